Context: an optimization exercise on an open-source flow, tuned for small area, a short achievable clock period and few clock cycles per item. The choices shown serve that exercise and are no tape-out recipe.
At most, simulation tests tie the RTL to the original design; equivalence was not proved.
Runs are listed by start time; runs that overlapped did not see each other's results, and the first one shown may already differ from the original design.
The series may have gaps, and a smaller design here may also do less where the tests do not look.
Function not checked in runs 8, 10, 15, 21 and 22: the RTL went through the layout flow alone.

==> design/flow/config.mk <==
export PLATFORM = sky130hd
export DESIGN_NAME = seven_segment_mux_scanner
export DESIGN_NICKNAME = seven_segment_mux_scanner
export VERILOG_FILES = /design/flow/design.v
export SDC_FILE = /design/flow/constraint.sdc
export NUM_CORES = 4
export LEC_CHECK = 0
export CAP_MARGIN = 20
export CORE_MARGIN = 2
export CORE_UTILIZATION = 40
export PLACE_DENSITY = 0.6
export SLEW_MARGIN = 20
==> design/flow/constraint.sdc <==
create_clock -name core_clock -period 4.5 [get_ports {clk_i}]
set_input_delay 0.9000 -clock core_clock [delete_from_list [all_inputs] [get_ports {clk_i}]]
set_output_delay 0.9000 -clock core_clock [all_outputs]
set_load 0.01 [all_outputs]
==> design/flow/design.v <==
package ssms_pkg;
  localparam int NumberW  = 32;
  localparam int PointW   = 4;
  localparam int DigitW   = 4;
  localparam int SegW     = 8;
  localparam int PosW     = 3;
  localparam int NumCfgW  = 4;
  localparam int EnableW  = 8;
  localparam int MaxDigits  = 8;
  localparam int NumSlots   = 8;
  localparam int DigitSlots = (MaxDigits < NumSlots) ? MaxDigits : NumSlots;
  localparam int BcdW       = NumSlots * DigitW;
  localparam int StepsPerStage = 4;
  localparam int ConvStages    = NumberW / StepsPerStage;
  localparam int AddrW = 4;
  localparam int DataW = 32;
  typedef enum logic [1:0] {
    RegNumDigits  = 2'd0,
    RegSegActHigh = 2'd1,
    RegEnActHigh  = 2'd2,
    RegScanEnable = 2'd3
  } cfg_reg_e;
  typedef struct packed {
    logic                     wr;
    logic [NumberW-1:0]       bin;
    logic [BcdW-1:0]          bcd;
    logic signed [PointW-1:0] pt;
  } conv_t;
  typedef struct packed {
    logic [SegW-1:0]    seg;
    logic [EnableW-1:0] en;
    logic [PosW-1:0]    pos;
  } res_t;
  function automatic logic [SegW-1:0] seg_pattern(logic [DigitW-1:0] d);
    logic [SegW-1:0] p;
    case (d)
      4'd0:    p = 8'h3F;
      4'd1:    p = 8'h06;
      4'd2:    p = 8'h5B;
      4'd3:    p = 8'h4F;
      4'd4:    p = 8'h66;
      4'd5:    p = 8'h6D;
      4'd6:    p = 8'h7D;
      4'd7:    p = 8'h07;
      4'd8:    p = 8'h7F;
      4'd9:    p = 8'h6F;
      default: p = '0;
    endcase
    seg_pattern = p;
  endfunction
  function automatic conv_t dabble_stage(conv_t c);
    conv_t r;
    r = c;
    for (int s = 0; s < StepsPerStage; s++) begin
      for (int d = 0; d < NumSlots; d++) begin
        if (r.bcd[d*DigitW +: DigitW] >= 4'd5) begin
          r.bcd[d*DigitW +: DigitW] = r.bcd[d*DigitW +: DigitW] + 4'd3;
        end
      end
      {r.bcd, r.bin} = {r.bcd[BcdW-2:0], r.bin, 1'b0};
    end
    dabble_stage = r;
  endfunction
endpackage
module seven_segment_mux_scanner (
  input  logic                         clk_i,
  input  logic                         rst_ni,
  input  logic                         item_valid_i,
  output logic                         item_ready_o,
  input  logic                         item_req_type_i,
  input  logic [ssms_pkg::NumberW-1:0] item_number_i,
  input  logic [ssms_pkg::PointW-1:0]  item_point_index_i,
  output logic                         res_valid_o,
  input  logic                         res_ready_i,
  output logic [ssms_pkg::SegW-1:0]    res_segment_levels_o,
  output logic [ssms_pkg::EnableW-1:0] res_digit_enable_levels_o,
  output logic [ssms_pkg::PosW-1:0]    res_active_position_o,
  input  logic                         psel,
  input  logic                         penable,
  input  logic                         pwrite,
  input  logic [ssms_pkg::AddrW-1:0]   paddr,
  input  logic [ssms_pkg::DataW-1:0]   pwdata,
  output logic [ssms_pkg::DataW-1:0]   prdata,
  output logic                         pready
);
  localparam int Last  = ssms_pkg::ConvStages;
  localparam int ConvW = 1 + ssms_pkg::NumberW + ssms_pkg::BcdW + ssms_pkg::PointW;
  logic [ssms_pkg::NumCfgW-1:0] num_digits_q;
  logic                         seg_act_high_q;
  logic                         en_act_high_q;
  logic                         scan_en_q;
  logic [ssms_pkg::PosW-1:0]          pos_q, pos_d;
  logic [ssms_pkg::NumSlots-1:0][ssms_pkg::DigitW-1:0] digit_q;
  logic [ssms_pkg::NumSlots-1:0][ssms_pkg::DigitW-1:0] digit_d;
  logic signed [ssms_pkg::PointW-1:0] point_q, point_d;
  logic [ssms_pkg::SegW-1:0]          held_q, held_d;
  logic                               lit_q, lit_d;
  logic [Last:0][ConvW-1:0] stg_q;
  logic [Last:0][ConvW-1:0] stg_nxt_w;
  ssms_pkg::conv_t          last_w;
  logic [Last:0]   stg_v_q;
  logic [Last+1:0] adv_w;
  logic            out_valid_q;
  ssms_pkg::res_t  res_q, res_d;
  logic                         cfg_wr_w;
  ssms_pkg::cfg_reg_e           cfg_idx_w;
  logic                         commit_w;
  logic [ssms_pkg::NumCfgW-1:0] n_w;
  logic [ssms_pkg::NumCfgW-1:0] nxt_w;
  logic [ssms_pkg::SegW-1:0]    pat_w;
  logic [ssms_pkg::EnableW-1:0] onehot_w;
  assign pready    = 1'b1;
  assign cfg_idx_w = ssms_pkg::cfg_reg_e'(paddr[ssms_pkg::AddrW-1:2]);
  assign cfg_wr_w  = psel && penable && pwrite && pready;
  always_comb begin
    prdata = '0;
    case (cfg_idx_w)
      ssms_pkg::RegNumDigits:  prdata = ssms_pkg::DataW'(num_digits_q);
      ssms_pkg::RegSegActHigh: prdata = ssms_pkg::DataW'(seg_act_high_q);
      ssms_pkg::RegEnActHigh:  prdata = ssms_pkg::DataW'(en_act_high_q);
      ssms_pkg::RegScanEnable: prdata = ssms_pkg::DataW'(scan_en_q);
      default:                 prdata = '0;
    endcase
  end
  always_ff @(posedge clk_i or negedge rst_ni) begin
    if (!rst_ni) begin
      num_digits_q   <= 4'd4;
      seg_act_high_q <= 1'b1;
      en_act_high_q  <= 1'b0;
      scan_en_q      <= 1'b0;
    end else if (cfg_wr_w) begin
      case (cfg_idx_w)
        ssms_pkg::RegNumDigits:  num_digits_q   <= pwdata[ssms_pkg::NumCfgW-1:0];
        ssms_pkg::RegSegActHigh: seg_act_high_q <= pwdata[0];
        ssms_pkg::RegEnActHigh:  en_act_high_q  <= pwdata[0];
        ssms_pkg::RegScanEnable: scan_en_q      <= pwdata[0];
        default: ;
      endcase
    end
  end
  assign adv_w[Last+1] = !out_valid_q || res_ready_i;
  for (genvar g = 0; g <= Last; g++) begin : g_adv
    assign adv_w[g] = !stg_v_q[g] || adv_w[g+1];
  end
  assign item_ready_o = adv_w[0];
  assign commit_w     = stg_v_q[Last] && adv_w[Last+1];
  always_ff @(posedge clk_i or negedge rst_ni) begin
    if (!rst_ni) begin
      stg_v_q[0] <= 1'b0;
    end else if (adv_w[0]) begin
      stg_v_q[0] <= item_valid_i;
    end
  end
  for (genvar g = 1; g <= Last; g++) begin : g_valid
    always_ff @(posedge clk_i or negedge rst_ni) begin
      if (!rst_ni) begin
        stg_v_q[g] <= 1'b0;
      end else if (adv_w[g]) begin
        stg_v_q[g] <= stg_v_q[g-1];
      end
    end
  end
  always_ff @(posedge clk_i) begin
    if (adv_w[0]) begin
      stg_q[0] <= {item_req_type_i, item_number_i, {ssms_pkg::BcdW{1'b0}}, item_point_index_i};
    end
  end
  for (genvar g = 1; g <= Last; g++) begin : g_stage
    always_ff @(posedge clk_i) begin
      if (adv_w[g]) begin
        stg_q[g] <= stg_nxt_w[g];
      end
    end
  end
  assign stg_nxt_w[0] = stg_q[0];
  for (genvar g = 1; g <= Last; g++) begin : g_dabble
    assign stg_nxt_w[g] = ssms_pkg::dabble_stage(stg_q[g-1]);
  end
  assign last_w = stg_q[Last];
  always_comb begin
    n_w = num_digits_q;
    if (num_digits_q == '0) begin
      n_w = 4'd1;
    end else if (num_digits_q > ssms_pkg::NumCfgW'(ssms_pkg::DigitSlots)) begin
      n_w = ssms_pkg::NumCfgW'(ssms_pkg::DigitSlots);
    end
  end
  always_comb begin
    pos_d   = pos_q;
    digit_d = digit_q;
    point_d = point_q;
    held_d  = held_q;
    lit_d   = lit_q;
    nxt_w   = {1'b0, pos_q} + 4'd1;
    pat_w   = '0;
    if (commit_w) begin
      if (last_w.wr) begin
        for (int i = 0; i < ssms_pkg::NumSlots; i++) begin
          if (ssms_pkg::NumCfgW'(i) < n_w) begin
            digit_d[i] = last_w.bcd[i*ssms_pkg::DigitW +: ssms_pkg::DigitW];
          end
        end
        point_d = last_w.pt;
      end else if (scan_en_q) begin
        pos_d = (nxt_w >= n_w) ? '0 : nxt_w[ssms_pkg::PosW-1:0];
        pat_w = ssms_pkg::seg_pattern(digit_q[pos_d]);
        if (!point_q[ssms_pkg::PointW-1] && (point_q[ssms_pkg::PosW-1:0] == pos_d)) begin
          pat_w[ssms_pkg::SegW-1] = 1'b1;
        end
        held_d = seg_act_high_q ? pat_w : ~pat_w;
        lit_d  = 1'b1;
      end else begin
        lit_d = 1'b0;
      end
    end
    if (cfg_wr_w && (cfg_idx_w == ssms_pkg::RegScanEnable) && !pwdata[0]) begin
      lit_d = 1'b0;
    end
    onehot_w = lit_d ? (ssms_pkg::EnableW'(1) << pos_d) : '0;
    res_d.seg = held_d;
    res_d.en  = en_act_high_q ? onehot_w : ~onehot_w;
    res_d.pos = pos_d;
  end
  always_ff @(posedge clk_i or negedge rst_ni) begin
    if (!rst_ni) begin
      pos_q   <= '0;
      point_q <= 4'sb1111;
      held_q  <= '0;
      lit_q   <= 1'b0;
      digit_q <= '0;
    end else begin
      pos_q   <= pos_d;
      point_q <= point_d;
      held_q  <= held_d;
      lit_q   <= lit_d;
      digit_q <= digit_d;
    end
  end
  always_ff @(posedge clk_i or negedge rst_ni) begin
    if (!rst_ni) begin
      out_valid_q <= 1'b0;
    end else if (adv_w[Last+1]) begin
      out_valid_q <= stg_v_q[Last];
    end
  end
  always_ff @(posedge clk_i) begin
    if (commit_w) begin
      res_q <= res_d;
    end
  end
  assign res_valid_o               = out_valid_q;
  assign res_segment_levels_o      = res_q.seg;
  assign res_digit_enable_levels_o = res_q.en;
  assign res_active_position_o     = res_q.pos;
endmodule
==> design/flow/run.sh <==
#!/bin/bash
# synth_recipe.tcl (not shown) runs the flow's synth.tcl, then flattens the netlist and writes it again
# the make line also repeats each setting of config.mk as NAME=value (left out here)
make -C /OpenROAD-flow-scripts/flow DESIGN_CONFIG=/design/flow/config.mk WORK_HOME=/design/flow/orfs CLKGATE_MAP_FILE= SYNTH_SCRIPT=/design/flow/synth_recipe.tcl finish
==> metrics.yaml, run 1 <==
outcome:
  status: "no timing/DRC/antenna violations"
synthesis:
  syn_inst: 3024
  synth.avg_cell_area_sq_um: 10.5
  ys_seq_area_share_pct: 41.0
  synth_edf_count: 380
  yosysUniqueCellTypes: 97
  yosysWarningCount: 1
  synth-main-ff-cell: "edfxtp_1"
  synth_area_sq_um: 31800
  ys_ff_latch: 445
  ys_async_sr_fraction_pct: 14.6
timing:
  post-route-min-period_ps: 4280
  fin_crit_sh_pct: 95.1
  worst_pin_slew_ps: 865
  slew_violations: 0
  fmax_mhz: 234
  clock_skew_ps: 45.1
  slew_headroom_pct: 41.9
  finalSetupTns_ps: 0
  finalHoldViolations: 0
  setup_viol: 0
routing:
  drtAntennaViolNets: 0
  firstDrtPassIters: 4
  wl_per_cell_microns: 12.7
  drc: 0
  finalWirelength_microns: 55700
  vias_per_cell: 4.96
  num_vias: 21800
  drt_iter0_drc: 700
floorplanning:
  pin_count: 134
  die_area_sq_um: 81700
  core_region_area_sq_um: 78900
  start_util_pct: 40.3
  rows: 103
  die_w_microns: 286
  die_h_microns: 286
final_layout:
  nets: 3698
  drive_gt1_share_pct: 21.2
  area_delta_synth_final_pct: 19.0
  fin_cells: 4398
  antenna_cells: 0
grt:
  grt_max_degree: 44
  overflow: 0
  first_global_vias: 21400
  track_usage_pct: 13.3
  grt_pass1_wl_microns: 93600
  antenna_found_initial: 1
critical_path:
  cp_max_fo: 4
  critical_path_class: "flip-flop to flip-flop"
  cp.required_ps: 4880
  reg2reg_setup_slack_ps: 220
  slowest_stage: "edfxtp_1"
  critPathArrivalTime_ps: 4660
  critPathCaptureType: "flip-flop"
  r2r_start: "stg_q[442]"
  slowest_delay_ps: 400
  crit_chain: "buf_4, ha_1, nand2b_1, a21oi_2, xnor2_2, ha_4, nor2b_1, a2111o_1, o211a_1, xnor2_2, ha_2, inv_1, nor2_2, o21ai_2, xnor2_1, inv_1, ha_1, nor2b_1, o21ai_2, mux2_4"
  crit_start: "stg_q[442]"
  start_kind: "flip-flop"
clock_network:
  cts_root_buf: "clkbuf_16"
  clkTransAtPathRegs_ps: 60
  clk_latency_ps: 630
  cts_buffers: 53
  ctsHoldBuffers: 0
  cts.sinks: 445
  h-tree-depth: 2
  clk_path_buf_depth: 3
  cts_tree: "done"
place:
  dp_hpwl_microns: 41000
  io_buffers: 74
  place_congestion: 0.794
  dp_cells: 4224
flow_run:
  maxCapViolations: 0
worst_hold_path:
  hold_class: "primary input to async pin"
-- cell type report --
cell class | count | area (sq um)
Multi-Input combinational cell | 2214 | 18300
Fill cell | 7294 | 41000
Clock inverter | 35 | 440
Tap cell | 1050 | 1310
Timing Repair Buffer | 258 | 2140
Clock buffer | 60 | 1350
Inverter | 336 | 1260
Sequential cell | 445 | 13000
-- synth_stat cells, drive strengths merged (30+ instances only) --
master | instances | area [sq um]
mux2i | 180 | 1830
nor2 | 169 | 634
mux2 | 128 | 1460
nand2b | 127 | 795
xnor2 | 119 | 1040
nor3b | 32 | 245
o21ai | 187 | 1010
xor2 | 33 | 289
a211oi | 42 | 365
edfxtp | 380 | 11400
ha | 310 | 3880
dfrtp | 59 | 1480
a21o | 42 | 315
nor2b | 93 | 582
nand2 | 160 | 606
nor3 | 50 | 250
buf | 43 | 284
nand3 | 30 | 150
a21oi | 127 | 666
inv | 336 | 1260
-- registers in the layout, indices dropped and copies added (netlist names) --
| name | count |
|---|---|
| scan_en_q | 1 |
| held_q | 8 |
| en_act_high_q | 1 |
| digit_q | 32 |
| stg_q | 361 |
| num_digits_q | 4 |
| point_q | 4 |
| res_q | 19 |
| stg_v_q | 9 |
| seg_act_high_q | 1 |
| lit_q | 1 |
| out_valid_q | 1 |
| pos_q | 3 |
-- logic make-up after synthesis --
family | count (synthesis) | synth area share, %
AND/OR/NAND/NOR | 767 | 12.7
AO/OA/AOI/OAI | 645 | 14.3
adder cells (fa/ha/maj) | 310 | 12.2
buffers and inverters | 392 | 5.03
other | 2 | 0.0236
XOR/XNOR | 152 | 4.19
multiplexers | 311 | 10.6
flip-flops | 445 | 41.0
-- worst paths after layout --
check                         endpoint  cells past startpoint
max reg2reg                 stg_q[513]                     20
max in group asynchronous   point_q[0]                      2
min in group core_clock     stg_q[189]                      0
max                         stg_q[513]                     20
min                        digit_q[16]                      1
min reg2reg                 stg_q[189]                      0
-- placed cells by master, fill, tap and decap left out, types with 102 or more instances in the layout --
cell,n
nand2_1,149
nand2b_1,125
a21oi_1,102
buf_4,183
edfxtp_1,380
mux2i_1,164
mux2_2,114
nor2_1,165
ha_1,273
inv_1,318
-- stage by stage --
step                      setup WS [ps]  area (sq um)  utilization, %  hold WS [ps]
after floorplan                    2.28         31900               -           400
after global placement             35.8         34400            43.7           401
after detailed placement          -19.5         34400            43.7           405
after CTS                          8.18         36200            46.0           412
after global routing              -64.3         37800            48.0           284
final                               222         37800            48.0           256
-- critical path, delay by kind of cell, from the launching register on --
family	cells	cell delay, ps
AOI/OAI and AO/OA	5	1070
xor gates and xnor gates	3	560
adders and majority gates	4	800
buffers and inverters	3	320
DFF	1	400
muxes	1	310
and+or+nand+nor	4	590
-- timing repair --
item | CTS | global route
gates resized for setup | 2 | 216
setup buffers | 0 | 78
endpoints found under the setup margin | 1 | 101
pin swaps | 0 | 71
cloned | 0 | 0
-- routing by layer --
layer / global-route usage (%) / wire length [microns]
met5: 0 / 0
met4: 3.85 / 1270
met3: 2.05 / 1500
met2: 25.7 / 29300
met1: 15.0 / 23700
Testbench counts, summed over its fixed seeds: cycles 9,920, items 9,600.
Power of run 1 is not shown: default switching activity piles up to over one toggle a cycle in this logic, so the estimate is an artifact.
==> inputs of run 2 (changes only) <==
==> design/flow/design.v (replaced) <==
package ssms_pkg;
  localparam int NumberW = 32;
  localparam int PointW  = 4;
  localparam int SegW    = 8;
  localparam int PosW    = 3;
  localparam int EnableW = 8;
  localparam int AddrW   = 4;
  localparam int DataW   = 32;
endpackage
module seven_segment_mux_scanner (
  input  logic                         clk_i,
  input  logic                         rst_ni,
  input  logic                         item_valid_i,
  output logic                         item_ready_o,
  input  logic                         item_req_type_i,
  input  logic [ssms_pkg::NumberW-1:0] item_number_i,
  input  logic [ssms_pkg::PointW-1:0]  item_point_index_i,
  output logic                         res_valid_o,
  input  logic                         res_ready_i,
  output logic [ssms_pkg::SegW-1:0]    res_segment_levels_o,
  output logic [ssms_pkg::EnableW-1:0] res_digit_enable_levels_o,
  output logic [ssms_pkg::PosW-1:0]    res_active_position_o,
  input  logic                         psel,
  input  logic                         penable,
  input  logic                         pwrite,
  input  logic [ssms_pkg::AddrW-1:0]   paddr,
  input  logic [ssms_pkg::DataW-1:0]   pwdata,
  output logic [ssms_pkg::DataW-1:0]   prdata,
  output logic                         pready
);
  logic [3:0] num_digits_q;
  logic       seg_act_high_q;
  logic       en_act_high_q;
  logic       scan_en_q;
  logic [2:0]      pos_q;
  logic [2:0]      nxt_q;
  logic [7:0][3:0] digit_q;
  logic [3:0]      point_q;
  logic [7:0]      held_q;
  logic [7:0]      en_q;
  logic            lit_q;
  logic            res_valid_q;
  logic       adv_w;
  logic       cfg_wr_w;
  logic [1:0] cfg_idx_w;
  logic [3:0] rd_w;
  logic [3:0] rd_q;
  assign pready    = 1'b1;
  assign cfg_idx_w = paddr[3:2];
  assign cfg_wr_w  = psel && penable && pwrite;
  always_comb begin
    rd_w = '0;
    case (cfg_idx_w)
      2'd0: rd_w    = num_digits_q;
      2'd1: rd_w[0] = seg_act_high_q;
      2'd2: rd_w[0] = en_act_high_q;
      default: rd_w[0] = scan_en_q;
    endcase
  end
  always_ff @(posedge clk_i) begin
    rd_q <= rd_w;
  end
  assign prdata = {28'd0, rd_q};
  always_ff @(posedge clk_i or negedge rst_ni) begin
    if (!rst_ni) begin
      num_digits_q   <= 4'd4;
      seg_act_high_q <= 1'b1;
      en_act_high_q  <= 1'b0;
      scan_en_q      <= 1'b0;
    end else if (cfg_wr_w) begin
      case (cfg_idx_w)
        2'd0: num_digits_q   <= pwdata[3:0];
        2'd1: seg_act_high_q <= pwdata[0];
        2'd2: en_act_high_q  <= pwdata[0];
        default: scan_en_q   <= pwdata[0];
      endcase
    end
  end
  assign adv_w        = !res_valid_q || res_ready_i;
  assign item_ready_o = adv_w;
  wire c3_0_3 = 1'b0 | (item_number_i[31] & (item_number_i[30] | item_number_i[29]));
  wire c3_0_2 = (1'b0 & item_number_i[29]) | (item_number_i[31] & ~item_number_i[30] & ~item_number_i[29]);
  wire c3_0_1 = (item_number_i[30] & (~item_number_i[31] | item_number_i[29])) | (1'b0 & ~item_number_i[29]);
  wire c3_0_0 = (~1'b0 & ~item_number_i[31] & item_number_i[29]) | (item_number_i[31] & item_number_i[30] & ~item_number_i[29]) | (1'b0 & ~item_number_i[29]);
  wire c4_0_3 = c3_0_2 | (c3_0_1 & (c3_0_0 | item_number_i[28]));
  wire c4_0_2 = (c3_0_2 & item_number_i[28]) | (c3_0_1 & ~c3_0_0 & ~item_number_i[28]);
  wire c4_0_1 = (c3_0_0 & (~c3_0_1 | item_number_i[28])) | (c3_0_2 & ~item_number_i[28]);
  wire c4_0_0 = (~c3_0_2 & ~c3_0_1 & item_number_i[28]) | (c3_0_1 & c3_0_0 & ~item_number_i[28]) | (c3_0_2 & ~item_number_i[28]);
  wire c5_0_3 = c4_0_2 | (c4_0_1 & (c4_0_0 | item_number_i[27]));
  wire c5_0_2 = (c4_0_2 & item_number_i[27]) | (c4_0_1 & ~c4_0_0 & ~item_number_i[27]);
  wire c5_0_1 = (c4_0_0 & (~c4_0_1 | item_number_i[27])) | (c4_0_2 & ~item_number_i[27]);
  wire c5_0_0 = (~c4_0_2 & ~c4_0_1 & item_number_i[27]) | (c4_0_1 & c4_0_0 & ~item_number_i[27]) | (c4_0_2 & ~item_number_i[27]);
  wire c6_0_3 = c5_0_2 | (c5_0_1 & (c5_0_0 | item_number_i[26]));
  wire c6_0_2 = (c5_0_2 & item_number_i[26]) | (c5_0_1 & ~c5_0_0 & ~item_number_i[26]);
  wire c6_0_1 = (c5_0_0 & (~c5_0_1 | item_number_i[26])) | (c5_0_2 & ~item_number_i[26]);
  wire c6_0_0 = (~c5_0_2 & ~c5_0_1 & item_number_i[26]) | (c5_0_1 & c5_0_0 & ~item_number_i[26]) | (c5_0_2 & ~item_number_i[26]);
  wire c6_1_3 = 1'b0 | (c3_0_3 & (c4_0_3 | c5_0_3));
  wire c6_1_2 = (1'b0 & c5_0_3) | (c3_0_3 & ~c4_0_3 & ~c5_0_3);
  wire c6_1_1 = (c4_0_3 & (~c3_0_3 | c5_0_3)) | (1'b0 & ~c5_0_3);
  wire c6_1_0 = (~1'b0 & ~c3_0_3 & c5_0_3) | (c3_0_3 & c4_0_3 & ~c5_0_3) | (1'b0 & ~c5_0_3);
  logic       v1_q, wr1_q;
  logic [3:0] pt1_q;
  logic [24:0] b1_q;
  logic [3:0] g1_0_q;
  logic [3:0] g1_1_q;
  logic [0:0] g1_2_q;
  always_ff @(posedge clk_i or negedge rst_ni) begin
    if (!rst_ni) v1_q <= 1'b0;
    else if (adv_w) v1_q <= item_valid_i;
  end
  always_ff @(posedge clk_i) begin
    if (adv_w) begin
      wr1_q <= item_req_type_i;
      pt1_q <= item_point_index_i;
      b1_q <= {item_number_i[24], item_number_i[23], item_number_i[22], item_number_i[21], item_number_i[20], item_number_i[19], item_number_i[18], item_number_i[17], item_number_i[16], item_number_i[15], item_number_i[14], item_number_i[13], item_number_i[12], item_number_i[11], item_number_i[10], item_number_i[9], item_number_i[8], item_number_i[7], item_number_i[6], item_number_i[5], item_number_i[4], item_number_i[3], item_number_i[2], item_number_i[1], item_number_i[0]};
      g1_0_q <= {c6_0_2, c6_0_1, c6_0_0, item_number_i[25]};
      g1_1_q <= {c6_1_2, c6_1_1, c6_1_0, c6_0_3};
      g1_2_q <= {c6_1_3};
    end
  end
  wire c7_0_3 = g1_0_q[3] | (g1_0_q[2] & (g1_0_q[1] | g1_0_q[0]));
  wire c7_0_2 = (g1_0_q[3] & g1_0_q[0]) | (g1_0_q[2] & ~g1_0_q[1] & ~g1_0_q[0]);
  wire c7_0_1 = (g1_0_q[1] & (~g1_0_q[2] | g1_0_q[0])) | (g1_0_q[3] & ~g1_0_q[0]);
  wire c7_0_0 = (~g1_0_q[3] & ~g1_0_q[2] & g1_0_q[0]) | (g1_0_q[2] & g1_0_q[1] & ~g1_0_q[0]) | (g1_0_q[3] & ~g1_0_q[0]);
  wire c7_1_3 = g1_1_q[3] | (g1_1_q[2] & (g1_1_q[1] | g1_1_q[0]));
  wire c7_1_2 = (g1_1_q[3] & g1_1_q[0]) | (g1_1_q[2] & ~g1_1_q[1] & ~g1_1_q[0]);
  wire c7_1_1 = (g1_1_q[1] & (~g1_1_q[2] | g1_1_q[0])) | (g1_1_q[3] & ~g1_1_q[0]);
  wire c7_1_0 = (~g1_1_q[3] & ~g1_1_q[2] & g1_1_q[0]) | (g1_1_q[2] & g1_1_q[1] & ~g1_1_q[0]) | (g1_1_q[3] & ~g1_1_q[0]);
  wire c8_0_3 = c7_0_2 | (c7_0_1 & (c7_0_0 | b1_q[24]));
  wire c8_0_2 = (c7_0_2 & b1_q[24]) | (c7_0_1 & ~c7_0_0 & ~b1_q[24]);
  wire c8_0_1 = (c7_0_0 & (~c7_0_1 | b1_q[24])) | (c7_0_2 & ~b1_q[24]);
  wire c8_0_0 = (~c7_0_2 & ~c7_0_1 & b1_q[24]) | (c7_0_1 & c7_0_0 & ~b1_q[24]) | (c7_0_2 & ~b1_q[24]);
  wire c8_1_3 = c7_1_2 | (c7_1_1 & (c7_1_0 | c7_0_3));
  wire c8_1_2 = (c7_1_2 & c7_0_3) | (c7_1_1 & ~c7_1_0 & ~c7_0_3);
  wire c8_1_1 = (c7_1_0 & (~c7_1_1 | c7_0_3)) | (c7_1_2 & ~c7_0_3);
  wire c8_1_0 = (~c7_1_2 & ~c7_1_1 & c7_0_3) | (c7_1_1 & c7_1_0 & ~c7_0_3) | (c7_1_2 & ~c7_0_3);
  wire c9_0_3 = c8_0_2 | (c8_0_1 & (c8_0_0 | b1_q[23]));
  wire c9_0_2 = (c8_0_2 & b1_q[23]) | (c8_0_1 & ~c8_0_0 & ~b1_q[23]);
  wire c9_0_1 = (c8_0_0 & (~c8_0_1 | b1_q[23])) | (c8_0_2 & ~b1_q[23]);
  wire c9_0_0 = (~c8_0_2 & ~c8_0_1 & b1_q[23]) | (c8_0_1 & c8_0_0 & ~b1_q[23]) | (c8_0_2 & ~b1_q[23]);
  wire c9_1_3 = c8_1_2 | (c8_1_1 & (c8_1_0 | c8_0_3));
  wire c9_1_2 = (c8_1_2 & c8_0_3) | (c8_1_1 & ~c8_1_0 & ~c8_0_3);
  wire c9_1_1 = (c8_1_0 & (~c8_1_1 | c8_0_3)) | (c8_1_2 & ~c8_0_3);
  wire c9_1_0 = (~c8_1_2 & ~c8_1_1 & c8_0_3) | (c8_1_1 & c8_1_0 & ~c8_0_3) | (c8_1_2 & ~c8_0_3);
  wire c9_2_3 = 1'b0 | (g1_2_q[0] & (c7_1_3 | c8_1_3));
  wire c9_2_2 = (1'b0 & c8_1_3) | (g1_2_q[0] & ~c7_1_3 & ~c8_1_3);
  wire c9_2_1 = (c7_1_3 & (~g1_2_q[0] | c8_1_3)) | (1'b0 & ~c8_1_3);
  wire c9_2_0 = (~1'b0 & ~g1_2_q[0] & c8_1_3) | (g1_2_q[0] & c7_1_3 & ~c8_1_3) | (1'b0 & ~c8_1_3);
  wire c10_0_3 = c9_0_2 | (c9_0_1 & (c9_0_0 | b1_q[22]));
  wire c10_0_2 = (c9_0_2 & b1_q[22]) | (c9_0_1 & ~c9_0_0 & ~b1_q[22]);
  wire c10_0_1 = (c9_0_0 & (~c9_0_1 | b1_q[22])) | (c9_0_2 & ~b1_q[22]);
  wire c10_0_0 = (~c9_0_2 & ~c9_0_1 & b1_q[22]) | (c9_0_1 & c9_0_0 & ~b1_q[22]) | (c9_0_2 & ~b1_q[22]);
  wire c10_1_3 = c9_1_2 | (c9_1_1 & (c9_1_0 | c9_0_3));
  wire c10_1_2 = (c9_1_2 & c9_0_3) | (c9_1_1 & ~c9_1_0 & ~c9_0_3);
  wire c10_1_1 = (c9_1_0 & (~c9_1_1 | c9_0_3)) | (c9_1_2 & ~c9_0_3);
  wire c10_1_0 = (~c9_1_2 & ~c9_1_1 & c9_0_3) | (c9_1_1 & c9_1_0 & ~c9_0_3) | (c9_1_2 & ~c9_0_3);
  wire c10_2_3 = c9_2_2 | (c9_2_1 & (c9_2_0 | c9_1_3));
  wire c10_2_2 = (c9_2_2 & c9_1_3) | (c9_2_1 & ~c9_2_0 & ~c9_1_3);
  wire c10_2_1 = (c9_2_0 & (~c9_2_1 | c9_1_3)) | (c9_2_2 & ~c9_1_3);
  wire c10_2_0 = (~c9_2_2 & ~c9_2_1 & c9_1_3) | (c9_2_1 & c9_2_0 & ~c9_1_3) | (c9_2_2 & ~c9_1_3);
  wire c11_0_3 = c10_0_2 | (c10_0_1 & (c10_0_0 | b1_q[21]));
  wire c11_0_2 = (c10_0_2 & b1_q[21]) | (c10_0_1 & ~c10_0_0 & ~b1_q[21]);
  wire c11_0_1 = (c10_0_0 & (~c10_0_1 | b1_q[21])) | (c10_0_2 & ~b1_q[21]);
  wire c11_0_0 = (~c10_0_2 & ~c10_0_1 & b1_q[21]) | (c10_0_1 & c10_0_0 & ~b1_q[21]) | (c10_0_2 & ~b1_q[21]);
  wire c11_1_3 = c10_1_2 | (c10_1_1 & (c10_1_0 | c10_0_3));
  wire c11_1_2 = (c10_1_2 & c10_0_3) | (c10_1_1 & ~c10_1_0 & ~c10_0_3);
  wire c11_1_1 = (c10_1_0 & (~c10_1_1 | c10_0_3)) | (c10_1_2 & ~c10_0_3);
  wire c11_1_0 = (~c10_1_2 & ~c10_1_1 & c10_0_3) | (c10_1_1 & c10_1_0 & ~c10_0_3) | (c10_1_2 & ~c10_0_3);
  wire c11_2_3 = c10_2_2 | (c10_2_1 & (c10_2_0 | c10_1_3));
  wire c11_2_2 = (c10_2_2 & c10_1_3) | (c10_2_1 & ~c10_2_0 & ~c10_1_3);
  wire c11_2_1 = (c10_2_0 & (~c10_2_1 | c10_1_3)) | (c10_2_2 & ~c10_1_3);
  wire c11_2_0 = (~c10_2_2 & ~c10_2_1 & c10_1_3) | (c10_2_1 & c10_2_0 & ~c10_1_3) | (c10_2_2 & ~c10_1_3);
  logic       v2_q, wr2_q;
  logic [3:0] pt2_q;
  logic [19:0] b2_q;
  logic [3:0] g2_0_q;
  logic [3:0] g2_1_q;
  logic [3:0] g2_2_q;
  logic [2:0] g2_3_q;
  always_ff @(posedge clk_i or negedge rst_ni) begin
    if (!rst_ni) v2_q <= 1'b0;
    else if (adv_w) v2_q <= v1_q;
  end
  always_ff @(posedge clk_i) begin
    if (adv_w) begin
      wr2_q <= wr1_q;
      pt2_q <= pt1_q;
      b2_q <= {b1_q[19], b1_q[18], b1_q[17], b1_q[16], b1_q[15], b1_q[14], b1_q[13], b1_q[12], b1_q[11], b1_q[10], b1_q[9], b1_q[8], b1_q[7], b1_q[6], b1_q[5], b1_q[4], b1_q[3], b1_q[2], b1_q[1], b1_q[0]};
      g2_0_q <= {c11_0_2, c11_0_1, c11_0_0, b1_q[20]};
      g2_1_q <= {c11_1_2, c11_1_1, c11_1_0, c11_0_3};
      g2_2_q <= {c11_2_2, c11_2_1, c11_2_0, c11_1_3};
      g2_3_q <= {c9_2_3, c10_2_3, c11_2_3};
    end
  end
  wire c12_0_3 = g2_0_q[3] | (g2_0_q[2] & (g2_0_q[1] | g2_0_q[0]));
  wire c12_0_2 = (g2_0_q[3] & g2_0_q[0]) | (g2_0_q[2] & ~g2_0_q[1] & ~g2_0_q[0]);
  wire c12_0_1 = (g2_0_q[1] & (~g2_0_q[2] | g2_0_q[0])) | (g2_0_q[3] & ~g2_0_q[0]);
  wire c12_0_0 = (~g2_0_q[3] & ~g2_0_q[2] & g2_0_q[0]) | (g2_0_q[2] & g2_0_q[1] & ~g2_0_q[0]) | (g2_0_q[3] & ~g2_0_q[0]);
  wire c12_1_3 = g2_1_q[3] | (g2_1_q[2] & (g2_1_q[1] | g2_1_q[0]));
  wire c12_1_2 = (g2_1_q[3] & g2_1_q[0]) | (g2_1_q[2] & ~g2_1_q[1] & ~g2_1_q[0]);
  wire c12_1_1 = (g2_1_q[1] & (~g2_1_q[2] | g2_1_q[0])) | (g2_1_q[3] & ~g2_1_q[0]);
  wire c12_1_0 = (~g2_1_q[3] & ~g2_1_q[2] & g2_1_q[0]) | (g2_1_q[2] & g2_1_q[1] & ~g2_1_q[0]) | (g2_1_q[3] & ~g2_1_q[0]);
  wire c12_2_3 = g2_2_q[3] | (g2_2_q[2] & (g2_2_q[1] | g2_2_q[0]));
  wire c12_2_2 = (g2_2_q[3] & g2_2_q[0]) | (g2_2_q[2] & ~g2_2_q[1] & ~g2_2_q[0]);
  wire c12_2_1 = (g2_2_q[1] & (~g2_2_q[2] | g2_2_q[0])) | (g2_2_q[3] & ~g2_2_q[0]);
  wire c12_2_0 = (~g2_2_q[3] & ~g2_2_q[2] & g2_2_q[0]) | (g2_2_q[2] & g2_2_q[1] & ~g2_2_q[0]) | (g2_2_q[3] & ~g2_2_q[0]);
  wire c13_0_3 = c12_0_2 | (c12_0_1 & (c12_0_0 | b2_q[19]));
  wire c13_0_2 = (c12_0_2 & b2_q[19]) | (c12_0_1 & ~c12_0_0 & ~b2_q[19]);
  wire c13_0_1 = (c12_0_0 & (~c12_0_1 | b2_q[19])) | (c12_0_2 & ~b2_q[19]);
  wire c13_0_0 = (~c12_0_2 & ~c12_0_1 & b2_q[19]) | (c12_0_1 & c12_0_0 & ~b2_q[19]) | (c12_0_2 & ~b2_q[19]);
  wire c13_1_3 = c12_1_2 | (c12_1_1 & (c12_1_0 | c12_0_3));
  wire c13_1_2 = (c12_1_2 & c12_0_3) | (c12_1_1 & ~c12_1_0 & ~c12_0_3);
  wire c13_1_1 = (c12_1_0 & (~c12_1_1 | c12_0_3)) | (c12_1_2 & ~c12_0_3);
  wire c13_1_0 = (~c12_1_2 & ~c12_1_1 & c12_0_3) | (c12_1_1 & c12_1_0 & ~c12_0_3) | (c12_1_2 & ~c12_0_3);
  wire c13_2_3 = c12_2_2 | (c12_2_1 & (c12_2_0 | c12_1_3));
  wire c13_2_2 = (c12_2_2 & c12_1_3) | (c12_2_1 & ~c12_2_0 & ~c12_1_3);
  wire c13_2_1 = (c12_2_0 & (~c12_2_1 | c12_1_3)) | (c12_2_2 & ~c12_1_3);
  wire c13_2_0 = (~c12_2_2 & ~c12_2_1 & c12_1_3) | (c12_2_1 & c12_2_0 & ~c12_1_3) | (c12_2_2 & ~c12_1_3);
  wire c13_3_3 = g2_3_q[2] | (g2_3_q[1] & (g2_3_q[0] | c12_2_3));
  wire c13_3_2 = (g2_3_q[2] & c12_2_3) | (g2_3_q[1] & ~g2_3_q[0] & ~c12_2_3);
  wire c13_3_1 = (g2_3_q[0] & (~g2_3_q[1] | c12_2_3)) | (g2_3_q[2] & ~c12_2_3);
  wire c13_3_0 = (~g2_3_q[2] & ~g2_3_q[1] & c12_2_3) | (g2_3_q[1] & g2_3_q[0] & ~c12_2_3) | (g2_3_q[2] & ~c12_2_3);
  wire c14_0_3 = c13_0_2 | (c13_0_1 & (c13_0_0 | b2_q[18]));
  wire c14_0_2 = (c13_0_2 & b2_q[18]) | (c13_0_1 & ~c13_0_0 & ~b2_q[18]);
  wire c14_0_1 = (c13_0_0 & (~c13_0_1 | b2_q[18])) | (c13_0_2 & ~b2_q[18]);
  wire c14_0_0 = (~c13_0_2 & ~c13_0_1 & b2_q[18]) | (c13_0_1 & c13_0_0 & ~b2_q[18]) | (c13_0_2 & ~b2_q[18]);
  wire c14_1_3 = c13_1_2 | (c13_1_1 & (c13_1_0 | c13_0_3));
  wire c14_1_2 = (c13_1_2 & c13_0_3) | (c13_1_1 & ~c13_1_0 & ~c13_0_3);
  wire c14_1_1 = (c13_1_0 & (~c13_1_1 | c13_0_3)) | (c13_1_2 & ~c13_0_3);
  wire c14_1_0 = (~c13_1_2 & ~c13_1_1 & c13_0_3) | (c13_1_1 & c13_1_0 & ~c13_0_3) | (c13_1_2 & ~c13_0_3);
  wire c14_2_3 = c13_2_2 | (c13_2_1 & (c13_2_0 | c13_1_3));
  wire c14_2_2 = (c13_2_2 & c13_1_3) | (c13_2_1 & ~c13_2_0 & ~c13_1_3);
  wire c14_2_1 = (c13_2_0 & (~c13_2_1 | c13_1_3)) | (c13_2_2 & ~c13_1_3);
  wire c14_2_0 = (~c13_2_2 & ~c13_2_1 & c13_1_3) | (c13_2_1 & c13_2_0 & ~c13_1_3) | (c13_2_2 & ~c13_1_3);
  wire c14_3_3 = c13_3_2 | (c13_3_1 & (c13_3_0 | c13_2_3));
  wire c14_3_2 = (c13_3_2 & c13_2_3) | (c13_3_1 & ~c13_3_0 & ~c13_2_3);
  wire c14_3_1 = (c13_3_0 & (~c13_3_1 | c13_2_3)) | (c13_3_2 & ~c13_2_3);
  wire c14_3_0 = (~c13_3_2 & ~c13_3_1 & c13_2_3) | (c13_3_1 & c13_3_0 & ~c13_2_3) | (c13_3_2 & ~c13_2_3);
  wire c15_0_3 = c14_0_2 | (c14_0_1 & (c14_0_0 | b2_q[17]));
  wire c15_0_2 = (c14_0_2 & b2_q[17]) | (c14_0_1 & ~c14_0_0 & ~b2_q[17]);
  wire c15_0_1 = (c14_0_0 & (~c14_0_1 | b2_q[17])) | (c14_0_2 & ~b2_q[17]);
  wire c15_0_0 = (~c14_0_2 & ~c14_0_1 & b2_q[17]) | (c14_0_1 & c14_0_0 & ~b2_q[17]) | (c14_0_2 & ~b2_q[17]);
  wire c15_1_3 = c14_1_2 | (c14_1_1 & (c14_1_0 | c14_0_3));
  wire c15_1_2 = (c14_1_2 & c14_0_3) | (c14_1_1 & ~c14_1_0 & ~c14_0_3);
  wire c15_1_1 = (c14_1_0 & (~c14_1_1 | c14_0_3)) | (c14_1_2 & ~c14_0_3);
  wire c15_1_0 = (~c14_1_2 & ~c14_1_1 & c14_0_3) | (c14_1_1 & c14_1_0 & ~c14_0_3) | (c14_1_2 & ~c14_0_3);
  wire c15_2_3 = c14_2_2 | (c14_2_1 & (c14_2_0 | c14_1_3));
  wire c15_2_2 = (c14_2_2 & c14_1_3) | (c14_2_1 & ~c14_2_0 & ~c14_1_3);
  wire c15_2_1 = (c14_2_0 & (~c14_2_1 | c14_1_3)) | (c14_2_2 & ~c14_1_3);
  wire c15_2_0 = (~c14_2_2 & ~c14_2_1 & c14_1_3) | (c14_2_1 & c14_2_0 & ~c14_1_3) | (c14_2_2 & ~c14_1_3);
  wire c15_3_3 = c14_3_2 | (c14_3_1 & (c14_3_0 | c14_2_3));
  wire c15_3_2 = (c14_3_2 & c14_2_3) | (c14_3_1 & ~c14_3_0 & ~c14_2_3);
  wire c15_3_1 = (c14_3_0 & (~c14_3_1 | c14_2_3)) | (c14_3_2 & ~c14_2_3);
  wire c15_3_0 = (~c14_3_2 & ~c14_3_1 & c14_2_3) | (c14_3_1 & c14_3_0 & ~c14_2_3) | (c14_3_2 & ~c14_2_3);
  wire c16_0_3 = c15_0_2 | (c15_0_1 & (c15_0_0 | b2_q[16]));
  wire c16_0_2 = (c15_0_2 & b2_q[16]) | (c15_0_1 & ~c15_0_0 & ~b2_q[16]);
  wire c16_0_1 = (c15_0_0 & (~c15_0_1 | b2_q[16])) | (c15_0_2 & ~b2_q[16]);
  wire c16_0_0 = (~c15_0_2 & ~c15_0_1 & b2_q[16]) | (c15_0_1 & c15_0_0 & ~b2_q[16]) | (c15_0_2 & ~b2_q[16]);
  wire c16_1_3 = c15_1_2 | (c15_1_1 & (c15_1_0 | c15_0_3));
  wire c16_1_2 = (c15_1_2 & c15_0_3) | (c15_1_1 & ~c15_1_0 & ~c15_0_3);
  wire c16_1_1 = (c15_1_0 & (~c15_1_1 | c15_0_3)) | (c15_1_2 & ~c15_0_3);
  wire c16_1_0 = (~c15_1_2 & ~c15_1_1 & c15_0_3) | (c15_1_1 & c15_1_0 & ~c15_0_3) | (c15_1_2 & ~c15_0_3);
  wire c16_2_3 = c15_2_2 | (c15_2_1 & (c15_2_0 | c15_1_3));
  wire c16_2_2 = (c15_2_2 & c15_1_3) | (c15_2_1 & ~c15_2_0 & ~c15_1_3);
  wire c16_2_1 = (c15_2_0 & (~c15_2_1 | c15_1_3)) | (c15_2_2 & ~c15_1_3);
  wire c16_2_0 = (~c15_2_2 & ~c15_2_1 & c15_1_3) | (c15_2_1 & c15_2_0 & ~c15_1_3) | (c15_2_2 & ~c15_1_3);
  wire c16_3_3 = c15_3_2 | (c15_3_1 & (c15_3_0 | c15_2_3));
  wire c16_3_2 = (c15_3_2 & c15_2_3) | (c15_3_1 & ~c15_3_0 & ~c15_2_3);
  wire c16_3_1 = (c15_3_0 & (~c15_3_1 | c15_2_3)) | (c15_3_2 & ~c15_2_3);
  wire c16_3_0 = (~c15_3_2 & ~c15_3_1 & c15_2_3) | (c15_3_1 & c15_3_0 & ~c15_2_3) | (c15_3_2 & ~c15_2_3);
  wire c16_4_3 = 1'b0 | (c13_3_3 & (c14_3_3 | c15_3_3));
  wire c16_4_2 = (1'b0 & c15_3_3) | (c13_3_3 & ~c14_3_3 & ~c15_3_3);
  wire c16_4_1 = (c14_3_3 & (~c13_3_3 | c15_3_3)) | (1'b0 & ~c15_3_3);
  wire c16_4_0 = (~1'b0 & ~c13_3_3 & c15_3_3) | (c13_3_3 & c14_3_3 & ~c15_3_3) | (1'b0 & ~c15_3_3);
  logic       v3_q, wr3_q;
  logic [3:0] pt3_q;
  logic [14:0] b3_q;
  logic [3:0] g3_0_q;
  logic [3:0] g3_1_q;
  logic [3:0] g3_2_q;
  logic [3:0] g3_3_q;
  logic [3:0] g3_4_q;
  logic [0:0] g3_5_q;
  always_ff @(posedge clk_i or negedge rst_ni) begin
    if (!rst_ni) v3_q <= 1'b0;
    else if (adv_w) v3_q <= v2_q;
  end
  always_ff @(posedge clk_i) begin
    if (adv_w) begin
      wr3_q <= wr2_q;
      pt3_q <= pt2_q;
      b3_q <= {b2_q[14], b2_q[13], b2_q[12], b2_q[11], b2_q[10], b2_q[9], b2_q[8], b2_q[7], b2_q[6], b2_q[5], b2_q[4], b2_q[3], b2_q[2], b2_q[1], b2_q[0]};
      g3_0_q <= {c16_0_2, c16_0_1, c16_0_0, b2_q[15]};
      g3_1_q <= {c16_1_2, c16_1_1, c16_1_0, c16_0_3};
      g3_2_q <= {c16_2_2, c16_2_1, c16_2_0, c16_1_3};
      g3_3_q <= {c16_3_2, c16_3_1, c16_3_0, c16_2_3};
      g3_4_q <= {c16_4_2, c16_4_1, c16_4_0, c16_3_3};
      g3_5_q <= {c16_4_3};
    end
  end
  wire c17_0_3 = g3_0_q[3] | (g3_0_q[2] & (g3_0_q[1] | g3_0_q[0]));
  wire c17_0_2 = (g3_0_q[3] & g3_0_q[0]) | (g3_0_q[2] & ~g3_0_q[1] & ~g3_0_q[0]);
  wire c17_0_1 = (g3_0_q[1] & (~g3_0_q[2] | g3_0_q[0])) | (g3_0_q[3] & ~g3_0_q[0]);
  wire c17_0_0 = (~g3_0_q[3] & ~g3_0_q[2] & g3_0_q[0]) | (g3_0_q[2] & g3_0_q[1] & ~g3_0_q[0]) | (g3_0_q[3] & ~g3_0_q[0]);
  wire c17_1_3 = g3_1_q[3] | (g3_1_q[2] & (g3_1_q[1] | g3_1_q[0]));
  wire c17_1_2 = (g3_1_q[3] & g3_1_q[0]) | (g3_1_q[2] & ~g3_1_q[1] & ~g3_1_q[0]);
  wire c17_1_1 = (g3_1_q[1] & (~g3_1_q[2] | g3_1_q[0])) | (g3_1_q[3] & ~g3_1_q[0]);
  wire c17_1_0 = (~g3_1_q[3] & ~g3_1_q[2] & g3_1_q[0]) | (g3_1_q[2] & g3_1_q[1] & ~g3_1_q[0]) | (g3_1_q[3] & ~g3_1_q[0]);
  wire c17_2_3 = g3_2_q[3] | (g3_2_q[2] & (g3_2_q[1] | g3_2_q[0]));
  wire c17_2_2 = (g3_2_q[3] & g3_2_q[0]) | (g3_2_q[2] & ~g3_2_q[1] & ~g3_2_q[0]);
  wire c17_2_1 = (g3_2_q[1] & (~g3_2_q[2] | g3_2_q[0])) | (g3_2_q[3] & ~g3_2_q[0]);
  wire c17_2_0 = (~g3_2_q[3] & ~g3_2_q[2] & g3_2_q[0]) | (g3_2_q[2] & g3_2_q[1] & ~g3_2_q[0]) | (g3_2_q[3] & ~g3_2_q[0]);
  wire c17_3_3 = g3_3_q[3] | (g3_3_q[2] & (g3_3_q[1] | g3_3_q[0]));
  wire c17_3_2 = (g3_3_q[3] & g3_3_q[0]) | (g3_3_q[2] & ~g3_3_q[1] & ~g3_3_q[0]);
  wire c17_3_1 = (g3_3_q[1] & (~g3_3_q[2] | g3_3_q[0])) | (g3_3_q[3] & ~g3_3_q[0]);
  wire c17_3_0 = (~g3_3_q[3] & ~g3_3_q[2] & g3_3_q[0]) | (g3_3_q[2] & g3_3_q[1] & ~g3_3_q[0]) | (g3_3_q[3] & ~g3_3_q[0]);
  wire c17_4_3 = g3_4_q[3] | (g3_4_q[2] & (g3_4_q[1] | g3_4_q[0]));
  wire c17_4_2 = (g3_4_q[3] & g3_4_q[0]) | (g3_4_q[2] & ~g3_4_q[1] & ~g3_4_q[0]);
  wire c17_4_1 = (g3_4_q[1] & (~g3_4_q[2] | g3_4_q[0])) | (g3_4_q[3] & ~g3_4_q[0]);
  wire c17_4_0 = (~g3_4_q[3] & ~g3_4_q[2] & g3_4_q[0]) | (g3_4_q[2] & g3_4_q[1] & ~g3_4_q[0]) | (g3_4_q[3] & ~g3_4_q[0]);
  wire c18_0_3 = c17_0_2 | (c17_0_1 & (c17_0_0 | b3_q[14]));
  wire c18_0_2 = (c17_0_2 & b3_q[14]) | (c17_0_1 & ~c17_0_0 & ~b3_q[14]);
  wire c18_0_1 = (c17_0_0 & (~c17_0_1 | b3_q[14])) | (c17_0_2 & ~b3_q[14]);
  wire c18_0_0 = (~c17_0_2 & ~c17_0_1 & b3_q[14]) | (c17_0_1 & c17_0_0 & ~b3_q[14]) | (c17_0_2 & ~b3_q[14]);
  wire c18_1_3 = c17_1_2 | (c17_1_1 & (c17_1_0 | c17_0_3));
  wire c18_1_2 = (c17_1_2 & c17_0_3) | (c17_1_1 & ~c17_1_0 & ~c17_0_3);
  wire c18_1_1 = (c17_1_0 & (~c17_1_1 | c17_0_3)) | (c17_1_2 & ~c17_0_3);
  wire c18_1_0 = (~c17_1_2 & ~c17_1_1 & c17_0_3) | (c17_1_1 & c17_1_0 & ~c17_0_3) | (c17_1_2 & ~c17_0_3);
  wire c18_2_3 = c17_2_2 | (c17_2_1 & (c17_2_0 | c17_1_3));
  wire c18_2_2 = (c17_2_2 & c17_1_3) | (c17_2_1 & ~c17_2_0 & ~c17_1_3);
  wire c18_2_1 = (c17_2_0 & (~c17_2_1 | c17_1_3)) | (c17_2_2 & ~c17_1_3);
  wire c18_2_0 = (~c17_2_2 & ~c17_2_1 & c17_1_3) | (c17_2_1 & c17_2_0 & ~c17_1_3) | (c17_2_2 & ~c17_1_3);
  wire c18_3_3 = c17_3_2 | (c17_3_1 & (c17_3_0 | c17_2_3));
  wire c18_3_2 = (c17_3_2 & c17_2_3) | (c17_3_1 & ~c17_3_0 & ~c17_2_3);
  wire c18_3_1 = (c17_3_0 & (~c17_3_1 | c17_2_3)) | (c17_3_2 & ~c17_2_3);
  wire c18_3_0 = (~c17_3_2 & ~c17_3_1 & c17_2_3) | (c17_3_1 & c17_3_0 & ~c17_2_3) | (c17_3_2 & ~c17_2_3);
  wire c18_4_3 = c17_4_2 | (c17_4_1 & (c17_4_0 | c17_3_3));
  wire c18_4_2 = (c17_4_2 & c17_3_3) | (c17_4_1 & ~c17_4_0 & ~c17_3_3);
  wire c18_4_1 = (c17_4_0 & (~c17_4_1 | c17_3_3)) | (c17_4_2 & ~c17_3_3);
  wire c18_4_0 = (~c17_4_2 & ~c17_4_1 & c17_3_3) | (c17_4_1 & c17_4_0 & ~c17_3_3) | (c17_4_2 & ~c17_3_3);
  wire c19_0_3 = c18_0_2 | (c18_0_1 & (c18_0_0 | b3_q[13]));
  wire c19_0_2 = (c18_0_2 & b3_q[13]) | (c18_0_1 & ~c18_0_0 & ~b3_q[13]);
  wire c19_0_1 = (c18_0_0 & (~c18_0_1 | b3_q[13])) | (c18_0_2 & ~b3_q[13]);
  wire c19_0_0 = (~c18_0_2 & ~c18_0_1 & b3_q[13]) | (c18_0_1 & c18_0_0 & ~b3_q[13]) | (c18_0_2 & ~b3_q[13]);
  wire c19_1_3 = c18_1_2 | (c18_1_1 & (c18_1_0 | c18_0_3));
  wire c19_1_2 = (c18_1_2 & c18_0_3) | (c18_1_1 & ~c18_1_0 & ~c18_0_3);
  wire c19_1_1 = (c18_1_0 & (~c18_1_1 | c18_0_3)) | (c18_1_2 & ~c18_0_3);
  wire c19_1_0 = (~c18_1_2 & ~c18_1_1 & c18_0_3) | (c18_1_1 & c18_1_0 & ~c18_0_3) | (c18_1_2 & ~c18_0_3);
  wire c19_2_3 = c18_2_2 | (c18_2_1 & (c18_2_0 | c18_1_3));
  wire c19_2_2 = (c18_2_2 & c18_1_3) | (c18_2_1 & ~c18_2_0 & ~c18_1_3);
  wire c19_2_1 = (c18_2_0 & (~c18_2_1 | c18_1_3)) | (c18_2_2 & ~c18_1_3);
  wire c19_2_0 = (~c18_2_2 & ~c18_2_1 & c18_1_3) | (c18_2_1 & c18_2_0 & ~c18_1_3) | (c18_2_2 & ~c18_1_3);
  wire c19_3_3 = c18_3_2 | (c18_3_1 & (c18_3_0 | c18_2_3));
  wire c19_3_2 = (c18_3_2 & c18_2_3) | (c18_3_1 & ~c18_3_0 & ~c18_2_3);
  wire c19_3_1 = (c18_3_0 & (~c18_3_1 | c18_2_3)) | (c18_3_2 & ~c18_2_3);
  wire c19_3_0 = (~c18_3_2 & ~c18_3_1 & c18_2_3) | (c18_3_1 & c18_3_0 & ~c18_2_3) | (c18_3_2 & ~c18_2_3);
  wire c19_4_3 = c18_4_2 | (c18_4_1 & (c18_4_0 | c18_3_3));
  wire c19_4_2 = (c18_4_2 & c18_3_3) | (c18_4_1 & ~c18_4_0 & ~c18_3_3);
  wire c19_4_1 = (c18_4_0 & (~c18_4_1 | c18_3_3)) | (c18_4_2 & ~c18_3_3);
  wire c19_4_0 = (~c18_4_2 & ~c18_4_1 & c18_3_3) | (c18_4_1 & c18_4_0 & ~c18_3_3) | (c18_4_2 & ~c18_3_3);
  wire c19_5_3 = 1'b0 | (g3_5_q[0] & (c17_4_3 | c18_4_3));
  wire c19_5_2 = (1'b0 & c18_4_3) | (g3_5_q[0] & ~c17_4_3 & ~c18_4_3);
  wire c19_5_1 = (c17_4_3 & (~g3_5_q[0] | c18_4_3)) | (1'b0 & ~c18_4_3);
  wire c19_5_0 = (~1'b0 & ~g3_5_q[0] & c18_4_3) | (g3_5_q[0] & c17_4_3 & ~c18_4_3) | (1'b0 & ~c18_4_3);
  wire c20_0_3 = c19_0_2 | (c19_0_1 & (c19_0_0 | b3_q[12]));
  wire c20_0_2 = (c19_0_2 & b3_q[12]) | (c19_0_1 & ~c19_0_0 & ~b3_q[12]);
  wire c20_0_1 = (c19_0_0 & (~c19_0_1 | b3_q[12])) | (c19_0_2 & ~b3_q[12]);
  wire c20_0_0 = (~c19_0_2 & ~c19_0_1 & b3_q[12]) | (c19_0_1 & c19_0_0 & ~b3_q[12]) | (c19_0_2 & ~b3_q[12]);
  wire c20_1_3 = c19_1_2 | (c19_1_1 & (c19_1_0 | c19_0_3));
  wire c20_1_2 = (c19_1_2 & c19_0_3) | (c19_1_1 & ~c19_1_0 & ~c19_0_3);
  wire c20_1_1 = (c19_1_0 & (~c19_1_1 | c19_0_3)) | (c19_1_2 & ~c19_0_3);
  wire c20_1_0 = (~c19_1_2 & ~c19_1_1 & c19_0_3) | (c19_1_1 & c19_1_0 & ~c19_0_3) | (c19_1_2 & ~c19_0_3);
  wire c20_2_3 = c19_2_2 | (c19_2_1 & (c19_2_0 | c19_1_3));
  wire c20_2_2 = (c19_2_2 & c19_1_3) | (c19_2_1 & ~c19_2_0 & ~c19_1_3);
  wire c20_2_1 = (c19_2_0 & (~c19_2_1 | c19_1_3)) | (c19_2_2 & ~c19_1_3);
  wire c20_2_0 = (~c19_2_2 & ~c19_2_1 & c19_1_3) | (c19_2_1 & c19_2_0 & ~c19_1_3) | (c19_2_2 & ~c19_1_3);
  wire c20_3_3 = c19_3_2 | (c19_3_1 & (c19_3_0 | c19_2_3));
  wire c20_3_2 = (c19_3_2 & c19_2_3) | (c19_3_1 & ~c19_3_0 & ~c19_2_3);
  wire c20_3_1 = (c19_3_0 & (~c19_3_1 | c19_2_3)) | (c19_3_2 & ~c19_2_3);
  wire c20_3_0 = (~c19_3_2 & ~c19_3_1 & c19_2_3) | (c19_3_1 & c19_3_0 & ~c19_2_3) | (c19_3_2 & ~c19_2_3);
  wire c20_4_3 = c19_4_2 | (c19_4_1 & (c19_4_0 | c19_3_3));
  wire c20_4_2 = (c19_4_2 & c19_3_3) | (c19_4_1 & ~c19_4_0 & ~c19_3_3);
  wire c20_4_1 = (c19_4_0 & (~c19_4_1 | c19_3_3)) | (c19_4_2 & ~c19_3_3);
  wire c20_4_0 = (~c19_4_2 & ~c19_4_1 & c19_3_3) | (c19_4_1 & c19_4_0 & ~c19_3_3) | (c19_4_2 & ~c19_3_3);
  wire c20_5_3 = c19_5_2 | (c19_5_1 & (c19_5_0 | c19_4_3));
  wire c20_5_2 = (c19_5_2 & c19_4_3) | (c19_5_1 & ~c19_5_0 & ~c19_4_3);
  wire c20_5_1 = (c19_5_0 & (~c19_5_1 | c19_4_3)) | (c19_5_2 & ~c19_4_3);
  wire c20_5_0 = (~c19_5_2 & ~c19_5_1 & c19_4_3) | (c19_5_1 & c19_5_0 & ~c19_4_3) | (c19_5_2 & ~c19_4_3);
  wire c21_0_3 = c20_0_2 | (c20_0_1 & (c20_0_0 | b3_q[11]));
  wire c21_0_2 = (c20_0_2 & b3_q[11]) | (c20_0_1 & ~c20_0_0 & ~b3_q[11]);
  wire c21_0_1 = (c20_0_0 & (~c20_0_1 | b3_q[11])) | (c20_0_2 & ~b3_q[11]);
  wire c21_0_0 = (~c20_0_2 & ~c20_0_1 & b3_q[11]) | (c20_0_1 & c20_0_0 & ~b3_q[11]) | (c20_0_2 & ~b3_q[11]);
  wire c21_1_3 = c20_1_2 | (c20_1_1 & (c20_1_0 | c20_0_3));
  wire c21_1_2 = (c20_1_2 & c20_0_3) | (c20_1_1 & ~c20_1_0 & ~c20_0_3);
  wire c21_1_1 = (c20_1_0 & (~c20_1_1 | c20_0_3)) | (c20_1_2 & ~c20_0_3);
  wire c21_1_0 = (~c20_1_2 & ~c20_1_1 & c20_0_3) | (c20_1_1 & c20_1_0 & ~c20_0_3) | (c20_1_2 & ~c20_0_3);
  wire c21_2_3 = c20_2_2 | (c20_2_1 & (c20_2_0 | c20_1_3));
  wire c21_2_2 = (c20_2_2 & c20_1_3) | (c20_2_1 & ~c20_2_0 & ~c20_1_3);
  wire c21_2_1 = (c20_2_0 & (~c20_2_1 | c20_1_3)) | (c20_2_2 & ~c20_1_3);
  wire c21_2_0 = (~c20_2_2 & ~c20_2_1 & c20_1_3) | (c20_2_1 & c20_2_0 & ~c20_1_3) | (c20_2_2 & ~c20_1_3);
  wire c21_3_3 = c20_3_2 | (c20_3_1 & (c20_3_0 | c20_2_3));
  wire c21_3_2 = (c20_3_2 & c20_2_3) | (c20_3_1 & ~c20_3_0 & ~c20_2_3);
  wire c21_3_1 = (c20_3_0 & (~c20_3_1 | c20_2_3)) | (c20_3_2 & ~c20_2_3);
  wire c21_3_0 = (~c20_3_2 & ~c20_3_1 & c20_2_3) | (c20_3_1 & c20_3_0 & ~c20_2_3) | (c20_3_2 & ~c20_2_3);
  wire c21_4_3 = c20_4_2 | (c20_4_1 & (c20_4_0 | c20_3_3));
  wire c21_4_2 = (c20_4_2 & c20_3_3) | (c20_4_1 & ~c20_4_0 & ~c20_3_3);
  wire c21_4_1 = (c20_4_0 & (~c20_4_1 | c20_3_3)) | (c20_4_2 & ~c20_3_3);
  wire c21_4_0 = (~c20_4_2 & ~c20_4_1 & c20_3_3) | (c20_4_1 & c20_4_0 & ~c20_3_3) | (c20_4_2 & ~c20_3_3);
  wire c21_5_3 = c20_5_2 | (c20_5_1 & (c20_5_0 | c20_4_3));
  wire c21_5_2 = (c20_5_2 & c20_4_3) | (c20_5_1 & ~c20_5_0 & ~c20_4_3);
  wire c21_5_1 = (c20_5_0 & (~c20_5_1 | c20_4_3)) | (c20_5_2 & ~c20_4_3);
  wire c21_5_0 = (~c20_5_2 & ~c20_5_1 & c20_4_3) | (c20_5_1 & c20_5_0 & ~c20_4_3) | (c20_5_2 & ~c20_4_3);
  logic       v4_q, wr4_q;
  logic [3:0] pt4_q;
  logic [9:0] b4_q;
  logic [3:0] g4_0_q;
  logic [3:0] g4_1_q;
  logic [3:0] g4_2_q;
  logic [3:0] g4_3_q;
  logic [3:0] g4_4_q;
  logic [3:0] g4_5_q;
  logic [2:0] g4_6_q;
  always_ff @(posedge clk_i or negedge rst_ni) begin
    if (!rst_ni) v4_q <= 1'b0;
    else if (adv_w) v4_q <= v3_q;
  end
  always_ff @(posedge clk_i) begin
    if (adv_w) begin
      wr4_q <= wr3_q;
      pt4_q <= pt3_q;
      b4_q <= {b3_q[9], b3_q[8], b3_q[7], b3_q[6], b3_q[5], b3_q[4], b3_q[3], b3_q[2], b3_q[1], b3_q[0]};
      g4_0_q <= {c21_0_2, c21_0_1, c21_0_0, b3_q[10]};
      g4_1_q <= {c21_1_2, c21_1_1, c21_1_0, c21_0_3};
      g4_2_q <= {c21_2_2, c21_2_1, c21_2_0, c21_1_3};
      g4_3_q <= {c21_3_2, c21_3_1, c21_3_0, c21_2_3};
      g4_4_q <= {c21_4_2, c21_4_1, c21_4_0, c21_3_3};
      g4_5_q <= {c21_5_2, c21_5_1, c21_5_0, c21_4_3};
      g4_6_q <= {c19_5_3, c20_5_3, c21_5_3};
    end
  end
  wire c22_0_3 = g4_0_q[3] | (g4_0_q[2] & (g4_0_q[1] | g4_0_q[0]));
  wire c22_0_2 = (g4_0_q[3] & g4_0_q[0]) | (g4_0_q[2] & ~g4_0_q[1] & ~g4_0_q[0]);
  wire c22_0_1 = (g4_0_q[1] & (~g4_0_q[2] | g4_0_q[0])) | (g4_0_q[3] & ~g4_0_q[0]);
  wire c22_0_0 = (~g4_0_q[3] & ~g4_0_q[2] & g4_0_q[0]) | (g4_0_q[2] & g4_0_q[1] & ~g4_0_q[0]) | (g4_0_q[3] & ~g4_0_q[0]);
  wire c22_1_3 = g4_1_q[3] | (g4_1_q[2] & (g4_1_q[1] | g4_1_q[0]));
  wire c22_1_2 = (g4_1_q[3] & g4_1_q[0]) | (g4_1_q[2] & ~g4_1_q[1] & ~g4_1_q[0]);
  wire c22_1_1 = (g4_1_q[1] & (~g4_1_q[2] | g4_1_q[0])) | (g4_1_q[3] & ~g4_1_q[0]);
  wire c22_1_0 = (~g4_1_q[3] & ~g4_1_q[2] & g4_1_q[0]) | (g4_1_q[2] & g4_1_q[1] & ~g4_1_q[0]) | (g4_1_q[3] & ~g4_1_q[0]);
  wire c22_2_3 = g4_2_q[3] | (g4_2_q[2] & (g4_2_q[1] | g4_2_q[0]));
  wire c22_2_2 = (g4_2_q[3] & g4_2_q[0]) | (g4_2_q[2] & ~g4_2_q[1] & ~g4_2_q[0]);
  wire c22_2_1 = (g4_2_q[1] & (~g4_2_q[2] | g4_2_q[0])) | (g4_2_q[3] & ~g4_2_q[0]);
  wire c22_2_0 = (~g4_2_q[3] & ~g4_2_q[2] & g4_2_q[0]) | (g4_2_q[2] & g4_2_q[1] & ~g4_2_q[0]) | (g4_2_q[3] & ~g4_2_q[0]);
  wire c22_3_3 = g4_3_q[3] | (g4_3_q[2] & (g4_3_q[1] | g4_3_q[0]));
  wire c22_3_2 = (g4_3_q[3] & g4_3_q[0]) | (g4_3_q[2] & ~g4_3_q[1] & ~g4_3_q[0]);
  wire c22_3_1 = (g4_3_q[1] & (~g4_3_q[2] | g4_3_q[0])) | (g4_3_q[3] & ~g4_3_q[0]);
  wire c22_3_0 = (~g4_3_q[3] & ~g4_3_q[2] & g4_3_q[0]) | (g4_3_q[2] & g4_3_q[1] & ~g4_3_q[0]) | (g4_3_q[3] & ~g4_3_q[0]);
  wire c22_4_3 = g4_4_q[3] | (g4_4_q[2] & (g4_4_q[1] | g4_4_q[0]));
  wire c22_4_2 = (g4_4_q[3] & g4_4_q[0]) | (g4_4_q[2] & ~g4_4_q[1] & ~g4_4_q[0]);
  wire c22_4_1 = (g4_4_q[1] & (~g4_4_q[2] | g4_4_q[0])) | (g4_4_q[3] & ~g4_4_q[0]);
  wire c22_4_0 = (~g4_4_q[3] & ~g4_4_q[2] & g4_4_q[0]) | (g4_4_q[2] & g4_4_q[1] & ~g4_4_q[0]) | (g4_4_q[3] & ~g4_4_q[0]);
  wire c22_5_3 = g4_5_q[3] | (g4_5_q[2] & (g4_5_q[1] | g4_5_q[0]));
  wire c22_5_2 = (g4_5_q[3] & g4_5_q[0]) | (g4_5_q[2] & ~g4_5_q[1] & ~g4_5_q[0]);
  wire c22_5_1 = (g4_5_q[1] & (~g4_5_q[2] | g4_5_q[0])) | (g4_5_q[3] & ~g4_5_q[0]);
  wire c22_5_0 = (~g4_5_q[3] & ~g4_5_q[2] & g4_5_q[0]) | (g4_5_q[2] & g4_5_q[1] & ~g4_5_q[0]) | (g4_5_q[3] & ~g4_5_q[0]);
  wire c23_0_3 = c22_0_2 | (c22_0_1 & (c22_0_0 | b4_q[9]));
  wire c23_0_2 = (c22_0_2 & b4_q[9]) | (c22_0_1 & ~c22_0_0 & ~b4_q[9]);
  wire c23_0_1 = (c22_0_0 & (~c22_0_1 | b4_q[9])) | (c22_0_2 & ~b4_q[9]);
  wire c23_0_0 = (~c22_0_2 & ~c22_0_1 & b4_q[9]) | (c22_0_1 & c22_0_0 & ~b4_q[9]) | (c22_0_2 & ~b4_q[9]);
  wire c23_1_3 = c22_1_2 | (c22_1_1 & (c22_1_0 | c22_0_3));
  wire c23_1_2 = (c22_1_2 & c22_0_3) | (c22_1_1 & ~c22_1_0 & ~c22_0_3);
  wire c23_1_1 = (c22_1_0 & (~c22_1_1 | c22_0_3)) | (c22_1_2 & ~c22_0_3);
  wire c23_1_0 = (~c22_1_2 & ~c22_1_1 & c22_0_3) | (c22_1_1 & c22_1_0 & ~c22_0_3) | (c22_1_2 & ~c22_0_3);
  wire c23_2_3 = c22_2_2 | (c22_2_1 & (c22_2_0 | c22_1_3));
  wire c23_2_2 = (c22_2_2 & c22_1_3) | (c22_2_1 & ~c22_2_0 & ~c22_1_3);
  wire c23_2_1 = (c22_2_0 & (~c22_2_1 | c22_1_3)) | (c22_2_2 & ~c22_1_3);
  wire c23_2_0 = (~c22_2_2 & ~c22_2_1 & c22_1_3) | (c22_2_1 & c22_2_0 & ~c22_1_3) | (c22_2_2 & ~c22_1_3);
  wire c23_3_3 = c22_3_2 | (c22_3_1 & (c22_3_0 | c22_2_3));
  wire c23_3_2 = (c22_3_2 & c22_2_3) | (c22_3_1 & ~c22_3_0 & ~c22_2_3);
  wire c23_3_1 = (c22_3_0 & (~c22_3_1 | c22_2_3)) | (c22_3_2 & ~c22_2_3);
  wire c23_3_0 = (~c22_3_2 & ~c22_3_1 & c22_2_3) | (c22_3_1 & c22_3_0 & ~c22_2_3) | (c22_3_2 & ~c22_2_3);
  wire c23_4_3 = c22_4_2 | (c22_4_1 & (c22_4_0 | c22_3_3));
  wire c23_4_2 = (c22_4_2 & c22_3_3) | (c22_4_1 & ~c22_4_0 & ~c22_3_3);
  wire c23_4_1 = (c22_4_0 & (~c22_4_1 | c22_3_3)) | (c22_4_2 & ~c22_3_3);
  wire c23_4_0 = (~c22_4_2 & ~c22_4_1 & c22_3_3) | (c22_4_1 & c22_4_0 & ~c22_3_3) | (c22_4_2 & ~c22_3_3);
  wire c23_5_3 = c22_5_2 | (c22_5_1 & (c22_5_0 | c22_4_3));
  wire c23_5_2 = (c22_5_2 & c22_4_3) | (c22_5_1 & ~c22_5_0 & ~c22_4_3);
  wire c23_5_1 = (c22_5_0 & (~c22_5_1 | c22_4_3)) | (c22_5_2 & ~c22_4_3);
  wire c23_5_0 = (~c22_5_2 & ~c22_5_1 & c22_4_3) | (c22_5_1 & c22_5_0 & ~c22_4_3) | (c22_5_2 & ~c22_4_3);
  wire c23_6_3 = g4_6_q[2] | (g4_6_q[1] & (g4_6_q[0] | c22_5_3));
  wire c23_6_2 = (g4_6_q[2] & c22_5_3) | (g4_6_q[1] & ~g4_6_q[0] & ~c22_5_3);
  wire c23_6_1 = (g4_6_q[0] & (~g4_6_q[1] | c22_5_3)) | (g4_6_q[2] & ~c22_5_3);
  wire c23_6_0 = (~g4_6_q[2] & ~g4_6_q[1] & c22_5_3) | (g4_6_q[1] & g4_6_q[0] & ~c22_5_3) | (g4_6_q[2] & ~c22_5_3);
  wire c24_0_3 = c23_0_2 | (c23_0_1 & (c23_0_0 | b4_q[8]));
  wire c24_0_2 = (c23_0_2 & b4_q[8]) | (c23_0_1 & ~c23_0_0 & ~b4_q[8]);
  wire c24_0_1 = (c23_0_0 & (~c23_0_1 | b4_q[8])) | (c23_0_2 & ~b4_q[8]);
  wire c24_0_0 = (~c23_0_2 & ~c23_0_1 & b4_q[8]) | (c23_0_1 & c23_0_0 & ~b4_q[8]) | (c23_0_2 & ~b4_q[8]);
  wire c24_1_3 = c23_1_2 | (c23_1_1 & (c23_1_0 | c23_0_3));
  wire c24_1_2 = (c23_1_2 & c23_0_3) | (c23_1_1 & ~c23_1_0 & ~c23_0_3);
  wire c24_1_1 = (c23_1_0 & (~c23_1_1 | c23_0_3)) | (c23_1_2 & ~c23_0_3);
  wire c24_1_0 = (~c23_1_2 & ~c23_1_1 & c23_0_3) | (c23_1_1 & c23_1_0 & ~c23_0_3) | (c23_1_2 & ~c23_0_3);
  wire c24_2_3 = c23_2_2 | (c23_2_1 & (c23_2_0 | c23_1_3));
  wire c24_2_2 = (c23_2_2 & c23_1_3) | (c23_2_1 & ~c23_2_0 & ~c23_1_3);
  wire c24_2_1 = (c23_2_0 & (~c23_2_1 | c23_1_3)) | (c23_2_2 & ~c23_1_3);
  wire c24_2_0 = (~c23_2_2 & ~c23_2_1 & c23_1_3) | (c23_2_1 & c23_2_0 & ~c23_1_3) | (c23_2_2 & ~c23_1_3);
  wire c24_3_3 = c23_3_2 | (c23_3_1 & (c23_3_0 | c23_2_3));
  wire c24_3_2 = (c23_3_2 & c23_2_3) | (c23_3_1 & ~c23_3_0 & ~c23_2_3);
  wire c24_3_1 = (c23_3_0 & (~c23_3_1 | c23_2_3)) | (c23_3_2 & ~c23_2_3);
  wire c24_3_0 = (~c23_3_2 & ~c23_3_1 & c23_2_3) | (c23_3_1 & c23_3_0 & ~c23_2_3) | (c23_3_2 & ~c23_2_3);
  wire c24_4_3 = c23_4_2 | (c23_4_1 & (c23_4_0 | c23_3_3));
  wire c24_4_2 = (c23_4_2 & c23_3_3) | (c23_4_1 & ~c23_4_0 & ~c23_3_3);
  wire c24_4_1 = (c23_4_0 & (~c23_4_1 | c23_3_3)) | (c23_4_2 & ~c23_3_3);
  wire c24_4_0 = (~c23_4_2 & ~c23_4_1 & c23_3_3) | (c23_4_1 & c23_4_0 & ~c23_3_3) | (c23_4_2 & ~c23_3_3);
  wire c24_5_3 = c23_5_2 | (c23_5_1 & (c23_5_0 | c23_4_3));
  wire c24_5_2 = (c23_5_2 & c23_4_3) | (c23_5_1 & ~c23_5_0 & ~c23_4_3);
  wire c24_5_1 = (c23_5_0 & (~c23_5_1 | c23_4_3)) | (c23_5_2 & ~c23_4_3);
  wire c24_5_0 = (~c23_5_2 & ~c23_5_1 & c23_4_3) | (c23_5_1 & c23_5_0 & ~c23_4_3) | (c23_5_2 & ~c23_4_3);
  wire c24_6_3 = c23_6_2 | (c23_6_1 & (c23_6_0 | c23_5_3));
  wire c24_6_2 = (c23_6_2 & c23_5_3) | (c23_6_1 & ~c23_6_0 & ~c23_5_3);
  wire c24_6_1 = (c23_6_0 & (~c23_6_1 | c23_5_3)) | (c23_6_2 & ~c23_5_3);
  wire c24_6_0 = (~c23_6_2 & ~c23_6_1 & c23_5_3) | (c23_6_1 & c23_6_0 & ~c23_5_3) | (c23_6_2 & ~c23_5_3);
  wire c25_0_3 = c24_0_2 | (c24_0_1 & (c24_0_0 | b4_q[7]));
  wire c25_0_2 = (c24_0_2 & b4_q[7]) | (c24_0_1 & ~c24_0_0 & ~b4_q[7]);
  wire c25_0_1 = (c24_0_0 & (~c24_0_1 | b4_q[7])) | (c24_0_2 & ~b4_q[7]);
  wire c25_0_0 = (~c24_0_2 & ~c24_0_1 & b4_q[7]) | (c24_0_1 & c24_0_0 & ~b4_q[7]) | (c24_0_2 & ~b4_q[7]);
  wire c25_1_3 = c24_1_2 | (c24_1_1 & (c24_1_0 | c24_0_3));
  wire c25_1_2 = (c24_1_2 & c24_0_3) | (c24_1_1 & ~c24_1_0 & ~c24_0_3);
  wire c25_1_1 = (c24_1_0 & (~c24_1_1 | c24_0_3)) | (c24_1_2 & ~c24_0_3);
  wire c25_1_0 = (~c24_1_2 & ~c24_1_1 & c24_0_3) | (c24_1_1 & c24_1_0 & ~c24_0_3) | (c24_1_2 & ~c24_0_3);
  wire c25_2_3 = c24_2_2 | (c24_2_1 & (c24_2_0 | c24_1_3));
  wire c25_2_2 = (c24_2_2 & c24_1_3) | (c24_2_1 & ~c24_2_0 & ~c24_1_3);
  wire c25_2_1 = (c24_2_0 & (~c24_2_1 | c24_1_3)) | (c24_2_2 & ~c24_1_3);
  wire c25_2_0 = (~c24_2_2 & ~c24_2_1 & c24_1_3) | (c24_2_1 & c24_2_0 & ~c24_1_3) | (c24_2_2 & ~c24_1_3);
  wire c25_3_3 = c24_3_2 | (c24_3_1 & (c24_3_0 | c24_2_3));
  wire c25_3_2 = (c24_3_2 & c24_2_3) | (c24_3_1 & ~c24_3_0 & ~c24_2_3);
  wire c25_3_1 = (c24_3_0 & (~c24_3_1 | c24_2_3)) | (c24_3_2 & ~c24_2_3);
  wire c25_3_0 = (~c24_3_2 & ~c24_3_1 & c24_2_3) | (c24_3_1 & c24_3_0 & ~c24_2_3) | (c24_3_2 & ~c24_2_3);
  wire c25_4_3 = c24_4_2 | (c24_4_1 & (c24_4_0 | c24_3_3));
  wire c25_4_2 = (c24_4_2 & c24_3_3) | (c24_4_1 & ~c24_4_0 & ~c24_3_3);
  wire c25_4_1 = (c24_4_0 & (~c24_4_1 | c24_3_3)) | (c24_4_2 & ~c24_3_3);
  wire c25_4_0 = (~c24_4_2 & ~c24_4_1 & c24_3_3) | (c24_4_1 & c24_4_0 & ~c24_3_3) | (c24_4_2 & ~c24_3_3);
  wire c25_5_3 = c24_5_2 | (c24_5_1 & (c24_5_0 | c24_4_3));
  wire c25_5_2 = (c24_5_2 & c24_4_3) | (c24_5_1 & ~c24_5_0 & ~c24_4_3);
  wire c25_5_1 = (c24_5_0 & (~c24_5_1 | c24_4_3)) | (c24_5_2 & ~c24_4_3);
  wire c25_5_0 = (~c24_5_2 & ~c24_5_1 & c24_4_3) | (c24_5_1 & c24_5_0 & ~c24_4_3) | (c24_5_2 & ~c24_4_3);
  wire c25_6_3 = c24_6_2 | (c24_6_1 & (c24_6_0 | c24_5_3));
  wire c25_6_2 = (c24_6_2 & c24_5_3) | (c24_6_1 & ~c24_6_0 & ~c24_5_3);
  wire c25_6_1 = (c24_6_0 & (~c24_6_1 | c24_5_3)) | (c24_6_2 & ~c24_5_3);
  wire c25_6_0 = (~c24_6_2 & ~c24_6_1 & c24_5_3) | (c24_6_1 & c24_6_0 & ~c24_5_3) | (c24_6_2 & ~c24_5_3);
  wire c26_0_3 = c25_0_2 | (c25_0_1 & (c25_0_0 | b4_q[6]));
  wire c26_0_2 = (c25_0_2 & b4_q[6]) | (c25_0_1 & ~c25_0_0 & ~b4_q[6]);
  wire c26_0_1 = (c25_0_0 & (~c25_0_1 | b4_q[6])) | (c25_0_2 & ~b4_q[6]);
  wire c26_0_0 = (~c25_0_2 & ~c25_0_1 & b4_q[6]) | (c25_0_1 & c25_0_0 & ~b4_q[6]) | (c25_0_2 & ~b4_q[6]);
  wire c26_1_3 = c25_1_2 | (c25_1_1 & (c25_1_0 | c25_0_3));
  wire c26_1_2 = (c25_1_2 & c25_0_3) | (c25_1_1 & ~c25_1_0 & ~c25_0_3);
  wire c26_1_1 = (c25_1_0 & (~c25_1_1 | c25_0_3)) | (c25_1_2 & ~c25_0_3);
  wire c26_1_0 = (~c25_1_2 & ~c25_1_1 & c25_0_3) | (c25_1_1 & c25_1_0 & ~c25_0_3) | (c25_1_2 & ~c25_0_3);
  wire c26_2_3 = c25_2_2 | (c25_2_1 & (c25_2_0 | c25_1_3));
  wire c26_2_2 = (c25_2_2 & c25_1_3) | (c25_2_1 & ~c25_2_0 & ~c25_1_3);
  wire c26_2_1 = (c25_2_0 & (~c25_2_1 | c25_1_3)) | (c25_2_2 & ~c25_1_3);
  wire c26_2_0 = (~c25_2_2 & ~c25_2_1 & c25_1_3) | (c25_2_1 & c25_2_0 & ~c25_1_3) | (c25_2_2 & ~c25_1_3);
  wire c26_3_3 = c25_3_2 | (c25_3_1 & (c25_3_0 | c25_2_3));
  wire c26_3_2 = (c25_3_2 & c25_2_3) | (c25_3_1 & ~c25_3_0 & ~c25_2_3);
  wire c26_3_1 = (c25_3_0 & (~c25_3_1 | c25_2_3)) | (c25_3_2 & ~c25_2_3);
  wire c26_3_0 = (~c25_3_2 & ~c25_3_1 & c25_2_3) | (c25_3_1 & c25_3_0 & ~c25_2_3) | (c25_3_2 & ~c25_2_3);
  wire c26_4_3 = c25_4_2 | (c25_4_1 & (c25_4_0 | c25_3_3));
  wire c26_4_2 = (c25_4_2 & c25_3_3) | (c25_4_1 & ~c25_4_0 & ~c25_3_3);
  wire c26_4_1 = (c25_4_0 & (~c25_4_1 | c25_3_3)) | (c25_4_2 & ~c25_3_3);
  wire c26_4_0 = (~c25_4_2 & ~c25_4_1 & c25_3_3) | (c25_4_1 & c25_4_0 & ~c25_3_3) | (c25_4_2 & ~c25_3_3);
  wire c26_5_3 = c25_5_2 | (c25_5_1 & (c25_5_0 | c25_4_3));
  wire c26_5_2 = (c25_5_2 & c25_4_3) | (c25_5_1 & ~c25_5_0 & ~c25_4_3);
  wire c26_5_1 = (c25_5_0 & (~c25_5_1 | c25_4_3)) | (c25_5_2 & ~c25_4_3);
  wire c26_5_0 = (~c25_5_2 & ~c25_5_1 & c25_4_3) | (c25_5_1 & c25_5_0 & ~c25_4_3) | (c25_5_2 & ~c25_4_3);
  wire c26_6_3 = c25_6_2 | (c25_6_1 & (c25_6_0 | c25_5_3));
  wire c26_6_2 = (c25_6_2 & c25_5_3) | (c25_6_1 & ~c25_6_0 & ~c25_5_3);
  wire c26_6_1 = (c25_6_0 & (~c25_6_1 | c25_5_3)) | (c25_6_2 & ~c25_5_3);
  wire c26_6_0 = (~c25_6_2 & ~c25_6_1 & c25_5_3) | (c25_6_1 & c25_6_0 & ~c25_5_3) | (c25_6_2 & ~c25_5_3);
  wire c26_7_3 = 1'b0 | (c23_6_3 & (c24_6_3 | c25_6_3));
  wire c26_7_2 = (1'b0 & c25_6_3) | (c23_6_3 & ~c24_6_3 & ~c25_6_3);
  wire c26_7_1 = (c24_6_3 & (~c23_6_3 | c25_6_3)) | (1'b0 & ~c25_6_3);
  wire c26_7_0 = (~1'b0 & ~c23_6_3 & c25_6_3) | (c23_6_3 & c24_6_3 & ~c25_6_3) | (1'b0 & ~c25_6_3);
  logic       v5_q, wr5_q;
  logic [3:0] pt5_q;
  logic [4:0] b5_q;
  logic [3:0] g5_0_q;
  logic [3:0] g5_1_q;
  logic [3:0] g5_2_q;
  logic [3:0] g5_3_q;
  logic [3:0] g5_4_q;
  logic [3:0] g5_5_q;
  logic [3:0] g5_6_q;
  logic [3:0] g5_7_q;
  always_ff @(posedge clk_i or negedge rst_ni) begin
    if (!rst_ni) v5_q <= 1'b0;
    else if (adv_w) v5_q <= v4_q;
  end
  always_ff @(posedge clk_i) begin
    if (adv_w) begin
      wr5_q <= wr4_q;
      pt5_q <= pt4_q;
      b5_q <= {b4_q[4], b4_q[3], b4_q[2], b4_q[1], b4_q[0]};
      g5_0_q <= {c26_0_2, c26_0_1, c26_0_0, b4_q[5]};
      g5_1_q <= {c26_1_2, c26_1_1, c26_1_0, c26_0_3};
      g5_2_q <= {c26_2_2, c26_2_1, c26_2_0, c26_1_3};
      g5_3_q <= {c26_3_2, c26_3_1, c26_3_0, c26_2_3};
      g5_4_q <= {c26_4_2, c26_4_1, c26_4_0, c26_3_3};
      g5_5_q <= {c26_5_2, c26_5_1, c26_5_0, c26_4_3};
      g5_6_q <= {c26_6_2, c26_6_1, c26_6_0, c26_5_3};
      g5_7_q <= {c26_7_2, c26_7_1, c26_7_0, c26_6_3};
    end
  end
  wire c27_0_3 = g5_0_q[3] | (g5_0_q[2] & (g5_0_q[1] | g5_0_q[0]));
  wire c27_0_2 = (g5_0_q[3] & g5_0_q[0]) | (g5_0_q[2] & ~g5_0_q[1] & ~g5_0_q[0]);
  wire c27_0_1 = (g5_0_q[1] & (~g5_0_q[2] | g5_0_q[0])) | (g5_0_q[3] & ~g5_0_q[0]);
  wire c27_0_0 = (~g5_0_q[3] & ~g5_0_q[2] & g5_0_q[0]) | (g5_0_q[2] & g5_0_q[1] & ~g5_0_q[0]) | (g5_0_q[3] & ~g5_0_q[0]);
  wire c27_1_3 = g5_1_q[3] | (g5_1_q[2] & (g5_1_q[1] | g5_1_q[0]));
  wire c27_1_2 = (g5_1_q[3] & g5_1_q[0]) | (g5_1_q[2] & ~g5_1_q[1] & ~g5_1_q[0]);
  wire c27_1_1 = (g5_1_q[1] & (~g5_1_q[2] | g5_1_q[0])) | (g5_1_q[3] & ~g5_1_q[0]);
  wire c27_1_0 = (~g5_1_q[3] & ~g5_1_q[2] & g5_1_q[0]) | (g5_1_q[2] & g5_1_q[1] & ~g5_1_q[0]) | (g5_1_q[3] & ~g5_1_q[0]);
  wire c27_2_3 = g5_2_q[3] | (g5_2_q[2] & (g5_2_q[1] | g5_2_q[0]));
  wire c27_2_2 = (g5_2_q[3] & g5_2_q[0]) | (g5_2_q[2] & ~g5_2_q[1] & ~g5_2_q[0]);
  wire c27_2_1 = (g5_2_q[1] & (~g5_2_q[2] | g5_2_q[0])) | (g5_2_q[3] & ~g5_2_q[0]);
  wire c27_2_0 = (~g5_2_q[3] & ~g5_2_q[2] & g5_2_q[0]) | (g5_2_q[2] & g5_2_q[1] & ~g5_2_q[0]) | (g5_2_q[3] & ~g5_2_q[0]);
  wire c27_3_3 = g5_3_q[3] | (g5_3_q[2] & (g5_3_q[1] | g5_3_q[0]));
  wire c27_3_2 = (g5_3_q[3] & g5_3_q[0]) | (g5_3_q[2] & ~g5_3_q[1] & ~g5_3_q[0]);
  wire c27_3_1 = (g5_3_q[1] & (~g5_3_q[2] | g5_3_q[0])) | (g5_3_q[3] & ~g5_3_q[0]);
  wire c27_3_0 = (~g5_3_q[3] & ~g5_3_q[2] & g5_3_q[0]) | (g5_3_q[2] & g5_3_q[1] & ~g5_3_q[0]) | (g5_3_q[3] & ~g5_3_q[0]);
  wire c27_4_3 = g5_4_q[3] | (g5_4_q[2] & (g5_4_q[1] | g5_4_q[0]));
  wire c27_4_2 = (g5_4_q[3] & g5_4_q[0]) | (g5_4_q[2] & ~g5_4_q[1] & ~g5_4_q[0]);
  wire c27_4_1 = (g5_4_q[1] & (~g5_4_q[2] | g5_4_q[0])) | (g5_4_q[3] & ~g5_4_q[0]);
  wire c27_4_0 = (~g5_4_q[3] & ~g5_4_q[2] & g5_4_q[0]) | (g5_4_q[2] & g5_4_q[1] & ~g5_4_q[0]) | (g5_4_q[3] & ~g5_4_q[0]);
  wire c27_5_3 = g5_5_q[3] | (g5_5_q[2] & (g5_5_q[1] | g5_5_q[0]));
  wire c27_5_2 = (g5_5_q[3] & g5_5_q[0]) | (g5_5_q[2] & ~g5_5_q[1] & ~g5_5_q[0]);
  wire c27_5_1 = (g5_5_q[1] & (~g5_5_q[2] | g5_5_q[0])) | (g5_5_q[3] & ~g5_5_q[0]);
  wire c27_5_0 = (~g5_5_q[3] & ~g5_5_q[2] & g5_5_q[0]) | (g5_5_q[2] & g5_5_q[1] & ~g5_5_q[0]) | (g5_5_q[3] & ~g5_5_q[0]);
  wire c27_6_3 = g5_6_q[3] | (g5_6_q[2] & (g5_6_q[1] | g5_6_q[0]));
  wire c27_6_2 = (g5_6_q[3] & g5_6_q[0]) | (g5_6_q[2] & ~g5_6_q[1] & ~g5_6_q[0]);
  wire c27_6_1 = (g5_6_q[1] & (~g5_6_q[2] | g5_6_q[0])) | (g5_6_q[3] & ~g5_6_q[0]);
  wire c27_6_0 = (~g5_6_q[3] & ~g5_6_q[2] & g5_6_q[0]) | (g5_6_q[2] & g5_6_q[1] & ~g5_6_q[0]) | (g5_6_q[3] & ~g5_6_q[0]);
  wire c27_7_3 = g5_7_q[3] | (g5_7_q[2] & (g5_7_q[1] | g5_7_q[0]));
  wire c27_7_2 = (g5_7_q[3] & g5_7_q[0]) | (g5_7_q[2] & ~g5_7_q[1] & ~g5_7_q[0]);
  wire c27_7_1 = (g5_7_q[1] & (~g5_7_q[2] | g5_7_q[0])) | (g5_7_q[3] & ~g5_7_q[0]);
  wire c27_7_0 = (~g5_7_q[3] & ~g5_7_q[2] & g5_7_q[0]) | (g5_7_q[2] & g5_7_q[1] & ~g5_7_q[0]) | (g5_7_q[3] & ~g5_7_q[0]);
  wire c28_0_3 = c27_0_2 | (c27_0_1 & (c27_0_0 | b5_q[4]));
  wire c28_0_2 = (c27_0_2 & b5_q[4]) | (c27_0_1 & ~c27_0_0 & ~b5_q[4]);
  wire c28_0_1 = (c27_0_0 & (~c27_0_1 | b5_q[4])) | (c27_0_2 & ~b5_q[4]);
  wire c28_0_0 = (~c27_0_2 & ~c27_0_1 & b5_q[4]) | (c27_0_1 & c27_0_0 & ~b5_q[4]) | (c27_0_2 & ~b5_q[4]);
  wire c28_1_3 = c27_1_2 | (c27_1_1 & (c27_1_0 | c27_0_3));
  wire c28_1_2 = (c27_1_2 & c27_0_3) | (c27_1_1 & ~c27_1_0 & ~c27_0_3);
  wire c28_1_1 = (c27_1_0 & (~c27_1_1 | c27_0_3)) | (c27_1_2 & ~c27_0_3);
  wire c28_1_0 = (~c27_1_2 & ~c27_1_1 & c27_0_3) | (c27_1_1 & c27_1_0 & ~c27_0_3) | (c27_1_2 & ~c27_0_3);
  wire c28_2_3 = c27_2_2 | (c27_2_1 & (c27_2_0 | c27_1_3));
  wire c28_2_2 = (c27_2_2 & c27_1_3) | (c27_2_1 & ~c27_2_0 & ~c27_1_3);
  wire c28_2_1 = (c27_2_0 & (~c27_2_1 | c27_1_3)) | (c27_2_2 & ~c27_1_3);
  wire c28_2_0 = (~c27_2_2 & ~c27_2_1 & c27_1_3) | (c27_2_1 & c27_2_0 & ~c27_1_3) | (c27_2_2 & ~c27_1_3);
  wire c28_3_3 = c27_3_2 | (c27_3_1 & (c27_3_0 | c27_2_3));
  wire c28_3_2 = (c27_3_2 & c27_2_3) | (c27_3_1 & ~c27_3_0 & ~c27_2_3);
  wire c28_3_1 = (c27_3_0 & (~c27_3_1 | c27_2_3)) | (c27_3_2 & ~c27_2_3);
  wire c28_3_0 = (~c27_3_2 & ~c27_3_1 & c27_2_3) | (c27_3_1 & c27_3_0 & ~c27_2_3) | (c27_3_2 & ~c27_2_3);
  wire c28_4_3 = c27_4_2 | (c27_4_1 & (c27_4_0 | c27_3_3));
  wire c28_4_2 = (c27_4_2 & c27_3_3) | (c27_4_1 & ~c27_4_0 & ~c27_3_3);
  wire c28_4_1 = (c27_4_0 & (~c27_4_1 | c27_3_3)) | (c27_4_2 & ~c27_3_3);
  wire c28_4_0 = (~c27_4_2 & ~c27_4_1 & c27_3_3) | (c27_4_1 & c27_4_0 & ~c27_3_3) | (c27_4_2 & ~c27_3_3);
  wire c28_5_3 = c27_5_2 | (c27_5_1 & (c27_5_0 | c27_4_3));
  wire c28_5_2 = (c27_5_2 & c27_4_3) | (c27_5_1 & ~c27_5_0 & ~c27_4_3);
  wire c28_5_1 = (c27_5_0 & (~c27_5_1 | c27_4_3)) | (c27_5_2 & ~c27_4_3);
  wire c28_5_0 = (~c27_5_2 & ~c27_5_1 & c27_4_3) | (c27_5_1 & c27_5_0 & ~c27_4_3) | (c27_5_2 & ~c27_4_3);
  wire c28_6_3 = c27_6_2 | (c27_6_1 & (c27_6_0 | c27_5_3));
  wire c28_6_2 = (c27_6_2 & c27_5_3) | (c27_6_1 & ~c27_6_0 & ~c27_5_3);
  wire c28_6_1 = (c27_6_0 & (~c27_6_1 | c27_5_3)) | (c27_6_2 & ~c27_5_3);
  wire c28_6_0 = (~c27_6_2 & ~c27_6_1 & c27_5_3) | (c27_6_1 & c27_6_0 & ~c27_5_3) | (c27_6_2 & ~c27_5_3);
  wire c28_7_3 = c27_7_2 | (c27_7_1 & (c27_7_0 | c27_6_3));
  wire c28_7_2 = (c27_7_2 & c27_6_3) | (c27_7_1 & ~c27_7_0 & ~c27_6_3);
  wire c28_7_1 = (c27_7_0 & (~c27_7_1 | c27_6_3)) | (c27_7_2 & ~c27_6_3);
  wire c28_7_0 = (~c27_7_2 & ~c27_7_1 & c27_6_3) | (c27_7_1 & c27_7_0 & ~c27_6_3) | (c27_7_2 & ~c27_6_3);
  wire c29_0_3 = c28_0_2 | (c28_0_1 & (c28_0_0 | b5_q[3]));
  wire c29_0_2 = (c28_0_2 & b5_q[3]) | (c28_0_1 & ~c28_0_0 & ~b5_q[3]);
  wire c29_0_1 = (c28_0_0 & (~c28_0_1 | b5_q[3])) | (c28_0_2 & ~b5_q[3]);
  wire c29_0_0 = (~c28_0_2 & ~c28_0_1 & b5_q[3]) | (c28_0_1 & c28_0_0 & ~b5_q[3]) | (c28_0_2 & ~b5_q[3]);
  wire c29_1_3 = c28_1_2 | (c28_1_1 & (c28_1_0 | c28_0_3));
  wire c29_1_2 = (c28_1_2 & c28_0_3) | (c28_1_1 & ~c28_1_0 & ~c28_0_3);
  wire c29_1_1 = (c28_1_0 & (~c28_1_1 | c28_0_3)) | (c28_1_2 & ~c28_0_3);
  wire c29_1_0 = (~c28_1_2 & ~c28_1_1 & c28_0_3) | (c28_1_1 & c28_1_0 & ~c28_0_3) | (c28_1_2 & ~c28_0_3);
  wire c29_2_3 = c28_2_2 | (c28_2_1 & (c28_2_0 | c28_1_3));
  wire c29_2_2 = (c28_2_2 & c28_1_3) | (c28_2_1 & ~c28_2_0 & ~c28_1_3);
  wire c29_2_1 = (c28_2_0 & (~c28_2_1 | c28_1_3)) | (c28_2_2 & ~c28_1_3);
  wire c29_2_0 = (~c28_2_2 & ~c28_2_1 & c28_1_3) | (c28_2_1 & c28_2_0 & ~c28_1_3) | (c28_2_2 & ~c28_1_3);
  wire c29_3_3 = c28_3_2 | (c28_3_1 & (c28_3_0 | c28_2_3));
  wire c29_3_2 = (c28_3_2 & c28_2_3) | (c28_3_1 & ~c28_3_0 & ~c28_2_3);
  wire c29_3_1 = (c28_3_0 & (~c28_3_1 | c28_2_3)) | (c28_3_2 & ~c28_2_3);
  wire c29_3_0 = (~c28_3_2 & ~c28_3_1 & c28_2_3) | (c28_3_1 & c28_3_0 & ~c28_2_3) | (c28_3_2 & ~c28_2_3);
  wire c29_4_3 = c28_4_2 | (c28_4_1 & (c28_4_0 | c28_3_3));
  wire c29_4_2 = (c28_4_2 & c28_3_3) | (c28_4_1 & ~c28_4_0 & ~c28_3_3);
  wire c29_4_1 = (c28_4_0 & (~c28_4_1 | c28_3_3)) | (c28_4_2 & ~c28_3_3);
  wire c29_4_0 = (~c28_4_2 & ~c28_4_1 & c28_3_3) | (c28_4_1 & c28_4_0 & ~c28_3_3) | (c28_4_2 & ~c28_3_3);
  wire c29_5_3 = c28_5_2 | (c28_5_1 & (c28_5_0 | c28_4_3));
  wire c29_5_2 = (c28_5_2 & c28_4_3) | (c28_5_1 & ~c28_5_0 & ~c28_4_3);
  wire c29_5_1 = (c28_5_0 & (~c28_5_1 | c28_4_3)) | (c28_5_2 & ~c28_4_3);
  wire c29_5_0 = (~c28_5_2 & ~c28_5_1 & c28_4_3) | (c28_5_1 & c28_5_0 & ~c28_4_3) | (c28_5_2 & ~c28_4_3);
  wire c29_6_3 = c28_6_2 | (c28_6_1 & (c28_6_0 | c28_5_3));
  wire c29_6_2 = (c28_6_2 & c28_5_3) | (c28_6_1 & ~c28_6_0 & ~c28_5_3);
  wire c29_6_1 = (c28_6_0 & (~c28_6_1 | c28_5_3)) | (c28_6_2 & ~c28_5_3);
  wire c29_6_0 = (~c28_6_2 & ~c28_6_1 & c28_5_3) | (c28_6_1 & c28_6_0 & ~c28_5_3) | (c28_6_2 & ~c28_5_3);
  wire c29_7_3 = c28_7_2 | (c28_7_1 & (c28_7_0 | c28_6_3));
  wire c29_7_2 = (c28_7_2 & c28_6_3) | (c28_7_1 & ~c28_7_0 & ~c28_6_3);
  wire c29_7_1 = (c28_7_0 & (~c28_7_1 | c28_6_3)) | (c28_7_2 & ~c28_6_3);
  wire c29_7_0 = (~c28_7_2 & ~c28_7_1 & c28_6_3) | (c28_7_1 & c28_7_0 & ~c28_6_3) | (c28_7_2 & ~c28_6_3);
  wire c30_0_3 = c29_0_2 | (c29_0_1 & (c29_0_0 | b5_q[2]));
  wire c30_0_2 = (c29_0_2 & b5_q[2]) | (c29_0_1 & ~c29_0_0 & ~b5_q[2]);
  wire c30_0_1 = (c29_0_0 & (~c29_0_1 | b5_q[2])) | (c29_0_2 & ~b5_q[2]);
  wire c30_0_0 = (~c29_0_2 & ~c29_0_1 & b5_q[2]) | (c29_0_1 & c29_0_0 & ~b5_q[2]) | (c29_0_2 & ~b5_q[2]);
  wire c30_1_3 = c29_1_2 | (c29_1_1 & (c29_1_0 | c29_0_3));
  wire c30_1_2 = (c29_1_2 & c29_0_3) | (c29_1_1 & ~c29_1_0 & ~c29_0_3);
  wire c30_1_1 = (c29_1_0 & (~c29_1_1 | c29_0_3)) | (c29_1_2 & ~c29_0_3);
  wire c30_1_0 = (~c29_1_2 & ~c29_1_1 & c29_0_3) | (c29_1_1 & c29_1_0 & ~c29_0_3) | (c29_1_2 & ~c29_0_3);
  wire c30_2_3 = c29_2_2 | (c29_2_1 & (c29_2_0 | c29_1_3));
  wire c30_2_2 = (c29_2_2 & c29_1_3) | (c29_2_1 & ~c29_2_0 & ~c29_1_3);
  wire c30_2_1 = (c29_2_0 & (~c29_2_1 | c29_1_3)) | (c29_2_2 & ~c29_1_3);
  wire c30_2_0 = (~c29_2_2 & ~c29_2_1 & c29_1_3) | (c29_2_1 & c29_2_0 & ~c29_1_3) | (c29_2_2 & ~c29_1_3);
  wire c30_3_3 = c29_3_2 | (c29_3_1 & (c29_3_0 | c29_2_3));
  wire c30_3_2 = (c29_3_2 & c29_2_3) | (c29_3_1 & ~c29_3_0 & ~c29_2_3);
  wire c30_3_1 = (c29_3_0 & (~c29_3_1 | c29_2_3)) | (c29_3_2 & ~c29_2_3);
  wire c30_3_0 = (~c29_3_2 & ~c29_3_1 & c29_2_3) | (c29_3_1 & c29_3_0 & ~c29_2_3) | (c29_3_2 & ~c29_2_3);
  wire c30_4_3 = c29_4_2 | (c29_4_1 & (c29_4_0 | c29_3_3));
  wire c30_4_2 = (c29_4_2 & c29_3_3) | (c29_4_1 & ~c29_4_0 & ~c29_3_3);
  wire c30_4_1 = (c29_4_0 & (~c29_4_1 | c29_3_3)) | (c29_4_2 & ~c29_3_3);
  wire c30_4_0 = (~c29_4_2 & ~c29_4_1 & c29_3_3) | (c29_4_1 & c29_4_0 & ~c29_3_3) | (c29_4_2 & ~c29_3_3);
  wire c30_5_3 = c29_5_2 | (c29_5_1 & (c29_5_0 | c29_4_3));
  wire c30_5_2 = (c29_5_2 & c29_4_3) | (c29_5_1 & ~c29_5_0 & ~c29_4_3);
  wire c30_5_1 = (c29_5_0 & (~c29_5_1 | c29_4_3)) | (c29_5_2 & ~c29_4_3);
  wire c30_5_0 = (~c29_5_2 & ~c29_5_1 & c29_4_3) | (c29_5_1 & c29_5_0 & ~c29_4_3) | (c29_5_2 & ~c29_4_3);
  wire c30_6_3 = c29_6_2 | (c29_6_1 & (c29_6_0 | c29_5_3));
  wire c30_6_2 = (c29_6_2 & c29_5_3) | (c29_6_1 & ~c29_6_0 & ~c29_5_3);
  wire c30_6_1 = (c29_6_0 & (~c29_6_1 | c29_5_3)) | (c29_6_2 & ~c29_5_3);
  wire c30_6_0 = (~c29_6_2 & ~c29_6_1 & c29_5_3) | (c29_6_1 & c29_6_0 & ~c29_5_3) | (c29_6_2 & ~c29_5_3);
  wire c30_7_3 = c29_7_2 | (c29_7_1 & (c29_7_0 | c29_6_3));
  wire c30_7_2 = (c29_7_2 & c29_6_3) | (c29_7_1 & ~c29_7_0 & ~c29_6_3);
  wire c30_7_1 = (c29_7_0 & (~c29_7_1 | c29_6_3)) | (c29_7_2 & ~c29_6_3);
  wire c30_7_0 = (~c29_7_2 & ~c29_7_1 & c29_6_3) | (c29_7_1 & c29_7_0 & ~c29_6_3) | (c29_7_2 & ~c29_6_3);
  wire c31_0_3 = c30_0_2 | (c30_0_1 & (c30_0_0 | b5_q[1]));
  wire c31_0_2 = (c30_0_2 & b5_q[1]) | (c30_0_1 & ~c30_0_0 & ~b5_q[1]);
  wire c31_0_1 = (c30_0_0 & (~c30_0_1 | b5_q[1])) | (c30_0_2 & ~b5_q[1]);
  wire c31_0_0 = (~c30_0_2 & ~c30_0_1 & b5_q[1]) | (c30_0_1 & c30_0_0 & ~b5_q[1]) | (c30_0_2 & ~b5_q[1]);
  wire c31_1_3 = c30_1_2 | (c30_1_1 & (c30_1_0 | c30_0_3));
  wire c31_1_2 = (c30_1_2 & c30_0_3) | (c30_1_1 & ~c30_1_0 & ~c30_0_3);
  wire c31_1_1 = (c30_1_0 & (~c30_1_1 | c30_0_3)) | (c30_1_2 & ~c30_0_3);
  wire c31_1_0 = (~c30_1_2 & ~c30_1_1 & c30_0_3) | (c30_1_1 & c30_1_0 & ~c30_0_3) | (c30_1_2 & ~c30_0_3);
  wire c31_2_3 = c30_2_2 | (c30_2_1 & (c30_2_0 | c30_1_3));
  wire c31_2_2 = (c30_2_2 & c30_1_3) | (c30_2_1 & ~c30_2_0 & ~c30_1_3);
  wire c31_2_1 = (c30_2_0 & (~c30_2_1 | c30_1_3)) | (c30_2_2 & ~c30_1_3);
  wire c31_2_0 = (~c30_2_2 & ~c30_2_1 & c30_1_3) | (c30_2_1 & c30_2_0 & ~c30_1_3) | (c30_2_2 & ~c30_1_3);
  wire c31_3_3 = c30_3_2 | (c30_3_1 & (c30_3_0 | c30_2_3));
  wire c31_3_2 = (c30_3_2 & c30_2_3) | (c30_3_1 & ~c30_3_0 & ~c30_2_3);
  wire c31_3_1 = (c30_3_0 & (~c30_3_1 | c30_2_3)) | (c30_3_2 & ~c30_2_3);
  wire c31_3_0 = (~c30_3_2 & ~c30_3_1 & c30_2_3) | (c30_3_1 & c30_3_0 & ~c30_2_3) | (c30_3_2 & ~c30_2_3);
  wire c31_4_3 = c30_4_2 | (c30_4_1 & (c30_4_0 | c30_3_3));
  wire c31_4_2 = (c30_4_2 & c30_3_3) | (c30_4_1 & ~c30_4_0 & ~c30_3_3);
  wire c31_4_1 = (c30_4_0 & (~c30_4_1 | c30_3_3)) | (c30_4_2 & ~c30_3_3);
  wire c31_4_0 = (~c30_4_2 & ~c30_4_1 & c30_3_3) | (c30_4_1 & c30_4_0 & ~c30_3_3) | (c30_4_2 & ~c30_3_3);
  wire c31_5_3 = c30_5_2 | (c30_5_1 & (c30_5_0 | c30_4_3));
  wire c31_5_2 = (c30_5_2 & c30_4_3) | (c30_5_1 & ~c30_5_0 & ~c30_4_3);
  wire c31_5_1 = (c30_5_0 & (~c30_5_1 | c30_4_3)) | (c30_5_2 & ~c30_4_3);
  wire c31_5_0 = (~c30_5_2 & ~c30_5_1 & c30_4_3) | (c30_5_1 & c30_5_0 & ~c30_4_3) | (c30_5_2 & ~c30_4_3);
  wire c31_6_3 = c30_6_2 | (c30_6_1 & (c30_6_0 | c30_5_3));
  wire c31_6_2 = (c30_6_2 & c30_5_3) | (c30_6_1 & ~c30_6_0 & ~c30_5_3);
  wire c31_6_1 = (c30_6_0 & (~c30_6_1 | c30_5_3)) | (c30_6_2 & ~c30_5_3);
  wire c31_6_0 = (~c30_6_2 & ~c30_6_1 & c30_5_3) | (c30_6_1 & c30_6_0 & ~c30_5_3) | (c30_6_2 & ~c30_5_3);
  wire c31_7_3 = c30_7_2 | (c30_7_1 & (c30_7_0 | c30_6_3));
  wire c31_7_2 = (c30_7_2 & c30_6_3) | (c30_7_1 & ~c30_7_0 & ~c30_6_3);
  wire c31_7_1 = (c30_7_0 & (~c30_7_1 | c30_6_3)) | (c30_7_2 & ~c30_6_3);
  wire c31_7_0 = (~c30_7_2 & ~c30_7_1 & c30_6_3) | (c30_7_1 & c30_7_0 & ~c30_6_3) | (c30_7_2 & ~c30_6_3);
  logic       commit_w;
  logic       tick_w;
  logic [3:0] n_w;
  logic [3:0] dig_w;
  logic [7:0] pat_w;
  logic [7:0] onehot_w;
  logic [7:0][3:0] conv_w;
  logic [2:0]      pos_d;
  logic [7:0][3:0] digit_d;
  logic [3:0]      point_d;
  logic [7:0]      held_d;
  logic [7:0]      en_d;
  logic            lit_d;
  assign commit_w = adv_w && v5_q;
  assign tick_w   = commit_w && !wr5_q && scan_en_q;
  assign conv_w[0] = {c31_0_2, c31_0_1, c31_0_0, b5_q[0]};
  assign conv_w[1] = {c31_1_2, c31_1_1, c31_1_0, c31_0_3};
  assign conv_w[2] = {c31_2_2, c31_2_1, c31_2_0, c31_1_3};
  assign conv_w[3] = {c31_3_2, c31_3_1, c31_3_0, c31_2_3};
  assign conv_w[4] = {c31_4_2, c31_4_1, c31_4_0, c31_3_3};
  assign conv_w[5] = {c31_5_2, c31_5_1, c31_5_0, c31_4_3};
  assign conv_w[6] = {c31_6_2, c31_6_1, c31_6_0, c31_5_3};
  assign conv_w[7] = {c31_7_2, c31_7_1, c31_7_0, c31_6_3};
  always_comb begin
    n_w = num_digits_q;
    if (num_digits_q == 4'd0) n_w = 4'd1;
    else if (num_digits_q > 4'd8) n_w = 4'd8;
  end
  function automatic logic [2:0] next_slot(logic [2:0] p, logic [3:0] n);
    next_slot = (({1'b0, p} + 4'd1) >= n) ? 3'd0 : p + 3'd1;
  endfunction
  always_comb begin
    dig_w = digit_q[nxt_q];
    case (dig_w)
      4'd0:   pat_w = 8'h3F;
      4'd1:   pat_w = 8'h06;
      4'd2:   pat_w = 8'h5B;
      4'd3:   pat_w = 8'h4F;
      4'd4:   pat_w = 8'h66;
      4'd5:   pat_w = 8'h6D;
      4'd6:   pat_w = 8'h7D;
      4'd7:   pat_w = 8'h07;
      4'd8:   pat_w = 8'h7F;
      4'd9:   pat_w = 8'h6F;
      default: pat_w = 8'h00;
    endcase
    pat_w[7] = !point_q[3] && (point_q[2:0] == nxt_q);
  end
  always_comb begin
    pos_d   = pos_q;
    digit_d = digit_q;
    point_d = point_q;
    held_d  = held_q;
    lit_d   = lit_q;
    en_d    = en_q;
    if (commit_w) begin
      if (wr5_q) begin
        for (int i = 0; i < 8; i++) begin
          if (4'(i) < n_w) digit_d[i] = conv_w[i];
        end
        point_d = pt5_q;
      end else if (scan_en_q) begin
        pos_d  = nxt_q;
        held_d = seg_act_high_q ? pat_w : ~pat_w;
        lit_d  = 1'b1;
      end else begin
        lit_d = 1'b0;
      end
      onehot_w = lit_d ? (8'd1 << pos_d) : 8'd0;
      en_d     = en_act_high_q ? onehot_w : ~onehot_w;
    end else begin
      onehot_w = '0;
    end
    if (cfg_wr_w && (cfg_idx_w == 2'd3) && !pwdata[0]) lit_d = 1'b0;
  end
  always_ff @(posedge clk_i or negedge rst_ni) begin
    if (!rst_ni) begin
      pos_q       <= '0;
      nxt_q       <= 3'd1;
      point_q     <= 4'hF;
      held_q      <= '0;
      lit_q       <= 1'b0;
      digit_q     <= '0;
      res_valid_q <= 1'b0;
    end else begin
      pos_q   <= pos_d;
      nxt_q   <= tick_w ? next_slot(nxt_q, n_w) : next_slot(pos_q, n_w);
      point_q <= point_d;
      held_q  <= held_d;
      lit_q   <= lit_d;
      digit_q <= digit_d;
      if (adv_w) res_valid_q <= v5_q;
    end
  end
  always_ff @(posedge clk_i) begin
    en_q <= en_d;
  end
  assign res_valid_o               = res_valid_q;
  assign res_segment_levels_o      = held_q;
  assign res_digit_enable_levels_o = en_q;
  assign res_active_position_o     = pos_q;
endmodule
--- a/design/flow/config.mk
+++ b/design/flow/config.mk
@@ -7,2 +7,3 @@
 export LEC_CHECK = 0
+export ABC_AREA = 1
 export CAP_MARGIN = 20
@@ -11,2 +12,3 @@
 export PLACE_DENSITY = 0.6
+export SETUP_SLACK_MARGIN = 0
 export SLEW_MARGIN = 20
==> run 2 against run 1 <==
Net effect:
- die area decreased by 38%
- maximum frequency increased by 30%
- cell count decreased by 19%
- sequential share of layout area increased by 2.0 points
- synthesized cell count decreased by 7.5%
- largest cell class unchanged
- critical path depth decreased by 16
==> metrics.yaml, run 2 <==
floorplanning:
  die_area_sq_um: 50800  # was 81700 sq um
  core_region_area_sq_um: 48600  # was 78900 sq um
  die_w_microns: 225  # was 286 microns
  start_util_pct: 40.3  # about the same
  die_h_microns: 225  # was 286 microns
  pin_count: 134  # unchanged
  rows: 81  # was 103
synthesis:
  synthSimpleGateAreaFrac_pct: 34.1  # was 12.7%
  ys_ff_latch: 280  # was 445
  synth_area_sq_um: 19600  # was 31800 sq um
  synth_fa_ha_area_share_pct: 0.894  # was 12.2%
  synth_top_area_share_pct: 32.5  # was 35.9%
  ys_async_sr_fraction_pct: 22.9  # was 14.6%
  ys_seq_area_share_pct: 41.1  # was 41.0%
  synth-main-ff-cell: "edfxtp_1"  # unchanged
  yosysMostFrequentCell: "nand2_1"  # was edfxtp_1
  synth.avg_cell_area_sq_um: 7.01  # was 10.5 sq um
  yosysWarningCount: 1  # unchanged
  synth_comb_area_leader: "simple AND/OR/NAND/NOR gates"  # was compound AO/OA/AOI/OAI gates
  syn_inst: 2796  # was 3024
  yosysUniqueCellTypes: 48  # was 97
  synth_xor_area_share_pct: 0.850  # was 4.19%
  synth.area.top_cells: "edfxtp_1 33%, nand2_1 15%, nand3_1 8.5%"  # was edfxtp_1 36%, ha_1 12%, mux2i_1 5.4%
  synth_edf_count: 212  # was 380
  synth_compound_area_share_pct: 13.4  # was 14.3%
  yosysTopAreaCell: "edfxtp_1"  # unchanged
  synth_commonest_cells: "767 x nand2_1, 389 x inv_1, 333 x nand3_1, 331 x nor2_1, 212 x edfxtp_1"  # was 380 x edfxtp_1, 328 x inv_1, 310 x ha_1, 172 x mux2i_1, 169 x nor2_1
  synthMuxAreaShare_pct: 0  # was 10.6%
routing:
  routed.top_layer: "met4"  # unchanged
  finalWirelength_microns: 37900  # was 55700 microns
  vias_per_cell: 4.95  # was 4.96
  drt_iter0_drc: 909  # was 700
  num_vias: 17500  # was 21800
  drtAntennaViolNets: 0  # unchanged
  drc: 0  # unchanged
  wl_met3_microns: 1210  # was 1500 microns
  firstDrtPassIters: 5  # was 4
  m1WireLength_microns: 17800  # was 23700 microns
  routed-wl-met2_microns: 18100  # was 29300 microns
  wl_per_cell_microns: 10.7  # was 12.7 microns
clock_network:
  ctsHoldBuffers: 0  # unchanged
  clk_latency_ps: 530  # was 630 ps
  cts_setup_buffers: 0  # unchanged
  cts.sinks: 280  # was 445
  ctsResizeCount: 0  # was 2
  h-tree-depth: 2  # unchanged
  cts_buffers: 35  # was 53
  clk_path_buf_depth: 3  # unchanged
  cts_tree: "done"  # unchanged
  clkTransAtPathRegs_ps: 60  # about the same
  cts_root_buf: "clkbuf_16"  # unchanged
timing:
  finalSetupTns_ps: 0  # unchanged
  clock_skew_ps: 20.8  # was 45.1 ps
  whs_ps: 415  # was 256 ps
  slew_headroom_pct: 34.1  # was 41.9%
  worst_pin_slew_ps: 988  # was 865 ps
  fmax_mhz: 304  # was 234 MHz
  fin_crit_sh_pct: 73.1  # was 95.1%
  slew_violations: 0  # unchanged
  rsz0062_at_grt: "false"
  finalHoldViolations: 0  # unchanged
  post-route-min-period_ps: 3290  # was 4280 ps
  setup_viol: 0  # unchanged
critical_path:
  slowest_delay_ps: 520  # was 400 ps
  start_kind: "primary input"  # was flip-flop
  critPathCaptureType: "primary output"  # was flip-flop
  cp.required_ps: 3600  # was 4880 ps
  critical_path_class: "primary input to primary output"  # was flip-flop to flip-flop
  crit_chain: "clkdlybuf4s50_1, nor2_2, inv_8, clkdlybuf4s50_1"  # was buf_4, ha_1, nand2b_1, a21oi_2, xnor2_2, ha_4, nor2b_1, a2111o_1, o211a_1, xnor2_2, ha_2, inv_1, nor2_2, o21ai_2, xnor2_1, inv_1, ha_1, nor2b_1, o21ai_2, mux2_4
  slowest_stage: "clkdlybuf4s50_1"  # was edfxtp_1
  critPathArrivalTime_ps: 2390  # was 4660 ps
  crit_buf_inv: 3  # unchanged
  crit_top_cell: "clkdlybuf4s50_1"
  crit_family: "buffers and inverters"  # was compound AO/OA/AOI/OAI gates
  cp_max_fo: 35  # was 4
final_layout:
  antenna_cells: 0  # unchanged
  fill_cells: 4753  # was 7294
  layout_commonest_cell: "nand2_1"  # was edfxtp_1
  fin_cells: 3541  # was 4398
  largest-register: "digit_q"  # was stg_q
  area_delta_synth_final_pct: 12.6  # was 19.0%
  nets: 2992  # was 3698
  largest_register_ff_count: 32  # was 361
  reg_top3: "digit_q x32, b1_q x25, b2_q x20"  # was stg_q x361, digit_q x32, res_q x19
  layout_common_cells: "767 x nand2_1, 389 x inv_1, 333 x nand3_1"  # was 380 x edfxtp_1, 318 x inv_1, 273 x ha_1
  final_cell_area_sq_um: 22100  # was 37800 sq um
  drive_gt1_share_pct: 8.39  # was 21.2%
place:
  dp_hpwl_microns: 28200  # was 41000 microns
  place_congestion: 0.796  # was 0.794
  io_buffers: 74  # unchanged
  dp_cells: 3483  # was 4224
  dpl_cell_area_sq_um: 21000  # was 34400 sq um
grt:
  overflow: 0  # unchanged
  grt_max_degree: 179  # was 44
  grt_pass1_wl_microns: 66400  # was 93600 microns
  track_usage_pct: 15.0  # was 13.3%
  antenna_found_initial: 0  # was 1
  first_global_vias: 16100  # was 21400
worst_hold_path:
  hold_class: "flip-flop to flip-flop"  # was primary input to async pin
outcome:
  status: "no timing/DRC/antenna violations"  # unchanged
flow_run:
  maxCapViolations: 0  # unchanged
[run 2: cells by family after synthesis]
| family | Yosys count |
|---|---|
| compound gates | 447 |
| xor+xnor | 19 |
| fa+ha+maj | 14 |
| buf+inv | 471 |
| flops | 280 |
| other cells | 2 |
| simple gates | 1563 |
[run 2: through the flow]
step / utilization [%] / setup WS [ps]
after CTS: 45.3 / 1180
after floorplan: - / 432
after global routing: 45.3 / 1100
after global placement: 43.1 / 963
final: 45.3 / 1210
after detailed placement: 43.1 / 901
[run 2: worst paths after layout]
check	startpoint	end	slack [ps]	depth (start not counted)
setup reg to reg	nxt_q[0]	held_q[3]	1880	13
max in group asynchronous	rst_ni	point_q[2]	3060	2
hold / removal	b4_q[3]	b5_q[3]	410	0
min in group asynchronous	rst_ni	en_act_high_q	510	1
hold reg to reg	b4_q[3]	b5_q[3]	410	0
setup / recovery	res_ready_i	item_ready_o	1210	4
[run 2: worst reg2reg max path, stage by stage (launching register included)]
cell     delay (ps)
dfstp_2         780
inv_2           250
a21oi_1         170
o21ai_0          90
nand2_1         110
nand2_1          70
nand2_1         170
inv_1           100
ha_1            300
nand2_1          90
nand2_1          60
nand2_1          70
xor2_1          130
o21ai_0          80
[run 2: routing by layer]
metal	up-vias	track usage, %
li1	9331	-
met1	7913	18.3
met2	239	27.4
met3	48	2.39
met4	0	4.23
met5	-	0
[run 2: layout make-up]
class	instances	area, sq um	area share, %
Sequential cell	280	8060	36.5
Inverter	432	1630	7.39
Clock inverter	14	126	0.573
Multi-Input combinational cell	2072	9750	44.2
Clock buffer	44	940	4.26
Tap cell	622	778	3.53
Timing Repair Buffer	77	771	3.50
Testbench counts for the RTL of run 2, summed over its fixed seeds: cycles 9,792, items 9,600.
Power of run 2 is left out for the same reason.
==> inputs of run 3 (changes only) <==
--- a/design/flow/config.mk
+++ b/design/flow/config.mk
@@ -12,3 +12,3 @@
 export PLACE_DENSITY = 0.6
-export SETUP_SLACK_MARGIN = 0
+export SETUP_SLACK_MARGIN = 2.0
 export SLEW_MARGIN = 20
==> run 3 against run 2 <==
Net effect:
- still clean on timing, DRC and antenna
- hold slack worse by 150 ps
- maximum frequency up 36%
- via count rose by 1.3%
- first-iteration DRC count fell by 3.6%
- highest routed layer unchanged
==> metrics.yaml, run 3 <==
outcome:
  status: "no timing/DRC/antenna violations"  # unchanged
timing:
  fin_crit_sh_pct: 53.9  # was 73.1%
  finalHoldViolations: 0  # unchanged
  setup_viol: 0  # unchanged
  slew_headroom_pct: 28.3  # was 34.1%
  rsz0062_at_grt: "true"  # was false
  slew_violations: 0  # unchanged
  fmax_mhz: 412  # was 304 MHz
  worst_pin_slew_ps: 1080  # was 988 ps
  finalSetupTns_ps: 0  # unchanged
  post-route-min-period_ps: 2430  # was 3290 ps
  clock_skew_ps: 30.0  # was 20.8 ps
  whs_ps: 267  # was 415 ps
synthesis:
  ys_async_sr_fraction_pct: 22.9  # unchanged
  synth_fa_ha_area_share_pct: 0.894  # unchanged
  synth_top_area_share_pct: 32.5  # unchanged
  yosysMostFrequentCell: "nand2_1"  # unchanged
  yosysWarningCount: 1  # unchanged
  ys_ff_latch: 280  # unchanged
  synthMuxAreaShare_pct: 0  # unchanged
  synth_commonest_cells: "767 x nand2_1, 389 x inv_1, 333 x nand3_1, 331 x nor2_1, 212 x edfxtp_1"  # unchanged
  ys_seq_area_share_pct: 41.1  # unchanged
  synth_compound_area_share_pct: 13.4  # unchanged
  synth_edf_count: 212  # unchanged
  synth_xor_area_share_pct: 0.850  # unchanged
  synth.area.top_cells: "edfxtp_1 33%, nand2_1 15%, nand3_1 8.5%"  # unchanged
  syn_inst: 2796  # unchanged
  synth.avg_cell_area_sq_um: 7.01  # unchanged
  synthSimpleGateAreaFrac_pct: 34.1  # unchanged
  synth_area_sq_um: 19600  # unchanged
  synth-main-ff-cell: "edfxtp_1"  # unchanged
  yosysTopAreaCell: "edfxtp_1"  # unchanged
  synth_comb_area_leader: "simple AND/OR/NAND/NOR gates"  # unchanged
  yosysUniqueCellTypes: 48  # unchanged
routing:
  vias_per_cell: 4.98  # was 4.95
  finalWirelength_microns: 39300  # was 37900 microns
  drc: 0  # unchanged
  drtAntennaViolNets: 0  # unchanged
  num_vias: 17800  # was 17500
  wl_per_cell_microns: 11.0  # was 10.7 microns
  drt_iter0_drc: 876  # was 909
  firstDrtPassIters: 5  # unchanged
grt:
  overflow: 0  # unchanged
  antenna_found_initial: 0  # unchanged
  first_global_vias: 16500  # was 16100
  grt_max_degree: 201  # was 179
  grt_pass1_wl_microns: 67800  # was 66400 microns
  track_usage_pct: 15.4  # was 15.0%
critical_path:
  start_kind: "primary input"  # unchanged
  critPathCaptureType: "primary output"  # unchanged
  critPathArrivalTime_ps: 1530  # was 2390 ps
  cp_max_fo: 10  # was 35
  critical_path_class: "primary input to primary output"  # unchanged
  reg2reg_setup_slack_ps: 2140  # was 1880 ps
  r2r_cells: 13  # unchanged
  cp.required_ps: 3600  # about the same
final_layout:
  reg_top3: "digit_q x32, b1_q x25, b2_q x20"  # unchanged
  nets: 3015  # was 2992
  layout_commonest_cell: "nand2_1"  # unchanged
  drive_gt1_share_pct: 11.9  # was 8.39%
  largest-register: "digit_q"  # unchanged
  largest_register_ff_count: 32  # unchanged
  area_delta_synth_final_pct: 15.2  # was 12.6%
  antenna_cells: 0  # unchanged
  layout_common_cells: "754 x nand2_1, 380 x inv_1, 325 x nand3_1"  # was 767 x nand2_1, 389 x inv_1, 333 x nand3_1
floorplanning:
  rows: 81  # unchanged
  pin_count: 134  # unchanged
  die_area_sq_um: 50800  # unchanged
  core_region_area_sq_um: 48600  # unchanged
  start_util_pct: 40.3  # unchanged
  die_h_microns: 225  # unchanged
  die_w_microns: 225  # unchanged
clock_network:
  cts_buffers: 34  # was 35
  clk_path_buf_depth: 3  # unchanged
  clkTransAtPathRegs_ps: 60  # about the same
  h-tree-depth: 2  # unchanged
  cts.sinks: 280  # unchanged
  clk_latency_ps: 540  # was 530 ps
  cts_tree: "done"  # unchanged
  cts_root_buf: "clkbuf_16"  # unchanged
flow_run:
  maxCapViolations: 0  # unchanged
place:
  place_congestion: 0.801  # was 0.796
  dp_hpwl_microns: 28600  # was 28200 microns
  io_buffers: 74  # unchanged
worst_hold_path:
  hold_class: "primary input to async pin"  # was flip-flop to flip-flop
==> run 3: cell counts after synthesis <==
No cell type changed its count.
==> run 3: critical path, cell delays in order <==
cell and delay (ps):
clkdlybuf4s15_1 190, nor2_4 110, buf_12 130, clkinv_16 60, buf_6 120
==> run 3: through the flow <==
| stage | utilization (%) | instance area, sq um | cells | setup WS [ps] |
|---|---|---|---|---|
| 6_report | 46.4 | 22600 | 3567 | 2070 |
| 5_1_grt | 46.4 | 22600 | 3567 | 1920 |
| 4_1_cts | 45.5 | 22100 | 3549 | 1980 |
| 3_5_place_dp | 43.2 | 21000 | 3483 | 1050 |
| 3_3_place_gp | 43.2 | 21000 | 3483 | 1100 |
| 2_1_floorplan | - | 19700 | 2823 | 1950 |
==> run 3: final cells by class <==
cell class	instances	area (sq um)
inverter	432	1650
multi-input combinational	2072	10100
timing repair buffer	101	967
clock inverter	17	114
tap	622	778
sequential	280	8060
fill	4714	26100
clock buffer	43	906
==> run 3: final timing paths <==
kind                              from       endpoint
hold reg to reg               pt2_q[0]       pt3_q[0]
min in group core_clock       pt2_q[0]       pt3_q[0]
setup reg to reg             g2_2_q[0]      g3_2_q[2]
max in group asynchronous       rst_ni       nxt_q[1]
hold / removal                  rst_ni  en_act_high_q
setup / recovery           res_ready_i   item_ready_o
==> run 3: cell families (layout without fill, tap and decap cells) <==
family          after synthesis  count (layout)
fa+ha+maj                    14              14
compound gates              447             447
other cells                   2              29
simple gates               1563            1563
flops                       280             280
xor+xnor                     19              19
buf+inv                     471             593
==> run 3: layer usage <==
| layer | up-vias | GRT usage [%] | share of wire, % |
|---|---|---|---|
| met2 | 224 | 27.8 | 48 |
| met1 | 8095 | 18.8 | 46 |
| met3 | 69 | 2.37 | 3.0 |
| met5 | - | 0 | 0 |
| met4 | 0 | 4.81 | 2.3 |
| li1 | 9370 | - | - |
==> run 3: repair_timing <==
action / in CTS / in global routing
setup buffers: 6 / 18
gates resized for setup: 12 / 104
pin swaps: 3 / 14
setup endpoints to repair: 14 / 80
hold buffers: 0 / 0
Power of run 3 is left out for the same reason.
==> inputs of run 4 (changes only) <==
--- a/design/flow/config.mk
+++ b/design/flow/config.mk
@@ -12,3 +12,3 @@
 export PLACE_DENSITY = 0.6
-export SETUP_SLACK_MARGIN = 2.0
+export SETUP_SLACK_MARGIN = 2.4
 export SLEW_MARGIN = 20
==> run 4 against run 3 <==
Net effect:
- still clean on timing, DRC and antenna
- hold slack improved by 76 ps
- cell count rose by 7.7%
- global-route usage up 2.4 points
- utilization increased by 16 points
- clock skew is 10 ps higher
- critical path depth up 10
- maximum frequency is 1.5% lower
- largest cell class unchanged
==> metrics.yaml, run 4 <==
final_layout:
  nets: 3286  # was 3015
  final_core_util_pct: 62.4  # was 46.4%
  largest_register_ff_count: 32  # unchanged
  fill_cells: 3767  # was 4714
  area_delta_synth_final_pct: 55.0  # was 15.2%
  layout_common_cells: "387 x nand2_1, 284 x nand2_2, 216 x inv_1"  # was 754 x nand2_1, 380 x inv_1, 325 x nand3_1
  drive_gt1_share_pct: 51.6  # was 11.9%
  reg_top3: "digit_q x32, b1_q x25, b2_q x20"  # unchanged
  antenna_cells: 0  # unchanged
  layout_commonest_cell: "nand2_1"  # unchanged
  largest-register: "digit_q"  # unchanged
critical_path:
  cp-endpoint: "g3_2_q[3]"  # was item_ready_o
  reg2reg_setup_slack_ps: 2040  # was 2140 ps
  crit_start: "g2_1_q[0]"  # was res_ready_i
  critPathCaptureType: "flip-flop"  # was primary output
  r2r_start: "g2_1_q[0]"  # was g2_2_q[0]
  critPathArrivalTime_ps: 2770  # was 1530 ps
  cp_max_fo: 4  # was 10
  rr_endpoint: "g3_2_q[3]"  # was g3_2_q[2]
  start_kind: "flip-flop"  # was primary input
  critical_path_class: "flip-flop to flip-flop"  # was primary input to primary output
  cp.required_ps: 4810  # was 3600 ps
  r2r_cells: 15  # was 13
clock_network:
  clk_latency_ps: 570  # was 540 ps
  ctsHoldBuffers: 0  # unchanged
  cts_root_buf: "clkbuf_16"  # unchanged
  clkTransAtPathRegs_ps: 60  # about the same
  cts_buffers: 34  # unchanged
  cts_tree: "done"  # unchanged
  clk_path_buf_depth: 3  # unchanged
  h-tree-depth: 2  # unchanged
  cts.sinks: 280  # unchanged
synthesis:
  yosysUniqueCellTypes: 48  # unchanged
  synth.area.top_cells: "edfxtp_1 33%, nand2_1 15%, nand3_1 8.5%"  # unchanged
  synth_comb_area_leader: "simple AND/OR/NAND/NOR gates"  # unchanged
  yosysTopAreaCell: "edfxtp_1"  # unchanged
  synth.avg_cell_area_sq_um: 7.01  # unchanged
  syn_inst: 2796  # unchanged
  synth_area_sq_um: 19600  # unchanged
  synth-main-ff-cell: "edfxtp_1"  # unchanged
  synth_edf_count: 212  # unchanged
  synth_top_area_share_pct: 32.5  # unchanged
  ys_seq_area_share_pct: 41.1  # unchanged
  yosysWarningCount: 1  # unchanged
  synth_commonest_cells: "767 x nand2_1, 389 x inv_1, 333 x nand3_1, 331 x nor2_1, 212 x edfxtp_1"  # unchanged
  synthSimpleGateAreaFrac_pct: 34.1  # unchanged
  synth_compound_area_share_pct: 13.4  # unchanged
  synthMuxAreaShare_pct: 0  # unchanged
  ys_async_sr_fraction_pct: 22.9  # unchanged
  synth_xor_area_share_pct: 0.850  # unchanged
  yosysMostFrequentCell: "nand2_1"  # unchanged
  ys_ff_latch: 280  # unchanged
  synth_fa_ha_area_share_pct: 0.894  # unchanged
routing:
  wl_per_cell_microns: 14.0  # was 11.0 microns
  num_vias: 20000  # was 17800
  drc: 0  # unchanged
  firstDrtPassIters: 5  # unchanged
  vias_per_cell: 5.21  # was 4.98
  drtAntennaViolNets: 0  # unchanged
  finalWirelength_microns: 53900  # was 39300 microns
  drt_iter0_drc: 1016  # was 876
floorplanning:
  pin_count: 134  # unchanged
  core_region_area_sq_um: 48600  # unchanged
  rows: 81  # unchanged
  die_h_microns: 225  # unchanged
  start_util_pct: 40.3  # unchanged
  die_w_microns: 225  # unchanged
  die_area_sq_um: 50800  # unchanged
place:
  dp_hpwl_microns: 28600  # about the same
  io_buffers: 74  # unchanged
  place_congestion: 0.783  # was 0.801
grt:
  antenna_found_initial: 0  # unchanged
  track_usage_pct: 17.8  # was 15.4%
  grt_pass1_wl_microns: 78300  # was 67800 microns
  first_global_vias: 18400  # was 16500
  overflow: 0  # unchanged
  grt_max_degree: 185  # was 201
worst_hold_path:
  hold_class: "primary input to async pin"  # unchanged
timing:
  post-route-min-period_ps: 2460  # was 2430 ps
  finalHoldViolations: 0  # unchanged
  rsz0062_at_grt: "true"  # unchanged
  finalSetupTns_ps: 0  # unchanged
  fmax_mhz: 406  # was 412 MHz
  worst_pin_slew_ps: 571  # was 1080 ps
  slew_headroom_pct: 62.0  # was 28.3%
  clock_skew_ps: 40.1  # was 30.0 ps
  setup_viol: 0  # unchanged
  fin_crit_sh_pct: 54.8  # was 53.9%
  slew_violations: 0  # unchanged
outcome:
  status: "no timing/DRC/antenna violations"  # unchanged
flow_run:
  maxCapViolations: 0  # unchanged
-- run 4: changes by cell type in the layout (fill, tap and decap cells not counted), moves of 69 or more --
cell,change
o21ai_0,-97
nor2_4,+93
nand2_1,-367
nor2_2,+69
nand3_1,-154
buf_6,+91
inv_2,+136
buf_4,+169
nand2_2,+237
inv_1,-164
nand2_4,+127
nor2_1,-162
nand3_2,+89
-- run 4: per-layer routing --
layer	wire length, microns	vias to the layer above	GRT usage, %
met5	0	-	0
met4	1520	0	5.08
met3	1740	110	2.45
met2	28800	362	33.8
met1	21900	9572	20.8
li1	-	9957	-
-- run 4: worst min-delay path by stage --
stage / start / end / slack [ps] / cells past startpoint
finish: rst_ni / en_act_high_q / 340 / 1
global route: rst_ni / scan_en_q / 370 / 1
CTS: pt1_q[1] / pt2_q[1] / 390 / 0
detailed placement: b1_q[10] / b2_q[10] / 400 / 0
global placement: pt1_q[3] / pt2_q[3] / 400 / 0
floorplan: b1_q[0] / b2_q[0] / 400 / 0
-- run 4: final cells by class --
type                            instances  area [sq um]  share of cell area [%]
Timing Repair Buffer                  366          3380                    11.1
Inverter                              432          1750                    5.75
Tap cell                              622           778                    2.56
Clock buffer                           49           958                    3.16
Clock inverter                         13           104                   0.342
Sequential cell                       280          8060                    26.6
Timing Repair inverter                  6          48.8                   0.161
Multi-Input combinational cell       2072         15300                    50.3
-- run 4: worst max-delay path, cell delays in order (launching register included) --
cell and delay, ps:
edfxtp_1 460, nor2_2 70, buf_4 140, o21ai_4 220, inv_4 110, nand2_4 100
nand3_4 100, buf_4 150, nand2_2 80, nand2_4 80, nor2_1 200, nand2_1 150
nand3_4 140, nor2_4 40, nand2_1 70, o21ai_1 80
-- run 4: cell families after synthesis --
family                   count (synthesis)
other                                    2
AO/OA/AOI/OAI                          447
flip-flops                             280
adder cells (fa/ha/maj)                 14
buffers and inverters                  471
XOR/XNOR                                19
AND/OR/NAND/NOR                       1563
-- run 4: through the flow --
step           setup slack [ps]  instances  hold slack (ps)  area [sq um]
6_report                   2040       3840              343         30400
5_1_grt                    1980       3840              373         30400
4_1_cts                    2200       3684              387         25500
3_5_place_dp               1180       3482              405         21100
3_3_place_gp               1190       3482              400         21100
2_1_floorplan              1960       2823              400         19900
-- run 4: what timing repair did --
item | 4_1_cts | 5_1_grt
pin swaps | 289 | 444
hold endpoints to repair | 0 | 0
cloned | 5 | 4
setup buffers | 135 | 152
endpoints found under the setup margin | 341 | 321
resized for setup | 759 | 1024
Power of run 4 is left out for the same reason.
==> inputs of run 5 (changes only) <==
--- a/design/flow/config.mk
+++ b/design/flow/config.mk
@@ -12,3 +12,3 @@
 export PLACE_DENSITY = 0.6
-export SETUP_SLACK_MARGIN = 2.4
+export SETUP_SLACK_MARGIN = 2.7
 export SLEW_MARGIN = 20
==> run 5 against run 4 <==
Net effect:
- utilization rose by 0.78 points
- first-iteration DRC count rose by 11%
- count of clock-buffer cells in the layout fell by 4
- worst setup slack improved by 7.6 ps
- critical path depth rose by 2
- routed wire length rose by 2.2%
- synthesized area did not move
- clock skew fell by 14 ps
- die area did not move
- global-route usage rose by 0.46 points
- sequential share of layout area fell by 0.32 points
- non-clock buffer count rose by 41
==> metrics.yaml, run 5 <==
place:
  place_congestion: 0.785  # was 0.783
  dp_cells: 3483  # was 3482
  io_buffers: 74  # unchanged
  dp_hpwl_microns: 29600  # was 28600 microns
critical_path:
  cp.required_ps: 4790  # was 4810 ps
  slowest_stage: "edfxtp_1"  # unchanged
  crit_buf_inv: 3  # unchanged
  crit_chain: "inv_2, nand2_2, nand2_2, nand2_4, buf_6, o21ai_4, nand2_4, inv_4, nand2_1, nand2_2, nand2_4, nor2_1, nand2_1, nand3_2, nor2_2, nand2_1, o21ai_1"  # was nor2_2, buf_4, o21ai_4, inv_4, nand2_4, nand3_4, buf_4, nand2_2, nand2_4, nor2_1, nand2_1, nand3_4, nor2_4, nand2_1, o21ai_1
  critPathCaptureType: "flip-flop"  # unchanged
  start_kind: "flip-flop"  # unchanged
  critPathArrivalTime_ps: 2750  # was 2770 ps
  slowest_delay_ps: 430  # was 460 ps
  crit_family: "simple AND/OR/NAND/NOR gates"  # unchanged
  critical_path_class: "flip-flop to flip-flop"  # unchanged
  cp_max_fo: 5  # was 4
  r2r_cells: 17  # was 15
  worstSetupPathDepth: 17  # was 15
outcome:
  status: "no timing/DRC/antenna violations"  # unchanged
routing:
  firstDrtPassIters: 5  # unchanged
  drc: 0  # unchanged
  drt_iter0_drc: 1131  # was 1016
  wl_per_cell_microns: 14.2  # was 14.0 microns
  finalWirelength_microns: 55100  # was 53900 microns
  drtAntennaViolNets: 0  # unchanged
  num_vias: 20300  # was 20000
  vias_per_cell: 5.22  # was 5.21
timing:
  rsz0062_at_grt: "true"  # unchanged
  fmax_mhz: 407  # was 406 MHz
  post-route-min-period_ps: 2460  # about the same
  worst_pin_slew_ps: 911  # was 571 ps
  setup_viol: 0  # unchanged
  clock_skew_ps: 25.8  # was 40.1 ps
  finalHoldViolations: 0  # unchanged
  slew_violations: 0  # unchanged
  fin_crit_sh_pct: 54.6  # was 54.8%
  finalSetupTns_ps: 0  # unchanged
  slew_headroom_pct: 39.2  # was 62.0%
floorplanning:
  pin_count: 134  # unchanged
  start_util_pct: 40.3  # unchanged
  rows: 81  # unchanged
  die_area_sq_um: 50800  # unchanged
  die_w_microns: 225  # unchanged
  die_h_microns: 225  # unchanged
  core_region_area_sq_um: 48600  # unchanged
synthesis:
  yosysMostFrequentCell: "nand2_1"  # unchanged
  synth-main-ff-cell: "edfxtp_1"  # unchanged
  synth.avg_cell_area_sq_um: 7.01  # unchanged
  syn_inst: 2796  # unchanged
  yosysWarningCount: 1  # unchanged
  synth.area.top_cells: "edfxtp_1 33%, nand2_1 15%, nand3_1 8.5%"  # unchanged
  synth_area_sq_um: 19600  # unchanged
  ys_seq_area_share_pct: 41.1  # unchanged
  ys_ff_latch: 280  # unchanged
  synth_commonest_cells: "767 x nand2_1, 389 x inv_1, 333 x nand3_1, 331 x nor2_1, 212 x edfxtp_1"  # unchanged
  yosysUniqueCellTypes: 48  # unchanged
  ys_async_sr_fraction_pct: 22.9  # unchanged
  synth_top_area_share_pct: 32.5  # unchanged
  yosysTopAreaCell: "edfxtp_1"  # unchanged
  synth_edf_count: 212  # unchanged
final_layout:
  layout_common_cells: "391 x nand2_1, 283 x nand2_2, 229 x buf_4"  # was 387 x nand2_1, 284 x nand2_2, 216 x inv_1
  area_delta_synth_final_pct: 56.9  # was 55.0%
  nets: 3326  # was 3286
  fin_cells: 3880  # was 3840
  layout_commonest_cell: "nand2_1"  # unchanged
  antenna_cells: 0  # unchanged
  largest-register: "digit_q"  # unchanged
  largest_register_ff_count: 32  # unchanged
  drive_gt1_share_pct: 54.0  # was 51.6%
  reg_top3: "digit_q x32, b1_q x25, b2_q x20"  # unchanged
  fill_cells: 3766  # was 3767
clock_network:
  clk_path_buf_depth: 3  # unchanged
  h-tree-depth: 2  # unchanged
  ctsHoldBuffers: 0  # unchanged
  clk_latency_ps: 550  # was 570 ps
  cts_buffers: 35  # was 34
  clkTransAtPathRegs_ps: 60  # about the same
  cts_root_buf: "clkbuf_16"  # unchanged
  cts_tree: "done"  # unchanged
  cts.sinks: 280  # unchanged
grt:
  met1_usage_pct: 21.5  # was 20.8%
  grtUsageMet3_pct: 2.22  # was 2.45%
  antenna_found_initial: 0  # unchanged
  grt_max_degree: 84  # was 185
  grt_pass1_wl_microns: 80200  # was 78300 microns
  grt_busiest_layer: "met2"  # unchanged
  overflow: 0  # unchanged
  grtUsageMet2_pct: 34.2  # was 33.8%
  track_usage_pct: 18.3  # was 17.8%
  first_global_vias: 18800  # was 18400
worst_hold_path:
  hold_path_depth: 0
  hold_class: "flip-flop to flip-flop"  # was primary input to async pin
flow_run:
  maxCapViolations: 0  # unchanged
## run 5: cell counts after synthesis
Identical to the previous run, type by type.
## run 5: final timing paths
kind / slack [ps] / start / endpoint
max: 2040 / g2_0_q[0] / g3_2_q[3]
min: 410 / pt2_q[3] / pt3_q[3]
max in group asynchronous: 3060 / rst_ni / point_q[1]
min in group asynchronous: 490 / rst_ni / v2_q
min reg2reg: 410 / pt2_q[3] / pt3_q[3]
max reg2reg: 2040 / g2_0_q[0] / g3_2_q[3]
## run 5: worst register-to-register path, cell delays in order, from the launching register on
cell	delay, ps
edfxtp_1	430
inv_2	150
nand2_2	70
nand2_2	80
nand2_4	80
buf_6	140
o21ai_4	170
nand2_4	100
inv_4	80
nand2_1	60
nand2_2	100
nand2_4	70
nor2_1	170
nand2_1	130
nand3_2	120
nor2_2	70
nand2_1	90
o21ai_1	90
## run 5: timing repair
action | 4_1_cts | 5_1_grt
setup buffers | 186 | 143
cloned | 5 | 0
pin swaps | 399 | 400
setup endpoints to repair | 327 | 273
gates resized for setup | 864 | 776
## run 5: per-layer routing
layer | vias up | part of all wire [%]
li1 | 10000 | -
met1 | 9732 | 41
met2 | 360 | 54
met3 | 118 | 3.0
met4 | 0 | 2.4
met5 | - | 0
## run 5: cell families after synthesis
| group | after synthesis | share of synthesized area, % |
|---|---|---|
| simple gates | 1563 | 34.1 |
| xor+xnor | 19 | 0.850 |
| flops | 280 | 41.1 |
| fa+ha+maj | 14 | 0.894 |
| buf+inv | 471 | 9.61 |
| compound gates | 447 | 13.4 |
| other cells | 2 | 0.0383 |
## run 5: layout make-up
| class | instances | area (sq um) | share of cell area [%] |
|---|---|---|---|
| repair buffers | 407 | 3650 | 11.9 |
| well taps | 622 | 778 | 2.53 |
| repair inverters | 4 | 45.0 | 0.147 |
| multi-input cells | 2072 | 15400 | 50.0 |
| inverters | 432 | 1750 | 5.68 |
| flip-flops and latches | 280 | 8060 | 26.2 |
| clock inverters | 18 | 149 | 0.484 |
| clock buffers | 45 | 935 | 3.04 |
## run 5: through the flow
step / worst slack [ps] / utilization [%] / cell area, sq um / hold WS [ps]
4_1_cts: 2180 / 55.0 / 26800 / 396
3_5_place_dp: 1060 / 44.9 / 21800 / 405
6_report: 2040 / 63.2 / 30700 / 406
5_1_grt: 1980 / 63.2 / 30700 / 409
2_1_floorplan: 1960 / - / 20600 / 400
3_3_place_gp: 1080 / 44.9 / 21800 / 401
Power of run 5 is left out for the same reason.
==> inputs of run 6 (changes only) <==
==> design/flow/flow/run.sh (new file) <==
#!/bin/bash
# Layout flow: the standard flow (standard.sh) with two changes:
#  - ports are buffered with the cell named in flow/port_buffer.txt (when present)
#    instead of the cell the resizer picks by default; every port still gets a buffer;
#  - when flow/abc_map.script is present, the combinational logic of the standard
#    synthesis is re-mapped with that ABC script (same Yosys script otherwise). The
#    registers (names, count, cell types) are compared with the standard synthesis;
#    if they differ in any way the standard netlist is used unchanged.
# Each tool's output goes to a log file of its own in this folder.
set -uo pipefail
HERE=$(pwd)
RES=$HERE/orfs/results/$FLOW_PLATFORM/seven_segment_mux_scanner/base
EXTRA=()
if [[ -f flow/port_buffer.txt ]]; then
  EXTRA+=("BUFFER_PORTS_ARGS=-buffer_cell $(tr -d ' \n' < flow/port_buffer.txt)")
fi

bash standard.sh "${EXTRA[@]}" synth > $HERE/log_standard_synth.txt 2>&1 || exit 1
cp $RES/1_2_yosys.v $HERE/standard_1_2_yosys.v

# 2. the same synthesis with the ABC script replaced
if [[ -f flow/abc_map.script ]]; then
  MAKELINE=$(grep '^make ' standard.sh)
  {
    echo 'proc abc {args} {'
    echo '  set i [lsearch -exact $args -script]'
    echo "  if {\$i >= 0} { lset args [expr {\$i + 1}] $HERE/flow/abc_map.script }"
    echo '  yosys abc {*}$args'
    echo '}'
    cat synth_recipe.tcl
  } > $HERE/my_synth.tcl
  MYLINE=$(echo "$MAKELINE" | sed -e "s#WORK_HOME=[^ ]*#WORK_HOME=$HERE/orfs_my#" -e "s#SYNTH_SCRIPT=[^ ]*#SYNTH_SCRIPT=$HERE/my_synth.tcl#" -e 's#"\${@:-finish}"#synth#')
  eval "$MYLINE" > $HERE/log_my_synth.txt 2>&1
  MYRES=$HERE/orfs_my/results/$FLOW_PLATFORM/seven_segment_mux_scanner/base
  regs() { grep -E '^\s*sky130_fd_sc_hd__(df|edf|sdf|dl)[a-z0-9_]*\s' "$1" | awk '{print $1, $2}' | sed -E 's/_[0-9]+ / /' | sort; }
  if [[ -f $MYRES/1_2_yosys.v ]] && diff <(regs $HERE/standard_1_2_yosys.v) <(regs $MYRES/1_2_yosys.v) > $HERE/log_reg_diff.txt \
     && [[ $(regs $HERE/standard_1_2_yosys.v | wc -l) -gt 0 ]]; then
    echo "registers match; using the re-mapped netlist" > $HERE/log_choice.txt
    cp $MYRES/1_2_yosys.v $RES/1_2_yosys.v
    rm -f $RES/1_synth.odb $RES/1_synth.sdc
  else
    echo "registers differ; using the standard netlist" > $HERE/log_choice.txt
  fi
fi

# 3. the rest of the standard flow
bash standard.sh "${EXTRA[@]}" finish > $HERE/log_standard_finish.txt 2>&1
==> design/flow/flow/port_buffer.txt (new file) <==
sky130_fd_sc_hd__buf_2
==> design/flow/standard.sh (new file) <==
#!/bin/bash
# synth_recipe.tcl (not shown) runs the flow's synth.tcl, then flattens the netlist and writes it again
# the make line also repeats each setting of config.mk as NAME=value (left out here)
make -C /OpenROAD-flow-scripts/flow DESIGN_CONFIG=/design/flow/config.mk WORK_HOME=/design/flow/orfs CLKGATE_MAP_FILE= SYNTH_SCRIPT=/design/flow/synth_recipe.tcl "${@:-finish}"
--- a/design/flow/config.mk
+++ b/design/flow/config.mk
@@ -12,3 +12,3 @@
 export PLACE_DENSITY = 0.6
-export SETUP_SLACK_MARGIN = 2.7
+export SETUP_SLACK_MARGIN = 2.0
 export SLEW_MARGIN = 20
removed: design/flow/run.sh
==> run 6 against run 5 <==
Net effect:
- still clean on timing, DRC and antenna
- non-clock buffer count fell by 310
- synthesized area did not move
- die area did not move
- synthesized cell count did not move
- register-to-register slack improved by 90 ps
- critical path type is now primary input to primary output
- critical endpoint is now item_ready_o
==> metrics.yaml, run 6 <==
floorplanning:
  die_h_microns: 225  # unchanged
  die_area_sq_um: 50800  # unchanged
  core_region_area_sq_um: 48600  # unchanged
  die_w_microns: 225  # unchanged
  rows: 81  # unchanged
  start_util_pct: 40.3  # unchanged
  pin_count: 134  # unchanged
grt:
  grt_max_degree: 74  # was 84
  antenna_found_initial: 0  # unchanged
  first_global_vias: 16700  # was 18800
  grt_pass1_wl_microns: 68100  # was 80200 microns
  track_usage_pct: 15.5  # was 18.3%
  overflow: 0  # unchanged
critical_path:
  reg2reg_setup_slack_ps: 2130  # was 2040 ps
  crit_buf_inv: 4  # was 3
  cp_max_fo: 18  # was 5
  slowest_delay_ps: 150  # was 430 ps
  crit_chain: "buf_2, nor2_4, buf_12, clkinv_16, buf_6"  # was inv_2, nand2_2, nand2_2, nand2_4, buf_6, o21ai_4, nand2_4, inv_4, nand2_1, nand2_2, nand2_4, nor2_1, nand2_1, nand3_2, nor2_2, nand2_1, o21ai_1
  cp.required_ps: 3600  # was 4790 ps
  critical_path_class: "primary input to primary output"  # was flip-flop to flip-flop
  start_kind: "primary input"  # was flip-flop
  critPathCaptureType: "primary output"  # was flip-flop
  critPathArrivalTime_ps: 1530  # was 2750 ps
  crit_family: "buffers and inverters"  # was simple AND/OR/NAND/NOR gates
  slowest_stage: "buf_12"  # was edfxtp_1
final_layout:
  final_core_util_pct: 45.7  # was 63.2%
  final_cell_area_sq_um: 22200  # was 30700 sq um
  area_delta_synth_final_pct: 13.6  # was 56.9%
  nets: 3014  # was 3326
  largest-register: "digit_q"  # unchanged
  layout_common_cells: "752 x nand2_1, 382 x inv_1, 328 x nand3_1"  # was 391 x nand2_1, 283 x nand2_2, 229 x buf_4
  antenna_cells: 0  # unchanged
  reg_top3: "digit_q x32, b1_q x25, b2_q x20"  # unchanged
  largest_register_ff_count: 32  # unchanged
  layout_commonest_cell: "nand2_1"  # unchanged
  drive_gt1_share_pct: 14.2  # was 54.0%
synthesis:
  synth.avg_cell_area_sq_um: 7.01  # unchanged
  synth_commonest_cells: "767 x nand2_1, 389 x inv_1, 333 x nand3_1, 331 x nor2_1, 212 x edfxtp_1"  # unchanged
  synth.area.top_cells: "edfxtp_1 33%, nand2_1 15%, nand3_1 8.5%"  # unchanged
  synth-main-ff-cell: "edfxtp_1"  # unchanged
  yosysUniqueCellTypes: 48  # unchanged
  synth_edf_count: 212  # unchanged
  ys_ff_latch: 280  # unchanged
  yosysTopAreaCell: "edfxtp_1"  # unchanged
  yosysWarningCount: 1  # unchanged
  synth_top_area_share_pct: 32.5  # unchanged
  synth_area_sq_um: 19600  # unchanged
  yosysMostFrequentCell: "nand2_1"  # unchanged
  ys_async_sr_fraction_pct: 22.9  # unchanged
  syn_inst: 2796  # unchanged
  ys_seq_area_share_pct: 41.1  # unchanged
routing:
  vias_per_cell: 4.97  # was 5.22
  finalWirelength_microns: 39600  # was 55100 microns
  drt_iter0_drc: 971  # was 1131
  routed-wl-met2_microns: 19300  # was 29600 microns
  drc: 0  # unchanged
  drtAntennaViolNets: 0  # unchanged
  wl_per_cell_microns: 11.1  # was 14.2 microns
  num_vias: 17700  # was 20300
  routed.top_layer: "met4"  # unchanged
  firstDrtPassIters: 5  # unchanged
  m1WireLength_microns: 18000  # was 22500 microns
  wl_met3_microns: 1450  # was 1650 microns
flow_run:
  maxCapViolations: 0  # unchanged
place:
  place_congestion: 0.796  # was 0.785
  dp_hpwl_microns: 28400  # was 29600 microns
  io_buffers: 74  # unchanged
  dpl_cell_area_sq_um: 20600  # was 21800 sq um
timing:
  worst_pin_slew_ps: 898  # was 911 ps
  finalSetupTns_ps: 0  # unchanged
  whs_ps: 414  # was 406 ps
  slew_headroom_pct: 40.1  # was 39.2%
  slew_violations: 0  # unchanged
  finalHoldViolations: 0  # unchanged
  post-route-min-period_ps: 2430  # was 2460 ps
  setup_viol: 0  # unchanged
  fin_crit_sh_pct: 54.0  # was 54.6%
  rsz0062_at_grt: "true"  # unchanged
  clock_skew_ps: 24.6  # was 25.8 ps
  fmax_mhz: 412  # was 407 MHz
clock_network:
  cts_root_buf: "clkbuf_16"  # unchanged
  clkTransAtPathRegs_ps: 60  # about the same
  clk_latency_ps: 540  # was 550 ps
  clk_path_buf_depth: 3  # unchanged
  h-tree-depth: 2  # unchanged
  cts_tree: "done"  # unchanged
  ctsHoldBuffers: 0  # unchanged
  cts.sinks: 280  # unchanged
  cts_buffers: 34  # was 35
outcome:
  status: "no timing/DRC/antenna violations"  # unchanged
worst_hold_path:
  hold_class: "flip-flop to flip-flop"  # unchanged
## run 6: timing repair
action | in CTS | in global routing
pin swaps | 1 | 15
gates cloned | 1 | 2
setup endpoints to repair | 12 | 87
gates resized for setup | 5 | 95
setup buffers | 2 | 19
## run 6: layout make-up
cell class | count | area (sq um)
tap | 622 | 778
timing repair buffer | 97 | 566
timing repair inverter | 3 | 38.8
clock inverter | 19 | 176
sequential | 280 | 8060
clock buffer | 42 | 902
multi-input combinational | 2072 | 10100
inverter | 432 | 1650
fill | 4748 | 26400
## run 6: cells by family (layout without fill, tap and decap cells)
group | Yosys count | count (layout) | share of synthesized area [%]
flip-flops | 280 | 280 | 41.1
buffers and inverters | 471 | 593 | 9.61
AND/OR/NAND/NOR | 1563 | 1563 | 34.1
XOR/XNOR | 19 | 19 | 0.850
adder cells (fa/ha/maj) | 14 | 14 | 0.894
AO/OA/AOI/OAI | 447 | 447 | 13.4
other | 2 | 29 | 0.0383
## run 6: final timing paths
kind,from,to,cells past startpoint
worst max-delay path,res_ready_i,item_ready_o,5
worst max register to register,g4_2_q[0],g5_4_q[3],14
max in group asynchronous,rst_ni,point_q[2],2
min in group asynchronous,rst_ni,en_act_high_q,1
worst min-delay path,b4_q[2],b5_q[2],0
worst min register to register,b4_q[2],b5_q[2],0
## run 6: layer usage
| metal | global-route usage [%] | up-vias |
|---|---|---|
| met1 | 18.4 | 8024 |
| met2 | 28.6 | 251 |
| li1 | - | 9372 |
| met3 | 2.23 | 64 |
| met5 | 0 | - |
| met4 | 4.74 | 0 |
## run 6: metrics by stage
| step | setup slack, ps | instances |
|---|---|---|
| after global placement | 1410 | 3482 |
| after floorplan | 1950 | 2823 |
| final | 2070 | 3567 |
| after CTS | 1900 | 3546 |
| after detailed placement | 1360 | 3482 |
| after global routing | 1880 | 3567 |
## run 6: worst register-to-register path: stages, from the launching register on
cell and delay [ps]:
edfxtp_1 480, inv_2 90, nand2_1 90, nand3_1 160
o21ai_1 190, nand2_2 110, nor2_1 120, nand2_1 70
nand2_2 120, inv_1 50, nor2_1 210, nand3b_1 210
inv_1 70, nand2_1 60, o21ai_1 70
Power of run 6 is left out for the same reason.
==> inputs of run 7 (changes only) <==
--- a/design/flow/config.mk
+++ b/design/flow/config.mk
@@ -11,2 +11,3 @@
 export CORE_UTILIZATION = 40
+export CTS_BUF_LIST = sky130_fd_sc_hd__clkbuf_4
 export PLACE_DENSITY = 0.6
==> run 7 against run 6 <==
Net effect:
- still clean on timing, DRC and antenna
- synthesized area did not move
- register-to-register slack better by 70 ps
- maximum frequency down 3.6%
- utilization decreased by 0.17 points
==> metrics.yaml, run 7 <==
clock_network:
  clkTransAtPathRegs_ps: 60  # about the same
  clk_latency_ps: 810  # was 540 ps
  cts_root_buf: "clkbuf_4"  # was clkbuf_16
  cts_tree: "done"  # unchanged
  ctsHoldBuffers: 0  # unchanged
  cts_buffers: 79  # was 34
  cts.sinks: 280  # unchanged
  h-tree-depth: 3  # was 2
  clk_path_buf_depth: 3  # unchanged
critical_path:
  worstSetupPathDepth: 5  # unchanged
  r2r_start: "res_valid_q"  # was g4_2_q[0]
  cp.required_ps: 3600  # about the same
  cp_max_fo: 3  # was 18
  cp-endpoint: "item_ready_o"  # unchanged
  slowest_stage: "dfrtp_1"  # was buf_12
  critPathArrivalTime_ps: 1620  # was 1530 ps
  crit_family: "flip-flops"  # was buffers and inverters
  r2r_cells: 13  # was 14
  critical_path_class: "flip-flop to primary output"  # was primary input to primary output
  start_kind: "flip-flop"  # was primary input
  crit_buf_inv: 4  # unchanged
  crit_start: "res_valid_q"  # was res_ready_i
  critPathCaptureType: "primary output"  # unchanged
  slowest_delay_ps: 360  # was 150 ps
  rr_endpoint: "digit_q[10]"  # was g5_4_q[3]
  crit_chain: "inv_2, nor2_4, buf_12, clkinv_16, buf_6"  # was buf_2, nor2_4, buf_12, clkinv_16, buf_6
  reg2reg_setup_slack_ps: 2200  # was 2130 ps
final_layout:
  nets: 3057  # was 3014
  largest-register: "digit_q"  # unchanged
  largest_register_ff_count: 32  # unchanged
  reg_top3: "digit_q x32, b1_q x25, b2_q x20"  # unchanged
  drive_gt1_share_pct: 16.3  # was 14.2%
  layout_commonest_cell: "nand2_1"  # unchanged
  fill_cells: 4840  # was 4748
  area_delta_synth_final_pct: 13.2  # was 13.6%
  layout_common_cells: "755 x nand2_1, 380 x inv_1, 329 x nand3_1"  # was 752 x nand2_1, 382 x inv_1, 328 x nand3_1
timing:
  worst_pin_slew_ps: 891  # was 898 ps
  post-route-min-period_ps: 2520  # was 2430 ps
  fin_crit_sh_pct: 56.0  # was 54.0%
  fmax_mhz: 397  # was 412 MHz
  finalSetupTns_ps: 0  # unchanged
  clock_skew_ps: 54.6  # was 24.6 ps
  finalHoldViolations: 0  # unchanged
  rsz0062_at_grt: "true"  # unchanged
  slew_headroom_pct: 40.6  # was 40.1%
  setup_viol: 0  # unchanged
  slew_violations: 0  # unchanged
synthesis:
  ys_ff_latch: 280  # unchanged
  synth_area_sq_um: 19600  # unchanged
  yosysWarningCount: 1  # unchanged
  ys_seq_area_share_pct: 41.1  # unchanged
  synth-main-ff-cell: "edfxtp_1"  # unchanged
  ys_async_sr_fraction_pct: 22.9  # unchanged
  synth.avg_cell_area_sq_um: 7.01  # unchanged
  synth.area.top_cells: "edfxtp_1 33%, nand2_1 15%, nand3_1 8.5%"  # unchanged
  yosysMostFrequentCell: "nand2_1"  # unchanged
  synth_commonest_cells: "767 x nand2_1, 389 x inv_1, 333 x nand3_1, 331 x nor2_1, 212 x edfxtp_1"  # unchanged
  yosysTopAreaCell: "edfxtp_1"  # unchanged
  syn_inst: 2796  # unchanged
  synth_edf_count: 212  # unchanged
  yosysUniqueCellTypes: 48  # unchanged
  synth_top_area_share_pct: 32.5  # unchanged
routing:
  drtAntennaViolNets: 0  # unchanged
  drt_iter0_drc: 936  # was 971
  firstDrtPassIters: 6  # was 5
  drc: 0  # unchanged
  vias_per_cell: 4.95  # was 4.97
  wl_per_cell_microns: 11.0  # was 11.1 microns
  finalWirelength_microns: 39900  # was 39600 microns
  num_vias: 18000  # was 17700
grt:
  overflow: 0  # unchanged
  first_global_vias: 17000  # was 16700
  track_usage_pct: 15.9  # was 15.5%
  grt_max_degree: 74  # unchanged
  grt_pass1_wl_microns: 69000  # was 68100 microns
  antenna_found_initial: 2  # was 0
floorplanning:
  die_area_sq_um: 50800  # unchanged
  core_region_area_sq_um: 48600  # unchanged
  start_util_pct: 40.3  # unchanged
  die_h_microns: 225  # unchanged
  rows: 81  # unchanged
  die_w_microns: 225  # unchanged
  pin_count: 134  # unchanged
place:
  io_buffers: 74  # unchanged
  place_congestion: 0.796  # unchanged
  dp_hpwl_microns: 28400  # unchanged
worst_hold_path:
  hold_class: "primary input to async pin"  # was flip-flop to flip-flop
flow_run:
  maxCapViolations: 0  # unchanged
outcome:
  status: "no timing/DRC/antenna violations"  # unchanged
[run 7: cell types whose count changed in the layout (fill, tap and decap cells not counted), moves of 3 or more]
cell / change
clkinv_1: +9
clkbuf_4: +116
clkinv_2: -6
nand2_2: -3
nand2_1: +3
clkbuf_16: -35
clkbuf_1: -7
inv_2: +4
[run 7: metal layers]
layer	part of all wire [%]	vias up	GRT usage [%]
li1	-	9509	-
met5	0.033	-	0
met2	49	269	28.4
met4	2.3	2	6.45
met3	3.7	81	3.21
met1	45	8158	18.5
[run 7: logic make-up after synthesis]
| kind of cell | share of synthesized area (%) |
|---|---|
| XOR/XNOR | 0.850 |
| AND/OR/NAND/NOR | 34.1 |
| buffers and inverters | 9.61 |
| AO/OA/AOI/OAI | 13.4 |
| other | 0.0383 |
| adder cells (fa/ha/maj) | 0.894 |
| flip-flops | 41.1 |
[run 7: cell type report]
type / count / area [sq um] / share of cell area [%]
Inverter: 432 / 1650 / 7.46
Sequential cell: 280 / 8060 / 36.4
Antenna cell: 1 / 2.50 / 0.0113
Timing Repair inverter: 3 / 48.8 / 0.220
Tap cell: 622 / 778 / 3.51
Clock buffer: 116 / 871 / 3.93
Multi-Input combinational cell: 2072 / 10100 / 45.4
Timing Repair Buffer: 95 / 547 / 2.47
Clock inverter: 22 / 128 / 0.576
[run 7: how the worst min path moves through the flow]
stage                  start             to  slack [ps]
CTS                   rst_ni  en_act_high_q         130
finish                rst_ni  en_act_high_q         180
global route          rst_ni  en_act_high_q         180
global placement    pt1_q[2]       pt2_q[2]         400
detailed placement  b1_q[12]       b2_q[12]         400
floorplan            b1_q[0]        b2_q[0]         400
[run 7: repair_timing]
action / 4_1_cts / 5_1_grt
gates cloned: 3 / 0
pin swaps: 1 / 15
endpoints found under the setup margin: 11 / 81
resized for setup: 6 / 96
setup buffers: 4 / 15
[run 7: stage by stage]
stage,utilization [%],hold WS [ps],setup slack [ps],instances,area (sq um)
after floorplan,-,400,1950,2823,19700
after global placement,42.4,400,1410,3482,20600
after detailed placement,42.4,405,1360,3482,20600
after CTS,44.7,130,1890,3627,21700
after global routing,45.6,182,1870,3643,22200
final,45.6,179,1980,3643,22200
Power of run 7 is left out for the same reason.
## Run 8: large edit since run 7, in outline
design/flow/design.v: 872 -> 848 lines; modules unchanged: 0
  seven_segment_mux_scanner: edited, 863 -> 839 lines, shown in part
==> module seven_segment_mux_scanner, changes in run 8, first 25 of 734 lines <==
@@ -91,8 +91,16 @@
   wire c6_1_0 = (~1'b0 & ~c3_0_3 & c5_0_3) | (c3_0_3 & c4_0_3 & ~c5_0_3) | (1'b0 & ~c5_0_3);
+  wire c7_0_3 = c6_0_2 | (c6_0_1 & (c6_0_0 | item_number_i[25]));
+  wire c7_0_2 = (c6_0_2 & item_number_i[25]) | (c6_0_1 & ~c6_0_0 & ~item_number_i[25]);
+  wire c7_0_1 = (c6_0_0 & (~c6_0_1 | item_number_i[25])) | (c6_0_2 & ~item_number_i[25]);
+  wire c7_0_0 = (~c6_0_2 & ~c6_0_1 & item_number_i[25]) | (c6_0_1 & c6_0_0 & ~item_number_i[25]) | (c6_0_2 & ~item_number_i[25]);
+  wire c7_1_3 = c6_1_2 | (c6_1_1 & (c6_1_0 | c6_0_3));
+  wire c7_1_2 = (c6_1_2 & c6_0_3) | (c6_1_1 & ~c6_1_0 & ~c6_0_3);
+  wire c7_1_1 = (c6_1_0 & (~c6_1_1 | c6_0_3)) | (c6_1_2 & ~c6_0_3);
+  wire c7_1_0 = (~c6_1_2 & ~c6_1_1 & c6_0_3) | (c6_1_1 & c6_1_0 & ~c6_0_3) | (c6_1_2 & ~c6_0_3);
   logic       v1_q, wr1_q;
   logic [3:0] pt1_q;
-  logic [24:0] b1_q;
+  logic [23:0] b1_q;
   logic [3:0] g1_0_q;
   logic [3:0] g1_1_q;
-  logic [0:0] g1_2_q;
+  logic [1:0] g1_2_q;
   always_ff @(posedge clk_i or negedge rst_ni) begin
@@ -105,24 +113,16 @@
       pt1_q <= item_point_index_i;
-      b1_q <= {item_number_i[24], item_number_i[23], item_number_i[22], item_number_i[21], item_number_i[20], item_number_i[19], item_number_i[18], item_number_i[17], item_number_i[16], item_number_i[15], item_number_i[14], item_number_i[13], item_number_i[12], item_number_i[11], item_number_i[10], item_number_i[9], item_number_i[8], item_number_i[7], item_number_i[6], item_number_i[5], item_number_i[4], item_number_i[3], item_number_i[2], item_number_i[1], item_number_i[0]};
-      g1_0_q <= {c6_0_2, c6_0_1, c6_0_0, item_number_i[25]};
-      g1_1_q <= {c6_1_2, c6_1_1, c6_1_0, c6_0_3};
-      g1_2_q <= {c6_1_3};
==> design/flow/flow/port_buffer.txt (replaced) <==
sky130_fd_sc_hd__buf_1
--- a/design/flow/config.mk
+++ b/design/flow/config.mk
@@ -11,3 +11,3 @@
 export CORE_UTILIZATION = 40
-export CTS_BUF_LIST = sky130_fd_sc_hd__clkbuf_4
+export CTS_BUF_LIST = sky130_fd_sc_hd__clkbuf_8
 export PLACE_DENSITY = 0.6
==> run 8 against run 7 <==
Net effect:
- cell area increased by 13%
- die area decreased by 5.5%
- highest routed layer is now met4
- maximum frequency decreased by 4.3%
- cell count increased by 2.0%
- register-to-register slack got worse by 330 ps
- synthesized area decreased by 5.6%
- worst setup slack got worse by 110 ps
- synthesized cell count increased by 0.68%
- via count increased by 5.2%
- routed wire length increased by 16%
- sequential share of layout area decreased by 9.3 points
- count of clock-buffer cells in the layout decreased by 64
==> metrics.yaml, run 8 <==
grt:
  track_usage_pct: 16.8  # was 15.9%
  antenna_found_initial: 0  # was 2
  grt_pass1_wl_microns: 69500  # was 69000 microns
  grt_max_degree: 130  # was 74
  overflow: 0  # unchanged
  first_global_vias: 16700  # was 17000
synthesis:
  synth_edf_count: 171  # was 212
  synth_area_sq_um: 18500  # was 19600 sq um
  ys_async_sr_fraction_pct: 26.5  # was 22.9%
  syn_inst: 2815  # was 2796
  synth-main-ff-cell: "edfxtp_1"  # unchanged
  synth_top_area_share_pct: 27.8  # was 32.5%
  yosysTopAreaCell: "edfxtp_1"  # unchanged
  synth.avg_cell_area_sq_um: 6.57  # was 7.01 sq um
  synth_commonest_cells: "894 x nand2_1, 355 x inv_1, 344 x nand3_1, 340 x nor2_1, 171 x edfxtp_1"  # was 767 x nand2_1, 389 x inv_1, 333 x nand3_1, 331 x nor2_1, 212 x edfxtp_1
  ys_ff_latch: 238  # was 280
  ys_seq_area_share_pct: 36.8  # was 41.1%
  yosysMostFrequentCell: "nand2_1"  # unchanged
  yosysUniqueCellTypes: 46  # was 48
  synth.area.top_cells: "edfxtp_1 28%, nand2_1 18%, nand3_1 9.3%"  # was edfxtp_1 33%, nand2_1 15%, nand3_1 8.5%
  yosysWarningCount: 1  # unchanged
routing:
  firstDrtPassIters: 5  # was 6
  drc: 0  # unchanged
  drtAntennaViolNets: 0  # unchanged
  num_vias: 19000  # was 18000
  wl_per_cell_microns: 12.5  # was 11.0 microns
  finalWirelength_microns: 46300  # was 39900 microns
  drt_iter0_drc: 891  # was 936
  vias_per_cell: 5.10  # was 4.95
floorplanning:
  die_h_microns: 219  # was 225 microns
  start_util_pct: 40.7  # was 40.3%
  pin_count: 134  # unchanged
  rows: 78  # was 81
  die_area_sq_um: 48000  # was 50800 sq um
  core_region_area_sq_um: 45500  # was 48600 sq um
  die_w_microns: 219  # was 225 microns
final_layout:
  layout_common_cells: "591 x nand2_1, 293 x inv_1, 259 x nand2_2"  # was 755 x nand2_1, 380 x inv_1, 329 x nand3_1
  antenna_cells: 0  # was 1
  reg_top3: "digit_q x32, b1_q x24, b2_q x18"  # was digit_q x32, b1_q x25, b2_q x20
  final_core_util_pct: 55.3  # was 45.6%
  nets: 3175  # was 3057
  layout_commonest_cell: "nand2_1"  # unchanged
  area_delta_synth_final_pct: 36.0  # was 13.2%
  largest-register: "digit_q"  # unchanged
  largest_register_ff_count: 32  # unchanged
  drive_gt1_share_pct: 37.5  # was 16.3%
  final_cell_area_sq_um: 25100  # was 22200 sq um
place:
  dp_hpwl_microns: 29000  # was 28400 microns
  dpl_cell_area_sq_um: 19400  # was 20600 sq um
  place_congestion: 0.784  # was 0.796
  io_buffers: 74  # unchanged
clock_network:
  ctsHoldBuffers: 0  # unchanged
  clk_latency_ps: 610  # was 810 ps
  cts.sinks: 238  # was 280
  cts_root_buf: "clkbuf_8"  # was clkbuf_4
  cts_tree: "done"  # unchanged
  cts_buffers: 44  # was 79
  clk_path_buf_depth: 3  # unchanged
  clkTransAtPathRegs_ps: 60  # about the same
  h-tree-depth: 2  # was 3
timing:
  worst_pin_slew_ps: 854  # was 891 ps
  rsz0062_at_grt: "true"  # unchanged
  fin_crit_sh_pct: 58.5  # was 56.0%
  clock_skew_ps: 20.0  # was 54.6 ps
  whs_ps: 399  # was 179 ps
  slew_violations: 0  # unchanged
  setup_viol: 0  # unchanged
  post-route-min-period_ps: 2630  # was 2520 ps
  slew_headroom_pct: 43.1  # was 40.6%
  fmax_mhz: 380  # was 397 MHz
  finalSetupTns_ps: 0  # unchanged
  finalHoldViolations: 0  # unchanged
critical_path:
  critPathCaptureType: "flip-flop"  # was primary output
  cp_max_fo: 5  # was 3
  reg2reg_setup_slack_ps: 1870  # was 2200 ps
  r2r_cells: 17  # was 13
  cp.required_ps: 4970  # was 3600 ps
  critPathArrivalTime_ps: 3100  # was 1620 ps
  cp-endpoint: "g2_2_q[1]"  # was item_ready_o
  critical_path_class: "flip-flop to flip-flop"  # was flip-flop to primary output
  start_kind: "flip-flop"  # unchanged
  r2r_start: "g1_0_q[0]"  # was res_valid_q
  rr_endpoint: "g2_2_q[1]"  # was digit_q[10]
  crit_start: "g1_0_q[0]"  # was res_valid_q
flow_run:
  maxCapViolations: 0  # unchanged
worst_hold_path:
  hold_class: "primary input to async pin"  # unchanged
outcome:
  status: "no timing/DRC/antenna violations"  # unchanged
## run 8: cell types whose count changed after synthesis, moves of 6 or more
cell,before,now
a31oi_1,1,7
edfxtp_1,212,171
inv_1,389,355
nand2_1,767,894
nand3_1,333,344
nand3b_1,11,4
nand4_1,25,37
nor2_1,331,340
o21ai_0,149,125
o21ai_1,109,86
or2_1,1,8
## run 8: through the flow
step / std cells / setup slack (ps)
final: 3715 / 1870
after global routing: 3715 / 1700
after CTS: 3596 / 1920
after detailed placement: 3482 / 1250
after global placement: 3482 / 1360
after floorplan: 2842 / 496
## run 8: cell type report
type / instances / area [sq um]
timing repair buffer: 228 / 1540
tap: 600 / 751
multi-input combinational: 2169 / 13700
inverter: 398 / 1520
fill: 4128 / 20300
clock buffer: 52 / 716
timing repair inverter: 2 / 15.0
clock inverter: 28 / 144
sequential: 238 / 6810
## run 8: worst min path at each step
stage | endpoint
final | pos_q[1]
after global routing | b3_q[2]
after CTS | held_q[5]
after detailed placement | b2_q[15]
after global placement | pt2_q[1]
after floorplan | b2_q[0]
## run 8: per-layer routing
layer | part of all wire (%) | track usage, % | vias up
met5 | 0 | 0 | -
met3 | 2.9 | 2.54 | 78
li1 | - | - | 9723
met2 | 52 | 30.3 | 304
met4 | 2.3 | 5.47 | 0
met1 | 43 | 20.3 | 8846
## run 8: critical path: stages (launching register included)
cell      delay [ps]
edfxtp_1         520
nor2_4           210
o21ai_4           80
or2_1            280
o21ai_2          100
inv_2             70
nand3_1           80
nand3_2          100
inv_2            100
nand2_2           70
nand2_4           80
nand2_4           80
nor2_4           110
nor2_1            60
nor2_1           240
buf_4            160
nand3_1           70
nand3_1           90
## run 8: logic make-up after synthesis
logic type,synth area share (%)
AND/OR/NAND/NOR,39.0
flip-flops,36.8
other,0.0406
adder cells (fa/ha/maj),0.947
buffers and inverters,9.42
AO/OA/AOI/OAI,12.9
XOR/XNOR,0.900
## run 8: repair_timing
| item | in CTS | in global routing |
|---|---|---|
| gates cloned | 2 | 0 |
| endpoints found under the setup margin | 71 | 108 |
| setup buffers | 32 | 119 |
| resized for setup | 141 | 933 |
| pin swaps | 47 | 292 |
Power of run 8 is left out for the same reason.
==> inputs of run 9 (changes only) <==
==> design/flow/design.v: back to that of run 2 <==
--- a/design/flow/config.mk
+++ b/design/flow/config.mk
@@ -10,5 +10,5 @@
 export CORE_MARGIN = 2
-export CORE_UTILIZATION = 40
+export CORE_UTILIZATION = 60
 export CTS_BUF_LIST = sky130_fd_sc_hd__clkbuf_8
-export PLACE_DENSITY = 0.6
+export PLACE_DENSITY = 0.8
 export SETUP_SLACK_MARGIN = 2.0
==> run 9 against run 8 <==
Net effect:
- clock skew increased by 11 ps
- still clean
- highest routed layer unchanged
- via count decreased by 4.5%
- maximum frequency increased by 9.0%
- register-to-register slack improved by 250 ps
- sequential share of layout area increased by 10 points
- non-clock buffer count decreased by 131
- critical path type is now primary input to primary output
- utilization increased by 12 points
==> metrics.yaml, run 9 <==
critical_path:
  crit_start: "res_ready_i"  # was g1_0_q[0]
  cp_max_fo: 20  # was 5
  start_kind: "primary input"  # was flip-flop
  r2r_cells: 14  # was 17
  reg2reg_setup_slack_ps: 2120  # was 1870 ps
  cp.required_ps: 3600  # was 4970 ps
  r2r_start: "g3_2_q[0]"  # was g1_0_q[0]
  critPathArrivalTime_ps: 1520  # was 3100 ps
  critical_path_class: "primary input to primary output"  # was flip-flop to flip-flop
  rr_endpoint: "g4_3_q[1]"  # was g2_2_q[1]
  cp-endpoint: "item_ready_o"  # was g2_2_q[1]
  critPathCaptureType: "primary output"  # was flip-flop
final_layout:
  reg_top3: "digit_q x32, b1_q x25, b2_q x20"  # was digit_q x32, b1_q x24, b2_q x18
  largest-register: "digit_q"  # unchanged
  layout_commonest_cell: "nand2_1"  # unchanged
  layout_common_cells: "754 x nand2_1, 394 x inv_1, 328 x nand3_1"  # was 591 x nand2_1, 293 x inv_1, 259 x nand2_2
  largest_register_ff_count: 32  # unchanged
  drive_gt1_share_pct: 11.9  # was 37.5%
  final_core_util_pct: 67.2  # was 55.3%
  final_cell_area_sq_um: 21700  # was 25100 sq um
  nets: 3028  # was 3175
  antenna_cells: 0  # unchanged
  area_delta_synth_final_pct: 11.0  # was 36.0%
flow_run:
  maxCapViolations: 0  # unchanged
grt:
  grt_busiest_layer: "met2"  # unchanged
  grtUsageMet3_pct: 3.62  # was 2.54%
  antenna_found_initial: 0  # unchanged
  overflow: 0  # unchanged
  grt_max_degree: 78  # was 130
  grt_pass1_wl_microns: 65800  # was 69500 microns
  track_usage_pct: 22.5  # was 16.8%
  met1_usage_pct: 26.5  # was 20.3%
  first_global_vias: 16400  # was 16700
  grtUsageMet2_pct: 42.1  # was 30.3%
synthesis:
  ys_ff_latch: 280  # was 238
  synth_commonest_cells: "767 x nand2_1, 389 x inv_1, 333 x nand3_1, 331 x nor2_1, 212 x edfxtp_1"  # was 894 x nand2_1, 355 x inv_1, 344 x nand3_1, 340 x nor2_1, 171 x edfxtp_1
  synth-main-ff-cell: "edfxtp_1"  # unchanged
  yosysUniqueCellTypes: 48  # was 46
  synth_edf_count: 212  # was 171
  syn_inst: 2796  # was 2815
  ys_async_sr_fraction_pct: 22.9  # was 26.5%
  synth_top_area_share_pct: 32.5  # was 27.8%
  yosysMostFrequentCell: "nand2_1"  # unchanged
  synth_area_sq_um: 19600  # was 18500 sq um
  synth.avg_cell_area_sq_um: 7.01  # was 6.57 sq um
  yosysWarningCount: 1  # unchanged
  yosysTopAreaCell: "edfxtp_1"  # unchanged
  ys_seq_area_share_pct: 41.1  # was 36.8%
  synth.area.top_cells: "edfxtp_1 33%, nand2_1 15%, nand3_1 8.5%"  # was edfxtp_1 28%, nand2_1 18%, nand3_1 9.3%
timing:
  worst_pin_slew_ps: 877  # was 854 ps
  fmax_mhz: 414  # was 380 MHz
  whs_ps: 398  # was 399 ps
  slew_headroom_pct: 41.5  # was 43.1%
  slew_violations: 0  # unchanged
  rsz0062_at_grt: "true"  # unchanged
  clock_skew_ps: 31.3  # was 20.0 ps
  post-route-min-period_ps: 2420  # was 2630 ps
  fin_crit_sh_pct: 53.7  # was 58.5%
  finalHoldViolations: 0  # unchanged
  finalSetupTns_ps: 0  # unchanged
  setup_viol: 0  # unchanged
clock_network:
  cts.sinks: 280  # was 238
  cts_buffers: 48  # was 44
  clkTransAtPathRegs_ps: 60  # about the same
  h-tree-depth: 2  # unchanged
  cts_root_buf: "clkbuf_8"  # unchanged
  cts_tree: "done"  # unchanged
  clk_path_buf_depth: 3  # unchanged
  clk_latency_ps: 590  # was 610 ps
routing:
  drtAntennaViolNets: 0  # unchanged
  firstDrtPassIters: 7  # was 5
  drt_iter0_drc: 1154  # was 891
  wl_per_cell_microns: 11.5  # was 12.5 microns
  vias_per_cell: 5.30  # was 5.10
  num_vias: 18100  # was 19000
  drc: 0  # unchanged
  finalWirelength_microns: 39300  # was 46300 microns
floorplanning:
  start_util_pct: 60.5  # was 40.7%
  pin_count: 134  # unchanged
  die_area_sq_um: 34100  # was 48000 sq um
  die_w_microns: 185  # was 219 microns
  rows: 66  # was 78
  core_region_area_sq_um: 32400  # was 45500 sq um
  die_h_microns: 185  # was 219 microns
place:
  dp_hpwl_microns: 28100  # was 29000 microns
  dpl_cell_area_sq_um: 20300  # was 19400 sq um
  place_congestion: 0.855  # was 0.784
  io_buffers: 74  # unchanged
worst_hold_path:
  hold_class: "flip-flop to flip-flop"  # was primary input to async pin
outcome:
  status: "no timing/DRC/antenna violations"  # unchanged
==> run 9: cell count changes after synthesis, sizes merged, moves of 12 or more <==
cell,change
inv,+31
nand2,-119
edfxtp,+41
nand4,-12
o21ai,+47
nand3,-12
==> run 9: through the flow <==
stage	worst slack [ps]	cells
6_report	2080	3415
5_1_grt	1910	3415
4_1_cts	2020	3397
3_5_place_dp	1350	3302
3_3_place_gp	1440	3302
2_1_floorplan	1950	2823
==> run 9: how the worst min path moves through the flow <==
stage / endpoint / start / cells after the start / slack, ps
floorplan: b2_q[0] / b1_q[0] / 0 / 400
global placement: pt5_q[2] / pt4_q[2] / 0 / 400
detailed placement: b2_q[5] / b1_q[5] / 0 / 400
CTS: b5_q[0] / b4_q[0] / 0 / 410
global route: pt2_q[2] / pt1_q[2] / 0 / 410
finish: b5_q[0] / b4_q[0] / 0 / 400
==> run 9: kinds of logic after synthesis <==
logic type	Yosys count	synth area share, %
simple gates	1563	34.1
buf+inv	471	9.61
compound gates	447	13.4
flops	280	41.1
xor+xnor	19	0.850
fa+ha+maj	14	0.894
other cells	2	0.0383
==> run 9: per-layer routing <==
metal,share of wire [%],up-vias
li1,-,9415
met3,4.2,63
met5,0,-
met2,50,366
met1,44,8252
met4,1.7,0
==> run 9: final cells by class <==
type	count	area (sq um)
multi-input cells	2072	10000
repair buffers	97	465
repair inverters	3	43.8
inverters	432	1650
well taps	442	553
flip-flops and latches	280	8060
clock inverters	40	260
fillers	2642	10600
clock buffers	49	674
==> run 9: what timing repair did <==
action	CTS	global route
resized for setup	6	80
cloned	2	1
pin swaps	1	8
hold buffers	0	0
setup buffers	4	17
endpoints found under the setup margin	6	70
==> run 9: critical path, cell delays in order <==
cell	delay, ps
buf_1	100
nor2_4	120
buf_12	140
clkinv_16	80
buf_2	160
Testbench counts for the RTL of run 9, summed over its fixed seeds: cycles 9,792, items 9,600.
Power of run 9 is left out for the same reason.
==> inputs of run 10 (changes only) <==
--- a/design/flow/design.v
+++ b/design/flow/design.v
@@ -160,17 +160,5 @@
   wire c10_2_0 = (~c9_2_2 & ~c9_2_1 & c9_1_3) | (c9_2_1 & c9_2_0 & ~c9_1_3) | (c9_2_2 & ~c9_1_3);
-  wire c11_0_3 = c10_0_2 | (c10_0_1 & (c10_0_0 | b1_q[21]));
-  wire c11_0_2 = (c10_0_2 & b1_q[21]) | (c10_0_1 & ~c10_0_0 & ~b1_q[21]);
-  wire c11_0_1 = (c10_0_0 & (~c10_0_1 | b1_q[21])) | (c10_0_2 & ~b1_q[21]);
-  wire c11_0_0 = (~c10_0_2 & ~c10_0_1 & b1_q[21]) | (c10_0_1 & c10_0_0 & ~b1_q[21]) | (c10_0_2 & ~b1_q[21]);
-  wire c11_1_3 = c10_1_2 | (c10_1_1 & (c10_1_0 | c10_0_3));
-  wire c11_1_2 = (c10_1_2 & c10_0_3) | (c10_1_1 & ~c10_1_0 & ~c10_0_3);
-  wire c11_1_1 = (c10_1_0 & (~c10_1_1 | c10_0_3)) | (c10_1_2 & ~c10_0_3);
-  wire c11_1_0 = (~c10_1_2 & ~c10_1_1 & c10_0_3) | (c10_1_1 & c10_1_0 & ~c10_0_3) | (c10_1_2 & ~c10_0_3);
-  wire c11_2_3 = c10_2_2 | (c10_2_1 & (c10_2_0 | c10_1_3));
-  wire c11_2_2 = (c10_2_2 & c10_1_3) | (c10_2_1 & ~c10_2_0 & ~c10_1_3);
-  wire c11_2_1 = (c10_2_0 & (~c10_2_1 | c10_1_3)) | (c10_2_2 & ~c10_1_3);
-  wire c11_2_0 = (~c10_2_2 & ~c10_2_1 & c10_1_3) | (c10_2_1 & c10_2_0 & ~c10_1_3) | (c10_2_2 & ~c10_1_3);
   logic       v2_q, wr2_q;
   logic [3:0] pt2_q;
-  logic [19:0] b2_q;
+  logic [20:0] b2_q;
   logic [3:0] g2_0_q;
@@ -178,3 +166,3 @@
   logic [3:0] g2_2_q;
-  logic [2:0] g2_3_q;
+  logic [1:0] g2_3_q;
   always_ff @(posedge clk_i or negedge rst_ni) begin
@@ -187,21 +175,33 @@
       pt2_q <= pt1_q;
-      b2_q <= {b1_q[19], b1_q[18], b1_q[17], b1_q[16], b1_q[15], b1_q[14], b1_q[13], b1_q[12], b1_q[11], b1_q[10], b1_q[9], b1_q[8], b1_q[7], b1_q[6], b1_q[5], b1_q[4], b1_q[3], b1_q[2], b1_q[1], b1_q[0]};
-      g2_0_q <= {c11_0_2, c11_0_1, c11_0_0, b1_q[20]};
-      g2_1_q <= {c11_1_2, c11_1_1, c11_1_0, c11_0_3};
-      g2_2_q <= {c11_2_2, c11_2_1, c11_2_0, c11_1_3};
-      g2_3_q <= {c9_2_3, c10_2_3, c11_2_3};
+      b2_q <= {b1_q[20], b1_q[19], b1_q[18], b1_q[17], b1_q[16], b1_q[15], b1_q[14], b1_q[13], b1_q[12], b1_q[11], b1_q[10], b1_q[9], b1_q[8], b1_q[7], b1_q[6], b1_q[5], b1_q[4], b1_q[3], b1_q[2], b1_q[1], b1_q[0]};
+      g2_0_q <= {c10_0_2, c10_0_1, c10_0_0, b1_q[21]};
+      g2_1_q <= {c10_1_2, c10_1_1, c10_1_0, c10_0_3};
+      g2_2_q <= {c10_2_2, c10_2_1, c10_2_0, c10_1_3};
+      g2_3_q <= {c9_2_3, c10_2_3};
     end
   end
-  wire c12_0_3 = g2_0_q[3] | (g2_0_q[2] & (g2_0_q[1] | g2_0_q[0]));
-  wire c12_0_2 = (g2_0_q[3] & g2_0_q[0]) | (g2_0_q[2] & ~g2_0_q[1] & ~g2_0_q[0]);
-  wire c12_0_1 = (g2_0_q[1] & (~g2_0_q[2] | g2_0_q[0])) | (g2_0_q[3] & ~g2_0_q[0]);
-  wire c12_0_0 = (~g2_0_q[3] & ~g2_0_q[2] & g2_0_q[0]) | (g2_0_q[2] & g2_0_q[1] & ~g2_0_q[0]) | (g2_0_q[3] & ~g2_0_q[0]);
-  wire c12_1_3 = g2_1_q[3] | (g2_1_q[2] & (g2_1_q[1] | g2_1_q[0]));
-  wire c12_1_2 = (g2_1_q[3] & g2_1_q[0]) | (g2_1_q[2] & ~g2_1_q[1] & ~g2_1_q[0]);
-  wire c12_1_1 = (g2_1_q[1] & (~g2_1_q[2] | g2_1_q[0])) | (g2_1_q[3] & ~g2_1_q[0]);
-  wire c12_1_0 = (~g2_1_q[3] & ~g2_1_q[2] & g2_1_q[0]) | (g2_1_q[2] & g2_1_q[1] & ~g2_1_q[0]) | (g2_1_q[3] & ~g2_1_q[0]);
-  wire c12_2_3 = g2_2_q[3] | (g2_2_q[2] & (g2_2_q[1] | g2_2_q[0]));
-  wire c12_2_2 = (g2_2_q[3] & g2_2_q[0]) | (g2_2_q[2] & ~g2_2_q[1] & ~g2_2_q[0]);
-  wire c12_2_1 = (g2_2_q[1] & (~g2_2_q[2] | g2_2_q[0])) | (g2_2_q[3] & ~g2_2_q[0]);
-  wire c12_2_0 = (~g2_2_q[3] & ~g2_2_q[2] & g2_2_q[0]) | (g2_2_q[2] & g2_2_q[1] & ~g2_2_q[0]) | (g2_2_q[3] & ~g2_2_q[0]);
+  wire c11_0_3 = g2_0_q[3] | (g2_0_q[2] & (g2_0_q[1] | g2_0_q[0]));
+  wire c11_0_2 = (g2_0_q[3] & g2_0_q[0]) | (g2_0_q[2] & ~g2_0_q[1] & ~g2_0_q[0]);
+  wire c11_0_1 = (g2_0_q[1] & (~g2_0_q[2] | g2_0_q[0])) | (g2_0_q[3] & ~g2_0_q[0]);
+  wire c11_0_0 = (~g2_0_q[3] & ~g2_0_q[2] & g2_0_q[0]) | (g2_0_q[2] & g2_0_q[1] & ~g2_0_q[0]) | (g2_0_q[3] & ~g2_0_q[0]);
+  wire c11_1_3 = g2_1_q[3] | (g2_1_q[2] & (g2_1_q[1] | g2_1_q[0]));
+  wire c11_1_2 = (g2_1_q[3] & g2_1_q[0]) | (g2_1_q[2] & ~g2_1_q[1] & ~g2_1_q[0]);
+  wire c11_1_1 = (g2_1_q[1] & (~g2_1_q[2] | g2_1_q[0])) | (g2_1_q[3] & ~g2_1_q[0]);
+  wire c11_1_0 = (~g2_1_q[3] & ~g2_1_q[2] & g2_1_q[0]) | (g2_1_q[2] & g2_1_q[1] & ~g2_1_q[0]) | (g2_1_q[3] & ~g2_1_q[0]);
+  wire c11_2_3 = g2_2_q[3] | (g2_2_q[2] & (g2_2_q[1] | g2_2_q[0]));
+  wire c11_2_2 = (g2_2_q[3] & g2_2_q[0]) | (g2_2_q[2] & ~g2_2_q[1] & ~g2_2_q[0]);
+  wire c11_2_1 = (g2_2_q[1] & (~g2_2_q[2] | g2_2_q[0])) | (g2_2_q[3] & ~g2_2_q[0]);
+  wire c11_2_0 = (~g2_2_q[3] & ~g2_2_q[2] & g2_2_q[0]) | (g2_2_q[2] & g2_2_q[1] & ~g2_2_q[0]) | (g2_2_q[3] & ~g2_2_q[0]);
+  wire c12_0_3 = c11_0_2 | (c11_0_1 & (c11_0_0 | b2_q[20]));
+  wire c12_0_2 = (c11_0_2 & b2_q[20]) | (c11_0_1 & ~c11_0_0 & ~b2_q[20]);
+  wire c12_0_1 = (c11_0_0 & (~c11_0_1 | b2_q[20])) | (c11_0_2 & ~b2_q[20]);
+  wire c12_0_0 = (~c11_0_2 & ~c11_0_1 & b2_q[20]) | (c11_0_1 & c11_0_0 & ~b2_q[20]) | (c11_0_2 & ~b2_q[20]);
+  wire c12_1_3 = c11_1_2 | (c11_1_1 & (c11_1_0 | c11_0_3));
+  wire c12_1_2 = (c11_1_2 & c11_0_3) | (c11_1_1 & ~c11_1_0 & ~c11_0_3);
+  wire c12_1_1 = (c11_1_0 & (~c11_1_1 | c11_0_3)) | (c11_1_2 & ~c11_0_3);
+  wire c12_1_0 = (~c11_1_2 & ~c11_1_1 & c11_0_3) | (c11_1_1 & c11_1_0 & ~c11_0_3) | (c11_1_2 & ~c11_0_3);
+  wire c12_2_3 = c11_2_2 | (c11_2_1 & (c11_2_0 | c11_1_3));
+  wire c12_2_2 = (c11_2_2 & c11_1_3) | (c11_2_1 & ~c11_2_0 & ~c11_1_3);
+  wire c12_2_1 = (c11_2_0 & (~c11_2_1 | c11_1_3)) | (c11_2_2 & ~c11_1_3);
+  wire c12_2_0 = (~c11_2_2 & ~c11_2_1 & c11_1_3) | (c11_2_1 & c11_2_0 & ~c11_1_3) | (c11_2_2 & ~c11_1_3);
   wire c13_0_3 = c12_0_2 | (c12_0_1 & (c12_0_0 | b2_q[19]));
@@ -218,6 +218,6 @@
   wire c13_2_0 = (~c12_2_2 & ~c12_2_1 & c12_1_3) | (c12_2_1 & c12_2_0 & ~c12_1_3) | (c12_2_2 & ~c12_1_3);
-  wire c13_3_3 = g2_3_q[2] | (g2_3_q[1] & (g2_3_q[0] | c12_2_3));
-  wire c13_3_2 = (g2_3_q[2] & c12_2_3) | (g2_3_q[1] & ~g2_3_q[0] & ~c12_2_3);
-  wire c13_3_1 = (g2_3_q[0] & (~g2_3_q[1] | c12_2_3)) | (g2_3_q[2] & ~c12_2_3);
-  wire c13_3_0 = (~g2_3_q[2] & ~g2_3_q[1] & c12_2_3) | (g2_3_q[1] & g2_3_q[0] & ~c12_2_3) | (g2_3_q[2] & ~c12_2_3);
+  wire c13_3_3 = g2_3_q[1] | (g2_3_q[0] & (c11_2_3 | c12_2_3));
+  wire c13_3_2 = (g2_3_q[1] & c12_2_3) | (g2_3_q[0] & ~c11_2_3 & ~c12_2_3);
+  wire c13_3_1 = (c11_2_3 & (~g2_3_q[0] | c12_2_3)) | (g2_3_q[1] & ~c12_2_3);
+  wire c13_3_0 = (~g2_3_q[1] & ~g2_3_q[0] & c12_2_3) | (g2_3_q[0] & c11_2_3 & ~c12_2_3) | (g2_3_q[1] & ~c12_2_3);
   wire c14_0_3 = c13_0_2 | (c13_0_1 & (c13_0_0 | b2_q[18]));
@@ -238,41 +238,5 @@
   wire c14_3_0 = (~c13_3_2 & ~c13_3_1 & c13_2_3) | (c13_3_1 & c13_3_0 & ~c13_2_3) | (c13_3_2 & ~c13_2_3);
-  wire c15_0_3 = c14_0_2 | (c14_0_1 & (c14_0_0 | b2_q[17]));
-  wire c15_0_2 = (c14_0_2 & b2_q[17]) | (c14_0_1 & ~c14_0_0 & ~b2_q[17]);
-  wire c15_0_1 = (c14_0_0 & (~c14_0_1 | b2_q[17])) | (c14_0_2 & ~b2_q[17]);
-  wire c15_0_0 = (~c14_0_2 & ~c14_0_1 & b2_q[17]) | (c14_0_1 & c14_0_0 & ~b2_q[17]) | (c14_0_2 & ~b2_q[17]);
-  wire c15_1_3 = c14_1_2 | (c14_1_1 & (c14_1_0 | c14_0_3));
-  wire c15_1_2 = (c14_1_2 & c14_0_3) | (c14_1_1 & ~c14_1_0 & ~c14_0_3);
-  wire c15_1_1 = (c14_1_0 & (~c14_1_1 | c14_0_3)) | (c14_1_2 & ~c14_0_3);
-  wire c15_1_0 = (~c14_1_2 & ~c14_1_1 & c14_0_3) | (c14_1_1 & c14_1_0 & ~c14_0_3) | (c14_1_2 & ~c14_0_3);
-  wire c15_2_3 = c14_2_2 | (c14_2_1 & (c14_2_0 | c14_1_3));
-  wire c15_2_2 = (c14_2_2 & c14_1_3) | (c14_2_1 & ~c14_2_0 & ~c14_1_3);
-  wire c15_2_1 = (c14_2_0 & (~c14_2_1 | c14_1_3)) | (c14_2_2 & ~c14_1_3);
-  wire c15_2_0 = (~c14_2_2 & ~c14_2_1 & c14_1_3) | (c14_2_1 & c14_2_0 & ~c14_1_3) | (c14_2_2 & ~c14_1_3);
-  wire c15_3_3 = c14_3_2 | (c14_3_1 & (c14_3_0 | c14_2_3));
-  wire c15_3_2 = (c14_3_2 & c14_2_3) | (c14_3_1 & ~c14_3_0 & ~c14_2_3);
-  wire c15_3_1 = (c14_3_0 & (~c14_3_1 | c14_2_3)) | (c14_3_2 & ~c14_2_3);
-  wire c15_3_0 = (~c14_3_2 & ~c14_3_1 & c14_2_3) | (c14_3_1 & c14_3_0 & ~c14_2_3) | (c14_3_2 & ~c14_2_3);
-  wire c16_0_3 = c15_0_2 | (c15_0_1 & (c15_0_0 | b2_q[16]));
-  wire c16_0_2 = (c15_0_2 & b2_q[16]) | (c15_0_1 & ~c15_0_0 & ~b2_q[16]);
-  wire c16_0_1 = (c15_0_0 & (~c15_0_1 | b2_q[16])) | (c15_0_2 & ~b2_q[16]);
-  wire c16_0_0 = (~c15_0_2 & ~c15_0_1 & b2_q[16]) | (c15_0_1 & c15_0_0 & ~b2_q[16]) | (c15_0_2 & ~b2_q[16]);
-  wire c16_1_3 = c15_1_2 | (c15_1_1 & (c15_1_0 | c15_0_3));
-  wire c16_1_2 = (c15_1_2 & c15_0_3) | (c15_1_1 & ~c15_1_0 & ~c15_0_3);
-  wire c16_1_1 = (c15_1_0 & (~c15_1_1 | c15_0_3)) | (c15_1_2 & ~c15_0_3);
-  wire c16_1_0 = (~c15_1_2 & ~c15_1_1 & c15_0_3) | (c15_1_1 & c15_1_0 & ~c15_0_3) | (c15_1_2 & ~c15_0_3);
-  wire c16_2_3 = c15_2_2 | (c15_2_1 & (c15_2_0 | c15_1_3));
-  wire c16_2_2 = (c15_2_2 & c15_1_3) | (c15_2_1 & ~c15_2_0 & ~c15_1_3);
-  wire c16_2_1 = (c15_2_0 & (~c15_2_1 | c15_1_3)) | (c15_2_2 & ~c15_1_3);
-  wire c16_2_0 = (~c15_2_2 & ~c15_2_1 & c15_1_3) | (c15_2_1 & c15_2_0 & ~c15_1_3) | (c15_2_2 & ~c15_1_3);
-  wire c16_3_3 = c15_3_2 | (c15_3_1 & (c15_3_0 | c15_2_3));
-  wire c16_3_2 = (c15_3_2 & c15_2_3) | (c15_3_1 & ~c15_3_0 & ~c15_2_3);
-  wire c16_3_1 = (c15_3_0 & (~c15_3_1 | c15_2_3)) | (c15_3_2 & ~c15_2_3);
-  wire c16_3_0 = (~c15_3_2 & ~c15_3_1 & c15_2_3) | (c15_3_1 & c15_3_0 & ~c15_2_3) | (c15_3_2 & ~c15_2_3);
-  wire c16_4_3 = 1'b0 | (c13_3_3 & (c14_3_3 | c15_3_3));
-  wire c16_4_2 = (1'b0 & c15_3_3) | (c13_3_3 & ~c14_3_3 & ~c15_3_3);
-  wire c16_4_1 = (c14_3_3 & (~c13_3_3 | c15_3_3)) | (1'b0 & ~c15_3_3);
-  wire c16_4_0 = (~1'b0 & ~c13_3_3 & c15_3_3) | (c13_3_3 & c14_3_3 & ~c15_3_3) | (1'b0 & ~c15_3_3);
   logic       v3_q, wr3_q;
   logic [3:0] pt3_q;
-  logic [14:0] b3_q;
+  logic [16:0] b3_q;
   logic [3:0] g3_0_q;
@@ -281,4 +245,3 @@
   logic [3:0] g3_3_q;
-  logic [3:0] g3_4_q;
-  logic [0:0] g3_5_q;
+  logic [1:0] g3_4_q;
   always_ff @(posedge clk_i or negedge rst_ni) begin
@@ -291,31 +254,66 @@
       pt3_q <= pt2_q;
-      b3_q <= {b2_q[14], b2_q[13], b2_q[12], b2_q[11], b2_q[10], b2_q[9], b2_q[8], b2_q[7], b2_q[6], b2_q[5], b2_q[4], b2_q[3], b2_q[2], b2_q[1], b2_q[0]};
-      g3_0_q <= {c16_0_2, c16_0_1, c16_0_0, b2_q[15]};
-      g3_1_q <= {c16_1_2, c16_1_1, c16_1_0, c16_0_3};
-      g3_2_q <= {c16_2_2, c16_2_1, c16_2_0, c16_1_3};
-      g3_3_q <= {c16_3_2, c16_3_1, c16_3_0, c16_2_3};
-      g3_4_q <= {c16_4_2, c16_4_1, c16_4_0, c16_3_3};
-      g3_5_q <= {c16_4_3};
+      b3_q <= {b2_q[16], b2_q[15], b2_q[14], b2_q[13], b2_q[12], b2_q[11], b2_q[10], b2_q[9], b2_q[8], b2_q[7], b2_q[6], b2_q[5], b2_q[4], b2_q[3], b2_q[2], b2_q[1], b2_q[0]};
+      g3_0_q <= {c14_0_2, c14_0_1, c14_0_0, b2_q[17]};
+      g3_1_q <= {c14_1_2, c14_1_1, c14_1_0, c14_0_3};
+      g3_2_q <= {c14_2_2, c14_2_1, c14_2_0, c14_1_3};
+      g3_3_q <= {c14_3_2, c14_3_1, c14_3_0, c14_2_3};
+      g3_4_q <= {c13_3_3, c14_3_3};
     end
   end
-  wire c17_0_3 = g3_0_q[3] | (g3_0_q[2] & (g3_0_q[1] | g3_0_q[0]));
-  wire c17_0_2 = (g3_0_q[3] & g3_0_q[0]) | (g3_0_q[2] & ~g3_0_q[1] & ~g3_0_q[0]);
-  wire c17_0_1 = (g3_0_q[1] & (~g3_0_q[2] | g3_0_q[0])) | (g3_0_q[3] & ~g3_0_q[0]);
-  wire c17_0_0 = (~g3_0_q[3] & ~g3_0_q[2] & g3_0_q[0]) | (g3_0_q[2] & g3_0_q[1] & ~g3_0_q[0]) | (g3_0_q[3] & ~g3_0_q[0]);
-  wire c17_1_3 = g3_1_q[3] | (g3_1_q[2] & (g3_1_q[1] | g3_1_q[0]));
-  wire c17_1_2 = (g3_1_q[3] & g3_1_q[0]) | (g3_1_q[2] & ~g3_1_q[1] & ~g3_1_q[0]);
-  wire c17_1_1 = (g3_1_q[1] & (~g3_1_q[2] | g3_1_q[0])) | (g3_1_q[3] & ~g3_1_q[0]);
-  wire c17_1_0 = (~g3_1_q[3] & ~g3_1_q[2] & g3_1_q[0]) | (g3_1_q[2] & g3_1_q[1] & ~g3_1_q[0]) | (g3_1_q[3] & ~g3_1_q[0]);
-  wire c17_2_3 = g3_2_q[3] | (g3_2_q[2] & (g3_2_q[1] | g3_2_q[0]));
-  wire c17_2_2 = (g3_2_q[3] & g3_2_q[0]) | (g3_2_q[2] & ~g3_2_q[1] & ~g3_2_q[0]);
-  wire c17_2_1 = (g3_2_q[1] & (~g3_2_q[2] | g3_2_q[0])) | (g3_2_q[3] & ~g3_2_q[0]);
-  wire c17_2_0 = (~g3_2_q[3] & ~g3_2_q[2] & g3_2_q[0]) | (g3_2_q[2] & g3_2_q[1] & ~g3_2_q[0]) | (g3_2_q[3] & ~g3_2_q[0]);
-  wire c17_3_3 = g3_3_q[3] | (g3_3_q[2] & (g3_3_q[1] | g3_3_q[0]));
-  wire c17_3_2 = (g3_3_q[3] & g3_3_q[0]) | (g3_3_q[2] & ~g3_3_q[1] & ~g3_3_q[0]);
-  wire c17_3_1 = (g3_3_q[1] & (~g3_3_q[2] | g3_3_q[0])) | (g3_3_q[3] & ~g3_3_q[0]);
-  wire c17_3_0 = (~g3_3_q[3] & ~g3_3_q[2] & g3_3_q[0]) | (g3_3_q[2] & g3_3_q[1] & ~g3_3_q[0]) | (g3_3_q[3] & ~g3_3_q[0]);
-  wire c17_4_3 = g3_4_q[3] | (g3_4_q[2] & (g3_4_q[1] | g3_4_q[0]));
-  wire c17_4_2 = (g3_4_q[3] & g3_4_q[0]) | (g3_4_q[2] & ~g3_4_q[1] & ~g3_4_q[0]);
-  wire c17_4_1 = (g3_4_q[1] & (~g3_4_q[2] | g3_4_q[0])) | (g3_4_q[3] & ~g3_4_q[0]);
-  wire c17_4_0 = (~g3_4_q[3] & ~g3_4_q[2] & g3_4_q[0]) | (g3_4_q[2] & g3_4_q[1] & ~g3_4_q[0]) | (g3_4_q[3] & ~g3_4_q[0]);
+  wire c15_0_3 = g3_0_q[3] | (g3_0_q[2] & (g3_0_q[1] | g3_0_q[0]));
+  wire c15_0_2 = (g3_0_q[3] & g3_0_q[0]) | (g3_0_q[2] & ~g3_0_q[1] & ~g3_0_q[0]);
+  wire c15_0_1 = (g3_0_q[1] & (~g3_0_q[2] | g3_0_q[0])) | (g3_0_q[3] & ~g3_0_q[0]);
+  wire c15_0_0 = (~g3_0_q[3] & ~g3_0_q[2] & g3_0_q[0]) | (g3_0_q[2] & g3_0_q[1] & ~g3_0_q[0]) | (g3_0_q[3] & ~g3_0_q[0]);
+  wire c15_1_3 = g3_1_q[3] | (g3_1_q[2] & (g3_1_q[1] | g3_1_q[0]));
+  wire c15_1_2 = (g3_1_q[3] & g3_1_q[0]) | (g3_1_q[2] & ~g3_1_q[1] & ~g3_1_q[0]);
+  wire c15_1_1 = (g3_1_q[1] & (~g3_1_q[2] | g3_1_q[0])) | (g3_1_q[3] & ~g3_1_q[0]);
+  wire c15_1_0 = (~g3_1_q[3] & ~g3_1_q[2] & g3_1_q[0]) | (g3_1_q[2] & g3_1_q[1] & ~g3_1_q[0]) | (g3_1_q[3] & ~g3_1_q[0]);
+  wire c15_2_3 = g3_2_q[3] | (g3_2_q[2] & (g3_2_q[1] | g3_2_q[0]));
+  wire c15_2_2 = (g3_2_q[3] & g3_2_q[0]) | (g3_2_q[2] & ~g3_2_q[1] & ~g3_2_q[0]);
+  wire c15_2_1 = (g3_2_q[1] & (~g3_2_q[2] | g3_2_q[0])) | (g3_2_q[3] & ~g3_2_q[0]);
+  wire c15_2_0 = (~g3_2_q[3] & ~g3_2_q[2] & g3_2_q[0]) | (g3_2_q[2] & g3_2_q[1] & ~g3_2_q[0]) | (g3_2_q[3] & ~g3_2_q[0]);
+  wire c15_3_3 = g3_3_q[3] | (g3_3_q[2] & (g3_3_q[1] | g3_3_q[0]));
+  wire c15_3_2 = (g3_3_q[3] & g3_3_q[0]) | (g3_3_q[2] & ~g3_3_q[1] & ~g3_3_q[0]);
+  wire c15_3_1 = (g3_3_q[1] & (~g3_3_q[2] | g3_3_q[0])) | (g3_3_q[3] & ~g3_3_q[0]);
+  wire c15_3_0 = (~g3_3_q[3] & ~g3_3_q[2] & g3_3_q[0]) | (g3_3_q[2] & g3_3_q[1] & ~g3_3_q[0]) | (g3_3_q[3] & ~g3_3_q[0]);
+  wire c16_0_3 = c15_0_2 | (c15_0_1 & (c15_0_0 | b3_q[16]));
+  wire c16_0_2 = (c15_0_2 & b3_q[16]) | (c15_0_1 & ~c15_0_0 & ~b3_q[16]);
+  wire c16_0_1 = (c15_0_0 & (~c15_0_1 | b3_q[16])) | (c15_0_2 & ~b3_q[16]);
+  wire c16_0_0 = (~c15_0_2 & ~c15_0_1 & b3_q[16]) | (c15_0_1 & c15_0_0 & ~b3_q[16]) | (c15_0_2 & ~b3_q[16]);
+  wire c16_1_3 = c15_1_2 | (c15_1_1 & (c15_1_0 | c15_0_3));
+  wire c16_1_2 = (c15_1_2 & c15_0_3) | (c15_1_1 & ~c15_1_0 & ~c15_0_3);
+  wire c16_1_1 = (c15_1_0 & (~c15_1_1 | c15_0_3)) | (c15_1_2 & ~c15_0_3);
+  wire c16_1_0 = (~c15_1_2 & ~c15_1_1 & c15_0_3) | (c15_1_1 & c15_1_0 & ~c15_0_3) | (c15_1_2 & ~c15_0_3);
+  wire c16_2_3 = c15_2_2 | (c15_2_1 & (c15_2_0 | c15_1_3));
+  wire c16_2_2 = (c15_2_2 & c15_1_3) | (c15_2_1 & ~c15_2_0 & ~c15_1_3);
+  wire c16_2_1 = (c15_2_0 & (~c15_2_1 | c15_1_3)) | (c15_2_2 & ~c15_1_3);
+  wire c16_2_0 = (~c15_2_2 & ~c15_2_1 & c15_1_3) | (c15_2_1 & c15_2_0 & ~c15_1_3) | (c15_2_2 & ~c15_1_3);
+  wire c16_3_3 = c15_3_2 | (c15_3_1 & (c15_3_0 | c15_2_3));
+  wire c16_3_2 = (c15_3_2 & c15_2_3) | (c15_3_1 & ~c15_3_0 & ~c15_2_3);
+  wire c16_3_1 = (c15_3_0 & (~c15_3_1 | c15_2_3)) | (c15_3_2 & ~c15_2_3);
+  wire c16_3_0 = (~c15_3_2 & ~c15_3_1 & c15_2_3) | (c15_3_1 & c15_3_0 & ~c15_2_3) | (c15_3_2 & ~c15_2_3);
+  wire c16_4_3 = 1'b0 | (g3_4_q[1] & (g3_4_q[0] | c15_3_3));
+  wire c16_4_2 = (1'b0 & c15_3_3) | (g3_4_q[1] & ~g3_4_q[0] & ~c15_3_3);
+  wire c16_4_1 = (g3_4_q[0] & (~g3_4_q[1] | c15_3_3)) | (1'b0 & ~c15_3_3);
+  wire c16_4_0 = (~1'b0 & ~g3_4_q[1] & c15_3_3) | (g3_4_q[1] & g3_4_q[0] & ~c15_3_3) | (1'b0 & ~c15_3_3);
+  wire c17_0_3 = c16_0_2 | (c16_0_1 & (c16_0_0 | b3_q[15]));
+  wire c17_0_2 = (c16_0_2 & b3_q[15]) | (c16_0_1 & ~c16_0_0 & ~b3_q[15]);
+  wire c17_0_1 = (c16_0_0 & (~c16_0_1 | b3_q[15])) | (c16_0_2 & ~b3_q[15]);
+  wire c17_0_0 = (~c16_0_2 & ~c16_0_1 & b3_q[15]) | (c16_0_1 & c16_0_0 & ~b3_q[15]) | (c16_0_2 & ~b3_q[15]);
+  wire c17_1_3 = c16_1_2 | (c16_1_1 & (c16_1_0 | c16_0_3));
+  wire c17_1_2 = (c16_1_2 & c16_0_3) | (c16_1_1 & ~c16_1_0 & ~c16_0_3);
+  wire c17_1_1 = (c16_1_0 & (~c16_1_1 | c16_0_3)) | (c16_1_2 & ~c16_0_3);
+  wire c17_1_0 = (~c16_1_2 & ~c16_1_1 & c16_0_3) | (c16_1_1 & c16_1_0 & ~c16_0_3) | (c16_1_2 & ~c16_0_3);
+  wire c17_2_3 = c16_2_2 | (c16_2_1 & (c16_2_0 | c16_1_3));
+  wire c17_2_2 = (c16_2_2 & c16_1_3) | (c16_2_1 & ~c16_2_0 & ~c16_1_3);
+  wire c17_2_1 = (c16_2_0 & (~c16_2_1 | c16_1_3)) | (c16_2_2 & ~c16_1_3);
+  wire c17_2_0 = (~c16_2_2 & ~c16_2_1 & c16_1_3) | (c16_2_1 & c16_2_0 & ~c16_1_3) | (c16_2_2 & ~c16_1_3);
+  wire c17_3_3 = c16_3_2 | (c16_3_1 & (c16_3_0 | c16_2_3));
+  wire c17_3_2 = (c16_3_2 & c16_2_3) | (c16_3_1 & ~c16_3_0 & ~c16_2_3);
+  wire c17_3_1 = (c16_3_0 & (~c16_3_1 | c16_2_3)) | (c16_3_2 & ~c16_2_3);
+  wire c17_3_0 = (~c16_3_2 & ~c16_3_1 & c16_2_3) | (c16_3_1 & c16_3_0 & ~c16_2_3) | (c16_3_2 & ~c16_2_3);
+  wire c17_4_3 = c16_4_2 | (c16_4_1 & (c16_4_0 | c16_3_3));
+  wire c17_4_2 = (c16_4_2 & c16_3_3) | (c16_4_1 & ~c16_4_0 & ~c16_3_3);
+  wire c17_4_1 = (c16_4_0 & (~c16_4_1 | c16_3_3)) | (c16_4_2 & ~c16_3_3);
+  wire c17_4_0 = (~c16_4_2 & ~c16_4_1 & c16_3_3) | (c16_4_1 & c16_4_0 & ~c16_3_3) | (c16_4_2 & ~c16_3_3);
   wire c18_0_3 = c17_0_2 | (c17_0_1 & (c17_0_0 | b3_q[14]));
@@ -340,30 +338,56 @@
   wire c18_4_0 = (~c17_4_2 & ~c17_4_1 & c17_3_3) | (c17_4_1 & c17_4_0 & ~c17_3_3) | (c17_4_2 & ~c17_3_3);
-  wire c19_0_3 = c18_0_2 | (c18_0_1 & (c18_0_0 | b3_q[13]));
-  wire c19_0_2 = (c18_0_2 & b3_q[13]) | (c18_0_1 & ~c18_0_0 & ~b3_q[13]);
-  wire c19_0_1 = (c18_0_0 & (~c18_0_1 | b3_q[13])) | (c18_0_2 & ~b3_q[13]);
-  wire c19_0_0 = (~c18_0_2 & ~c18_0_1 & b3_q[13]) | (c18_0_1 & c18_0_0 & ~b3_q[13]) | (c18_0_2 & ~b3_q[13]);
-  wire c19_1_3 = c18_1_2 | (c18_1_1 & (c18_1_0 | c18_0_3));
-  wire c19_1_2 = (c18_1_2 & c18_0_3) | (c18_1_1 & ~c18_1_0 & ~c18_0_3);
-  wire c19_1_1 = (c18_1_0 & (~c18_1_1 | c18_0_3)) | (c18_1_2 & ~c18_0_3);
-  wire c19_1_0 = (~c18_1_2 & ~c18_1_1 & c18_0_3) | (c18_1_1 & c18_1_0 & ~c18_0_3) | (c18_1_2 & ~c18_0_3);
-  wire c19_2_3 = c18_2_2 | (c18_2_1 & (c18_2_0 | c18_1_3));
-  wire c19_2_2 = (c18_2_2 & c18_1_3) | (c18_2_1 & ~c18_2_0 & ~c18_1_3);
-  wire c19_2_1 = (c18_2_0 & (~c18_2_1 | c18_1_3)) | (c18_2_2 & ~c18_1_3);
-  wire c19_2_0 = (~c18_2_2 & ~c18_2_1 & c18_1_3) | (c18_2_1 & c18_2_0 & ~c18_1_3) | (c18_2_2 & ~c18_1_3);
-  wire c19_3_3 = c18_3_2 | (c18_3_1 & (c18_3_0 | c18_2_3));
-  wire c19_3_2 = (c18_3_2 & c18_2_3) | (c18_3_1 & ~c18_3_0 & ~c18_2_3);
-  wire c19_3_1 = (c18_3_0 & (~c18_3_1 | c18_2_3)) | (c18_3_2 & ~c18_2_3);
-  wire c19_3_0 = (~c18_3_2 & ~c18_3_1 & c18_2_3) | (c18_3_1 & c18_3_0 & ~c18_2_3) | (c18_3_2 & ~c18_2_3);
-  wire c19_4_3 = c18_4_2 | (c18_4_1 & (c18_4_0 | c18_3_3));
-  wire c19_4_2 = (c18_4_2 & c18_3_3) | (c18_4_1 & ~c18_4_0 & ~c18_3_3);
-  wire c19_4_1 = (c18_4_0 & (~c18_4_1 | c18_3_3)) | (c18_4_2 & ~c18_3_3);
-  wire c19_4_0 = (~c18_4_2 & ~c18_4_1 & c18_3_3) | (c18_4_1 & c18_4_0 & ~c18_3_3) | (c18_4_2 & ~c18_3_3);
-  wire c19_5_3 = 1'b0 | (g3_5_q[0] & (c17_4_3 | c18_4_3));
-  wire c19_5_2 = (1'b0 & c18_4_3) | (g3_5_q[0] & ~c17_4_3 & ~c18_4_3);
-  wire c19_5_1 = (c17_4_3 & (~g3_5_q[0] | c18_4_3)) | (1'b0 & ~c18_4_3);
-  wire c19_5_0 = (~1'b0 & ~g3_5_q[0] & c18_4_3) | (g3_5_q[0] & c17_4_3 & ~c18_4_3) | (1'b0 & ~c18_4_3);
-  wire c20_0_3 = c19_0_2 | (c19_0_1 & (c19_0_0 | b3_q[12]));
-  wire c20_0_2 = (c19_0_2 & b3_q[12]) | (c19_0_1 & ~c19_0_0 & ~b3_q[12]);
-  wire c20_0_1 = (c19_0_0 & (~c19_0_1 | b3_q[12])) | (c19_0_2 & ~b3_q[12]);
-  wire c20_0_0 = (~c19_0_2 & ~c19_0_1 & b3_q[12]) | (c19_0_1 & c19_0_0 & ~b3_q[12]) | (c19_0_2 & ~b3_q[12]);
+  logic       v4_q, wr4_q;
+  logic [3:0] pt4_q;
+  logic [12:0] b4_q;
+  logic [3:0] g4_0_q;
+  logic [3:0] g4_1_q;
+  logic [3:0] g4_2_q;
+  logic [3:0] g4_3_q;
+  logic [3:0] g4_4_q;
+  logic [2:0] g4_5_q;
+  always_ff @(posedge clk_i or negedge rst_ni) begin
+    if (!rst_ni) v4_q <= 1'b0;
+    else if (adv_w) v4_q <= v3_q;
+  end
+  always_ff @(posedge clk_i) begin
+    if (adv_w) begin
+      wr4_q <= wr3_q;
+      pt4_q <= pt3_q;
+      b4_q <= {b3_q[12], b3_q[11], b3_q[10], b3_q[9], b3_q[8], b3_q[7], b3_q[6], b3_q[5], b3_q[4], b3_q[3], b3_q[2], b3_q[1], b3_q[0]};
+      g4_0_q <= {c18_0_2, c18_0_1, c18_0_0, b3_q[13]};
+      g4_1_q <= {c18_1_2, c18_1_1, c18_1_0, c18_0_3};
+      g4_2_q <= {c18_2_2, c18_2_1, c18_2_0, c18_1_3};
+      g4_3_q <= {c18_3_2, c18_3_1, c18_3_0, c18_2_3};
+      g4_4_q <= {c18_4_2, c18_4_1, c18_4_0, c18_3_3};
+      g4_5_q <= {c16_4_3, c17_4_3, c18_4_3};
+    end
+  end
+  wire c19_0_3 = g4_0_q[3] | (g4_0_q[2] & (g4_0_q[1] | g4_0_q[0]));
+  wire c19_0_2 = (g4_0_q[3] & g4_0_q[0]) | (g4_0_q[2] & ~g4_0_q[1] & ~g4_0_q[0]);
+  wire c19_0_1 = (g4_0_q[1] & (~g4_0_q[2] | g4_0_q[0])) | (g4_0_q[3] & ~g4_0_q[0]);
+  wire c19_0_0 = (~g4_0_q[3] & ~g4_0_q[2] & g4_0_q[0]) | (g4_0_q[2] & g4_0_q[1] & ~g4_0_q[0]) | (g4_0_q[3] & ~g4_0_q[0]);
+  wire c19_1_3 = g4_1_q[3] | (g4_1_q[2] & (g4_1_q[1] | g4_1_q[0]));
+  wire c19_1_2 = (g4_1_q[3] & g4_1_q[0]) | (g4_1_q[2] & ~g4_1_q[1] & ~g4_1_q[0]);
+  wire c19_1_1 = (g4_1_q[1] & (~g4_1_q[2] | g4_1_q[0])) | (g4_1_q[3] & ~g4_1_q[0]);
+  wire c19_1_0 = (~g4_1_q[3] & ~g4_1_q[2] & g4_1_q[0]) | (g4_1_q[2] & g4_1_q[1] & ~g4_1_q[0]) | (g4_1_q[3] & ~g4_1_q[0]);
+  wire c19_2_3 = g4_2_q[3] | (g4_2_q[2] & (g4_2_q[1] | g4_2_q[0]));
+  wire c19_2_2 = (g4_2_q[3] & g4_2_q[0]) | (g4_2_q[2] & ~g4_2_q[1] & ~g4_2_q[0]);
+  wire c19_2_1 = (g4_2_q[1] & (~g4_2_q[2] | g4_2_q[0])) | (g4_2_q[3] & ~g4_2_q[0]);
+  wire c19_2_0 = (~g4_2_q[3] & ~g4_2_q[2] & g4_2_q[0]) | (g4_2_q[2] & g4_2_q[1] & ~g4_2_q[0]) | (g4_2_q[3] & ~g4_2_q[0]);
+  wire c19_3_3 = g4_3_q[3] | (g4_3_q[2] & (g4_3_q[1] | g4_3_q[0]));
+  wire c19_3_2 = (g4_3_q[3] & g4_3_q[0]) | (g4_3_q[2] & ~g4_3_q[1] & ~g4_3_q[0]);
+  wire c19_3_1 = (g4_3_q[1] & (~g4_3_q[2] | g4_3_q[0])) | (g4_3_q[3] & ~g4_3_q[0]);
+  wire c19_3_0 = (~g4_3_q[3] & ~g4_3_q[2] & g4_3_q[0]) | (g4_3_q[2] & g4_3_q[1] & ~g4_3_q[0]) | (g4_3_q[3] & ~g4_3_q[0]);
+  wire c19_4_3 = g4_4_q[3] | (g4_4_q[2] & (g4_4_q[1] | g4_4_q[0]));
+  wire c19_4_2 = (g4_4_q[3] & g4_4_q[0]) | (g4_4_q[2] & ~g4_4_q[1] & ~g4_4_q[0]);
+  wire c19_4_1 = (g4_4_q[1] & (~g4_4_q[2] | g4_4_q[0])) | (g4_4_q[3] & ~g4_4_q[0]);
+  wire c19_4_0 = (~g4_4_q[3] & ~g4_4_q[2] & g4_4_q[0]) | (g4_4_q[2] & g4_4_q[1] & ~g4_4_q[0]) | (g4_4_q[3] & ~g4_4_q[0]);
+  wire c19_5_3 = 1'b0 | (g4_5_q[2] & (g4_5_q[1] | g4_5_q[0]));
+  wire c19_5_2 = (1'b0 & g4_5_q[0]) | (g4_5_q[2] & ~g4_5_q[1] & ~g4_5_q[0]);
+  wire c19_5_1 = (g4_5_q[1] & (~g4_5_q[2] | g4_5_q[0])) | (1'b0 & ~g4_5_q[0]);
+  wire c19_5_0 = (~1'b0 & ~g4_5_q[2] & g4_5_q[0]) | (g4_5_q[2] & g4_5_q[1] & ~g4_5_q[0]) | (1'b0 & ~g4_5_q[0]);
+  wire c20_0_3 = c19_0_2 | (c19_0_1 & (c19_0_0 | b4_q[12]));
+  wire c20_0_2 = (c19_0_2 & b4_q[12]) | (c19_0_1 & ~c19_0_0 & ~b4_q[12]);
+  wire c20_0_1 = (c19_0_0 & (~c19_0_1 | b4_q[12])) | (c19_0_2 & ~b4_q[12]);
+  wire c20_0_0 = (~c19_0_2 & ~c19_0_1 & b4_q[12]) | (c19_0_1 & c19_0_0 & ~b4_q[12]) | (c19_0_2 & ~b4_q[12]);
   wire c20_1_3 = c19_1_2 | (c19_1_1 & (c19_1_0 | c19_0_3));
@@ -388,6 +412,6 @@
   wire c20_5_0 = (~c19_5_2 & ~c19_5_1 & c19_4_3) | (c19_5_1 & c19_5_0 & ~c19_4_3) | (c19_5_2 & ~c19_4_3);
-  wire c21_0_3 = c20_0_2 | (c20_0_1 & (c20_0_0 | b3_q[11]));
-  wire c21_0_2 = (c20_0_2 & b3_q[11]) | (c20_0_1 & ~c20_0_0 & ~b3_q[11]);
-  wire c21_0_1 = (c20_0_0 & (~c20_0_1 | b3_q[11])) | (c20_0_2 & ~b3_q[11]);
-  wire c21_0_0 = (~c20_0_2 & ~c20_0_1 & b3_q[11]) | (c20_0_1 & c20_0_0 & ~b3_q[11]) | (c20_0_2 & ~b3_q[11]);
+  wire c21_0_3 = c20_0_2 | (c20_0_1 & (c20_0_0 | b4_q[11]));
+  wire c21_0_2 = (c20_0_2 & b4_q[11]) | (c20_0_1 & ~c20_0_0 & ~b4_q[11]);
+  wire c21_0_1 = (c20_0_0 & (~c20_0_1 | b4_q[11])) | (c20_0_2 & ~b4_q[11]);
+  wire c21_0_0 = (~c20_0_2 & ~c20_0_1 & b4_q[11]) | (c20_0_1 & c20_0_0 & ~b4_q[11]) | (c20_0_2 & ~b4_q[11]);
   wire c21_1_3 = c20_1_2 | (c20_1_1 & (c20_1_0 | c20_0_3));
@@ -412,15 +436,39 @@
   wire c21_5_0 = (~c20_5_2 & ~c20_5_1 & c20_4_3) | (c20_5_1 & c20_5_0 & ~c20_4_3) | (c20_5_2 & ~c20_4_3);
-  logic       v4_q, wr4_q;
-  logic [3:0] pt4_q;
-  logic [9:0] b4_q;
-  logic [3:0] g4_0_q;
-  logic [3:0] g4_1_q;
-  logic [3:0] g4_2_q;
-  logic [3:0] g4_3_q;
-  logic [3:0] g4_4_q;
-  logic [3:0] g4_5_q;
-  logic [2:0] g4_6_q;
+  wire c22_0_3 = c21_0_2 | (c21_0_1 & (c21_0_0 | b4_q[10]));
+  wire c22_0_2 = (c21_0_2 & b4_q[10]) | (c21_0_1 & ~c21_0_0 & ~b4_q[10]);
+  wire c22_0_1 = (c21_0_0 & (~c21_0_1 | b4_q[10])) | (c21_0_2 & ~b4_q[10]);
+  wire c22_0_0 = (~c21_0_2 & ~c21_0_1 & b4_q[10]) | (c21_0_1 & c21_0_0 & ~b4_q[10]) | (c21_0_2 & ~b4_q[10]);
+  wire c22_1_3 = c21_1_2 | (c21_1_1 & (c21_1_0 | c21_0_3));
+  wire c22_1_2 = (c21_1_2 & c21_0_3) | (c21_1_1 & ~c21_1_0 & ~c21_0_3);
+  wire c22_1_1 = (c21_1_0 & (~c21_1_1 | c21_0_3)) | (c21_1_2 & ~c21_0_3);
+  wire c22_1_0 = (~c21_1_2 & ~c21_1_1 & c21_0_3) | (c21_1_1 & c21_1_0 & ~c21_0_3) | (c21_1_2 & ~c21_0_3);
+  wire c22_2_3 = c21_2_2 | (c21_2_1 & (c21_2_0 | c21_1_3));
+  wire c22_2_2 = (c21_2_2 & c21_1_3) | (c21_2_1 & ~c21_2_0 & ~c21_1_3);
+  wire c22_2_1 = (c21_2_0 & (~c21_2_1 | c21_1_3)) | (c21_2_2 & ~c21_1_3);
+  wire c22_2_0 = (~c21_2_2 & ~c21_2_1 & c21_1_3) | (c21_2_1 & c21_2_0 & ~c21_1_3) | (c21_2_2 & ~c21_1_3);
+  wire c22_3_3 = c21_3_2 | (c21_3_1 & (c21_3_0 | c21_2_3));
+  wire c22_3_2 = (c21_3_2 & c21_2_3) | (c21_3_1 & ~c21_3_0 & ~c21_2_3);
+  wire c22_3_1 = (c21_3_0 & (~c21_3_1 | c21_2_3)) | (c21_3_2 & ~c21_2_3);
+  wire c22_3_0 = (~c21_3_2 & ~c21_3_1 & c21_2_3) | (c21_3_1 & c21_3_0 & ~c21_2_3) | (c21_3_2 & ~c21_2_3);
+  wire c22_4_3 = c21_4_2 | (c21_4_1 & (c21_4_0 | c21_3_3));
+  wire c22_4_2 = (c21_4_2 & c21_3_3) | (c21_4_1 & ~c21_4_0 & ~c21_3_3);
+  wire c22_4_1 = (c21_4_0 & (~c21_4_1 | c21_3_3)) | (c21_4_2 & ~c21_3_3);
+  wire c22_4_0 = (~c21_4_2 & ~c21_4_1 & c21_3_3) | (c21_4_1 & c21_4_0 & ~c21_3_3) | (c21_4_2 & ~c21_3_3);
+  wire c22_5_3 = c21_5_2 | (c21_5_1 & (c21_5_0 | c21_4_3));
+  wire c22_5_2 = (c21_5_2 & c21_4_3) | (c21_5_1 & ~c21_5_0 & ~c21_4_3);
+  wire c22_5_1 = (c21_5_0 & (~c21_5_1 | c21_4_3)) | (c21_5_2 & ~c21_4_3);
+  wire c22_5_0 = (~c21_5_2 & ~c21_5_1 & c21_4_3) | (c21_5_1 & c21_5_0 & ~c21_4_3) | (c21_5_2 & ~c21_4_3);
+  logic       v5_q, wr5_q;
+  logic [3:0] pt5_q;
+  logic [8:0] b5_q;
+  logic [3:0] g5_0_q;
+  logic [3:0] g5_1_q;
+  logic [3:0] g5_2_q;
+  logic [3:0] g5_3_q;
+  logic [3:0] g5_4_q;
+  logic [3:0] g5_5_q;
+  logic [3:0] g5_6_q;
   always_ff @(posedge clk_i or negedge rst_ni) begin
-    if (!rst_ni) v4_q <= 1'b0;
-    else if (adv_w) v4_q <= v3_q;
+    if (!rst_ni) v5_q <= 1'b0;
+    else if (adv_w) v5_q <= v4_q;
   end
@@ -428,70 +476,46 @@
     if (adv_w) begin
-      wr4_q <= wr3_q;
-      pt4_q <= pt3_q;
-      b4_q <= {b3_q[9], b3_q[8], b3_q[7], b3_q[6], b3_q[5], b3_q[4], b3_q[3], b3_q[2], b3_q[1], b3_q[0]};
-      g4_0_q <= {c21_0_2, c21_0_1, c21_0_0, b3_q[10]};
-      g4_1_q <= {c21_1_2, c21_1_1, c21_1_0, c21_0_3};
-      g4_2_q <= {c21_2_2, c21_2_1, c21_2_0, c21_1_3};
-      g4_3_q <= {c21_3_2, c21_3_1, c21_3_0, c21_2_3};
-      g4_4_q <= {c21_4_2, c21_4_1, c21_4_0, c21_3_3};
-      g4_5_q <= {c21_5_2, c21_5_1, c21_5_0, c21_4_3};
-      g4_6_q <= {c19_5_3, c20_5_3, c21_5_3};
+      wr5_q <= wr4_q;
+      pt5_q <= pt4_q;
+      b5_q <= {b4_q[8], b4_q[7], b4_q[6], b4_q[5], b4_q[4], b4_q[3], b4_q[2], b4_q[1], b4_q[0]};
+      g5_0_q <= {c22_0_2, c22_0_1, c22_0_0, b4_q[9]};
+      g5_1_q <= {c22_1_2, c22_1_1, c22_1_0, c22_0_3};
+      g5_2_q <= {c22_2_2, c22_2_1, c22_2_0, c22_1_3};
+      g5_3_q <= {c22_3_2, c22_3_1, c22_3_0, c22_2_3};
+      g5_4_q <= {c22_4_2, c22_4_1, c22_4_0, c22_3_3};
+      g5_5_q <= {c22_5_2, c22_5_1, c22_5_0, c22_4_3};
+      g5_6_q <= {c19_5_3, c20_5_3, c21_5_3, c22_5_3};
     end
   end
-  wire c22_0_3 = g4_0_q[3] | (g4_0_q[2] & (g4_0_q[1] | g4_0_q[0]));
-  wire c22_0_2 = (g4_0_q[3] & g4_0_q[0]) | (g4_0_q[2] & ~g4_0_q[1] & ~g4_0_q[0]);
-  wire c22_0_1 = (g4_0_q[1] & (~g4_0_q[2] | g4_0_q[0])) | (g4_0_q[3] & ~g4_0_q[0]);
-  wire c22_0_0 = (~g4_0_q[3] & ~g4_0_q[2] & g4_0_q[0]) | (g4_0_q[2] & g4_0_q[1] & ~g4_0_q[0]) | (g4_0_q[3] & ~g4_0_q[0]);
-  wire c22_1_3 = g4_1_q[3] | (g4_1_q[2] & (g4_1_q[1] | g4_1_q[0]));
-  wire c22_1_2 = (g4_1_q[3] & g4_1_q[0]) | (g4_1_q[2] & ~g4_1_q[1] & ~g4_1_q[0]);
-  wire c22_1_1 = (g4_1_q[1] & (~g4_1_q[2] | g4_1_q[0])) | (g4_1_q[3] & ~g4_1_q[0]);
-  wire c22_1_0 = (~g4_1_q[3] & ~g4_1_q[2] & g4_1_q[0]) | (g4_1_q[2] & g4_1_q[1] & ~g4_1_q[0]) | (g4_1_q[3] & ~g4_1_q[0]);
-  wire c22_2_3 = g4_2_q[3] | (g4_2_q[2] & (g4_2_q[1] | g4_2_q[0]));
-  wire c22_2_2 = (g4_2_q[3] & g4_2_q[0]) | (g4_2_q[2] & ~g4_2_q[1] & ~g4_2_q[0]);
-  wire c22_2_1 = (g4_2_q[1] & (~g4_2_q[2] | g4_2_q[0])) | (g4_2_q[3] & ~g4_2_q[0]);
-  wire c22_2_0 = (~g4_2_q[3] & ~g4_2_q[2] & g4_2_q[0]) | (g4_2_q[2] & g4_2_q[1] & ~g4_2_q[0]) | (g4_2_q[3] & ~g4_2_q[0]);
-  wire c22_3_3 = g4_3_q[3] | (g4_3_q[2] & (g4_3_q[1] | g4_3_q[0]));
-  wire c22_3_2 = (g4_3_q[3] & g4_3_q[0]) | (g4_3_q[2] & ~g4_3_q[1] & ~g4_3_q[0]);
-  wire c22_3_1 = (g4_3_q[1] & (~g4_3_q[2] | g4_3_q[0])) | (g4_3_q[3] & ~g4_3_q[0]);
-  wire c22_3_0 = (~g4_3_q[3] & ~g4_3_q[2] & g4_3_q[0]) | (g4_3_q[2] & g4_3_q[1] & ~g4_3_q[0]) | (g4_3_q[3] & ~g4_3_q[0]);
-  wire c22_4_3 = g4_4_q[3] | (g4_4_q[2] & (g4_4_q[1] | g4_4_q[0]));
-  wire c22_4_2 = (g4_4_q[3] & g4_4_q[0]) | (g4_4_q[2] & ~g4_4_q[1] & ~g4_4_q[0]);
-  wire c22_4_1 = (g4_4_q[1] & (~g4_4_q[2] | g4_4_q[0])) | (g4_4_q[3] & ~g4_4_q[0]);
-  wire c22_4_0 = (~g4_4_q[3] & ~g4_4_q[2] & g4_4_q[0]) | (g4_4_q[2] & g4_4_q[1] & ~g4_4_q[0]) | (g4_4_q[3] & ~g4_4_q[0]);
-  wire c22_5_3 = g4_5_q[3] | (g4_5_q[2] & (g4_5_q[1] | g4_5_q[0]));
-  wire c22_5_2 = (g4_5_q[3] & g4_5_q[0]) | (g4_5_q[2] & ~g4_5_q[1] & ~g4_5_q[0]);
-  wire c22_5_1 = (g4_5_q[1] & (~g4_5_q[2] | g4_5_q[0])) | (g4_5_q[3] & ~g4_5_q[0]);
-  wire c22_5_0 = (~g4_5_q[3] & ~g4_5_q[2] & g4_5_q[0]) | (g4_5_q[2] & g4_5_q[1] & ~g4_5_q[0]) | (g4_5_q[3] & ~g4_5_q[0]);
-  wire c23_0_3 = c22_0_2 | (c22_0_1 & (c22_0_0 | b4_q[9]));
-  wire c23_0_2 = (c22_0_2 & b4_q[9]) | (c22_0_1 & ~c22_0_0 & ~b4_q[9]);
-  wire c23_0_1 = (c22_0_0 & (~c22_0_1 | b4_q[9])) | (c22_0_2 & ~b4_q[9]);
-  wire c23_0_0 = (~c22_0_2 & ~c22_0_1 & b4_q[9]) | (c22_0_1 & c22_0_0 & ~b4_q[9]) | (c22_0_2 & ~b4_q[9]);
-  wire c23_1_3 = c22_1_2 | (c22_1_1 & (c22_1_0 | c22_0_3));
-  wire c23_1_2 = (c22_1_2 & c22_0_3) | (c22_1_1 & ~c22_1_0 & ~c22_0_3);
-  wire c23_1_1 = (c22_1_0 & (~c22_1_1 | c22_0_3)) | (c22_1_2 & ~c22_0_3);
-  wire c23_1_0 = (~c22_1_2 & ~c22_1_1 & c22_0_3) | (c22_1_1 & c22_1_0 & ~c22_0_3) | (c22_1_2 & ~c22_0_3);
-  wire c23_2_3 = c22_2_2 | (c22_2_1 & (c22_2_0 | c22_1_3));
-  wire c23_2_2 = (c22_2_2 & c22_1_3) | (c22_2_1 & ~c22_2_0 & ~c22_1_3);
-  wire c23_2_1 = (c22_2_0 & (~c22_2_1 | c22_1_3)) | (c22_2_2 & ~c22_1_3);
-  wire c23_2_0 = (~c22_2_2 & ~c22_2_1 & c22_1_3) | (c22_2_1 & c22_2_0 & ~c22_1_3) | (c22_2_2 & ~c22_1_3);
-  wire c23_3_3 = c22_3_2 | (c22_3_1 & (c22_3_0 | c22_2_3));
-  wire c23_3_2 = (c22_3_2 & c22_2_3) | (c22_3_1 & ~c22_3_0 & ~c22_2_3);
-  wire c23_3_1 = (c22_3_0 & (~c22_3_1 | c22_2_3)) | (c22_3_2 & ~c22_2_3);
-  wire c23_3_0 = (~c22_3_2 & ~c22_3_1 & c22_2_3) | (c22_3_1 & c22_3_0 & ~c22_2_3) | (c22_3_2 & ~c22_2_3);
-  wire c23_4_3 = c22_4_2 | (c22_4_1 & (c22_4_0 | c22_3_3));
-  wire c23_4_2 = (c22_4_2 & c22_3_3) | (c22_4_1 & ~c22_4_0 & ~c22_3_3);
-  wire c23_4_1 = (c22_4_0 & (~c22_4_1 | c22_3_3)) | (c22_4_2 & ~c22_3_3);
-  wire c23_4_0 = (~c22_4_2 & ~c22_4_1 & c22_3_3) | (c22_4_1 & c22_4_0 & ~c22_3_3) | (c22_4_2 & ~c22_3_3);
-  wire c23_5_3 = c22_5_2 | (c22_5_1 & (c22_5_0 | c22_4_3));
-  wire c23_5_2 = (c22_5_2 & c22_4_3) | (c22_5_1 & ~c22_5_0 & ~c22_4_3);
-  wire c23_5_1 = (c22_5_0 & (~c22_5_1 | c22_4_3)) | (c22_5_2 & ~c22_4_3);
-  wire c23_5_0 = (~c22_5_2 & ~c22_5_1 & c22_4_3) | (c22_5_1 & c22_5_0 & ~c22_4_3) | (c22_5_2 & ~c22_4_3);
-  wire c23_6_3 = g4_6_q[2] | (g4_6_q[1] & (g4_6_q[0] | c22_5_3));
-  wire c23_6_2 = (g4_6_q[2] & c22_5_3) | (g4_6_q[1] & ~g4_6_q[0] & ~c22_5_3);
-  wire c23_6_1 = (g4_6_q[0] & (~g4_6_q[1] | c22_5_3)) | (g4_6_q[2] & ~c22_5_3);
-  wire c23_6_0 = (~g4_6_q[2] & ~g4_6_q[1] & c22_5_3) | (g4_6_q[1] & g4_6_q[0] & ~c22_5_3) | (g4_6_q[2] & ~c22_5_3);
-  wire c24_0_3 = c23_0_2 | (c23_0_1 & (c23_0_0 | b4_q[8]));
-  wire c24_0_2 = (c23_0_2 & b4_q[8]) | (c23_0_1 & ~c23_0_0 & ~b4_q[8]);
-  wire c24_0_1 = (c23_0_0 & (~c23_0_1 | b4_q[8])) | (c23_0_2 & ~b4_q[8]);
-  wire c24_0_0 = (~c23_0_2 & ~c23_0_1 & b4_q[8]) | (c23_0_1 & c23_0_0 & ~b4_q[8]) | (c23_0_2 & ~b4_q[8]);
+  wire c23_0_3 = g5_0_q[3] | (g5_0_q[2] & (g5_0_q[1] | g5_0_q[0]));
+  wire c23_0_2 = (g5_0_q[3] & g5_0_q[0]) | (g5_0_q[2] & ~g5_0_q[1] & ~g5_0_q[0]);
+  wire c23_0_1 = (g5_0_q[1] & (~g5_0_q[2] | g5_0_q[0])) | (g5_0_q[3] & ~g5_0_q[0]);
+  wire c23_0_0 = (~g5_0_q[3] & ~g5_0_q[2] & g5_0_q[0]) | (g5_0_q[2] & g5_0_q[1] & ~g5_0_q[0]) | (g5_0_q[3] & ~g5_0_q[0]);
+  wire c23_1_3 = g5_1_q[3] | (g5_1_q[2] & (g5_1_q[1] | g5_1_q[0]));
+  wire c23_1_2 = (g5_1_q[3] & g5_1_q[0]) | (g5_1_q[2] & ~g5_1_q[1] & ~g5_1_q[0]);
+  wire c23_1_1 = (g5_1_q[1] & (~g5_1_q[2] | g5_1_q[0])) | (g5_1_q[3] & ~g5_1_q[0]);
+  wire c23_1_0 = (~g5_1_q[3] & ~g5_1_q[2] & g5_1_q[0]) | (g5_1_q[2] & g5_1_q[1] & ~g5_1_q[0]) | (g5_1_q[3] & ~g5_1_q[0]);
+  wire c23_2_3 = g5_2_q[3] | (g5_2_q[2] & (g5_2_q[1] | g5_2_q[0]));
+  wire c23_2_2 = (g5_2_q[3] & g5_2_q[0]) | (g5_2_q[2] & ~g5_2_q[1] & ~g5_2_q[0]);
+  wire c23_2_1 = (g5_2_q[1] & (~g5_2_q[2] | g5_2_q[0])) | (g5_2_q[3] & ~g5_2_q[0]);
+  wire c23_2_0 = (~g5_2_q[3] & ~g5_2_q[2] & g5_2_q[0]) | (g5_2_q[2] & g5_2_q[1] & ~g5_2_q[0]) | (g5_2_q[3] & ~g5_2_q[0]);
+  wire c23_3_3 = g5_3_q[3] | (g5_3_q[2] & (g5_3_q[1] | g5_3_q[0]));
+  wire c23_3_2 = (g5_3_q[3] & g5_3_q[0]) | (g5_3_q[2] & ~g5_3_q[1] & ~g5_3_q[0]);
+  wire c23_3_1 = (g5_3_q[1] & (~g5_3_q[2] | g5_3_q[0])) | (g5_3_q[3] & ~g5_3_q[0]);
+  wire c23_3_0 = (~g5_3_q[3] & ~g5_3_q[2] & g5_3_q[0]) | (g5_3_q[2] & g5_3_q[1] & ~g5_3_q[0]) | (g5_3_q[3] & ~g5_3_q[0]);
+  wire c23_4_3 = g5_4_q[3] | (g5_4_q[2] & (g5_4_q[1] | g5_4_q[0]));
+  wire c23_4_2 = (g5_4_q[3] & g5_4_q[0]) | (g5_4_q[2] & ~g5_4_q[1] & ~g5_4_q[0]);
+  wire c23_4_1 = (g5_4_q[1] & (~g5_4_q[2] | g5_4_q[0])) | (g5_4_q[3] & ~g5_4_q[0]);
+  wire c23_4_0 = (~g5_4_q[3] & ~g5_4_q[2] & g5_4_q[0]) | (g5_4_q[2] & g5_4_q[1] & ~g5_4_q[0]) | (g5_4_q[3] & ~g5_4_q[0]);
+  wire c23_5_3 = g5_5_q[3] | (g5_5_q[2] & (g5_5_q[1] | g5_5_q[0]));
+  wire c23_5_2 = (g5_5_q[3] & g5_5_q[0]) | (g5_5_q[2] & ~g5_5_q[1] & ~g5_5_q[0]);
+  wire c23_5_1 = (g5_5_q[1] & (~g5_5_q[2] | g5_5_q[0])) | (g5_5_q[3] & ~g5_5_q[0]);
+  wire c23_5_0 = (~g5_5_q[3] & ~g5_5_q[2] & g5_5_q[0]) | (g5_5_q[2] & g5_5_q[1] & ~g5_5_q[0]) | (g5_5_q[3] & ~g5_5_q[0]);
+  wire c23_6_3 = g5_6_q[3] | (g5_6_q[2] & (g5_6_q[1] | g5_6_q[0]));
+  wire c23_6_2 = (g5_6_q[3] & g5_6_q[0]) | (g5_6_q[2] & ~g5_6_q[1] & ~g5_6_q[0]);
+  wire c23_6_1 = (g5_6_q[1] & (~g5_6_q[2] | g5_6_q[0])) | (g5_6_q[3] & ~g5_6_q[0]);
+  wire c23_6_0 = (~g5_6_q[3] & ~g5_6_q[2] & g5_6_q[0]) | (g5_6_q[2] & g5_6_q[1] & ~g5_6_q[0]) | (g5_6_q[3] & ~g5_6_q[0]);
+  wire c24_0_3 = c23_0_2 | (c23_0_1 & (c23_0_0 | b5_q[8]));
+  wire c24_0_2 = (c23_0_2 & b5_q[8]) | (c23_0_1 & ~c23_0_0 & ~b5_q[8]);
+  wire c24_0_1 = (c23_0_0 & (~c23_0_1 | b5_q[8])) | (c23_0_2 & ~b5_q[8]);
+  wire c24_0_0 = (~c23_0_2 & ~c23_0_1 & b5_q[8]) | (c23_0_1 & c23_0_0 & ~b5_q[8]) | (c23_0_2 & ~b5_q[8]);
   wire c24_1_3 = c23_1_2 | (c23_1_1 & (c23_1_0 | c23_0_3));
@@ -520,6 +544,6 @@
   wire c24_6_0 = (~c23_6_2 & ~c23_6_1 & c23_5_3) | (c23_6_1 & c23_6_0 & ~c23_5_3) | (c23_6_2 & ~c23_5_3);
-  wire c25_0_3 = c24_0_2 | (c24_0_1 & (c24_0_0 | b4_q[7]));
-  wire c25_0_2 = (c24_0_2 & b4_q[7]) | (c24_0_1 & ~c24_0_0 & ~b4_q[7]);
-  wire c25_0_1 = (c24_0_0 & (~c24_0_1 | b4_q[7])) | (c24_0_2 & ~b4_q[7]);
-  wire c25_0_0 = (~c24_0_2 & ~c24_0_1 & b4_q[7]) | (c24_0_1 & c24_0_0 & ~b4_q[7]) | (c24_0_2 & ~b4_q[7]);
+  wire c25_0_3 = c24_0_2 | (c24_0_1 & (c24_0_0 | b5_q[7]));
+  wire c25_0_2 = (c24_0_2 & b5_q[7]) | (c24_0_1 & ~c24_0_0 & ~b5_q[7]);
+  wire c25_0_1 = (c24_0_0 & (~c24_0_1 | b5_q[7])) | (c24_0_2 & ~b5_q[7]);
+  wire c25_0_0 = (~c24_0_2 & ~c24_0_1 & b5_q[7]) | (c24_0_1 & c24_0_0 & ~b5_q[7]) | (c24_0_2 & ~b5_q[7]);
   wire c25_1_3 = c24_1_2 | (c24_1_1 & (c24_1_0 | c24_0_3));
@@ -548,6 +572,6 @@
   wire c25_6_0 = (~c24_6_2 & ~c24_6_1 & c24_5_3) | (c24_6_1 & c24_6_0 & ~c24_5_3) | (c24_6_2 & ~c24_5_3);
-  wire c26_0_3 = c25_0_2 | (c25_0_1 & (c25_0_0 | b4_q[6]));
-  wire c26_0_2 = (c25_0_2 & b4_q[6]) | (c25_0_1 & ~c25_0_0 & ~b4_q[6]);
-  wire c26_0_1 = (c25_0_0 & (~c25_0_1 | b4_q[6])) | (c25_0_2 & ~b4_q[6]);
-  wire c26_0_0 = (~c25_0_2 & ~c25_0_1 & b4_q[6]) | (c25_0_1 & c25_0_0 & ~b4_q[6]) | (c25_0_2 & ~b4_q[6]);
+  wire c26_0_3 = c25_0_2 | (c25_0_1 & (c25_0_0 | b5_q[6]));
+  wire c26_0_2 = (c25_0_2 & b5_q[6]) | (c25_0_1 & ~c25_0_0 & ~b5_q[6]);
+  wire c26_0_1 = (c25_0_0 & (~c25_0_1 | b5_q[6])) | (c25_0_2 & ~b5_q[6]);
+  wire c26_0_0 = (~c25_0_2 & ~c25_0_1 & b5_q[6]) | (c25_0_1 & c25_0_0 & ~b5_q[6]) | (c25_0_2 & ~b5_q[6]);
   wire c26_1_3 = c25_1_2 | (c25_1_1 & (c25_1_0 | c25_0_3));
@@ -580,16 +604,16 @@
   wire c26_7_0 = (~1'b0 & ~c23_6_3 & c25_6_3) | (c23_6_3 & c24_6_3 & ~c25_6_3) | (1'b0 & ~c25_6_3);
-  logic       v5_q, wr5_q;
-  logic [3:0] pt5_q;
-  logic [4:0] b5_q;
-  logic [3:0] g5_0_q;
-  logic [3:0] g5_1_q;
-  logic [3:0] g5_2_q;
-  logic [3:0] g5_3_q;
-  logic [3:0] g5_4_q;
-  logic [3:0] g5_5_q;
-  logic [3:0] g5_6_q;
-  logic [3:0] g5_7_q;
+  logic       v6_q, wr6_q;
+  logic [3:0] pt6_q;
+  logic [4:0] b6_q;
+  logic [3:0] g6_0_q;
+  logic [3:0] g6_1_q;
+  logic [3:0] g6_2_q;
+  logic [3:0] g6_3_q;
+  logic [3:0] g6_4_q;
+  logic [3:0] g6_5_q;
+  logic [3:0] g6_6_q;
+  logic [3:0] g6_7_q;
   always_ff @(posedge clk_i or negedge rst_ni) begin
-    if (!rst_ni) v5_q <= 1'b0;
-    else if (adv_w) v5_q <= v4_q;
+    if (!rst_ni) v6_q <= 1'b0;
+    else if (adv_w) v6_q <= v5_q;
   end
@@ -597,51 +621,51 @@
     if (adv_w) begin
-      wr5_q <= wr4_q;
-      pt5_q <= pt4_q;
-      b5_q <= {b4_q[4], b4_q[3], b4_q[2], b4_q[1], b4_q[0]};
-      g5_0_q <= {c26_0_2, c26_0_1, c26_0_0, b4_q[5]};
-      g5_1_q <= {c26_1_2, c26_1_1, c26_1_0, c26_0_3};
-      g5_2_q <= {c26_2_2, c26_2_1, c26_2_0, c26_1_3};
-      g5_3_q <= {c26_3_2, c26_3_1, c26_3_0, c26_2_3};
-      g5_4_q <= {c26_4_2, c26_4_1, c26_4_0, c26_3_3};
-      g5_5_q <= {c26_5_2, c26_5_1, c26_5_0, c26_4_3};
-      g5_6_q <= {c26_6_2, c26_6_1, c26_6_0, c26_5_3};
-      g5_7_q <= {c26_7_2, c26_7_1, c26_7_0, c26_6_3};
+      wr6_q <= wr5_q;
+      pt6_q <= pt5_q;
+      b6_q <= {b5_q[4], b5_q[3], b5_q[2], b5_q[1], b5_q[0]};
+      g6_0_q <= {c26_0_2, c26_0_1, c26_0_0, b5_q[5]};
+      g6_1_q <= {c26_1_2, c26_1_1, c26_1_0, c26_0_3};
+      g6_2_q <= {c26_2_2, c26_2_1, c26_2_0, c26_1_3};
+      g6_3_q <= {c26_3_2, c26_3_1, c26_3_0, c26_2_3};
+      g6_4_q <= {c26_4_2, c26_4_1, c26_4_0, c26_3_3};
+      g6_5_q <= {c26_5_2, c26_5_1, c26_5_0, c26_4_3};
+      g6_6_q <= {c26_6_2, c26_6_1, c26_6_0, c26_5_3};
+      g6_7_q <= {c26_7_2, c26_7_1, c26_7_0, c26_6_3};
     end
   end
-  wire c27_0_3 = g5_0_q[3] | (g5_0_q[2] & (g5_0_q[1] | g5_0_q[0]));
-  wire c27_0_2 = (g5_0_q[3] & g5_0_q[0]) | (g5_0_q[2] & ~g5_0_q[1] & ~g5_0_q[0]);
-  wire c27_0_1 = (g5_0_q[1] & (~g5_0_q[2] | g5_0_q[0])) | (g5_0_q[3] & ~g5_0_q[0]);
-  wire c27_0_0 = (~g5_0_q[3] & ~g5_0_q[2] & g5_0_q[0]) | (g5_0_q[2] & g5_0_q[1] & ~g5_0_q[0]) | (g5_0_q[3] & ~g5_0_q[0]);
-  wire c27_1_3 = g5_1_q[3] | (g5_1_q[2] & (g5_1_q[1] | g5_1_q[0]));
-  wire c27_1_2 = (g5_1_q[3] & g5_1_q[0]) | (g5_1_q[2] & ~g5_1_q[1] & ~g5_1_q[0]);
-  wire c27_1_1 = (g5_1_q[1] & (~g5_1_q[2] | g5_1_q[0])) | (g5_1_q[3] & ~g5_1_q[0]);
-  wire c27_1_0 = (~g5_1_q[3] & ~g5_1_q[2] & g5_1_q[0]) | (g5_1_q[2] & g5_1_q[1] & ~g5_1_q[0]) | (g5_1_q[3] & ~g5_1_q[0]);
-  wire c27_2_3 = g5_2_q[3] | (g5_2_q[2] & (g5_2_q[1] | g5_2_q[0]));
-  wire c27_2_2 = (g5_2_q[3] & g5_2_q[0]) | (g5_2_q[2] & ~g5_2_q[1] & ~g5_2_q[0]);
-  wire c27_2_1 = (g5_2_q[1] & (~g5_2_q[2] | g5_2_q[0])) | (g5_2_q[3] & ~g5_2_q[0]);
-  wire c27_2_0 = (~g5_2_q[3] & ~g5_2_q[2] & g5_2_q[0]) | (g5_2_q[2] & g5_2_q[1] & ~g5_2_q[0]) | (g5_2_q[3] & ~g5_2_q[0]);
-  wire c27_3_3 = g5_3_q[3] | (g5_3_q[2] & (g5_3_q[1] | g5_3_q[0]));
-  wire c27_3_2 = (g5_3_q[3] & g5_3_q[0]) | (g5_3_q[2] & ~g5_3_q[1] & ~g5_3_q[0]);
-  wire c27_3_1 = (g5_3_q[1] & (~g5_3_q[2] | g5_3_q[0])) | (g5_3_q[3] & ~g5_3_q[0]);
-  wire c27_3_0 = (~g5_3_q[3] & ~g5_3_q[2] & g5_3_q[0]) | (g5_3_q[2] & g5_3_q[1] & ~g5_3_q[0]) | (g5_3_q[3] & ~g5_3_q[0]);
-  wire c27_4_3 = g5_4_q[3] | (g5_4_q[2] & (g5_4_q[1] | g5_4_q[0]));
-  wire c27_4_2 = (g5_4_q[3] & g5_4_q[0]) | (g5_4_q[2] & ~g5_4_q[1] & ~g5_4_q[0]);
-  wire c27_4_1 = (g5_4_q[1] & (~g5_4_q[2] | g5_4_q[0])) | (g5_4_q[3] & ~g5_4_q[0]);
-  wire c27_4_0 = (~g5_4_q[3] & ~g5_4_q[2] & g5_4_q[0]) | (g5_4_q[2] & g5_4_q[1] & ~g5_4_q[0]) | (g5_4_q[3] & ~g5_4_q[0]);
-  wire c27_5_3 = g5_5_q[3] | (g5_5_q[2] & (g5_5_q[1] | g5_5_q[0]));
-  wire c27_5_2 = (g5_5_q[3] & g5_5_q[0]) | (g5_5_q[2] & ~g5_5_q[1] & ~g5_5_q[0]);
-  wire c27_5_1 = (g5_5_q[1] & (~g5_5_q[2] | g5_5_q[0])) | (g5_5_q[3] & ~g5_5_q[0]);
-  wire c27_5_0 = (~g5_5_q[3] & ~g5_5_q[2] & g5_5_q[0]) | (g5_5_q[2] & g5_5_q[1] & ~g5_5_q[0]) | (g5_5_q[3] & ~g5_5_q[0]);
-  wire c27_6_3 = g5_6_q[3] | (g5_6_q[2] & (g5_6_q[1] | g5_6_q[0]));
-  wire c27_6_2 = (g5_6_q[3] & g5_6_q[0]) | (g5_6_q[2] & ~g5_6_q[1] & ~g5_6_q[0]);
-  wire c27_6_1 = (g5_6_q[1] & (~g5_6_q[2] | g5_6_q[0])) | (g5_6_q[3] & ~g5_6_q[0]);
-  wire c27_6_0 = (~g5_6_q[3] & ~g5_6_q[2] & g5_6_q[0]) | (g5_6_q[2] & g5_6_q[1] & ~g5_6_q[0]) | (g5_6_q[3] & ~g5_6_q[0]);
-  wire c27_7_3 = g5_7_q[3] | (g5_7_q[2] & (g5_7_q[1] | g5_7_q[0]));
-  wire c27_7_2 = (g5_7_q[3] & g5_7_q[0]) | (g5_7_q[2] & ~g5_7_q[1] & ~g5_7_q[0]);
-  wire c27_7_1 = (g5_7_q[1] & (~g5_7_q[2] | g5_7_q[0])) | (g5_7_q[3] & ~g5_7_q[0]);
-  wire c27_7_0 = (~g5_7_q[3] & ~g5_7_q[2] & g5_7_q[0]) | (g5_7_q[2] & g5_7_q[1] & ~g5_7_q[0]) | (g5_7_q[3] & ~g5_7_q[0]);
-  wire c28_0_3 = c27_0_2 | (c27_0_1 & (c27_0_0 | b5_q[4]));
-  wire c28_0_2 = (c27_0_2 & b5_q[4]) | (c27_0_1 & ~c27_0_0 & ~b5_q[4]);
-  wire c28_0_1 = (c27_0_0 & (~c27_0_1 | b5_q[4])) | (c27_0_2 & ~b5_q[4]);
-  wire c28_0_0 = (~c27_0_2 & ~c27_0_1 & b5_q[4]) | (c27_0_1 & c27_0_0 & ~b5_q[4]) | (c27_0_2 & ~b5_q[4]);
+  wire c27_0_3 = g6_0_q[3] | (g6_0_q[2] & (g6_0_q[1] | g6_0_q[0]));
+  wire c27_0_2 = (g6_0_q[3] & g6_0_q[0]) | (g6_0_q[2] & ~g6_0_q[1] & ~g6_0_q[0]);
+  wire c27_0_1 = (g6_0_q[1] & (~g6_0_q[2] | g6_0_q[0])) | (g6_0_q[3] & ~g6_0_q[0]);
+  wire c27_0_0 = (~g6_0_q[3] & ~g6_0_q[2] & g6_0_q[0]) | (g6_0_q[2] & g6_0_q[1] & ~g6_0_q[0]) | (g6_0_q[3] & ~g6_0_q[0]);
+  wire c27_1_3 = g6_1_q[3] | (g6_1_q[2] & (g6_1_q[1] | g6_1_q[0]));
+  wire c27_1_2 = (g6_1_q[3] & g6_1_q[0]) | (g6_1_q[2] & ~g6_1_q[1] & ~g6_1_q[0]);
+  wire c27_1_1 = (g6_1_q[1] & (~g6_1_q[2] | g6_1_q[0])) | (g6_1_q[3] & ~g6_1_q[0]);
+  wire c27_1_0 = (~g6_1_q[3] & ~g6_1_q[2] & g6_1_q[0]) | (g6_1_q[2] & g6_1_q[1] & ~g6_1_q[0]) | (g6_1_q[3] & ~g6_1_q[0]);
+  wire c27_2_3 = g6_2_q[3] | (g6_2_q[2] & (g6_2_q[1] | g6_2_q[0]));
+  wire c27_2_2 = (g6_2_q[3] & g6_2_q[0]) | (g6_2_q[2] & ~g6_2_q[1] & ~g6_2_q[0]);
+  wire c27_2_1 = (g6_2_q[1] & (~g6_2_q[2] | g6_2_q[0])) | (g6_2_q[3] & ~g6_2_q[0]);
+  wire c27_2_0 = (~g6_2_q[3] & ~g6_2_q[2] & g6_2_q[0]) | (g6_2_q[2] & g6_2_q[1] & ~g6_2_q[0]) | (g6_2_q[3] & ~g6_2_q[0]);
+  wire c27_3_3 = g6_3_q[3] | (g6_3_q[2] & (g6_3_q[1] | g6_3_q[0]));
+  wire c27_3_2 = (g6_3_q[3] & g6_3_q[0]) | (g6_3_q[2] & ~g6_3_q[1] & ~g6_3_q[0]);
+  wire c27_3_1 = (g6_3_q[1] & (~g6_3_q[2] | g6_3_q[0])) | (g6_3_q[3] & ~g6_3_q[0]);
+  wire c27_3_0 = (~g6_3_q[3] & ~g6_3_q[2] & g6_3_q[0]) | (g6_3_q[2] & g6_3_q[1] & ~g6_3_q[0]) | (g6_3_q[3] & ~g6_3_q[0]);
+  wire c27_4_3 = g6_4_q[3] | (g6_4_q[2] & (g6_4_q[1] | g6_4_q[0]));
+  wire c27_4_2 = (g6_4_q[3] & g6_4_q[0]) | (g6_4_q[2] & ~g6_4_q[1] & ~g6_4_q[0]);
+  wire c27_4_1 = (g6_4_q[1] & (~g6_4_q[2] | g6_4_q[0])) | (g6_4_q[3] & ~g6_4_q[0]);
+  wire c27_4_0 = (~g6_4_q[3] & ~g6_4_q[2] & g6_4_q[0]) | (g6_4_q[2] & g6_4_q[1] & ~g6_4_q[0]) | (g6_4_q[3] & ~g6_4_q[0]);
+  wire c27_5_3 = g6_5_q[3] | (g6_5_q[2] & (g6_5_q[1] | g6_5_q[0]));
+  wire c27_5_2 = (g6_5_q[3] & g6_5_q[0]) | (g6_5_q[2] & ~g6_5_q[1] & ~g6_5_q[0]);
+  wire c27_5_1 = (g6_5_q[1] & (~g6_5_q[2] | g6_5_q[0])) | (g6_5_q[3] & ~g6_5_q[0]);
+  wire c27_5_0 = (~g6_5_q[3] & ~g6_5_q[2] & g6_5_q[0]) | (g6_5_q[2] & g6_5_q[1] & ~g6_5_q[0]) | (g6_5_q[3] & ~g6_5_q[0]);
+  wire c27_6_3 = g6_6_q[3] | (g6_6_q[2] & (g6_6_q[1] | g6_6_q[0]));
+  wire c27_6_2 = (g6_6_q[3] & g6_6_q[0]) | (g6_6_q[2] & ~g6_6_q[1] & ~g6_6_q[0]);
+  wire c27_6_1 = (g6_6_q[1] & (~g6_6_q[2] | g6_6_q[0])) | (g6_6_q[3] & ~g6_6_q[0]);
+  wire c27_6_0 = (~g6_6_q[3] & ~g6_6_q[2] & g6_6_q[0]) | (g6_6_q[2] & g6_6_q[1] & ~g6_6_q[0]) | (g6_6_q[3] & ~g6_6_q[0]);
+  wire c27_7_3 = g6_7_q[3] | (g6_7_q[2] & (g6_7_q[1] | g6_7_q[0]));
+  wire c27_7_2 = (g6_7_q[3] & g6_7_q[0]) | (g6_7_q[2] & ~g6_7_q[1] & ~g6_7_q[0]);
+  wire c27_7_1 = (g6_7_q[1] & (~g6_7_q[2] | g6_7_q[0])) | (g6_7_q[3] & ~g6_7_q[0]);
+  wire c27_7_0 = (~g6_7_q[3] & ~g6_7_q[2] & g6_7_q[0]) | (g6_7_q[2] & g6_7_q[1] & ~g6_7_q[0]) | (g6_7_q[3] & ~g6_7_q[0]);
+  wire c28_0_3 = c27_0_2 | (c27_0_1 & (c27_0_0 | b6_q[4]));
+  wire c28_0_2 = (c27_0_2 & b6_q[4]) | (c27_0_1 & ~c27_0_0 & ~b6_q[4]);
+  wire c28_0_1 = (c27_0_0 & (~c27_0_1 | b6_q[4])) | (c27_0_2 & ~b6_q[4]);
+  wire c28_0_0 = (~c27_0_2 & ~c27_0_1 & b6_q[4]) | (c27_0_1 & c27_0_0 & ~b6_q[4]) | (c27_0_2 & ~b6_q[4]);
   wire c28_1_3 = c27_1_2 | (c27_1_1 & (c27_1_0 | c27_0_3));
@@ -674,6 +698,6 @@
   wire c28_7_0 = (~c27_7_2 & ~c27_7_1 & c27_6_3) | (c27_7_1 & c27_7_0 & ~c27_6_3) | (c27_7_2 & ~c27_6_3);
-  wire c29_0_3 = c28_0_2 | (c28_0_1 & (c28_0_0 | b5_q[3]));
-  wire c29_0_2 = (c28_0_2 & b5_q[3]) | (c28_0_1 & ~c28_0_0 & ~b5_q[3]);
-  wire c29_0_1 = (c28_0_0 & (~c28_0_1 | b5_q[3])) | (c28_0_2 & ~b5_q[3]);
-  wire c29_0_0 = (~c28_0_2 & ~c28_0_1 & b5_q[3]) | (c28_0_1 & c28_0_0 & ~b5_q[3]) | (c28_0_2 & ~b5_q[3]);
+  wire c29_0_3 = c28_0_2 | (c28_0_1 & (c28_0_0 | b6_q[3]));
+  wire c29_0_2 = (c28_0_2 & b6_q[3]) | (c28_0_1 & ~c28_0_0 & ~b6_q[3]);
+  wire c29_0_1 = (c28_0_0 & (~c28_0_1 | b6_q[3])) | (c28_0_2 & ~b6_q[3]);
+  wire c29_0_0 = (~c28_0_2 & ~c28_0_1 & b6_q[3]) | (c28_0_1 & c28_0_0 & ~b6_q[3]) | (c28_0_2 & ~b6_q[3]);
   wire c29_1_3 = c28_1_2 | (c28_1_1 & (c28_1_0 | c28_0_3));
@@ -706,6 +730,6 @@
   wire c29_7_0 = (~c28_7_2 & ~c28_7_1 & c28_6_3) | (c28_7_1 & c28_7_0 & ~c28_6_3) | (c28_7_2 & ~c28_6_3);
-  wire c30_0_3 = c29_0_2 | (c29_0_1 & (c29_0_0 | b5_q[2]));
-  wire c30_0_2 = (c29_0_2 & b5_q[2]) | (c29_0_1 & ~c29_0_0 & ~b5_q[2]);
-  wire c30_0_1 = (c29_0_0 & (~c29_0_1 | b5_q[2])) | (c29_0_2 & ~b5_q[2]);
-  wire c30_0_0 = (~c29_0_2 & ~c29_0_1 & b5_q[2]) | (c29_0_1 & c29_0_0 & ~b5_q[2]) | (c29_0_2 & ~b5_q[2]);
+  wire c30_0_3 = c29_0_2 | (c29_0_1 & (c29_0_0 | b6_q[2]));
+  wire c30_0_2 = (c29_0_2 & b6_q[2]) | (c29_0_1 & ~c29_0_0 & ~b6_q[2]);
+  wire c30_0_1 = (c29_0_0 & (~c29_0_1 | b6_q[2])) | (c29_0_2 & ~b6_q[2]);
+  wire c30_0_0 = (~c29_0_2 & ~c29_0_1 & b6_q[2]) | (c29_0_1 & c29_0_0 & ~b6_q[2]) | (c29_0_2 & ~b6_q[2]);
   wire c30_1_3 = c29_1_2 | (c29_1_1 & (c29_1_0 | c29_0_3));
@@ -738,6 +762,6 @@
   wire c30_7_0 = (~c29_7_2 & ~c29_7_1 & c29_6_3) | (c29_7_1 & c29_7_0 & ~c29_6_3) | (c29_7_2 & ~c29_6_3);
-  wire c31_0_3 = c30_0_2 | (c30_0_1 & (c30_0_0 | b5_q[1]));
-  wire c31_0_2 = (c30_0_2 & b5_q[1]) | (c30_0_1 & ~c30_0_0 & ~b5_q[1]);
-  wire c31_0_1 = (c30_0_0 & (~c30_0_1 | b5_q[1])) | (c30_0_2 & ~b5_q[1]);
-  wire c31_0_0 = (~c30_0_2 & ~c30_0_1 & b5_q[1]) | (c30_0_1 & c30_0_0 & ~b5_q[1]) | (c30_0_2 & ~b5_q[1]);
+  wire c31_0_3 = c30_0_2 | (c30_0_1 & (c30_0_0 | b6_q[1]));
+  wire c31_0_2 = (c30_0_2 & b6_q[1]) | (c30_0_1 & ~c30_0_0 & ~b6_q[1]);
+  wire c31_0_1 = (c30_0_0 & (~c30_0_1 | b6_q[1])) | (c30_0_2 & ~b6_q[1]);
+  wire c31_0_0 = (~c30_0_2 & ~c30_0_1 & b6_q[1]) | (c30_0_1 & c30_0_0 & ~b6_q[1]) | (c30_0_2 & ~b6_q[1]);
   wire c31_1_3 = c30_1_2 | (c30_1_1 & (c30_1_0 | c30_0_3));
@@ -783,5 +807,5 @@
   logic            lit_d;
-  assign commit_w = adv_w && v5_q;
-  assign tick_w   = commit_w && !wr5_q && scan_en_q;
-  assign conv_w[0] = {c31_0_2, c31_0_1, c31_0_0, b5_q[0]};
+  assign commit_w = adv_w && v6_q;
+  assign tick_w   = commit_w && !wr6_q && scan_en_q;
+  assign conv_w[0] = {c31_0_2, c31_0_1, c31_0_0, b6_q[0]};
   assign conv_w[1] = {c31_1_2, c31_1_1, c31_1_0, c31_0_3};
@@ -826,3 +850,3 @@
     if (commit_w) begin
-      if (wr5_q) begin
+      if (wr6_q) begin
         for (int i = 0; i < 8; i++) begin
@@ -830,3 +854,3 @@
         end
-        point_d = pt5_q;
+        point_d = pt6_q;
       end else if (scan_en_q) begin
@@ -861,3 +885,3 @@
       digit_q <= digit_d;
-      if (adv_w) res_valid_q <= v5_q;
+      if (adv_w) res_valid_q <= v6_q;
     end
--- a/design/flow/config.mk
+++ b/design/flow/config.mk
@@ -10,6 +10,6 @@
 export CORE_MARGIN = 2
-export CORE_UTILIZATION = 60
+export CORE_UTILIZATION = 40
 export CTS_BUF_LIST = sky130_fd_sc_hd__clkbuf_8
-export PLACE_DENSITY = 0.8
-export SETUP_SLACK_MARGIN = 2.0
+export PLACE_DENSITY = 0.6
+export SETUP_SLACK_MARGIN = 2.3
 export SLEW_MARGIN = 20
==> run 10 against run 9 <==
Net effect:
- sequential cell count grew 41
- still clean
- first-iteration DRC count shrank 25%
- worst setup slack gained 45 ps
==> metrics.yaml, run 10 <==
final_layout:
  area_delta_synth_final_pct: 39.8  # was 11.0%
  largest_register_ff_count: 32  # unchanged
  fill_cells: 4204  # was 2642
  layout_common_cells: "456 x nand2_1, 384 x inv_1, 252 x edfxtp_1"  # was 754 x nand2_1, 394 x inv_1, 328 x nand3_1
  layout_commonest_cell: "nand2_1"  # unchanged
  reg_top3: "digit_q x32, b1_q x25, b2_q x21"  # was digit_q x32, b1_q x25, b2_q x20
  drive_gt1_share_pct: 38.0  # was 11.9%
  nets: 3192  # was 3028
  largest-register: "digit_q"  # unchanged
place:
  place_congestion: 0.837  # was 0.855
  io_buffers: 74  # unchanged
  dp_hpwl_microns: 27800  # was 28100 microns
routing:
  firstDrtPassIters: 6  # was 7
  vias_per_cell: 5.00  # was 5.30
  num_vias: 19100  # was 18100
  finalWirelength_microns: 48100  # was 39300 microns
  drt_iter0_drc: 871  # was 1154
  drc: 0  # unchanged
  wl_per_cell_microns: 12.6  # was 11.5 microns
  drtAntennaViolNets: 0  # unchanged
critical_path:
  slowest_delay_ps: 360  # was 160 ps
  critical_path_class: "flip-flop to primary output"  # was primary input to primary output
  critPathArrivalTime_ps: 1470  # was 1520 ps
  cp.required_ps: 3600  # about the same
  crit_family: "flip-flops"  # was buffers and inverters
  cp_max_fo: 3  # was 20
  crit_buf_inv: 4  # unchanged
  start_kind: "flip-flop"  # was primary input
  critPathCaptureType: "primary output"  # unchanged
  crit_chain: "inv_2, nor2_4, buf_12, clkinv_16, buf_6"  # was buf_1, nor2_4, buf_12, clkinv_16, buf_2
  slowest_stage: "dfrtp_1"  # was buf_2
floorplanning:
  die_area_sq_um: 52200  # was 34100 sq um
  die_w_microns: 229  # was 185 microns
  core_region_area_sq_um: 50000  # was 32400 sq um
  die_h_microns: 229  # was 185 microns
  pin_count: 134  # unchanged
  rows: 82  # was 66
  start_util_pct: 40.4  # was 60.5%
clock_network:
  h-tree-depth: 2  # unchanged
  cts_root_buf: "clkbuf_8"  # unchanged
  clkTransAtPathRegs_ps: 60  # about the same
  cts_buffers: 57  # was 48
  clk_path_buf_depth: 3  # unchanged
  ctsHoldBuffers: 0  # unchanged
  clk_latency_ps: 660  # was 590 ps
  cts.sinks: 321  # was 280
  cts_tree: "done"  # unchanged
synthesis:
  synth_area_sq_um: 20200  # was 19600 sq um
  ys_seq_area_share_pct: 46.0  # was 41.1%
  synth_top_area_share_pct: 37.5  # was 32.5%
  ys_async_sr_fraction_pct: 20.2  # was 22.9%
  yosysTopAreaCell: "edfxtp_1"  # unchanged
  synth_commonest_cells: "618 x nand2_1, 504 x inv_1, 378 x nor2_1, 252 x edfxtp_1, 199 x nand3_1"  # was 767 x nand2_1, 389 x inv_1, 333 x nand3_1, 331 x nor2_1, 212 x edfxtp_1
  synth-main-ff-cell: "edfxtp_1"  # unchanged
  synth.area.top_cells: "edfxtp_1 38%, nand2_1 12%, inv_1 9.4%"  # was edfxtp_1 33%, nand2_1 15%, nand3_1 8.5%
  yosysWarningCount: 1  # unchanged
  synth.avg_cell_area_sq_um: 7.38  # was 7.01 sq um
  yosysMostFrequentCell: "nand2_1"  # unchanged
  ys_ff_latch: 321  # was 280
  synth_edf_count: 252  # was 212
  yosysUniqueCellTypes: 47  # was 48
  syn_inst: 2733  # was 2796
timing:
  slew_headroom_pct: 36.9  # was 41.5%
  finalSetupTns_ps: 0  # unchanged
  fin_crit_sh_pct: 52.7  # was 53.7%
  clock_skew_ps: 35.5  # was 31.3 ps
  setup_viol: 0  # unchanged
  rsz0062_at_grt: "true"  # unchanged
  post-route-min-period_ps: 2370  # was 2420 ps
  worst_pin_slew_ps: 947  # was 877 ps
  slew_violations: 0  # unchanged
  fmax_mhz: 422  # was 414 MHz
  finalHoldViolations: 0  # unchanged
grt:
  antenna_found_initial: 1  # was 0
  first_global_vias: 16800  # was 16400
  grt_max_degree: 71  # was 78
  track_usage_pct: 15.3  # was 22.5%
  grt_pass1_wl_microns: 69700  # was 65800 microns
  overflow: 0  # unchanged
outcome:
  status: "no timing/DRC/antenna violations"  # unchanged
flow_run:
  maxCapViolations: 0  # unchanged
worst_hold_path:
  hold_class: "primary input to async pin"  # was flip-flop to flip-flop
## run 10: cell count changes after synthesis, moves of 30 or more
cell / change
a21oi_1: +65
edfxtp_1: +40
inv_1: +115
nand2_1: -149
nand2_2: -30
nand3_1: -134
nor2_1: +47
nor3_1: +49
o21ai_1: -77
o21ai_2: -30
o22ai_1: +39
## run 10: per-stage QoR
step	instances	utilization, %	setup WS (ps)	cell area [sq um]	hold WS, ps
3_5_place_dp	3471	42.5	1580	21200	405
3_3_place_gp	3471	42.5	1590	21200	400
6_report	3817	56.4	2130	28200	394
2_1_floorplan	2760	-	1890	20400	400
4_1_cts	3606	46.1	2100	23000	345
5_1_grt	3817	56.4	2030	28200	366
## run 10: final timing paths
path	start	to	slack [ps]	cells past startpoint
worst max-delay path	res_valid_q	item_ready_o	2130	5
worst min-delay path	rst_ni	en_act_high_q	390	1
worst max register to register	g6_1_q[0]	digit_q[15]	2150	14
worst min register to register	b5_q[1]	b6_q[1]	400	0
max in group asynchronous	rst_ni	point_q[0]	3110	2
min in group core_clock	b5_q[1]	b6_q[1]	400	0
## run 10: final cells by class
| class | count | area [sq um] | share of cell area [%] |
|---|---|---|---|
| Sequential cell | 321 | 9290 | 33.0 |
| Antenna cell | 1 | 2.50 | 0.00888 |
| Tap cell | 672 | 841 | 2.98 |
| Inverter | 518 | 2010 | 7.12 |
| Timing Repair Buffer | 312 | 2310 | 8.20 |
| Timing Repair inverter | 5 | 68.8 | 0.244 |
| Clock inverter | 42 | 285 | 1.01 |
| Clock buffer | 63 | 867 | 3.08 |
| Multi-Input combinational cell | 1883 | 12500 | 44.4 |
## run 10: logic make-up after synthesis
logic type,share of synthesized area (%)
adders and majority gates,0.869
xor gates and xnor gates,0.825
DFF,46.0
other,0.0372
buffers and inverters,10.9
and+or+nand+nor,27.3
AOI/OAI and AO/OA,14.0
## run 10: per-layer routing
layer | part of all wire [%] | track usage, % | up-vias
li1 | - | - | 9669
met1 | 42 | 18.3 | 9036
met2 | 53 | 27.7 | 281
met3 | 3.2 | 2.46 | 83
met4 | 2.1 | 5.19 | 0
met5 | 0 | 0 | -
## run 10: what timing repair did
item,4_1_cts,5_1_grt
pin swaps,17,351
setup buffers,27,208
resized for setup,108,1069
gates cloned,3,2
endpoints found under the setup margin,95,282
endpoints found under the hold margin,0,0
Power of run 10 is left out for the same reason.
==> inputs of run 11 (changes only) <==
==> design/flow/design.v: back to that of run 2 <==
--- a/design/flow/config.mk
+++ b/design/flow/config.mk
@@ -13,3 +13,3 @@
 export PLACE_DENSITY = 0.6
-export SETUP_SLACK_MARGIN = 2.3
+export SETUP_SLACK_MARGIN = 2.0
 export SLEW_MARGIN = 20
==> run 11 against run 10 <==
Net effect:
- still clean
- hold slack improved by 2.3 ps
- sequential cell count down 41
- die area down 2.8%
- sequential share of layout area grew 3.5 points
- count of clock-buffer cells in the layout shrank 4
- utilization shrank 11 points
- register-to-register slack barely moved
- clock skew is 6.6 ps lower
- synthesized area is 2.9% lower
- routed wire length fell by 18%
- global-route usage grew 0.24 points
- highest routed layer unchanged
==> metrics.yaml, run 11 <==
clock_network:
  cts_buffers: 51  # was 57
  cts_root_buf: "clkbuf_8"  # unchanged
  clk_latency_ps: 620  # was 660 ps
  cts.sinks: 280  # was 321
  cts_tree: "done"  # unchanged
  clkTransAtPathRegs_ps: 60  # about the same
  clk_path_buf_depth: 3  # unchanged
  h-tree-depth: 2  # unchanged
floorplanning:
  die_h_microns: 225  # was 229 microns
  pin_count: 134  # unchanged
  die_w_microns: 225  # was 229 microns
  core_region_area_sq_um: 48600  # was 50000 sq um
  rows: 81  # was 82
  start_util_pct: 40.3  # was 40.4%
  die_area_sq_um: 50800  # was 52200 sq um
timing:
  post-route-min-period_ps: 2400  # was 2370 ps
  setup_ws_ps: 2100  # was 2130 ps
  finalSetupTns_ps: 0  # unchanged
  rsz0062_at_grt: "true"  # unchanged
  finalHoldViolations: 0  # unchanged
  setup_viol: 0  # unchanged
  whs_ps: 397  # was 394 ps
  clock_skew_ps: 28.9  # was 35.5 ps
  slew_violations: 0  # unchanged
  slew_headroom_pct: 41.7  # was 36.9%
  fmax_mhz: 416  # was 422 MHz
  fin_crit_sh_pct: 53.4  # was 52.7%
  worst_pin_slew_ps: 875  # was 947 ps
synthesis:
  ys_ff_latch: 280  # was 321
  ys_seq_area_share_pct: 41.1  # was 46.0%
  synth.avg_cell_area_sq_um: 7.01  # was 7.38 sq um
  yosysMostFrequentCell: "nand2_1"  # unchanged
  synth-main-ff-cell: "edfxtp_1"  # unchanged
  synth_commonest_cells: "767 x nand2_1, 389 x inv_1, 333 x nand3_1, 331 x nor2_1, 212 x edfxtp_1"  # was 618 x nand2_1, 504 x inv_1, 378 x nor2_1, 252 x edfxtp_1, 199 x nand3_1
  yosysWarningCount: 1  # unchanged
  synth.area.top_cells: "edfxtp_1 33%, nand2_1 15%, nand3_1 8.5%"  # was edfxtp_1 38%, nand2_1 12%, inv_1 9.4%
  ys_async_sr_fraction_pct: 22.9  # was 20.2%
  synth_edf_count: 212  # was 252
  syn_inst: 2796  # was 2733
  synth_area_sq_um: 19600  # was 20200 sq um
  yosysTopAreaCell: "edfxtp_1"  # unchanged
  synth_top_area_share_pct: 32.5  # was 37.5%
  yosysUniqueCellTypes: 48  # was 47
critical_path:
  cp.required_ps: 3600  # about the same
  critPathArrivalTime_ps: 1500  # was 1470 ps
  start_kind: "primary input"  # was flip-flop
  critical_path_class: "primary input to primary output"  # was flip-flop to primary output
  critPathCaptureType: "primary output"  # unchanged
  cp_max_fo: 18  # was 3
worst_hold_path:
  hold_class: "primary input to async pin"  # unchanged
grt:
  grt_pass1_wl_microns: 68700  # was 69700 microns
  grt_max_degree: 73  # was 71
  first_global_vias: 16700  # was 16800
  antenna_found_initial: 0  # was 1
  track_usage_pct: 15.5  # was 15.3%
  overflow: 0  # unchanged
routing:
  drt_iter0_drc: 898  # was 871
  wl_per_cell_microns: 10.9  # was 12.6 microns
  drtAntennaViolNets: 0  # unchanged
  finalWirelength_microns: 39300  # was 48100 microns
  drc: 0  # unchanged
  vias_per_cell: 4.94  # was 5.00
  firstDrtPassIters: 8  # was 6
  num_vias: 17800  # was 19100
place:
  dp_cells: 3482  # was 3471
  place_congestion: 0.790  # was 0.837
  dp_hpwl_microns: 28300  # was 27800 microns
  io_buffers: 74  # unchanged
  place_ws_ps: 1300  # was 1580 ps
final_layout:
  largest_register_ff_count: 32  # unchanged
  layout_common_cells: "756 x nand2_1, 396 x inv_1, 327 x nand3_1"  # was 456 x nand2_1, 384 x inv_1, 252 x edfxtp_1
  reg_top3: "digit_q x32, b1_q x25, b2_q x20"  # was digit_q x32, b1_q x25, b2_q x21
  nets: 3031  # was 3192
  drive_gt1_share_pct: 12.3  # was 38.0%
  largest-register: "digit_q"  # unchanged
  antenna_cells: 0  # was 1
  area_delta_synth_final_pct: 13.0  # was 39.8%
  layout_commonest_cell: "nand2_1"  # unchanged
  fin_cells: 3599  # was 3817
  fill_cells: 4804  # was 4204
flow_run:
  maxCapViolations: 0  # unchanged
outcome:
  status: "no timing/DRC/antenna violations"  # unchanged
run 11: per-stage QoR:
stage / cell area, sq um / utilization (%)
6_report: 22100 / 45.5
5_1_grt: 22100 / 45.5
4_1_cts: 21700 / 44.7
3_5_place_dp: 20500 / 42.2
3_3_place_gp: 20500 / 42.2
2_1_floorplan: 19700 / -
run 11: logic make-up after synthesis:
kind of cell	after synthesis	synth area share (%)
other	2	0.0383
AND/OR/NAND/NOR	1563	34.1
XOR/XNOR	19	0.850
buffers and inverters	471	9.61
AO/OA/AOI/OAI	447	13.4
flip-flops	280	41.1
adder cells (fa/ha/maj)	14	0.894
run 11: path summary, 6_finish.rpt:
kind	cells past startpoint	slack, ps	endpoint	startpoint
worst min-delay path	1	400	scan_en_q	rst_ni
worst min register to register	0	410	pt2_q[0]	pt1_q[0]
max in group asynchronous	2	3140	point_q[1]	rst_ni
worst max register to register	13	2160	digit_q[10]	res_valid_q
worst max-delay path	5	2100	item_ready_o	res_ready_i
min in group core_clock	0	410	pt2_q[0]	pt1_q[0]
run 11: worst max-delay path: stages:
cell	delay (ps)
buf_1	100
nor2_4	120
buf_12	140
clkinv_16	80
buf_6	140
run 11: cell type report:
cell class | instances | area [sq um] | area share, %
clock buffer | 59 | 812 | 3.67
clock inverter | 34 | 279 | 1.26
inverter | 432 | 1650 | 7.45
multi-input combinational | 2072 | 10000 | 45.3
sequential | 280 | 8060 | 36.4
tap | 622 | 778 | 3.51
timing repair buffer | 97 | 484 | 2.19
timing repair inverter | 3 | 43.8 | 0.198
run 11: timing repair:
action,CTS,global route
cloned,2,1
setup endpoints to repair,12,84
pin swaps,2,11
setup buffers,4,17
hold buffers,0,0
resized for setup,6,87
run 11: routing by layer:
layer / share of wire (%) / global-route usage (%)
met1: 46 / 18.8
met2: 48 / 28.1
met3: 3.7 / 2.50
met4: 2.0 / 4.91
met5: 0 / 0
Testbench counts for the RTL of run 11, summed over its fixed seeds: cycles 9,792, items 9,600.
Power of run 11 is left out for the same reason.
==> inputs of run 12 (changes only) <==
--- a/design/flow/config.mk
+++ b/design/flow/config.mk
@@ -11,3 +11,5 @@
 export CORE_UTILIZATION = 40
-export CTS_BUF_LIST = sky130_fd_sc_hd__clkbuf_8
+export CTS_BUF_LIST = sky130_fd_sc_hd__clkbuf_16
+export CTS_CLUSTER_DIAMETER = 150
+export CTS_CLUSTER_SIZE = 30
 export PLACE_DENSITY = 0.6
==> run 12 against run 11 <==
Net effect:
- synthesized cell count stayed put
- maximum frequency is 0.78% lower
- sequential share of layout area is 0.96 points higher
- non-clock buffer count is 11 higher
- first-iteration DRC count is 1.8% higher
- cell count is 1.8% lower
- clock skew is 14 ps higher
- critical endpoint unchanged
- largest cell class unchanged
==> metrics.yaml, run 12 <==
place:
  io_buffers: 74  # unchanged
  place_congestion: 0.790  # unchanged
  dp_hpwl_microns: 28300  # unchanged
timing:
  finalHoldViolations: 0  # unchanged
  fin_crit_sh_pct: 53.8  # was 53.4%
  fmax_mhz: 413  # was 416 MHz
  finalSetupTns_ps: 0  # unchanged
  slew_violations: 0  # unchanged
  setup_viol: 0  # unchanged
  post-route-min-period_ps: 2420  # was 2400 ps
  rsz0062_at_grt: "true"  # unchanged
  worst_pin_slew_ps: 893  # was 875 ps
  clock_skew_ps: 42.6  # was 28.9 ps
  slew_headroom_pct: 40.4  # was 41.7%
final_layout:
  nets: 3004  # was 3031
  layout_commonest_cell: "nand2_1"  # unchanged
  area_delta_synth_final_pct: 10.2  # was 13.0%
  drive_gt1_share_pct: 11.4  # was 12.3%
  reg_top3: "digit_q x32, b1_q x25, b2_q x20"  # unchanged
  largest-register: "digit_q"  # unchanged
  layout_common_cells: "755 x nand2_1, 385 x inv_1, 326 x nand3_1"  # was 756 x nand2_1, 396 x inv_1, 327 x nand3_1
  largest_register_ff_count: 32  # unchanged
  fill_cells: 4816  # was 4804
  antenna_cells: 0  # unchanged
critical_path:
  crit_chain: "buf_1, nor2_4, buf_12, clkinv_16, buf_1"  # was buf_1, nor2_4, buf_12, clkinv_16, buf_6
  critical_path_class: "primary input to primary output"  # unchanged
  cp.required_ps: 3600  # about the same
  r2r_start: "g4_4_q[0]"  # was res_valid_q
  start_kind: "primary input"  # unchanged
  cp_max_fo: 18  # unchanged
  reg2reg_setup_slack_ps: 2140  # was 2160 ps
  critPathArrivalTime_ps: 1520  # was 1500 ps
  rr_endpoint: "g5_5_q[1]"  # was digit_q[10]
  slowest_delay_ps: 140  # about the same
  crit_top_cell: "buf_1"
  critPathCaptureType: "primary output"  # unchanged
  r2r_cells: 14  # was 13
  slowest_stage: "buf_12"  # unchanged
worst_hold_path:
  hold_path_depth: 0
  worst_hold_path.endpoint: "g4_0_q[0]"
  hold_class: "flip-flop to flip-flop"  # was primary input to async pin
  hold_start: "b3_q[10]"
floorplanning:
  start_util_pct: 40.3  # unchanged
  pin_count: 134  # unchanged
  die_h_microns: 225  # unchanged
  rows: 81  # unchanged
  core_region_area_sq_um: 48600  # unchanged
  die_area_sq_um: 50800  # unchanged
  die_w_microns: 225  # unchanged
routing:
  drt_iter0_drc: 914  # was 898
  drc: 0  # unchanged
  wl_per_cell_microns: 11.1  # was 10.9 microns
  firstDrtPassIters: 7  # was 8
  num_vias: 17600  # was 17800
  vias_per_cell: 4.97  # was 4.94
  drtAntennaViolNets: 0  # unchanged
  finalWirelength_microns: 39100  # was 39300 microns
synthesis:
  ys_async_sr_fraction_pct: 22.9  # unchanged
  ys_ff_latch: 280  # unchanged
  yosysTopAreaCell: "edfxtp_1"  # unchanged
  synth_top_area_share_pct: 32.5  # unchanged
  yosysUniqueCellTypes: 48  # unchanged
  synth_edf_count: 212  # unchanged
  syn_inst: 2796  # unchanged
  ys_seq_area_share_pct: 41.1  # unchanged
  synth-main-ff-cell: "edfxtp_1"  # unchanged
  synth_commonest_cells: "767 x nand2_1, 389 x inv_1, 333 x nand3_1, 331 x nor2_1, 212 x edfxtp_1"  # unchanged
  yosysWarningCount: 1  # unchanged
  synth.avg_cell_area_sq_um: 7.01  # unchanged
  yosysMostFrequentCell: "nand2_1"  # unchanged
  synth_area_sq_um: 19600  # unchanged
  synth.area.top_cells: "edfxtp_1 33%, nand2_1 15%, nand3_1 8.5%"  # unchanged
clock_network:
  clk_path_buf_depth: 3  # unchanged
  clkTransAtPathRegs_ps: 120  # was 60 ps
  h-tree-depth: 1  # was 2
  cts_buffers: 13  # was 51
  cts_tree: "done"  # unchanged
  cts.sinks: 280  # unchanged
  clk_latency_ps: 540  # was 620 ps
  cts_root_buf: "clkbuf_16"  # was clkbuf_8
grt:
  grt_pass1_wl_microns: 68100  # was 68700 microns
  grt_max_degree: 73  # unchanged
  overflow: 0  # unchanged
  antenna_found_initial: 0  # unchanged
  first_global_vias: 16500  # was 16700
  track_usage_pct: 15.3  # was 15.5%
flow_run:
  maxCapViolations: 0  # unchanged
outcome:
  status: "no timing/DRC/antenna violations"  # unchanged
run 12: cell counts after synthesis:
Identical to the previous run, type by type.
run 12: worst max path at each step:
stage           startpoint      endpoint  slack [ps]
5_1_grt          g4_5_q[0]     g5_5_q[1]        1930
3_3_place_gp   res_ready_i    digit_q[5]        1370
2_1_floorplan  res_ready_i  item_ready_o        1950
3_5_place_dp   res_ready_i    digit_q[5]        1300
6_report       res_ready_i  item_ready_o        2080
4_1_cts        res_ready_i  item_ready_o        1960
run 12: kinds of logic (layout without fill, tap and decap cells):
| group | after synthesis | in the layout | synth area share (%) |
|---|---|---|---|
| simple gates | 1563 | 1563 | 34.1 |
| buf+inv | 471 | 561 | 9.61 |
| compound gates | 447 | 447 | 13.4 |
| flops | 280 | 280 | 41.1 |
| xor+xnor | 19 | 19 | 0.850 |
| fa+ha+maj | 14 | 14 | 0.894 |
| other cells | 2 | 29 | 0.0383 |
run 12: stage by stage:
step / hold WS, ps / instances / instance area (sq um) / setup WS (ps) / util (%)
after floorplan: 400 / 2823 / 19700 / 1950 / -
after global placement: 400 / 3482 / 20500 / 1370 / 42.2
after detailed placement: 405 / 3482 / 20500 / 1300 / 42.2
after CTS: 420 / 3506 / 21000 / 1960 / 43.2
after global routing: 436 / 3535 / 21600 / 1930 / 44.4
final: 414 / 3535 / 21600 / 2080 / 44.4
run 12: timing repair:
| action | CTS | global route |
|---|---|---|
| cloned | 2 | 1 |
| resized for setup | 5 | 105 |
| endpoints found under the setup margin | 12 | 97 |
| hold buffers | 0 | 0 |
| setup buffers | 4 | 28 |
| pin swaps | 2 | 14 |
run 12: cell type report:
class                           instances  area, sq um  area share [%]
Clock buffer                           14          350            1.62
Clock inverter                          4         32.5           0.151
Inverter                              432         1650            7.65
Multi-Input combinational cell       2072        10100            46.8
Sequential cell                       280         8060            37.4
Tap cell                              622          778            3.61
Timing Repair Buffer                  108          563            2.61
Timing Repair inverter                  3         43.8           0.203
run 12: worst max-delay path: cells and delay by family:
family,cells,cell delay [ps]
buffers and inverters,4,470
AND/OR/NAND/NOR,1,130
run 12: layer usage:
layer	wire [microns]	up-vias	global-route usage, %
met2	19300	216	28.5
met5	0	-	0
met3	998	40	1.64
met4	596	0	3.05
li1	-	9323	-
met1	18200	7996	19.1
Power of run 12 is left out for the same reason.
==> inputs of run 13 (changes only) <==
--- a/design/flow/design.v
+++ b/design/flow/design.v
@@ -46,3 +46,2 @@
   logic [3:0] rd_w;
-  logic [3:0] rd_q;
   assign pready    = 1'b1;
@@ -59,6 +58,3 @@
   end
-  always_ff @(posedge clk_i) begin
-    rd_q <= rd_w;
-  end
-  assign prdata = {28'd0, rd_q};
+  assign prdata = {28'd0, rd_w};
   always_ff @(posedge clk_i or negedge rst_ni) begin
--- a/design/flow/config.mk
+++ b/design/flow/config.mk
@@ -11,5 +11,3 @@
 export CORE_UTILIZATION = 40
-export CTS_BUF_LIST = sky130_fd_sc_hd__clkbuf_16
-export CTS_CLUSTER_DIAMETER = 150
-export CTS_CLUSTER_SIZE = 30
+export CTS_BUF_LIST = sky130_fd_sc_hd__clkbuf_8
 export PLACE_DENSITY = 0.6
==> run 13 against run 12 <==
Net effect:
- still clean
- non-clock buffer count is 3 lower
- count of clock-buffer cells in the layout increased by 40
- sequential cell count shrank 4
- routed wire length rose by 5.4%
- cell area increased by 3.5%
- die area fell by 0.51%
- register-to-register slack worse by 50 ps
- global-route usage rose by 0.63 points
- synthesized area down 0.52%
- first-iteration DRC count grew 19%
- critical path depth did not move
- hold slack got worse by 97 ps
- critical path type unchanged
- largest cell class unchanged
- highest routed layer unchanged
==> metrics.yaml, run 13 <==
routing:
  drc: 0  # unchanged
  wl_per_cell_microns: 11.3  # was 11.1 microns
  firstDrtPassIters: 6  # was 7
  drtAntennaViolNets: 0  # unchanged
  finalWirelength_microns: 41200  # was 39100 microns
  drt_iter0_drc: 1085  # was 914
  vias_per_cell: 4.97  # about the same
  num_vias: 18100  # was 17600
floorplanning:
  rows: 80  # was 81
  die_w_microns: 225  # about the same
  pin_count: 134  # unchanged
  die_area_sq_um: 50500  # was 50800 sq um
  die_h_microns: 225  # about the same
  core_region_area_sq_um: 47900  # was 48600 sq um
  start_util_pct: 40.6  # was 40.3%
grt:
  antenna_found_initial: 0  # unchanged
  grt_max_degree: 73  # unchanged
  grt_pass1_wl_microns: 69500  # was 68100 microns
  track_usage_pct: 15.9  # was 15.3%
  overflow: 0  # unchanged
  first_global_vias: 16600  # was 16500
critical_path:
  crit_buf_inv: 3  # was 4
  slowest_stage: "buf_1"  # was buf_12
  slowest_delay_ps: 170  # was 140 ps
  critPathCaptureType: "primary output"  # unchanged
  critical_path_class: "primary input to primary output"  # unchanged
  worstSetupPathDepth: 5  # unchanged
  r2r_cells: 13  # was 14
  crit_family: "buffers and inverters"  # unchanged
  start_kind: "primary input"  # unchanged
  cp.required_ps: 3600  # about the same
  cp_max_fo: 5  # was 18
  crit_chain: "clkbuf_2, nor2_4, inv_2, nor2_1, buf_1"  # was buf_1, nor2_4, buf_12, clkinv_16, buf_1
  critPathArrivalTime_ps: 1520  # about the same
timing:
  finalHoldViolations: 0  # unchanged
  rsz0062_at_grt: "true"  # unchanged
  slew_violations: 0  # unchanged
  finalSetupTns_ps: 0  # unchanged
  setup_viol: 0  # unchanged
  clock_skew_ps: 38.2  # was 42.6 ps
  fmax_mhz: 413  # about the same
  post-route-min-period_ps: 2420  # about the same
  slew_headroom_pct: 43.3  # was 40.4%
  fin_crit_sh_pct: 53.9  # was 53.8%
  whs_ps: 317  # was 414 ps
  worst_pin_slew_ps: 850  # was 893 ps
final_layout:
  drive_gt1_share_pct: 12.6  # was 11.4%
  layout_common_cells: "801 x nand2_1, 381 x inv_1, 332 x nor2_1"  # was 755 x nand2_1, 385 x inv_1, 326 x nand3_1
  area_delta_synth_final_pct: 14.6  # was 10.2%
  largest_register_ff_count: 32  # unchanged
  layout_commonest_cell: "nand2_1"  # unchanged
  antenna_cells: 0  # unchanged
  reg_top3: "digit_q x32, b1_q x25, b2_q x20"  # unchanged
  nets: 3069  # was 3004
  largest-register: "digit_q"  # unchanged
clock_network:
  cts.sinks: 276  # was 280
  clk_latency_ps: 650  # was 540 ps
  clk_path_buf_depth: 3  # unchanged
  h-tree-depth: 2  # was 1
  cts_buffers: 52  # was 13
  clkTransAtPathRegs_ps: 60  # was 120 ps
  cts_tree: "done"  # unchanged
  cts_root_buf: "clkbuf_8"  # was clkbuf_16
place:
  dp_hpwl_microns: 28800  # was 28300 microns
  place_congestion: 0.816  # was 0.790
  io_buffers: 74  # unchanged
synthesis:
  ys_ff_latch: 276  # was 280
  synth_edf_count: 212  # unchanged
  yosysUniqueCellTypes: 52  # was 48
  ys_async_sr_fraction_pct: 23.2  # was 22.9%
  synth.area.top_cells: "edfxtp_1 33%, nand2_1 16%, nand3_1 8.3%"  # was edfxtp_1 33%, nand2_1 15%, nand3_1 8.5%
  syn_inst: 2822  # was 2796
  yosysWarningCount: 1  # unchanged
  yosysMostFrequentCell: "nand2_1"  # unchanged
  synth.avg_cell_area_sq_um: 6.90  # was 7.01 sq um
  synth-main-ff-cell: "edfxtp_1"  # unchanged
  synth_top_area_share_pct: 32.7  # was 32.5%
  ys_seq_area_share_pct: 40.9  # was 41.1%
  synth_area_sq_um: 19500  # was 19600 sq um
  yosysTopAreaCell: "edfxtp_1"  # unchanged
  synth_commonest_cells: "817 x nand2_1, 375 x inv_1, 363 x nor2_1, 322 x nand3_1, 212 x edfxtp_1"  # was 767 x nand2_1, 389 x inv_1, 333 x nand3_1, 331 x nor2_1, 212 x edfxtp_1
outcome:
  status: "no timing/DRC/antenna violations"  # unchanged
worst_hold_path:
  hold_class: "primary input to async pin"  # was flip-flop to flip-flop
flow_run:
  maxCapViolations: 0  # unchanged
-- run 13: cell count changes after synthesis, moves of 15 or more --
cell and change:
nand2_1 +50, o21ai_0 +47, nor2_1 +32, nand2_2 -15, o21ai_1 -34
-- run 13: layout make-up --
class                           count  area, sq um
Clock inverter                     41          318
Fill cell                        4639        25600
Timing Repair Buffer              105          538
Clock buffer                       54          743
Multi-Input combinational cell   2128        10400
Timing Repair inverter              5         63.8
Sequential cell                   276         7980
Inverter                          407         1560
Tap cell                          615          769
-- run 13: metal layers --
metal | wire [microns] | track usage [%] | vias up
met4 | 882 | 5.58 | 0
met2 | 19900 | 28.4 | 285
met3 | 1610 | 2.61 | 68
li1 | - | - | 9522
met5 | 0 | 0 | -
met1 | 18800 | 19.5 | 8176
-- run 13: timing repair --
action	CTS	global route
gates cloned	5	0
setup endpoints to repair	20	97
hold buffers	0	0
endpoints found under the hold margin	0	0
gates resized for setup	16	181
setup buffers	9	20
pin swaps	2	19
-- run 13: cells by family (layout without fill, tap and decap cells) --
family                   count (synthesis)  count (layout)  share of synthesized area (%)
AND/OR/NAND/NOR                       1613            1613                           34.8
AO/OA/AOI/OAI                          453             453                           13.2
XOR/XNOR                                19              19                          0.854
buffers and inverters                  445             612                           9.20
adder cells (fa/ha/maj)                 14              14                          0.899
other                                    2              29                         0.0385
flip-flops                             276             276                           40.9
-- run 13: per-stage QoR --
stage	setup WS, ps	area (sq um)	instances	util (%)
2_1_floorplan	1980	19600	2849	-
5_1_grt	1900	22300	3631	46.6
4_1_cts	2000	21700	3611	45.2
6_report	2080	22300	3631	46.6
3_3_place_gp	1280	20400	3502	42.6
3_5_place_dp	1210	20400	3502	42.6
-- run 13: path summary, 6_finish.rpt --
kind	start	end	slack, ps
min	rst_ni	held_q[5]	320
min in group core_clock	pt1_q[1]	pt2_q[1]	400
max in group asynchronous	rst_ni	point_q[0]	3210
max reg2reg	g3_0_q[0]	g4_3_q[0]	2090
max	paddr[3]	prdata[1]	2080
min reg2reg	pt1_q[1]	pt2_q[1]	400
Testbench counts for the RTL of run 13, summed over its fixed seeds: cycles 9,792, items 9,600.
Power of run 13 is left out for the same reason.
==> inputs of run 14 (changes only) <==
--- a/design/flow/design.v
+++ b/design/flow/design.v
@@ -46,2 +46,3 @@
   logic [3:0] rd_w;
+  logic [3:0] rd_q;
   assign pready    = 1'b1;
@@ -58,3 +59,6 @@
   end
-  assign prdata = {28'd0, rd_w};
+  always_ff @(posedge clk_i) begin
+    rd_q <= rd_w;
+  end
+  assign prdata = {28'd0, rd_q};
   always_ff @(posedge clk_i or negedge rst_ni) begin
--- a/design/flow/config.mk
+++ b/design/flow/config.mk
@@ -11,5 +11,7 @@
 export CORE_UTILIZATION = 40
-export CTS_BUF_LIST = sky130_fd_sc_hd__clkbuf_8
+export CTS_BUF_LIST = sky130_fd_sc_hd__clkbuf_16
+export CTS_CLUSTER_DIAMETER = 100
+export CTS_CLUSTER_SIZE = 20
 export PLACE_DENSITY = 0.6
-export SETUP_SLACK_MARGIN = 2.0
+export SETUP_SLACK_MARGIN = 1.9
 export SLEW_MARGIN = 20
==> run 14 against run 13 <==
Net effect:
- still clean
- utilization fell by 2.9 points
- global-route usage down 0.90 points
- via count is 3.0% lower
- cell area down 4.8%
- sequential share of layout area increased by 2.1 points
- count of clock-buffer cells in the layout decreased by 35
- cell count down 3.1%
- worst setup slack worse by 60 ps
- non-clock buffer count fell by 22
- critical path depth did not move
- critical endpoint is now item_ready_o
==> metrics.yaml, run 14 <==
timing:
  setup_viol: 0  # unchanged
  fin_crit_sh_pct: 55.2  # was 53.9%
  worst_pin_slew_ps: 1040  # was 850 ps
  post-route-min-period_ps: 2480  # was 2420 ps
  finalHoldViolations: 0  # unchanged
  finalSetupTns_ps: 0  # unchanged
  slew_headroom_pct: 30.6  # was 43.3%
  slew_violations: 0  # unchanged
  fmax_mhz: 403  # was 413 MHz
  rsz0062_at_grt: "true"  # unchanged
  clock_skew_ps: 12.8  # was 38.2 ps
final_layout:
  antenna_cells: 0  # unchanged
  drive_gt1_share_pct: 8.59  # was 12.6%
  layout_commonest_cell: "nand2_1"  # unchanged
  reg_top3: "digit_q x32, b1_q x25, b2_q x20"  # unchanged
  area_delta_synth_final_pct: 8.60  # was 14.6%
  largest_register_ff_count: 32  # unchanged
  layout_common_cells: "765 x nand2_1, 392 x inv_1, 332 x nand3_1"  # was 801 x nand2_1, 381 x inv_1, 332 x nor2_1
  final_core_util_pct: 43.7  # was 46.6%
  largest-register: "digit_q"  # unchanged
  nets: 2983  # was 3069
  fill_cells: 4823  # was 4639
routing:
  finalWirelength_microns: 38200  # was 41200 microns
  wl_per_cell_microns: 10.8  # was 11.3 microns
  drt_iter0_drc: 946  # was 1085
  drc: 0  # unchanged
  vias_per_cell: 4.97  # about the same
  num_vias: 17500  # was 18100
  drtAntennaViolNets: 0  # unchanged
  firstDrtPassIters: 5  # was 6
clock_network:
  ctsHoldBuffers: 0  # unchanged
  cts.sinks: 280  # was 276
  cts_buffers: 19  # was 52
  clk_path_buf_depth: 3  # unchanged
  clk_latency_ps: 530  # was 650 ps
  cts_tree: "done"  # unchanged
  cts_root_buf: "clkbuf_16"  # was clkbuf_8
  h-tree-depth: 1  # was 2
  clkTransAtPathRegs_ps: 80  # was 60 ps
grt:
  track_usage_pct: 15.0  # was 15.9%
  grt_pass1_wl_microns: 67000  # was 69500 microns
  overflow: 0  # unchanged
  antenna_found_initial: 0  # unchanged
  first_global_vias: 16200  # was 16600
  grt_max_degree: 85  # was 73
synthesis:
  synth_area_sq_um: 19600  # was 19500 sq um
  synthSimpleGateAreaFrac_pct: 34.1  # was 34.8%
  yosysUniqueCellTypes: 48  # was 52
  synth_compound_area_share_pct: 13.4  # was 13.2%
  synth.avg_cell_area_sq_um: 7.01  # was 6.90 sq um
  synthMuxAreaShare_pct: 0  # unchanged
  synth-main-ff-cell: "edfxtp_1"  # unchanged
  yosysMostFrequentCell: "nand2_1"  # unchanged
  synth_xor_area_share_pct: 0.850  # was 0.854%
  yosysWarningCount: 1  # unchanged
  synth_top_area_share_pct: 32.5  # was 32.7%
  yosysTopAreaCell: "edfxtp_1"  # unchanged
  synth_comb_area_leader: "simple AND/OR/NAND/NOR gates"  # unchanged
  syn_inst: 2796  # was 2822
  synth.area.top_cells: "edfxtp_1 33%, nand2_1 15%, nand3_1 8.5%"  # was edfxtp_1 33%, nand2_1 16%, nand3_1 8.3%
  synth_commonest_cells: "767 x nand2_1, 389 x inv_1, 333 x nand3_1, 331 x nor2_1, 212 x edfxtp_1"  # was 817 x nand2_1, 375 x inv_1, 363 x nor2_1, 322 x nand3_1, 212 x edfxtp_1
  synth_edf_count: 212  # unchanged
  ys_ff_latch: 280  # was 276
  ys_seq_area_share_pct: 41.1  # was 40.9%
  ys_async_sr_fraction_pct: 22.9  # was 23.2%
  synth_fa_ha_area_share_pct: 0.894  # was 0.899%
critical_path:
  r2r_start: "nxt_q[0]"  # was g3_0_q[0]
  reg2reg_setup_slack_ps: 2120  # was 2090 ps
  critPathArrivalTime_ps: 1580  # was 1520 ps
  cp.required_ps: 3600  # about the same
  crit_chain: "buf_1, nor2_4, buf_12, clkinv_16, buf_1"  # was clkbuf_2, nor2_4, inv_2, nor2_1, buf_1
  cp_max_fo: 65  # was 5
  critPathCaptureType: "primary output"  # unchanged
  start_kind: "primary input"  # unchanged
  critical_path_class: "primary input to primary output"  # unchanged
  slowest_delay_ps: 180  # was 170 ps
  slowest_stage: "buf_1"  # unchanged
  r2r_cells: 13  # unchanged
  rr_endpoint: "held_q[3]"  # was g4_3_q[0]
  crit_top_cell: "buf_1"
flow_run:
  maxCapViolations: 0  # unchanged
floorplanning:
  rows: 81  # was 80
  die_h_microns: 225  # about the same
  start_util_pct: 40.3  # was 40.6%
  pin_count: 134  # unchanged
  die_w_microns: 225  # about the same
  die_area_sq_um: 50800  # was 50500 sq um
  core_region_area_sq_um: 48600  # was 47900 sq um
worst_hold_path:
  hold_start: "b2_q[13]"
  hold_path_depth: 0
  worst_hold_path.endpoint: "b3_q[13]"
  hold_class: "flip-flop to flip-flop"  # was primary input to async pin
place:
  place_congestion: 0.797  # was 0.816
  dp_hpwl_microns: 28700  # was 28800 microns
  io_buffers: 74  # unchanged
outcome:
  status: "no timing/DRC/antenna violations"  # unchanged
run 14: cell types whose count changed in the layout (fill, tap and decap cells not counted), moves of 8 or more:
cell	before	now
o21ai_2	43	35
nand3_1	307	332
o21ai_1	97	111
nand2_1	801	765
clkinv_1	13	5
nor2_4	12	3
clkinv_2	9	0
nand3_2	24	13
clkbuf_8	54	0
nor2_2	40	25
buf_4	30	8
clkbuf_16	0	19
inv_1	381	392
run 14: critical path: cells and delay by family:
kind          cells  cell delay, ps
simple gates      1             140
buf+inv           4             550
run 14: area by class of cell:
| cell class | instances | area (sq um) | area share, % |
|---|---|---|---|
| clock buffer | 19 | 475 | 2.24 |
| clock inverter | 11 | 88.8 | 0.418 |
| inverter | 432 | 1650 | 7.76 |
| multi-input combinational | 2072 | 9840 | 46.3 |
| sequential | 280 | 8060 | 37.9 |
| tap | 622 | 778 | 3.66 |
| timing repair buffer | 83 | 359 | 1.69 |
| timing repair inverter | 1 | 16.3 | 0.0765 |
run 14: how the worst max path moves through the flow:
stage,from,to,slack [ps],cells after the start
final,res_ready_i,item_ready_o,2020,5
after global routing,g3_1_q[0],g4_3_q[2],1850,12
after CTS,nxt_q[0],held_q[3],1950,13
after detailed placement,res_ready_i,digit_q[4],1230,12
after global placement,res_ready_i,digit_q[10],1330,12
after floorplan,res_ready_i,digit_q[10],1900,10
run 14: repair_timing:
item,in CTS,in global routing
endpoints found under the setup margin,8,24
pin swaps,1,3
resized for setup,2,27
setup buffers,3,3
gates cloned,1,0
run 14: cells by family after synthesis:
family                     Yosys count
xor gates and xnor gates            19
buffers and inverters              471
other                                2
and+or+nand+nor                   1563
DFF                                280
adders and majority gates           14
AOI/OAI and AO/OA                  447
run 14: per-stage QoR:
step / hold WS [ps] / setup WS [ps] / instance area (sq um) / cells
4_1_cts: 423 / 1950 / 21200 / 3517
6_report: 420 / 2020 / 21300 / 3520
3_3_place_gp: 401 / 1330 / 20500 / 3483
2_1_floorplan: 400 / 1900 / 19700 / 2823
5_1_grt: 419 / 1850 / 21300 / 3520
3_5_place_dp: 405 / 1230 / 20500 / 3483
run 14: routing by layer:
metal  GRT usage (%)  share of wire [%]  up-vias
li1                -                  -     9290
met1            18.5                 47     8012
met2            28.3                 49      168
met3            1.58                2.5       31
met4            3.05                1.4        0
met5               0                  0        -
Testbench counts for the RTL of run 14, summed over its fixed seeds: cycles 9,792, items 9,600.
Power of run 14 is left out for the same reason.
--- run 15: outline of the changes from run 14 ---
design/flow/design.v: 872 -> 768 lines; modules unchanged: 0
  seven_segment_mux_scanner: edited, 863 -> 759 lines, shown in part
==> module seven_segment_mux_scanner as of run 15, first 49 of 759 lines <==
module seven_segment_mux_scanner (
  input  logic                         clk_i,
  input  logic                         rst_ni,
  input  logic                         item_valid_i,
  output logic                         item_ready_o,
  input  logic                         item_req_type_i,
  input  logic [ssms_pkg::NumberW-1:0] item_number_i,
  input  logic [ssms_pkg::PointW-1:0]  item_point_index_i,
  output logic                         res_valid_o,
  input  logic                         res_ready_i,
  output logic [ssms_pkg::SegW-1:0]    res_segment_levels_o,
  output logic [ssms_pkg::EnableW-1:0] res_digit_enable_levels_o,
  output logic [ssms_pkg::PosW-1:0]    res_active_position_o,
  input  logic                         psel,
  input  logic                         penable,
  input  logic                         pwrite,
  input  logic [ssms_pkg::AddrW-1:0]   paddr,
  input  logic [ssms_pkg::DataW-1:0]   pwdata,
  output logic [ssms_pkg::DataW-1:0]   prdata,
  output logic                         pready
);
  logic [3:0] num_digits_q;
  logic       seg_act_high_q;
  logic       en_act_high_q;
  logic       scan_en_q;
  logic [2:0]      pos_q;
  logic [2:0]      nxt_q;
  logic [7:0][3:0] digit_q;
  logic [3:0]      point_q;
  logic [7:0]      held_q;
  logic [7:0]      en_q;
  logic            lit_q;
  logic            res_valid_q;
  logic       adv_w;
  logic       cfg_wr_w;
  logic [1:0] cfg_idx_w;
  logic [3:0] rd_w;
  assign pready    = 1'b1;
  assign cfg_idx_w = paddr[3:2];
  assign cfg_wr_w  = psel && penable && pwrite;
  always_comb begin
    rd_w = '0;
    case (cfg_idx_w)
      2'd0: rd_w    = num_digits_q;
      2'd1: rd_w[0] = seg_act_high_q;
      2'd2: rd_w[0] = en_act_high_q;
      default: rd_w[0] = scan_en_q;
    endcase
  end
--- a/design/flow/config.mk
+++ b/design/flow/config.mk
@@ -15,3 +15,3 @@
 export PLACE_DENSITY = 0.6
-export SETUP_SLACK_MARGIN = 1.9
+export SETUP_SLACK_MARGIN = 2.0
 export SLEW_MARGIN = 20
==> run 15 against run 14 <==
Net effect:
- still clean
- die area is 1.2% higher
- clock skew is 6.3 ps higher
- count of clock-buffer cells in the layout stayed put
- hold slack worse by 8.0 ps
- synthesized cell count is 1.6% higher
- non-clock buffer count is 17 higher
- register-to-register slack better by 70 ps
- utilization is 0.50 points higher
- critical path depth stayed put
- first-iteration DRC count is 5.2% lower
- highest routed layer unchanged
==> metrics.yaml, run 15 <==
floorplanning:
  start_util_pct: 40.5  # was 40.3%
  die_h_microns: 227  # was 225 microns
  die_w_microns: 227  # was 225 microns
  rows: 81  # unchanged
  die_area_sq_um: 51400  # was 50800 sq um
  pin_count: 134  # unchanged
  core_region_area_sq_um: 49000  # was 48600 sq um
clock_network:
  h-tree-depth: 1  # unchanged
  clk_path_buf_depth: 3  # unchanged
  cts_tree: "done"  # unchanged
  cts.sinks: 276  # was 280
  cts_buffers: 18  # was 19
  cts_root_buf: "clkbuf_16"  # unchanged
  clkTransAtPathRegs_ps: 90  # was 80 ps
  clk_latency_ps: 530  # about the same
timing:
  post-route-min-period_ps: 2470  # was 2480 ps
  finalHoldViolations: 0  # unchanged
  finalSetupTns_ps: 0  # unchanged
  rsz0062_at_grt: "false"  # was true
  clock_skew_ps: 19.1  # was 12.8 ps
  slew_headroom_pct: 35.8  # was 30.6%
  slew_violations: 0  # unchanged
  fin_crit_sh_pct: 54.8  # was 55.2%
  setup_ws_ps: 2030  # was 2020 ps
  worst_pin_slew_ps: 962  # was 1040 ps
  setup_viol: 0  # unchanged
  fmax_mhz: 405  # was 403 MHz
worst_hold_path:
  hold_class: "flip-flop to flip-flop"  # unchanged
synthesis:
  ys_async_sr_fraction_pct: 23.2  # was 22.9%
  ys_seq_area_share_pct: 40.2  # was 41.1%
  ys_ff_latch: 276  # was 280
  synth_top_area_share_pct: 32.1  # was 32.5%
  synth_edf_count: 212  # unchanged
  synth_area_sq_um: 19800  # was 19600 sq um
  synth_commonest_cells: "1021 x nand2_1, 346 x inv_1, 324 x nand3_1, 212 x edfxtp_1, 200 x nor2_1"  # was 767 x nand2_1, 389 x inv_1, 333 x nand3_1, 331 x nor2_1, 212 x edfxtp_1
  synth.avg_cell_area_sq_um: 6.98  # was 7.01 sq um
  synth.area.top_cells: "edfxtp_1 32%, nand2_1 19%, nand3_1 8.2%"  # was edfxtp_1 33%, nand2_1 15%, nand3_1 8.5%
  synth-main-ff-cell: "edfxtp_1"  # unchanged
  yosysTopAreaCell: "edfxtp_1"  # unchanged
  yosysMostFrequentCell: "nand2_1"  # unchanged
  syn_inst: 2841  # was 2796
  yosysWarningCount: 1  # unchanged
  yosysUniqueCellTypes: 53  # was 48
grt:
  antenna_found_initial: 0  # unchanged
  first_global_vias: 16400  # was 16200
  track_usage_pct: 15.1  # was 15.0%
  overflow: 0  # unchanged
  grt_pass1_wl_microns: 67700  # was 67000 microns
  grt_max_degree: 81  # was 85
routing:
  finalWirelength_microns: 38500  # was 38200 microns
  drc: 0  # unchanged
  firstDrtPassIters: 5  # unchanged
  num_vias: 17600  # was 17500
  vias_per_cell: 4.86  # was 4.97
  wl_per_cell_microns: 10.6  # was 10.8 microns
  drtAntennaViolNets: 0  # unchanged
  drt_iter0_drc: 897  # was 946
final_layout:
  largest-register: "digit_q"  # unchanged
  fin_cells: 3623  # was 3520
  largest_register_ff_count: 32  # unchanged
  drive_gt1_share_pct: 11.2  # was 8.59%
  reg_top3: "digit_q x32, b1_q x25, b2_q x20"  # unchanged
  ff_latch_area_sq_um: 7980  # was 8060 sq um
  area_delta_synth_final_pct: 9.19  # was 8.60%
  fill_cells: 4787  # was 4823
  nets: 3045  # was 2983
  antenna_cells: 0  # unchanged
  layout_common_cells: "1020 x nand2_1, 349 x inv_1, 324 x nand3_1"  # was 765 x nand2_1, 392 x inv_1, 332 x nand3_1
  layout_commonest_cell: "nand2_1"  # unchanged
  multiInputGateArea_sq_um: 10200  # was 9840 sq um
critical_path:
  crit_chain: "clkbuf_2, nor2_4, inv_2, o2111ai_2, buf_2"  # was buf_1, nor2_4, buf_12, clkinv_16, buf_1
  start_kind: "primary input"  # unchanged
  cp.required_ps: 3600  # about the same
  slowest_delay_ps: 170  # was 180 ps
  critPathCaptureType: "primary output"  # unchanged
  slowest_stage: "o2111ai_2"  # was buf_1
  critical_path_class: "primary input to primary output"  # unchanged
  cp_max_fo: 5  # was 65
  critPathArrivalTime_ps: 1570  # was 1580 ps
place:
  dp_cells: 3570  # was 3483
  place_congestion: 0.843  # was 0.797
  place_ws_ps: 1470  # was 1230 ps
  io_buffers: 74  # unchanged
  dp_hpwl_microns: 28500  # was 28700 microns
flow_run:
  maxCapViolations: 0  # unchanged
outcome:
  status: "no timing/DRC/antenna violations"  # unchanged
## run 15: what timing repair did
action / 4_1_cts / 5_1_grt
pin swaps: 2 / 5
setup buffers: 15 / 8
hold buffers: 0 / 0
endpoints found under the setup margin: 7 / 22
resized for setup: 8 / 16
cloned: 2 / 0
## run 15: layout make-up
class / instances / area share, %
Multi-Input combinational cell: 2141 / 47.1
Sequential cell: 276 / 36.9
Inverter: 412 / 7.26
Tap cell: 664 / 3.84
Timing Repair Buffer: 100 / 2.27
Clock buffer: 19 / 2.20
Clock inverter: 9 / 0.335
Timing Repair inverter: 2 / 0.150
## run 15: worst paths after layout
kind                            slack, ps  startpoint  depth (start not counted)    endpoint
worst max-delay path                 2030    paddr[3]                          5   prdata[0]
worst min-delay path                  410    b1_q[16]                          0    b2_q[16]
worst max register to register       2190    nxt_q[0]                         13   held_q[3]
worst min register to register        410    b1_q[16]                          0    b2_q[16]
max in group asynchronous            3050      rst_ni                          2  point_q[3]
min in group asynchronous             470      rst_ni                          1   held_q[3]
## run 15: stage by stage
step	cell area, sq um	hold slack [ps]	util (%)
2_1_floorplan	20000	400	-
3_3_place_gp	20800	400	42.5
3_5_place_dp	20800	405	42.5
4_1_cts	21500	419	44.0
5_1_grt	21700	433	44.2
6_report	21700	412	44.2
## run 15: worst max-delay path: cells and delay by family
| kind | cells | cell delay, ps |
|---|---|---|
| compound gates | 1 | 170 |
| buf+inv | 3 | 370 |
| simple gates | 1 | 120 |
## run 15: cell families (layout without fill, tap and decap cells)
family | Yosys count | after routing | synth area share, %
flip-flops | 276 | 276 | 40.2
AND/OR/NAND/NOR | 1718 | 1718 | 37.9
adder cells (fa/ha/maj) | 14 | 14 | 0.883
buffers and inverters | 451 | 542 | 9.15
AO/OA/AOI/OAI | 365 | 365 | 11.1
XOR/XNOR | 15 | 15 | 0.663
other | 2 | 29 | 0.0379
## run 15: layer usage
layer	GRT usage, %	up-vias	share of wire (%)
met3	1.75	47	2.9
met1	18.9	7945	48
met2	27.7	250	48
met5	0	-	0
met4	3.57	0	1.8
li1	-	9381	-
Power of run 15 is left out for the same reason.
==> inputs of run 16 (changes only) <==
--- a/design/flow/design.v
+++ b/design/flow/design.v
@@ -46,2 +46,3 @@
   logic [3:0] rd_w;
+  logic [3:0] rd_q;
   assign pready    = 1'b1;
@@ -58,3 +59,6 @@
   end
-  assign prdata = {28'd0, rd_w};
+  always_ff @(posedge clk_i) begin
+    rd_q <= rd_w;
+  end
+  assign prdata = {28'd0, rd_q};
   always_ff @(posedge clk_i or negedge rst_ni) begin
==> run 16 against run 15 <==
Net effect:
- sequential share of layout area up 0.23 points
- clock skew down 0.59 ps
- die area up 0.97%
- cell count up 0.47%
- count of clock-buffer cells in the layout unchanged
- critical path type unchanged
- global-route usage down 0.24 points
- via count up 0.44%
==> metrics.yaml, run 16 <==
grt:
  track_usage_pct: 14.9  # was 15.1%
  grt_pass1_wl_microns: 68700  # was 67700 microns
  grt_max_degree: 72  # was 81
  antenna_found_initial: 0  # unchanged
  first_global_vias: 16500  # was 16400
  overflow: 0  # unchanged
timing:
  slew_violations: 0  # unchanged
  worst_pin_slew_ps: 890  # was 962 ps
  rsz0062_at_grt: "true"  # was false
  fmax_mhz: 417  # was 405 MHz
  setup_viol: 0  # unchanged
  fin_crit_sh_pct: 53.2  # was 54.8%
  slew_headroom_pct: 40.7  # was 35.8%
  finalSetupTns_ps: 0  # unchanged
  clock_skew_ps: 18.5  # was 19.1 ps
  finalHoldViolations: 0  # unchanged
  post-route-min-period_ps: 2400  # was 2470 ps
place:
  io_buffers: 74  # unchanged
  dp_hpwl_microns: 28800  # was 28500 microns
  place_congestion: 0.826  # was 0.843
clock_network:
  cts_root_buf: "clkbuf_16"  # unchanged
  cts_tree: "done"  # unchanged
  clk_path_buf_depth: 3  # unchanged
  ctsHoldBuffers: 0  # unchanged
  cts_buffers: 18  # unchanged
  clk_latency_ps: 530  # about the same
  h-tree-depth: 1  # unchanged
  cts.sinks: 280  # was 276
  clkTransAtPathRegs_ps: 80  # was 90 ps
floorplanning:
  pin_count: 134  # unchanged
  die_h_microns: 228  # was 227 microns
  start_util_pct: 40.7  # was 40.5%
  die_area_sq_um: 51900  # was 51400 sq um
  rows: 81  # unchanged
  core_region_area_sq_um: 49200  # was 49000 sq um
  die_w_microns: 228  # was 227 microns
critical_path:
  cp-endpoint: "item_ready_o"  # was prdata[0]
  crit_chain: "buf_1, nor2_4, buf_12, clkinv_16, buf_1"  # was clkbuf_2, nor2_4, inv_2, o2111ai_2, buf_2
  crit_buf_inv: 4  # was 3
  rr_endpoint: "digit_q[9]"  # was held_q[3]
  r2r_start: "res_valid_q"  # was nxt_q[0]
  cp.required_ps: 3600  # about the same
  slowest_stage: "buf_1"  # was o2111ai_2
  slowest_delay_ps: 150  # was 170 ps
  reg2reg_setup_slack_ps: 2150  # was 2190 ps
  critPathCaptureType: "primary output"  # unchanged
  worstSetupPathDepth: 5  # unchanged
  crit_start: "res_ready_i"  # was paddr[3]
  start_kind: "primary input"  # unchanged
  r2r_cells: 14  # was 13
  critPathArrivalTime_ps: 1500  # was 1570 ps
  crit_top_cell: "buf_1"
  cp_max_fo: 18  # was 5
  critical_path_class: "primary input to primary output"  # unchanged
  crit_family: "buffers and inverters"  # unchanged
final_layout:
  layout_commonest_cell: "nand2_1"  # unchanged
  area_delta_synth_final_pct: 8.51  # was 9.19%
  nets: 3061  # was 3045
  final_core_util_pct: 44.2  # about the same
  reg_top3: "digit_q x32, b1_q x25, b2_q x20"  # unchanged
  largest_register_ff_count: 32  # unchanged
  drive_gt1_share_pct: 11.9  # was 11.2%
  layout_common_cells: "1028 x nand2_1, 323 x inv_1, 323 x nand3_1"  # was 1020 x nand2_1, 349 x inv_1, 324 x nand3_1
  antenna_cells: 0  # unchanged
  largest-register: "digit_q"  # unchanged
synthesis:
  synth-main-ff-cell: "edfxtp_1"  # unchanged
  ys_seq_area_share_pct: 40.2  # about the same
  synth_top_area_share_pct: 31.8  # was 32.1%
  ys_ff_latch: 280  # was 276
  syn_inst: 2869  # was 2841
  synth.area.top_cells: "edfxtp_1 32%, nand2_1 19%, nand3_1 8.1%"  # was edfxtp_1 32%, nand2_1 19%, nand3_1 8.2%
  synth_edf_count: 212  # unchanged
  yosysWarningCount: 1  # unchanged
  ys_async_sr_fraction_pct: 22.9  # was 23.2%
  yosysMostFrequentCell: "nand2_1"  # unchanged
  synth_commonest_cells: "1028 x nand2_1, 323 x nand3_1, 319 x inv_1, 212 x edfxtp_1, 182 x nor2_1"  # was 1021 x nand2_1, 346 x inv_1, 324 x nand3_1, 212 x edfxtp_1, 200 x nor2_1
  yosysUniqueCellTypes: 54  # was 53
  synth_area_sq_um: 20000  # was 19800 sq um
  yosysTopAreaCell: "edfxtp_1"  # unchanged
  synth.avg_cell_area_sq_um: 6.98  # about the same
routing:
  drtAntennaViolNets: 0  # unchanged
  firstDrtPassIters: 5  # unchanged
  drt_iter0_drc: 945  # was 897
  drc: 0  # unchanged
  vias_per_cell: 4.86  # about the same
  wl_per_cell_microns: 10.7  # was 10.6 microns
  finalWirelength_microns: 39100  # was 38500 microns
  num_vias: 17700  # was 17600
flow_run:
  maxCapViolations: 0  # unchanged
worst_hold_path:
  hold_class: "flip-flop to flip-flop"  # unchanged
outcome:
  status: "no timing/DRC/antenna violations"  # unchanged
==> run 16: cell types whose count changed after synthesis, moves of 9 or more <==
cell | before | now
inv_2 | 62 | 82
nand2_2 | 54 | 70
inv_1 | 346 | 319
nor2_2 | 32 | 49
o21ai_1 | 68 | 86
o21ai_0 | 119 | 110
nor2_1 | 200 | 182
==> run 16: cell families (layout without fill, tap and decap cells) <==
logic type,count (synthesis),after routing,synth area share [%]
adder cells (fa/ha/maj),14,14,0.875
AND/OR/NAND/NOR,1749,1749,38.3
flip-flops,280,280,40.2
AO/OA/AOI/OAI,366,366,10.9
buffers and inverters,443,523,8.96
other,2,29,0.0375
XOR/XNOR,15,15,0.656
==> run 16: worst min path at each step <==
stage | start | to | slack (ps) | cells after the start
final | b2_q[2] | b3_q[2] | 420 | 0
after global routing | b2_q[2] | b3_q[2] | 430 | 0
after CTS | b2_q[2] | b3_q[2] | 420 | 0
after detailed placement | b1_q[10] | b2_q[10] | 400 | 0
after global placement | b2_q[14] | b3_q[14] | 400 | 0
after floorplan | b1_q[0] | b2_q[0] | 400 | 0
==> run 16: what timing repair did <==
item	in CTS	in global routing
gates resized for setup	2	12
endpoints found under the setup margin	5	29
cloned	2	1
setup buffers	2	9
pin swaps	1	2
==> run 16: cell type report <==
cell class	count	area (sq um)
fillers	4850	27400
multi-input cells	2173	10300
flip-flops and latches	280	8060
inverters	404	1550
well taps	664	831
clock buffers	19	475
repair buffers	87	393
clock inverters	10	71.3
repair inverters	3	43.8
==> run 16: worst reg2reg max path: stages, from the launching register on <==
cell and delay, ps:
dfrtp_1 380, inv_1 90, nor2_4 50, buf_12 130
buf_4 190, nor2_4 200, nand2_4 130, inv_4 150
nand2_1 170, o21ai_1 270, inv_1 180, nor2_4 160
nand3_1 70, nand2_1 60, inv_1 30
==> run 16: per-layer routing <==
layer  part of all wire (%)  up-vias  global-route usage [%]
met5                      0        -                       0
met4                    1.9        0                    3.15
met3                    2.9       38                    1.77
met2                     48      206                    27.2
met1                     47     7980                    18.7
li1                       -     9477                       -
==> run 16: stage by stage <==
step	setup WS (ps)	area, sq um	instances	hold WS [ps]
after detailed placement	1500	21000	3597	405
after global routing	1950	21700	3640	426
after floorplan	1950	20200	2896	400
final	2100	21700	3640	418
after global placement	1540	21000	3597	400
after CTS	1900	21600	3630	422
Testbench counts for the RTL of run 16, summed over its fixed seeds: cycles 9,792, items 9,600.
Power of run 16 is left out for the same reason.
==> inputs of run 17 (changes only) <==
==> design/flow/design.v: back to that of run 2 <==
--- a/design/flow/config.mk
+++ b/design/flow/config.mk
@@ -17 +17,2 @@
 export SLEW_MARGIN = 20
+export TNS_END_PERCENT = 30
==> run 17 against run 16 <==
Net effect:
- still clean
- register-to-register slack worse by 40 ps
- sequential cell count unchanged
- clock skew up 5.5 ps
- die area down 2.1%
- critical path type unchanged
==> metrics.yaml, run 17 <==
timing:
  worst_pin_slew_ps: 881  # was 890 ps
  setup_viol: 0  # unchanged
  finalHoldViolations: 0  # unchanged
  post-route-min-period_ps: 2490  # was 2400 ps
  fmax_mhz: 401  # was 417 MHz
  slew_headroom_pct: 41.3  # was 40.7%
  fin_crit_sh_pct: 55.4  # was 53.2%
  slew_violations: 0  # unchanged
  whs_ps: 413  # was 418 ps
  rsz0062_at_grt: "true"  # unchanged
  clock_skew_ps: 24.0  # was 18.5 ps
  finalSetupTns_ps: 0  # unchanged
critical_path:
  cp.required_ps: 3600  # about the same
  critPathArrivalTime_ps: 1590  # was 1500 ps
  crit_top_cell: "buf_1"  # unchanged
  slowest_stage: "buf_12"  # was buf_1
  slowest_delay_ps: 160  # was 150 ps
  cp_max_fo: 36  # was 18
  critPathCaptureType: "primary output"  # unchanged
  start_kind: "primary input"  # unchanged
  critical_path_class: "primary input to primary output"  # unchanged
  r2r_start: "res_valid_q"  # unchanged
  crit_start: "res_ready_i"  # unchanged
  crit_chain: "buf_1, nor2_4, buf_12, clkinv_16, buf_1"  # unchanged
final_layout:
  largest_register_ff_count: 32  # unchanged
  layout_common_cells: "757 x nand2_1, 387 x inv_1, 329 x nand3_1"  # was 1028 x nand2_1, 323 x inv_1, 323 x nand3_1
  largest-register: "digit_q"  # unchanged
  fin_cells: 3526  # was 3640
  drive_gt1_share_pct: 10.0  # was 11.9%
  antenna_cells: 0  # unchanged
  reg_top3: "digit_q x32, b1_q x25, b2_q x20"  # unchanged
  nets: 2991  # was 3061
  fill_cells: 4842  # was 4850
  layout_commonest_cell: "nand2_1"  # unchanged
  area_delta_synth_final_pct: 9.38  # was 8.51%
grt:
  grtUsageMet3_pct: 1.73  # was 1.77%
  track_usage_pct: 15.2  # was 14.9%
  met1_usage_pct: 19.0  # was 18.7%
  grt_max_degree: 73  # was 72
  first_global_vias: 16500  # about the same
  antenna_found_initial: 0  # unchanged
  grt_pass1_wl_microns: 68000  # was 68700 microns
  overflow: 0  # unchanged
  grt_busiest_layer: "met2"  # unchanged
  grtUsageMet2_pct: 28.3  # was 27.2%
outcome:
  status: "no timing/DRC/antenna violations"  # unchanged
synthesis:
  syn_inst: 2796  # was 2869
  synth_edf_count: 212  # unchanged
  ys_async_sr_fraction_pct: 22.9  # unchanged
  synth_commonest_cells: "767 x nand2_1, 389 x inv_1, 333 x nand3_1, 331 x nor2_1, 212 x edfxtp_1"  # was 1028 x nand2_1, 323 x nand3_1, 319 x inv_1, 212 x edfxtp_1, 182 x nor2_1
  synth.avg_cell_area_sq_um: 7.01  # was 6.98 sq um
  ys_seq_area_share_pct: 41.1  # was 40.2%
  yosysUniqueCellTypes: 48  # was 54
  ys_ff_latch: 280  # unchanged
  synth.area.top_cells: "edfxtp_1 33%, nand2_1 15%, nand3_1 8.5%"  # was edfxtp_1 32%, nand2_1 19%, nand3_1 8.1%
  yosysTopAreaCell: "edfxtp_1"  # unchanged
  synth_top_area_share_pct: 32.5  # was 31.8%
  synth-main-ff-cell: "edfxtp_1"  # unchanged
  synth_area_sq_um: 19600  # was 20000 sq um
  yosysMostFrequentCell: "nand2_1"  # unchanged
  yosysWarningCount: 1  # unchanged
routing:
  wl_per_cell_microns: 10.9  # was 10.7 microns
  vias_per_cell: 4.96  # was 4.86
  firstDrtPassIters: 6  # was 5
  drc: 0  # unchanged
  num_vias: 17500  # was 17700
  finalWirelength_microns: 38300  # was 39100 microns
  drtAntennaViolNets: 0  # unchanged
  drt_iter0_drc: 941  # was 945
place:
  io_buffers: 74  # unchanged
  place_congestion: 0.790  # was 0.826
  dp_cells: 3482  # was 3597
  dp_hpwl_microns: 28300  # was 28800 microns
clock_network:
  cts_tree: "done"  # unchanged
  h-tree-depth: 1  # unchanged
  ctsHoldBuffers: 0  # unchanged
  clk_path_buf_depth: 3  # unchanged
  clk_latency_ps: 530  # about the same
  cts_root_buf: "clkbuf_16"  # unchanged
  cts.sinks: 280  # unchanged
  clkTransAtPathRegs_ps: 90  # was 80 ps
  cts_buffers: 18  # unchanged
floorplanning:
  start_util_pct: 40.3  # was 40.7%
  die_h_microns: 225  # was 228 microns
  core_region_area_sq_um: 48600  # was 49200 sq um
  pin_count: 134  # unchanged
  rows: 81  # unchanged
  die_area_sq_um: 50800  # was 51900 sq um
  die_w_microns: 225  # was 228 microns
worst_hold_path:
  hold_start: "b2_q[14]"  # was b2_q[2]
  hold_class: "flip-flop to flip-flop"  # unchanged
flow_run:
  maxCapViolations: 0  # unchanged
-- run 17: cell types whose count changed in the layout (fill, tap and decap cells not counted), moves of 8 or more --
cell and delta:
nand2_1 -271, nor2_1 +131, inv_1 +64, inv_2 -39
o21ai_0 +35, nand2_2 -26, o21ai_1 +23, o21ai_2 +18
nor2_4 -12, o211ai_1 -12, nor2_2 -11, o22ai_2 +8
-- run 17: what timing repair did --
item                       CTS  global route
setup endpoints to repair   12            83
resized for setup            5            66
pin swaps                    2            10
gates cloned                 2             0
setup buffers                4            11
hold endpoints to repair     0             0
-- run 17: area by class of cell --
| cell class | instances | area (sq um) | share of cell area [%] |
|---|---|---|---|
| Sequential cell | 280 | 8060 | 37.6 |
| Inverter | 432 | 1650 | 7.70 |
| Clock inverter | 8 | 41.3 | 0.193 |
| Tap cell | 622 | 778 | 3.63 |
| Clock buffer | 19 | 475 | 2.22 |
| Timing Repair inverter | 2 | 32.5 | 0.152 |
| Multi-Input combinational cell | 2072 | 9970 | 46.5 |
| Timing Repair Buffer | 91 | 419 | 1.96 |
-- run 17: worst max-delay path: cells and delay by family --
kind | cells | cell delay, ps
and+or+nand+nor | 1 | 130
buffers and inverters | 4 | 540
-- run 17: cell families (layout without fill, tap and decap cells) --
family                   Yosys count  in the layout  share of synthesized area [%]
flip-flops                       280            280                           41.1
AO/OA/AOI/OAI                    447            447                           13.4
adder cells (fa/ha/maj)           14             14                          0.894
XOR/XNOR                          19             19                          0.850
other                              2             29                         0.0383
buffers and inverters            471            552                           9.61
AND/OR/NAND/NOR                 1563           1563                           34.1
-- run 17: worst paths after layout --
check,end,slack (ps),cells past startpoint
worst max-delay path,item_ready_o,2010,5
worst min-delay path,b3_q[14],410,0
worst max register to register,digit_q[10],2110,13
worst min register to register,b3_q[14],410,0
max in group asynchronous,point_q[0],3060,2
min in group asynchronous,num_digits_q[0],470,1
-- run 17: per-stage QoR --
stage	worst slack, ps	utilization, %	cell area, sq um
3_3_place_gp	1370	42.2	20500
6_report	2010	44.0	21400
5_1_grt	1920	44.0	21400
4_1_cts	1990	43.5	21100
2_1_floorplan	1950	-	19700
3_5_place_dp	1300	42.2	20500
-- run 17: metal layers --
metal | up-vias | wire length, microns | share of wire, %
met3 | 37 | 957 | 2.5
met1 | 7946 | 18100 | 47
met4 | 0 | 556 | 1.5
met5 | - | 0 | 0
met2 | 199 | 18700 | 49
li1 | 9294 | - | -
Testbench counts for the RTL of run 17, summed over its fixed seeds: cycles 9,792, items 9,600.
Power of run 17 is left out for the same reason.
==> inputs of run 18 (changes only) <==
--- a/design/flow/config.mk
+++ b/design/flow/config.mk
@@ -17,2 +17,2 @@
 export SLEW_MARGIN = 20
-export TNS_END_PERCENT = 30
+export TNS_END_PERCENT = 0
==> run 18 against run 17 <==
Net effect:
- still clean
- via count fell by 0.31%
- critical path depth did not move
- sequential share of layout area rose by 0.44 points
- register-to-register slack got worse by 50 ps
- clock skew fell by 1.6 ps
- cell area fell by 1.2%
- hold slack barely moved
- critical endpoint unchanged
- highest routed layer unchanged
==> metrics.yaml, run 18 <==
clock_network:
  cts_root_buf: "clkbuf_16"  # unchanged
  cts.sinks: 280  # unchanged
  h-tree-depth: 1  # unchanged
  cts_buffers: 18  # unchanged
  cts_tree: "done"  # unchanged
  clk_latency_ps: 530  # about the same
  clk_path_buf_depth: 3  # unchanged
  clkTransAtPathRegs_ps: 90  # about the same
critical_path:
  start_kind: "primary input"  # unchanged
  cp_max_fo: 36  # unchanged
  cp-endpoint: "item_ready_o"  # unchanged
  r2r_start: "nxt_q[0]"  # was res_valid_q
  crit_start: "res_ready_i"  # unchanged
  rr_endpoint: "held_q[0]"  # was digit_q[10]
  r2r_cells: 14  # was 13
  critPathArrivalTime_ps: 1590  # about the same
  critical_path_class: "primary input to primary output"  # unchanged
  cp.required_ps: 3600  # about the same
  reg2reg_setup_slack_ps: 2060  # was 2110 ps
  critPathCaptureType: "primary output"  # unchanged
floorplanning:
  die_h_microns: 225  # unchanged
  rows: 81  # unchanged
  die_w_microns: 225  # unchanged
  core_region_area_sq_um: 48600  # unchanged
  start_util_pct: 40.3  # unchanged
  die_area_sq_um: 50800  # unchanged
  pin_count: 134  # unchanged
final_layout:
  nets: 2980  # was 2991
  layout_commonest_cell: "nand2_1"  # unchanged
  largest_register_ff_count: 32  # unchanged
  antenna_cells: 0  # unchanged
  area_delta_synth_final_pct: 8.11  # was 9.38%
  reg_top3: "digit_q x32, b1_q x25, b2_q x20"  # unchanged
  drive_gt1_share_pct: 8.02  # was 10.0%
  layout_common_cells: "767 x nand2_1, 392 x inv_1, 333 x nand3_1"  # was 757 x nand2_1, 387 x inv_1, 329 x nand3_1
  largest-register: "digit_q"  # unchanged
routing:
  drt_iter0_drc: 940  # was 941
  num_vias: 17400  # was 17500
  drc: 0  # unchanged
  vias_per_cell: 4.96  # about the same
  drtAntennaViolNets: 0  # unchanged
  wl_per_cell_microns: 10.8  # was 10.9 microns
  finalWirelength_microns: 38000  # was 38300 microns
  firstDrtPassIters: 6  # unchanged
synthesis:
  synth.avg_cell_area_sq_um: 7.01  # unchanged
  synth_compound_area_share_pct: 13.4  # unchanged
  synthMuxAreaShare_pct: 0  # unchanged
  ys_ff_latch: 280  # unchanged
  synth_edf_count: 212  # unchanged
  ys_async_sr_fraction_pct: 22.9  # unchanged
  synth_area_sq_um: 19600  # unchanged
  synthSimpleGateAreaFrac_pct: 34.1  # unchanged
  yosysWarningCount: 1  # unchanged
  synth_commonest_cells: "767 x nand2_1, 389 x inv_1, 333 x nand3_1, 331 x nor2_1, 212 x edfxtp_1"  # unchanged
  synth-main-ff-cell: "edfxtp_1"  # unchanged
  yosysMostFrequentCell: "nand2_1"  # unchanged
  yosysTopAreaCell: "edfxtp_1"  # unchanged
  synth.area.top_cells: "edfxtp_1 33%, nand2_1 15%, nand3_1 8.5%"  # unchanged
  yosysUniqueCellTypes: 48  # unchanged
  synth_comb_area_leader: "simple AND/OR/NAND/NOR gates"  # unchanged
  ys_seq_area_share_pct: 41.1  # unchanged
  synth_xor_area_share_pct: 0.850  # unchanged
  synth_fa_ha_area_share_pct: 0.894  # unchanged
  syn_inst: 2796  # unchanged
  synth_top_area_share_pct: 32.5  # unchanged
timing:
  fin_crit_sh_pct: 55.4  # about the same
  rsz0062_at_grt: "true"  # unchanged
  finalHoldViolations: 0  # unchanged
  clock_skew_ps: 22.5  # was 24.0 ps
  post-route-min-period_ps: 2490  # about the same
  slew_violations: 0  # unchanged
  setup_viol: 0  # unchanged
  fmax_mhz: 401  # about the same
  slew_headroom_pct: 40.7  # was 41.3%
  worst_pin_slew_ps: 890  # was 881 ps
  finalSetupTns_ps: 0  # unchanged
grt:
  overflow: 0  # unchanged
  met1_usage_pct: 19.0  # about the same
  grt_max_degree: 73  # unchanged
  grtUsageMet2_pct: 28.2  # was 28.3%
  antenna_found_initial: 0  # unchanged
  grtUsageMet3_pct: 1.73  # unchanged
  grt_busiest_layer: "met2"  # unchanged
  track_usage_pct: 15.2  # about the same
  first_global_vias: 16400  # was 16500
  grt_pass1_wl_microns: 67900  # was 68000 microns
place:
  io_buffers: 74  # unchanged
  dp_hpwl_microns: 28300  # unchanged
  place_congestion: 0.790  # unchanged
flow_run:
  maxCapViolations: 0  # unchanged
outcome:
  status: "no timing/DRC/antenna violations"  # unchanged
worst_hold_path:
  hold_class: "flip-flop to flip-flop"  # unchanged
run 18: changes by cell type in the layout (fill, tap and decap cells not counted), sizes merged:
cell	delta
buf	-11
run 18: worst min path at each step:
stage | end | cells past startpoint | startpoint
final | b3_q[14] | 0 | b2_q[14]
after global routing | b3_q[2] | 0 | b2_q[2]
after CTS | b3_q[14] | 0 | b2_q[14]
after detailed placement | b2_q[11] | 0 | b1_q[11]
after global placement | pt4_q[2] | 0 | pt3_q[2]
after floorplan | b2_q[0] | 0 | b1_q[0]
run 18: area by class of cell:
type	instances	area, sq um
Fill cell	4846	27500
Clock inverter	8	41.3
Clock buffer	19	475
Tap cell	622	778
Inverter	432	1650
Timing Repair inverter	2	32.5
Timing Repair Buffer	80	337
Multi-Input combinational cell	2072	9800
Sequential cell	280	8060
run 18: critical path: stages:
cell and delay, ps:
buf_1 100, nor2_4 130, buf_12 160, clkinv_16 120
buf_1 160
run 18: stage by stage:
| stage | worst slack, ps | utilization, % | hold slack [ps] | cell area (sq um) | cells |
|---|---|---|---|---|---|
| after global placement | 1370 | 42.2 | 400 | 20500 | 3482 |
| after floorplan | 1950 | - | 400 | 19700 | 2823 |
| after global routing | 1840 | 43.5 | 423 | 21200 | 3515 |
| after detailed placement | 1300 | 42.2 | 405 | 20500 | 3482 |
| after CTS | 1960 | 43.5 | 418 | 21100 | 3514 |
| final | 2010 | 43.5 | 413 | 21200 | 3515 |
run 18: logic make-up after synthesis:
kind of cell / after synthesis
adders and majority gates: 14
buffers and inverters: 471
xor gates and xnor gates: 19
other: 2
AOI/OAI and AO/OA: 447
DFF: 280
and+or+nand+nor: 1563
run 18: per-layer routing:
metal  part of all wire [%]  wire, microns
met4                    1.5            575
met2                     49          18500
met1                     47          17900
met5                      0              0
met3                    2.6            980
run 18: repair_timing:
item	4_1_cts	5_1_grt
gates cloned	2	0
hold buffers	0	0
endpoints found under the setup margin	12	84
resized for setup	4	7
pin swaps	2	0
setup buffers	3	1
Power of run 18 is left out for the same reason.
==> inputs of run 19 (changes only) <==
--- a/design/flow/config.mk
+++ b/design/flow/config.mk
@@ -17,2 +17 @@
 export SLEW_MARGIN = 20
-export TNS_END_PERCENT = 0
==> run 19 against run 18 <==
Net effect:
- worst setup slack better by 87 ps
- utilization increased by 0.84 points
- register-to-register slack better by 90 ps
- cell area up 1.9%
- hold slack about the same
- clock skew up 2.2 ps
- highest routed layer unchanged
==> metrics.yaml, run 19 <==
synthesis:
  synth_commonest_cells: "767 x nand2_1, 389 x inv_1, 333 x nand3_1, 331 x nor2_1, 212 x edfxtp_1"  # unchanged
  synth_top_area_share_pct: 32.5  # unchanged
  synth_edf_count: 212  # unchanged
  yosysWarningCount: 1  # unchanged
  yosysMostFrequentCell: "nand2_1"  # unchanged
  ys_seq_area_share_pct: 41.1  # unchanged
  synth_area_sq_um: 19600  # unchanged
  ys_ff_latch: 280  # unchanged
  synth-main-ff-cell: "edfxtp_1"  # unchanged
  yosysTopAreaCell: "edfxtp_1"  # unchanged
  yosysUniqueCellTypes: 48  # unchanged
  ys_async_sr_fraction_pct: 22.9  # unchanged
  syn_inst: 2796  # unchanged
  synth.avg_cell_area_sq_um: 7.01  # unchanged
  synth.area.top_cells: "edfxtp_1 33%, nand2_1 15%, nand3_1 8.5%"  # unchanged
timing:
  clock_skew_ps: 24.7  # was 22.5 ps
  post-route-min-period_ps: 2410  # was 2490 ps
  finalHoldViolations: 0  # unchanged
  whs_ps: 413  # about the same
  slew_violations: 0  # unchanged
  slew_headroom_pct: 40.6  # was 40.7%
  rsz0062_at_grt: "true"  # unchanged
  fmax_mhz: 416  # was 401 MHz
  fin_crit_sh_pct: 53.5  # was 55.4%
  worst_pin_slew_ps: 892  # was 890 ps
  finalSetupTns_ps: 0  # unchanged
  setup_viol: 0  # unchanged
grt:
  overflow: 0  # unchanged
  first_global_vias: 16500  # was 16400
  grt_max_degree: 73  # unchanged
  track_usage_pct: 15.2  # about the same
  antenna_found_initial: 0  # unchanged
  grt_pass1_wl_microns: 68000  # was 67900 microns
critical_path:
  reg2reg_setup_slack_ps: 2150  # was 2060 ps
  r2r_cells: 15  # was 14
  start_kind: "primary input"  # unchanged
  rr_endpoint: "g2_2_q[0]"  # was held_q[0]
  critPathCaptureType: "primary output"  # unchanged
  cp.required_ps: 3600  # about the same
  cp-endpoint: "item_ready_o"  # unchanged
  r2r_start: "g1_0_q[0]"  # was nxt_q[0]
  cp_max_fo: 18  # was 36
  crit_start: "res_ready_i"  # unchanged
  critical_path_class: "primary input to primary output"  # unchanged
  critPathArrivalTime_ps: 1510  # was 1590 ps
place:
  place_congestion: 0.790  # unchanged
  io_buffers: 74  # unchanged
  dp_hpwl_microns: 28300  # unchanged
clock_network:
  clkTransAtPathRegs_ps: 90  # about the same
  clk_path_buf_depth: 3  # unchanged
  cts.sinks: 280  # unchanged
  cts_tree: "done"  # unchanged
  cts_buffers: 18  # unchanged
  cts_root_buf: "clkbuf_16"  # unchanged
  h-tree-depth: 1  # unchanged
  clk_latency_ps: 530  # about the same
  ctsHoldBuffers: 0  # unchanged
final_layout:
  area_delta_synth_final_pct: 10.2  # was 8.11%
  drive_gt1_share_pct: 11.1  # was 8.02%
  antenna_cells: 0  # unchanged
  largest_register_ff_count: 32  # unchanged
  reg_top3: "digit_q x32, b1_q x25, b2_q x20"  # unchanged
  nets: 2998  # was 2980
  layout_commonest_cell: "nand2_1"  # unchanged
  largest-register: "digit_q"  # unchanged
  layout_common_cells: "755 x nand2_1, 384 x inv_1, 328 x nand3_1"  # was 767 x nand2_1, 392 x inv_1, 333 x nand3_1
floorplanning:
  die_w_microns: 225  # unchanged
  start_util_pct: 40.3  # unchanged
  die_area_sq_um: 50800  # unchanged
  pin_count: 134  # unchanged
  core_region_area_sq_um: 48600  # unchanged
  die_h_microns: 225  # unchanged
  rows: 81  # unchanged
worst_hold_path:
  hold_class: "flip-flop to flip-flop"  # unchanged
flow_run:
  maxCapViolations: 0  # unchanged
routing:
  finalWirelength_microns: 38700  # was 38000 microns
  drt_iter0_drc: 914  # was 940
  drc: 0  # unchanged
  num_vias: 17500  # was 17400
  wl_per_cell_microns: 11.0  # was 10.8 microns
  firstDrtPassIters: 7  # was 6
  drtAntennaViolNets: 0  # unchanged
  vias_per_cell: 4.96  # about the same
outcome:
  status: "no timing/DRC/antenna violations"  # unchanged
-- run 19: cell counts after synthesis --
No cell type changed its count.
-- run 19: repair_timing --
action | CTS | global route
endpoints found under the hold margin | 0 | 0
cloned | 2 | 1
setup endpoints to repair | 12 | 83
resized for setup | 5 | 99
setup buffers | 4 | 17
pin swaps | 2 | 15
-- run 19: per-stage QoR --
stage	cells	util [%]	instance area, sq um	setup slack, ps
floorplan	2823	-	19700	1950
global placement	3482	42.2	20500	1370
detailed placement	3482	42.2	20500	1300
CTS	3515	43.5	21100	1990
global route	3533	44.4	21600	1920
finish	3533	44.4	21600	2090
-- run 19: critical path, stage by stage --
cell and delay [ps]:
buf_1 100, nor2_4 130, buf_12 140, clkinv_16 80
clkbuf_2 140
-- run 19: worst min-delay path by stage --
stage	end	cells past startpoint	from	slack, ps
CTS	b3_q[14]	0	b2_q[14]	420
finish	b3_q[14]	0	b2_q[14]	410
global placement	pt4_q[2]	0	pt3_q[2]	400
floorplan	b2_q[0]	0	b1_q[0]	400
global route	b3_q[2]	0	b2_q[2]	420
detailed placement	b2_q[11]	0	b1_q[11]	400
-- run 19: final cells by class --
class / instances / area [sq um]
Timing Repair inverter: 3 / 43.8
Timing Repair Buffer: 97 / 469
Inverter: 432 / 1650
Tap cell: 622 / 778
Sequential cell: 280 / 8060
Fill cell: 4833 / 27100
Clock buffer: 19 / 475
Clock inverter: 8 / 41.3
Multi-Input combinational cell: 2072 / 10100
-- run 19: kinds of logic (layout without fill, tap and decap cells) --
kind of cell / Yosys count / in the layout / share of synthesized area [%]
other: 2 / 29 / 0.0383
buffers and inverters: 471 / 559 / 9.61
AOI/OAI and AO/OA: 447 / 447 / 13.4
and+or+nand+nor: 1563 / 1563 / 34.1
adders and majority gates: 14 / 14 / 0.894
DFF: 280 / 280 / 41.1
xor gates and xnor gates: 19 / 19 / 0.850
-- run 19: per-layer routing --
layer,vias to the layer above,wire length (microns),global-route usage [%]
met5,-,0,0
met4,0,567,2.95
met3,39,977,1.73
met2,204,19000,28.3
met1,7968,18200,19.0
li1,9313,-,-
Power of run 19 is left out for the same reason.
==> inputs of run 20 (changes only) <==
--- a/design/flow/design.v
+++ b/design/flow/design.v
@@ -46,3 +46,2 @@
   logic [3:0] rd_w;
-  logic [3:0] rd_q;
   assign pready    = 1'b1;
@@ -59,6 +58,3 @@
   end
-  always_ff @(posedge clk_i) begin
-    rd_q <= rd_w;
-  end
-  assign prdata = {28'd0, rd_q};
+  assign prdata = {28'd0, rd_w};
   always_ff @(posedge clk_i or negedge rst_ni) begin
==> run 20 against run 19 <==
Net effect:
- clock skew fell by 7.3 ps
- first-iteration DRC count rose by 2.8%
- worst setup slack got worse by 36 ps
- die area fell by 0.51%
- synthesized area fell by 0.52%
- global-route usage rose by 0.052 points
- non-clock buffer count rose by 14
- register-to-register slack got worse by 20 ps
- via count rose by 1.2%
==> metrics.yaml, run 20 <==
timing:
  post-route-min-period_ps: 2440  # was 2410 ps
  fmax_mhz: 409  # was 416 MHz
  rsz0062_at_grt: "true"  # unchanged
  worst_pin_slew_ps: 838  # was 892 ps
  whs_ps: 404  # was 413 ps
  setup_viol: 0  # unchanged
  finalHoldViolations: 0  # unchanged
  fin_crit_sh_pct: 54.3  # was 53.5%
  slew_headroom_pct: 44.2  # was 40.6%
  clock_skew_ps: 17.3  # was 24.7 ps
  finalSetupTns_ps: 0  # unchanged
  slew_violations: 0  # unchanged
final_layout:
  layout_commonest_cell: "nand2_1"  # unchanged
  largest-register: "digit_q"  # unchanged
  reg_top3: "digit_q x32, b1_q x25, b2_q x20"  # unchanged
  largest_register_ff_count: 32  # unchanged
  drive_gt1_share_pct: 11.4  # was 11.1%
  fin_cells: 3569  # was 3533
  nets: 3041  # was 2998
  layout_common_cells: "802 x nand2_1, 371 x inv_1, 324 x nor2_1"  # was 755 x nand2_1, 384 x inv_1, 328 x nand3_1
  antenna_cells: 0  # unchanged
  area_delta_synth_final_pct: 11.6  # was 10.2%
place:
  place_congestion: 0.816  # was 0.790
  dp_cells: 3502  # was 3482
  io_buffers: 74  # unchanged
  dp_hpwl_microns: 28800  # was 28300 microns
critical_path:
  crit_family: "buffers and inverters"  # unchanged
  slowest_stage: "buf_1"  # was buf_12
  r2r_cells: 14  # was 15
  cp_max_fo: 5  # was 18
  slowest_delay_ps: 160  # was 140 ps
  critical_path_class: "primary input to primary output"  # unchanged
  critPathCaptureType: "primary output"  # unchanged
  start_kind: "primary input"  # unchanged
  crit_buf_inv: 3  # was 4
  crit_chain: "clkbuf_2, nor2_4, inv_1, nor2_1, buf_1"  # was buf_1, nor2_4, buf_12, clkinv_16, clkbuf_2
  r2r_start: "nxt_q[0]"  # was g1_0_q[0]
  reg2reg_setup_slack_ps: 2130  # was 2150 ps
  cp.required_ps: 3600  # about the same
  rr_endpoint: "held_q[3]"  # was g2_2_q[0]
  critPathArrivalTime_ps: 1540  # was 1510 ps
floorplanning:
  core_region_area_sq_um: 47900  # was 48600 sq um
  die_area_sq_um: 50500  # was 50800 sq um
  die_w_microns: 225  # about the same
  start_util_pct: 40.6  # was 40.3%
  rows: 80  # was 81
  pin_count: 134  # unchanged
  die_h_microns: 225  # about the same
synthesis:
  synth_area_sq_um: 19500  # was 19600 sq um
  synth_edf_count: 212  # unchanged
  yosysMostFrequentCell: "nand2_1"  # unchanged
  ys_async_sr_fraction_pct: 23.2  # was 22.9%
  ys_seq_area_share_pct: 40.9  # was 41.1%
  synth.avg_cell_area_sq_um: 6.90  # was 7.01 sq um
  synth.area.top_cells: "edfxtp_1 33%, nand2_1 16%, nand3_1 8.3%"  # was edfxtp_1 33%, nand2_1 15%, nand3_1 8.5%
  ys_ff_latch: 276  # was 280
  yosysUniqueCellTypes: 52  # was 48
  synth-main-ff-cell: "edfxtp_1"  # unchanged
  yosysWarningCount: 1  # unchanged
  yosysTopAreaCell: "edfxtp_1"  # unchanged
  syn_inst: 2822  # was 2796
  synth_commonest_cells: "817 x nand2_1, 375 x inv_1, 363 x nor2_1, 322 x nand3_1, 212 x edfxtp_1"  # was 767 x nand2_1, 389 x inv_1, 333 x nand3_1, 331 x nor2_1, 212 x edfxtp_1
  synth_top_area_share_pct: 32.7  # was 32.5%
grt:
  met1_usage_pct: 19.2  # was 19.0%
  track_usage_pct: 15.3  # was 15.2%
  antenna_found_initial: 0  # unchanged
  first_global_vias: 16200  # was 16500
  grt_max_degree: 73  # unchanged
  grt_pass1_wl_microns: 67700  # was 68000 microns
  grt_busiest_layer: "met2"  # unchanged
  overflow: 0  # unchanged
  grtUsageMet3_pct: 1.74  # was 1.73%
  grtUsageMet2_pct: 28.1  # was 28.3%
clock_network:
  clk_path_buf_depth: 3  # unchanged
  clkTransAtPathRegs_ps: 90  # about the same
  h-tree-depth: 1  # unchanged
  clk_latency_ps: 540  # was 530 ps
  cts_tree: "done"  # unchanged
  cts.sinks: 276  # was 280
  cts_buffers: 18  # unchanged
  cts_root_buf: "clkbuf_16"  # unchanged
routing:
  drtAntennaViolNets: 0  # unchanged
  wl_per_cell_microns: 11.3  # was 11.0 microns
  drc: 0  # unchanged
  finalWirelength_microns: 40400  # was 38700 microns
  drt_iter0_drc: 940  # was 914
  vias_per_cell: 4.97  # was 4.96
  firstDrtPassIters: 5  # was 7
  num_vias: 17700  # was 17500
worst_hold_path:
  hold_path_depth: 0  # unchanged
  worst_hold_path.endpoint: "g3_0_q[0]"  # was b3_q[14]
  hold_start: "b2_q[15]"  # was b2_q[14]
  hold_class: "flip-flop to flip-flop"  # unchanged
outcome:
  status: "no timing/DRC/antenna violations"  # unchanged
flow_run:
  maxCapViolations: 0  # unchanged
-- run 20: logic make-up after synthesis --
logic type | count (synthesis) | synth area share [%]
AOI/OAI and AO/OA | 453 | 13.2
xor gates and xnor gates | 19 | 0.854
adders and majority gates | 14 | 0.899
buffers and inverters | 445 | 9.20
DFF | 276 | 40.9
other | 2 | 0.0385
and+or+nand+nor | 1613 | 34.8
-- run 20: how the worst max path moves through the flow --
stage,start,to,slack [ps],depth (start not counted)
global route,g5_3_q[0],digit_q[24],1920,16
CTS,res_ready_i,item_ready_o,1810,4
floorplan,res_ready_i,item_ready_o,1980,2
finish,paddr[3],prdata[2],2060,5
detailed placement,res_ready_i,digit_q[20],1210,11
global placement,res_ready_i,digit_q[20],1280,11
-- run 20: per-stage QoR --
step,cell area [sq um],utilization [%],worst slack (ps)
floorplan,19600,-,1980
global route,21800,45.4,1920
global placement,20400,42.6,1280
CTS,21000,43.9,1810
detailed placement,20400,42.6,1210
finish,21800,45.4,2060
-- run 20: worst reg2reg max path, cell delays in order (launching register included) --
cell and delay (ps):
dfstp_4 670, buf_4 140, clkinvlp_4 110, a21oi_1 130, o21ai_0 90, nand2_1 70
nand2_1 100, o21ai_4 120, inv_2 80, ha_1 310, nand2_1 80, nand2_1 50
nand2_1 70, xor2_1 130, o21ai_0 80
-- run 20: timing repair --
item                       in CTS  in global routing
gates cloned                    3                  2
setup endpoints to repair      19                100
gates resized for setup        10                179
hold buffers                    0                  0
pin swaps                       1                 20
setup buffers                   4                 31
-- run 20: final cells by class --
class	instances	area [sq um]
fillers	4660	26200
repair buffers	111	583
inverters	407	1560
flip-flops and latches	276	7980
clock inverters	8	45.0
clock buffers	19	475
multi-input cells	2128	10300
well taps	615	769
repair inverters	5	53.8
-- run 20: layer usage --
layer	share of wire, %	wire (microns)	up-vias
met1	47	19000	8073
li1	-	-	9442
met4	1.6	639	0
met5	0	0	-
met3	2.4	982	31
met2	49	19800	197
Testbench counts for the RTL of run 20, summed over its fixed seeds: cycles 9,792, items 9,600.
Power of run 20 is left out for the same reason.
==> run 21: too many edits to list; what changed since run 20 <==
design/flow/design.v: 868 -> 786 lines; modules unchanged: 0
  seven_segment_mux_scanner: edited, 859 -> 777 lines, shown in part
==> module seven_segment_mux_scanner, changes in run 21, first 31 of 1100 lines <==
@@ -27,2 +27,3 @@
   logic [2:0]      nxt_q;
+  logic [7:0]      nxt_oh_q;
   logic [7:0][3:0] digit_q;
@@ -37,2 +38,3 @@
   logic [3:0] rd_w;
+  logic [3:0] rd_q;
   assign pready    = 1'b1;
@@ -49,3 +51,6 @@
   end
-  assign prdata = {28'd0, rd_w};
+  always_ff @(posedge clk_i) begin
+    rd_q <= rd_w;
+  end
+  assign prdata = {28'd0, rd_q};
   always_ff @(posedge clk_i or negedge rst_ni) begin
@@ -67,22 +72,22 @@
   assign item_ready_o = adv_w;
-  wire c3_0_3 = 1'b0 | (item_number_i[31] & (item_number_i[30] | item_number_i[29]));
-  wire c3_0_2 = (1'b0 & item_number_i[29]) | (item_number_i[31] & ~item_number_i[30] & ~item_number_i[29]);
-  wire c3_0_1 = (item_number_i[30] & (~item_number_i[31] | item_number_i[29])) | (1'b0 & ~item_number_i[29]);
-  wire c3_0_0 = (~1'b0 & ~item_number_i[31] & item_number_i[29]) | (item_number_i[31] & item_number_i[30] & ~item_number_i[29]) | (1'b0 & ~item_number_i[29]);
-  wire c4_0_3 = c3_0_2 | (c3_0_1 & (c3_0_0 | item_number_i[28]));
-  wire c4_0_2 = (c3_0_2 & item_number_i[28]) | (c3_0_1 & ~c3_0_0 & ~item_number_i[28]);
-  wire c4_0_1 = (c3_0_0 & (~c3_0_1 | item_number_i[28])) | (c3_0_2 & ~item_number_i[28]);
-  wire c4_0_0 = (~c3_0_2 & ~c3_0_1 & item_number_i[28]) | (c3_0_1 & c3_0_0 & ~item_number_i[28]) | (c3_0_2 & ~item_number_i[28]);
-  wire c5_0_3 = c4_0_2 | (c4_0_1 & (c4_0_0 | item_number_i[27]));
-  wire c5_0_2 = (c4_0_2 & item_number_i[27]) | (c4_0_1 & ~c4_0_0 & ~item_number_i[27]);
-  wire c5_0_1 = (c4_0_0 & (~c4_0_1 | item_number_i[27])) | (c4_0_2 & ~item_number_i[27]);
-  wire c5_0_0 = (~c4_0_2 & ~c4_0_1 & item_number_i[27]) | (c4_0_1 & c4_0_0 & ~item_number_i[27]) | (c4_0_2 & ~item_number_i[27]);
-  wire c6_0_3 = c5_0_2 | (c5_0_1 & (c5_0_0 | item_number_i[26]));
==> run 21 against run 20 <==
Net effect:
- still clean
- synthesized cell count is 1.9% higher
- maximum frequency is 0.31% lower
- hold slack better by 18 ps
- sequential share of layout area rose by 1.3 points
- first-iteration DRC count increased by 7.2%
- global-route usage is 0.093 points lower
- utilization fell by 1.7 points
- non-clock buffer count decreased by 28
- register-to-register slack improved by 140 ps
- cell area about the same
- routed wire length shrank 1.4%
- critical path type unchanged
==> metrics.yaml, run 21 <==
routing:
  drc: 0  # unchanged
  drt_iter0_drc: 1008  # was 940
  num_vias: 18100  # was 17700
  vias_per_cell: 4.95  # was 4.97
  wl_per_cell_microns: 10.9  # was 11.3 microns
  drtAntennaViolNets: 0  # unchanged
  finalWirelength_microns: 39900  # was 40400 microns
  firstDrtPassIters: 7  # was 5
clock_network:
  h-tree-depth: 1  # unchanged
  cts_root_buf: "clkbuf_16"  # unchanged
  cts_tree: "done"  # unchanged
  clkTransAtPathRegs_ps: 80  # was 90 ps
  cts_buffers: 18  # unchanged
  clk_latency_ps: 530  # was 540 ps
  ctsHoldBuffers: 0  # unchanged
  clk_path_buf_depth: 3  # unchanged
  cts.sinks: 288  # was 276
timing:
  finalHoldViolations: 0  # unchanged
  fmax_mhz: 408  # was 409 MHz
  clock_skew_ps: 12.5  # was 17.3 ps
  slew_headroom_pct: 36.7  # was 44.2%
  slew_violations: 0  # unchanged
  fin_crit_sh_pct: 54.5  # was 54.3%
  setup_viol: 0  # unchanged
  setup_ws_ps: 2050  # was 2060 ps
  post-route-min-period_ps: 2450  # was 2440 ps
  rsz0062_at_grt: "false"  # was true
  worst_pin_slew_ps: 950  # was 838 ps
final_layout:
  antenna_cells: 0  # unchanged
  fill_cells: 4950  # was 4660
  largest-register: "digit_q"  # unchanged
  largest_register_ff_count: 32  # unchanged
  ff_latch_area_sq_um: 8260  # was 7980 sq um
  area_delta_synth_final_pct: 8.14  # was 11.6%
  drive_gt1_share_pct: 8.42  # was 11.4%
  nets: 3071  # was 3041
  multiInputGateArea_sq_um: 10200  # was 10300 sq um
  layout_common_cells: "1030 x nand2_1, 363 x inv_1, 337 x nand3_1"  # was 802 x nand2_1, 371 x inv_1, 324 x nor2_1
  layout_commonest_cell: "nand2_1"  # unchanged
  final_core_util_pct: 43.6  # was 45.4%
  fin_cells: 3652  # was 3569
  reg_top3: "digit_q x32, b1_q x25, b2_q x20"  # unchanged
  final_cell_area_sq_um: 21800  # about the same
critical_path:
  start_kind: "primary input"  # unchanged
  critical_path_class: "primary input to primary output"  # unchanged
  cp_max_fo: 3  # was 5
  rr_endpoint: "held_q[6]"  # was held_q[3]
  r2r_cells: 14  # unchanged
  r2r_start: "nxt_oh_q[0]"  # was nxt_q[0]
  cp.required_ps: 3600  # about the same
  reg2reg_setup_slack_ps: 2270  # was 2130 ps
  critPathArrivalTime_ps: 1550  # was 1540 ps
  critPathCaptureType: "primary output"  # unchanged
floorplanning:
  die_w_microns: 228  # was 225 microns
  start_util_pct: 40.3  # was 40.6%
  pin_count: 134  # unchanged
  die_area_sq_um: 52100  # was 50500 sq um
  die_h_microns: 228  # was 225 microns
  rows: 82  # was 80
  core_region_area_sq_um: 49900  # was 47900 sq um
worst_hold_path:
  hold_start: "b1_q[11]"  # was b2_q[15]
  worst_hold_path.endpoint: "b2_q[11]"  # was g3_0_q[0]
  hold_class: "flip-flop to flip-flop"  # unchanged
  hold_path_depth: 0  # unchanged
synthesis:
  ys_async_sr_fraction_pct: 25.0  # was 23.2%
  synth-main-ff-cell: "edfxtp_1"  # unchanged
  syn_inst: 2876  # was 2822
  ys_seq_area_share_pct: 41.0  # was 40.9%
  yosysUniqueCellTypes: 59  # was 52
  yosysMostFrequentCell: "nand2_1"  # unchanged
  synth_edf_count: 212  # unchanged
  ys_ff_latch: 288  # was 276
  yosysWarningCount: 1  # unchanged
  synth_top_area_share_pct: 31.6  # was 32.7%
  synth.area.top_cells: "edfxtp_1 32%, nand2_1 19%, nand3_1 8.4%"  # was edfxtp_1 33%, nand2_1 16%, nand3_1 8.3%
  yosysTopAreaCell: "edfxtp_1"  # unchanged
  synth_commonest_cells: "1031 x nand2_1, 360 x inv_1, 337 x nand3_1, 215 x nor2_1, 212 x edfxtp_1"  # was 817 x nand2_1, 375 x inv_1, 363 x nor2_1, 322 x nand3_1, 212 x edfxtp_1
  synth.avg_cell_area_sq_um: 7.00  # was 6.90 sq um
  synth_area_sq_um: 20100  # was 19500 sq um
grt:
  track_usage_pct: 15.2  # was 15.3%
  first_global_vias: 16800  # was 16200
  grt_pass1_wl_microns: 70500  # was 67700 microns
  antenna_found_initial: 0  # unchanged
  grt_max_degree: 171  # was 73
  overflow: 0  # unchanged
flow_run:
  maxCapViolations: 0  # unchanged
place:
  dp_hpwl_microns: 30100  # was 28800 microns
  dpl_cell_area_sq_um: 21200  # was 20400 sq um
  place_congestion: 0.892  # was 0.816
  dp_cells: 3619  # was 3502
  place_ws_ps: 1510  # was 1210 ps
  io_buffers: 74  # unchanged
outcome:
  status: "no timing/DRC/antenna violations"  # unchanged
==> run 21: cell types whose count changed after synthesis, moves of 9 or more <==
cell      previous run  this run
inv_2               29        49
inv_1              375       360
o21ai_0            196       117
o211ai_1             1        12
a31oi_1              2        11
nand3_1            322       337
nand2_1            817      1031
a21oi_1             94        77
nor2_1             363       215
nand3b_1            13         3
nand2_2             20        42
==> run 21: cells by family after synthesis <==
group	count (synthesis)	share of synthesized area [%]
simple gates	1733	37.0
buf+inv	444	8.83
compound gates	378	11.4
flops	288	41.0
fa+ha+maj	18	1.12
xor+xnor	12	0.522
other cells	2	0.0373
mux	1	0.0498
==> run 21: per-stage QoR <==
stage,setup TNS [ps],hold WS [ps]
floorplan,-31070,400
global placement,0,401
detailed placement,0,405
CTS,0,424
global route,0,429
finish,0,422
==> run 21: layer usage <==
metal / global-route usage, % / share of wire (%) / up-vias
li1: - / - / 9533
met1: 18.8 / 47 / 8213
met2: 28.3 / 48 / 295
met3: 1.53 / 3.1 / 41
met4: 3.49 / 1.6 / 0
met5: 0 / 0 / -
==> run 21: worst max-delay path, stage by stage <==
cell        delay, ps
buf_1             100
nor2_4            160
clkinvlp_4        200
buf_1             180
==> run 21: worst max path at each step <==
stage / slack [ps] / start / endpoint
6_report: 2050 / res_ready_i / item_ready_o
5_1_grt: 2000 / g3_0_q[1] / g4_2_q[0]
4_1_cts: 1970 / res_ready_i / digit_q[25]
3_5_place_dp: 1510 / res_ready_i / digit_q[25]
3_3_place_gp: 1550 / res_ready_i / digit_q[25]
2_1_floorplan: -150 / res_ready_i / b1_q[0]
==> run 21: layout make-up <==
| cell class | count | area share (%) |
|---|---|---|
| Timing Repair inverter | 1 | 0.0230 |
| Sequential cell | 288 | 38.0 |
| Tap cell | 672 | 3.86 |
| Multi-Input combinational cell | 2171 | 46.9 |
| Timing Repair Buffer | 83 | 1.65 |
| Clock buffer | 19 | 2.19 |
| Inverter | 410 | 7.11 |
| Clock inverter | 8 | 0.276 |
==> run 21: timing repair <==
| item | CTS | global route |
|---|---|---|
| endpoints found under the setup margin | 1 | 18 |
| pin swaps | 1 | 1 |
| cloned | 1 | 0 |
| endpoints found under the hold margin | 0 | 0 |
| resized for setup | 0 | 6 |
| setup buffers | 3 | 2 |
Power of run 21 is left out for the same reason.
==> inputs of run 22 (changes only) <==
--- a/design/flow/design.v
+++ b/design/flow/design.v
@@ -36,3 +36,2 @@
   logic [2:0]      nxt_q;
-  logic [7:0]      nxt_oh_q;
   logic [7:0][3:0] digit_q;
@@ -47,3 +46,2 @@
   logic [3:0] rd_w;
-  logic [3:0] rd_q;
   assign pready    = 1'b1;
@@ -60,6 +58,3 @@
   end
-  always_ff @(posedge clk_i) begin
-    rd_q <= rd_w;
-  end
-  assign prdata = {28'd0, rd_q};
+  assign prdata = {28'd0, rd_w};
   always_ff @(posedge clk_i or negedge rst_ni) begin
@@ -702,15 +697,4 @@
   endfunction
-  function automatic logic [7:0] next_oh(logic [7:0] p, logic [3:0] n);
-    logic wrap;
-    wrap = 1'b0;
-    for (int i = 0; i < 8; i++) begin
-      if (4'(i) + 4'd1 >= n) wrap = wrap | p[i];
-    end
-    next_oh = wrap ? 8'd1 : {p[6:0], 1'b0};
-  endfunction
   always_comb begin
-    dig_w = '0;
-    for (int i = 0; i < 8; i++) begin
-      if (nxt_oh_q[i]) dig_w = dig_w | digit_q[i];
-    end
+    dig_w = digit_q[nxt_q];
     case (dig_w)
@@ -728,3 +712,3 @@
     endcase
-    pat_w[7] = !point_q[3] && nxt_oh_q[point_q[2:0]];
+    pat_w[7] = !point_q[3] && (point_q[2:0] == nxt_q);
   end
@@ -761,3 +745,2 @@
       nxt_q       <= 3'd1;
-      nxt_oh_q    <= 8'd2;
       point_q     <= 4'hF;
@@ -770,3 +753,2 @@
       nxt_q   <= tick_w ? next_slot(nxt_q, n_w) : next_slot(pos_q, n_w);
-      nxt_oh_q <= tick_w ? next_oh(nxt_oh_q, n_w) : next_oh(8'd1 << pos_q, n_w);
       point_q <= point_d;
--- a/design/flow/config.mk
+++ b/design/flow/config.mk
@@ -15,3 +15,3 @@
 export PLACE_DENSITY = 0.6
-export SETUP_SLACK_MARGIN = 2.0
+export SETUP_SLACK_MARGIN = 2.1
 export SLEW_MARGIN = 20
==> run 22 against run 21 <==
Net effect:
- hold slack got worse by 10 ps
- sequential share of layout area is 1.5 points lower
- sequential cell count is 12 lower
- die area decreased by 1.4%
- cell count fell by 0.27%
- via count shrank 2.0%
- cell area is 0.65% higher
- utilization grew 1.1 points
- worst setup slack improved by 6.8 ps
- maximum frequency rose by 0.28%
- register-to-register slack got worse by 30 ps
- count of clock-buffer cells in the layout did not move
- critical endpoint is now prdata[0]
- highest routed layer unchanged
==> metrics.yaml, run 22 <==
outcome:
  status: "no timing/DRC/antenna violations"  # unchanged
clock_network:
  ctsHoldBuffers: 0  # unchanged
  clkTransAtPathRegs_ps: 90  # was 80 ps
  h-tree-depth: 1  # unchanged
  cts.sinks: 276  # was 288
  clk_path_buf_depth: 3  # unchanged
  clk_latency_ps: 530  # about the same
  cts_buffers: 18  # unchanged
  cts_root_buf: "clkbuf_16"  # unchanged
  cts_tree: "done"  # unchanged
final_layout:
  largest-register: "digit_q"  # unchanged
  antenna_cells: 0  # unchanged
  largest_register_ff_count: 32  # unchanged
  layout_commonest_cell: "nand2_1"  # unchanged
  nets: 3064  # was 3071
  fin_cells: 3642  # was 3652
  final_core_util_pct: 44.7  # was 43.6%
  layout_common_cells: "1018 x nand2_1, 346 x inv_1, 324 x nand3_1"  # was 1030 x nand2_1, 363 x inv_1, 337 x nand3_1
  drive_gt1_share_pct: 12.2  # was 8.42%
  final_cell_area_sq_um: 21900  # was 21800 sq um
  reg_top3: "digit_q x32, b1_q x25, b2_q x20"  # unchanged
  area_delta_synth_final_pct: 10.4  # was 8.14%
routing:
  drc: 0  # unchanged
  vias_per_cell: 4.87  # was 4.95
  num_vias: 17700  # was 18100
  finalWirelength_microns: 39100  # was 39900 microns
  firstDrtPassIters: 8  # was 7
  drtAntennaViolNets: 0  # unchanged
  drt_iter0_drc: 909  # was 1008
  wl_per_cell_microns: 10.7  # was 10.9 microns
grt:
  track_usage_pct: 15.3  # was 15.2%
  antenna_found_initial: 0  # unchanged
  overflow: 0  # unchanged
  grt_max_degree: 81  # was 171
  grt_pass1_wl_microns: 68300  # was 70500 microns
  first_global_vias: 16400  # was 16800
critical_path:
  cp.required_ps: 3600  # about the same
  cp_max_fo: 4  # was 3
  critPathCaptureType: "primary output"  # unchanged
  start_kind: "primary input"  # unchanged
  critical_path_class: "primary input to primary output"  # unchanged
  critPathArrivalTime_ps: 1540  # was 1550 ps
synthesis:
  synth_top_area_share_pct: 32.1  # was 31.6%
  synth.avg_cell_area_sq_um: 6.98  # was 7.00 sq um
  synth_area_sq_um: 19800  # was 20100 sq um
  synth_edf_count: 212  # unchanged
  syn_inst: 2841  # was 2876
  synth_commonest_cells: "1021 x nand2_1, 346 x inv_1, 324 x nand3_1, 212 x edfxtp_1, 200 x nor2_1"  # was 1031 x nand2_1, 360 x inv_1, 337 x nand3_1, 215 x nor2_1, 212 x edfxtp_1
  yosysWarningCount: 1  # unchanged
  ys_async_sr_fraction_pct: 23.2  # was 25.0%
  yosysUniqueCellTypes: 53  # was 59
  yosysTopAreaCell: "edfxtp_1"  # unchanged
  synth-main-ff-cell: "edfxtp_1"  # unchanged
  ys_ff_latch: 276  # was 288
  ys_seq_area_share_pct: 40.2  # was 41.0%
  synth.area.top_cells: "edfxtp_1 32%, nand2_1 19%, nand3_1 8.2%"  # was edfxtp_1 32%, nand2_1 19%, nand3_1 8.4%
  yosysMostFrequentCell: "nand2_1"  # unchanged
floorplanning:
  die_area_sq_um: 51400  # was 52100 sq um
  core_region_area_sq_um: 49000  # was 49900 sq um
  die_h_microns: 227  # was 228 microns
  rows: 81  # was 82
  start_util_pct: 40.5  # was 40.3%
  pin_count: 134  # unchanged
  die_w_microns: 227  # was 228 microns
timing:
  fin_crit_sh_pct: 54.3  # was 54.5%
  rsz0062_at_grt: "true"  # was false
  post-route-min-period_ps: 2440  # was 2450 ps
  clock_skew_ps: 18.3  # was 12.5 ps
  worst_pin_slew_ps: 959  # was 950 ps
  finalHoldViolations: 0  # unchanged
  slew_violations: 0  # unchanged
  slew_headroom_pct: 36.1  # was 36.7%
  setup_viol: 0  # unchanged
  finalSetupTns_ps: 0  # unchanged
  fmax_mhz: 409  # was 408 MHz
place:
  dp_cells: 3570  # was 3619
  dp_hpwl_microns: 28500  # was 30100 microns
  io_buffers: 74  # unchanged
  place_congestion: 0.843  # was 0.892
  dpl_cell_area_sq_um: 20800  # was 21200 sq um
worst_hold_path:
  hold_class: "flip-flop to flip-flop"  # unchanged
flow_run:
  maxCapViolations: 0  # unchanged
## run 22: final cells by class
| cell class | count | area, sq um |
|---|---|---|
| fillers | 4771 | 27100 |
| multi-input cells | 2141 | 10300 |
| flip-flops and latches | 276 | 7980 |
| inverters | 412 | 1580 |
| well taps | 664 | 831 |
| repair buffers | 118 | 656 |
| clock buffers | 19 | 475 |
| clock inverters | 9 | 72.6 |
| repair inverters | 3 | 48.8 |
## run 22: worst paths after layout
kind	from	end	slack [ps]	depth (start not counted)
setup / recovery	paddr[2]	prdata[0]	2060	5
max in group asynchronous	rst_ni	point_q[3]	3050	2
setup reg to reg	res_valid_q	nxt_q[0]	2240	12
hold / removal	b1_q[16]	b2_q[16]	410	0
min in group asynchronous	rst_ni	held_q[3]	470	1
hold reg to reg	b1_q[16]	b2_q[16]	410	0
## run 22: layer usage
metal,track usage (%),vias to the layer above,part of all wire (%)
met5,0,-,0
met4,3.48,0,1.7
met3,1.76,39,3.0
met2,28.0,237,48
met1,19.1,8024,47
li1,-,9421,-
## run 22: critical path, stage by stage
cell and delay (ps):
buf_8 110, nor2_4 110, inv_2 70, o2111ai_2 190, buf_2 170
## run 22: cells by family (layout without fill, tap and decap cells)
family          count (synthesis)  count (layout)  synth area share, %
fa+ha+maj                      14              14                0.883
flops                         276             276                 40.2
simple gates                 1718            1718                 37.9
xor+xnor                       15              15                0.663
other cells                     2              29               0.0379
compound gates                365             365                 11.1
buf+inv                       451             561                 9.15
## run 22: per-stage QoR
stage / worst slack (ps) / hold slack [ps]
floorplan: 1980 / 400
global placement: 1510 / 400
detailed placement: 1470 / 405
CTS: 2080 / 419
global route: 2030 / 433
finish: 2060 / 412
## run 22: repair_timing
item                                    in CTS  in global routing
endpoints found under the hold margin        0                  0
endpoints found under the setup margin      14                 36
pin swaps                                    6                  3
cloned                                       3                  0
setup buffers                               28                 13
resized for setup                           19                 32
Power of run 22 is left out for the same reason.
==> inputs of run 23 (changes only) <==
--- a/design/flow/design.v
+++ b/design/flow/design.v
@@ -46,2 +46,3 @@
   logic [3:0] rd_w;
+  logic [3:0] rd_q;
   assign pready    = 1'b1;
@@ -58,3 +59,6 @@
   end
-  assign prdata = {28'd0, rd_w};
+  always_ff @(posedge clk_i) begin
+    rd_q <= rd_w;
+  end
+  assign prdata = {28'd0, rd_q};
   always_ff @(posedge clk_i or negedge rst_ni) begin
==> run 23 against run 22 <==
Net effect:
- register-to-register slack better by 40 ps
- routed wire length is 0.74% higher
- still clean on timing, DRC and antenna
- critical endpoint is now item_ready_o
- maximum frequency is 3.2% higher
- clock skew is 2.2 ps higher
- hold slack better by 5.8 ps
- non-clock buffer count is 20 lower
- count of clock-buffer cells in the layout stayed put
==> metrics.yaml, run 23 <==
outcome:
  status: "no timing/DRC/antenna violations"  # unchanged
grt:
  grt_max_degree: 72  # was 81
  grt_pass1_wl_microns: 69500  # was 68300 microns
  overflow: 0  # unchanged
  first_global_vias: 16600  # was 16400
  track_usage_pct: 15.1  # was 15.3%
  antenna_found_initial: 0  # unchanged
routing:
  firstDrtPassIters: 5  # was 8
  drt_iter0_drc: 1022  # was 909
  finalWirelength_microns: 39400  # was 39100 microns
  wl_per_cell_microns: 10.8  # was 10.7 microns
  drc: 0  # unchanged
  num_vias: 17800  # was 17700
  drtAntennaViolNets: 0  # unchanged
  vias_per_cell: 4.87  # about the same
timing:
  post-route-min-period_ps: 2370  # was 2440 ps
  rsz0062_at_grt: "false"  # was true
  setup_viol: 0  # unchanged
  fmax_mhz: 422  # was 409 MHz
  fin_crit_sh_pct: 52.6  # was 54.3%
  worst_pin_slew_ps: 892  # was 959 ps
  whs_ps: 417  # was 412 ps
  slew_headroom_pct: 40.5  # was 36.1%
  finalSetupTns_ps: 0  # unchanged
  finalHoldViolations: 0  # unchanged
  clock_skew_ps: 20.5  # was 18.3 ps
  slew_violations: 0  # unchanged
final_layout:
  antenna_cells: 0  # unchanged
  drive_gt1_share_pct: 12.6  # was 12.2%
  layout_commonest_cell: "nand2_1"  # unchanged
  nets: 3072  # was 3064
  multiInputGateArea_sq_um: 10400  # was 10300 sq um
  reg_top3: "digit_q x32, b1_q x25, b2_q x20"  # unchanged
  ff_latch_area_sq_um: 8060  # was 7980 sq um
  largest-register: "digit_q"  # unchanged
  fill_cells: 4853  # was 4771
  largest_register_ff_count: 32  # unchanged
  layout_common_cells: "1025 x nand2_1, 323 x nand3_1, 319 x inv_1"  # was 1018 x nand2_1, 346 x inv_1, 324 x nand3_1
  area_delta_synth_final_pct: 9.27  # was 10.4%
floorplanning:
  pin_count: 134  # unchanged
  die_w_microns: 228  # was 227 microns
  start_util_pct: 40.7  # was 40.5%
  die_h_microns: 228  # was 227 microns
  rows: 81  # unchanged
  core_region_area_sq_um: 49200  # was 49000 sq um
  die_area_sq_um: 51900  # was 51400 sq um
synthesis:
  yosysUniqueCellTypes: 54  # was 53
  ys_async_sr_fraction_pct: 22.9  # was 23.2%
  ys_ff_latch: 280  # was 276
  synth_commonest_cells: "1028 x nand2_1, 323 x nand3_1, 319 x inv_1, 212 x edfxtp_1, 182 x nor2_1"  # was 1021 x nand2_1, 346 x inv_1, 324 x nand3_1, 212 x edfxtp_1, 200 x nor2_1
  yosysMostFrequentCell: "nand2_1"  # unchanged
  synth_edf_count: 212  # unchanged
  yosysWarningCount: 1  # unchanged
  synth-main-ff-cell: "edfxtp_1"  # unchanged
  syn_inst: 2869  # was 2841
  synth_top_area_share_pct: 31.8  # was 32.1%
  ys_seq_area_share_pct: 40.2  # about the same
  yosysTopAreaCell: "edfxtp_1"  # unchanged
  synth.area.top_cells: "edfxtp_1 32%, nand2_1 19%, nand3_1 8.1%"  # was edfxtp_1 32%, nand2_1 19%, nand3_1 8.2%
  synth_area_sq_um: 20000  # was 19800 sq um
  synth.avg_cell_area_sq_um: 6.98  # about the same
clock_network:
  cts_buffers: 18  # unchanged
  clk_path_buf_depth: 3  # unchanged
  ctsHoldBuffers: 0  # unchanged
  cts.sinks: 280  # was 276
  clkTransAtPathRegs_ps: 80  # was 90 ps
  h-tree-depth: 1  # unchanged
  cts_tree: "done"  # unchanged
  cts_root_buf: "clkbuf_16"  # unchanged
  clk_latency_ps: 530  # about the same
critical_path:
  reg2reg_setup_slack_ps: 2280  # was 2240 ps
  slowest_stage: "buf_12"  # was o2111ai_2
  r2r_start: "res_valid_q"  # unchanged
  critPathCaptureType: "primary output"  # unchanged
  crit_start: "res_ready_i"  # was paddr[2]
  cp_max_fo: 2  # was 4
  slowest_delay_ps: 140  # was 190 ps
  critPathArrivalTime_ps: 1470  # was 1540 ps
  critical_path_class: "primary input to primary output"  # unchanged
  crit_chain: "buf_1, nor2_4, buf_12, clkinv_16, buf_2"  # was buf_8, nor2_4, inv_2, o2111ai_2, buf_2
  start_kind: "primary input"  # unchanged
  cp.required_ps: 3600  # about the same
place:
  io_buffers: 74  # unchanged
  dp_hpwl_microns: 28800  # was 28500 microns
  place_congestion: 0.826  # was 0.843
worst_hold_path:
  hold_start: "b2_q[2]"  # was b1_q[16]
  hold_class: "flip-flop to flip-flop"  # unchanged
flow_run:
  maxCapViolations: 0  # unchanged
run 23: layout make-up:
class / instances / area share, %
clock buffers: 19 / 2.17
clock inverters: 10 / 0.326
inverters: 404 / 7.12
multi-input cells: 2173 / 47.4
flip-flops and latches: 280 / 36.8
well taps: 664 / 3.80
repair buffers: 98 / 2.16
repair inverters: 3 / 0.223
run 23: routing by layer:
| layer | routed length (microns) | global-route usage (%) | up-vias | part of all wire [%] |
|---|---|---|---|---|
| met2 | 19100 | 27.7 | 205 | 48 |
| met4 | 594 | 3.13 | 0 | 1.5 |
| met1 | 18600 | 19.0 | 8023 | 47 |
| met5 | 0 | 0 | - | 0 |
| li1 | - | - | 9501 | - |
| met3 | 1100 | 1.85 | 41 | 2.8 |
run 23: repair_timing:
item | CTS | global route
setup buffers | 9 | 13
setup endpoints to repair | 9 | 26
pin swaps | 2 | 3
gates cloned | 3 | 0
resized for setup | 9 | 28
run 23: final timing paths:
check	to	cells after the start
min reg2reg	b3_q[2]	0
min in group asynchronous	en_act_high_q	1
max in group asynchronous	nxt_q[0]	2
max reg2reg	digit_q[17]	15
max	item_ready_o	5
min	b3_q[2]	0
run 23: worst max-delay path, delay by kind of cell:
kind / cells / cell delay [ps]
AND/OR/NAND/NOR: 1 / 130
buffers and inverters: 4 / 430
run 23: metrics by stage:
step / cell area (sq um) / util (%) / setup slack (ps) / cells
6_report: 21900 / 44.5 / 2130 / 3651
5_1_grt: 21900 / 44.5 / 2100 / 3651
4_1_cts: 21700 / 44.2 / 2070 / 3638
3_5_place_dp: 21000 / 42.7 / 1500 / 3597
3_3_place_gp: 21000 / 42.7 / 1540 / 3597
2_1_floorplan: 20200 / - / 1950 / 2896
run 23: cells by family (layout without fill, tap and decap cells):
kind of cell,count (synthesis),in the layout,share of synthesized area [%]
AO/OA/AOI/OAI,366,366,10.9
XOR/XNOR,15,15,0.656
adder cells (fa/ha/maj),14,14,0.875
buffers and inverters,443,534,8.96
flip-flops,280,280,40.2
other,2,29,0.0375
AND/OR/NAND/NOR,1749,1749,38.3
Testbench counts for the RTL of run 23, summed over its fixed seeds: cycles 9,792, items 9,600.
Power of run 23 is left out for the same reason.
==> inputs of run 24 (changes only) <==
--- a/design/flow/config.mk
+++ b/design/flow/config.mk
@@ -15,3 +15,3 @@
 export PLACE_DENSITY = 0.6
-export SETUP_SLACK_MARGIN = 2.1
+export SETUP_SLACK_MARGIN = 2.2
 export SLEW_MARGIN = 20
==> run 24 against run 23 <==
Net effect:
- register-to-register slack better by 60 ps
- global-route usage down 0.12 points
- maximum frequency is 2.1% higher
- clock skew is 0.87 ps lower
- critical path type unchanged
- synthesized area is the same
- worst setup slack better by 48 ps
- sequential share of layout area decreased by 0.56 points
==> metrics.yaml, run 24 <==
synthesis:
  yosysUniqueCellTypes: 54  # unchanged
  synth-main-ff-cell: "edfxtp_1"  # unchanged
  synth.avg_cell_area_sq_um: 6.98  # unchanged
  yosysTopAreaCell: "edfxtp_1"  # unchanged
  synth_top_area_share_pct: 31.8  # unchanged
  ys_async_sr_fraction_pct: 22.9  # unchanged
  syn_inst: 2869  # unchanged
  yosysMostFrequentCell: "nand2_1"  # unchanged
  synth_edf_count: 212  # unchanged
  synth_commonest_cells: "1028 x nand2_1, 323 x nand3_1, 319 x inv_1, 212 x edfxtp_1, 182 x nor2_1"  # unchanged
  synth_area_sq_um: 20000  # unchanged
  synth.area.top_cells: "edfxtp_1 32%, nand2_1 19%, nand3_1 8.1%"  # unchanged
  yosysWarningCount: 1  # unchanged
  ys_ff_latch: 280  # unchanged
  ys_seq_area_share_pct: 40.2  # unchanged
clock_network:
  cts_tree: "done"  # unchanged
  cts_root_buf: "clkbuf_16"  # unchanged
  clkTransAtPathRegs_ps: 100  # was 80 ps
  cts_buffers: 19  # was 18
  clk_latency_ps: 540  # was 530 ps
  clk_path_buf_depth: 3  # unchanged
  cts.sinks: 280  # unchanged
  h-tree-depth: 1  # unchanged
grt:
  track_usage_pct: 15.0  # was 15.1%
  antenna_found_initial: 0  # unchanged
  grt_max_degree: 82  # was 72
  first_global_vias: 16600  # about the same
  overflow: 0  # unchanged
  grt_pass1_wl_microns: 69700  # was 69500 microns
critical_path:
  crit_chain: "buf_1, nor2_4, buf_12, clkinv_16, buf_6"  # was buf_1, nor2_4, buf_12, clkinv_16, buf_2
  start_kind: "primary input"  # unchanged
  critical_path_class: "primary input to primary output"  # unchanged
  worstSetupPathDepth: 5  # unchanged
  slowest_stage: "buf_12"  # unchanged
  crit_buf_inv: 4  # unchanged
  crit_family: "buffers and inverters"  # unchanged
  cp.required_ps: 3600  # about the same
  slowest_delay_ps: 140  # about the same
  cp_max_fo: 3  # was 2
  critPathCaptureType: "primary output"  # unchanged
  critPathArrivalTime_ps: 1420  # was 1470 ps
  r2r_cells: 13  # was 15
floorplanning:
  die_w_microns: 228  # unchanged
  die_h_microns: 228  # unchanged
  start_util_pct: 40.7  # unchanged
  die_area_sq_um: 51900  # unchanged
  pin_count: 134  # unchanged
  core_region_area_sq_um: 49200  # unchanged
  rows: 81  # unchanged
final_layout:
  final_core_util_pct: 45.2  # was 44.5%
  fin_cells: 3667  # was 3651
  layout_common_cells: "1019 x nand2_1, 320 x nand3_1, 318 x inv_1"  # was 1025 x nand2_1, 323 x nand3_1, 319 x inv_1
  nets: 3089  # was 3072
  layout_commonest_cell: "nand2_1"  # unchanged
  largest-register: "digit_q"  # unchanged
  area_delta_synth_final_pct: 10.9  # was 9.27%
  final_cell_area_sq_um: 22200  # was 21900 sq um
  drive_gt1_share_pct: 14.1  # was 12.6%
  reg_top3: "digit_q x32, b1_q x25, b2_q x20"  # unchanged
  largest_register_ff_count: 32  # unchanged
  antenna_cells: 0  # unchanged
timing:
  rsz0062_at_grt: "true"  # was false
  worst_pin_slew_ps: 916  # was 892 ps
  slew_violations: 0  # unchanged
  clock_skew_ps: 19.6  # was 20.5 ps
  finalSetupTns_ps: 0  # unchanged
  finalHoldViolations: 0  # unchanged
  fin_crit_sh_pct: 51.6  # was 52.6%
  slew_headroom_pct: 38.9  # was 40.5%
  post-route-min-period_ps: 2320  # was 2370 ps
  fmax_mhz: 431  # was 422 MHz
  setup_viol: 0  # unchanged
place:
  io_buffers: 74  # unchanged
  place_congestion: 0.825  # was 0.826
  dp_cells: 3597  # unchanged
  dp_hpwl_microns: 28700  # was 28800 microns
  dpl_cell_area_sq_um: 21000  # about the same
worst_hold_path:
  hold_path_depth: 0  # unchanged
  hold_class: "flip-flop to flip-flop"  # unchanged
routing:
  vias_per_cell: 4.88  # was 4.87
  firstDrtPassIters: 5  # unchanged
  finalWirelength_microns: 39300  # was 39400 microns
  drtAntennaViolNets: 0  # unchanged
  num_vias: 17900  # was 17800
  drt_iter0_drc: 966  # was 1022
  drc: 0  # unchanged
  wl_per_cell_microns: 10.7  # was 10.8 microns
flow_run:
  maxCapViolations: 0  # unchanged
outcome:
  status: "no timing/DRC/antenna violations"  # unchanged
run 24: area by class of cell:
cell class                 instances  area [sq um]
clock buffer                      19           475
clock inverter                    10          72.6
fill                            4773         26900
inverter                         404          1560
multi-input combinational       2173         10500
sequential                       280          8060
tap                              664           831
timing repair buffer             114           639
timing repair inverter             3          48.8
run 24: worst register-to-register path, stage by stage, from the launching register on:
cell	delay [ps]
edfxtp_1	480
nor2_2	200
nor2_1	70
nor2_2	190
buf_4	150
o21ai_2	60
nand2_1	100
nand2_1	90
nor2_4	140
nor2_2	70
nor2_4	140
nand3_1	110
nand2_1	80
nand3_1	60
run 24: path summary, 6_finish.rpt:
kind                        startpoint            end  slack, ps
min reg2reg                    b4_q[2]        b5_q[2]        410
max in group asynchronous       rst_ni       nxt_q[0]       3060
max                        res_ready_i   item_ready_o       2180
min                            b4_q[2]        b5_q[2]        410
min in group asynchronous       rst_ni  en_act_high_q        490
max reg2reg                  g4_1_q[0]      g5_6_q[0]       2340
run 24: per-layer routing:
metal,up-vias,track usage (%),part of all wire (%)
met3,55,1.75,2.8
met1,8091,19.0,47
met5,-,0,0
li1,9534,-,-
met4,0,3.84,2.2
met2,224,27.0,48
run 24: logic make-up after synthesis:
family,count (synthesis),synth area share [%]
simple gates,1749,38.3
buf+inv,443,8.96
compound gates,366,10.9
flops,280,40.2
xor+xnor,15,0.656
fa+ha+maj,14,0.875
other cells,2,0.0375
run 24: through the flow:
step,setup WS [ps],hold slack (ps)
finish,2180,407
global route,2150,426
CTS,2160,417
detailed placement,1440,405
global placement,1530,400
floorplan,1960,400
run 24: repair_timing:
action / CTS / global route
gates resized for setup: 9 / 78
cloned: 3 / 0
hold buffers: 0 / 0
setup buffers: 11 / 27
endpoints found under the setup margin: 14 / 138
pin swaps: 2 / 31
Power of run 24 is left out for the same reason.
==> inputs of run 25 (changes only) <==
==> design/flow/flow/abc_map.script (new file) <==
strash
dch
map -D 1500
topo
stime -c
buffer -c
upsize -c
dnsize -c
--- a/design/flow/config.mk
+++ b/design/flow/config.mk
@@ -15,3 +15,3 @@
 export PLACE_DENSITY = 0.6
-export SETUP_SLACK_MARGIN = 2.2
+export SETUP_SLACK_MARGIN = 2.1
 export SLEW_MARGIN = 20
==> run 25 against run 24 <==
Net effect:
- worst setup slack worse by 71 ps
- via count down 8.0%
- die area down 8.0%
- global-route usage down 0.10 points
- first-iteration DRC count down 20%
- critical path depth up 6
- clock skew up 8.9 ps
- hold slack better by 5.0 ps
- sequential share of layout area up 0.070 points
- utilization up 3.7 points
- register-to-register slack worse by 230 ps
==> metrics.yaml, run 25 <==
outcome:
  status: "no timing/DRC/antenna violations"  # unchanged
final_layout:
  layout_commonest_cell: "nand2_1"  # unchanged
  layout_common_cells: "422 x nand2_1, 327 x inv_1, 249 x nor2_1"  # was 1019 x nand2_1, 320 x nand3_1, 318 x inv_1
  antenna_cells: 0  # unchanged
  area_delta_synth_final_pct: 20.5  # was 10.9%
  reg_top3: "digit_q x32, b1_q x25, b2_q x20"  # unchanged
  largest_register_ff_count: 32  # unchanged
  nets: 2698  # was 3089
  fill_cells: 4247  # was 4773
  largest-register: "digit_q"  # unchanged
  fin_cells: 3211  # was 3667
  drive_gt1_share_pct: 22.9  # was 14.1%
  final_cell_area_sq_um: 22200  # about the same
flow_run:
  maxCapViolations: 0  # unchanged
worst_hold_path:
  hold_path_depth: 0  # unchanged
  hold_start: "b4_q[1]"  # was b4_q[2]
  hold_class: "flip-flop to flip-flop"  # unchanged
  worst_hold_path.endpoint: "b5_q[1]"  # was b5_q[2]
critical_path:
  crit_chain: "buf_6, a221oi_4, nand2_1, nand2_2, nand2_2, a21oi_4, a21oi_4, a221oi_4, inv_2, a21oi_2, a21oi_1"  # was buf_1, nor2_4, buf_12, clkinv_16, buf_6
  slowest_delay_ps: 510  # was 140 ps
  crit_family: "compound AO/OA/AOI/OAI gates"  # was buffers and inverters
  crit_buf_inv: 2  # was 4
  r2r_cells: 11  # was 13
  reg2reg_setup_slack_ps: 2110  # was 2340 ps
  cp_max_fo: 5  # was 3
  r2r_start: "g4_2_q[1]"  # was g4_1_q[0]
  critPathCaptureType: "flip-flop"  # was primary output
  cp.required_ps: 4780  # was 3600 ps
  start_kind: "flip-flop"  # was primary input
  rr_endpoint: "g5_3_q[3]"  # was g5_6_q[0]
  critPathArrivalTime_ps: 2670  # was 1420 ps
  slowest_stage: "edfxtp_1"  # was buf_12
  crit_start: "g4_2_q[1]"  # was res_ready_i
  critical_path_class: "flip-flop to flip-flop"  # was primary input to primary output
clock_network:
  cts_tree: "done"  # unchanged
  clkTransAtPathRegs_ps: 90  # was 100 ps
  clk_latency_ps: 530  # was 540 ps
  cts_root_buf: "clkbuf_16"  # unchanged
  cts_buffers: 18  # was 19
  cts.sinks: 280  # unchanged
  h-tree-depth: 1  # unchanged
  clk_path_buf_depth: 3  # unchanged
routing:
  drt_iter0_drc: 776  # was 966
  drtAntennaViolNets: 0  # unchanged
  finalWirelength_microns: 38700  # was 39300 microns
  num_vias: 16500  # was 17900
  drc: 0  # unchanged
  vias_per_cell: 5.13  # was 4.88
  firstDrtPassIters: 5  # unchanged
  wl_per_cell_microns: 12.1  # was 10.7 microns
floorplanning:
  rows: 78  # was 81
  pin_count: 134  # unchanged
  die_w_microns: 218  # was 228 microns
  die_area_sq_um: 47700  # was 51900 sq um
  die_h_microns: 218  # was 228 microns
  core_region_area_sq_um: 45400  # was 49200 sq um
  start_util_pct: 40.5  # was 40.7%
timing:
  finalHoldViolations: 0  # unchanged
  slew_headroom_pct: 39.8  # was 38.9%
  worst_pin_slew_ps: 902  # was 916 ps
  fmax_mhz: 418  # was 431 MHz
  finalSetupTns_ps: 0  # unchanged
  rsz0062_at_grt: "true"  # unchanged
  whs_ps: 412  # was 407 ps
  slew_violations: 0  # unchanged
  post-route-min-period_ps: 2390  # was 2320 ps
  fin_crit_sh_pct: 53.1  # was 51.6%
  setup_viol: 0  # unchanged
  clock_skew_ps: 28.5  # was 19.6 ps
grt:
  first_global_vias: 15000  # was 16600
  grt_pass1_wl_microns: 62300  # was 69700 microns
  track_usage_pct: 14.9  # was 15.0%
  grt_max_degree: 169  # was 82
  overflow: 0  # unchanged
  antenna_found_initial: 0  # unchanged
synthesis:
  syn_inst: 2403  # was 2869
  synth.avg_cell_area_sq_um: 7.66  # was 6.98 sq um
  synth_area_sq_um: 18400  # was 20000 sq um
  yosysWarningCount: 1  # unchanged
place:
  dp_hpwl_microns: 26500  # was 28700 microns
  place_congestion: 0.841  # was 0.825
  dpl_cell_area_sq_um: 19300  # was 21000 sq um
  io_buffers: 74  # unchanged
  dp_cells: 3069  # was 3597
[run 25: repair_timing]
item / in CTS / in global routing
setup buffers: 17 / 98
hold buffers: 0 / 0
pin swaps: 9 / 117
resized for setup: 34 / 388
endpoints found under the setup margin: 61 / 162
cloned: 0 / 0
[run 25: final cells by class]
cell class,instances,area [sq um],share of cell area [%]
Multi-Input combinational cell,1697,10000,45.2
Sequential cell,280,8060,36.4
Inverter,415,1580,7.12
Timing Repair Buffer,192,1230,5.55
Tap cell,600,751,3.39
Clock buffer,19,475,2.14
Clock inverter,8,46.3,0.209
[run 25: worst max path at each step]
stage / slack, ps / cells past startpoint / endpoint
2_1_floorplan: -170 / 3 / b1_q[0]
3_3_place_gp: 1370 / 12 / digit_q[25]
3_5_place_dp: 1330 / 12 / digit_q[25]
4_1_cts: 2080 / 14 / g2_2_q[3]
5_1_grt: 1940 / 14 / g5_7_q[1]
6_report: 2110 / 11 / g5_3_q[3]
[run 25: metal layers]
| metal | wire length, microns | track usage, % |
|---|---|---|
| met4 | 574 | 2.83 |
| met2 | 19900 | 28.4 |
| met5 | 0 | 0 |
| met3 | 945 | 1.73 |
| met1 | 17300 | 17.9 |
[run 25: through the flow]
step	worst slack (ps)	util, %
finish	2110	48.9
global route	1940	48.9
CTS	2080	44.3
detailed placement	1330	42.6
global placement	1370	42.6
floorplan	-168	-
Power of run 25 is left out for the same reason.
==> inputs of run 26 (changes only) <==
--- a/design/flow/design.v
+++ b/design/flow/design.v
@@ -78,4 +78,5 @@
   end
+  logic idle_q;
   assign adv_w        = !res_valid_q || res_ready_i;
-  assign item_ready_o = adv_w;
+  assign item_ready_o = res_ready_i || idle_q;
   wire c2_0_0 = (item_number_i[28]);
@@ -108,3 +109,3 @@
     if (!rst_ni) v1_q <= 1'b0;
-    else if (adv_w) v1_q <= item_valid_i;
+    else if (adv_w) v1_q <= (item_valid_i && item_ready_o);
   end
@@ -767,2 +768,11 @@
   end
+  always_ff @(posedge clk_i or negedge rst_ni) begin
+    if (!rst_ni) idle_q <= 1'b1;
+    else         idle_q <= !((adv_w ? (item_valid_i && item_ready_o) : v1_q) ||
+                          (adv_w ? v1_q : v2_q) ||
+                          (adv_w ? v2_q : v3_q) ||
+                          (adv_w ? v3_q : v4_q) ||
+                          (adv_w ? v4_q : v5_q) ||
+                          (adv_w ? v5_q : res_valid_q));
+  end
   assign res_valid_o               = res_valid_q;
--- a/design/flow/config.mk
+++ b/design/flow/config.mk
@@ -15,3 +15,3 @@
 export PLACE_DENSITY = 0.6
-export SETUP_SLACK_MARGIN = 2.1
+export SETUP_SLACK_MARGIN = 2.35
 export SLEW_MARGIN = 20
removed: design/flow/flow/abc_map.script
==> run 26 against run 25 <==
Net effect:
- utilization is 0.16 points lower
- synthesized cell count is 20% higher
- first-iteration DRC count is 16% higher
- sequential share of layout area is 2.4 points lower
- count of clock-buffer cells in the layout stayed put
- sequential cell count is 1 higher
- worst setup slack better by 150 ps
- cell area is 7.5% higher
- critical path depth is 8 lower
==> metrics.yaml, run 26 <==
outcome:
  status: "no timing/DRC/antenna violations"  # unchanged
final_layout:
  area_delta_synth_final_pct: 20.1  # was 20.5%
  antenna_cells: 0  # unchanged
  layout_commonest_cell: "nand2_1"  # unchanged
  layout_common_cells: "917 x nand2_1, 327 x inv_1, 292 x nand3_1"  # was 422 x nand2_1, 327 x inv_1, 249 x nor2_1
  reg_top3: "digit_q x32, b1_q x25, b2_q x20"  # unchanged
  largest-register: "digit_q"  # unchanged
  largest_register_ff_count: 32  # unchanged
  fin_cells: 3741  # was 3211
  drive_gt1_share_pct: 22.9  # about the same
  nets: 3159  # was 2698
routing:
  vias_per_cell: 4.90  # was 5.13
  drtAntennaViolNets: 0  # unchanged
  wl_per_cell_microns: 11.1  # was 12.1 microns
  drt_iter0_drc: 903  # was 776
  finalWirelength_microns: 41700  # was 38700 microns
  num_vias: 18300  # was 16500
  drc: 0  # unchanged
  firstDrtPassIters: 5  # unchanged
place:
  io_buffers: 74  # unchanged
  dp_cells: 3616  # was 3069
  place_ws_ps: 1530  # was 1330 ps
  dp_hpwl_microns: 28300  # was 26500 microns
  place_congestion: 0.835  # was 0.841
clock_network:
  h-tree-depth: 1  # unchanged
  cts_root_buf: "clkbuf_16"  # unchanged
  cts_tree: "done"  # unchanged
  cts_buffers: 19  # was 18
  clk_latency_ps: 540  # was 530 ps
  clkTransAtPathRegs_ps: 80  # was 90 ps
  clk_path_buf_depth: 3  # unchanged
  cts.sinks: 281  # was 280
  ctsHoldBuffers: 0  # unchanged
synthesis:
  synth_edf_count: 212
  synth.area.top_cells: "edfxtp_1 32%, nand2_1 20%, nand3_1 8.5%"
  syn_inst: 2889  # was 2403
  synth_area_sq_um: 19900  # was 18400 sq um
  synth-main-ff-cell: "edfxtp_1"
  synth_commonest_cells: "1068 x nand2_1, 364 x inv_1, 337 x nand3_1, 217 x nor2_1, 212 x edfxtp_1"
  yosysMostFrequentCell: "nand2_1"
  yosysUniqueCellTypes: 54
  synth.avg_cell_area_sq_um: 6.87  # was 7.66 sq um
  yosysTopAreaCell: "edfxtp_1"
  synth_top_area_share_pct: 32.1
  ys_async_sr_fraction_pct: 23.1
  ys_seq_area_share_pct: 40.7
  ys_ff_latch: 281
  yosysWarningCount: 1  # unchanged
timing:
  setup_viol: 0  # unchanged
  fin_crit_sh_pct: 49.7  # was 53.1%
  post-route-min-period_ps: 2240  # was 2390 ps
  finalHoldViolations: 0  # unchanged
  slew_headroom_pct: 34.5  # was 39.8%
  fmax_mhz: 447  # was 418 MHz
  setup_ws_ps: 2260  # was 2110 ps
  rsz0062_at_grt: "true"  # unchanged
  slew_violations: 0  # unchanged
  finalSetupTns_ps: 0  # unchanged
  clock_skew_ps: 21.1  # was 28.5 ps
  worst_pin_slew_ps: 982  # was 902 ps
grt:
  grt_pass1_wl_microns: 67700  # was 62300 microns
  overflow: 0  # unchanged
  track_usage_pct: 14.9  # about the same
  grt_max_degree: 181  # was 169
  antenna_found_initial: 0  # unchanged
  first_global_vias: 16500  # was 15000
critical_path:
  rr_endpoint: "held_q[3]"  # was g5_3_q[3]
  critical_path_class: "primary input to primary output"  # was flip-flop to flip-flop
  reg2reg_setup_slack_ps: 2340  # was 2110 ps
  critPathArrivalTime_ps: 1340  # was 2670 ps
  r2r_cells: 12  # was 11
  r2r_start: "nxt_q[0]"  # was g4_2_q[1]
  cp.required_ps: 3600  # was 4780 ps
  critPathCaptureType: "primary output"  # was flip-flop
  cp_max_fo: 2  # was 5
  start_kind: "primary input"  # was flip-flop
floorplanning:
  core_region_area_sq_um: 49000  # was 45400 sq um
  die_w_microns: 227  # was 218 microns
  rows: 81  # was 78
  die_area_sq_um: 51400  # was 47700 sq um
  start_util_pct: 40.6  # was 40.5%
  pin_count: 134  # unchanged
  die_h_microns: 227  # was 218 microns
worst_hold_path:
  hold_path_depth: 0  # unchanged
  worst_hold_path.endpoint: "wr3_q"  # was b5_q[1]
  hold_class: "flip-flop to flip-flop"  # unchanged
  hold_start: "wr2_q"  # was b4_q[1]
flow_run:
  maxCapViolations: 0  # unchanged
==> run 26: worst max path at each step <==
| stage | startpoint | end | slack (ps) | depth (start not counted) |
|---|---|---|---|---|
| after floorplan | res_ready_i | digit_q[10] | 1340 | 12 |
| after global placement | res_ready_i | digit_q[5] | 1560 | 14 |
| after detailed placement | res_ready_i | digit_q[5] | 1530 | 14 |
| after CTS | res_ready_i | item_ready_o | 2270 | 3 |
| after global routing | g3_0_q[0] | g4_1_q[1] | 2200 | 12 |
| final | res_ready_i | item_ready_o | 2260 | 3 |
==> run 26: through the flow <==
step | hold slack, ps | instance area [sq um] | util [%]
global placement | 401 | 20900 | 42.6
floorplan | 400 | 20000 | -
detailed placement | 405 | 20900 | 42.6
global route | 428 | 23800 | 48.7
CTS | 424 | 21600 | 44.1
finish | 416 | 23800 | 48.7
==> run 26: cell families after synthesis <==
logic type,share of synthesized area (%)
and+or+nand+nor,38.7
other,0.0378
buffers and inverters,9.10
AOI/OAI and AO/OA,9.92
xor gates and xnor gates,0.618
DFF,40.7
adders and majority gates,0.882
==> run 26: critical path, stage by stage <==
cell   delay (ps)
buf_6          90
or2_4         220
buf_6         120
==> run 26: layer usage <==
metal / wire length [microns] / up-vias / global-route usage [%]
met5: 0 / - / 0
met4: 641 / 0 / 3.61
met3: 1060 / 47 / 1.90
met2: 21300 / 189 / 27.7
met1: 18700 / 8447 / 18.2
li1: - / 9664 / -
==> run 26: cell type report <==
class | count | area (sq um)
multi-input cells | 2189 | 11700
clock buffers | 19 | 475
fillers | 4725 | 25100
inverters | 408 | 1550
well taps | 664 | 831
clock inverters | 14 | 83.8
repair buffers | 166 | 1070
flip-flops and latches | 281 | 8090
==> run 26: repair_timing <==
| action | 4_1_cts | 5_1_grt |
|---|---|---|
| setup endpoints to repair | 38 | 127 |
| resized for setup | 25 | 502 |
| pin swaps | 6 | 150 |
| setup buffers | 9 | 81 |
| gates cloned | 0 | 2 |
Testbench counts for the RTL of run 26, summed over its fixed seeds: cycles 9,792, items 9,600.
Power of run 26 is left out for the same reason.
==> inputs of run 27 (changes only) <==
--- a/design/flow/config.mk
+++ b/design/flow/config.mk
@@ -15,3 +15,3 @@
 export PLACE_DENSITY = 0.6
-export SETUP_SLACK_MARGIN = 2.35
+export SETUP_SLACK_MARGIN = 2.2
 export SLEW_MARGIN = 20
==> run 27 against run 26 <==
Net effect:
- still clean
- via count decreased by 3.0%
- synthesized cell count unchanged
- hold slack about the same
- sequential cell count unchanged
- critical endpoint unchanged
- highest routed layer unchanged
==> metrics.yaml, run 27 <==
routing:
  routed-wl-met2_microns: 18900  # was 21300 microns
  wl_per_cell_microns: 10.4  # was 11.1 microns
  drt_iter0_drc: 1031  # was 903
  vias_per_cell: 4.86  # was 4.90
  m1WireLength_microns: 17800  # was 18700 microns
  routed.top_layer: "met4"  # unchanged
  drc: 0  # unchanged
  firstDrtPassIters: 7  # was 5
  num_vias: 17800  # was 18300
  drtAntennaViolNets: 0  # unchanged
  finalWirelength_microns: 38300  # was 41700 microns
  wl_met3_microns: 906  # was 1060 microns
clock_network:
  cts_tree: "done"  # unchanged
  clk_path_buf_depth: 3  # unchanged
  ctsHoldBuffers: 0  # unchanged
  cts_root_buf: "clkbuf_16"  # unchanged
  cts_buffers: 18  # was 19
  clkTransAtPathRegs_ps: 90  # was 80 ps
  cts.sinks: 281  # unchanged
  clk_latency_ps: 520  # was 540 ps
  h-tree-depth: 1  # unchanged
floorplanning:
  pin_count: 134  # unchanged
  die_h_microns: 227  # unchanged
  die_w_microns: 227  # unchanged
  start_util_pct: 40.6  # unchanged
  die_area_sq_um: 51400  # unchanged
  rows: 81  # unchanged
  core_region_area_sq_um: 49000  # unchanged
final_layout:
  multiInputGateArea_sq_um: 10300  # was 11700 sq um
  nets: 3087  # was 3159
  final_cell_area_sq_um: 21800  # was 23800 sq um
  largest_register_ff_count: 32  # unchanged
  layout_common_cells: "1058 x nand2_1, 365 x inv_1, 335 x nand3_1"  # was 917 x nand2_1, 327 x inv_1, 292 x nand3_1
  largest-register: "digit_q"  # unchanged
  layout_commonest_cell: "nand2_1"  # unchanged
  area_delta_synth_final_pct: 9.91  # was 20.1%
  antenna_cells: 0  # unchanged
  drive_gt1_share_pct: 10.2  # was 22.9%
  reg_top3: "digit_q x32, b1_q x25, b2_q x20"  # unchanged
  fill_cells: 4875  # was 4725
  ff_latch_area_sq_um: 8090  # about the same
grt:
  track_usage_pct: 14.7  # was 14.9%
  overflow: 0  # unchanged
  grt_pass1_wl_microns: 66500  # was 67700 microns
  grt_max_degree: 168  # was 181
  antenna_found_initial: 0  # unchanged
  first_global_vias: 16400  # was 16500
critical_path:
  r2r_cells: 11  # was 12
  critPathCaptureType: "primary output"  # unchanged
  r2r_start: "nxt_q[0]"  # unchanged
  slowest_delay_ps: 260  # was 220 ps
  crit_family: "simple AND/OR/NAND/NOR gates"  # unchanged
  crit_buf_inv: 2  # unchanged
  cp.required_ps: 3600  # about the same
  critPathArrivalTime_ps: 1400  # was 1340 ps
  crit_chain: "buf_1, or2_4, buf_6"  # was buf_6, or2_4, buf_6
  cp_max_fo: 2  # unchanged
  slowest_stage: "or2_4"  # unchanged
  start_kind: "primary input"  # unchanged
  rr_endpoint: "held_q[1]"  # was held_q[3]
  critical_path_class: "primary input to primary output"  # unchanged
  reg2reg_setup_slack_ps: 2350  # was 2340 ps
timing:
  rsz0062_at_grt: "true"  # unchanged
  finalSetupTns_ps: 0  # unchanged
  slew_violations: 0  # unchanged
  setup_viol: 0  # unchanged
  post-route-min-period_ps: 2300  # was 2240 ps
  worst_pin_slew_ps: 950  # was 982 ps
  fmax_mhz: 436  # was 447 MHz
  slew_headroom_pct: 36.7  # was 34.5%
  fin_crit_sh_pct: 51.0  # was 49.7%
  setup_ws_ps: 2200  # was 2260 ps
  clock_skew_ps: 9.76  # was 21.1 ps
  finalHoldViolations: 0  # unchanged
  whs_ps: 415  # was 416 ps
synthesis:
  ys_seq_area_share_pct: 40.7  # unchanged
  ys_async_sr_fraction_pct: 23.1  # unchanged
  yosysUniqueCellTypes: 54  # unchanged
  synth.area.top_cells: "edfxtp_1 32%, nand2_1 20%, nand3_1 8.5%"  # unchanged
  synth.avg_cell_area_sq_um: 6.87  # unchanged
  synth-main-ff-cell: "edfxtp_1"  # unchanged
  yosysWarningCount: 1  # unchanged
  yosysMostFrequentCell: "nand2_1"  # unchanged
  ys_ff_latch: 281  # unchanged
  synth_edf_count: 212  # unchanged
  syn_inst: 2889  # unchanged
  synth_commonest_cells: "1068 x nand2_1, 364 x inv_1, 337 x nand3_1, 217 x nor2_1, 212 x edfxtp_1"  # unchanged
  synth_top_area_share_pct: 32.1  # unchanged
  synth_area_sq_um: 19900  # unchanged
  yosysTopAreaCell: "edfxtp_1"  # unchanged
place:
  place_congestion: 0.836  # was 0.835
  place_ws_ps: 1470  # was 1530 ps
  dpl_cell_area_sq_um: 20900  # about the same
  io_buffers: 74  # unchanged
  dp_hpwl_microns: 28200  # was 28300 microns
worst_hold_path:
  hold_class: "flip-flop to flip-flop"  # unchanged
  worst_hold_path.endpoint: "b5_q[1]"  # was wr3_q
  hold_start: "b4_q[1]"  # was wr2_q
  hold_path_depth: 0  # unchanged
outcome:
  status: "no timing/DRC/antenna violations"  # unchanged
flow_run:
  maxCapViolations: 0  # unchanged
## run 27: cell counts after synthesis
Identical to the previous run, type by type.
## run 27: stage by stage
| stage | std cells | utilization, % |
|---|---|---|
| 4_1_cts | 3649 | 43.9 |
| 6_report | 3666 | 44.6 |
| 3_5_place_dp | 3616 | 42.6 |
| 2_1_floorplan | 2916 | - |
| 5_1_grt | 3666 | 44.6 |
| 3_3_place_gp | 3616 | 42.6 |
## run 27: timing repair
item	in CTS	in global routing
setup buffers	4	15
pin swaps	2	8
gates cloned	0	2
gates resized for setup	7	73
endpoints found under the setup margin	23	65
## run 27: worst max-delay path by stage
stage | slack (ps) | end | startpoint | depth (start not counted)
6_report | 2200 | item_ready_o | res_ready_i | 3
5_1_grt | 2170 | g4_6_q[0] | g3_2_q[0] | 16
4_1_cts | 2200 | digit_q[10] | res_ready_i | 13
3_5_place_dp | 1470 | digit_q[5] | res_ready_i | 14
3_3_place_gp | 1510 | digit_q[5] | res_ready_i | 14
2_1_floorplan | 1340 | digit_q[10] | res_ready_i | 12
## run 27: logic make-up after synthesis
logic type      after synthesis  share of synthesized area (%)
xor+xnor                     14                          0.618
simple gates               1787                           38.7
buf+inv                     448                           9.10
fa+ha+maj                    14                          0.882
flops                       281                           40.7
other cells                   2                         0.0378
compound gates              343                           9.92
## run 27: final cells by class
class / instances / share of cell area (%)
clock buffers: 20 / 2.29
clock inverters: 9 / 0.304
inverters: 408 / 7.08
multi-input cells: 2189 / 47.3
flip-flops and latches: 281 / 37.1
well taps: 664 / 3.81
repair buffers: 95 / 2.11
## run 27: layer usage
metal	vias to the layer above	GRT usage, %
met3	47	1.70
met4	0	3.37
met2	211	27.8
met5	-	0
met1	8039	17.7
li1	9505	-
Power of run 27 is left out for the same reason.
==> inputs of run 28 (changes only) <==
--- a/design/flow/design.v
+++ b/design/flow/design.v
@@ -46,3 +46,2 @@
   logic [3:0] rd_w;
-  logic [3:0] rd_q;
   assign pready    = 1'b1;
@@ -59,6 +58,3 @@
   end
-  always_ff @(posedge clk_i) begin
-    rd_q <= rd_w;
-  end
-  assign prdata = {28'd0, rd_q};
+  assign prdata = {28'd0, rd_w};
   always_ff @(posedge clk_i or negedge rst_ni) begin
==> run 28 against run 27 <==
Net effect:
- global-route usage is 0.27 points higher
- sequential share of layout area fell by 0.51 points
- register-to-register slack got worse by 40 ps
- clock skew is 11 ps higher
- worst setup slack lost 90 ps
- die area decreased by 1.6%
- critical path depth increased by 2
- non-clock buffer count rose by 27
- count of clock-buffer cells in the layout down 1
- synthesized cell count about the same
- cell count down 0.74%
- sequential cell count shrank 4
==> metrics.yaml, run 28 <==
floorplanning:
  rows: 80  # was 81
  start_util_pct: 40.7  # was 40.6%
  die_area_sq_um: 50600  # was 51400 sq um
  die_h_microns: 225  # was 227 microns
  core_region_area_sq_um: 47900  # was 49000 sq um
  die_w_microns: 225  # was 227 microns
  pin_count: 134  # unchanged
synthesis:
  ys_seq_area_share_pct: 41.0  # was 40.7%
  syn_inst: 2888  # was 2889
  synth.area.top_cells: "edfxtp_1 33%, nand2_1 21%, nand3_1 8.6%"  # was edfxtp_1 32%, nand2_1 20%, nand3_1 8.5%
  synth_edf_count: 212  # unchanged
  yosysWarningCount: 1  # unchanged
  yosysUniqueCellTypes: 48  # was 54
  synth.avg_cell_area_sq_um: 6.76  # was 6.87 sq um
  synth_area_sq_um: 19500  # was 19900 sq um
  yosysTopAreaCell: "edfxtp_1"  # unchanged
  yosysMostFrequentCell: "nand2_1"  # unchanged
  ys_ff_latch: 277  # was 281
  synth_commonest_cells: "1091 x nand2_1, 386 x inv_1, 334 x nand3_1, 240 x nor2_1, 212 x edfxtp_1"  # was 1068 x nand2_1, 364 x inv_1, 337 x nand3_1, 217 x nor2_1, 212 x edfxtp_1
  synth-main-ff-cell: "edfxtp_1"  # unchanged
  ys_async_sr_fraction_pct: 23.5  # was 23.1%
  synth_top_area_share_pct: 32.6  # was 32.1%
final_layout:
  layout_commonest_cell: "nand2_1"  # unchanged
  nets: 3111  # was 3087
  drive_gt1_share_pct: 10.5  # was 10.2%
  final_core_util_pct: 45.7  # was 44.6%
  largest-register: "digit_q"  # unchanged
  reg_top3: "digit_q x32, b1_q x25, b2_q x20"  # unchanged
  largest_register_ff_count: 32  # unchanged
  layout_common_cells: "1066 x nand2_1, 380 x inv_1, 326 x nand3_1"  # was 1058 x nand2_1, 365 x inv_1, 335 x nand3_1
  area_delta_synth_final_pct: 12.2  # was 9.91%
  fill_cells: 4695  # was 4875
  antenna_cells: 0  # unchanged
clock_network:
  clk_latency_ps: 530  # was 520 ps
  clk_path_buf_depth: 3  # unchanged
  cts_tree: "done"  # unchanged
  clkTransAtPathRegs_ps: 80  # was 90 ps
  cts.sinks: 277  # was 281
  cts_root_buf: "clkbuf_16"  # unchanged
  h-tree-depth: 1  # unchanged
  cts_buffers: 18  # unchanged
critical_path:
  r2r_cells: 8  # was 11
  critPathArrivalTime_ps: 1490  # was 1400 ps
  crit_family: "buffers and inverters"  # was simple AND/OR/NAND/NOR gates
  cp_max_fo: 5  # was 2
  slowest_stage: "buf_2"  # was or2_4
  cp.required_ps: 3600  # about the same
  start_kind: "primary input"  # unchanged
  slowest_delay_ps: 160  # was 260 ps
  crit_chain: "buf_8, nor2_4, inv_2, o2111ai_2, buf_2"  # was buf_1, or2_4, buf_6
  crit_buf_inv: 3  # was 2
  critical_path_class: "primary input to primary output"  # unchanged
  critPathCaptureType: "primary output"  # unchanged
  worstSetupPathDepth: 5  # was 3
routing:
  vias_per_cell: 4.91  # was 4.86
  wl_per_cell_microns: 10.7  # was 10.4 microns
  drt_iter0_drc: 935  # was 1031
  drc: 0  # unchanged
  firstDrtPassIters: 5  # was 7
  finalWirelength_microns: 38800  # was 38300 microns
  num_vias: 17900  # was 17800
  drtAntennaViolNets: 0  # unchanged
timing:
  fin_crit_sh_pct: 53.0  # was 51.0%
  worst_pin_slew_ps: 1030  # was 950 ps
  slew_violations: 0  # unchanged
  rsz0062_at_grt: "true"  # unchanged
  setup_ws_ps: 2110  # was 2200 ps
  finalHoldViolations: 0  # unchanged
  setup_viol: 0  # unchanged
  post-route-min-period_ps: 2390  # was 2300 ps
  slew_headroom_pct: 31.3  # was 36.7%
  clock_skew_ps: 20.5  # was 9.76 ps
  fmax_mhz: 419  # was 436 MHz
  finalSetupTns_ps: 0  # unchanged
place:
  place_congestion: 0.841  # was 0.836
  io_buffers: 74  # unchanged
  place_ws_ps: 1420  # was 1470 ps
  dp_hpwl_microns: 28200  # about the same
outcome:
  status: "no timing/DRC/antenna violations"  # unchanged
worst_hold_path:
  hold_class: "primary input to async pin"  # was flip-flop to flip-flop
flow_run:
  maxCapViolations: 0  # unchanged
grt:
  track_usage_pct: 15.0  # was 14.7%
  overflow: 0  # unchanged
  antenna_found_initial: 0  # unchanged
  grt_max_degree: 186  # was 168
  grt_pass1_wl_microns: 67000  # was 66500 microns
  first_global_vias: 16300  # was 16400
==> run 28: cell types whose count changed after synthesis, moves of 13 or more <==
| cell | previous run | this run |
|---|---|---|
| o21ai_0 | 125 | 138 |
| nor2_1 | 217 | 240 |
| inv_2 | 42 | 24 |
| inv_1 | 364 | 386 |
| nand2_1 | 1068 | 1091 |
| nand2_2 | 39 | 17 |
==> run 28: what timing repair did <==
item                                    CTS  global route
gates resized for setup                  24           137
hold buffers                              0             0
setup buffers                             5            41
endpoints found under the setup margin   26           102
gates cloned                              0             0
pin swaps                                 4            27
==> run 28: area by class of cell <==
cell class	count	area (sq um)	share of cell area (%)
inverters	412	1560	7.13
clock inverters	8	45.0	0.206
well taps	615	769	3.51
flip-flops and latches	277	8010	36.6
clock buffers	19	475	2.17
multi-input cells	2186	10400	47.2
repair buffers	122	697	3.18
==> run 28: per-layer routing <==
metal | GRT usage (%) | vias to the layer above | wire, microns | share of wire (%)
li1 | - | 9543 | - | -
met1 | 18.5 | 8031 | 18100 | 47
met2 | 27.6 | 230 | 18900 | 49
met3 | 1.79 | 52 | 1050 | 2.7
met4 | 3.76 | 0 | 782 | 2.0
met5 | 0 | - | 0 | 0
==> run 28: logic make-up (layout without fill, tap and decap cells) <==
family	Yosys count	in the layout	share of synthesized area (%)
compound gates	359	359	10.3
xor+xnor	15	15	0.673
fa+ha+maj	14	14	0.897
buf+inv	452	561	9.29
flops	277	277	41.0
other cells	2	29	0.0385
simple gates	1769	1769	37.8
==> run 28: final timing paths <==
| check | endpoint | from | slack, ps |
|---|---|---|---|
| max | prdata[0] | paddr[2] | 2110 |
| min in group core_clock | b5_q[4] | b4_q[4] | 420 |
| min reg2reg | b5_q[4] | b4_q[4] | 420 |
| min | digit_q[30] | rst_ni | 390 |
| max reg2reg | nxt_q[1] | nxt_q[0] | 2310 |
| max in group asynchronous | num_digits_q[2] | rst_ni | 3140 |
==> run 28: metrics by stage <==
stage	instance area, sq um	hold WS [ps]	cells
3_3_place_gp	20500	400	3566
5_1_grt	21900	426	3639
3_5_place_dp	20500	405	3566
6_report	21900	386	3639
4_1_cts	21100	405	3598
2_1_floorplan	19700	400	2915
Testbench counts for the RTL of run 28, summed over its fixed seeds: cycles 9,792, items 9,600.
Power of run 28 is left out for the same reason.
==> inputs of run 29 (changes only) <==
--- a/design/flow/design.v
+++ b/design/flow/design.v
@@ -46,2 +46,3 @@
   logic [3:0] rd_w;
+  logic [3:0] rd_q;
   assign pready    = 1'b1;
@@ -58,3 +59,6 @@
   end
-  assign prdata = {28'd0, rd_w};
+  always_ff @(posedge clk_i) begin
+    rd_q <= rd_w;
+  end
+  assign prdata = {28'd0, rd_q};
   always_ff @(posedge clk_i or negedge rst_ni) begin
--- a/design/flow/config.mk
+++ b/design/flow/config.mk
@@ -15,3 +15,3 @@
 export PLACE_DENSITY = 0.6
-export SETUP_SLACK_MARGIN = 2.2
+export SETUP_SLACK_MARGIN = 2.15
 export SLEW_MARGIN = 20
==> run 29 against run 28 <==
Net effect:
- synthesized area is 1.7% higher
- die area is 1.7% higher
- cell area is 1.4% lower
- synthesized cell count hardly changed
- sequential share of layout area is 0.88 points higher
- maximum frequency is 2.8% higher
- routed wire length is 1.9% lower
- largest cell class unchanged
- highest routed layer unchanged
- non-clock buffer count is 33 lower
==> metrics.yaml, run 29 <==
place:
  io_buffers: 74  # unchanged
  place_congestion: 0.836  # was 0.841
  dp_hpwl_microns: 28200  # about the same
  place_ws_ps: 1470  # was 1420 ps
floorplanning:
  die_h_microns: 227  # was 225 microns
  start_util_pct: 40.6  # was 40.7%
  pin_count: 134  # unchanged
  die_w_microns: 227  # was 225 microns
  die_area_sq_um: 51400  # was 50600 sq um
  rows: 81  # was 80
  core_region_area_sq_um: 49000  # was 47900 sq um
critical_path:
  cp.required_ps: 3600  # about the same
  reg2reg_setup_slack_ps: 2310  # about the same
  cp_max_fo: 2  # was 5
  critPathArrivalTime_ps: 1420  # was 1490 ps
  start_kind: "primary input"  # unchanged
  critical_path_class: "primary input to primary output"  # unchanged
  rr_endpoint: "g5_4_q[0]"  # was nxt_q[1]
  critPathCaptureType: "primary output"  # unchanged
  r2r_start: "g4_1_q[0]"  # was nxt_q[0]
  r2r_cells: 10  # was 8
synthesis:
  synth_commonest_cells: "1068 x nand2_1, 364 x inv_1, 337 x nand3_1, 217 x nor2_1, 212 x edfxtp_1"  # was 1091 x nand2_1, 386 x inv_1, 334 x nand3_1, 240 x nor2_1, 212 x edfxtp_1
  yosysMostFrequentCell: "nand2_1"  # unchanged
  synth_edf_count: 212  # unchanged
  ys_seq_area_share_pct: 40.7  # was 41.0%
  synth_top_area_share_pct: 32.1  # was 32.6%
  ys_ff_latch: 281  # was 277
  yosysWarningCount: 1  # unchanged
  synth.avg_cell_area_sq_um: 6.87  # was 6.76 sq um
  ys_async_sr_fraction_pct: 23.1  # was 23.5%
  syn_inst: 2889  # was 2888
  synth_area_sq_um: 19900  # was 19500 sq um
  yosysUniqueCellTypes: 54  # was 48
  yosysTopAreaCell: "edfxtp_1"  # unchanged
  synth.area.top_cells: "edfxtp_1 32%, nand2_1 20%, nand3_1 8.5%"  # was edfxtp_1 33%, nand2_1 21%, nand3_1 8.6%
  synth-main-ff-cell: "edfxtp_1"  # unchanged
routing:
  firstDrtPassIters: 7  # was 5
  wl_per_cell_microns: 10.4  # was 10.7 microns
  drt_iter0_drc: 997  # was 935
  num_vias: 17800  # was 17900
  drc: 0  # unchanged
  vias_per_cell: 4.86  # was 4.91
  drtAntennaViolNets: 0  # unchanged
  finalWirelength_microns: 38100  # was 38800 microns
worst_hold_path:
  hold_path_depth: 0
  hold_class: "flip-flop to flip-flop"  # was primary input to async pin
  worst_hold_path.endpoint: "b5_q[1]"
  hold_start: "b4_q[1]"
grt:
  grt_busiest_layer: "met2"  # unchanged
  track_usage_pct: 14.7  # was 15.0%
  grt_max_degree: 168  # was 186
  grt_pass1_wl_microns: 66500  # was 67000 microns
  overflow: 0  # unchanged
  met1_usage_pct: 17.7  # was 18.5%
  grtUsageMet2_pct: 27.8  # was 27.6%
  antenna_found_initial: 0  # unchanged
  grtUsageMet3_pct: 1.70  # was 1.79%
  first_global_vias: 16300  # about the same
final_layout:
  largest_register_ff_count: 32  # unchanged
  reg_top3: "digit_q x32, b1_q x25, b2_q x20"  # unchanged
  fill_cells: 4894  # was 4695
  antenna_cells: 0  # unchanged
  nets: 3080  # was 3111
  area_delta_synth_final_pct: 8.80  # was 12.2%
  layout_commonest_cell: "nand2_1"  # unchanged
  drive_gt1_share_pct: 9.05  # was 10.5%
  layout_common_cells: "1068 x nand2_1, 367 x inv_1, 337 x nand3_1"  # was 1066 x nand2_1, 380 x inv_1, 326 x nand3_1
  largest-register: "digit_q"  # unchanged
timing:
  post-route-min-period_ps: 2320  # was 2390 ps
  fin_crit_sh_pct: 51.6  # was 53.0%
  finalSetupTns_ps: 0  # unchanged
  setup_ws_ps: 2180  # was 2110 ps
  clock_skew_ps: 9.54  # was 20.5 ps
  worst_pin_slew_ps: 957  # was 1030 ps
  slew_violations: 0  # unchanged
  setup_viol: 0  # unchanged
  rsz0062_at_grt: "true"  # unchanged
  finalHoldViolations: 0  # unchanged
  fmax_mhz: 431  # was 419 MHz
  slew_headroom_pct: 36.2  # was 31.3%
clock_network:
  cts_buffers: 18  # unchanged
  cts_tree: "done"  # unchanged
  clkTransAtPathRegs_ps: 90  # was 80 ps
  h-tree-depth: 1  # unchanged
  cts.sinks: 281  # was 277
  clk_latency_ps: 520  # was 530 ps
  cts_root_buf: "clkbuf_16"  # unchanged
  clk_path_buf_depth: 3  # unchanged
outcome:
  status: "no timing/DRC/antenna violations"  # unchanged
flow_run:
  maxCapViolations: 0  # unchanged
run 29: cell families after synthesis:
kind of cell / after synthesis / share of synthesized area (%)
AND/OR/NAND/NOR: 1787 / 38.7
buffers and inverters: 448 / 9.10
AO/OA/AOI/OAI: 343 / 9.92
flip-flops: 281 / 40.7
XOR/XNOR: 14 / 0.618
adder cells (fa/ha/maj): 14 / 0.882
other: 2 / 0.0378
run 29: what timing repair did:
item | 4_1_cts | 5_1_grt
hold buffers | 0 | 0
endpoints found under the setup margin | 14 | 36
gates cloned | 0 | 1
resized for setup | 3 | 29
setup buffers | 4 | 9
pin swaps | 2 | 2
run 29: layout make-up:
cell class	count	area [sq um]	share of cell area (%)
Tap cell	664	831	3.85
Clock inverter	9	66.3	0.307
Timing Repair Buffer	89	404	1.87
Multi-Input combinational cell	2188	10200	47.1
Clock buffer	20	500	2.32
Inverter	408	1540	7.14
Sequential cell	281	8090	37.4
run 29: worst max path at each step:
| stage | from | end | depth (start not counted) |
|---|---|---|---|
| after global routing | g3_1_q[2] | g4_2_q[0] | 12 |
| after floorplan | res_ready_i | digit_q[10] | 12 |
| after CTS | nxt_q[0] | held_q[6] | 12 |
| final | res_ready_i | item_ready_o | 3 |
| after global placement | res_ready_i | digit_q[5] | 14 |
| after detailed placement | res_ready_i | digit_q[5] | 14 |
run 29: worst max-delay path, cell delays in order:
cell and delay (ps):
buf_1 90, or2_2 300, buf_1 130
run 29: metrics by stage:
step | std cells | hold WS (ps) | utilization (%) | cell area [sq um]
after floorplan | 2916 | 400 | - | 20000
after global placement | 3616 | 400 | 42.6 | 20900
after detailed placement | 3616 | 405 | 42.6 | 20900
after CTS | 3649 | 417 | 43.9 | 21500
after global routing | 3659 | 420 | 44.1 | 21600
final | 3659 | 420 | 44.1 | 21600
run 29: per-layer routing:
layer / vias up / part of all wire (%)
li1: 9491 / -
met1: 8047 / 47
met2: 181 / 49
met3: 47 / 2.1
met4: 0 / 1.8
met5: - / 0
Testbench counts for the RTL of run 29, summed over its fixed seeds: cycles 9,792, items 9,600.
Power of run 29 is left out for the same reason.
==> inputs of run 30 (changes only) <==
--- a/design/flow/config.mk
+++ b/design/flow/config.mk
@@ -15,3 +15,3 @@
 export PLACE_DENSITY = 0.6
-export SETUP_SLACK_MARGIN = 2.15
+export SETUP_SLACK_MARGIN = 2.25
 export SLEW_MARGIN = 20
==> run 30 against run 29 <==
Net effect:
- clock skew is 2.2 ps higher
- register-to-register slack better by 40 ps
- sequential share of layout area is 0.93 points lower
- synthesized area stayed put
- count of clock-buffer cells in the layout stayed put
- first-iteration DRC count is 2.6% higher
- hold slack worse by 3.0 ps
- critical path type unchanged
- critical endpoint unchanged
==> metrics.yaml, run 30 <==
outcome:
  status: "no timing/DRC/antenna violations"  # unchanged
clock_network:
  cts_tree: "done"  # unchanged
  clkTransAtPathRegs_ps: 90  # about the same
  ctsHoldBuffers: 0  # unchanged
  h-tree-depth: 1  # unchanged
  cts.sinks: 281  # unchanged
  cts_buffers: 18  # unchanged
  cts_root_buf: "clkbuf_16"  # unchanged
  clk_latency_ps: 520  # about the same
  clk_path_buf_depth: 3  # unchanged
synthesis:
  synth_area_sq_um: 19900  # unchanged
  synth_edf_count: 212  # unchanged
  syn_inst: 2889  # unchanged
  yosysUniqueCellTypes: 54  # unchanged
  ys_async_sr_fraction_pct: 23.1  # unchanged
  ys_seq_area_share_pct: 40.7  # unchanged
  ys_ff_latch: 281  # unchanged
  synth-main-ff-cell: "edfxtp_1"  # unchanged
  synth_top_area_share_pct: 32.1  # unchanged
  synth.avg_cell_area_sq_um: 6.87  # unchanged
  synth_commonest_cells: "1068 x nand2_1, 364 x inv_1, 337 x nand3_1, 217 x nor2_1, 212 x edfxtp_1"  # unchanged
  yosysTopAreaCell: "edfxtp_1"  # unchanged
  synth.area.top_cells: "edfxtp_1 32%, nand2_1 20%, nand3_1 8.5%"  # unchanged
  yosysMostFrequentCell: "nand2_1"  # unchanged
  yosysWarningCount: 1  # unchanged
critical_path:
  worstSetupPathDepth: 3  # unchanged
  crit_family: "simple AND/OR/NAND/NOR gates"  # unchanged
  critical_path_class: "primary input to primary output"  # unchanged
  r2r_cells: 10  # unchanged
  crit_buf_inv: 2  # unchanged
  critPathArrivalTime_ps: 1360  # was 1420 ps
  crit_chain: "buf_8, or2_4, buf_6"  # was buf_1, or2_2, buf_1
  start_kind: "primary input"  # unchanged
  slowest_delay_ps: 240  # was 300 ps
  critPathCaptureType: "primary output"  # unchanged
  cp_max_fo: 2  # unchanged
  slowest_stage: "or2_4"  # was or2_2
  cp.required_ps: 3600  # about the same
timing:
  slew_violations: 0  # unchanged
  rsz0062_at_grt: "true"  # unchanged
  fin_crit_sh_pct: 50.3  # was 51.6%
  worst_pin_slew_ps: 958  # was 957 ps
  post-route-min-period_ps: 2260  # was 2320 ps
  slew_headroom_pct: 36.1  # was 36.2%
  clock_skew_ps: 11.7  # was 9.54 ps
  setup_ws_ps: 2240  # was 2180 ps
  finalHoldViolations: 0  # unchanged
  fmax_mhz: 442  # was 431 MHz
  setup_viol: 0  # unchanged
  finalSetupTns_ps: 0  # unchanged
floorplanning:
  start_util_pct: 40.6  # unchanged
  die_w_microns: 227  # unchanged
  pin_count: 134  # unchanged
  die_area_sq_um: 51400  # unchanged
  die_h_microns: 227  # unchanged
  rows: 81  # unchanged
  core_region_area_sq_um: 49000  # unchanged
place:
  place_congestion: 0.836  # unchanged
  io_buffers: 74  # unchanged
  dp_hpwl_microns: 28200  # unchanged
  place_ws_ps: 1470  # unchanged
  dp_cells: 3616  # unchanged
  dpl_cell_area_sq_um: 20900  # unchanged
grt:
  grt_pass1_wl_microns: 66800  # was 66500 microns
  first_global_vias: 16400  # was 16300
  overflow: 0  # unchanged
  track_usage_pct: 14.8  # was 14.7%
  antenna_found_initial: 0  # unchanged
  grt_max_degree: 168  # unchanged
final_layout:
  largest-register: "digit_q"  # unchanged
  area_delta_synth_final_pct: 11.6  # was 8.80%
  drive_gt1_share_pct: 12.1  # was 9.05%
  layout_common_cells: "1035 x nand2_1, 362 x inv_1, 331 x nand3_1"  # was 1068 x nand2_1, 367 x inv_1, 337 x nand3_1
  nets: 3106  # was 3080
  antenna_cells: 0  # unchanged
  reg_top3: "digit_q x32, b1_q x25, b2_q x20"  # unchanged
  layout_commonest_cell: "nand2_1"  # unchanged
  fin_cells: 3685  # was 3659
  final_cell_area_sq_um: 22200  # was 21600 sq um
  largest_register_ff_count: 32  # unchanged
  fill_cells: 4848  # was 4894
routing:
  num_vias: 17900  # was 17800
  wl_per_cell_microns: 10.6  # was 10.4 microns
  vias_per_cell: 4.87  # was 4.86
  finalWirelength_microns: 38900  # was 38100 microns
  drt_iter0_drc: 1023  # was 997
  drc: 0  # unchanged
  drtAntennaViolNets: 0  # unchanged
  firstDrtPassIters: 7  # unchanged
worst_hold_path:
  hold_class: "flip-flop to flip-flop"  # unchanged
  hold_path_depth: 0  # unchanged
flow_run:
  maxCapViolations: 0  # unchanged
[run 30: cell type report]
cell class,instances,area (sq um),share of cell area [%]
clock inverter,9,66.3,0.299
inverter,408,1550,6.98
sequential,281,8090,36.5
clock buffer,20,500,2.26
multi-input combinational,2189,10500,47.4
tap,664,831,3.75
timing repair buffer,114,631,2.85
[run 30: logic make-up (layout without fill, tap and decap cells)]
logic type	after synthesis	after routing	share of synthesized area, %
AND/OR/NAND/NOR	1787	1789	38.7
buffers and inverters	448	551	9.10
AO/OA/AOI/OAI	343	343	9.92
flip-flops	281	281	40.7
adder cells (fa/ha/maj)	14	14	0.882
XOR/XNOR	14	14	0.618
other	2	29	0.0378
[run 30: repair_timing]
item / CTS / global route
cloned: 1 / 1
pin swaps: 4 / 26
gates resized for setup: 8 / 137
endpoints found under the setup margin: 29 / 89
setup buffers: 5 / 33
[run 30: final timing paths]
| path | startpoint | end | slack (ps) |
|---|---|---|---|
| setup / recovery | res_ready_i | item_ready_o | 2240 |
| hold / removal | b4_q[1] | b5_q[1] | 420 |
| setup reg to reg | g4_1_q[0] | g5_4_q[0] | 2350 |
| hold reg to reg | b4_q[1] | b5_q[1] | 420 |
| max in group asynchronous | rst_ni | point_q[0] | 3060 |
| min in group asynchronous | rst_ni | held_q[6] | 450 |
[run 30: through the flow]
step / hold WS, ps / util (%)
5_1_grt: 420 / 45.3
3_5_place_dp: 405 / 42.6
6_report: 417 / 45.3
2_1_floorplan: 400 / -
3_3_place_gp: 400 / 42.6
4_1_cts: 417 / 43.9
[run 30: worst register-to-register path, stage by stage (launching register included)]
cell,delay [ps]
edfxtp_1,450
nor2_1,260
nor2_1,120
a21oi_2,230
nand2_1,150
nand2_1,120
inv_1,50
a21oi_2,270
inv_2,70
o21ai_1,130
nand2_1,70
[run 30: routing by layer]
layer | wire, microns | vias to the layer above | global-route usage, %
met4 | 684 | 0 | 3.37
met5 | 0 | - | 0
met2 | 19300 | 228 | 27.9
li1 | - | 9534 | -
met1 | 18000 | 8123 | 17.9
met3 | 956 | 47 | 1.70
Power of run 30 is left out for the same reason.
==> inputs of run 31 (changes only) <==
--- a/design/flow/config.mk
+++ b/design/flow/config.mk
@@ -12,6 +12,6 @@
 export CTS_BUF_LIST = sky130_fd_sc_hd__clkbuf_16
-export CTS_CLUSTER_DIAMETER = 100
-export CTS_CLUSTER_SIZE = 20
+export CTS_CLUSTER_DIAMETER = 120
+export CTS_CLUSTER_SIZE = 25
 export PLACE_DENSITY = 0.6
-export SETUP_SLACK_MARGIN = 2.25
+export SETUP_SLACK_MARGIN = 2.2
 export SLEW_MARGIN = 20
==> run 31 against run 30 <==
Net effect:
- sequential cell count is the same
- register-to-register slack better by 20 ps
- die area is the same
- cell count shrank 0.68%
- maximum frequency decreased by 1.4%
- global-route usage shrank 0.17 points
- clock skew increased by 24 ps
- routed wire length decreased by 1.8%
- synthesized area unchanged
- hold slack improved by 3.7 ps
- cell area decreased by 2.2%
==> metrics.yaml, run 31 <==
outcome:
  status: "no timing/DRC/antenna violations"  # unchanged
final_layout:
  antenna_cells: 0  # unchanged
  nets: 3086  # was 3106
  layout_common_cells: "1063 x nand2_1, 364 x inv_1, 335 x nand3_1"  # was 1035 x nand2_1, 362 x inv_1, 331 x nand3_1
  reg_top3: "digit_q x32, b1_q x25, b2_q x20"  # unchanged
  layout_commonest_cell: "nand2_1"  # unchanged
  largest-register: "digit_q"  # unchanged
  largest_register_ff_count: 32  # unchanged
  drive_gt1_share_pct: 9.85  # was 12.1%
  fill_cells: 4881  # was 4848
  area_delta_synth_final_pct: 9.14  # was 11.6%
synthesis:
  yosysTopAreaCell: "edfxtp_1"  # unchanged
  yosysUniqueCellTypes: 54  # unchanged
  synth_edf_count: 212  # unchanged
  ys_async_sr_fraction_pct: 23.1  # unchanged
  synth.avg_cell_area_sq_um: 6.87  # unchanged
  synth-main-ff-cell: "edfxtp_1"  # unchanged
  ys_ff_latch: 281  # unchanged
  synth_area_sq_um: 19900  # unchanged
  synth_top_area_share_pct: 32.1  # unchanged
  yosysMostFrequentCell: "nand2_1"  # unchanged
  syn_inst: 2889  # unchanged
  synth.area.top_cells: "edfxtp_1 32%, nand2_1 20%, nand3_1 8.5%"  # unchanged
  yosysWarningCount: 1  # unchanged
  ys_seq_area_share_pct: 40.7  # unchanged
  synth_commonest_cells: "1068 x nand2_1, 364 x inv_1, 337 x nand3_1, 217 x nor2_1, 212 x edfxtp_1"  # unchanged
routing:
  finalWirelength_microns: 38200  # was 38900 microns
  m1WireLength_microns: 17800  # was 18000 microns
  firstDrtPassIters: 5  # was 7
  drc: 0  # unchanged
  routed.top_layer: "met4"  # unchanged
  num_vias: 17800  # was 17900
  drt_iter0_drc: 1002  # was 1023
  routed-wl-met2_microns: 18900  # was 19300 microns
  drtAntennaViolNets: 0  # unchanged
  vias_per_cell: 4.86  # was 4.87
  wl_per_cell_microns: 10.4  # was 10.6 microns
  wl_met3_microns: 950  # was 956 microns
grt:
  first_global_vias: 16300  # was 16400
  overflow: 0  # unchanged
  track_usage_pct: 14.6  # was 14.8%
  antenna_found_initial: 0  # unchanged
  grt_max_degree: 168  # unchanged
  grt_pass1_wl_microns: 66200  # was 66800 microns
timing:
  worst_pin_slew_ps: 950  # was 958 ps
  fmax_mhz: 436  # was 442 MHz
  finalSetupTns_ps: 0  # unchanged
  fin_crit_sh_pct: 51.0  # was 50.3%
  slew_headroom_pct: 36.6  # was 36.1%
  finalHoldViolations: 0  # unchanged
  rsz0062_at_grt: "true"  # unchanged
  clock_skew_ps: 35.4  # was 11.7 ps
  post-route-min-period_ps: 2300  # was 2260 ps
  slew_violations: 0  # unchanged
  setup_viol: 0  # unchanged
clock_network:
  clkTransAtPathRegs_ps: 90  # about the same
  cts.sinks: 281  # unchanged
  clk_latency_ps: 520  # about the same
  cts_tree: "done"  # unchanged
  cts_buffers: 15  # was 18
  clk_path_buf_depth: 3  # unchanged
  h-tree-depth: 1  # unchanged
  cts_root_buf: "clkbuf_16"  # unchanged
worst_hold_path:
  hold_class: "flip-flop to flip-flop"  # unchanged
  hold_path_depth: 0  # unchanged
critical_path:
  cp.required_ps: 3600  # about the same
  cp_max_fo: 2  # unchanged
  critPathCaptureType: "primary output"  # unchanged
  start_kind: "primary input"  # unchanged
  critPathArrivalTime_ps: 1400  # was 1360 ps
  r2r_cells: 12  # was 10
  critical_path_class: "primary input to primary output"  # unchanged
floorplanning:
  start_util_pct: 40.6  # unchanged
  die_area_sq_um: 51400  # unchanged
  die_h_microns: 227  # unchanged
  core_region_area_sq_um: 49000  # unchanged
  die_w_microns: 227  # unchanged
  pin_count: 134  # unchanged
  rows: 81  # unchanged
place:
  dp_hpwl_microns: 28200  # unchanged
  io_buffers: 74  # unchanged
  place_congestion: 0.836  # unchanged
flow_run:
  maxCapViolations: 0  # unchanged
## run 31: cell counts after synthesis
Identical to the previous run, type by type.
## run 31: per-stage QoR
step	utilization, %	hold WS [ps]	instance area (sq um)	cells	setup WS [ps]
finish	44.3	420	21700	3660	2200
global route	44.3	428	21700	3660	2170
CTS	43.6	423	21400	3643	2210
detailed placement	42.6	405	20900	3616	1470
global placement	42.6	400	20900	3616	1510
floorplan	-	400	20000	2916	1340
## run 31: worst max-delay path, stage by stage
cell,delay [ps]
buf_1,110
or2_4,260
buf_6,120
## run 31: worst paths after layout
path / startpoint / endpoint / slack (ps)
max in group asynchronous: rst_ni / point_q[0] / 3060
max reg2reg: nxt_q[0] / held_q[1] / 2370
min: b3_q[0] / b4_q[0] / 420
min in group asynchronous: rst_ni / held_q[5] / 450
min reg2reg: b3_q[0] / b4_q[0] / 420
max: res_ready_i / item_ready_o / 2200
## run 31: cell type report
cell class / count / area [sq um] / share of cell area, %
Clock buffer: 16 / 400 / 1.85
Clock inverter: 5 / 31.3 / 0.144
Inverter: 408 / 1540 / 7.11
Multi-Input combinational cell: 2189 / 10300 / 47.5
Sequential cell: 281 / 8090 / 37.3
Tap cell: 664 / 831 / 3.83
Timing Repair Buffer: 97 / 488 / 2.25
## run 31: kinds of logic (layout without fill, tap and decap cells)
group | after synthesis | in the layout | synth area share (%)
simple gates | 1787 | 1789 | 38.7
buf+inv | 448 | 526 | 9.10
compound gates | 343 | 343 | 9.92
flops | 281 | 281 | 40.7
fa+ha+maj | 14 | 14 | 0.882
xor+xnor | 14 | 14 | 0.618
other cells | 2 | 29 | 0.0378
## run 31: per-layer routing
layer	GRT usage [%]	up-vias
met2	27.7	194
li1	-	9500
met3	1.68	37
met1	17.7	8045
met4	2.76	0
met5	0	-
## run 31: repair_timing
item | CTS | global route
hold buffers | 0 | 0
endpoints found under the setup margin | 24 | 68
pin swaps | 2 | 8
resized for setup | 6 | 66
cloned | 0 | 2
setup buffers | 6 | 15
Power of run 31 is left out for the same reason.
==> inputs of run 32 (changes only) <==
--- a/design/flow/design.v
+++ b/design/flow/design.v
@@ -739,8 +739,6 @@
       end
-      onehot_w = lit_d ? (8'd1 << pos_d) : 8'd0;
-      en_d     = en_act_high_q ? onehot_w : ~onehot_w;
-    end else begin
-      onehot_w = '0;
     end
     if (cfg_wr_w && (cfg_idx_w == 2'd3) && !pwdata[0]) lit_d = 1'b0;
+    onehot_w = lit_d ? (8'd1 << pos_d) : 8'd0;
+    en_d     = en_act_high_q ? onehot_w : ~onehot_w;
   end
--- a/design/flow/config.mk
+++ b/design/flow/config.mk
@@ -12,4 +12,4 @@
 export CTS_BUF_LIST = sky130_fd_sc_hd__clkbuf_16
-export CTS_CLUSTER_DIAMETER = 120
-export CTS_CLUSTER_SIZE = 25
+export CTS_CLUSTER_DIAMETER = 100
+export CTS_CLUSTER_SIZE = 20
 export PLACE_DENSITY = 0.6
==> run 32 against run 31 <==
Net effect:
- synthesized area fell by 1.5%
- utilization barely moved
- register-to-register slack got worse by 40 ps
- critical endpoint unchanged
- synthesized cell count fell by 0.90%
- first-iteration DRC count fell by 9.6%
- sequential cell count did not move
- maximum frequency rose by 1.1%
- non-clock buffer count did not move
- worst setup slack improved by 25 ps
- highest routed layer unchanged
- clock skew fell by 5.1 ps
- count of clock-buffer cells in the layout rose by 2
- largest cell class unchanged
==> metrics.yaml, run 32 <==
floorplanning:
  die_h_microns: 225  # was 227 microns
  core_region_area_sq_um: 48600  # was 49000 sq um
  start_util_pct: 40.2  # was 40.6%
  die_w_microns: 225  # was 227 microns
  die_area_sq_um: 50700  # was 51400 sq um
  rows: 81  # unchanged
  pin_count: 134  # unchanged
synthesis:
  yosysMostFrequentCell: "nand2_1"  # unchanged
  synth-main-ff-cell: "edfxtp_1"  # unchanged
  ys_async_sr_fraction_pct: 23.1  # unchanged
  synth_xor_area_share_pct: 0.672  # was 0.618%
  synth_commonest_cells: "1066 x nand2_1, 393 x inv_1, 317 x nand3_1, 240 x nor2_1, 204 x edfxtp_1"  # was 1068 x nand2_1, 364 x inv_1, 337 x nand3_1, 217 x nor2_1, 212 x edfxtp_1
  synth_area_sq_um: 19600  # was 19900 sq um
  ys_ff_latch: 281  # unchanged
  synthSimpleGateAreaFrac_pct: 37.1  # was 38.7%
  synth_edf_count: 204  # was 212
  synth_fa_ha_area_share_pct: 0.896  # was 0.882%
  synthMuxAreaShare_pct: 0  # unchanged
  ys_seq_area_share_pct: 40.9  # was 40.7%
  synth.area.top_cells: "edfxtp_1 31%, nand2_1 20%, nand3_1 8.1%"  # was edfxtp_1 32%, nand2_1 20%, nand3_1 8.5%
  synth_top_area_share_pct: 31.3  # was 32.1%
  synth_compound_area_share_pct: 10.9  # was 9.92%
  yosysWarningCount: 1  # unchanged
  syn_inst: 2863  # was 2889
  synth.avg_cell_area_sq_um: 6.83  # was 6.87 sq um
  synth_comb_area_leader: "simple AND/OR/NAND/NOR gates"  # unchanged
  yosysTopAreaCell: "edfxtp_1"  # unchanged
  yosysUniqueCellTypes: 57  # was 54
final_layout:
  layout_common_cells: "1042 x nand2_1, 391 x inv_1, 315 x nand3_1"  # was 1063 x nand2_1, 364 x inv_1, 335 x nand3_1
  largest-register: "digit_q"  # unchanged
  layout_commonest_cell: "nand2_1"  # unchanged
  largest_register_ff_count: 32  # unchanged
  nets: 3061  # was 3086
  drive_gt1_share_pct: 9.37  # was 9.85%
  area_delta_synth_final_pct: 10.2  # was 9.14%
  antenna_cells: 0  # unchanged
  reg_top3: "digit_q x32, b1_q x25, b2_q x20"  # unchanged
clock_network:
  clkTransAtPathRegs_ps: 80  # was 90 ps
  cts_root_buf: "clkbuf_16"  # unchanged
  ctsHoldBuffers: 0  # unchanged
  clk_latency_ps: 540  # was 520 ps
  cts.sinks: 281  # unchanged
  h-tree-depth: 1  # unchanged
  cts_tree: "done"  # unchanged
  cts_buffers: 18  # was 15
  clk_path_buf_depth: 3  # unchanged
routing:
  drc: 0  # unchanged
  wl_per_cell_microns: 10.8  # was 10.4 microns
  drt_iter0_drc: 906  # was 1002
  num_vias: 17600  # was 17800
  vias_per_cell: 4.90  # was 4.86
  drtAntennaViolNets: 0  # unchanged
  firstDrtPassIters: 5  # unchanged
  finalWirelength_microns: 38700  # was 38200 microns
grt:
  overflow: 0  # unchanged
  grt_pass1_wl_microns: 67500  # was 66200 microns
  grt_max_degree: 168  # unchanged
  first_global_vias: 16400  # was 16300
  antenna_found_initial: 0  # unchanged
  track_usage_pct: 15.1  # was 14.6%
timing:
  rsz0062_at_grt: "true"  # unchanged
  worst_pin_slew_ps: 1070  # was 950 ps
  slew_violations: 0  # unchanged
  finalSetupTns_ps: 0  # unchanged
  clock_skew_ps: 30.3  # was 35.4 ps
  setup_viol: 0  # unchanged
  fmax_mhz: 440  # was 436 MHz
  slew_headroom_pct: 28.5  # was 36.6%
  finalHoldViolations: 0  # unchanged
  post-route-min-period_ps: 2270  # was 2300 ps
  fin_crit_sh_pct: 50.5  # was 51.0%
critical_path:
  start_kind: "primary input"  # unchanged
  cp.required_ps: 3600  # about the same
  cp_max_fo: 2  # unchanged
  critPathArrivalTime_ps: 1370  # was 1400 ps
  critical_path_class: "primary input to primary output"  # unchanged
  critPathCaptureType: "primary output"  # unchanged
place:
  dp_hpwl_microns: 28400  # was 28200 microns
  place_congestion: 0.822  # was 0.836
  io_buffers: 74  # unchanged
flow_run:
  maxCapViolations: 0  # unchanged
worst_hold_path:
  hold_class: "flip-flop to flip-flop"  # unchanged
outcome:
  status: "no timing/DRC/antenna violations"  # unchanged
-- run 32: cell count changes after synthesis, moves of 7 or more --
cell	change
nand3_1	-20
nor2_4	-9
inv_2	-20
dfxtp_1	+8
o21ai_0	+30
inv_1	+29
nor2_1	+23
nor2_2	-13
edfxtp_1	-8
nand4_1	-10
o21ai_1	-9
nand2_2	-14
a21oi_1	-7
-- run 32: layout make-up --
cell class                      count  area (sq um)
Fill cell                        4848         27100
Clock buffer                       18           450
Inverter                          417          1580
Tap cell                          622           778
Timing Repair Buffer               97           504
Multi-Input combinational cell   2152         10100
Sequential cell                   281          8010
Clock inverter                     12          72.6
-- run 32: worst paths after layout --
kind | start | cells past startpoint | slack (ps) | end
min in group asynchronous | rst_ni | 1 | 430 | digit_q[27]
max in group asynchronous | rst_ni | 2 | 3090 | point_q[1]
setup reg to reg | nxt_q[0] | 13 | 2330 | held_q[3]
hold reg to reg | b1_q[11] | 0 | 410 | b2_q[11]
hold / removal | b1_q[11] | 0 | 410 | b2_q[11]
setup / recovery | res_ready_i | 3 | 2230 | item_ready_o
-- run 32: cell families after synthesis --
logic type / count (synthesis)
AO/OA/AOI/OAI: 363
AND/OR/NAND/NOR: 1730
adder cells (fa/ha/maj): 14
flip-flops: 281
XOR/XNOR: 15
buffers and inverters: 458
other: 2
-- run 32: worst max-delay path: stages --
cell and delay [ps]:
buf_1 100, or2_4 260, buf_6 120
-- run 32: through the flow --
step | hold slack, ps | area, sq um | setup WS (ps) | cells | util, %
after floorplan | 400 | 19700 | 1470 | 2890 | -
after global placement | 401 | 20500 | 1490 | 3547 | 42.2
after detailed placement | 405 | 20500 | 1460 | 3547 | 42.2
after CTS | 409 | 21100 | 2210 | 3584 | 43.4
after global routing | 415 | 21500 | 2150 | 3599 | 44.3
final | 414 | 21500 | 2230 | 3599 | 44.3
-- run 32: what timing repair did --
item	in CTS	in global routing
setup endpoints to repair	16	91
pin swaps	1	10
resized for setup	8	105
cloned	1	0
setup buffers	6	15
-- run 32: metal layers --
| metal | up-vias | GRT usage (%) | wire, microns |
|---|---|---|---|
| met1 | 8003 | 18.5 | 17900 |
| met2 | 214 | 28.0 | 19100 |
| li1 | 9374 | - | - |
| met4 | 0 | 3.42 | 481 |
| met3 | 34 | 1.93 | 1210 |
| met5 | - | 0 | 0 |
Testbench counts for the RTL of run 32, summed over its fixed seeds: cycles 9,792, items 9,600.
Power of run 32 is left out for the same reason.
==> inputs of run 33 (changes only) <==
--- a/design/flow/config.mk
+++ b/design/flow/config.mk
@@ -12,4 +12,4 @@
 export CTS_BUF_LIST = sky130_fd_sc_hd__clkbuf_16
-export CTS_CLUSTER_DIAMETER = 100
-export CTS_CLUSTER_SIZE = 20
+export CTS_CLUSTER_DIAMETER = 120
+export CTS_CLUSTER_SIZE = 25
 export PLACE_DENSITY = 0.6
==> run 33 against run 32 <==
Net effect:
- sequential cell count unchanged
- maximum frequency barely moved
- first-iteration DRC count down 3.5%
- routed wire length decreased by 1.2%
- clock skew rose by 6.0 ps
==> metrics.yaml, run 33 <==
floorplanning:
  start_util_pct: 40.2  # unchanged
  die_w_microns: 225  # unchanged
  rows: 81  # unchanged
  die_h_microns: 225  # unchanged
  die_area_sq_um: 50700  # unchanged
  pin_count: 134  # unchanged
  core_region_area_sq_um: 48600  # unchanged
final_layout:
  area_delta_synth_final_pct: 9.74  # was 10.2%
  drive_gt1_share_pct: 9.30  # was 9.37%
  final_core_util_pct: 44.1  # was 44.3%
  largest-register: "digit_q"  # unchanged
  layout_commonest_cell: "nand2_1"  # unchanged
  reg_top3: "digit_q x32, b1_q x25, b2_q x20"  # unchanged
  layout_common_cells: "1043 x nand2_1, 388 x inv_1, 315 x nand3_1"  # was 1042 x nand2_1, 391 x inv_1, 315 x nand3_1
  antenna_cells: 0  # unchanged
  largest_register_ff_count: 32  # unchanged
  fill_cells: 4852  # was 4848
  fin_cells: 3591  # was 3599
  nets: 3059  # was 3061
clock_network:
  cts_buffers: 15  # was 18
  cts_tree: "done"  # unchanged
  cts.sinks: 281  # unchanged
  clk_latency_ps: 510  # was 540 ps
  ctsHoldBuffers: 0  # unchanged
  clk_path_buf_depth: 3  # unchanged
  h-tree-depth: 1  # unchanged
  cts_root_buf: "clkbuf_16"  # unchanged
  clkTransAtPathRegs_ps: 100  # was 80 ps
place:
  place_ws_ps: 1460  # unchanged
  dp_cells: 3547  # unchanged
  io_buffers: 74  # unchanged
  place_congestion: 0.822  # unchanged
  dp_hpwl_microns: 28400  # unchanged
critical_path:
  cp.required_ps: 3600  # about the same
  r2r_cells: 12  # was 13
  slowest_delay_ps: 260  # about the same
  r2r_start: "nxt_q[0]"  # unchanged
  slowest_stage: "or2_4"  # unchanged
  crit_chain: "buf_1, or2_4, buf_6"  # unchanged
  rr_endpoint: "held_q[2]"  # was held_q[3]
  critical_path_class: "primary input to primary output"  # unchanged
  crit_buf_inv: 2  # unchanged
  critPathArrivalTime_ps: 1370  # about the same
  reg2reg_setup_slack_ps: 2320  # was 2330 ps
  start_kind: "primary input"  # unchanged
  crit_family: "simple AND/OR/NAND/NOR gates"  # unchanged
  cp_max_fo: 2  # unchanged
  critPathCaptureType: "primary output"  # unchanged
routing:
  drc: 0  # unchanged
  drtAntennaViolNets: 0  # unchanged
  wl_per_cell_microns: 10.7  # was 10.8 microns
  drt_iter0_drc: 874  # was 906
  finalWirelength_microns: 38200  # was 38700 microns
  vias_per_cell: 4.91  # was 4.90
  firstDrtPassIters: 5  # unchanged
  num_vias: 17600  # about the same
synthesis:
  synth.area.top_cells: "edfxtp_1 31%, nand2_1 20%, nand3_1 8.1%"  # unchanged
  synth.avg_cell_area_sq_um: 6.83  # unchanged
  synth_top_area_share_pct: 31.3  # unchanged
  yosysWarningCount: 1  # unchanged
  ys_ff_latch: 281  # unchanged
  yosysMostFrequentCell: "nand2_1"  # unchanged
  synth_area_sq_um: 19600  # unchanged
  synth_edf_count: 204  # unchanged
  yosysUniqueCellTypes: 57  # unchanged
  ys_async_sr_fraction_pct: 23.1  # unchanged
  synth-main-ff-cell: "edfxtp_1"  # unchanged
  ys_seq_area_share_pct: 40.9  # unchanged
  synth_commonest_cells: "1066 x nand2_1, 393 x inv_1, 317 x nand3_1, 240 x nor2_1, 204 x edfxtp_1"  # unchanged
  yosysTopAreaCell: "edfxtp_1"  # unchanged
  syn_inst: 2863  # unchanged
timing:
  slew_violations: 0  # unchanged
  setup_viol: 0  # unchanged
  setup_ws_ps: 2230  # about the same
  slew_headroom_pct: 27.5  # was 28.5%
  fmax_mhz: 440  # about the same
  clock_skew_ps: 36.3  # was 30.3 ps
  worst_pin_slew_ps: 1090  # was 1070 ps
  finalHoldViolations: 0  # unchanged
  post-route-min-period_ps: 2270  # about the same
  fin_crit_sh_pct: 50.4  # was 50.5%
  rsz0062_at_grt: "true"  # unchanged
  finalSetupTns_ps: 0  # unchanged
outcome:
  status: "no timing/DRC/antenna violations"  # unchanged
grt:
  antenna_found_initial: 0  # unchanged
  grt_max_degree: 168  # unchanged
  overflow: 0  # unchanged
  grt_pass1_wl_microns: 67100  # was 67500 microns
  first_global_vias: 16300  # was 16400
  track_usage_pct: 14.9  # was 15.1%
worst_hold_path:
  hold_path_depth: 0  # unchanged
  hold_class: "flip-flop to flip-flop"  # unchanged
  worst_hold_path.endpoint: "b2_q[19]"  # was b2_q[11]
  hold_start: "b1_q[19]"  # was b1_q[11]
flow_run:
  maxCapViolations: 0  # unchanged
## run 33: metal layers
| layer | global-route usage, % | wire [microns] |
|---|---|---|
| met1 | 18.4 | 17900 |
| met2 | 28.0 | 18900 |
| met3 | 1.69 | 1020 |
| met4 | 2.91 | 508 |
| met5 | 0 | 0 |
## run 33: repair_timing
item,CTS,global route
gates cloned,1,0
gates resized for setup,8,109
setup endpoints to repair,16,92
setup buffers,6,16
pin swaps,1,13
## run 33: logic make-up (layout without fill, tap and decap cells)
group / after synthesis / in the layout / share of synthesized area [%]
XOR/XNOR: 15 / 15 / 0.672
flip-flops: 281 / 281 / 40.9
AO/OA/AOI/OAI: 363 / 363 / 10.9
buffers and inverters: 458 / 536 / 9.51
other: 2 / 29 / 0.0384
AND/OR/NAND/NOR: 1730 / 1731 / 37.1
adder cells (fa/ha/maj): 14 / 14 / 0.896
## run 33: cell type report
type	count	area, sq um	area share (%)
clock buffer	15	375	1.75
tap	622	778	3.63
inverter	417	1580	7.37
sequential	281	8010	37.3
timing repair buffer	98	512	2.38
multi-input combinational	2152	10200	47.4
clock inverter	6	38.8	0.181
## run 33: how the worst max path moves through the flow
| stage | startpoint | end | slack, ps | cells after the start |
|---|---|---|---|---|
| after global routing | g2_1_q[0] | g3_1_q[3] | 2140 | 15 |
| after floorplan | res_ready_i | en_q[4] | 1470 | 11 |
| after detailed placement | res_ready_i | en_q[4] | 1460 | 11 |
| after global placement | res_ready_i | en_q[4] | 1490 | 11 |
| final | res_ready_i | item_ready_o | 2230 | 3 |
| after CTS | res_ready_i | en_q[2] | 2200 | 11 |
## run 33: stage by stage
step | hold slack [ps] | area (sq um)
after CTS | 403 | 21000
after global placement | 401 | 20500
after detailed placement | 405 | 20500
after global routing | 405 | 21500
final | 397 | 21500
after floorplan | 400 | 19700
Power of run 33 is left out for the same reason.
==> inputs of run 34 (changes only) <==
--- a/design/flow/design.v
+++ b/design/flow/design.v
@@ -46,3 +46,2 @@
   logic [3:0] rd_w;
-  logic [3:0] rd_q;
   assign pready    = 1'b1;
@@ -59,6 +58,3 @@
   end
-  always_ff @(posedge clk_i) begin
-    rd_q <= rd_w;
-  end
-  assign prdata = {28'd0, rd_q};
+  assign prdata = {28'd0, rd_w};
   always_ff @(posedge clk_i or negedge rst_ni) begin
==> run 34 against run 33 <==
Net effect:
- register-to-register slack got worse by 160 ps
- die area up 0.35%
- global-route usage rose by 0.090 points
- utilization grew 0.99 points
- cell count is 0.53% lower
- clock skew decreased by 16 ps
- count of clock-buffer cells in the layout unchanged
- sequential share of layout area fell by 1.2 points
- critical endpoint is now prdata[0]
- highest routed layer unchanged
==> metrics.yaml, run 34 <==
synthesis:
  yosysWarningCount: 1  # unchanged
  synth-main-ff-cell: "edfxtp_1"  # unchanged
  synth_top_area_share_pct: 31.2  # was 31.3%
  yosysTopAreaCell: "edfxtp_1"  # unchanged
  synth_area_sq_um: 19600  # about the same
  synth_commonest_cells: "963 x nand2_1, 347 x inv_1, 289 x nand3_1, 211 x nor2_1, 204 x edfxtp_1"  # was 1066 x nand2_1, 393 x inv_1, 317 x nand3_1, 240 x nor2_1, 204 x edfxtp_1
  ys_seq_area_share_pct: 40.4  # was 40.9%
  synth.area.top_cells: "edfxtp_1 31%, nand2_1 18%, nand3_1 7.4%"  # was edfxtp_1 31%, nand2_1 20%, nand3_1 8.1%
  synth.avg_cell_area_sq_um: 6.97  # was 6.83 sq um
  yosysUniqueCellTypes: 55  # was 57
  yosysMostFrequentCell: "nand2_1"  # unchanged
  ys_async_sr_fraction_pct: 23.5  # was 23.1%
  syn_inst: 2816  # was 2863
  synth_edf_count: 204  # unchanged
  ys_ff_latch: 277  # was 281
routing:
  drt_iter0_drc: 807  # was 874
  finalWirelength_microns: 38600  # was 38200 microns
  drc: 0  # unchanged
  num_vias: 17600  # about the same
  vias_per_cell: 4.92  # was 4.91
  drtAntennaViolNets: 0  # unchanged
  wl_per_cell_microns: 10.8  # was 10.7 microns
  firstDrtPassIters: 6  # was 5
clock_network:
  clkTransAtPathRegs_ps: 100  # about the same
  clk_path_buf_depth: 3  # unchanged
  cts_buffers: 15  # unchanged
  ctsHoldBuffers: 0  # unchanged
  h-tree-depth: 1  # unchanged
  cts.sinks: 277  # was 281
  cts_tree: "done"  # unchanged
  cts_root_buf: "clkbuf_16"  # unchanged
  clk_latency_ps: 520  # was 510 ps
critical_path:
  crit_family: "buffers and inverters"  # was simple AND/OR/NAND/NOR gates
  r2r_cells: 13  # was 12
  critPathArrivalTime_ps: 1500  # was 1370 ps
  reg2reg_setup_slack_ps: 2160  # was 2320 ps
  crit_chain: "buf_12, nor2_4, nand2_1, a31oi_1, buf_2"  # was buf_1, or2_4, buf_6
  r2r_start: "nxt_q[0]"  # unchanged
  start_kind: "primary input"  # unchanged
  cp_max_fo: 5  # was 2
  slowest_stage: "a31oi_1"  # was or2_4
  critPathCaptureType: "primary output"  # unchanged
  slowest_delay_ps: 180  # was 260 ps
  critical_path_class: "primary input to primary output"  # unchanged
  rr_endpoint: "held_q[3]"  # was held_q[2]
  cp.required_ps: 3600  # about the same
  crit_buf_inv: 2  # unchanged
worst_hold_path:
  worst_hold_path.endpoint: "b2_q[16]"  # was b2_q[19]
  hold_class: "flip-flop to flip-flop"  # unchanged
  hold_path_depth: 0  # unchanged
  hold_start: "b1_q[16]"  # was b1_q[19]
final_layout:
  largest_register_ff_count: 32  # unchanged
  final_core_util_pct: 45.1  # was 44.1%
  drive_gt1_share_pct: 15.5  # was 9.30%
  layout_common_cells: "940 x nand2_1, 336 x inv_1, 285 x nand3_1"  # was 1043 x nand2_1, 388 x inv_1, 315 x nand3_1
  layout_commonest_cell: "nand2_1"  # unchanged
  largest-register: "digit_q"  # unchanged
  area_delta_synth_final_pct: 11.8  # was 9.74%
  reg_top3: "digit_q x32, b1_q x25, b2_q x20"  # unchanged
  nets: 3039  # was 3059
  fin_cells: 3572  # was 3591
  antenna_cells: 0  # unchanged
timing:
  finalSetupTns_ps: 0  # unchanged
  setup_viol: 0  # unchanged
  rsz0062_at_grt: "true"  # unchanged
  fin_crit_sh_pct: 53.3  # was 50.4%
  setup_ws_ps: 2100  # was 2230 ps
  clock_skew_ps: 20.3  # was 36.3 ps
  finalHoldViolations: 0  # unchanged
  fmax_mhz: 417  # was 440 MHz
  slew_headroom_pct: 52.1  # was 27.5%
  worst_pin_slew_ps: 718  # was 1090 ps
  post-route-min-period_ps: 2400  # was 2270 ps
  slew_violations: 0  # unchanged
grt:
  antenna_found_initial: 0  # unchanged
  first_global_vias: 16300  # about the same
  grt_pass1_wl_microns: 67100  # about the same
  grt_max_degree: 73  # was 168
  overflow: 0  # unchanged
  track_usage_pct: 15.0  # was 14.9%
floorplanning:
  core_region_area_sq_um: 48600  # unchanged
  pin_count: 134  # unchanged
  die_w_microns: 226  # was 225 microns
  start_util_pct: 40.3  # was 40.2%
  die_h_microns: 226  # was 225 microns
  die_area_sq_um: 50900  # was 50700 sq um
  rows: 81  # unchanged
place:
  io_buffers: 74  # unchanged
  dp_cells: 3505  # was 3547
  dp_hpwl_microns: 28400  # about the same
  place_ws_ps: 1520  # was 1460 ps
  place_congestion: 0.827  # was 0.822
outcome:
  status: "no timing/DRC/antenna violations"  # unchanged
flow_run:
  maxCapViolations: 0  # unchanged
[run 34: cell types whose count changed after synthesis, moves of 6 or more]
cell / change
nand3_2: +9
o21ai_1: +23
inv_1: -46
nor2_1: -29
o211ai_1: +6
o21ai_2: +9
a22oi_1: +8
nand2_2: +29
nand3_1: -28
nand2_1: -103
inv_2: +51
nor2_2: +25
[run 34: per-stage QoR]
step / cell area [sq um] / hold WS (ps)
finish: 21900 / 407
global placement: 20700 / 401
detailed placement: 20700 / 405
global route: 21900 / 426
CTS: 21400 / 410
floorplan: 19900 / 400
[run 34: worst max path at each step]
stage	startpoint	endpoint	slack (ps)	cells past startpoint
finish	paddr[2]	prdata[0]	2100	5
global route	nxt_q[0]	held_q[3]	2020	13
CTS	paddr[3]	prdata[0]	2090	6
detailed placement	res_ready_i	g3_5_q	1520	5
global placement	res_ready_i	g3_5_q	1560	5
floorplan	res_ready_i	en_q[4]	1430	11
[run 34: logic make-up (layout without fill, tap and decap cells)]
group | after synthesis | after routing | share of synthesized area, %
adder cells (fa/ha/maj) | 14 | 14 | 0.892
XOR/XNOR | 17 | 17 | 0.759
flip-flops | 277 | 277 | 40.4
AO/OA/AOI/OAI | 419 | 419 | 12.8
AND/OR/NAND/NOR | 1629 | 1629 | 35.7
buffers and inverters | 457 | 564 | 9.34
multiplexers | 1 | 1 | 0.0510
other | 2 | 29 | 0.0383
[run 34: final cells by class]
cell class	instances	area [sq um]
timing repair buffer	121	737
inverter	420	1600
clock inverter	7	43.8
multi-input combinational	2109	10500
clock buffer	15	375
timing repair inverter	1	7.51
sequential	277	7930
fill	4819	26700
tap	622	778
[run 34: worst register-to-register path: stages (launching register included)]
cell	delay [ps]
dfstp_4	690
clkinvlp_4	170
a21oi_2	140
o21ai_1	70
o21ai_1	140
nand2_1	100
o21ai_2	110
inv_2	70
ha_2	320
nand2_1	60
nand2_1	70
nand2_1	50
xor2_1	140
o21ai_0	130
[run 34: layer usage]
layer	vias to the layer above	GRT usage [%]	part of all wire, %
met4	0	2.93	1.4
met5	-	0	0
li1	9359	-	-
met1	8005	19.0	47
met2	190	27.8	49
met3	26	1.49	2.4
[run 34: what timing repair did]
| item | 4_1_cts | 5_1_grt |
|---|---|---|
| gates cloned | 2 | 0 |
| pin swaps | 5 | 29 |
| setup buffers | 15 | 28 |
| resized for setup | 38 | 132 |
| setup endpoints to repair | 162 | 167 |
Testbench counts for the RTL of run 34, summed over its fixed seeds: cycles 9,792, items 9,600.
Power of run 34 is left out for the same reason.

[afterwards: timing with drivers on the ports]
Ports are ideal in the flow. The routed layouts listed here were re-timed in OpenROAD.
Step 1 assumes that a clkbuf_16 drives the clock port and a buf_2 every other input.
Step 2 times the ports against the registers' clock, not the clock port: input delays grow and output delays shrink by t, the midpoint of the rising clock arrivals with the driver on.
Three values: ideal ports, drivers, drivers and shift; two values: the first two.
run	t (ns)	setup WS [ns]	hold WS [ns]	worst register clock-pin slew, ns
run 1	0.679	0.222 / 0.222 / 0.222	0.256 / 0.217 / 0.411	0.06 / 0.06
run 2	0.575	1.209 / 1.189 / 0.925	0.415 / 0.415 / 0.415	0.06 / 0.06
run 3	0.583	2.072 / 2.023 / 1.619	0.267 / 0.232 / 0.400	0.06 / 0.06
run 4	0.601	2.036 / 2.036 / 1.857	0.343 / 0.317 / 0.389	0.06 / 0.06
run 5	0.591	2.044 / 2.044 / 1.856	0.406 / 0.406 / 0.406	0.06 / 0.06
run 6	0.579	2.070 / 2.049 / 1.621	0.414 / 0.414 / 0.414	0.06 / 0.06
run 7	0.841	1.981 / 1.925 / 1.565	0.179 / 0.147 / 0.380	0.07 / 0.07
run 8	0.652	1.866 / 1.866 / 1.611	0.399 / 0.371 / 0.412	0.06 / 0.06
run 9	0.624	2.084 / 2.056 / 1.553	0.398 / 0.398 / 0.398	0.07 / 0.07
run 10	0.697	2.130 / 2.072 / 1.674	0.394 / 0.361 / 0.403	0.06 / 0.06
run 11	0.657	2.097 / 2.050 / 1.531	0.397 / 0.369 / 0.410	0.06 / 0.06
run 12	0.575	2.078 / 2.058 / 1.622	0.414 / 0.414 / 0.414	0.12 / 0.12
run 13	0.679	2.076 / 2.038 / 1.535	0.317 / 0.292 / 0.399	0.07 / 0.07
run 14	0.575	2.016 / 1.992 / 1.531	0.420 / 0.420 / 0.420	0.09 / 0.09
run 15	0.575	2.034 / 2.011 / 1.538	0.412 / 0.412 / 0.412	0.09 / 0.09
run 16	0.576	2.104 / 2.079 / 1.558	0.418 / 0.418 / 0.418	0.09 / 0.09
run 17	0.575	2.006 / 1.986 / 1.491	0.413 / 0.413 / 0.413	0.10 / 0.10
run 18	0.575	2.006 / 1.986 / 1.496	0.413 / 0.413 / 0.413	0.10 / 0.10
run 19	0.577	2.094 / 2.073 / 1.637	0.413 / 0.413 / 0.413	0.10 / 0.10
run 20	0.581	2.057 / 2.037 / 1.670	0.404 / 0.386 / 0.404	0.09 / 0.09
run 21	0.578	2.050 / 2.027 / 1.828	0.422 / 0.422 / 0.422	0.09 / 0.09
run 22	0.575	2.056 / 2.018 / 1.634	0.412 / 0.412 / 0.412	0.09 / 0.09
run 23	0.579	2.132 / 2.108 / 1.671	0.417 / 0.417 / 0.417	0.09 / 0.09
run 24	0.583	2.180 / 2.155 / 1.739	0.407 / 0.407 / 0.407	0.10 / 0.10
run 25	0.571	2.109 / 2.107 / 1.784	0.412 / 0.412 / 0.412	0.09 / 0.09
run 26	0.583	2.264 / 2.228 / 1.838	0.416 / 0.401 / 0.416	0.09 / 0.09
run 27	0.569	2.204 / 2.172 / 1.815	0.415 / 0.415 / 0.415	0.09 / 0.09
run 28	0.573	2.114 / 2.075 / 1.771	0.386 / 0.357 / 0.418	0.09 / 0.09
run 29	0.570	2.180 / 2.157 / 1.758	0.420 / 0.420 / 0.420	0.09 / 0.09
run 30	0.571	2.237 / 2.189 / 1.901	0.417 / 0.417 / 0.417	0.09 / 0.09
run 31	0.552	2.204 / 2.172 / 1.838	0.420 / 0.420 / 0.420	0.11 / 0.11
run 32	0.581	2.229 / 2.208 / 1.802	0.414 / 0.404 / 0.414	0.09 / 0.09
run 33	0.552	2.230 / 2.209 / 1.829	0.397 / 0.397 / 0.397	0.11 / 0.11
run 34	0.564	2.101 / 2.051 / 1.694	0.407 / 0.391 / 0.407	0.10 / 0.10
After both steps setup and hold are still met in every run listed. For run 11, which loses most, drivers alone change the setup slack by -0.047 ns; drivers and shift together by -0.566 ns.
